What follows belongs to an exercise in optimizing a design on an open flow for small area, a short achievable clock period and few clock cycles per item; a production flow would make more cautious choices.
At most, simulation tests tie the RTL to the original design; equivalence was not proved.
The runs stand in the order in which they began. Some may have run side by side, so a run need not build on the results above it, and the first need not be the original design.
The series may have gaps, and a smaller design here may also do less where the tests do not look.
Only the layout flow was run in runs 1, 2, 9, 11, 13 and 19; the RTL was not checked for function there.
Power and IR drop assume default switching activity.

`design/flow/design.v`:
```
`timescale 1ns/1ps
`default_nettype none
module gf2_split_mul (
	input  wire         clk,
	input  wire         rst,
	input  wire         in_valid,
	output logic        in_ready,
	input  wire  [47:0] a,
	input  wire  [47:0] b,
	output logic        out_valid,
	input  wire         out_ready,
	output logic [95:0] c
);
	logic [47:0] a_q, b_q;
	logic        a_full;
	logic [95:0] prod;
	logic        out_take;
	logic        in_take;
	assign out_take  = !out_valid || out_ready;
	assign in_take   = !a_full || out_take;
	assign in_ready  = in_take;
	always_ff @(posedge clk) begin
		if (rst) begin
			a_full    <= 1'b0;
			out_valid <= 1'b0;
		end else begin
			if (in_take)  a_full    <= in_valid;
			if (out_take) out_valid <= a_full;
		end
	end
	always_ff @(posedge clk) begin
		if (in_take) begin
			a_q <= a;
			b_q <= b;
		end
		if (out_take) c <= prod;
	end
	clmul48_comb u_mul (.a(a_q), .b(b_q), .p(prod));
endmodule
module clmul48_comb (
	input  wire  [47:0] a,
	input  wire  [47:0] b,
	output logic [95:0] p
);
	logic n96, n97, n98, n99, n100, n101, n102, n103, n104, n105, n106, n107, n108, n109, n110, n111;
	logic n112, n113, n114, n115, n116, n117, n118, n119, n120, n121, n122, n123, n124, n125, n126, n127;
	logic n128, n129, n130, n131, n132, n133, n134, n135, n136, n137, n138, n139, n140, n141, n142, n143;
	logic n144, n145, n146, n147, n148, n149, n150, n151, n152, n153, n154, n155, n156, n157, n158, n159;
	logic n160, n161, n162, n163, n164, n165, n166, n167, n168, n169, n170, n171, n172, n173, n174, n175;
	logic n176, n177, n178, n179, n180, n181, n182, n183, n184, n185, n186, n187, n188, n189, n190, n191;
	logic n192, n193, n194, n195, n196, n197, n198, n199, n200, n201, n202, n203, n204, n205, n206, n207;
	logic n208, n209, n210, n211, n212, n213, n214, n215, n216, n217, n218, n219, n220, n221, n222, n223;
	logic n224, n225, n226, n227, n228, n229, n230, n231, n232, n233, n234, n235, n236, n237, n238, n239;
	logic n240, n241, n242, n243, n244, n245, n246, n247, n248, n249, n250, n251, n252, n253, n254, n255;
	logic n256, n257, n258, n259, n260, n261, n262, n263, n264, n265, n266, n267, n268, n269, n270, n271;
	logic n272, n273, n274, n275, n276, n277, n278, n279, n280, n281, n282, n283, n284, n285, n286, n287;
	logic n288, n289, n290, n291, n292, n293, n294, n295, n296, n297, n298, n299, n300, n301, n302, n303;
	logic n304, n305, n306, n307, n308, n309, n310, n311, n312, n313, n314, n315, n316, n317, n318, n319;
	logic n320, n321, n322, n323, n324, n325, n326, n327, n328, n329, n330, n331, n332, n333, n334, n335;
	logic n336, n337, n338, n339, n340, n341, n342, n343, n344, n345, n346, n347, n348, n349, n350, n351;
	logic n352, n353, n354, n355, n356, n357, n358, n359, n360, n361, n362, n363, n364, n365, n366, n367;
	logic n368, n369, n370, n371, n372, n373, n374, n375, n376, n377, n378, n379, n380, n381, n382, n383;
	logic n384, n385, n386, n387, n388, n389, n390, n391, n392, n393, n394, n395, n396, n397, n398, n399;
	logic n400, n401, n402, n403, n404, n405, n406, n407, n408, n409, n410, n411, n412, n413, n414, n415;
	logic n416, n417, n418, n419, n420, n421, n422, n423, n424, n425, n426, n427, n428, n429, n430, n431;
	logic n432, n433, n434, n435, n436, n437, n438, n439, n440, n441, n442, n443, n444, n445, n446, n447;
	logic n448, n449, n450, n451, n452, n453, n454, n455, n456, n457, n458, n459, n460, n461, n462, n463;
	logic n464, n465, n466, n467, n468, n469, n470, n471, n472, n473, n474, n475, n476, n477, n478, n479;
	logic n480, n481, n482, n483, n484, n485, n486, n487, n488, n489, n490, n491, n492, n493, n494, n495;
	logic n496, n497, n498, n499, n500, n501, n502, n503, n504, n505, n506, n507, n508, n509, n510, n511;
	logic n512, n513, n514, n515, n516, n517, n518, n519, n520, n521, n522, n523, n524, n525, n526, n527;
	logic n528, n529, n530, n531, n532, n533, n534, n535, n536, n537, n538, n539, n540, n541, n542, n543;
	logic n544, n545, n546, n547, n548, n549, n550, n551, n552, n553, n554, n555, n556, n557, n558, n559;
	logic n560, n561, n562, n563, n564, n565, n566, n567, n568, n569, n570, n571, n572, n573, n574, n575;
	logic n576, n577, n578, n579, n580, n581, n582, n583, n584, n585, n586, n587, n588, n589, n590, n591;
	logic n592, n593, n594, n595, n596, n597, n598, n599, n600, n601, n602, n603, n604, n605, n606, n607;
	logic n608, n609, n610, n611, n612, n613, n614, n615, n616, n617, n618, n619, n620, n621, n622, n623;
	logic n624, n625, n626, n627, n628, n629, n630, n631, n632, n633, n634, n635, n636, n637, n638, n639;
	logic n640, n641, n642, n643, n644, n645, n646, n647, n648, n649, n650, n651, n652, n653, n654, n655;
	logic n656, n657, n658, n659, n660, n661, n662, n663, n664, n665, n666, n667, n668, n669, n670, n671;
	logic n672, n673, n674, n675, n676, n677, n678, n679, n680, n681, n682, n683, n684, n685, n686, n687;
	logic n688, n689, n690, n691, n692, n693, n694, n695, n696, n697, n698, n699, n700, n701, n702, n703;
	logic n704, n705, n706, n707, n708, n709, n710, n711, n712, n713, n714, n715, n716, n717, n718, n719;
	logic n720, n721, n722, n723, n724, n725, n726, n727, n728, n729, n730, n731, n732, n733, n734, n735;
	logic n736, n737, n738, n739, n740, n741, n742, n743, n744, n745, n746, n747, n748, n749, n750, n751;
	logic n752, n753, n754, n755, n756, n757, n758, n759, n760, n761, n762, n763, n764, n765, n766, n767;
	logic n768, n769, n770, n771, n772, n773, n774, n775, n776, n777, n778, n779, n780, n781, n782, n783;
	logic n784, n785, n786, n787, n788, n789, n790, n791, n792, n793, n794, n795, n796, n797, n798, n799;
	logic n800, n801, n802, n803, n804, n805, n806, n807, n808, n809, n810, n811, n812, n813, n814, n815;
	logic n816, n817, n818, n819, n820, n821, n822, n823, n824, n825, n826, n827, n828, n829, n830, n831;
	logic n832, n833, n834, n835, n836, n837, n838, n839, n840, n841, n842, n843, n844, n845, n846, n847;
	logic n848, n849, n850, n851, n852, n853, n854, n855, n856, n857, n858, n859, n860, n861, n862, n863;
	logic n864, n865, n866, n867, n868, n869, n870, n871, n872, n873, n874, n875, n876, n877, n878, n879;
	logic n880, n881, n882, n883, n884, n885, n886, n887, n888, n889, n890, n891, n892, n893, n894, n895;
	logic n896, n897, n898, n899, n900, n901, n902, n903, n904, n905, n906, n907, n908, n909, n910, n911;
	logic n912, n913, n914, n915, n916, n917, n918, n919, n920, n921, n922, n923, n924, n925, n926, n927;
	logic n928, n929, n930, n931, n932, n933, n934, n935, n936, n937, n938, n939, n940, n941, n942, n943;
	logic n944, n945, n946, n947, n948, n949, n950, n951, n952, n953, n954, n955, n956, n957, n958, n959;
	logic n960, n961, n962, n963, n964, n965, n966, n967, n968, n969, n970, n971, n972, n973, n974, n975;
	logic n976, n977, n978, n979, n980, n981, n982, n983, n984, n985, n986, n987, n988, n989, n990, n991;
	logic n992, n993, n994, n995, n996, n997, n998, n999, n1000, n1001, n1002, n1003, n1004, n1005, n1006, n1007;
	logic n1008, n1009, n1010, n1011, n1012, n1013, n1014, n1015, n1016, n1017, n1018, n1019, n1020, n1021, n1022, n1023;
	logic n1024, n1025, n1026, n1027, n1028, n1029, n1030, n1031, n1032, n1033, n1034, n1035, n1036, n1037, n1038, n1039;
	logic n1040, n1041, n1042, n1043, n1044, n1045, n1046, n1047, n1048, n1049, n1050, n1051, n1052, n1053, n1054, n1055;
	logic n1056, n1057, n1058, n1059, n1060, n1061, n1062, n1063, n1064, n1065, n1066, n1067, n1068, n1069, n1070, n1071;
	logic n1072, n1073, n1074, n1075, n1076, n1077, n1078, n1079, n1080, n1081, n1082, n1083, n1084, n1085, n1086, n1087;
	logic n1088, n1089, n1090, n1091, n1092, n1093, n1094, n1095, n1096, n1097, n1098, n1099, n1100, n1101, n1102, n1103;
	logic n1104, n1105, n1106, n1107, n1108, n1109, n1110, n1111, n1112, n1113, n1114, n1115, n1116, n1117, n1118, n1119;
	logic n1120, n1121, n1122, n1123, n1124, n1125, n1126, n1127, n1128, n1129, n1130, n1131, n1132, n1133, n1134, n1135;
	logic n1136, n1137, n1138, n1139, n1140, n1141, n1142, n1143, n1144, n1145, n1146, n1147, n1148, n1149, n1150, n1151;
	logic n1152, n1153, n1154, n1155, n1156, n1157, n1158, n1159, n1160, n1161, n1162, n1163, n1164, n1165, n1166, n1167;
	logic n1168, n1169, n1170, n1171, n1172, n1173, n1174, n1175, n1176, n1177, n1178, n1179, n1180, n1181, n1182, n1183;
	logic n1184, n1185, n1186, n1187, n1188, n1189, n1190, n1191, n1192, n1193, n1194, n1195, n1196, n1197, n1198, n1199;
	logic n1200, n1201, n1202, n1203, n1204, n1205, n1206, n1207, n1208, n1209, n1210, n1211, n1212, n1213, n1214, n1215;
	logic n1216, n1217, n1218, n1219, n1220, n1221, n1222, n1223, n1224, n1225, n1226, n1227, n1228, n1229, n1230, n1231;
	logic n1232, n1233, n1234, n1235, n1236, n1237, n1238, n1239, n1240, n1241, n1242, n1243, n1244, n1245, n1246, n1247;
	logic n1248, n1249, n1250, n1251, n1252, n1253, n1254, n1255, n1256, n1257, n1258, n1259, n1260, n1261, n1262, n1263;
	logic n1264, n1265, n1266, n1267, n1268, n1269, n1270, n1271, n1272, n1273, n1274, n1275, n1276, n1277, n1278, n1279;
	logic n1280, n1281, n1282, n1283, n1284, n1285, n1286, n1287, n1288, n1289, n1290, n1291, n1292, n1293, n1294, n1295;
	logic n1296, n1297, n1298, n1299, n1300, n1301, n1302, n1303, n1304, n1305, n1306, n1307, n1308, n1309, n1310, n1311;
	logic n1312, n1313, n1314, n1315, n1316, n1317, n1318, n1319, n1320, n1321, n1322, n1323, n1324, n1325, n1326, n1327;
	logic n1328, n1329, n1330, n1331, n1332, n1333, n1334, n1335, n1336, n1337, n1338, n1339, n1340, n1341, n1342, n1343;
	logic n1344, n1345, n1346, n1347, n1348, n1349, n1350, n1351, n1352, n1353, n1354, n1355, n1356, n1357, n1358, n1359;
	logic n1360, n1361, n1362, n1363, n1364, n1365, n1366, n1367, n1368, n1369, n1370, n1371, n1372, n1373, n1374, n1375;
	logic n1376, n1377, n1378, n1379, n1380, n1381, n1382, n1383, n1384, n1385, n1386, n1387, n1388, n1389, n1390, n1391;
	logic n1392, n1393, n1394, n1395, n1396, n1397, n1398, n1399, n1400, n1401, n1402, n1403, n1404, n1405, n1406, n1407;
	logic n1408, n1409, n1410, n1411, n1412, n1413, n1414, n1415, n1416, n1417, n1418, n1419, n1420, n1421, n1422, n1423;
	logic n1424, n1425, n1426, n1427, n1428, n1429, n1430, n1431, n1432, n1433, n1434, n1435, n1436, n1437, n1438, n1439;
	logic n1440, n1441, n1442, n1443, n1444, n1445, n1446, n1447, n1448, n1449, n1450, n1451, n1452, n1453, n1454, n1455;
	logic n1456, n1457, n1458, n1459, n1460, n1461, n1462, n1463, n1464, n1465, n1466, n1467, n1468, n1469, n1470, n1471;
	logic n1472, n1473, n1474, n1475, n1476, n1477, n1478, n1479, n1480, n1481, n1482, n1483, n1484, n1485, n1486, n1487;
	logic n1488, n1489, n1490, n1491, n1492, n1493, n1494, n1495, n1496, n1497, n1498, n1499, n1500, n1501, n1502, n1503;
	logic n1504, n1505, n1506, n1507, n1508, n1509, n1510, n1511, n1512, n1513, n1514, n1515, n1516, n1517, n1518, n1519;
	logic n1520, n1521, n1522, n1523, n1524, n1525, n1526, n1527, n1528, n1529, n1530, n1531, n1532, n1533, n1534, n1535;
	logic n1536, n1537, n1538, n1539, n1540, n1541, n1542, n1543, n1544, n1545, n1546, n1547, n1548, n1549, n1550, n1551;
	logic n1552, n1553, n1554, n1555, n1556, n1557, n1558, n1559, n1560, n1561, n1562, n1563, n1564, n1565, n1566, n1567;
	logic n1568, n1569, n1570, n1571, n1572, n1573, n1574, n1575, n1576, n1577, n1578, n1579, n1580, n1581, n1582, n1583;
	logic n1584, n1585, n1586, n1587, n1588, n1589, n1590, n1591, n1592, n1593, n1594, n1595, n1596, n1597, n1598, n1599;
	logic n1600, n1601, n1602, n1603, n1604, n1605, n1606, n1607, n1608, n1609, n1610, n1611, n1612, n1613, n1614, n1615;
	logic n1616, n1617, n1618, n1619, n1620, n1621, n1622, n1623, n1624, n1625, n1626, n1627, n1628, n1629, n1630, n1631;
	logic n1632, n1633, n1634, n1635, n1636, n1637, n1638, n1639, n1640, n1641, n1642, n1643, n1644, n1645, n1646, n1647;
	logic n1648, n1649, n1650, n1651, n1652, n1653, n1654, n1655, n1656, n1657, n1658, n1659, n1660, n1661, n1662, n1663;
	logic n1664, n1665, n1666, n1667, n1668, n1669, n1670, n1671, n1672, n1673, n1674, n1675, n1676, n1677, n1678, n1679;
	logic n1680, n1681, n1682, n1683, n1684, n1685, n1686, n1687, n1688, n1689, n1690, n1691, n1692, n1693, n1694, n1695;
	logic n1696, n1697, n1698, n1699, n1700, n1701, n1702, n1703, n1704, n1705, n1706, n1707, n1708, n1709, n1710, n1711;
	logic n1712, n1713, n1714, n1715, n1716, n1717, n1718, n1719, n1720, n1721, n1722, n1723, n1724, n1725, n1726, n1727;
	logic n1728, n1729, n1730, n1731, n1732, n1733, n1734, n1735, n1736, n1737, n1738, n1739, n1740, n1741, n1742, n1743;
	logic n1744, n1745, n1746, n1747, n1748, n1749, n1750, n1751, n1752, n1753, n1754, n1755, n1756, n1757, n1758, n1759;
	logic n1760, n1761, n1762, n1763, n1764, n1765, n1766, n1767, n1768, n1769, n1770, n1771, n1772, n1773, n1774, n1775;
	logic n1776, n1777, n1778, n1779, n1780, n1781, n1782, n1783, n1784, n1785, n1786, n1787, n1788, n1789, n1790, n1791;
	logic n1792, n1793, n1794, n1795, n1796, n1797, n1798, n1799, n1800, n1801, n1802, n1803, n1804, n1805, n1806, n1807;
	logic n1808, n1809, n1810, n1811, n1812, n1813, n1814, n1815, n1816, n1817, n1818, n1819, n1820, n1821, n1822, n1823;
	logic n1824, n1825, n1826, n1827, n1828, n1829, n1830, n1831, n1832, n1833, n1834, n1835, n1836, n1837, n1838, n1839;
	logic n1840, n1841, n1842, n1843, n1844, n1845, n1846, n1847, n1848, n1849, n1850, n1851, n1852, n1853, n1854, n1855;
	logic n1856, n1857, n1858, n1859, n1860, n1861, n1862, n1863, n1864, n1865, n1866, n1867, n1868, n1869, n1870, n1871;
	logic n1872, n1873, n1874, n1875, n1876, n1877, n1878, n1879, n1880, n1881, n1882, n1883, n1884, n1885, n1886, n1887;
	logic n1888, n1889, n1890, n1891, n1892, n1893, n1894, n1895, n1896, n1897, n1898, n1899, n1900, n1901, n1902, n1903;
	logic n1904, n1905, n1906, n1907, n1908, n1909, n1910, n1911, n1912, n1913, n1914, n1915, n1916, n1917, n1918, n1919;
	logic n1920, n1921, n1922, n1923, n1924, n1925, n1926, n1927, n1928, n1929, n1930, n1931, n1932, n1933, n1934, n1935;
	logic n1936, n1937, n1938, n1939, n1940, n1941, n1942, n1943, n1944, n1945, n1946, n1947, n1948, n1949, n1950, n1951;
	logic n1952, n1953, n1954, n1955, n1956, n1957, n1958, n1959, n1960, n1961, n1962, n1963, n1964, n1965, n1966, n1967;
	logic n1968, n1969, n1970, n1971, n1972, n1973, n1974, n1975, n1976, n1977, n1978, n1979, n1980, n1981, n1982, n1983;
	logic n1984, n1985, n1986, n1987, n1988, n1989, n1990, n1991, n1992, n1993, n1994, n1995, n1996, n1997, n1998, n1999;
	logic n2000, n2001, n2002, n2003, n2004, n2005, n2006, n2007, n2008, n2009, n2010, n2011, n2012, n2013, n2014, n2015;
	logic n2016, n2017, n2018, n2019, n2020, n2021, n2022, n2023, n2024, n2025, n2026, n2027, n2028, n2029, n2030, n2031;
	logic n2032, n2033, n2034, n2035, n2036, n2037, n2038, n2039, n2040, n2041, n2042, n2043, n2044, n2045, n2046, n2047;
	logic n2048, n2049, n2050, n2051, n2052, n2053, n2054, n2055, n2056, n2057, n2058, n2059, n2060, n2061, n2062, n2063;
	logic n2064, n2065, n2066, n2067, n2068, n2069, n2070, n2071, n2072, n2073, n2074, n2075, n2076, n2077, n2078, n2079;
	logic n2080, n2081, n2082, n2083, n2084, n2085, n2086, n2087, n2088, n2089, n2090, n2091, n2092, n2093, n2094, n2095;
	logic n2096, n2097, n2098, n2099, n2100, n2101, n2102, n2103, n2104, n2105, n2106, n2107, n2108, n2109, n2110, n2111;
	logic n2112, n2113, n2114, n2115, n2116, n2117, n2118, n2119, n2120, n2121, n2122, n2123, n2124, n2125, n2126, n2127;
	logic n2128, n2129, n2130, n2131, n2132, n2133, n2134, n2135, n2136, n2137, n2138, n2139, n2140, n2141, n2142, n2143;
	logic n2144, n2145, n2146, n2147, n2148, n2149, n2150, n2151, n2152, n2153, n2154, n2155, n2156, n2157, n2158, n2159;
	logic n2160, n2161, n2162, n2163, n2164, n2165, n2166, n2167, n2168, n2169, n2170, n2171, n2172, n2173, n2174, n2175;
	logic n2176, n2177, n2178, n2179, n2180, n2181, n2182, n2183, n2184, n2185, n2186, n2187, n2188, n2189, n2190, n2191;
	logic n2192, n2193, n2194, n2195, n2196, n2197, n2198, n2199, n2200, n2201, n2202, n2203, n2204, n2205, n2206, n2207;
	logic n2208, n2209, n2210, n2211, n2212, n2213, n2214, n2215, n2216, n2217, n2218, n2219, n2220, n2221, n2222, n2223;
	logic n2224, n2225, n2226, n2227, n2228, n2229, n2230, n2231, n2232, n2233, n2234, n2235, n2236, n2237, n2238, n2239;
	logic n2240, n2241, n2242, n2243, n2244, n2245, n2246, n2247, n2248, n2249, n2250, n2251, n2252, n2253, n2254, n2255;
	logic n2256, n2257, n2258, n2259, n2260, n2261, n2262, n2263, n2264, n2265, n2266, n2267, n2268, n2269, n2270, n2271;
	logic n2272, n2273, n2274, n2275, n2276, n2277, n2278, n2279, n2280, n2281, n2282, n2283, n2284, n2285, n2286, n2287;
	logic n2288, n2289, n2290, n2291, n2292, n2293, n2294, n2295, n2296, n2297, n2298, n2299, n2300, n2301, n2302, n2303;
	logic n2304, n2305, n2306, n2307, n2308, n2309, n2310, n2311, n2312, n2313, n2314, n2315, n2316, n2317, n2318, n2319;
	logic n2320, n2321, n2322, n2323, n2324, n2325, n2326, n2327, n2328, n2329, n2330, n2331, n2332, n2333, n2334, n2335;
	logic n2336, n2337, n2338, n2339, n2340, n2341, n2342, n2343, n2344, n2345, n2346, n2347, n2348, n2349, n2350, n2351;
	logic n2352, n2353, n2354, n2355, n2356, n2357, n2358, n2359, n2360, n2361, n2362, n2363, n2364, n2365, n2366, n2367;
	logic n2368, n2369, n2370, n2371, n2372, n2373, n2374, n2375, n2376, n2377, n2378, n2379, n2380, n2381, n2382, n2383;
	logic n2384, n2385, n2386, n2387, n2388, n2389, n2390, n2391, n2392, n2393, n2394, n2395, n2396, n2397, n2398, n2399;
	logic n2400, n2401, n2402, n2403, n2404, n2405, n2406, n2407, n2408, n2409, n2410, n2411, n2412, n2413, n2414, n2415;
	logic n2416, n2417, n2418, n2419, n2420, n2421, n2422, n2423, n2424, n2425, n2426, n2427, n2428, n2429, n2430, n2431;
	logic n2432, n2433, n2434, n2435, n2436, n2437, n2438, n2439, n2440, n2441, n2442, n2443, n2444, n2445, n2446, n2447;
	logic n2448, n2449, n2450, n2451, n2452, n2453, n2454, n2455, n2456, n2457, n2458, n2459, n2460, n2461, n2462, n2463;
	logic n2464, n2465, n2466, n2467, n2468, n2469, n2470, n2471, n2472, n2473, n2474, n2475, n2476, n2477, n2478, n2479;
	logic n2480, n2481, n2482, n2483, n2484, n2485, n2486, n2487, n2488, n2489, n2490, n2491, n2492, n2493, n2494, n2495;
	logic n2496, n2497, n2498, n2499, n2500, n2501;
	assign n96 = a[0] & b[0];
	assign n97 = a[0] & b[1];
	assign n98 = a[1] & b[0];
	assign n99 = n97 ^ n98;
	assign n100 = a[0] & b[2];
	assign n101 = a[1] & b[1];
	assign n102 = a[2] & b[0];
	assign n103 = n100 ^ n101;
	assign n104 = n102 ^ n103;
	assign n105 = a[0] & b[3];
	assign n106 = a[1] & b[2];
	assign n107 = a[2] & b[1];
	assign n108 = a[3] & b[0];
	assign n109 = n105 ^ n106;
	assign n110 = n107 ^ n108;
	assign n111 = n109 ^ n110;
	assign n112 = a[0] & b[4];
	assign n113 = a[1] & b[3];
	assign n114 = a[2] & b[2];
	assign n115 = a[3] & b[1];
	assign n116 = a[4] & b[0];
	assign n117 = n112 ^ n113;
	assign n118 = n114 ^ n115;
	assign n119 = n116 ^ n117;
	assign n120 = n118 ^ n119;
	assign n121 = a[0] & b[5];
	assign n122 = a[1] & b[4];
	assign n123 = a[2] & b[3];
	assign n124 = a[3] & b[2];
	assign n125 = a[4] & b[1];
	assign n126 = a[5] & b[0];
	assign n127 = n121 ^ n122;
	assign n128 = n123 ^ n124;
	assign n129 = n125 ^ n126;
	assign n130 = n127 ^ n128;
	assign n131 = n129 ^ n130;
	assign n132 = a[1] & b[5];
	assign n133 = a[2] & b[4];
	assign n134 = a[3] & b[3];
	assign n135 = a[4] & b[2];
	assign n136 = a[5] & b[1];
	assign n137 = n132 ^ n133;
	assign n138 = n134 ^ n135;
	assign n139 = n136 ^ n137;
	assign n140 = n138 ^ n139;
	assign n141 = a[2] & b[5];
	assign n142 = a[3] & b[4];
	assign n143 = a[4] & b[3];
	assign n144 = a[5] & b[2];
	assign n145 = n141 ^ n142;
	assign n146 = n143 ^ n144;
	assign n147 = n145 ^ n146;
	assign n148 = a[3] & b[5];
	assign n149 = a[4] & b[4];
	assign n150 = a[5] & b[3];
	assign n151 = n148 ^ n149;
	assign n152 = n150 ^ n151;
	assign n153 = a[4] & b[5];
	assign n154 = a[5] & b[4];
	assign n155 = n153 ^ n154;
	assign n156 = a[5] & b[5];
	assign n157 = a[6] & b[6];
	assign n158 = a[6] & b[7];
	assign n159 = a[7] & b[6];
	assign n160 = n158 ^ n159;
	assign n161 = a[6] & b[8];
	assign n162 = a[7] & b[7];
	assign n163 = a[8] & b[6];
	assign n164 = n161 ^ n162;
	assign n165 = n163 ^ n164;
	assign n166 = a[6] & b[9];
	assign n167 = a[7] & b[8];
	assign n168 = a[8] & b[7];
	assign n169 = a[9] & b[6];
	assign n170 = n166 ^ n167;
	assign n171 = n168 ^ n169;
	assign n172 = n170 ^ n171;
	assign n173 = a[6] & b[10];
	assign n174 = a[7] & b[9];
	assign n175 = a[8] & b[8];
	assign n176 = a[9] & b[7];
	assign n177 = a[10] & b[6];
	assign n178 = n173 ^ n174;
	assign n179 = n175 ^ n176;
	assign n180 = n177 ^ n178;
	assign n181 = n179 ^ n180;
	assign n182 = a[6] & b[11];
	assign n183 = a[7] & b[10];
	assign n184 = a[8] & b[9];
	assign n185 = a[9] & b[8];
	assign n186 = a[10] & b[7];
	assign n187 = a[11] & b[6];
	assign n188 = n182 ^ n183;
	assign n189 = n184 ^ n185;
	assign n190 = n186 ^ n187;
	assign n191 = n188 ^ n189;
	assign n192 = n190 ^ n191;
	assign n193 = a[7] & b[11];
	assign n194 = a[8] & b[10];
	assign n195 = a[9] & b[9];
	assign n196 = a[10] & b[8];
	assign n197 = a[11] & b[7];
	assign n198 = n193 ^ n194;
	assign n199 = n195 ^ n196;
	assign n200 = n197 ^ n198;
	assign n201 = n199 ^ n200;
	assign n202 = a[8] & b[11];
	assign n203 = a[9] & b[10];
	assign n204 = a[10] & b[9];
	assign n205 = a[11] & b[8];
	assign n206 = n202 ^ n203;
	assign n207 = n204 ^ n205;
	assign n208 = n206 ^ n207;
	assign n209 = a[9] & b[11];
	assign n210 = a[10] & b[10];
	assign n211 = a[11] & b[9];
	assign n212 = n209 ^ n210;
	assign n213 = n211 ^ n212;
	assign n214 = a[10] & b[11];
	assign n215 = a[11] & b[10];
	assign n216 = n214 ^ n215;
	assign n217 = a[11] & b[11];
	assign n218 = a[0] ^ a[6];
	assign n219 = a[1] ^ a[7];
	assign n220 = a[2] ^ a[8];
	assign n221 = a[3] ^ a[9];
	assign n222 = a[4] ^ a[10];
	assign n223 = a[5] ^ a[11];
	assign n224 = b[0] ^ b[6];
	assign n225 = b[1] ^ b[7];
	assign n226 = b[2] ^ b[8];
	assign n227 = b[3] ^ b[9];
	assign n228 = b[4] ^ b[10];
	assign n229 = b[5] ^ b[11];
	assign n230 = n218 & n224;
	assign n231 = n218 & n225;
	assign n232 = n219 & n224;
	assign n233 = n231 ^ n232;
	assign n234 = n218 & n226;
	assign n235 = n219 & n225;
	assign n236 = n220 & n224;
	assign n237 = n234 ^ n235;
	assign n238 = n236 ^ n237;
	assign n239 = n218 & n227;
	assign n240 = n219 & n226;
	assign n241 = n220 & n225;
	assign n242 = n221 & n224;
	assign n243 = n239 ^ n240;
	assign n244 = n241 ^ n242;
	assign n245 = n243 ^ n244;
	assign n246 = n218 & n228;
	assign n247 = n219 & n227;
	assign n248 = n220 & n226;
	assign n249 = n221 & n225;
	assign n250 = n222 & n224;
	assign n251 = n246 ^ n247;
	assign n252 = n248 ^ n249;
	assign n253 = n250 ^ n251;
	assign n254 = n252 ^ n253;
	assign n255 = n218 & n229;
	assign n256 = n219 & n228;
	assign n257 = n220 & n227;
	assign n258 = n221 & n226;
	assign n259 = n222 & n225;
	assign n260 = n223 & n224;
	assign n261 = n255 ^ n256;
	assign n262 = n257 ^ n258;
	assign n263 = n259 ^ n260;
	assign n264 = n261 ^ n262;
	assign n265 = n263 ^ n264;
	assign n266 = n219 & n229;
	assign n267 = n220 & n228;
	assign n268 = n221 & n227;
	assign n269 = n222 & n226;
	assign n270 = n223 & n225;
	assign n271 = n266 ^ n267;
	assign n272 = n268 ^ n269;
	assign n273 = n270 ^ n271;
	assign n274 = n272 ^ n273;
	assign n275 = n220 & n229;
	assign n276 = n221 & n228;
	assign n277 = n222 & n227;
	assign n278 = n223 & n226;
	assign n279 = n275 ^ n276;
	assign n280 = n277 ^ n278;
	assign n281 = n279 ^ n280;
	assign n282 = n221 & n229;
	assign n283 = n222 & n228;
	assign n284 = n223 & n227;
	assign n285 = n282 ^ n283;
	assign n286 = n284 ^ n285;
	assign n287 = n222 & n229;
	assign n288 = n223 & n228;
	assign n289 = n287 ^ n288;
	assign n290 = n223 & n229;
	assign n291 = n140 ^ n157;
	assign n292 = n147 ^ n160;
	assign n293 = n152 ^ n165;
	assign n294 = n155 ^ n172;
	assign n295 = n156 ^ n181;
	assign n296 = n96 ^ n230;
	assign n297 = n291 ^ n296;
	assign n298 = n99 ^ n233;
	assign n299 = n292 ^ n298;
	assign n300 = n104 ^ n293;
	assign n301 = n238 ^ n300;
	assign n302 = n111 ^ n294;
	assign n303 = n245 ^ n302;
	assign n304 = n120 ^ n295;
	assign n305 = n254 ^ n304;
	assign n306 = n131 ^ n192;
	assign n307 = n265 ^ n306;
	assign n308 = n201 ^ n291;
	assign n309 = n274 ^ n308;
	assign n310 = n208 ^ n292;
	assign n311 = n281 ^ n310;
	assign n312 = n213 ^ n293;
	assign n313 = n286 ^ n312;
	assign n314 = n216 ^ n289;
	assign n315 = n294 ^ n314;
	assign n316 = n217 ^ n290;
	assign n317 = n295 ^ n316;
	assign n318 = a[12] & b[12];
	assign n319 = a[12] & b[13];
	assign n320 = a[13] & b[12];
	assign n321 = n319 ^ n320;
	assign n322 = a[12] & b[14];
	assign n323 = a[13] & b[13];
	assign n324 = a[14] & b[12];
	assign n325 = n322 ^ n323;
	assign n326 = n324 ^ n325;
	assign n327 = a[12] & b[15];
	assign n328 = a[13] & b[14];
	assign n329 = a[14] & b[13];
	assign n330 = a[15] & b[12];
	assign n331 = n327 ^ n328;
	assign n332 = n329 ^ n330;
	assign n333 = n331 ^ n332;
	assign n334 = a[12] & b[16];
	assign n335 = a[13] & b[15];
	assign n336 = a[14] & b[14];
	assign n337 = a[15] & b[13];
	assign n338 = a[16] & b[12];
	assign n339 = n334 ^ n335;
	assign n340 = n336 ^ n337;
	assign n341 = n338 ^ n339;
	assign n342 = n340 ^ n341;
	assign n343 = a[12] & b[17];
	assign n344 = a[13] & b[16];
	assign n345 = a[14] & b[15];
	assign n346 = a[15] & b[14];
	assign n347 = a[16] & b[13];
	assign n348 = a[17] & b[12];
	assign n349 = n343 ^ n344;
	assign n350 = n345 ^ n346;
	assign n351 = n347 ^ n348;
	assign n352 = n349 ^ n350;
	assign n353 = n351 ^ n352;
	assign n354 = a[13] & b[17];
	assign n355 = a[14] & b[16];
	assign n356 = a[15] & b[15];
	assign n357 = a[16] & b[14];
	assign n358 = a[17] & b[13];
	assign n359 = n354 ^ n355;
	assign n360 = n356 ^ n357;
	assign n361 = n358 ^ n359;
	assign n362 = n360 ^ n361;
	assign n363 = a[14] & b[17];
	assign n364 = a[15] & b[16];
	assign n365 = a[16] & b[15];
	assign n366 = a[17] & b[14];
	assign n367 = n363 ^ n364;
	assign n368 = n365 ^ n366;
	assign n369 = n367 ^ n368;
	assign n370 = a[15] & b[17];
	assign n371 = a[16] & b[16];
	assign n372 = a[17] & b[15];
	assign n373 = n370 ^ n371;
	assign n374 = n372 ^ n373;
	assign n375 = a[16] & b[17];
	assign n376 = a[17] & b[16];
	assign n377 = n375 ^ n376;
	assign n378 = a[17] & b[17];
	assign n379 = a[18] & b[18];
	assign n380 = a[18] & b[19];
	assign n381 = a[19] & b[18];
	assign n382 = n380 ^ n381;
	assign n383 = a[18] & b[20];
	assign n384 = a[19] & b[19];
	assign n385 = a[20] & b[18];
	assign n386 = n383 ^ n384;
	assign n387 = n385 ^ n386;
	assign n388 = a[18] & b[21];
	assign n389 = a[19] & b[20];
	assign n390 = a[20] & b[19];
	assign n391 = a[21] & b[18];
	assign n392 = n388 ^ n389;
	assign n393 = n390 ^ n391;
	assign n394 = n392 ^ n393;
	assign n395 = a[18] & b[22];
	assign n396 = a[19] & b[21];
	assign n397 = a[20] & b[20];
	assign n398 = a[21] & b[19];
	assign n399 = a[22] & b[18];
	assign n400 = n395 ^ n396;
	assign n401 = n397 ^ n398;
	assign n402 = n399 ^ n400;
	assign n403 = n401 ^ n402;
	assign n404 = a[18] & b[23];
	assign n405 = a[19] & b[22];
	assign n406 = a[20] & b[21];
	assign n407 = a[21] & b[20];
	assign n408 = a[22] & b[19];
	assign n409 = a[23] & b[18];
	assign n410 = n404 ^ n405;
	assign n411 = n406 ^ n407;
	assign n412 = n408 ^ n409;
	assign n413 = n410 ^ n411;
	assign n414 = n412 ^ n413;
	assign n415 = a[19] & b[23];
	assign n416 = a[20] & b[22];
	assign n417 = a[21] & b[21];
	assign n418 = a[22] & b[20];
	assign n419 = a[23] & b[19];
	assign n420 = n415 ^ n416;
	assign n421 = n417 ^ n418;
	assign n422 = n419 ^ n420;
	assign n423 = n421 ^ n422;
	assign n424 = a[20] & b[23];
	assign n425 = a[21] & b[22];
	assign n426 = a[22] & b[21];
	assign n427 = a[23] & b[20];
	assign n428 = n424 ^ n425;
	assign n429 = n426 ^ n427;
	assign n430 = n428 ^ n429;
	assign n431 = a[21] & b[23];
	assign n432 = a[22] & b[22];
	assign n433 = a[23] & b[21];
	assign n434 = n431 ^ n432;
	assign n435 = n433 ^ n434;
	assign n436 = a[22] & b[23];
	assign n437 = a[23] & b[22];
	assign n438 = n436 ^ n437;
	assign n439 = a[23] & b[23];
	assign n440 = a[12] ^ a[18];
	assign n441 = a[13] ^ a[19];
	assign n442 = a[14] ^ a[20];
	assign n443 = a[15] ^ a[21];
	assign n444 = a[16] ^ a[22];
	assign n445 = a[17] ^ a[23];
	assign n446 = b[12] ^ b[18];
	assign n447 = b[13] ^ b[19];
	assign n448 = b[14] ^ b[20];
	assign n449 = b[15] ^ b[21];
	assign n450 = b[16] ^ b[22];
	assign n451 = b[17] ^ b[23];
	assign n452 = n440 & n446;
	assign n453 = n440 & n447;
	assign n454 = n441 & n446;
	assign n455 = n453 ^ n454;
	assign n456 = n440 & n448;
	assign n457 = n441 & n447;
	assign n458 = n442 & n446;
	assign n459 = n456 ^ n457;
	assign n460 = n458 ^ n459;
	assign n461 = n440 & n449;
	assign n462 = n441 & n448;
	assign n463 = n442 & n447;
	assign n464 = n443 & n446;
	assign n465 = n461 ^ n462;
	assign n466 = n463 ^ n464;
	assign n467 = n465 ^ n466;
	assign n468 = n440 & n450;
	assign n469 = n441 & n449;
	assign n470 = n442 & n448;
	assign n471 = n443 & n447;
	assign n472 = n444 & n446;
	assign n473 = n468 ^ n469;
	assign n474 = n470 ^ n471;
	assign n475 = n472 ^ n473;
	assign n476 = n474 ^ n475;
	assign n477 = n440 & n451;
	assign n478 = n441 & n450;
	assign n479 = n442 & n449;
	assign n480 = n443 & n448;
	assign n481 = n444 & n447;
	assign n482 = n445 & n446;
	assign n483 = n477 ^ n478;
	assign n484 = n479 ^ n480;
	assign n485 = n481 ^ n482;
	assign n486 = n483 ^ n484;
	assign n487 = n485 ^ n486;
	assign n488 = n441 & n451;
	assign n489 = n442 & n450;
	assign n490 = n443 & n449;
	assign n491 = n444 & n448;
	assign n492 = n445 & n447;
	assign n493 = n488 ^ n489;
	assign n494 = n490 ^ n491;
	assign n495 = n492 ^ n493;
	assign n496 = n494 ^ n495;
	assign n497 = n442 & n451;
	assign n498 = n443 & n450;
	assign n499 = n444 & n449;
	assign n500 = n445 & n448;
	assign n501 = n497 ^ n498;
	assign n502 = n499 ^ n500;
	assign n503 = n501 ^ n502;
	assign n504 = n443 & n451;
	assign n505 = n444 & n450;
	assign n506 = n445 & n449;
	assign n507 = n504 ^ n505;
	assign n508 = n506 ^ n507;
	assign n509 = n444 & n451;
	assign n510 = n445 & n450;
	assign n511 = n509 ^ n510;
	assign n512 = n445 & n451;
	assign n513 = n362 ^ n379;
	assign n514 = n369 ^ n382;
	assign n515 = n374 ^ n387;
	assign n516 = n377 ^ n394;
	assign n517 = n378 ^ n403;
	assign n518 = n318 ^ n452;
	assign n519 = n513 ^ n518;
	assign n520 = n321 ^ n455;
	assign n521 = n514 ^ n520;
	assign n522 = n326 ^ n515;
	assign n523 = n460 ^ n522;
	assign n524 = n333 ^ n516;
	assign n525 = n467 ^ n524;
	assign n526 = n342 ^ n517;
	assign n527 = n476 ^ n526;
	assign n528 = n353 ^ n414;
	assign n529 = n487 ^ n528;
	assign n530 = n423 ^ n513;
	assign n531 = n496 ^ n530;
	assign n532 = n430 ^ n514;
	assign n533 = n503 ^ n532;
	assign n534 = n435 ^ n515;
	assign n535 = n508 ^ n534;
	assign n536 = n438 ^ n511;
	assign n537 = n516 ^ n536;
	assign n538 = n439 ^ n512;
	assign n539 = n517 ^ n538;
	assign n540 = a[0] ^ a[12];
	assign n541 = a[1] ^ a[13];
	assign n542 = a[2] ^ a[14];
	assign n543 = a[3] ^ a[15];
	assign n544 = a[4] ^ a[16];
	assign n545 = a[5] ^ a[17];
	assign n546 = a[6] ^ a[18];
	assign n547 = a[7] ^ a[19];
	assign n548 = a[8] ^ a[20];
	assign n549 = a[9] ^ a[21];
	assign n550 = a[10] ^ a[22];
	assign n551 = a[11] ^ a[23];
	assign n552 = b[0] ^ b[12];
	assign n553 = b[1] ^ b[13];
	assign n554 = b[2] ^ b[14];
	assign n555 = b[3] ^ b[15];
	assign n556 = b[4] ^ b[16];
	assign n557 = b[5] ^ b[17];
	assign n558 = b[6] ^ b[18];
	assign n559 = b[7] ^ b[19];
	assign n560 = b[8] ^ b[20];
	assign n561 = b[9] ^ b[21];
	assign n562 = b[10] ^ b[22];
	assign n563 = b[11] ^ b[23];
	assign n564 = n540 & n552;
	assign n565 = n540 & n553;
	assign n566 = n541 & n552;
	assign n567 = n565 ^ n566;
	assign n568 = n540 & n554;
	assign n569 = n541 & n553;
	assign n570 = n542 & n552;
	assign n571 = n568 ^ n569;
	assign n572 = n570 ^ n571;
	assign n573 = n540 & n555;
	assign n574 = n541 & n554;
	assign n575 = n542 & n553;
	assign n576 = n543 & n552;
	assign n577 = n573 ^ n574;
	assign n578 = n575 ^ n576;
	assign n579 = n577 ^ n578;
	assign n580 = n540 & n556;
	assign n581 = n541 & n555;
	assign n582 = n542 & n554;
	assign n583 = n543 & n553;
	assign n584 = n544 & n552;
	assign n585 = n580 ^ n581;
	assign n586 = n582 ^ n583;
	assign n587 = n584 ^ n585;
	assign n588 = n586 ^ n587;
	assign n589 = n540 & n557;
	assign n590 = n541 & n556;
	assign n591 = n542 & n555;
	assign n592 = n543 & n554;
	assign n593 = n544 & n553;
	assign n594 = n545 & n552;
	assign n595 = n589 ^ n590;
	assign n596 = n591 ^ n592;
	assign n597 = n593 ^ n594;
	assign n598 = n595 ^ n596;
	assign n599 = n597 ^ n598;
	assign n600 = n541 & n557;
	assign n601 = n542 & n556;
	assign n602 = n543 & n555;
	assign n603 = n544 & n554;
	assign n604 = n545 & n553;
	assign n605 = n600 ^ n601;
	assign n606 = n602 ^ n603;
	assign n607 = n604 ^ n605;
	assign n608 = n606 ^ n607;
	assign n609 = n542 & n557;
	assign n610 = n543 & n556;
	assign n611 = n544 & n555;
	assign n612 = n545 & n554;
	assign n613 = n609 ^ n610;
	assign n614 = n611 ^ n612;
	assign n615 = n613 ^ n614;
	assign n616 = n543 & n557;
	assign n617 = n544 & n556;
	assign n618 = n545 & n555;
	assign n619 = n616 ^ n617;
	assign n620 = n618 ^ n619;
	assign n621 = n544 & n557;
	assign n622 = n545 & n556;
	assign n623 = n621 ^ n622;
	assign n624 = n545 & n557;
	assign n625 = n546 & n558;
	assign n626 = n546 & n559;
	assign n627 = n547 & n558;
	assign n628 = n626 ^ n627;
	assign n629 = n546 & n560;
	assign n630 = n547 & n559;
	assign n631 = n548 & n558;
	assign n632 = n629 ^ n630;
	assign n633 = n631 ^ n632;
	assign n634 = n546 & n561;
	assign n635 = n547 & n560;
	assign n636 = n548 & n559;
	assign n637 = n549 & n558;
	assign n638 = n634 ^ n635;
	assign n639 = n636 ^ n637;
	assign n640 = n638 ^ n639;
	assign n641 = n546 & n562;
	assign n642 = n547 & n561;
	assign n643 = n548 & n560;
	assign n644 = n549 & n559;
	assign n645 = n550 & n558;
	assign n646 = n641 ^ n642;
	assign n647 = n643 ^ n644;
	assign n648 = n645 ^ n646;
	assign n649 = n647 ^ n648;
	assign n650 = n546 & n563;
	assign n651 = n547 & n562;
	assign n652 = n548 & n561;
	assign n653 = n549 & n560;
	assign n654 = n550 & n559;
	assign n655 = n551 & n558;
	assign n656 = n650 ^ n651;
	assign n657 = n652 ^ n653;
	assign n658 = n654 ^ n655;
	assign n659 = n656 ^ n657;
	assign n660 = n658 ^ n659;
	assign n661 = n547 & n563;
	assign n662 = n548 & n562;
	assign n663 = n549 & n561;
	assign n664 = n550 & n560;
	assign n665 = n551 & n559;
	assign n666 = n661 ^ n662;
	assign n667 = n663 ^ n664;
	assign n668 = n665 ^ n666;
	assign n669 = n667 ^ n668;
	assign n670 = n548 & n563;
	assign n671 = n549 & n562;
	assign n672 = n550 & n561;
	assign n673 = n551 & n560;
	assign n674 = n670 ^ n671;
	assign n675 = n672 ^ n673;
	assign n676 = n674 ^ n675;
	assign n677 = n549 & n563;
	assign n678 = n550 & n562;
	assign n679 = n551 & n561;
	assign n680 = n677 ^ n678;
	assign n681 = n679 ^ n680;
	assign n682 = n550 & n563;
	assign n683 = n551 & n562;
	assign n684 = n682 ^ n683;
	assign n685 = n551 & n563;
	assign n686 = n540 ^ n546;
	assign n687 = n541 ^ n547;
	assign n688 = n542 ^ n548;
	assign n689 = n543 ^ n549;
	assign n690 = n544 ^ n550;
	assign n691 = n545 ^ n551;
	assign n692 = n552 ^ n558;
	assign n693 = n553 ^ n559;
	assign n694 = n554 ^ n560;
	assign n695 = n555 ^ n561;
	assign n696 = n556 ^ n562;
	assign n697 = n557 ^ n563;
	assign n698 = n686 & n692;
	assign n699 = n686 & n693;
	assign n700 = n687 & n692;
	assign n701 = n699 ^ n700;
	assign n702 = n686 & n694;
	assign n703 = n687 & n693;
	assign n704 = n688 & n692;
	assign n705 = n702 ^ n703;
	assign n706 = n704 ^ n705;
	assign n707 = n686 & n695;
	assign n708 = n687 & n694;
	assign n709 = n688 & n693;
	assign n710 = n689 & n692;
	assign n711 = n707 ^ n708;
	assign n712 = n709 ^ n710;
	assign n713 = n711 ^ n712;
	assign n714 = n686 & n696;
	assign n715 = n687 & n695;
	assign n716 = n688 & n694;
	assign n717 = n689 & n693;
	assign n718 = n690 & n692;
	assign n719 = n714 ^ n715;
	assign n720 = n716 ^ n717;
	assign n721 = n718 ^ n719;
	assign n722 = n720 ^ n721;
	assign n723 = n686 & n697;
	assign n724 = n687 & n696;
	assign n725 = n688 & n695;
	assign n726 = n689 & n694;
	assign n727 = n690 & n693;
	assign n728 = n691 & n692;
	assign n729 = n723 ^ n724;
	assign n730 = n725 ^ n726;
	assign n731 = n727 ^ n728;
	assign n732 = n729 ^ n730;
	assign n733 = n731 ^ n732;
	assign n734 = n687 & n697;
	assign n735 = n688 & n696;
	assign n736 = n689 & n695;
	assign n737 = n690 & n694;
	assign n738 = n691 & n693;
	assign n739 = n734 ^ n735;
	assign n740 = n736 ^ n737;
	assign n741 = n738 ^ n739;
	assign n742 = n740 ^ n741;
	assign n743 = n688 & n697;
	assign n744 = n689 & n696;
	assign n745 = n690 & n695;
	assign n746 = n691 & n694;
	assign n747 = n743 ^ n744;
	assign n748 = n745 ^ n746;
	assign n749 = n747 ^ n748;
	assign n750 = n689 & n697;
	assign n751 = n690 & n696;
	assign n752 = n691 & n695;
	assign n753 = n750 ^ n751;
	assign n754 = n752 ^ n753;
	assign n755 = n690 & n697;
	assign n756 = n691 & n696;
	assign n757 = n755 ^ n756;
	assign n758 = n691 & n697;
	assign n759 = n608 ^ n625;
	assign n760 = n615 ^ n628;
	assign n761 = n620 ^ n633;
	assign n762 = n623 ^ n640;
	assign n763 = n624 ^ n649;
	assign n764 = n564 ^ n698;
	assign n765 = n759 ^ n764;
	assign n766 = n567 ^ n701;
	assign n767 = n760 ^ n766;
	assign n768 = n572 ^ n761;
	assign n769 = n706 ^ n768;
	assign n770 = n579 ^ n762;
	assign n771 = n713 ^ n770;
	assign n772 = n588 ^ n763;
	assign n773 = n722 ^ n772;
	assign n774 = n599 ^ n660;
	assign n775 = n733 ^ n774;
	assign n776 = n669 ^ n759;
	assign n777 = n742 ^ n776;
	assign n778 = n676 ^ n760;
	assign n779 = n749 ^ n778;
	assign n780 = n681 ^ n761;
	assign n781 = n754 ^ n780;
	assign n782 = n684 ^ n757;
	assign n783 = n762 ^ n782;
	assign n784 = n685 ^ n758;
	assign n785 = n763 ^ n784;
	assign n786 = n309 ^ n318;
	assign n787 = n311 ^ n321;
	assign n788 = n313 ^ n326;
	assign n789 = n315 ^ n333;
	assign n790 = n317 ^ n342;
	assign n791 = n192 ^ n353;
	assign n792 = n201 ^ n519;
	assign n793 = n208 ^ n521;
	assign n794 = n213 ^ n523;
	assign n795 = n216 ^ n525;
	assign n796 = n217 ^ n527;
	assign n797 = n96 ^ n564;
	assign n798 = n786 ^ n797;
	assign n799 = n99 ^ n567;
	assign n800 = n787 ^ n799;
	assign n801 = n104 ^ n572;
	assign n802 = n788 ^ n801;
	assign n803 = n111 ^ n579;
	assign n804 = n789 ^ n803;
	assign n805 = n120 ^ n588;
	assign n806 = n790 ^ n805;
	assign n807 = n131 ^ n791;
	assign n808 = n599 ^ n807;
	assign n809 = n297 ^ n792;
	assign n810 = n765 ^ n809;
	assign n811 = n299 ^ n793;
	assign n812 = n767 ^ n811;
	assign n813 = n301 ^ n794;
	assign n814 = n769 ^ n813;
	assign n815 = n303 ^ n795;
	assign n816 = n771 ^ n815;
	assign n817 = n305 ^ n796;
	assign n818 = n773 ^ n817;
	assign n819 = n307 ^ n529;
	assign n820 = n775 ^ n819;
	assign n821 = n531 ^ n786;
	assign n822 = n777 ^ n821;
	assign n823 = n533 ^ n787;
	assign n824 = n779 ^ n823;
	assign n825 = n535 ^ n788;
	assign n826 = n781 ^ n825;
	assign n827 = n537 ^ n789;
	assign n828 = n783 ^ n827;
	assign n829 = n539 ^ n790;
	assign n830 = n785 ^ n829;
	assign n831 = n414 ^ n791;
	assign n832 = n660 ^ n831;
	assign n833 = n423 ^ n669;
	assign n834 = n792 ^ n833;
	assign n835 = n430 ^ n676;
	assign n836 = n793 ^ n835;
	assign n837 = n435 ^ n681;
	assign n838 = n794 ^ n837;
	assign n839 = n438 ^ n684;
	assign n840 = n795 ^ n839;
	assign n841 = n439 ^ n685;
	assign n842 = n796 ^ n841;
	assign n843 = a[24] & b[24];
	assign n844 = a[24] & b[25];
	assign n845 = a[25] & b[24];
	assign n846 = n844 ^ n845;
	assign n847 = a[24] & b[26];
	assign n848 = a[25] & b[25];
	assign n849 = a[26] & b[24];
	assign n850 = n847 ^ n848;
	assign n851 = n849 ^ n850;
	assign n852 = a[24] & b[27];
	assign n853 = a[25] & b[26];
	assign n854 = a[26] & b[25];
	assign n855 = a[27] & b[24];
	assign n856 = n852 ^ n853;
	assign n857 = n854 ^ n855;
	assign n858 = n856 ^ n857;
	assign n859 = a[24] & b[28];
	assign n860 = a[25] & b[27];
	assign n861 = a[26] & b[26];
	assign n862 = a[27] & b[25];
	assign n863 = a[28] & b[24];
	assign n864 = n859 ^ n860;
	assign n865 = n861 ^ n862;
	assign n866 = n863 ^ n864;
	assign n867 = n865 ^ n866;
	assign n868 = a[24] & b[29];
	assign n869 = a[25] & b[28];
	assign n870 = a[26] & b[27];
	assign n871 = a[27] & b[26];
	assign n872 = a[28] & b[25];
	assign n873 = a[29] & b[24];
	assign n874 = n868 ^ n869;
	assign n875 = n870 ^ n871;
	assign n876 = n872 ^ n873;
	assign n877 = n874 ^ n875;
	assign n878 = n876 ^ n877;
	assign n879 = a[25] & b[29];
	assign n880 = a[26] & b[28];
	assign n881 = a[27] & b[27];
	assign n882 = a[28] & b[26];
	assign n883 = a[29] & b[25];
	assign n884 = n879 ^ n880;
	assign n885 = n881 ^ n882;
	assign n886 = n883 ^ n884;
	assign n887 = n885 ^ n886;
	assign n888 = a[26] & b[29];
	assign n889 = a[27] & b[28];
	assign n890 = a[28] & b[27];
	assign n891 = a[29] & b[26];
	assign n892 = n888 ^ n889;
	assign n893 = n890 ^ n891;
	assign n894 = n892 ^ n893;
	assign n895 = a[27] & b[29];
	assign n896 = a[28] & b[28];
	assign n897 = a[29] & b[27];
	assign n898 = n895 ^ n896;
	assign n899 = n897 ^ n898;
	assign n900 = a[28] & b[29];
	assign n901 = a[29] & b[28];
	assign n902 = n900 ^ n901;
	assign n903 = a[29] & b[29];
	assign n904 = a[30] & b[30];
	assign n905 = a[30] & b[31];
	assign n906 = a[31] & b[30];
	assign n907 = n905 ^ n906;
	assign n908 = a[30] & b[32];
	assign n909 = a[31] & b[31];
	assign n910 = a[32] & b[30];
	assign n911 = n908 ^ n909;
	assign n912 = n910 ^ n911;
	assign n913 = a[30] & b[33];
	assign n914 = a[31] & b[32];
	assign n915 = a[32] & b[31];
	assign n916 = a[33] & b[30];
	assign n917 = n913 ^ n914;
	assign n918 = n915 ^ n916;
	assign n919 = n917 ^ n918;
	assign n920 = a[30] & b[34];
	assign n921 = a[31] & b[33];
	assign n922 = a[32] & b[32];
	assign n923 = a[33] & b[31];
	assign n924 = a[34] & b[30];
	assign n925 = n920 ^ n921;
	assign n926 = n922 ^ n923;
	assign n927 = n924 ^ n925;
	assign n928 = n926 ^ n927;
	assign n929 = a[30] & b[35];
	assign n930 = a[31] & b[34];
	assign n931 = a[32] & b[33];
	assign n932 = a[33] & b[32];
	assign n933 = a[34] & b[31];
	assign n934 = a[35] & b[30];
	assign n935 = n929 ^ n930;
	assign n936 = n931 ^ n932;
	assign n937 = n933 ^ n934;
	assign n938 = n935 ^ n936;
	assign n939 = n937 ^ n938;
	assign n940 = a[31] & b[35];
	assign n941 = a[32] & b[34];
	assign n942 = a[33] & b[33];
	assign n943 = a[34] & b[32];
	assign n944 = a[35] & b[31];
	assign n945 = n940 ^ n941;
	assign n946 = n942 ^ n943;
	assign n947 = n944 ^ n945;
	assign n948 = n946 ^ n947;
	assign n949 = a[32] & b[35];
	assign n950 = a[33] & b[34];
	assign n951 = a[34] & b[33];
	assign n952 = a[35] & b[32];
	assign n953 = n949 ^ n950;
	assign n954 = n951 ^ n952;
	assign n955 = n953 ^ n954;
	assign n956 = a[33] & b[35];
	assign n957 = a[34] & b[34];
	assign n958 = a[35] & b[33];
	assign n959 = n956 ^ n957;
	assign n960 = n958 ^ n959;
	assign n961 = a[34] & b[35];
	assign n962 = a[35] & b[34];
	assign n963 = n961 ^ n962;
	assign n964 = a[35] & b[35];
	assign n965 = a[24] ^ a[30];
	assign n966 = a[25] ^ a[31];
	assign n967 = a[26] ^ a[32];
	assign n968 = a[27] ^ a[33];
	assign n969 = a[28] ^ a[34];
	assign n970 = a[29] ^ a[35];
	assign n971 = b[24] ^ b[30];
	assign n972 = b[25] ^ b[31];
	assign n973 = b[26] ^ b[32];
	assign n974 = b[27] ^ b[33];
	assign n975 = b[28] ^ b[34];
	assign n976 = b[29] ^ b[35];
	assign n977 = n965 & n971;
	assign n978 = n965 & n972;
	assign n979 = n966 & n971;
	assign n980 = n978 ^ n979;
	assign n981 = n965 & n973;
	assign n982 = n966 & n972;
	assign n983 = n967 & n971;
	assign n984 = n981 ^ n982;
	assign n985 = n983 ^ n984;
	assign n986 = n965 & n974;
	assign n987 = n966 & n973;
	assign n988 = n967 & n972;
	assign n989 = n968 & n971;
	assign n990 = n986 ^ n987;
	assign n991 = n988 ^ n989;
	assign n992 = n990 ^ n991;
	assign n993 = n965 & n975;
	assign n994 = n966 & n974;
	assign n995 = n967 & n973;
	assign n996 = n968 & n972;
	assign n997 = n969 & n971;
	assign n998 = n993 ^ n994;
	assign n999 = n995 ^ n996;
	assign n1000 = n997 ^ n998;
	assign n1001 = n999 ^ n1000;
	assign n1002 = n965 & n976;
	assign n1003 = n966 & n975;
	assign n1004 = n967 & n974;
	assign n1005 = n968 & n973;
	assign n1006 = n969 & n972;
	assign n1007 = n970 & n971;
	assign n1008 = n1002 ^ n1003;
	assign n1009 = n1004 ^ n1005;
	assign n1010 = n1006 ^ n1007;
	assign n1011 = n1008 ^ n1009;
	assign n1012 = n1010 ^ n1011;
	assign n1013 = n966 & n976;
	assign n1014 = n967 & n975;
	assign n1015 = n968 & n974;
	assign n1016 = n969 & n973;
	assign n1017 = n970 & n972;
	assign n1018 = n1013 ^ n1014;
	assign n1019 = n1015 ^ n1016;
	assign n1020 = n1017 ^ n1018;
	assign n1021 = n1019 ^ n1020;
	assign n1022 = n967 & n976;
	assign n1023 = n968 & n975;
	assign n1024 = n969 & n974;
	assign n1025 = n970 & n973;
	assign n1026 = n1022 ^ n1023;
	assign n1027 = n1024 ^ n1025;
	assign n1028 = n1026 ^ n1027;
	assign n1029 = n968 & n976;
	assign n1030 = n969 & n975;
	assign n1031 = n970 & n974;
	assign n1032 = n1029 ^ n1030;
	assign n1033 = n1031 ^ n1032;
	assign n1034 = n969 & n976;
	assign n1035 = n970 & n975;
	assign n1036 = n1034 ^ n1035;
	assign n1037 = n970 & n976;
	assign n1038 = n887 ^ n904;
	assign n1039 = n894 ^ n907;
	assign n1040 = n899 ^ n912;
	assign n1041 = n902 ^ n919;
	assign n1042 = n903 ^ n928;
	assign n1043 = n843 ^ n977;
	assign n1044 = n1038 ^ n1043;
	assign n1045 = n846 ^ n980;
	assign n1046 = n1039 ^ n1045;
	assign n1047 = n851 ^ n1040;
	assign n1048 = n985 ^ n1047;
	assign n1049 = n858 ^ n1041;
	assign n1050 = n992 ^ n1049;
	assign n1051 = n867 ^ n1042;
	assign n1052 = n1001 ^ n1051;
	assign n1053 = n878 ^ n939;
	assign n1054 = n1012 ^ n1053;
	assign n1055 = n948 ^ n1038;
	assign n1056 = n1021 ^ n1055;
	assign n1057 = n955 ^ n1039;
	assign n1058 = n1028 ^ n1057;
	assign n1059 = n960 ^ n1040;
	assign n1060 = n1033 ^ n1059;
	assign n1061 = n963 ^ n1036;
	assign n1062 = n1041 ^ n1061;
	assign n1063 = n964 ^ n1037;
	assign n1064 = n1042 ^ n1063;
	assign n1065 = a[36] & b[36];
	assign n1066 = a[36] & b[37];
	assign n1067 = a[37] & b[36];
	assign n1068 = n1066 ^ n1067;
	assign n1069 = a[36] & b[38];
	assign n1070 = a[37] & b[37];
	assign n1071 = a[38] & b[36];
	assign n1072 = n1069 ^ n1070;
	assign n1073 = n1071 ^ n1072;
	assign n1074 = a[36] & b[39];
	assign n1075 = a[37] & b[38];
	assign n1076 = a[38] & b[37];
	assign n1077 = a[39] & b[36];
	assign n1078 = n1074 ^ n1075;
	assign n1079 = n1076 ^ n1077;
	assign n1080 = n1078 ^ n1079;
	assign n1081 = a[36] & b[40];
	assign n1082 = a[37] & b[39];
	assign n1083 = a[38] & b[38];
	assign n1084 = a[39] & b[37];
	assign n1085 = a[40] & b[36];
	assign n1086 = n1081 ^ n1082;
	assign n1087 = n1083 ^ n1084;
	assign n1088 = n1085 ^ n1086;
	assign n1089 = n1087 ^ n1088;
	assign n1090 = a[36] & b[41];
	assign n1091 = a[37] & b[40];
	assign n1092 = a[38] & b[39];
	assign n1093 = a[39] & b[38];
	assign n1094 = a[40] & b[37];
	assign n1095 = a[41] & b[36];
	assign n1096 = n1090 ^ n1091;
	assign n1097 = n1092 ^ n1093;
	assign n1098 = n1094 ^ n1095;
	assign n1099 = n1096 ^ n1097;
	assign n1100 = n1098 ^ n1099;
	assign n1101 = a[37] & b[41];
	assign n1102 = a[38] & b[40];
	assign n1103 = a[39] & b[39];
	assign n1104 = a[40] & b[38];
	assign n1105 = a[41] & b[37];
	assign n1106 = n1101 ^ n1102;
	assign n1107 = n1103 ^ n1104;
	assign n1108 = n1105 ^ n1106;
	assign n1109 = n1107 ^ n1108;
	assign n1110 = a[38] & b[41];
	assign n1111 = a[39] & b[40];
	assign n1112 = a[40] & b[39];
	assign n1113 = a[41] & b[38];
	assign n1114 = n1110 ^ n1111;
	assign n1115 = n1112 ^ n1113;
	assign n1116 = n1114 ^ n1115;
	assign n1117 = a[39] & b[41];
	assign n1118 = a[40] & b[40];
	assign n1119 = a[41] & b[39];
	assign n1120 = n1117 ^ n1118;
	assign n1121 = n1119 ^ n1120;
	assign n1122 = a[40] & b[41];
	assign n1123 = a[41] & b[40];
	assign n1124 = n1122 ^ n1123;
	assign n1125 = a[41] & b[41];
	assign n1126 = a[42] & b[42];
	assign n1127 = a[42] & b[43];
	assign n1128 = a[43] & b[42];
	assign n1129 = n1127 ^ n1128;
	assign n1130 = a[42] & b[44];
	assign n1131 = a[43] & b[43];
	assign n1132 = a[44] & b[42];
	assign n1133 = n1130 ^ n1131;
	assign n1134 = n1132 ^ n1133;
	assign n1135 = a[42] & b[45];
	assign n1136 = a[43] & b[44];
	assign n1137 = a[44] & b[43];
	assign n1138 = a[45] & b[42];
	assign n1139 = n1135 ^ n1136;
	assign n1140 = n1137 ^ n1138;
	assign n1141 = n1139 ^ n1140;
	assign n1142 = a[42] & b[46];
	assign n1143 = a[43] & b[45];
	assign n1144 = a[44] & b[44];
	assign n1145 = a[45] & b[43];
	assign n1146 = a[46] & b[42];
	assign n1147 = n1142 ^ n1143;
	assign n1148 = n1144 ^ n1145;
	assign n1149 = n1146 ^ n1147;
	assign n1150 = n1148 ^ n1149;
	assign n1151 = a[42] & b[47];
	assign n1152 = a[43] & b[46];
	assign n1153 = a[44] & b[45];
	assign n1154 = a[45] & b[44];
	assign n1155 = a[46] & b[43];
	assign n1156 = a[47] & b[42];
	assign n1157 = n1151 ^ n1152;
	assign n1158 = n1153 ^ n1154;
	assign n1159 = n1155 ^ n1156;
	assign n1160 = n1157 ^ n1158;
	assign n1161 = n1159 ^ n1160;
	assign n1162 = a[43] & b[47];
	assign n1163 = a[44] & b[46];
	assign n1164 = a[45] & b[45];
	assign n1165 = a[46] & b[44];
	assign n1166 = a[47] & b[43];
	assign n1167 = n1162 ^ n1163;
	assign n1168 = n1164 ^ n1165;
	assign n1169 = n1166 ^ n1167;
	assign n1170 = n1168 ^ n1169;
	assign n1171 = a[44] & b[47];
	assign n1172 = a[45] & b[46];
	assign n1173 = a[46] & b[45];
	assign n1174 = a[47] & b[44];
	assign n1175 = n1171 ^ n1172;
	assign n1176 = n1173 ^ n1174;
	assign n1177 = n1175 ^ n1176;
	assign n1178 = a[45] & b[47];
	assign n1179 = a[46] & b[46];
	assign n1180 = a[47] & b[45];
	assign n1181 = n1178 ^ n1179;
	assign n1182 = n1180 ^ n1181;
	assign n1183 = a[46] & b[47];
	assign n1184 = a[47] & b[46];
	assign n1185 = n1183 ^ n1184;
	assign n1186 = a[47] & b[47];
	assign n1187 = a[36] ^ a[42];
	assign n1188 = a[37] ^ a[43];
	assign n1189 = a[38] ^ a[44];
	assign n1190 = a[39] ^ a[45];
	assign n1191 = a[40] ^ a[46];
	assign n1192 = a[41] ^ a[47];
	assign n1193 = b[36] ^ b[42];
	assign n1194 = b[37] ^ b[43];
	assign n1195 = b[38] ^ b[44];
	assign n1196 = b[39] ^ b[45];
	assign n1197 = b[40] ^ b[46];
	assign n1198 = b[41] ^ b[47];
	assign n1199 = n1187 & n1193;
	assign n1200 = n1187 & n1194;
	assign n1201 = n1188 & n1193;
	assign n1202 = n1200 ^ n1201;
	assign n1203 = n1187 & n1195;
	assign n1204 = n1188 & n1194;
	assign n1205 = n1189 & n1193;
	assign n1206 = n1203 ^ n1204;
	assign n1207 = n1205 ^ n1206;
	assign n1208 = n1187 & n1196;
	assign n1209 = n1188 & n1195;
	assign n1210 = n1189 & n1194;
	assign n1211 = n1190 & n1193;
	assign n1212 = n1208 ^ n1209;
	assign n1213 = n1210 ^ n1211;
	assign n1214 = n1212 ^ n1213;
	assign n1215 = n1187 & n1197;
	assign n1216 = n1188 & n1196;
	assign n1217 = n1189 & n1195;
	assign n1218 = n1190 & n1194;
	assign n1219 = n1191 & n1193;
	assign n1220 = n1215 ^ n1216;
	assign n1221 = n1217 ^ n1218;
	assign n1222 = n1219 ^ n1220;
	assign n1223 = n1221 ^ n1222;
	assign n1224 = n1187 & n1198;
	assign n1225 = n1188 & n1197;
	assign n1226 = n1189 & n1196;
	assign n1227 = n1190 & n1195;
	assign n1228 = n1191 & n1194;
	assign n1229 = n1192 & n1193;
	assign n1230 = n1224 ^ n1225;
	assign n1231 = n1226 ^ n1227;
	assign n1232 = n1228 ^ n1229;
	assign n1233 = n1230 ^ n1231;
	assign n1234 = n1232 ^ n1233;
	assign n1235 = n1188 & n1198;
	assign n1236 = n1189 & n1197;
	assign n1237 = n1190 & n1196;
	assign n1238 = n1191 & n1195;
	assign n1239 = n1192 & n1194;
	assign n1240 = n1235 ^ n1236;
	assign n1241 = n1237 ^ n1238;
	assign n1242 = n1239 ^ n1240;
	assign n1243 = n1241 ^ n1242;
	assign n1244 = n1189 & n1198;
	assign n1245 = n1190 & n1197;
	assign n1246 = n1191 & n1196;
	assign n1247 = n1192 & n1195;
	assign n1248 = n1244 ^ n1245;
	assign n1249 = n1246 ^ n1247;
	assign n1250 = n1248 ^ n1249;
	assign n1251 = n1190 & n1198;
	assign n1252 = n1191 & n1197;
	assign n1253 = n1192 & n1196;
	assign n1254 = n1251 ^ n1252;
	assign n1255 = n1253 ^ n1254;
	assign n1256 = n1191 & n1198;
	assign n1257 = n1192 & n1197;
	assign n1258 = n1256 ^ n1257;
	assign n1259 = n1192 & n1198;
	assign n1260 = n1109 ^ n1126;
	assign n1261 = n1116 ^ n1129;
	assign n1262 = n1121 ^ n1134;
	assign n1263 = n1124 ^ n1141;
	assign n1264 = n1125 ^ n1150;
	assign n1265 = n1065 ^ n1199;
	assign n1266 = n1260 ^ n1265;
	assign n1267 = n1068 ^ n1202;
	assign n1268 = n1261 ^ n1267;
	assign n1269 = n1073 ^ n1262;
	assign n1270 = n1207 ^ n1269;
	assign n1271 = n1080 ^ n1263;
	assign n1272 = n1214 ^ n1271;
	assign n1273 = n1089 ^ n1264;
	assign n1274 = n1223 ^ n1273;
	assign n1275 = n1100 ^ n1161;
	assign n1276 = n1234 ^ n1275;
	assign n1277 = n1170 ^ n1260;
	assign n1278 = n1243 ^ n1277;
	assign n1279 = n1177 ^ n1261;
	assign n1280 = n1250 ^ n1279;
	assign n1281 = n1182 ^ n1262;
	assign n1282 = n1255 ^ n1281;
	assign n1283 = n1185 ^ n1258;
	assign n1284 = n1263 ^ n1283;
	assign n1285 = n1186 ^ n1259;
	assign n1286 = n1264 ^ n1285;
	assign n1287 = a[24] ^ a[36];
	assign n1288 = a[25] ^ a[37];
	assign n1289 = a[26] ^ a[38];
	assign n1290 = a[27] ^ a[39];
	assign n1291 = a[28] ^ a[40];
	assign n1292 = a[29] ^ a[41];
	assign n1293 = a[30] ^ a[42];
	assign n1294 = a[31] ^ a[43];
	assign n1295 = a[32] ^ a[44];
	assign n1296 = a[33] ^ a[45];
	assign n1297 = a[34] ^ a[46];
	assign n1298 = a[35] ^ a[47];
	assign n1299 = b[24] ^ b[36];
	assign n1300 = b[25] ^ b[37];
	assign n1301 = b[26] ^ b[38];
	assign n1302 = b[27] ^ b[39];
	assign n1303 = b[28] ^ b[40];
	assign n1304 = b[29] ^ b[41];
	assign n1305 = b[30] ^ b[42];
	assign n1306 = b[31] ^ b[43];
	assign n1307 = b[32] ^ b[44];
	assign n1308 = b[33] ^ b[45];
	assign n1309 = b[34] ^ b[46];
	assign n1310 = b[35] ^ b[47];
	assign n1311 = n1287 & n1299;
	assign n1312 = n1287 & n1300;
	assign n1313 = n1288 & n1299;
	assign n1314 = n1312 ^ n1313;
	assign n1315 = n1287 & n1301;
	assign n1316 = n1288 & n1300;
	assign n1317 = n1289 & n1299;
	assign n1318 = n1315 ^ n1316;
	assign n1319 = n1317 ^ n1318;
	assign n1320 = n1287 & n1302;
	assign n1321 = n1288 & n1301;
	assign n1322 = n1289 & n1300;
	assign n1323 = n1290 & n1299;
	assign n1324 = n1320 ^ n1321;
	assign n1325 = n1322 ^ n1323;
	assign n1326 = n1324 ^ n1325;
	assign n1327 = n1287 & n1303;
	assign n1328 = n1288 & n1302;
	assign n1329 = n1289 & n1301;
	assign n1330 = n1290 & n1300;
	assign n1331 = n1291 & n1299;
	assign n1332 = n1327 ^ n1328;
	assign n1333 = n1329 ^ n1330;
	assign n1334 = n1331 ^ n1332;
	assign n1335 = n1333 ^ n1334;
	assign n1336 = n1287 & n1304;
	assign n1337 = n1288 & n1303;
	assign n1338 = n1289 & n1302;
	assign n1339 = n1290 & n1301;
	assign n1340 = n1291 & n1300;
	assign n1341 = n1292 & n1299;
	assign n1342 = n1336 ^ n1337;
	assign n1343 = n1338 ^ n1339;
	assign n1344 = n1340 ^ n1341;
	assign n1345 = n1342 ^ n1343;
	assign n1346 = n1344 ^ n1345;
	assign n1347 = n1288 & n1304;
	assign n1348 = n1289 & n1303;
	assign n1349 = n1290 & n1302;
	assign n1350 = n1291 & n1301;
	assign n1351 = n1292 & n1300;
	assign n1352 = n1347 ^ n1348;
	assign n1353 = n1349 ^ n1350;
	assign n1354 = n1351 ^ n1352;
	assign n1355 = n1353 ^ n1354;
	assign n1356 = n1289 & n1304;
	assign n1357 = n1290 & n1303;
	assign n1358 = n1291 & n1302;
	assign n1359 = n1292 & n1301;
	assign n1360 = n1356 ^ n1357;
	assign n1361 = n1358 ^ n1359;
	assign n1362 = n1360 ^ n1361;
	assign n1363 = n1290 & n1304;
	assign n1364 = n1291 & n1303;
	assign n1365 = n1292 & n1302;
	assign n1366 = n1363 ^ n1364;
	assign n1367 = n1365 ^ n1366;
	assign n1368 = n1291 & n1304;
	assign n1369 = n1292 & n1303;
	assign n1370 = n1368 ^ n1369;
	assign n1371 = n1292 & n1304;
	assign n1372 = n1293 & n1305;
	assign n1373 = n1293 & n1306;
	assign n1374 = n1294 & n1305;
	assign n1375 = n1373 ^ n1374;
	assign n1376 = n1293 & n1307;
	assign n1377 = n1294 & n1306;
	assign n1378 = n1295 & n1305;
	assign n1379 = n1376 ^ n1377;
	assign n1380 = n1378 ^ n1379;
	assign n1381 = n1293 & n1308;
	assign n1382 = n1294 & n1307;
	assign n1383 = n1295 & n1306;
	assign n1384 = n1296 & n1305;
	assign n1385 = n1381 ^ n1382;
	assign n1386 = n1383 ^ n1384;
	assign n1387 = n1385 ^ n1386;
	assign n1388 = n1293 & n1309;
	assign n1389 = n1294 & n1308;
	assign n1390 = n1295 & n1307;
	assign n1391 = n1296 & n1306;
	assign n1392 = n1297 & n1305;
	assign n1393 = n1388 ^ n1389;
	assign n1394 = n1390 ^ n1391;
	assign n1395 = n1392 ^ n1393;
	assign n1396 = n1394 ^ n1395;
	assign n1397 = n1293 & n1310;
	assign n1398 = n1294 & n1309;
	assign n1399 = n1295 & n1308;
	assign n1400 = n1296 & n1307;
	assign n1401 = n1297 & n1306;
	assign n1402 = n1298 & n1305;
	assign n1403 = n1397 ^ n1398;
	assign n1404 = n1399 ^ n1400;
	assign n1405 = n1401 ^ n1402;
	assign n1406 = n1403 ^ n1404;
	assign n1407 = n1405 ^ n1406;
	assign n1408 = n1294 & n1310;
	assign n1409 = n1295 & n1309;
	assign n1410 = n1296 & n1308;
	assign n1411 = n1297 & n1307;
	assign n1412 = n1298 & n1306;
	assign n1413 = n1408 ^ n1409;
	assign n1414 = n1410 ^ n1411;
	assign n1415 = n1412 ^ n1413;
	assign n1416 = n1414 ^ n1415;
	assign n1417 = n1295 & n1310;
	assign n1418 = n1296 & n1309;
	assign n1419 = n1297 & n1308;
	assign n1420 = n1298 & n1307;
	assign n1421 = n1417 ^ n1418;
	assign n1422 = n1419 ^ n1420;
	assign n1423 = n1421 ^ n1422;
	assign n1424 = n1296 & n1310;
	assign n1425 = n1297 & n1309;
	assign n1426 = n1298 & n1308;
	assign n1427 = n1424 ^ n1425;
	assign n1428 = n1426 ^ n1427;
	assign n1429 = n1297 & n1310;
	assign n1430 = n1298 & n1309;
	assign n1431 = n1429 ^ n1430;
	assign n1432 = n1298 & n1310;
	assign n1433 = n1287 ^ n1293;
	assign n1434 = n1288 ^ n1294;
	assign n1435 = n1289 ^ n1295;
	assign n1436 = n1290 ^ n1296;
	assign n1437 = n1291 ^ n1297;
	assign n1438 = n1292 ^ n1298;
	assign n1439 = n1299 ^ n1305;
	assign n1440 = n1300 ^ n1306;
	assign n1441 = n1301 ^ n1307;
	assign n1442 = n1302 ^ n1308;
	assign n1443 = n1303 ^ n1309;
	assign n1444 = n1304 ^ n1310;
	assign n1445 = n1433 & n1439;
	assign n1446 = n1433 & n1440;
	assign n1447 = n1434 & n1439;
	assign n1448 = n1446 ^ n1447;
	assign n1449 = n1433 & n1441;
	assign n1450 = n1434 & n1440;
	assign n1451 = n1435 & n1439;
	assign n1452 = n1449 ^ n1450;
	assign n1453 = n1451 ^ n1452;
	assign n1454 = n1433 & n1442;
	assign n1455 = n1434 & n1441;
	assign n1456 = n1435 & n1440;
	assign n1457 = n1436 & n1439;
	assign n1458 = n1454 ^ n1455;
	assign n1459 = n1456 ^ n1457;
	assign n1460 = n1458 ^ n1459;
	assign n1461 = n1433 & n1443;
	assign n1462 = n1434 & n1442;
	assign n1463 = n1435 & n1441;
	assign n1464 = n1436 & n1440;
	assign n1465 = n1437 & n1439;
	assign n1466 = n1461 ^ n1462;
	assign n1467 = n1463 ^ n1464;
	assign n1468 = n1465 ^ n1466;
	assign n1469 = n1467 ^ n1468;
	assign n1470 = n1433 & n1444;
	assign n1471 = n1434 & n1443;
	assign n1472 = n1435 & n1442;
	assign n1473 = n1436 & n1441;
	assign n1474 = n1437 & n1440;
	assign n1475 = n1438 & n1439;
	assign n1476 = n1470 ^ n1471;
	assign n1477 = n1472 ^ n1473;
	assign n1478 = n1474 ^ n1475;
	assign n1479 = n1476 ^ n1477;
	assign n1480 = n1478 ^ n1479;
	assign n1481 = n1434 & n1444;
	assign n1482 = n1435 & n1443;
	assign n1483 = n1436 & n1442;
	assign n1484 = n1437 & n1441;
	assign n1485 = n1438 & n1440;
	assign n1486 = n1481 ^ n1482;
	assign n1487 = n1483 ^ n1484;
	assign n1488 = n1485 ^ n1486;
	assign n1489 = n1487 ^ n1488;
	assign n1490 = n1435 & n1444;
	assign n1491 = n1436 & n1443;
	assign n1492 = n1437 & n1442;
	assign n1493 = n1438 & n1441;
	assign n1494 = n1490 ^ n1491;
	assign n1495 = n1492 ^ n1493;
	assign n1496 = n1494 ^ n1495;
	assign n1497 = n1436 & n1444;
	assign n1498 = n1437 & n1443;
	assign n1499 = n1438 & n1442;
	assign n1500 = n1497 ^ n1498;
	assign n1501 = n1499 ^ n1500;
	assign n1502 = n1437 & n1444;
	assign n1503 = n1438 & n1443;
	assign n1504 = n1502 ^ n1503;
	assign n1505 = n1438 & n1444;
	assign n1506 = n1355 ^ n1372;
	assign n1507 = n1362 ^ n1375;
	assign n1508 = n1367 ^ n1380;
	assign n1509 = n1370 ^ n1387;
	assign n1510 = n1371 ^ n1396;
	assign n1511 = n1311 ^ n1445;
	assign n1512 = n1506 ^ n1511;
	assign n1513 = n1314 ^ n1448;
	assign n1514 = n1507 ^ n1513;
	assign n1515 = n1319 ^ n1508;
	assign n1516 = n1453 ^ n1515;
	assign n1517 = n1326 ^ n1509;
	assign n1518 = n1460 ^ n1517;
	assign n1519 = n1335 ^ n1510;
	assign n1520 = n1469 ^ n1519;
	assign n1521 = n1346 ^ n1407;
	assign n1522 = n1480 ^ n1521;
	assign n1523 = n1416 ^ n1506;
	assign n1524 = n1489 ^ n1523;
	assign n1525 = n1423 ^ n1507;
	assign n1526 = n1496 ^ n1525;
	assign n1527 = n1428 ^ n1508;
	assign n1528 = n1501 ^ n1527;
	assign n1529 = n1431 ^ n1504;
	assign n1530 = n1509 ^ n1529;
	assign n1531 = n1432 ^ n1505;
	assign n1532 = n1510 ^ n1531;
	assign n1533 = n1056 ^ n1065;
	assign n1534 = n1058 ^ n1068;
	assign n1535 = n1060 ^ n1073;
	assign n1536 = n1062 ^ n1080;
	assign n1537 = n1064 ^ n1089;
	assign n1538 = n939 ^ n1100;
	assign n1539 = n948 ^ n1266;
	assign n1540 = n955 ^ n1268;
	assign n1541 = n960 ^ n1270;
	assign n1542 = n963 ^ n1272;
	assign n1543 = n964 ^ n1274;
	assign n1544 = n843 ^ n1311;
	assign n1545 = n1533 ^ n1544;
	assign n1546 = n846 ^ n1314;
	assign n1547 = n1534 ^ n1546;
	assign n1548 = n851 ^ n1319;
	assign n1549 = n1535 ^ n1548;
	assign n1550 = n858 ^ n1326;
	assign n1551 = n1536 ^ n1550;
	assign n1552 = n867 ^ n1335;
	assign n1553 = n1537 ^ n1552;
	assign n1554 = n878 ^ n1538;
	assign n1555 = n1346 ^ n1554;
	assign n1556 = n1044 ^ n1539;
	assign n1557 = n1512 ^ n1556;
	assign n1558 = n1046 ^ n1540;
	assign n1559 = n1514 ^ n1558;
	assign n1560 = n1048 ^ n1541;
	assign n1561 = n1516 ^ n1560;
	assign n1562 = n1050 ^ n1542;
	assign n1563 = n1518 ^ n1562;
	assign n1564 = n1052 ^ n1543;
	assign n1565 = n1520 ^ n1564;
	assign n1566 = n1054 ^ n1276;
	assign n1567 = n1522 ^ n1566;
	assign n1568 = n1278 ^ n1533;
	assign n1569 = n1524 ^ n1568;
	assign n1570 = n1280 ^ n1534;
	assign n1571 = n1526 ^ n1570;
	assign n1572 = n1282 ^ n1535;
	assign n1573 = n1528 ^ n1572;
	assign n1574 = n1284 ^ n1536;
	assign n1575 = n1530 ^ n1574;
	assign n1576 = n1286 ^ n1537;
	assign n1577 = n1532 ^ n1576;
	assign n1578 = n1161 ^ n1538;
	assign n1579 = n1407 ^ n1578;
	assign n1580 = n1170 ^ n1416;
	assign n1581 = n1539 ^ n1580;
	assign n1582 = n1177 ^ n1423;
	assign n1583 = n1540 ^ n1582;
	assign n1584 = n1182 ^ n1428;
	assign n1585 = n1541 ^ n1584;
	assign n1586 = n1185 ^ n1431;
	assign n1587 = n1542 ^ n1586;
	assign n1588 = n1186 ^ n1432;
	assign n1589 = n1543 ^ n1588;
	assign n1590 = a[0] ^ a[24];
	assign n1591 = a[1] ^ a[25];
	assign n1592 = a[2] ^ a[26];
	assign n1593 = a[3] ^ a[27];
	assign n1594 = a[4] ^ a[28];
	assign n1595 = a[5] ^ a[29];
	assign n1596 = a[6] ^ a[30];
	assign n1597 = a[7] ^ a[31];
	assign n1598 = a[8] ^ a[32];
	assign n1599 = a[9] ^ a[33];
	assign n1600 = a[10] ^ a[34];
	assign n1601 = a[11] ^ a[35];
	assign n1602 = a[12] ^ a[36];
	assign n1603 = a[13] ^ a[37];
	assign n1604 = a[14] ^ a[38];
	assign n1605 = a[15] ^ a[39];
	assign n1606 = a[16] ^ a[40];
	assign n1607 = a[17] ^ a[41];
	assign n1608 = a[18] ^ a[42];
	assign n1609 = a[19] ^ a[43];
	assign n1610 = a[20] ^ a[44];
	assign n1611 = a[21] ^ a[45];
	assign n1612 = a[22] ^ a[46];
	assign n1613 = a[23] ^ a[47];
	assign n1614 = b[0] ^ b[24];
	assign n1615 = b[1] ^ b[25];
	assign n1616 = b[2] ^ b[26];
	assign n1617 = b[3] ^ b[27];
	assign n1618 = b[4] ^ b[28];
	assign n1619 = b[5] ^ b[29];
	assign n1620 = b[6] ^ b[30];
	assign n1621 = b[7] ^ b[31];
	assign n1622 = b[8] ^ b[32];
	assign n1623 = b[9] ^ b[33];
	assign n1624 = b[10] ^ b[34];
	assign n1625 = b[11] ^ b[35];
	assign n1626 = b[12] ^ b[36];
	assign n1627 = b[13] ^ b[37];
	assign n1628 = b[14] ^ b[38];
	assign n1629 = b[15] ^ b[39];
	assign n1630 = b[16] ^ b[40];
	assign n1631 = b[17] ^ b[41];
	assign n1632 = b[18] ^ b[42];
	assign n1633 = b[19] ^ b[43];
	assign n1634 = b[20] ^ b[44];
	assign n1635 = b[21] ^ b[45];
	assign n1636 = b[22] ^ b[46];
	assign n1637 = b[23] ^ b[47];
	assign n1638 = n1590 & n1614;
	assign n1639 = n1590 & n1615;
	assign n1640 = n1591 & n1614;
	assign n1641 = n1639 ^ n1640;
	assign n1642 = n1590 & n1616;
	assign n1643 = n1591 & n1615;
	assign n1644 = n1592 & n1614;
	assign n1645 = n1642 ^ n1643;
	assign n1646 = n1644 ^ n1645;
	assign n1647 = n1590 & n1617;
	assign n1648 = n1591 & n1616;
	assign n1649 = n1592 & n1615;
	assign n1650 = n1593 & n1614;
	assign n1651 = n1647 ^ n1648;
	assign n1652 = n1649 ^ n1650;
	assign n1653 = n1651 ^ n1652;
	assign n1654 = n1590 & n1618;
	assign n1655 = n1591 & n1617;
	assign n1656 = n1592 & n1616;
	assign n1657 = n1593 & n1615;
	assign n1658 = n1594 & n1614;
	assign n1659 = n1654 ^ n1655;
	assign n1660 = n1656 ^ n1657;
	assign n1661 = n1658 ^ n1659;
	assign n1662 = n1660 ^ n1661;
	assign n1663 = n1590 & n1619;
	assign n1664 = n1591 & n1618;
	assign n1665 = n1592 & n1617;
	assign n1666 = n1593 & n1616;
	assign n1667 = n1594 & n1615;
	assign n1668 = n1595 & n1614;
	assign n1669 = n1663 ^ n1664;
	assign n1670 = n1665 ^ n1666;
	assign n1671 = n1667 ^ n1668;
	assign n1672 = n1669 ^ n1670;
	assign n1673 = n1671 ^ n1672;
	assign n1674 = n1591 & n1619;
	assign n1675 = n1592 & n1618;
	assign n1676 = n1593 & n1617;
	assign n1677 = n1594 & n1616;
	assign n1678 = n1595 & n1615;
	assign n1679 = n1674 ^ n1675;
	assign n1680 = n1676 ^ n1677;
	assign n1681 = n1678 ^ n1679;
	assign n1682 = n1680 ^ n1681;
	assign n1683 = n1592 & n1619;
	assign n1684 = n1593 & n1618;
	assign n1685 = n1594 & n1617;
	assign n1686 = n1595 & n1616;
	assign n1687 = n1683 ^ n1684;
	assign n1688 = n1685 ^ n1686;
	assign n1689 = n1687 ^ n1688;
	assign n1690 = n1593 & n1619;
	assign n1691 = n1594 & n1618;
	assign n1692 = n1595 & n1617;
	assign n1693 = n1690 ^ n1691;
	assign n1694 = n1692 ^ n1693;
	assign n1695 = n1594 & n1619;
	assign n1696 = n1595 & n1618;
	assign n1697 = n1695 ^ n1696;
	assign n1698 = n1595 & n1619;
	assign n1699 = n1596 & n1620;
	assign n1700 = n1596 & n1621;
	assign n1701 = n1597 & n1620;
	assign n1702 = n1700 ^ n1701;
	assign n1703 = n1596 & n1622;
	assign n1704 = n1597 & n1621;
	assign n1705 = n1598 & n1620;
	assign n1706 = n1703 ^ n1704;
	assign n1707 = n1705 ^ n1706;
	assign n1708 = n1596 & n1623;
	assign n1709 = n1597 & n1622;
	assign n1710 = n1598 & n1621;
	assign n1711 = n1599 & n1620;
	assign n1712 = n1708 ^ n1709;
	assign n1713 = n1710 ^ n1711;
	assign n1714 = n1712 ^ n1713;
	assign n1715 = n1596 & n1624;
	assign n1716 = n1597 & n1623;
	assign n1717 = n1598 & n1622;
	assign n1718 = n1599 & n1621;
	assign n1719 = n1600 & n1620;
	assign n1720 = n1715 ^ n1716;
	assign n1721 = n1717 ^ n1718;
	assign n1722 = n1719 ^ n1720;
	assign n1723 = n1721 ^ n1722;
	assign n1724 = n1596 & n1625;
	assign n1725 = n1597 & n1624;
	assign n1726 = n1598 & n1623;
	assign n1727 = n1599 & n1622;
	assign n1728 = n1600 & n1621;
	assign n1729 = n1601 & n1620;
	assign n1730 = n1724 ^ n1725;
	assign n1731 = n1726 ^ n1727;
	assign n1732 = n1728 ^ n1729;
	assign n1733 = n1730 ^ n1731;
	assign n1734 = n1732 ^ n1733;
	assign n1735 = n1597 & n1625;
	assign n1736 = n1598 & n1624;
	assign n1737 = n1599 & n1623;
	assign n1738 = n1600 & n1622;
	assign n1739 = n1601 & n1621;
	assign n1740 = n1735 ^ n1736;
	assign n1741 = n1737 ^ n1738;
	assign n1742 = n1739 ^ n1740;
	assign n1743 = n1741 ^ n1742;
	assign n1744 = n1598 & n1625;
	assign n1745 = n1599 & n1624;
	assign n1746 = n1600 & n1623;
	assign n1747 = n1601 & n1622;
	assign n1748 = n1744 ^ n1745;
	assign n1749 = n1746 ^ n1747;
	assign n1750 = n1748 ^ n1749;
	assign n1751 = n1599 & n1625;
	assign n1752 = n1600 & n1624;
	assign n1753 = n1601 & n1623;
	assign n1754 = n1751 ^ n1752;
	assign n1755 = n1753 ^ n1754;
	assign n1756 = n1600 & n1625;
	assign n1757 = n1601 & n1624;
	assign n1758 = n1756 ^ n1757;
	assign n1759 = n1601 & n1625;
	assign n1760 = n1590 ^ n1596;
	assign n1761 = n1591 ^ n1597;
	assign n1762 = n1592 ^ n1598;
	assign n1763 = n1593 ^ n1599;
	assign n1764 = n1594 ^ n1600;
	assign n1765 = n1595 ^ n1601;
	assign n1766 = n1614 ^ n1620;
	assign n1767 = n1615 ^ n1621;
	assign n1768 = n1616 ^ n1622;
	assign n1769 = n1617 ^ n1623;
	assign n1770 = n1618 ^ n1624;
	assign n1771 = n1619 ^ n1625;
	assign n1772 = n1760 & n1766;
	assign n1773 = n1760 & n1767;
	assign n1774 = n1761 & n1766;
	assign n1775 = n1773 ^ n1774;
	assign n1776 = n1760 & n1768;
	assign n1777 = n1761 & n1767;
	assign n1778 = n1762 & n1766;
	assign n1779 = n1776 ^ n1777;
	assign n1780 = n1778 ^ n1779;
	assign n1781 = n1760 & n1769;
	assign n1782 = n1761 & n1768;
	assign n1783 = n1762 & n1767;
	assign n1784 = n1763 & n1766;
	assign n1785 = n1781 ^ n1782;
	assign n1786 = n1783 ^ n1784;
	assign n1787 = n1785 ^ n1786;
	assign n1788 = n1760 & n1770;
	assign n1789 = n1761 & n1769;
	assign n1790 = n1762 & n1768;
	assign n1791 = n1763 & n1767;
	assign n1792 = n1764 & n1766;
	assign n1793 = n1788 ^ n1789;
	assign n1794 = n1790 ^ n1791;
	assign n1795 = n1792 ^ n1793;
	assign n1796 = n1794 ^ n1795;
	assign n1797 = n1760 & n1771;
	assign n1798 = n1761 & n1770;
	assign n1799 = n1762 & n1769;
	assign n1800 = n1763 & n1768;
	assign n1801 = n1764 & n1767;
	assign n1802 = n1765 & n1766;
	assign n1803 = n1797 ^ n1798;
	assign n1804 = n1799 ^ n1800;
	assign n1805 = n1801 ^ n1802;
	assign n1806 = n1803 ^ n1804;
	assign n1807 = n1805 ^ n1806;
	assign n1808 = n1761 & n1771;
	assign n1809 = n1762 & n1770;
	assign n1810 = n1763 & n1769;
	assign n1811 = n1764 & n1768;
	assign n1812 = n1765 & n1767;
	assign n1813 = n1808 ^ n1809;
	assign n1814 = n1810 ^ n1811;
	assign n1815 = n1812 ^ n1813;
	assign n1816 = n1814 ^ n1815;
	assign n1817 = n1762 & n1771;
	assign n1818 = n1763 & n1770;
	assign n1819 = n1764 & n1769;
	assign n1820 = n1765 & n1768;
	assign n1821 = n1817 ^ n1818;
	assign n1822 = n1819 ^ n1820;
	assign n1823 = n1821 ^ n1822;
	assign n1824 = n1763 & n1771;
	assign n1825 = n1764 & n1770;
	assign n1826 = n1765 & n1769;
	assign n1827 = n1824 ^ n1825;
	assign n1828 = n1826 ^ n1827;
	assign n1829 = n1764 & n1771;
	assign n1830 = n1765 & n1770;
	assign n1831 = n1829 ^ n1830;
	assign n1832 = n1765 & n1771;
	assign n1833 = n1682 ^ n1699;
	assign n1834 = n1689 ^ n1702;
	assign n1835 = n1694 ^ n1707;
	assign n1836 = n1697 ^ n1714;
	assign n1837 = n1698 ^ n1723;
	assign n1838 = n1638 ^ n1772;
	assign n1839 = n1833 ^ n1838;
	assign n1840 = n1641 ^ n1775;
	assign n1841 = n1834 ^ n1840;
	assign n1842 = n1646 ^ n1835;
	assign n1843 = n1780 ^ n1842;
	assign n1844 = n1653 ^ n1836;
	assign n1845 = n1787 ^ n1844;
	assign n1846 = n1662 ^ n1837;
	assign n1847 = n1796 ^ n1846;
	assign n1848 = n1673 ^ n1734;
	assign n1849 = n1807 ^ n1848;
	assign n1850 = n1743 ^ n1833;
	assign n1851 = n1816 ^ n1850;
	assign n1852 = n1750 ^ n1834;
	assign n1853 = n1823 ^ n1852;
	assign n1854 = n1755 ^ n1835;
	assign n1855 = n1828 ^ n1854;
	assign n1856 = n1758 ^ n1831;
	assign n1857 = n1836 ^ n1856;
	assign n1858 = n1759 ^ n1832;
	assign n1859 = n1837 ^ n1858;
	assign n1860 = n1602 & n1626;
	assign n1861 = n1602 & n1627;
	assign n1862 = n1603 & n1626;
	assign n1863 = n1861 ^ n1862;
	assign n1864 = n1602 & n1628;
	assign n1865 = n1603 & n1627;
	assign n1866 = n1604 & n1626;
	assign n1867 = n1864 ^ n1865;
	assign n1868 = n1866 ^ n1867;
	assign n1869 = n1602 & n1629;
	assign n1870 = n1603 & n1628;
	assign n1871 = n1604 & n1627;
	assign n1872 = n1605 & n1626;
	assign n1873 = n1869 ^ n1870;
	assign n1874 = n1871 ^ n1872;
	assign n1875 = n1873 ^ n1874;
	assign n1876 = n1602 & n1630;
	assign n1877 = n1603 & n1629;
	assign n1878 = n1604 & n1628;
	assign n1879 = n1605 & n1627;
	assign n1880 = n1606 & n1626;
	assign n1881 = n1876 ^ n1877;
	assign n1882 = n1878 ^ n1879;
	assign n1883 = n1880 ^ n1881;
	assign n1884 = n1882 ^ n1883;
	assign n1885 = n1602 & n1631;
	assign n1886 = n1603 & n1630;
	assign n1887 = n1604 & n1629;
	assign n1888 = n1605 & n1628;
	assign n1889 = n1606 & n1627;
	assign n1890 = n1607 & n1626;
	assign n1891 = n1885 ^ n1886;
	assign n1892 = n1887 ^ n1888;
	assign n1893 = n1889 ^ n1890;
	assign n1894 = n1891 ^ n1892;
	assign n1895 = n1893 ^ n1894;
	assign n1896 = n1603 & n1631;
	assign n1897 = n1604 & n1630;
	assign n1898 = n1605 & n1629;
	assign n1899 = n1606 & n1628;
	assign n1900 = n1607 & n1627;
	assign n1901 = n1896 ^ n1897;
	assign n1902 = n1898 ^ n1899;
	assign n1903 = n1900 ^ n1901;
	assign n1904 = n1902 ^ n1903;
	assign n1905 = n1604 & n1631;
	assign n1906 = n1605 & n1630;
	assign n1907 = n1606 & n1629;
	assign n1908 = n1607 & n1628;
	assign n1909 = n1905 ^ n1906;
	assign n1910 = n1907 ^ n1908;
	assign n1911 = n1909 ^ n1910;
	assign n1912 = n1605 & n1631;
	assign n1913 = n1606 & n1630;
	assign n1914 = n1607 & n1629;
	assign n1915 = n1912 ^ n1913;
	assign n1916 = n1914 ^ n1915;
	assign n1917 = n1606 & n1631;
	assign n1918 = n1607 & n1630;
	assign n1919 = n1917 ^ n1918;
	assign n1920 = n1607 & n1631;
	assign n1921 = n1608 & n1632;
	assign n1922 = n1608 & n1633;
	assign n1923 = n1609 & n1632;
	assign n1924 = n1922 ^ n1923;
	assign n1925 = n1608 & n1634;
	assign n1926 = n1609 & n1633;
	assign n1927 = n1610 & n1632;
	assign n1928 = n1925 ^ n1926;
	assign n1929 = n1927 ^ n1928;
	assign n1930 = n1608 & n1635;
	assign n1931 = n1609 & n1634;
	assign n1932 = n1610 & n1633;
	assign n1933 = n1611 & n1632;
	assign n1934 = n1930 ^ n1931;
	assign n1935 = n1932 ^ n1933;
	assign n1936 = n1934 ^ n1935;
	assign n1937 = n1608 & n1636;
	assign n1938 = n1609 & n1635;
	assign n1939 = n1610 & n1634;
	assign n1940 = n1611 & n1633;
	assign n1941 = n1612 & n1632;
	assign n1942 = n1937 ^ n1938;
	assign n1943 = n1939 ^ n1940;
	assign n1944 = n1941 ^ n1942;
	assign n1945 = n1943 ^ n1944;
	assign n1946 = n1608 & n1637;
	assign n1947 = n1609 & n1636;
	assign n1948 = n1610 & n1635;
	assign n1949 = n1611 & n1634;
	assign n1950 = n1612 & n1633;
	assign n1951 = n1613 & n1632;
	assign n1952 = n1946 ^ n1947;
	assign n1953 = n1948 ^ n1949;
	assign n1954 = n1950 ^ n1951;
	assign n1955 = n1952 ^ n1953;
	assign n1956 = n1954 ^ n1955;
	assign n1957 = n1609 & n1637;
	assign n1958 = n1610 & n1636;
	assign n1959 = n1611 & n1635;
	assign n1960 = n1612 & n1634;
	assign n1961 = n1613 & n1633;
	assign n1962 = n1957 ^ n1958;
	assign n1963 = n1959 ^ n1960;
	assign n1964 = n1961 ^ n1962;
	assign n1965 = n1963 ^ n1964;
	assign n1966 = n1610 & n1637;
	assign n1967 = n1611 & n1636;
	assign n1968 = n1612 & n1635;
	assign n1969 = n1613 & n1634;
	assign n1970 = n1966 ^ n1967;
	assign n1971 = n1968 ^ n1969;
	assign n1972 = n1970 ^ n1971;
	assign n1973 = n1611 & n1637;
	assign n1974 = n1612 & n1636;
	assign n1975 = n1613 & n1635;
	assign n1976 = n1973 ^ n1974;
	assign n1977 = n1975 ^ n1976;
	assign n1978 = n1612 & n1637;
	assign n1979 = n1613 & n1636;
	assign n1980 = n1978 ^ n1979;
	assign n1981 = n1613 & n1637;
	assign n1982 = n1602 ^ n1608;
	assign n1983 = n1603 ^ n1609;
	assign n1984 = n1604 ^ n1610;
	assign n1985 = n1605 ^ n1611;
	assign n1986 = n1606 ^ n1612;
	assign n1987 = n1607 ^ n1613;
	assign n1988 = n1626 ^ n1632;
	assign n1989 = n1627 ^ n1633;
	assign n1990 = n1628 ^ n1634;
	assign n1991 = n1629 ^ n1635;
	assign n1992 = n1630 ^ n1636;
	assign n1993 = n1631 ^ n1637;
	assign n1994 = n1982 & n1988;
	assign n1995 = n1982 & n1989;
	assign n1996 = n1983 & n1988;
	assign n1997 = n1995 ^ n1996;
	assign n1998 = n1982 & n1990;
	assign n1999 = n1983 & n1989;
	assign n2000 = n1984 & n1988;
	assign n2001 = n1998 ^ n1999;
	assign n2002 = n2000 ^ n2001;
	assign n2003 = n1982 & n1991;
	assign n2004 = n1983 & n1990;
	assign n2005 = n1984 & n1989;
	assign n2006 = n1985 & n1988;
	assign n2007 = n2003 ^ n2004;
	assign n2008 = n2005 ^ n2006;
	assign n2009 = n2007 ^ n2008;
	assign n2010 = n1982 & n1992;
	assign n2011 = n1983 & n1991;
	assign n2012 = n1984 & n1990;
	assign n2013 = n1985 & n1989;
	assign n2014 = n1986 & n1988;
	assign n2015 = n2010 ^ n2011;
	assign n2016 = n2012 ^ n2013;
	assign n2017 = n2014 ^ n2015;
	assign n2018 = n2016 ^ n2017;
	assign n2019 = n1982 & n1993;
	assign n2020 = n1983 & n1992;
	assign n2021 = n1984 & n1991;
	assign n2022 = n1985 & n1990;
	assign n2023 = n1986 & n1989;
	assign n2024 = n1987 & n1988;
	assign n2025 = n2019 ^ n2020;
	assign n2026 = n2021 ^ n2022;
	assign n2027 = n2023 ^ n2024;
	assign n2028 = n2025 ^ n2026;
	assign n2029 = n2027 ^ n2028;
	assign n2030 = n1983 & n1993;
	assign n2031 = n1984 & n1992;
	assign n2032 = n1985 & n1991;
	assign n2033 = n1986 & n1990;
	assign n2034 = n1987 & n1989;
	assign n2035 = n2030 ^ n2031;
	assign n2036 = n2032 ^ n2033;
	assign n2037 = n2034 ^ n2035;
	assign n2038 = n2036 ^ n2037;
	assign n2039 = n1984 & n1993;
	assign n2040 = n1985 & n1992;
	assign n2041 = n1986 & n1991;
	assign n2042 = n1987 & n1990;
	assign n2043 = n2039 ^ n2040;
	assign n2044 = n2041 ^ n2042;
	assign n2045 = n2043 ^ n2044;
	assign n2046 = n1985 & n1993;
	assign n2047 = n1986 & n1992;
	assign n2048 = n1987 & n1991;
	assign n2049 = n2046 ^ n2047;
	assign n2050 = n2048 ^ n2049;
	assign n2051 = n1986 & n1993;
	assign n2052 = n1987 & n1992;
	assign n2053 = n2051 ^ n2052;
	assign n2054 = n1987 & n1993;
	assign n2055 = n1904 ^ n1921;
	assign n2056 = n1911 ^ n1924;
	assign n2057 = n1916 ^ n1929;
	assign n2058 = n1919 ^ n1936;
	assign n2059 = n1920 ^ n1945;
	assign n2060 = n1860 ^ n1994;
	assign n2061 = n2055 ^ n2060;
	assign n2062 = n1863 ^ n1997;
	assign n2063 = n2056 ^ n2062;
	assign n2064 = n1868 ^ n2057;
	assign n2065 = n2002 ^ n2064;
	assign n2066 = n1875 ^ n2058;
	assign n2067 = n2009 ^ n2066;
	assign n2068 = n1884 ^ n2059;
	assign n2069 = n2018 ^ n2068;
	assign n2070 = n1895 ^ n1956;
	assign n2071 = n2029 ^ n2070;
	assign n2072 = n1965 ^ n2055;
	assign n2073 = n2038 ^ n2072;
	assign n2074 = n1972 ^ n2056;
	assign n2075 = n2045 ^ n2074;
	assign n2076 = n1977 ^ n2057;
	assign n2077 = n2050 ^ n2076;
	assign n2078 = n1980 ^ n2053;
	assign n2079 = n2058 ^ n2078;
	assign n2080 = n1981 ^ n2054;
	assign n2081 = n2059 ^ n2080;
	assign n2082 = n1590 ^ n1602;
	assign n2083 = n1591 ^ n1603;
	assign n2084 = n1592 ^ n1604;
	assign n2085 = n1593 ^ n1605;
	assign n2086 = n1594 ^ n1606;
	assign n2087 = n1595 ^ n1607;
	assign n2088 = n1596 ^ n1608;
	assign n2089 = n1597 ^ n1609;
	assign n2090 = n1598 ^ n1610;
	assign n2091 = n1599 ^ n1611;
	assign n2092 = n1600 ^ n1612;
	assign n2093 = n1601 ^ n1613;
	assign n2094 = n1614 ^ n1626;
	assign n2095 = n1615 ^ n1627;
	assign n2096 = n1616 ^ n1628;
	assign n2097 = n1617 ^ n1629;
	assign n2098 = n1618 ^ n1630;
	assign n2099 = n1619 ^ n1631;
	assign n2100 = n1620 ^ n1632;
	assign n2101 = n1621 ^ n1633;
	assign n2102 = n1622 ^ n1634;
	assign n2103 = n1623 ^ n1635;
	assign n2104 = n1624 ^ n1636;
	assign n2105 = n1625 ^ n1637;
	assign n2106 = n2082 & n2094;
	assign n2107 = n2082 & n2095;
	assign n2108 = n2083 & n2094;
	assign n2109 = n2107 ^ n2108;
	assign n2110 = n2082 & n2096;
	assign n2111 = n2083 & n2095;
	assign n2112 = n2084 & n2094;
	assign n2113 = n2110 ^ n2111;
	assign n2114 = n2112 ^ n2113;
	assign n2115 = n2082 & n2097;
	assign n2116 = n2083 & n2096;
	assign n2117 = n2084 & n2095;
	assign n2118 = n2085 & n2094;
	assign n2119 = n2115 ^ n2116;
	assign n2120 = n2117 ^ n2118;
	assign n2121 = n2119 ^ n2120;
	assign n2122 = n2082 & n2098;
	assign n2123 = n2083 & n2097;
	assign n2124 = n2084 & n2096;
	assign n2125 = n2085 & n2095;
	assign n2126 = n2086 & n2094;
	assign n2127 = n2122 ^ n2123;
	assign n2128 = n2124 ^ n2125;
	assign n2129 = n2126 ^ n2127;
	assign n2130 = n2128 ^ n2129;
	assign n2131 = n2082 & n2099;
	assign n2132 = n2083 & n2098;
	assign n2133 = n2084 & n2097;
	assign n2134 = n2085 & n2096;
	assign n2135 = n2086 & n2095;
	assign n2136 = n2087 & n2094;
	assign n2137 = n2131 ^ n2132;
	assign n2138 = n2133 ^ n2134;
	assign n2139 = n2135 ^ n2136;
	assign n2140 = n2137 ^ n2138;
	assign n2141 = n2139 ^ n2140;
	assign n2142 = n2083 & n2099;
	assign n2143 = n2084 & n2098;
	assign n2144 = n2085 & n2097;
	assign n2145 = n2086 & n2096;
	assign n2146 = n2087 & n2095;
	assign n2147 = n2142 ^ n2143;
	assign n2148 = n2144 ^ n2145;
	assign n2149 = n2146 ^ n2147;
	assign n2150 = n2148 ^ n2149;
	assign n2151 = n2084 & n2099;
	assign n2152 = n2085 & n2098;
	assign n2153 = n2086 & n2097;
	assign n2154 = n2087 & n2096;
	assign n2155 = n2151 ^ n2152;
	assign n2156 = n2153 ^ n2154;
	assign n2157 = n2155 ^ n2156;
	assign n2158 = n2085 & n2099;
	assign n2159 = n2086 & n2098;
	assign n2160 = n2087 & n2097;
	assign n2161 = n2158 ^ n2159;
	assign n2162 = n2160 ^ n2161;
	assign n2163 = n2086 & n2099;
	assign n2164 = n2087 & n2098;
	assign n2165 = n2163 ^ n2164;
	assign n2166 = n2087 & n2099;
	assign n2167 = n2088 & n2100;
	assign n2168 = n2088 & n2101;
	assign n2169 = n2089 & n2100;
	assign n2170 = n2168 ^ n2169;
	assign n2171 = n2088 & n2102;
	assign n2172 = n2089 & n2101;
	assign n2173 = n2090 & n2100;
	assign n2174 = n2171 ^ n2172;
	assign n2175 = n2173 ^ n2174;
	assign n2176 = n2088 & n2103;
	assign n2177 = n2089 & n2102;
	assign n2178 = n2090 & n2101;
	assign n2179 = n2091 & n2100;
	assign n2180 = n2176 ^ n2177;
	assign n2181 = n2178 ^ n2179;
	assign n2182 = n2180 ^ n2181;
	assign n2183 = n2088 & n2104;
	assign n2184 = n2089 & n2103;
	assign n2185 = n2090 & n2102;
	assign n2186 = n2091 & n2101;
	assign n2187 = n2092 & n2100;
	assign n2188 = n2183 ^ n2184;
	assign n2189 = n2185 ^ n2186;
	assign n2190 = n2187 ^ n2188;
	assign n2191 = n2189 ^ n2190;
	assign n2192 = n2088 & n2105;
	assign n2193 = n2089 & n2104;
	assign n2194 = n2090 & n2103;
	assign n2195 = n2091 & n2102;
	assign n2196 = n2092 & n2101;
	assign n2197 = n2093 & n2100;
	assign n2198 = n2192 ^ n2193;
	assign n2199 = n2194 ^ n2195;
	assign n2200 = n2196 ^ n2197;
	assign n2201 = n2198 ^ n2199;
	assign n2202 = n2200 ^ n2201;
	assign n2203 = n2089 & n2105;
	assign n2204 = n2090 & n2104;
	assign n2205 = n2091 & n2103;
	assign n2206 = n2092 & n2102;
	assign n2207 = n2093 & n2101;
	assign n2208 = n2203 ^ n2204;
	assign n2209 = n2205 ^ n2206;
	assign n2210 = n2207 ^ n2208;
	assign n2211 = n2209 ^ n2210;
	assign n2212 = n2090 & n2105;
	assign n2213 = n2091 & n2104;
	assign n2214 = n2092 & n2103;
	assign n2215 = n2093 & n2102;
	assign n2216 = n2212 ^ n2213;
	assign n2217 = n2214 ^ n2215;
	assign n2218 = n2216 ^ n2217;
	assign n2219 = n2091 & n2105;
	assign n2220 = n2092 & n2104;
	assign n2221 = n2093 & n2103;
	assign n2222 = n2219 ^ n2220;
	assign n2223 = n2221 ^ n2222;
	assign n2224 = n2092 & n2105;
	assign n2225 = n2093 & n2104;
	assign n2226 = n2224 ^ n2225;
	assign n2227 = n2093 & n2105;
	assign n2228 = n2082 ^ n2088;
	assign n2229 = n2083 ^ n2089;
	assign n2230 = n2084 ^ n2090;
	assign n2231 = n2085 ^ n2091;
	assign n2232 = n2086 ^ n2092;
	assign n2233 = n2087 ^ n2093;
	assign n2234 = n2094 ^ n2100;
	assign n2235 = n2095 ^ n2101;
	assign n2236 = n2096 ^ n2102;
	assign n2237 = n2097 ^ n2103;
	assign n2238 = n2098 ^ n2104;
	assign n2239 = n2099 ^ n2105;
	assign n2240 = n2228 & n2234;
	assign n2241 = n2228 & n2235;
	assign n2242 = n2229 & n2234;
	assign n2243 = n2241 ^ n2242;
	assign n2244 = n2228 & n2236;
	assign n2245 = n2229 & n2235;
	assign n2246 = n2230 & n2234;
	assign n2247 = n2244 ^ n2245;
	assign n2248 = n2246 ^ n2247;
	assign n2249 = n2228 & n2237;
	assign n2250 = n2229 & n2236;
	assign n2251 = n2230 & n2235;
	assign n2252 = n2231 & n2234;
	assign n2253 = n2249 ^ n2250;
	assign n2254 = n2251 ^ n2252;
	assign n2255 = n2253 ^ n2254;
	assign n2256 = n2228 & n2238;
	assign n2257 = n2229 & n2237;
	assign n2258 = n2230 & n2236;
	assign n2259 = n2231 & n2235;
	assign n2260 = n2232 & n2234;
	assign n2261 = n2256 ^ n2257;
	assign n2262 = n2258 ^ n2259;
	assign n2263 = n2260 ^ n2261;
	assign n2264 = n2262 ^ n2263;
	assign n2265 = n2228 & n2239;
	assign n2266 = n2229 & n2238;
	assign n2267 = n2230 & n2237;
	assign n2268 = n2231 & n2236;
	assign n2269 = n2232 & n2235;
	assign n2270 = n2233 & n2234;
	assign n2271 = n2265 ^ n2266;
	assign n2272 = n2267 ^ n2268;
	assign n2273 = n2269 ^ n2270;
	assign n2274 = n2271 ^ n2272;
	assign n2275 = n2273 ^ n2274;
	assign n2276 = n2229 & n2239;
	assign n2277 = n2230 & n2238;
	assign n2278 = n2231 & n2237;
	assign n2279 = n2232 & n2236;
	assign n2280 = n2233 & n2235;
	assign n2281 = n2276 ^ n2277;
	assign n2282 = n2278 ^ n2279;
	assign n2283 = n2280 ^ n2281;
	assign n2284 = n2282 ^ n2283;
	assign n2285 = n2230 & n2239;
	assign n2286 = n2231 & n2238;
	assign n2287 = n2232 & n2237;
	assign n2288 = n2233 & n2236;
	assign n2289 = n2285 ^ n2286;
	assign n2290 = n2287 ^ n2288;
	assign n2291 = n2289 ^ n2290;
	assign n2292 = n2231 & n2239;
	assign n2293 = n2232 & n2238;
	assign n2294 = n2233 & n2237;
	assign n2295 = n2292 ^ n2293;
	assign n2296 = n2294 ^ n2295;
	assign n2297 = n2232 & n2239;
	assign n2298 = n2233 & n2238;
	assign n2299 = n2297 ^ n2298;
	assign n2300 = n2233 & n2239;
	assign n2301 = n2150 ^ n2167;
	assign n2302 = n2157 ^ n2170;
	assign n2303 = n2162 ^ n2175;
	assign n2304 = n2165 ^ n2182;
	assign n2305 = n2166 ^ n2191;
	assign n2306 = n2106 ^ n2240;
	assign n2307 = n2301 ^ n2306;
	assign n2308 = n2109 ^ n2243;
	assign n2309 = n2302 ^ n2308;
	assign n2310 = n2114 ^ n2303;
	assign n2311 = n2248 ^ n2310;
	assign n2312 = n2121 ^ n2304;
	assign n2313 = n2255 ^ n2312;
	assign n2314 = n2130 ^ n2305;
	assign n2315 = n2264 ^ n2314;
	assign n2316 = n2141 ^ n2202;
	assign n2317 = n2275 ^ n2316;
	assign n2318 = n2211 ^ n2301;
	assign n2319 = n2284 ^ n2318;
	assign n2320 = n2218 ^ n2302;
	assign n2321 = n2291 ^ n2320;
	assign n2322 = n2223 ^ n2303;
	assign n2323 = n2296 ^ n2322;
	assign n2324 = n2226 ^ n2299;
	assign n2325 = n2304 ^ n2324;
	assign n2326 = n2227 ^ n2300;
	assign n2327 = n2305 ^ n2326;
	assign n2328 = n1851 ^ n1860;
	assign n2329 = n1853 ^ n1863;
	assign n2330 = n1855 ^ n1868;
	assign n2331 = n1857 ^ n1875;
	assign n2332 = n1859 ^ n1884;
	assign n2333 = n1734 ^ n1895;
	assign n2334 = n1743 ^ n2061;
	assign n2335 = n1750 ^ n2063;
	assign n2336 = n1755 ^ n2065;
	assign n2337 = n1758 ^ n2067;
	assign n2338 = n1759 ^ n2069;
	assign n2339 = n1638 ^ n2106;
	assign n2340 = n2328 ^ n2339;
	assign n2341 = n1641 ^ n2109;
	assign n2342 = n2329 ^ n2341;
	assign n2343 = n1646 ^ n2114;
	assign n2344 = n2330 ^ n2343;
	assign n2345 = n1653 ^ n2121;
	assign n2346 = n2331 ^ n2345;
	assign n2347 = n1662 ^ n2130;
	assign n2348 = n2332 ^ n2347;
	assign n2349 = n1673 ^ n2333;
	assign n2350 = n2141 ^ n2349;
	assign n2351 = n1839 ^ n2334;
	assign n2352 = n2307 ^ n2351;
	assign n2353 = n1841 ^ n2335;
	assign n2354 = n2309 ^ n2353;
	assign n2355 = n1843 ^ n2336;
	assign n2356 = n2311 ^ n2355;
	assign n2357 = n1845 ^ n2337;
	assign n2358 = n2313 ^ n2357;
	assign n2359 = n1847 ^ n2338;
	assign n2360 = n2315 ^ n2359;
	assign n2361 = n1849 ^ n2071;
	assign n2362 = n2317 ^ n2361;
	assign n2363 = n2073 ^ n2328;
	assign n2364 = n2319 ^ n2363;
	assign n2365 = n2075 ^ n2329;
	assign n2366 = n2321 ^ n2365;
	assign n2367 = n2077 ^ n2330;
	assign n2368 = n2323 ^ n2367;
	assign n2369 = n2079 ^ n2331;
	assign n2370 = n2325 ^ n2369;
	assign n2371 = n2081 ^ n2332;
	assign n2372 = n2327 ^ n2371;
	assign n2373 = n1956 ^ n2333;
	assign n2374 = n2202 ^ n2373;
	assign n2375 = n1965 ^ n2211;
	assign n2376 = n2334 ^ n2375;
	assign n2377 = n1972 ^ n2218;
	assign n2378 = n2335 ^ n2377;
	assign n2379 = n1977 ^ n2223;
	assign n2380 = n2336 ^ n2379;
	assign n2381 = n1980 ^ n2226;
	assign n2382 = n2337 ^ n2381;
	assign n2383 = n1981 ^ n2227;
	assign n2384 = n2338 ^ n2383;
	assign n2385 = n822 ^ n843;
	assign n2386 = n824 ^ n846;
	assign n2387 = n826 ^ n851;
	assign n2388 = n828 ^ n858;
	assign n2389 = n830 ^ n867;
	assign n2390 = n832 ^ n878;
	assign n2391 = n834 ^ n1044;
	assign n2392 = n836 ^ n1046;
	assign n2393 = n838 ^ n1048;
	assign n2394 = n840 ^ n1050;
	assign n2395 = n842 ^ n1052;
	assign n2396 = n529 ^ n1054;
	assign n2397 = n531 ^ n1545;
	assign n2398 = n533 ^ n1547;
	assign n2399 = n535 ^ n1549;
	assign n2400 = n537 ^ n1551;
	assign n2401 = n539 ^ n1553;
	assign n2402 = n414 ^ n1555;
	assign n2403 = n423 ^ n1557;
	assign n2404 = n430 ^ n1559;
	assign n2405 = n435 ^ n1561;
	assign n2406 = n438 ^ n1563;
	assign n2407 = n439 ^ n1565;
	assign n2408 = n96 ^ n1638;
	assign n2409 = n2385 ^ n2408;
	assign n2410 = n99 ^ n1641;
	assign n2411 = n2386 ^ n2410;
	assign n2412 = n104 ^ n1646;
	assign n2413 = n2387 ^ n2412;
	assign n2414 = n111 ^ n1653;
	assign n2415 = n2388 ^ n2414;
	assign n2416 = n120 ^ n1662;
	assign n2417 = n2389 ^ n2416;
	assign n2418 = n131 ^ n1673;
	assign n2419 = n2390 ^ n2418;
	assign n2420 = n297 ^ n1839;
	assign n2421 = n2391 ^ n2420;
	assign n2422 = n299 ^ n1841;
	assign n2423 = n2392 ^ n2422;
	assign n2424 = n301 ^ n1843;
	assign n2425 = n2393 ^ n2424;
	assign n2426 = n303 ^ n1845;
	assign n2427 = n2394 ^ n2426;
	assign n2428 = n305 ^ n1847;
	assign n2429 = n2395 ^ n2428;
	assign n2430 = n307 ^ n2396;
	assign n2431 = n1849 ^ n2430;
	assign n2432 = n798 ^ n2397;
	assign n2433 = n2340 ^ n2432;
	assign n2434 = n800 ^ n2398;
	assign n2435 = n2342 ^ n2434;
	assign n2436 = n802 ^ n2399;
	assign n2437 = n2344 ^ n2436;
	assign n2438 = n804 ^ n2400;
	assign n2439 = n2346 ^ n2438;
	assign n2440 = n806 ^ n2401;
	assign n2441 = n2348 ^ n2440;
	assign n2442 = n808 ^ n2402;
	assign n2443 = n2350 ^ n2442;
	assign n2444 = n810 ^ n2403;
	assign n2445 = n2352 ^ n2444;
	assign n2446 = n812 ^ n2404;
	assign n2447 = n2354 ^ n2446;
	assign n2448 = n814 ^ n2405;
	assign n2449 = n2356 ^ n2448;
	assign n2450 = n816 ^ n2406;
	assign n2451 = n2358 ^ n2450;
	assign n2452 = n818 ^ n2407;
	assign n2453 = n2360 ^ n2452;
	assign n2454 = n820 ^ n1567;
	assign n2455 = n2362 ^ n2454;
	assign n2456 = n1569 ^ n2385;
	assign n2457 = n2364 ^ n2456;
	assign n2458 = n1571 ^ n2386;
	assign n2459 = n2366 ^ n2458;
	assign n2460 = n1573 ^ n2387;
	assign n2461 = n2368 ^ n2460;
	assign n2462 = n1575 ^ n2388;
	assign n2463 = n2370 ^ n2462;
	assign n2464 = n1577 ^ n2389;
	assign n2465 = n2372 ^ n2464;
	assign n2466 = n1579 ^ n2390;
	assign n2467 = n2374 ^ n2466;
	assign n2468 = n1581 ^ n2391;
	assign n2469 = n2376 ^ n2468;
	assign n2470 = n1583 ^ n2392;
	assign n2471 = n2378 ^ n2470;
	assign n2472 = n1585 ^ n2393;
	assign n2473 = n2380 ^ n2472;
	assign n2474 = n1587 ^ n2394;
	assign n2475 = n2382 ^ n2474;
	assign n2476 = n1589 ^ n2395;
	assign n2477 = n2384 ^ n2476;
	assign n2478 = n1276 ^ n2396;
	assign n2479 = n2071 ^ n2478;
	assign n2480 = n1278 ^ n2073;
	assign n2481 = n2397 ^ n2480;
	assign n2482 = n1280 ^ n2075;
	assign n2483 = n2398 ^ n2482;
	assign n2484 = n1282 ^ n2077;
	assign n2485 = n2399 ^ n2484;
	assign n2486 = n1284 ^ n2079;
	assign n2487 = n2400 ^ n2486;
	assign n2488 = n1286 ^ n2081;
	assign n2489 = n2401 ^ n2488;
	assign n2490 = n1161 ^ n1956;
	assign n2491 = n2402 ^ n2490;
	assign n2492 = n1170 ^ n1965;
	assign n2493 = n2403 ^ n2492;
	assign n2494 = n1177 ^ n1972;
	assign n2495 = n2404 ^ n2494;
	assign n2496 = n1182 ^ n1977;
	assign n2497 = n2405 ^ n2496;
	assign n2498 = n1185 ^ n1980;
	assign n2499 = n2406 ^ n2498;
	assign n2500 = n1186 ^ n1981;
	assign n2501 = n2407 ^ n2500;
	assign p[0] = n96;
	assign p[1] = n99;
	assign p[2] = n104;
	assign p[3] = n111;
	assign p[4] = n120;
	assign p[5] = n131;
	assign p[6] = n297;
	assign p[7] = n299;
	assign p[8] = n301;
	assign p[9] = n303;
	assign p[10] = n305;
	assign p[11] = n307;
	assign p[12] = n798;
	assign p[13] = n800;
	assign p[14] = n802;
	assign p[15] = n804;
	assign p[16] = n806;
	assign p[17] = n808;
	assign p[18] = n810;
	assign p[19] = n812;
	assign p[20] = n814;
	assign p[21] = n816;
	assign p[22] = n818;
	assign p[23] = n820;
	assign p[24] = n2409;
	assign p[25] = n2411;
	assign p[26] = n2413;
	assign p[27] = n2415;
	assign p[28] = n2417;
	assign p[29] = n2419;
	assign p[30] = n2421;
	assign p[31] = n2423;
	assign p[32] = n2425;
	assign p[33] = n2427;
	assign p[34] = n2429;
	assign p[35] = n2431;
	assign p[36] = n2433;
	assign p[37] = n2435;
	assign p[38] = n2437;
	assign p[39] = n2439;
	assign p[40] = n2441;
	assign p[41] = n2443;
	assign p[42] = n2445;
	assign p[43] = n2447;
	assign p[44] = n2449;
	assign p[45] = n2451;
	assign p[46] = n2453;
	assign p[47] = n2455;
	assign p[48] = n2457;
	assign p[49] = n2459;
	assign p[50] = n2461;
	assign p[51] = n2463;
	assign p[52] = n2465;
	assign p[53] = n2467;
	assign p[54] = n2469;
	assign p[55] = n2471;
	assign p[56] = n2473;
	assign p[57] = n2475;
	assign p[58] = n2477;
	assign p[59] = n2479;
	assign p[60] = n2481;
	assign p[61] = n2483;
	assign p[62] = n2485;
	assign p[63] = n2487;
	assign p[64] = n2489;
	assign p[65] = n2491;
	assign p[66] = n2493;
	assign p[67] = n2495;
	assign p[68] = n2497;
	assign p[69] = n2499;
	assign p[70] = n2501;
	assign p[71] = n1567;
	assign p[72] = n1569;
	assign p[73] = n1571;
	assign p[74] = n1573;
	assign p[75] = n1575;
	assign p[76] = n1577;
	assign p[77] = n1579;
	assign p[78] = n1581;
	assign p[79] = n1583;
	assign p[80] = n1585;
	assign p[81] = n1587;
	assign p[82] = n1589;
	assign p[83] = n1276;
	assign p[84] = n1278;
	assign p[85] = n1280;
	assign p[86] = n1282;
	assign p[87] = n1284;
	assign p[88] = n1286;
	assign p[89] = n1161;
	assign p[90] = n1170;
	assign p[91] = n1177;
	assign p[92] = n1182;
	assign p[93] = n1185;
	assign p[94] = n1186;
	assign p[95] = 1'b0;
endmodule
`default_nettype wire
```
`design/flow/run.sh`:
```
#!/bin/bash
# synth_recipe.tcl (not shown) runs the flow's synth.tcl, then flattens the netlist and writes it again
# the make line also repeats each setting of config.mk as NAME=value (left out here)
make -C /OpenROAD-flow-scripts/flow DESIGN_CONFIG=/design/flow/config.mk WORK_HOME=/design/flow/orfs CLKGATE_MAP_FILE= SYNTH_SCRIPT=/design/flow/synth_recipe.tcl finish
```
`design/flow/config.mk`:
```
export PLATFORM = sky130hd
export DESIGN_NAME = gf2_split_mul
export DESIGN_NICKNAME = gf2_split_mul
export VERILOG_FILES = /design/flow/design.v
export SDC_FILE = /design/flow/constraint.sdc
export NUM_CORES = 4
export LEC_CHECK = 0
export CAP_MARGIN = 20
export CORE_MARGIN = 2
export CORE_UTILIZATION = 40
export SLEW_MARGIN = 20
```
`design/flow/constraint.sdc`:
```
create_clock -name core_clock -period 5.0 [get_ports {clk}]
set_input_delay 1.0000 -clock core_clock [delete_from_list [all_inputs] [get_ports {clk}]]
set_output_delay 1.0000 -clock core_clock [all_outputs]
set_load 0.01 [all_outputs]
```
==> results of run 1 <==
## how the worst min path moves through the flow
| stage | start | end | slack (ns) | cells past startpoint |
|---|---|---|---|---|
| finish | a_full | out_valid | 0.55 | 2 |
| global route | a_full | out_valid | 0.59 | 2 |
| CTS | a_full | out_valid | 0.55 | 2 |
| detailed placement | a_full | out_valid | 0.53 | 2 |
| global placement | a_full | out_valid | 0.52 | 2 |
| floorplan | a_full | out_valid | 0.46 | 2 |
## tightest hold or removal path, cell delays in order, from the launching register on
cell and delay (ns):
dfxtp_1 0.35, nor2_1 0.11, nor2_1 0.04
## logic make-up (layout without fill, tap and decap cells)
| logic type | Yosys count | after routing |
|---|---|---|
| other | 1 | 1 |
| and+or+nand+nor | 999 | 999 |
| xor gates and xnor gates | 1317 | 1317 |
| AOI/OAI and AO/OA | 31 | 31 |
| DFF | 193 | 193 |
| muxes | 16 | 16 |
| buffers and inverters | 123 | 308 |
## registers in the layout, indices dropped and copies added, names as in the netlist
register	cells
a_full	1
c	95
a_q	48
out_valid	1
b_q	48
## report_power, final
group	internal [uW]	switching (uW)	total, uW
sequential	3370	396	3770
clock	736	692	1430
combinational	9280	10400	19600
total	13400	11400	24800
## stage by stage
| stage | cell area [um2] | total power (uW) |
|---|---|---|
| floorplan | 25000 | 17080 |
| global placement | 27690 | 23270 |
| detailed placement | 27690 | 23320 |
| CTS | 28260 | 24830 |
| global route | 28260 | 26030 |
| finish | 28260 | 24830 |
## area by class of cell
cell class              instances  area (um2)
well taps                     837        1047
clock buffers                  19       432.9
inverters                      10       40.04
clock inverters                13       136.4
fillers                      6015       33450
multi-input cells            2364       18340
flip-flops and latches        193        5776
repair buffers                266        2487
## layer usage
metal	GRT usage (%)	vias to the layer above	share of wire, %
met3	4.507	125	7.5
met2	45.28	840	46
li1	-	8667	-
met4	11.11	0	3.9
met5	0	-	0
met1	37.78	9060	42
## layout by cell type, fill, tap and decap left out, types with 17 or more instances in the layout
master,count
nor2_1,676
xnor2_1,877
edfxtp_1,191
buf_4,70
xor2_1,224
xnor2_2,96
xnor3_1,77
clkdlybuf4s50_1,196
nand2_1,296
clkbuf_16,17
xnor2_4,42
==> flow_metrics.tcl, run 1 <==
set metrics [dict create \
    placed_cells 3670 \
    ys_ff_latch 193 \
    power.leakage_uw 0.01076 \
    post-route-drc-count 0 \
    drive_above_1_share_pct 8.970 \
    place.gp.congestion 0.9924 \
    startpoint "b_q[20]" \
    max-vdd-ir-drop_mv 0.5627 \
    synthMuxAreaShare_pct 0.7156 \
    synth_warnings 1 \
    setup.worst_path.end "c[47]" \
    required_ns 5.25 \
    drt_iter0_drc 1848 \
    die_x_um 254.0 \
    layout_min_cycle_time_ns 4.422 \
    rows 91 \
    crit_path_frequent_cell "xnor2_1" \
    instances_no_fill 3702 \
    r2r-start "b_q[20]" \
    hpwl_um 72480 \
    area_growth_pct 13.03 \
    io_pins 198 \
    max_cap_violations 0 \
    setup_total_negative_slack_ns 0 \
    synth-edff-count 191 \
    synth_most_common_cell "xnor2_1" \
    grt_pass1_wl_um 128700 \
    finalWorstSetupSlack_ns 0.5780 \
    yosys-top-cells-area "xnor2_1, edfxtp_1, nor2_1, xor2_1, xnor3_1" \
    postCtsSetupBuffers 0 \
    power_density_nw_per_um2 878.8 \
    path_class "flop to flop" \
    endpoint_kind "flop" \
    slew_violations 0 \
    firstDrtPassIters 5 \
    clock_skew_ns 0.02742 \
    synthFlopType "edfxtp_1" \
    tightest_slew_ns 1.033 \
    htree_levels 4 \
    synth-xor-area-share_pct 56.44 \
    rsz0062_at_grt "false" \
    synth-compound-area-share_pct 0.8558 \
    critical_path.top_delay_family "XOR/XNOR gates" \
    hp-class "flop to flop" \
    clk_latency_ns 0.52 \
    period_share_pct 88.44 \
    start_util_pct 40.51 \
    synth_fa_ha_area_share_pct 0 \
    cp.arrival_ns 4.67 \
    rrSetupSlack_ns 0.58 \
    clk_path_buf_depth 2 \
    holdBufCountCts 0 \
    synth.avg_cell_area_um2 9.329 \
    routed_wirelength_um 90370 \
    dieHeight_um 254.0 \
    relSlewSlack_pct 30.61 \
    clk_pin_slew_ns 0.08 \
    die-area_um2 64520 \
    synth_common_cells "xnor2_1, nor2_1, nand2_1, xor2_1, edfxtp_1" \
    num_antenna_cells 0 \
    io_buffer_count 196 \
    vias_per_cell 5.049 \
    core_um2 61710 \
    antenna_found_initial 1 \
    ff2ff_path_depth 9 \
    grt_max_degree 62 \
    status "no timing/DRC/antenna violations" \
    synth_comb_area_leader "XOR/XNOR gates" \
    synthDominantCellAreaShare_pct 30.72 \
    cts_tree "done" \
    overflow 0 \
    cpMaxStageDelayCell "xnor2_1" \
    yosysSeqAreaShare_pct 23.10 \
    worst-path-max-fanout 9 \
    clock_sinks 193 \
    r2r-end "c[47]" \
    num-nets-final 2952 \
    place_ws_ns 0.7042 \
    root_buffer "clkbuf_16" \
    synth_cell_types 34 \
    max_freq_ghz 0.2261 \
    cts_made_buffers 17 \
    cp_num_buf_inv 0 \
    slowest_delay_ns 0.94 \
    grtUsageTotal_pct 28.16 \
    hold_viol 0 \
    grt_pass1_vias 18080 \
    async_reset_ff_share_pct 0 \
    syn_inst 2680 \
    cp.depth 9 \
    syn-cell-area_um2 25000 \
    ant_nets 0 \
    setup_viol 0 \
    synth-simple-area-share_pct 15.29 \
    whs_ns 0.5460 \
    routed-via-count 18690 \
    routedWlPerCell_um 24.41 \
    cp-start-kind "flop" \
    cp_cell_sequence "xnor2_1, nor2_1, xnor2_1, xnor3_1, xnor2_1, xnor2_1, xnor3_1, xnor2_1, xnor3_1" \
    yosysTopAreaCell "xnor2_1" \
    final_core_util_pct 45.79 \
    cts_resized 0 \
]
==> inputs of run 2 (changes only) <==
--- a/design/flow/config.mk
+++ b/design/flow/config.mk
@@ -5,7 +5,9 @@
 export SDC_FILE = /design/flow/constraint.sdc
 export NUM_CORES = 4
 export LEC_CHECK = 0
+export ABC_CLOCK_PERIOD_IN_PS = 3000
 export CAP_MARGIN = 20
 export CORE_MARGIN = 2
 export CORE_UTILIZATION = 40
+export SETUP_SLACK_MARGIN = 2.0
 export SLEW_MARGIN = 20
==> run 2 against run 1 <==
Effect of this change:
- register-to-register slack better by 1.1 ns
- clock skew about the same
- still clean
- fmax rose by 32%
- via count increased by 26%
- area after synthesis did not move
- final cell count up 19%
- worst setup slack better by 1.1 ns
- combinational power up about 50%
- first-iteration DRC count is 48% higher
- die area is the same
- highest routed layer is now met5
- utilization is 22 points higher
==> flow_metrics.tcl, run 2 <==
set metrics [dict create \
    status "no timing/DRC/antenna violations" \
    clock_sinks 193 \
    holdBufCountCts 0 \
    drive_above_1_share_pct 41.78 \
    synth_cell_types 34 \
    async_reset_ff_share_pct 0 \
    p_seq_share_pct 10.3 \
    max_freq_ghz 0.2995 \
    cp.arrival_ns 3.62 \
    synthMuxAreaShare_pct 0.7156 \
    yosys-top-cells-area "xnor2_1, edfxtp_1, nor2_1, xor2_1, xnor3_1" \
    slew_violations 0 \
    synth.avg_cell_area_um2 9.329 \
    hold_viol 0 \
    antenna_found_initial 2 \
    met3_usage_pct 5.132 \
    synth-xor-area-share_pct 56.44 \
    synthFlopType "edfxtp_1" \
    synth-edff-count 191 \
    whs_ns 0.5427 \
    relSlewSlack_pct 45.64 \
    cts_tree "done" \
    ys_ff_latch 193 \
    synth-compound-area-share_pct 0.8558 \
    syn_inst 2680 \
    hpwl_um 72970 \
    syn-cell-area_um2 25000 \
    synth-simple-area-share_pct 15.29 \
    largest_reg_flops 95 \
    clk_latency_ns 0.53 \
    start_util_pct 40.51 \
    synthDominantCellAreaShare_pct 30.72 \
    nFillCells 4197 \
    endpoint_kind "flop" \
    routedWlPerCell_um 25.54 \
    worst-path-max-fanout 7 \
    synth_fa_ha_area_share_pct 0 \
    largest-register "c" \
    grtUsageTotal_pct 31.97 \
    switching_share_pct 43.10 \
    met1_usage_pct 40.18 \
    synth_warnings 1 \
    io_buffer_count 196 \
    period_share_pct 66.77 \
    clock_skew_ns 0.02726 \
    ant_nets 0 \
    yosysSeqAreaShare_pct 23.10 \
    path_class "flop to flop" \
    layout_min_cycle_time_ns 3.339 \
    setup_total_negative_slack_ns 0 \
    grt-busiest-layer "met2" \
    clk_path_buf_depth 2 \
    p_int_uw 19520 \
    num_antenna_cells 0 \
    htree_levels 4 \
    final_common_cell "nor2_1" \
    root_buffer "clkbuf_16" \
    setup_viol 0 \
    grt_pass1_vias 22290 \
    core_um2 61710 \
    firstDrtPassIters 7 \
    cts_made_buffers 17 \
    power_switching_uw 14790 \
    grt_pass1_wl_um 147500 \
    io_pins 198 \
    tightest_slew_ns 0.8154 \
    cp-start-kind "flop" \
    area_growth_pct 66.53 \
    largestRegisters "c (95), a_q (48), b_q (48)" \
    max-vdd-ir-drop_mv 0.8065 \
    die-area_um2 64520 \
    place.gp.congestion 1.002 \
    clk_pin_slew_ns 0.09 \
    rows 91 \
    max_cap_violations 0 \
    num-nets-final 3658 \
    dieHeight_um 254.0 \
    required_ns 5.28 \
    synth_comb_area_leader "XOR/XNOR gates" \
    grtUsageMet2_pct 51.66 \
    routed-via-count 23620 \
    combPwrFrac_pct 85.6 \
    power.leakage_uw 0.01741 \
    synth_common_cells "xnor2_1, nor2_1, nand2_1, xor2_1, edfxtp_1" \
    vias_per_cell 5.358 \
    die_x_um 254.0 \
    clkPwrFrac_pct 4.1 \
    overflow 0 \
    drt_iter0_drc 2741 \
    grt_max_degree 61 \
    synth_most_common_cell "xnor2_1" \
    post-route-drc-count 0 \
    power_density_nw_per_um2 824.1 \
    rsz0062_at_grt "true" \
    final_cell_mix "nor2_1, xnor2_1, buf_4" \
    hp-class "flop to flop" \
    routed_wirelength_um 112600 \
    yosysTopAreaCell "xnor2_1" \
]
[run 2: cell count changes in the layout (fill, tap and decap cells not counted), moves of 42 or more]
| cell | previous run | this run |
|---|---|---|
| xor2_1 | 224 | 182 |
| nor2_1 | 676 | 618 |
| xnor2_2 | 96 | 268 |
| xnor2_4 | 42 | 230 |
| buf_6 | 0 | 129 |
| xnor2_1 | 877 | 517 |
| xnor3_1 | 77 | 32 |
| buf_4 | 70 | 488 |
| buf_12 | 0 | 142 |
| xnor3_2 | 0 | 45 |
[run 2: logic make-up (layout without fill, tap and decap cells)]
logic type | after synthesis | count (layout)
xor gates and xnor gates | 1317 | 1317
and+or+nand+nor | 999 | 999
DFF | 193 | 193
buffers and inverters | 123 | 1014
AOI/OAI and AO/OA | 31 | 31
muxes | 16 | 16
other | 1 | 1
[run 2: metrics by stage]
step | setup WS (ns) | power [uW] | instance area, um2 | std cells | util (%)
6_report | 1.661 | 34310 | 41630 | 4408 | 67.47
5_1_grt | 1.624 | 35360 | 41630 | 4408 | 67.47
4_1_cts | 1.813 | 30260 | 38060 | 4260 | 61.67
3_5_place_dp | 0.5717 | 23150 | 27630 | 3658 | 44.77
3_3_place_gp | 0.5686 | 22980 | 27630 | 3658 | 44.77
2_1_floorplan | 2.017 | 17080 | 25030 | 2680 | -
[run 2: path summary, 6_finish.rpt]
path         slack, ns         to     from  cells after the start
max               1.66      c[48]  b_q[31]                     12
min               0.54  out_valid   a_full                      2
max reg2reg       1.66      c[48]  b_q[31]                     12
min reg2reg       0.54  out_valid   a_full                      2
[run 2: worst max-delay path: stages, from the launching register on]
cell and delay (ns):
edfxtp_1 0.38, buf_6 0.17, buf_4 0.17, xnor2_4 0.16
buf_4 0.16, nor2_1 0.14, xor2_1 0.23, xnor2_1 0.13
xnor2_1 0.47, xnor2_2 0.24, xnor2_2 0.27, xnor2_1 0.18
xnor3_1 0.41
[run 2: what timing repair did]
| action | in CTS | in global routing |
|---|---|---|
| gates cloned | 2 | 2 |
| endpoints found under the setup margin | 69 | 48 |
| pin swaps | 274 | 289 |
| gates resized for setup | 552 | 367 |
| setup buffers | 568 | 146 |
[run 2: cell type report]
type | count | area [um2] | area share [%]
Clock inverter | 15 | 146.4 | 0.3516
Inverter | 10 | 41.29 | 0.09917
Timing Repair Buffer | 972 | 10200 | 24.50
Clock buffer | 17 | 425.4 | 1.022
Sequential cell | 193 | 5776 | 13.87
Multi-Input combinational cell | 2364 | 24000 | 57.64
Tap cell | 837 | 1047 | 2.515
[run 2: power groups by stage]
stage | combinational, uW | sequential (uW) | clock, uW
finish | 29400 | 3550 | 1410
global route | 30300 | 3590 | 1500
CTS | 25300 | 3560 | 1440
detailed placement | 19400 | 3800 | 0
global placement | 19200 | 3790 | 0
floorplan | 13400 | 3720 | 0
[run 2: routing by layer]
layer  routed length, um  vias up
met5                  26        -
met4                9593        4
met3               11380      493
met2               51890     1641
met1               39670    11390
li1                    -    10090
==> inputs of run 3 (changes only) <==
--- a/design/flow/design.v
+++ b/design/flow/design.v
@@ -13,7 +13,6 @@
 );
 	logic [47:0] a_q, b_q;
 	logic        a_full;
-	logic [95:0] prod;
 	logic        out_take;
 	logic        in_take;
 	assign out_take  = !out_valid || out_ready;
@@ -33,11 +32,12 @@
 			a_q <= a;
 			b_q <= b;
 		end
-		if (out_take) c <= prod;
 	end
-	clmul48_comb u_mul (.a(a_q), .b(b_q), .p(prod));
+	clmul48_pipe u_mul (.clk(clk), .en(out_take), .a(a_q), .b(b_q), .p(c));
 endmodule
-module clmul48_comb (
+module clmul48_pipe (
+	input  wire         clk,
+	input  wire         en,
 	input  wire  [47:0] a,
 	input  wire  [47:0] b,
 	output logic [95:0] p
@@ -193,6 +193,7 @@
 	logic n2464, n2465, n2466, n2467, n2468, n2469, n2470, n2471, n2472, n2473, n2474, n2475, n2476, n2477, n2478, n2479;
 	logic n2480, n2481, n2482, n2483, n2484, n2485, n2486, n2487, n2488, n2489, n2490, n2491, n2492, n2493, n2494, n2495;
 	logic n2496, n2497, n2498, n2499, n2500, n2501;
+	logic [116:0] r;
 	assign n96 = a[0] & b[0];
 	assign n97 = a[0] & b[1];
 	assign n98 = a[1] & b[0];
@@ -2457,11 +2458,11 @@
 	assign n2357 = n1845 ^ n2337;
 	assign n2358 = n2313 ^ n2357;
 	assign n2359 = n1847 ^ n2338;
-	assign n2360 = n2315 ^ n2359;
+	assign n2360 = r[52] ^ r[62];
 	assign n2361 = n1849 ^ n2071;
 	assign n2362 = n2317 ^ n2361;
 	assign n2363 = n2073 ^ n2328;
-	assign n2364 = n2319 ^ n2363;
+	assign n2364 = r[53] ^ r[63];
 	assign n2365 = n2075 ^ n2329;
 	assign n2366 = n2321 ^ n2365;
 	assign n2367 = n2077 ^ n2330;
@@ -2482,7 +2483,7 @@
 	assign n2382 = n2337 ^ n2381;
 	assign n2383 = n1981 ^ n2227;
 	assign n2384 = n2338 ^ n2383;
-	assign n2385 = n822 ^ n843;
+	assign n2385 = r[25] ^ r[26];
 	assign n2386 = n824 ^ n846;
 	assign n2387 = n826 ^ n851;
 	assign n2388 = n828 ^ n858;
@@ -2504,17 +2505,17 @@
 	assign n2404 = n430 ^ n1559;
 	assign n2405 = n435 ^ n1561;
 	assign n2406 = n438 ^ n1563;
-	assign n2407 = n439 ^ n1565;
+	assign n2407 = r[12] ^ r[39];
 	assign n2408 = n96 ^ n1638;
-	assign n2409 = n2385 ^ n2408;
+	assign n2409 = n2385 ^ r[80];
 	assign n2410 = n99 ^ n1641;
-	assign n2411 = n2386 ^ n2410;
+	assign n2411 = r[72] ^ r[81];
 	assign n2412 = n104 ^ n1646;
-	assign n2413 = n2387 ^ n2412;
+	assign n2413 = r[73] ^ r[82];
 	assign n2414 = n111 ^ n1653;
 	assign n2415 = n2388 ^ n2414;
 	assign n2416 = n120 ^ n1662;
-	assign n2417 = n2389 ^ n2416;
+	assign n2417 = r[74] ^ r[84];
 	assign n2418 = n131 ^ n1673;
 	assign n2419 = n2390 ^ n2418;
 	assign n2420 = n297 ^ n1839;
@@ -2526,59 +2527,59 @@
 	assign n2426 = n303 ^ n1845;
 	assign n2427 = n2394 ^ n2426;
 	assign n2428 = n305 ^ n1847;
-	assign n2429 = n2395 ^ n2428;
+	assign n2429 = r[75] ^ r[90];
 	assign n2430 = n307 ^ n2396;
 	assign n2431 = n1849 ^ n2430;
-	assign n2432 = n798 ^ n2397;
-	assign n2433 = n2340 ^ n2432;
+	assign n2432 = r[13] ^ r[76];
+	assign n2433 = r[54] ^ n2432;
 	assign n2434 = n800 ^ n2398;
-	assign n2435 = n2342 ^ n2434;
+	assign n2435 = r[55] ^ r[92];
 	assign n2436 = n802 ^ n2399;
-	assign n2437 = n2344 ^ n2436;
+	assign n2437 = r[56] ^ r[93];
 	assign n2438 = n804 ^ n2400;
 	assign n2439 = n2346 ^ n2438;
 	assign n2440 = n806 ^ n2401;
-	assign n2441 = n2348 ^ n2440;
+	assign n2441 = r[57] ^ r[95];
 	assign n2442 = n808 ^ n2402;
 	assign n2443 = n2350 ^ n2442;
-	assign n2444 = n810 ^ n2403;
-	assign n2445 = n2352 ^ n2444;
+	assign n2444 = r[19] ^ r[77];
+	assign n2445 = r[58] ^ n2444;
 	assign n2446 = n812 ^ n2404;
-	assign n2447 = n2354 ^ n2446;
-	assign n2448 = n814 ^ n2405;
-	assign n2449 = n2356 ^ n2448;
-	assign n2450 = n816 ^ n2406;
-	assign n2451 = n2358 ^ n2450;
-	assign n2452 = n818 ^ n2407;
+	assign n2447 = r[59] ^ r[97];
+	assign n2448 = r[21] ^ r[78];
+	assign n2449 = r[60] ^ n2448;
+	assign n2450 = r[22] ^ r[79];
+	assign n2451 = r[61] ^ n2450;
+	assign n2452 = r[23] ^ n2407;
 	assign n2453 = n2360 ^ n2452;
 	assign n2454 = n820 ^ n1567;
 	assign n2455 = n2362 ^ n2454;
-	assign n2456 = n1569 ^ n2385;
+	assign n2456 = r[41] ^ n2385;
 	assign n2457 = n2364 ^ n2456;
-	assign n2458 = n1571 ^ n2386;
-	assign n2459 = n2366 ^ n2458;
-	assign n2460 = n1573 ^ n2387;
-	assign n2461 = n2368 ^ n2460;
+	assign n2458 = r[42] ^ r[72];
+	assign n2459 = r[64] ^ n2458;
+	assign n2460 = r[43] ^ r[73];
+	assign n2461 = r[65] ^ n2460;
 	assign n2462 = n1575 ^ n2388;
-	assign n2463 = n2370 ^ n2462;
-	assign n2464 = n1577 ^ n2389;
-	assign n2465 = n2372 ^ n2464;
+	assign n2463 = r[66] ^ r[99];
+	assign n2464 = r[45] ^ r[74];
+	assign n2465 = r[67] ^ n2464;
 	assign n2466 = n1579 ^ n2390;
 	assign n2467 = n2374 ^ n2466;
 	assign n2468 = n1581 ^ n2391;
-	assign n2469 = n2376 ^ n2468;
+	assign n2469 = r[68] ^ r[101];
 	assign n2470 = n1583 ^ n2392;
 	assign n2471 = n2378 ^ n2470;
 	assign n2472 = n1585 ^ n2393;
-	assign n2473 = n2380 ^ n2472;
+	assign n2473 = r[69] ^ r[103];
 	assign n2474 = n1587 ^ n2394;
-	assign n2475 = n2382 ^ n2474;
-	assign n2476 = n1589 ^ n2395;
-	assign n2477 = n2384 ^ n2476;
+	assign n2475 = r[70] ^ r[104];
+	assign n2476 = r[51] ^ r[75];
+	assign n2477 = r[71] ^ n2476;
 	assign n2478 = n1276 ^ n2396;
 	assign n2479 = n2071 ^ n2478;
 	assign n2480 = n1278 ^ n2073;
-	assign n2481 = n2397 ^ n2480;
+	assign n2481 = r[76] ^ r[106];
 	assign n2482 = n1280 ^ n2075;
 	assign n2483 = n2398 ^ n2482;
 	assign n2484 = n1282 ^ n2077;
@@ -2590,110 +2591,231 @@
 	assign n2490 = n1161 ^ n1956;
 	assign n2491 = n2402 ^ n2490;
 	assign n2492 = n1170 ^ n1965;
-	assign n2493 = n2403 ^ n2492;
+	assign n2493 = r[77] ^ r[112];
 	assign n2494 = n1177 ^ n1972;
 	assign n2495 = n2404 ^ n2494;
 	assign n2496 = n1182 ^ n1977;
-	assign n2497 = n2405 ^ n2496;
+	assign n2497 = r[78] ^ r[114];
 	assign n2498 = n1185 ^ n1980;
-	assign n2499 = n2406 ^ n2498;
+	assign n2499 = r[79] ^ r[115];
 	assign n2500 = n1186 ^ n1981;
-	assign n2501 = n2407 ^ n2500;
-	assign p[0] = n96;
-	assign p[1] = n99;
-	assign p[2] = n104;
-	assign p[3] = n111;
-	assign p[4] = n120;
-	assign p[5] = n131;
-	assign p[6] = n297;
-	assign p[7] = n299;
-	assign p[8] = n301;
-	assign p[9] = n303;
-	assign p[10] = n305;
-	assign p[11] = n307;
-	assign p[12] = n798;
-	assign p[13] = n800;
-	assign p[14] = n802;
-	assign p[15] = n804;
-	assign p[16] = n806;
-	assign p[17] = n808;
-	assign p[18] = n810;
-	assign p[19] = n812;
-	assign p[20] = n814;
-	assign p[21] = n816;
-	assign p[22] = n818;
-	assign p[23] = n820;
+	assign n2501 = n2407 ^ r[116];
+	always_ff @(posedge clk) begin
+		if (en) begin
+			r[0] <= n96;
+			r[1] <= n99;
+			r[2] <= n104;
+			r[3] <= n111;
+			r[4] <= n120;
+			r[5] <= n131;
+			r[6] <= n297;
+			r[7] <= n299;
+			r[8] <= n301;
+			r[9] <= n303;
+			r[10] <= n305;
+			r[11] <= n307;
+			r[12] <= n439;
+			r[13] <= n798;
+			r[14] <= n800;
+			r[15] <= n802;
+			r[16] <= n804;
+			r[17] <= n806;
+			r[18] <= n808;
+			r[19] <= n810;
+			r[20] <= n812;
+			r[21] <= n814;
+			r[22] <= n816;
+			r[23] <= n818;
+			r[24] <= n820;
+			r[25] <= n822;
+			r[26] <= n843;
+			r[27] <= n1161;
+			r[28] <= n1170;
+			r[29] <= n1177;
+			r[30] <= n1182;
+			r[31] <= n1185;
+			r[32] <= n1186;
+			r[33] <= n1276;
+			r[34] <= n1278;
+			r[35] <= n1280;
+			r[36] <= n1282;
+			r[37] <= n1284;
+			r[38] <= n1286;
+			r[39] <= n1565;
+			r[40] <= n1567;
+			r[41] <= n1569;
+			r[42] <= n1571;
+			r[43] <= n1573;
+			r[44] <= n1575;
+			r[45] <= n1577;
+			r[46] <= n1579;
+			r[47] <= n1581;
+			r[48] <= n1583;
+			r[49] <= n1585;
+			r[50] <= n1587;
+			r[51] <= n1589;
+			r[52] <= n2315;
+			r[53] <= n2319;
+			r[54] <= n2340;
+			r[55] <= n2342;
+			r[56] <= n2344;
+			r[57] <= n2348;
+			r[58] <= n2352;
+			r[59] <= n2354;
+			r[60] <= n2356;
+			r[61] <= n2358;
+			r[62] <= n2359;
+			r[63] <= n2363;
+			r[64] <= n2366;
+			r[65] <= n2368;
+			r[66] <= n2370;
+			r[67] <= n2372;
+			r[68] <= n2376;
+			r[69] <= n2380;
+			r[70] <= n2382;
+			r[71] <= n2384;
+			r[72] <= n2386;
+			r[73] <= n2387;
+			r[74] <= n2389;
+			r[75] <= n2395;
+			r[76] <= n2397;
+			r[77] <= n2403;
+			r[78] <= n2405;
+			r[79] <= n2406;
+			r[80] <= n2408;
+			r[81] <= n2410;
+			r[82] <= n2412;
+			r[83] <= n2415;
+			r[84] <= n2416;
+			r[85] <= n2419;
+			r[86] <= n2421;
+			r[87] <= n2423;
+			r[88] <= n2425;
+			r[89] <= n2427;
+			r[90] <= n2428;
+			r[91] <= n2431;
+			r[92] <= n2434;
+			r[93] <= n2436;
+			r[94] <= n2439;
+			r[95] <= n2440;
+			r[96] <= n2443;
+			r[97] <= n2446;
+			r[98] <= n2455;
+			r[99] <= n2462;
+			r[100] <= n2467;
+			r[101] <= n2468;
+			r[102] <= n2471;
+			r[103] <= n2472;
+			r[104] <= n2474;
+			r[105] <= n2479;
+			r[106] <= n2480;
+			r[107] <= n2483;
+			r[108] <= n2485;
+			r[109] <= n2487;
+			r[110] <= n2489;
+			r[111] <= n2491;
+			r[112] <= n2492;
+			r[113] <= n2495;
+			r[114] <= n2496;
+			r[115] <= n2498;
+			r[116] <= n2500;
+		end
+	end
+	assign p[0] = r[0];
+	assign p[1] = r[1];
+	assign p[2] = r[2];
+	assign p[3] = r[3];
+	assign p[4] = r[4];
+	assign p[5] = r[5];
+	assign p[6] = r[6];
+	assign p[7] = r[7];
+	assign p[8] = r[8];
+	assign p[9] = r[9];
+	assign p[10] = r[10];
+	assign p[11] = r[11];
+	assign p[12] = r[13];
+	assign p[13] = r[14];
+	assign p[14] = r[15];
+	assign p[15] = r[16];
+	assign p[16] = r[17];
+	assign p[17] = r[18];
+	assign p[18] = r[19];
+	assign p[19] = r[20];
+	assign p[20] = r[21];
+	assign p[21] = r[22];
+	assign p[22] = r[23];
+	assign p[23] = r[24];
 	assign p[24] = n2409;
 	assign p[25] = n2411;
 	assign p[26] = n2413;
-	assign p[27] = n2415;
+	assign p[27] = r[83];
 	assign p[28] = n2417;
-	assign p[29] = n2419;
-	assign p[30] = n2421;
-	assign p[31] = n2423;
-	assign p[32] = n2425;
-	assign p[33] = n2427;
+	assign p[29] = r[85];
+	assign p[30] = r[86];
+	assign p[31] = r[87];
+	assign p[32] = r[88];
+	assign p[33] = r[89];
 	assign p[34] = n2429;
-	assign p[35] = n2431;
+	assign p[35] = r[91];
 	assign p[36] = n2433;
 	assign p[37] = n2435;
 	assign p[38] = n2437;
-	assign p[39] = n2439;
+	assign p[39] = r[94];
 	assign p[40] = n2441;
-	assign p[41] = n2443;
+	assign p[41] = r[96];
 	assign p[42] = n2445;
 	assign p[43] = n2447;
 	assign p[44] = n2449;
 	assign p[45] = n2451;
 	assign p[46] = n2453;
-	assign p[47] = n2455;
+	assign p[47] = r[98];
 	assign p[48] = n2457;
 	assign p[49] = n2459;
 	assign p[50] = n2461;
 	assign p[51] = n2463;
 	assign p[52] = n2465;
-	assign p[53] = n2467;
+	assign p[53] = r[100];
 	assign p[54] = n2469;
-	assign p[55] = n2471;
+	assign p[55] = r[102];
 	assign p[56] = n2473;
 	assign p[57] = n2475;
 	assign p[58] = n2477;
-	assign p[59] = n2479;
+	assign p[59] = r[105];
 	assign p[60] = n2481;
-	assign p[61] = n2483;
-	assign p[62] = n2485;
-	assign p[63] = n2487;
-	assign p[64] = n2489;
-	assign p[65] = n2491;
+	assign p[61] = r[107];
+	assign p[62] = r[108];
+	assign p[63] = r[109];
+	assign p[64] = r[110];
+	assign p[65] = r[111];
 	assign p[66] = n2493;
-	assign p[67] = n2495;
+	assign p[67] = r[113];
 	assign p[68] = n2497;
 	assign p[69] = n2499;
 	assign p[70] = n2501;
-	assign p[71] = n1567;
-	assign p[72] = n1569;
-	assign p[73] = n1571;
-	assign p[74] = n1573;
-	assign p[75] = n1575;
-	assign p[76] = n1577;
-	assign p[77] = n1579;
-	assign p[78] = n1581;
-	assign p[79] = n1583;
-	assign p[80] = n1585;
-	assign p[81] = n1587;
-	assign p[82] = n1589;
-	assign p[83] = n1276;
-	assign p[84] = n1278;
-	assign p[85] = n1280;
-	assign p[86] = n1282;
-	assign p[87] = n1284;
-	assign p[88] = n1286;
-	assign p[89] = n1161;
-	assign p[90] = n1170;
-	assign p[91] = n1177;
-	assign p[92] = n1182;
-	assign p[93] = n1185;
-	assign p[94] = n1186;
+	assign p[71] = r[40];
+	assign p[72] = r[41];
+	assign p[73] = r[42];
+	assign p[74] = r[43];
+	assign p[75] = r[44];
+	assign p[76] = r[45];
+	assign p[77] = r[46];
+	assign p[78] = r[47];
+	assign p[79] = r[48];
+	assign p[80] = r[49];
+	assign p[81] = r[50];
+	assign p[82] = r[51];
+	assign p[83] = r[33];
+	assign p[84] = r[34];
+	assign p[85] = r[35];
+	assign p[86] = r[36];
+	assign p[87] = r[37];
+	assign p[88] = r[38];
+	assign p[89] = r[27];
+	assign p[90] = r[28];
+	assign p[91] = r[29];
+	assign p[92] = r[30];
+	assign p[93] = r[31];
+	assign p[94] = r[32];
 	assign p[95] = 1'b0;
 endmodule
 `default_nettype wire
==> design/flow/config.mk (replaced) <==
export PLATFORM = sky130hd
export DESIGN_NAME = gf2_split_mul
export DESIGN_NICKNAME = gf2_split_mul
export VERILOG_FILES = /design/flow/design.v
export SDC_FILE = /design/flow/constraint.sdc
export NUM_CORES = 4
export LEC_CHECK = 0
export CAP_MARGIN = 20
export CORE_MARGIN = 2
export CORE_UTILIZATION = 40
export SETUP_SLACK_MARGIN = 1.0
export SLEW_MARGIN = 20
==> run 3 against run 2 <==
Effect of this change:
- die area increased by 2.2%
- sequential cell count increased by 22
- highest routed layer is now met4
- critical path type unchanged
- critical path depth decreased by 3
- combinational power decreased by 46%
==> flow_metrics.tcl, run 3 <==
set metrics [dict create \
    grt_pass1_wl_um 131000 \
    cts_tree "done" \
    synth-edff-count 213 \
    routed-via-count 18980 \
    synthFlopType "edfxtp_1" \
    io_buffer_count 196 \
    die-area_um2 65920 \
    finalWorstSetupSlack_ns 1.072 \
    setup.worst_path.end "u_mul.r[98]" \
    yosys-top-cells-area "xnor2_1, edfxtp_1, nor2_1, xor2_1, xnor2_2" \
    place_ws_ns 1.059 \
    yosysSeqAreaShare_pct 25.19 \
    synth_cell_types 33 \
    tightest_slew_ns 1.108 \
    layout_min_cycle_time_ns 3.928 \
    htree_levels 1 \
    yosysTopAreaCell "xnor2_1" \
    placed_cells 3742 \
    max-vdd-ir-drop_mv 0.5621 \
    synth_comb_area_leader "XOR/XNOR gates" \
    slew_violations 0 \
    finalPower_uw 22040 \
    instances_no_fill 3794 \
    num_antenna_cells 0 \
    routedWlPerCell_um 24.03 \
    status "no timing/DRC/antenna violations" \
    ant_nets 0 \
    clk_latency_ns 0.60 \
    antenna_found_initial 0 \
    multi_input_area_um2 17730 \
    whs_ns 0.5408 \
    r2r-start "a_q[9]" \
    largest-register "u_mul.r" \
    grt_max_degree 97 \
    num-nets-final 3026 \
    relSlewSlack_pct 25.63 \
    area_growth_pct 12.13 \
    largest_reg_flops 117 \
    synth.avg_cell_area_um2 9.001 \
    dieHeight_um 256.8 \
    startpoint "a_q[9]" \
    async_reset_ff_share_pct 0 \
    hold_viol 0 \
    worst-path-max-fanout 9 \
    synth_common_cells "xnor2_1, nor2_1, nand2_1, xor2_1, edfxtp_1" \
    synthDominantCellAreaShare_pct 33.62 \
    path_class "flop to flop" \
    max_freq_ghz 0.2546 \
    synth-compound-area-share_pct 0.6561 \
    routed_wirelength_um 91180 \
    vias_per_cell 5.002 \
    synth_warnings 2 \
    grtUsageTotal_pct 27.04 \
    final_common_cell "xnor2_1" \
    rows 92 \
    post-route-drc-count 0 \
    syn_inst 2839 \
    power_density_nw_per_um2 769.4 \
    root_buffer "clkbuf_16" \
    cp.arrival_ns 4.26 \
    die_x_um 256.8 \
    synth_fa_ha_area_share_pct 0 \
    critical_path.top_delay_family "XOR/XNOR gates" \
    seqCellArea_um2 6436 \
    cp_cell_sequence "xnor2_1, nor2_1, xor2_1, xnor2_1, xnor2_1, xnor2_1, xnor2_1, xnor2_1, xnor3_1" \
    cp.depth 9 \
    synthMuxAreaShare_pct 0.6071 \
    place.gp.congestion 0.9991 \
    ys_ff_latch 215 \
    clk_pin_slew_ns 0.06 \
    clk_path_buf_depth 3 \
    r2r-end "u_mul.r[98]" \
    power.leakage_uw 0.01045 \
    synth-simple-area-share_pct 14.87 \
    clock_skew_ns 0.01860 \
    io_pins 198 \
    drive_above_1_share_pct 8.921 \
    cp_num_buf_inv 0 \
    max_cap_violations 0 \
    start_util_pct 40.51 \
    period_share_pct 78.56 \
    hp-class "flop to flop" \
    rsz0062_at_grt "false" \
    core_um2 63080 \
    firstDrtPassIters 5 \
    syn-cell-area_um2 25550 \
    slowest_delay_ns 0.98 \
    crit_path_frequent_cell "xnor2_1" \
    synth_most_common_cell "xnor2_1" \
    drt_iter0_drc 1813 \
    final_cell_mix "xnor2_1, nor2_1, nand2_1" \
    cp-start-kind "flop" \
    synth-xor-area-share_pct 52.89 \
    setup_total_negative_slack_ns 0 \
    nFillCells 6142 \
    grt_pass1_vias 18700 \
    holdBufCountCts 0 \
    clock_sinks 215 \
    largestRegisters "u_mul.r (117), a_q (48), b_q (48)" \
    cts_made_buffers 28 \
    hpwl_um 72300 \
    cpMaxStageDelayCell "xnor2_1" \
    endpoint_kind "flop" \
    ff2ff_path_depth 9 \
    required_ns 5.34 \
    setup_viol 0 \
    rrSetupSlack_ns 1.07 \
    overflow 0 \
]
-- run 3: routing by layer --
metal / vias to the layer above / GRT usage [%] / part of all wire [%]
li1: 8833 / - / -
met1: 9188 / 37.05 / 43
met2: 794 / 42.76 / 45
met3: 162 / 3.193 / 6.7
met4: 0 / 12.02 / 4.8
met5: - / 0 / 0
-- run 3: what timing repair did --
item | 4_1_cts | 5_1_grt
resized for setup | 0 | 9
setup buffers | 0 | 0
endpoints found under the setup margin | 0 | 6
-- run 3: cell type report --
type	count	area share [%]
Tap cell	846	3.694
Sequential cell	215	22.46
Clock buffer	31	2.559
Timing Repair Buffer	257	8.532
Multi-Input combinational cell	2414	61.88
Clock inverter	21	0.7380
Inverter	10	0.1397
-- run 3: where the power goes --
part,switching [uW],total (uW),internal [uW]
Sequential,507,3990,3480
Clock,882,2100,1220
Combinational,8570,16000,7380
Total,9960,22000,12100
-- run 3: worst min-delay path, delay by kind of cell (launching register included) --
kind,cells,cell delay [ns]
DFF,1,0.34
and+or+nand+nor,2,0.15
-- run 3: worst min path at each step --
stage / from / to / slack, ns / cells past startpoint
finish: a_full / out_valid / 0.54 / 2
floorplan: a_full / out_valid / 0.48 / 2
CTS: a_full / out_valid / 0.54 / 2
detailed placement: a_full / out_valid / 0.53 / 2
global placement: a_full / out_valid / 0.52 / 2
global route: a_full / out_valid / 0.60 / 2
-- run 3: cell families (layout without fill, tap and decap cells) --
| logic type | after synthesis | after routing |
|---|---|---|
| flops | 215 | 215 |
| buf+inv | 210 | 319 |
| mux | 14 | 14 |
| compound gates | 26 | 26 |
| xor+xnor | 1379 | 1379 |
| simple gates | 994 | 994 |
| other cells | 1 | 1 |
-- run 3: stage by stage --
stage	area, um2	util [%]
2_1_floorplan	25560	-
3_3_place_gp	27630	43.80
3_5_place_dp	27640	43.81
4_1_cts	28580	45.31
5_1_grt	28650	45.42
6_report	28650	45.42
Testbench counts for the RTL of run 3, summed over its fixed seeds: cycles 2,064, items 2,048.
==> inputs of run 4 (changes only) <==
--- a/design/flow/design.v
+++ b/design/flow/design.v
@@ -11,29 +11,17 @@
 	input  wire         out_ready,
 	output logic [95:0] c
 );
-	logic [47:0] a_q, b_q;
-	logic        a_full;
-	logic        out_take;
-	logic        in_take;
-	assign out_take  = !out_valid || out_ready;
-	assign in_take   = !a_full || out_take;
-	assign in_ready  = in_take;
+	logic out_take;
+	assign out_take = !out_valid || out_ready;
+	assign in_ready = out_take;
 	always_ff @(posedge clk) begin
 		if (rst) begin
-			a_full    <= 1'b0;
 			out_valid <= 1'b0;
-		end else begin
-			if (in_take)  a_full    <= in_valid;
-			if (out_take) out_valid <= a_full;
+		end else if (out_take) begin
+			out_valid <= in_valid;
 		end
 	end
-	always_ff @(posedge clk) begin
-		if (in_take) begin
-			a_q <= a;
-			b_q <= b;
-		end
-	end
-	clmul48_pipe u_mul (.clk(clk), .en(out_take), .a(a_q), .b(b_q), .p(c));
+	clmul48_pipe u_mul (.clk(clk), .en(out_take), .a(a), .b(b), .p(c));
 endmodule
 module clmul48_pipe (
 	input  wire         clk,
@@ -2437,8 +2425,8 @@
 	assign n2336 = n1755 ^ n2065;
 	assign n2337 = n1758 ^ n2067;
 	assign n2338 = n1759 ^ n2069;
-	assign n2339 = n1638 ^ n2106;
-	assign n2340 = n2328 ^ n2339;
+	assign n2339 = r[52] ^ r[70];
+	assign n2340 = r[74] ^ n2339;
 	assign n2341 = n1641 ^ n2109;
 	assign n2342 = n2329 ^ n2341;
 	assign n2343 = n1646 ^ n2114;
@@ -2457,12 +2445,12 @@
 	assign n2356 = n2311 ^ n2355;
 	assign n2357 = n1845 ^ n2337;
 	assign n2358 = n2313 ^ n2357;
-	assign n2359 = n1847 ^ n2338;
-	assign n2360 = r[52] ^ r[62];
+	assign n2359 = r[60] ^ r[75];
+	assign n2360 = r[72] ^ n2359;
 	assign n2361 = n1849 ^ n2071;
 	assign n2362 = n2317 ^ n2361;
-	assign n2363 = n2073 ^ n2328;
-	assign n2364 = r[53] ^ r[63];
+	assign n2363 = r[66] ^ r[74];
+	assign n2364 = r[73] ^ n2363;
 	assign n2365 = n2075 ^ n2329;
 	assign n2366 = n2321 ^ n2365;
 	assign n2367 = n2077 ^ n2330;
@@ -2481,8 +2469,8 @@
 	assign n2380 = n2336 ^ n2379;
 	assign n2381 = n1980 ^ n2226;
 	assign n2382 = n2337 ^ n2381;
-	assign n2383 = n1981 ^ n2227;
-	assign n2384 = n2338 ^ n2383;
+	assign n2383 = r[65] ^ r[71];
+	assign n2384 = r[75] ^ n2383;
 	assign n2385 = r[25] ^ r[26];
 	assign n2386 = n824 ^ n846;
 	assign n2387 = n826 ^ n851;
@@ -2506,100 +2494,100 @@
 	assign n2405 = n435 ^ n1561;
 	assign n2406 = n438 ^ n1563;
 	assign n2407 = r[12] ^ r[39];
-	assign n2408 = n96 ^ n1638;
-	assign n2409 = n2385 ^ r[80];
-	assign n2410 = n99 ^ n1641;
-	assign n2411 = r[72] ^ r[81];
-	assign n2412 = n104 ^ n1646;
-	assign n2413 = r[73] ^ r[82];
-	assign n2414 = n111 ^ n1653;
-	assign n2415 = n2388 ^ n2414;
-	assign n2416 = n120 ^ n1662;
-	assign n2417 = r[74] ^ r[84];
+	assign n2408 = r[0] ^ r[52];
+	assign n2409 = n2385 ^ n2408;
+	assign n2410 = r[1] ^ r[53];
+	assign n2411 = r[91] ^ n2410;
+	assign n2412 = r[2] ^ r[54];
+	assign n2413 = r[92] ^ n2412;
+	assign n2414 = r[3] ^ r[55];
+	assign n2415 = r[93] ^ n2414;
+	assign n2416 = r[4] ^ r[56];
+	assign n2417 = r[94] ^ n2416;
 	assign n2418 = n131 ^ n1673;
 	assign n2419 = n2390 ^ n2418;
-	assign n2420 = n297 ^ n1839;
-	assign n2421 = n2391 ^ n2420;
+	assign n2420 = r[6] ^ r[57];
+	assign n2421 = r[95] ^ n2420;
 	assign n2422 = n299 ^ n1841;
 	assign n2423 = n2392 ^ n2422;
-	assign n2424 = n301 ^ n1843;
-	assign n2425 = n2393 ^ n2424;
-	assign n2426 = n303 ^ n1845;
-	assign n2427 = n2394 ^ n2426;
-	assign n2428 = n305 ^ n1847;
-	assign n2429 = r[75] ^ r[90];
+	assign n2424 = r[8] ^ r[58];
+	assign n2425 = r[96] ^ n2424;
+	assign n2426 = r[9] ^ r[59];
+	assign n2427 = r[97] ^ n2426;
+	assign n2428 = r[10] ^ r[60];
+	assign n2429 = r[98] ^ n2428;
 	assign n2430 = n307 ^ n2396;
 	assign n2431 = n1849 ^ n2430;
-	assign n2432 = r[13] ^ r[76];
-	assign n2433 = r[54] ^ n2432;
-	assign n2434 = n800 ^ n2398;
-	assign n2435 = r[55] ^ r[92];
-	assign n2436 = n802 ^ n2399;
-	assign n2437 = r[56] ^ r[93];
+	assign n2432 = r[13] ^ r[99];
+	assign n2433 = n2340 ^ n2432;
+	assign n2434 = r[14] ^ r[100];
+	assign n2435 = r[76] ^ n2434;
+	assign n2436 = r[15] ^ r[101];
+	assign n2437 = r[77] ^ n2436;
 	assign n2438 = n804 ^ n2400;
 	assign n2439 = n2346 ^ n2438;
-	assign n2440 = n806 ^ n2401;
-	assign n2441 = r[57] ^ r[95];
+	assign n2440 = r[17] ^ r[102];
+	assign n2441 = r[78] ^ n2440;
 	assign n2442 = n808 ^ n2402;
 	assign n2443 = n2350 ^ n2442;
-	assign n2444 = r[19] ^ r[77];
-	assign n2445 = r[58] ^ n2444;
-	assign n2446 = n812 ^ n2404;
-	assign n2447 = r[59] ^ r[97];
-	assign n2448 = r[21] ^ r[78];
-	assign n2449 = r[60] ^ n2448;
-	assign n2450 = r[22] ^ r[79];
-	assign n2451 = r[61] ^ n2450;
+	assign n2444 = r[19] ^ r[103];
+	assign n2445 = r[79] ^ n2444;
+	assign n2446 = r[20] ^ r[104];
+	assign n2447 = r[80] ^ n2446;
+	assign n2448 = r[21] ^ r[105];
+	assign n2449 = r[81] ^ n2448;
+	assign n2450 = r[22] ^ r[106];
+	assign n2451 = r[82] ^ n2450;
 	assign n2452 = r[23] ^ n2407;
 	assign n2453 = n2360 ^ n2452;
-	assign n2454 = n820 ^ n1567;
-	assign n2455 = n2362 ^ n2454;
+	assign n2454 = r[24] ^ r[40];
+	assign n2455 = r[83] ^ n2454;
 	assign n2456 = r[41] ^ n2385;
 	assign n2457 = n2364 ^ n2456;
-	assign n2458 = r[42] ^ r[72];
-	assign n2459 = r[64] ^ n2458;
-	assign n2460 = r[43] ^ r[73];
-	assign n2461 = r[65] ^ n2460;
-	assign n2462 = n1575 ^ n2388;
-	assign n2463 = r[66] ^ r[99];
-	assign n2464 = r[45] ^ r[74];
-	assign n2465 = r[67] ^ n2464;
+	assign n2458 = r[42] ^ r[91];
+	assign n2459 = r[84] ^ n2458;
+	assign n2460 = r[43] ^ r[92];
+	assign n2461 = r[85] ^ n2460;
+	assign n2462 = r[44] ^ r[93];
+	assign n2463 = r[86] ^ n2462;
+	assign n2464 = r[45] ^ r[94];
+	assign n2465 = r[87] ^ n2464;
 	assign n2466 = n1579 ^ n2390;
 	assign n2467 = n2374 ^ n2466;
-	assign n2468 = n1581 ^ n2391;
-	assign n2469 = r[68] ^ r[101];
+	assign n2468 = r[47] ^ r[95];
+	assign n2469 = r[88] ^ n2468;
 	assign n2470 = n1583 ^ n2392;
 	assign n2471 = n2378 ^ n2470;
-	assign n2472 = n1585 ^ n2393;
-	assign n2473 = r[69] ^ r[103];
-	assign n2474 = n1587 ^ n2394;
-	assign n2475 = r[70] ^ r[104];
-	assign n2476 = r[51] ^ r[75];
-	assign n2477 = r[71] ^ n2476;
+	assign n2472 = r[49] ^ r[96];
+	assign n2473 = r[89] ^ n2472;
+	assign n2474 = r[50] ^ r[97];
+	assign n2475 = r[90] ^ n2474;
+	assign n2476 = r[51] ^ r[98];
+	assign n2477 = n2384 ^ n2476;
 	assign n2478 = n1276 ^ n2396;
 	assign n2479 = n2071 ^ n2478;
-	assign n2480 = n1278 ^ n2073;
-	assign n2481 = r[76] ^ r[106];
-	assign n2482 = n1280 ^ n2075;
-	assign n2483 = n2398 ^ n2482;
-	assign n2484 = n1282 ^ n2077;
-	assign n2485 = n2399 ^ n2484;
+	assign n2480 = r[34] ^ r[66];
+	assign n2481 = r[99] ^ n2480;
+	assign n2482 = r[35] ^ r[67];
+	assign n2483 = r[100] ^ n2482;
+	assign n2484 = r[36] ^ r[68];
+	assign n2485 = r[101] ^ n2484;
 	assign n2486 = n1284 ^ n2079;
 	assign n2487 = n2400 ^ n2486;
-	assign n2488 = n1286 ^ n2081;
-	assign n2489 = n2401 ^ n2488;
+	assign n2488 = r[38] ^ r[69];
+	assign n2489 = r[102] ^ n2488;
 	assign n2490 = n1161 ^ n1956;
 	assign n2491 = n2402 ^ n2490;
-	assign n2492 = n1170 ^ n1965;
-	assign n2493 = r[77] ^ r[112];
-	assign n2494 = n1177 ^ n1972;
-	assign n2495 = n2404 ^ n2494;
-	assign n2496 = n1182 ^ n1977;
-	assign n2497 = r[78] ^ r[114];
-	assign n2498 = n1185 ^ n1980;
-	assign n2499 = r[79] ^ r[115];
-	assign n2500 = n1186 ^ n1981;
-	assign n2501 = n2407 ^ r[116];
+	assign n2492 = r[28] ^ r[61];
+	assign n2493 = r[103] ^ n2492;
+	assign n2494 = r[29] ^ r[62];
+	assign n2495 = r[104] ^ n2494;
+	assign n2496 = r[30] ^ r[63];
+	assign n2497 = r[105] ^ n2496;
+	assign n2498 = r[31] ^ r[64];
+	assign n2499 = r[106] ^ n2498;
+	assign n2500 = r[32] ^ r[65];
+	assign n2501 = n2407 ^ n2500;
 	always_ff @(posedge clk) begin
 		if (en) begin
 			r[0] <= n96;
@@ -2654,71 +2642,71 @@
 			r[49] <= n1585;
 			r[50] <= n1587;
 			r[51] <= n1589;
-			r[52] <= n2315;
-			r[53] <= n2319;
-			r[54] <= n2340;
-			r[55] <= n2342;
-			r[56] <= n2344;
-			r[57] <= n2348;
-			r[58] <= n2352;
-			r[59] <= n2354;
-			r[60] <= n2356;
-			r[61] <= n2358;
-			r[62] <= n2359;
-			r[63] <= n2363;
-			r[64] <= n2366;
-			r[65] <= n2368;
-			r[66] <= n2370;
-			r[67] <= n2372;
-			r[68] <= n2376;
-			r[69] <= n2380;
-			r[70] <= n2382;
-			r[71] <= n2384;
-			r[72] <= n2386;
-			r[73] <= n2387;
-			r[74] <= n2389;
-			r[75] <= n2395;
-			r[76] <= n2397;
-			r[77] <= n2403;
-			r[78] <= n2405;
-			r[79] <= n2406;
-			r[80] <= n2408;
-			r[81] <= n2410;
-			r[82] <= n2412;
-			r[83] <= n2415;
-			r[84] <= n2416;
-			r[85] <= n2419;
-			r[86] <= n2421;
-			r[87] <= n2423;
-			r[88] <= n2425;
-			r[89] <= n2427;
-			r[90] <= n2428;
-			r[91] <= n2431;
-			r[92] <= n2434;
-			r[93] <= n2436;
-			r[94] <= n2439;
-			r[95] <= n2440;
-			r[96] <= n2443;
-			r[97] <= n2446;
-			r[98] <= n2455;
-			r[99] <= n2462;
-			r[100] <= n2467;
-			r[101] <= n2468;
-			r[102] <= n2471;
-			r[103] <= n2472;
-			r[104] <= n2474;
-			r[105] <= n2479;
-			r[106] <= n2480;
-			r[107] <= n2483;
-			r[108] <= n2485;
-			r[109] <= n2487;
-			r[110] <= n2489;
-			r[111] <= n2491;
-			r[112] <= n2492;
-			r[113] <= n2495;
-			r[114] <= n2496;
-			r[115] <= n2498;
-			r[116] <= n2500;
+			r[52] <= n1638;
+			r[53] <= n1641;
+			r[54] <= n1646;
+			r[55] <= n1653;
+			r[56] <= n1662;
+			r[57] <= n1839;
+			r[58] <= n1843;
+			r[59] <= n1845;
+			r[60] <= n1847;
+			r[61] <= n1965;
+			r[62] <= n1972;
+			r[63] <= n1977;
+			r[64] <= n1980;
+			r[65] <= n1981;
+			r[66] <= n2073;
+			r[67] <= n2075;
+			r[68] <= n2077;
+			r[69] <= n2081;
+			r[70] <= n2106;
+			r[71] <= n2227;
+			r[72] <= n2315;
+			r[73] <= n2319;
+			r[74] <= n2328;
+			r[75] <= n2338;
+			r[76] <= n2342;
+			r[77] <= n2344;
+			r[78] <= n2348;
+			r[79] <= n2352;
+			r[80] <= n2354;
+			r[81] <= n2356;
+			r[82] <= n2358;
+			r[83] <= n2362;
+			r[84] <= n2366;
+			r[85] <= n2368;
+			r[86] <= n2370;
+			r[87] <= n2372;
+			r[88] <= n2376;
+			r[89] <= n2380;
+			r[90] <= n2382;
+			r[91] <= n2386;
+			r[92] <= n2387;
+			r[93] <= n2388;
+			r[94] <= n2389;
+			r[95] <= n2391;
+			r[96] <= n2393;
+			r[97] <= n2394;
+			r[98] <= n2395;
+			r[99] <= n2397;
+			r[100] <= n2398;
+			r[101] <= n2399;
+			r[102] <= n2401;
+			r[103] <= n2403;
+			r[104] <= n2404;
+			r[105] <= n2405;
+			r[106] <= n2406;
+			r[107] <= n2419;
+			r[108] <= n2423;
+			r[109] <= n2431;
+			r[110] <= n2439;
+			r[111] <= n2443;
+			r[112] <= n2467;
+			r[113] <= n2471;
+			r[114] <= n2479;
+			r[115] <= n2487;
+			r[116] <= n2491;
 		end
 	end
 	assign p[0] = r[0];
@@ -2748,47 +2736,47 @@
 	assign p[24] = n2409;
 	assign p[25] = n2411;
 	assign p[26] = n2413;
-	assign p[27] = r[83];
+	assign p[27] = n2415;
 	assign p[28] = n2417;
-	assign p[29] = r[85];
-	assign p[30] = r[86];
-	assign p[31] = r[87];
-	assign p[32] = r[88];
-	assign p[33] = r[89];
+	assign p[29] = r[107];
+	assign p[30] = n2421;
+	assign p[31] = r[108];
+	assign p[32] = n2425;
+	assign p[33] = n2427;
 	assign p[34] = n2429;
-	assign p[35] = r[91];
+	assign p[35] = r[109];
 	assign p[36] = n2433;
 	assign p[37] = n2435;
 	assign p[38] = n2437;
-	assign p[39] = r[94];
+	assign p[39] = r[110];
 	assign p[40] = n2441;
-	assign p[41] = r[96];
+	assign p[41] = r[111];
 	assign p[42] = n2445;
 	assign p[43] = n2447;
 	assign p[44] = n2449;
 	assign p[45] = n2451;
 	assign p[46] = n2453;
-	assign p[47] = r[98];
+	assign p[47] = n2455;
 	assign p[48] = n2457;
 	assign p[49] = n2459;
 	assign p[50] = n2461;
 	assign p[51] = n2463;
 	assign p[52] = n2465;
-	assign p[53] = r[100];
+	assign p[53] = r[112];
 	assign p[54] = n2469;
-	assign p[55] = r[102];
+	assign p[55] = r[113];
 	assign p[56] = n2473;
 	assign p[57] = n2475;
 	assign p[58] = n2477;
-	assign p[59] = r[105];
+	assign p[59] = r[114];
 	assign p[60] = n2481;
-	assign p[61] = r[107];
-	assign p[62] = r[108];
-	assign p[63] = r[109];
-	assign p[64] = r[110];
-	assign p[65] = r[111];
+	assign p[61] = n2483;
+	assign p[62] = n2485;
+	assign p[63] = r[115];
+	assign p[64] = n2489;
+	assign p[65] = r[116];
 	assign p[66] = n2493;
-	assign p[67] = r[113];
+	assign p[67] = n2495;
 	assign p[68] = n2497;
 	assign p[69] = n2499;
 	assign p[70] = n2501;
--- a/design/flow/config.mk
+++ b/design/flow/config.mk
@@ -7,6 +7,7 @@
 export LEC_CHECK = 0
 export CAP_MARGIN = 20
 export CORE_MARGIN = 2
-export CORE_UTILIZATION = 40
-export SETUP_SLACK_MARGIN = 1.0
+export CORE_UTILIZATION = 60
+export SETUP_SLACK_MARGIN = 2.0
 export SLEW_MARGIN = 20
+export TNS_END_PERCENT = 0
==> run 4 against run 3 <==
Effect of this change:
- still clean on timing, DRC and antenna
- count of clock-buffer cells in the layout decreased by 12
- sequential power shrank 34%
- sequential share of layout area decreased by 10 points
- sequential cell count is 97 lower
- routed wire length down 7.4%
- die area is 42% lower
- hold slack improved by 0.50 ns
- register-to-register slack gained 1.7 ns
- fmax rose by 12%
- first-iteration DRC count is 46% higher
- highest routed layer unchanged
==> flow_metrics.tcl, run 4 <==
set metrics [dict create \
    status "no timing/DRC/antenna violations" \
    period_share_pct 70.07 \
    largest_reg_flops 117 \
    die-area_um2 38500 \
    grt_pass1_vias 18900 \
    clock_skew_ns 0.007104 \
    hpwl_um 68630 \
    r2r-start "out_valid" \
    grt_max_degree 69 \
    final_core_util_pct 77.95 \
    met3_usage_pct 6.378 \
    vias_per_cell 5.670 \
    met1_usage_pct 58.03 \
    htree_levels 4 \
    rsz0062_at_grt "true" \
    syn-cell-area_um2 22170 \
    max_cap_violations 0 \
    firstDrtPassIters 6 \
    synthFlopType "edfxtp_1" \
    worstHoldPathCells 3 \
    endpoint_kind "flop" \
    clk_latency_ns 0.43 \
    max_freq_ghz 0.2854 \
    yosysTopAreaCell "xnor2_1" \
    tightest_slew_ns 0.9334 \
    core_um2 36520 \
    slew_violations 0 \
    nFillCells 2591 \
    drt_iter0_drc 2648 \
    antenna_found_initial 1 \
    routedWlPerCell_um 23.88 \
    routed-via-count 20060 \
    grt-busiest-layer "met2" \
    io_buffer_count 196 \
    ff2ff_path_depth 3 \
    synth.avg_cell_area_um2 8.213 \
    synth_most_common_cell "xnor2_1" \
    setup_total_negative_slack_ns 0 \
    synth_common_cells "xnor2_1, nor2_1, nand2_1, xor2_1, buf_4" \
    layout_min_cycle_time_ns 3.504 \
    final_cell_mix "xnor2_1, nor2_1, buf_4" \
    rows 70 \
    placed_cells 3428 \
    root_buffer "clkbuf_16" \
    routed_wirelength_um 84460 \
    clock_sinks 118 \
    grtUsageMet2_pct 68.59 \
    crit_path_frequent_cell "xnor2_1" \
    path_class "primary input to flop" \
    max-vdd-ir-drop_mv 0.4371 \
    startpoint "b[29]" \
    clk_path_buf_depth 2 \
    cp-start-kind "primary input" \
    required_ns 5.23 \
    grtUsageTotal_pct 43.38 \
    synthDominantCellAreaShare_pct 40.10 \
    largestRegisters "u_mul.r (117), out_valid (1)" \
    hp-class "flop to flop" \
    ant_nets 0 \
    cp.arrival_ns 3.74 \
    yosysSeqAreaShare_pct 15.94 \
    cts_tree "done" \
    post-route-drc-count 0 \
    cp_cell_sequence "dlygate4sd2_1, buf_6, nand2_1, xor2_1, xnor2_1, xnor2_1, xnor2_1, xnor2_1, xnor2_1, xnor2_1" \
    die_x_um 196.2 \
    hold_viol 0 \
    synth_cell_types 28 \
    start_util_pct 60.70 \
    clk_pin_slew_ns 0.06 \
    async_reset_ff_share_pct 0 \
    io_pins 198 \
    largest-register "u_mul.r" \
    syn_inst 2699 \
    final_common_cell "xnor2_1" \
    place.gp.congestion 1.071 \
    area_growth_pct 28.44 \
    slowest_delay_ns 0.57 \
    power.leakage_uw 0.01133 \
    min_from "out_valid" \
    yosys-top-cells-area "xnor2_1, edfxtp_1, nor2_1, xor2_1, xnor2_2" \
    cpMaxStageDelayCell "xnor2_1" \
    num-nets-final 3154 \
    grt_pass1_wl_um 121700 \
    relSlewSlack_pct 37.78 \
    holdBufCountCts 0 \
    ys_ff_latch 118 \
    worst-path-max-fanout 8 \
    drive_above_1_share_pct 23.51 \
    setup_viol 0 \
    synth_warnings 2 \
    synth-edff-count 117 \
    overflow 0 \
    instances_no_fill 3537 \
    cts_made_buffers 17 \
    power_density_nw_per_um2 702.8 \
    dieHeight_um 196.2 \
]
run 4: cell types whose count changed after synthesis, moves of 4 or more:
| cell | delta |
|---|---|
| inv_1 | -6 |
| edfxtp_1 | -96 |
| nand2b_1 | +4 |
| xor2_1 | -39 |
| xnor2_1 | +34 |
| clkbuf_1 | +4 |
| xnor2_2 | -16 |
| xnor2_4 | -19 |
| buf_4 | -11 |
| xnor3_1 | +22 |
run 4: final timing paths:
| kind | endpoint | slack [ns] |
|---|---|---|
| setup reg to reg | u_mul.r[12] | 2.75 |
| setup / recovery | u_mul.r[99] | 1.50 |
| hold reg to reg | out_valid | 1.04 |
| hold / removal | out_valid | 1.04 |
run 4: timing repair:
item | 4_1_cts | 5_1_grt
resized for setup | 602 | 4
pin swaps | 89 | 2
hold endpoints to repair | 0 | 0
setup buffers | 74 | 0
gates cloned | 1 | 0
endpoints found under the setup margin | 140 | 150
run 4: through the flow:
step	area, um2	setup slack, ns	total power [uW]	hold WS [ns]
after global routing	28470	1.552	20640	1.101
after global placement	25280	0.2927	17050	1.044
after floorplan	22180	1.553	12830	1.069
after CTS	28470	1.713	19740	1.086
final	28470	1.496	20010	1.041
after detailed placement	25280	0.2539	17280	1.058
run 4: cell type report:
cell class | count | area (um2) | share of cell area (%)
Multi-Input combinational cell | 2380 | 19190 | 67.41
Timing Repair Buffer | 533 | 4519 | 15.87
Sequential cell | 118 | 3533 | 12.41
Tap cell | 468 | 585.6 | 2.057
Clock buffer | 19 | 452.9 | 1.591
Clock inverter | 13 | 166.4 | 0.5845
Inverter | 4 | 15.01 | 0.05274
Antenna cell | 2 | 5.005 | 0.01758
run 4: worst max-delay path: cells and delay by family:
family | cells | cell delay (ns)
XOR/XNOR | 7 | 2.05
buffers and inverters | 2 | 0.60
AND/OR/NAND/NOR | 1 | 0.08
run 4: layer usage:
layer  up-vias  wire length, um
met3       279             9523
met4         0             5203
met2      1392            37550
met1      9524            32180
li1       8861                -
met5         -                0
run 4: kinds of logic after synthesis:
family	synth area share [%]
and+or+nand+nor	16.91
other	0.01692
AOI/OAI and AO/OA	0.5306
buffers and inverters	6.423
muxes	0.6604
DFF	15.94
xor gates and xnor gates	59.52
run 4: power by group:
group          internal (uW)  switching [uW]
Combinational           8040            8030
Clock                    815             482
Sequential              2280             356
Total                  11100            8870
Testbench counts for the RTL of run 4, summed over its fixed seeds: cycles 2,056, items 2,048.
==> inputs of run 5 (changes only) <==
--- a/design/flow/config.mk
+++ b/design/flow/config.mk
@@ -7,7 +7,7 @@
 export LEC_CHECK = 0
 export CAP_MARGIN = 20
 export CORE_MARGIN = 2
-export CORE_UTILIZATION = 60
-export SETUP_SLACK_MARGIN = 2.0
+export CORE_UTILIZATION = 70
+export SETUP_SLACK_MARGIN = 2.2
 export SLEW_MARGIN = 20
 export TNS_END_PERCENT = 0
==> run 5 against run 4 <==
Effect of this change:
- the flow now stops in clock tree synthesis
- area after synthesis unchanged
- synthesized cell count unchanged
==> flow_metrics.tcl, run 5 <==
set metrics [dict create \
    status "aborted with a tool error" \
    lastStage "clock tree synthesis" \
    error_line "[ERROR DPL-0033] detailed placement checks failed during check placement." \
    hpwl_um 65850 \
    synth_comb_area_leader "XOR/XNOR gates" \
    postCtsSetupBuffers 272 \
    synthDominantCellAreaShare_pct 40.10 \
    synth.avg_cell_area_um2 8.213 \
    cts_made_buffers 17 \
    synthMuxAreaShare_pct 0.6604 \
    clock_sinks 118 \
    syn-cell-area_um2 22170 \
    ys_ff_latch 118 \
    htree_levels 4 \
    dieHeight_um 182.0 \
    cts_resized 737 \
    synth_warnings 2 \
    synth_most_common_cell "xnor2_1" \
    die_x_um 182.0 \
    clk_path_buf_depth 2 \
    place_ws_ns -0.01987 \
    async_reset_ff_share_pct 0 \
    io_pins 198 \
    yosysSeqAreaShare_pct 15.94 \
    io_buffer_count 196 \
    start_util_pct 70.61 \
    root_buffer "clkbuf_16" \
    yosysTopAreaCell "xnor2_1" \
    synth-simple-area-share_pct 16.91 \
    rows 65 \
    synth-edff-count 117 \
    synth_common_cells "xnor2_1, nor2_1, nand2_1, xor2_1, buf_4" \
    syn_inst 2699 \
    synthFlopType "edfxtp_1" \
    synth-xor-area-share_pct 59.52 \
    synth_cell_types 28 \
    place.gp.congestion 1.063 \
    holdBufCountCts 0 \
    yosys-top-cells-area "xnor2_1, edfxtp_1, nor2_1, xor2_1, xnor2_2" \
    synth_fa_ha_area_share_pct 0 \
    synth-compound-area-share_pct 0.5306 \
]
run 5: power by group through the flow:
stage               logic, uW  registers, uW  clock network [uW]
floorplan               10600           2490                   0
global placement        13900           2610                   0
detailed placement      14400           2650                   0
run 5: through the flow:
stage	cells	area (um2)	utilization [%]	hold WS, ns	power [uW]
after floorplan	2699	24060	-	1.069	13130
after global placement	3246	26120	83.19	1.040	16550
after detailed placement	3246	26120	83.19	1.075	17020
run 5: cell families after synthesis:
logic type                Yosys count
AOI/OAI and AO/OA                  19
xor gates and xnor gates         1362
buffers and inverters             201
DFF                               118
muxes                              13
other                               1
and+or+nand+nor                   985
run 5: worst min-delay path by stage:
stage | end | startpoint | depth (start not counted) | slack [ns]
2_1_floorplan | out_valid | rst | 1 | 1.07
3_3_place_gp | out_valid | out_valid | 3 | 1.04
3_5_place_dp | out_valid | out_valid | 3 | 1.07
==> inputs of run 6 (changes only) <==
==> design/flow/flow/run.sh (new file) <==
#!/bin/bash
# Own layout flow: the standard flow (standard.sh) with the standard
# synthesis unchanged, then the layout steps with the delay cells
# (clkdlybuf4s*, dlygate*, dlymetal*) on the don't-use list, so that the
# port buffers and the timing repair use plain buffers instead.
set -euo pipefail
W=$(pwd)
bash standard.sh synth > "$W/flow_synth.log" 2>&1
DELAY_CELLS=""
for c in clkdlybuf4s15_1 clkdlybuf4s15_2 clkdlybuf4s18_1 clkdlybuf4s18_2 \
	clkdlybuf4s25_1 clkdlybuf4s25_2 clkdlybuf4s50_1 clkdlybuf4s50_2 \
	dlygate4sd1_1 dlygate4sd2_1 dlygate4sd3_1 \
	dlymetal6s2s_1 dlymetal6s4s_1 dlymetal6s6s_1; do
	DELAY_CELLS="$DELAY_CELLS sky130_fd_sc_hd__$c"
done
export DONT_USE_CELLS="${DELAY_CELLS# }"
bash standard.sh > "$W/flow_layout.log" 2>&1
==> design/flow/standard.sh (new file) <==
#!/bin/bash
# synth_recipe.tcl (not shown) runs the flow's synth.tcl, then flattens the netlist and writes it again
# the make line also repeats each setting of config.mk as NAME=value (left out here)
make -C /OpenROAD-flow-scripts/flow DESIGN_CONFIG=/design/flow/config.mk WORK_HOME=/design/flow/orfs CLKGATE_MAP_FILE= SYNTH_SCRIPT=/design/flow/synth_recipe.tcl "${@:-finish}"
--- a/design/flow/config.mk
+++ b/design/flow/config.mk
@@ -7,7 +7,8 @@
 export LEC_CHECK = 0
 export CAP_MARGIN = 20
 export CORE_MARGIN = 2
-export CORE_UTILIZATION = 70
-export SETUP_SLACK_MARGIN = 2.2
+export CORE_UTILIZATION = 60
+export PLACE_DENSITY = 0.8
+export SETUP_SLACK_MARGIN = 2.0
 export SLEW_MARGIN = 20
 export TNS_END_PERCENT = 0
removed: design/flow/run.sh
==> run 6 against run 5 <==
Effect of this change:
- the run now finishes clean
- synthesized cell count stayed put
- area after synthesis stayed put
==> flow_metrics.tcl, run 6 <==
set metrics [dict create \
    setup.worst_path.end "u_mul.r[83]" \
    cp_num_buf_inv 2 \
    cp.depth 10 \
    final_common_cell "xnor2_1" \
    endpoint_kind "flop" \
    power_density_nw_per_um2 697.5 \
    num_antenna_cells 0 \
    seqCellArea_um2 3533 \
    clock_sinks 118 \
    slowest_delay_ns 0.40 \
    r2r-end "u_mul.r[65]" \
    largestRegisters "u_mul.r (117), out_valid (1)" \
    power.leakage_uw 0.01136 \
    synth_cell_types 28 \
    dieHeight_um 196.2 \
    vias_per_cell 5.723 \
    multi_input_area_um2 19320 \
    tightest_slew_ns 0.8497 \
    required_ns 5.19 \
    ant_nets 0 \
    finish.instance_area_um2 28560 \
    final_cell_mix "xnor2_1, nor2_1, buf_4" \
    period_share_pct 67.88 \
    relSlewSlack_pct 42.95 \
    finalPower_uw 19920 \
    r2r-start "out_valid" \
    rrSetupSlack_ns 2.60 \
    cp_cell_sequence "clkdlybuf4s15_2, xnor2_2, xnor2_2, nor2_1, xnor2_1, xnor3_1, xnor2_1, buf_4, xnor2_1, xnor3_1" \
    synth_common_cells "xnor2_1, nor2_1, nand2_1, xor2_1, buf_4" \
    slew_violations 0 \
    firstDrtPassIters 8 \
    setup_total_negative_slack_ns 0 \
    area_growth_pct 28.84 \
    drt_iter0_drc 2705 \
    clk_path_buf_depth 2 \
    grt_max_degree 58 \
    die_x_um 196.2 \
    startpoint "a[3]" \
    num-nets-final 3164 \
    htree_levels 4 \
    grt_pass1_wl_um 124800 \
    nFillCells 2522 \
    grt_pass1_vias 19530 \
    finalWorstSetupSlack_ns 1.606 \
    io_buffer_count 196 \
    rows 70 \
    yosysTopAreaCell "xnor2_1" \
    crit_path_frequent_cell "xnor2_1" \
    synthDominantCellAreaShare_pct 40.10 \
    status "no timing/DRC/antenna violations" \
    syn-cell-area_um2 22170 \
    placed_cells 3426 \
    drive_above_1_share_pct 23.56 \
    cts_made_buffers 17 \
    place_ws_ns 0.3879 \
    rsz0062_at_grt "true" \
    overflow 0 \
    place.gp.congestion 1.035 \
    worst-path-max-fanout 9 \
    ff2ff_path_depth 4 \
    synth_warnings 2 \
    routedWlPerCell_um 24.29 \
    worstHoldPathCells 2 \
    syn_inst 2699 \
    core_um2 36520 \
    grtUsageTotal_pct 44.38 \
    max_cap_violations 0 \
    routed_wirelength_um 86120 \
    max-vdd-ir-drop_mv 0.3804 \
    path_class "primary input to flop" \
    antenna_found_initial 1 \
    synth_most_common_cell "xnor2_1" \
    die-area_um2 38500 \
    async_reset_ff_share_pct 0 \
    ys_ff_latch 118 \
    start_util_pct 60.70 \
    synth-edff-count 117 \
    yosysSeqAreaShare_pct 15.94 \
    max_freq_ghz 0.2946 \
    clk_pin_slew_ns 0.07 \
    cp-start-kind "primary input" \
    post-route-drc-count 0 \
    instances_no_fill 3545 \
    layout_min_cycle_time_ns 3.394 \
    root_buffer "clkbuf_16" \
    routed-via-count 20290 \
    critical_path.top_delay_family "XOR/XNOR gates" \
    yosys-top-cells-area "xnor2_1, edfxtp_1, nor2_1, xor2_1, xnor2_2" \
    hp-class "flop to flop" \
    setup_viol 0 \
    synth.avg_cell_area_um2 8.213 \
    cpMaxStageDelayCell "xnor3_1" \
    synthFlopType "edfxtp_1" \
    largest-register "u_mul.r" \
    largest_reg_flops 117 \
    io_pins 198 \
    clock_skew_ns 0.01303 \
    cts_tree "done" \
    cp.arrival_ns 3.58 \
    hpwl_um 68240 \
    clk_latency_ns 0.44 \
    hold_viol 0 \
    place_area_um2 25270 \
]
## run 6: cell counts after synthesis
No cell type changed its count.
## run 6: per-stage QoR
stage	utilization [%]	hold WS [ns]
global route	78.20	0.8417
detailed placement	69.18	0.8390
CTS	78.02	0.8092
finish	78.20	0.8162
floorplan	-	1.069
global placement	69.18	0.7881
## run 6: worst min-delay path by stage
stage	start	slack (ns)	end
global route	out_valid	0.84	u_mul.r[23]
detailed placement	out_valid	0.84	out_valid
finish	out_valid	0.82	out_valid
global placement	out_valid	0.79	out_valid
floorplan	rst	1.07	out_valid
CTS	out_valid	0.81	out_valid
## run 6: layout make-up
class,instances,share of cell area [%]
Multi-Input combinational cell,2381,67.66
Timing Repair Buffer,542,15.67
Sequential cell,118,12.37
Tap cell,468,2.050
Clock buffer,18,1.503
Clock inverter,14,0.6965
Inverter,4,0.05257
## run 6: worst min-delay path: cells and delay by family (launching register included)
family,cells,cell delay [ns]
compound gates,1,0.13
flops,1,0.36
simple gates,1,0.28
## run 6: report_power, final
group / switching (uW) / internal, uW / total (uW)
logic: 7950 / 7980 / 15900
registers: 365 / 2280 / 2650
clock network: 505 / 839 / 1340
## run 6: cells by family after synthesis
logic type / synth area share [%]
buffers and inverters: 6.423
AO/OA/AOI/OAI: 0.5306
flip-flops: 15.94
AND/OR/NAND/NOR: 16.91
multiplexers: 0.6604
XOR/XNOR: 59.52
other: 0.01692
## run 6: repair_timing
item | CTS | global route
hold buffers | 0 | 0
setup endpoints to repair | 157 | 135
cloned | 3 | 0
pin swaps | 85 | 6
endpoints found under the hold margin | 0 | 0
setup buffers | 83 | 1
resized for setup | 631 | 14
## run 6: layer usage
layer,up-vias,wire length (um),GRT usage [%]
met4,0,5616,22.62
met3,334,11030,9.764
met2,1524,37530,69.22
met1,9559,31950,58.03
li1,8870,-,-
met5,-,0,0
==> inputs of run 7 (changes only) <==
==> design/flow/flow/run.sh (replaced) <==
#!/bin/bash
# Own layout flow: the standard flow (standard.sh) with the standard
# synthesis unchanged, then the layout steps with the delay cells
# (clkdlybuf4s*, dlygate*, dlymetal*) added to the don't-use list, so that
# the port buffers and the timing repair use plain buffers instead.
set -euo pipefail
W=$(pwd)
bash standard.sh synth > "$W/flow_synth.log" 2>&1
DELAY_CELLS=""
for c in clkdlybuf4s15_1 clkdlybuf4s15_2 clkdlybuf4s18_1 clkdlybuf4s18_2 \
	clkdlybuf4s25_1 clkdlybuf4s25_2 clkdlybuf4s50_1 clkdlybuf4s50_2 \
	dlygate4sd1_1 dlygate4sd2_1 dlygate4sd3_1 \
	dlymetal6s2s_1 dlymetal6s4s_1 dlymetal6s6s_1; do
	DELAY_CELLS="$DELAY_CELLS sky130_fd_sc_hd__$c"
done
# The design config is read before the platform's, whose list is added to this one.
{ cat "$W/config.mk"; echo "export DONT_USE_CELLS =$DELAY_CELLS"; } > "$W/own_config.mk"
sed "s|DESIGN_CONFIG=[^ ]*|DESIGN_CONFIG=$W/own_config.mk|" "$W/standard.sh" > "$W/own_standard.sh"
grep -q "DESIGN_CONFIG=$W/own_config.mk" "$W/own_standard.sh"
bash "$W/own_standard.sh" > "$W/flow_layout.log" 2>&1
==> run 7 against run 6 <==
Effect of this change:
- still clean on timing, DRC and antenna
- count of clock-buffer cells in the layout rose by 4
- die area stayed put
- global-route usage fell by 0.84 points
- power fell by 5.8%
- register-to-register slack better by 0.45 ns
- synthesized cell count unchanged
- hold slack got worse by 0.093 ns
- final cell count shrank 0.76%
- sequential power is essentially flat
- first-iteration DRC count is 6.4% lower
- fmax rose by 5.2%
==> flow_metrics.tcl, run 7 <==
set metrics [dict create \
    max-vdd-ir-drop_mv 0.4218 \
    routed_wirelength_um 84290 \
    num-nets-final 3138 \
    synthFlopType "edfxtp_1" \
    syn_inst 2699 \
    max_freq_ghz 0.3100 \
    cp_num_buf_inv 2 \
    required_ns 5.16 \
    holdBufCountCts 0 \
    synth_most_common_cell "xnor2_1" \
    dieHeight_um 196.2 \
    io_pins 198 \
    ys_ff_latch 118 \
    root_buffer "clkbuf_16" \
    hold_viol 0 \
    hpwl_um 65810 \
    tightest_slew_ns 0.7838 \
    slowest_delay_ns 0.54 \
    async_reset_ff_share_pct 0 \
    layout_min_cycle_time_ns 3.226 \
    antenna_found_initial 2 \
    worst-path-max-fanout 9 \
    finish.instance_area_um2 28030 \
    routedWlPerCell_um 23.96 \
    cts_tree "done" \
    largestRegisters "u_mul.r (117), out_valid (1)" \
    largest-register "u_mul.r" \
    vias_per_cell 5.744 \
    grtUsageTotal_pct 43.54 \
    max_cap_violations 0 \
    drt_iter0_drc 2531 \
    path_class "primary input to flop" \
    post-route-drc-count 0 \
    grt_max_degree 84 \
    htree_levels 4 \
    relSlewSlack_pct 47.37 \
    critical_path.top_delay_family "XOR/XNOR gates" \
    clock_sinks 118 \
    multi_input_area_um2 20370 \
    cp_cell_sequence "buf_2, xnor2_1, nor2_1, xor2_1, xnor2_1, xnor2_2, buf_6, xnor2_2, xnor3_2, xnor2_1" \
    synth_cell_types 28 \
    largest_reg_flops 117 \
    overflow 0 \
    final_cell_mix "xnor2_1, nor2_1, nand2_1" \
    syn-cell-area_um2 22170 \
    yosys-top-cells-area "xnor2_1, edfxtp_1, nor2_1, xor2_1, xnor2_2" \
    die_x_um 196.2 \
    place.gp.congestion 1.109 \
    grt_pass1_wl_um 122500 \
    crit_path_frequent_cell "xnor2_1" \
    synth_common_cells "xnor2_1, nor2_1, nand2_1, xor2_1, buf_4" \
    setup_total_negative_slack_ns 0 \
    die-area_um2 38500 \
    rows 70 \
    cts_made_buffers 17 \
    period_share_pct 64.52 \
    slew_violations 0 \
    endpoint_kind "flop" \
    synth_warnings 2 \
    yosysTopAreaCell "xnor2_1" \
    setup_viol 0 \
    clock_skew_ns 0.007010 \
    drive_above_1_share_pct 21.54 \
    synthDominantCellAreaShare_pct 40.10 \
    final_common_cell "xnor2_1" \
    num_antenna_cells 0 \
    instances_no_fill 3518 \
    io_buffer_count 196 \
    synth-edff-count 117 \
    rsz0062_at_grt "true" \
    nFillCells 2531 \
    core_um2 36520 \
    ant_nets 0 \
    clk_pin_slew_ns 0.05 \
    cp-start-kind "primary input" \
    hp-class "primary input to flop" \
    firstDrtPassIters 6 \
    grt_pass1_vias 19320 \
    synth.avg_cell_area_um2 8.213 \
    cp.arrival_ns 3.39 \
    yosysSeqAreaShare_pct 15.94 \
    status "no timing/DRC/antenna violations" \
    seqCellArea_um2 3533 \
    clk_latency_ns 0.43 \
    power_density_nw_per_um2 669.2 \
    start_util_pct 60.70 \
    clk_path_buf_depth 2 \
    cpMaxStageDelayCell "xnor3_2" \
    power.leakage_uw 0.01093 \
    place_area_um2 22880 \
    routed-via-count 20210 \
    area_growth_pct 26.43 \
    placed_cells 3356 \
]
run 7: what timing repair did:
action / 4_1_cts / 5_1_grt
setup endpoints to repair: 83 / 58
setup buffers: 108 / 23
pin swaps: 111 / 16
resized for setup: 616 / 40
run 7: worst paths after layout:
kind	end	from	slack [ns]	cells after the start
setup / recovery	u_mul.r[87]	b[46]	1.77	10
hold / removal	out_valid	rst	0.72	2
hold reg to reg	out_valid	out_valid	1.00	2
setup reg to reg	u_mul.r[9]	out_valid	3.05	2
run 7: kinds of logic after synthesis:
| group | Yosys count | share of synthesized area [%] |
|---|---|---|
| and+or+nand+nor | 985 | 16.91 |
| AOI/OAI and AO/OA | 19 | 0.5306 |
| DFF | 118 | 15.94 |
| xor gates and xnor gates | 1362 | 59.52 |
| other | 1 | 0.01692 |
| muxes | 13 | 0.6604 |
| buffers and inverters | 201 | 6.423 |
run 7: metrics by stage:
| step | util [%] | hold slack [ns] | total power (uW) | setup WS [ns] |
|---|---|---|---|---|
| 6_report | 76.74 | 0.7235 | 18760 | 1.774 |
| 5_1_grt | 76.74 | 0.7105 | 19470 | 1.752 |
| 4_1_cts | 75.75 | 0.7152 | 18200 | 1.922 |
| 3_5_place_dp | 62.66 | 0.9950 | 15610 | 0.4066 |
| 3_3_place_gp | 62.66 | 0.9609 | 15380 | 0.4437 |
| 2_1_floorplan | - | 1.069 | 12830 | 1.553 |
run 7: cell type report:
type / instances / share of cell area, %
well taps: 468 / 2.089
clock buffers: 22 / 1.585
multi-input cells: 2380 / 72.70
inverters: 4 / 0.05357
flip-flops and latches: 118 / 12.61
repair buffers: 517 / 10.60
clock inverters: 9 / 0.3705
run 7: report_power, final:
group	switching (uW)	internal (uW)	total [uW]
Clock	441	726	1170
Combinational	7930	7030	15000
Sequential	346	2280	2630
Total	8720	10000	18800
run 7: routing by layer:
| metal | GRT usage, % | part of all wire [%] | up-vias |
|---|---|---|---|
| li1 | - | - | 8839 |
| met1 | 57.18 | 37 | 9524 |
| met2 | 67.39 | 43 | 1514 |
| met3 | 8.149 | 13 | 330 |
| met4 | 25.11 | 7.2 | 0 |
| met5 | 0 | 0 | - |
==> inputs of run 8 (changes only) <==
==> design/flow/run.sh (new file) <==
#!/bin/bash
# synth_recipe.tcl (not shown) runs the flow's synth.tcl, then flattens the netlist and writes it again
# the make line also repeats each setting of config.mk as NAME=value (left out here)
make -C /OpenROAD-flow-scripts/flow DESIGN_CONFIG=/design/flow/config.mk WORK_HOME=/design/flow/orfs CLKGATE_MAP_FILE= SYNTH_SCRIPT=/design/flow/synth_recipe.tcl finish
removed: design/flow/flow/run.sh
removed: design/flow/standard.sh
==> run 8 against run 7 <==
Effect of this change:
- die area is the same
- synthesized cell count is the same
- sequential share of layout area shrank 0.24 points
- count of clock-buffer cells in the layout shrank 4
- largest power group unchanged
- via count grew 0.40%
- clock skew grew 0.0060 ns
- critical path depth is the same
- non-clock buffer count grew 25
- sequential cell count is the same
- highest routed layer unchanged
- power grew 6.2%
- register-to-register slack lost 0.45 ns
==> flow_metrics.tcl, run 8 <==
set metrics [dict create \
    endpoint_kind "flop" \
    cp_num_buf_inv 2 \
    cp.arrival_ns 3.58 \
    crit_path_frequent_cell "xnor2_1" \
    path_class "primary input to flop" \
    largest_reg_flops 117 \
    met3_usage_pct 9.764 \
    cts_made_buffers 17 \
    die-area_um2 38500 \
    synth_warnings 2 \
    slowest_delay_ns 0.40 \
    routed-via-count 20290 \
    r2r-start "out_valid" \
    synth_cell_types 28 \
    synth_comb_area_leader "XOR/XNOR gates" \
    max_freq_ghz 0.2946 \
    ant_nets 0 \
    critical_path.top_delay_family "XOR/XNOR gates" \
    tightest_slew_ns 0.8497 \
    synth_common_cells "xnor2_1, nor2_1, nand2_1, xor2_1, buf_4" \
    place_ws_ns 0.3879 \
    grtUsageTotal_pct 44.38 \
    ys_ff_latch 118 \
    antenna_found_initial 1 \
    synth_fa_ha_area_share_pct 0 \
    instances_no_fill 3545 \
    place.gp.congestion 1.035 \
    setup_viol 0 \
    relSlewSlack_pct 42.95 \
    synth-xor-area-share_pct 59.52 \
    grt_pass1_vias 19530 \
    synth-edff-count 117 \
    slew_violations 0 \
    place_area_um2 25270 \
    ff2ff_path_depth 4 \
    power.leakage_uw 0.01136 \
    finalPower_uw 19920 \
    status "no timing/DRC/antenna violations" \
    syn_inst 2699 \
    met1_usage_pct 58.03 \
    num-nets-final 3164 \
    cpMaxStageDelayCell "xnor3_1" \
    worstHoldPathCells 2 \
    routed_wirelength_um 86120 \
    drive_above_1_share_pct 23.56 \
    power_density_nw_per_um2 697.5 \
    core_um2 36520 \
    yosys-top-cells-area "xnor2_1, edfxtp_1, nor2_1, xor2_1, xnor2_2" \
    rrSetupSlack_ns 2.60 \
    clk_path_buf_depth 2 \
    num_antenna_cells 0 \
    synth.avg_cell_area_um2 8.213 \
    cp_cell_sequence "clkdlybuf4s15_2, xnor2_2, xnor2_2, nor2_1, xnor2_1, xnor3_1, xnor2_1, buf_4, xnor2_1, xnor3_1" \
    async_reset_ff_share_pct 0 \
    startpoint "a[3]" \
    post-route-drc-count 0 \
    rsz0062_at_grt "true" \
    yosysSeqAreaShare_pct 15.94 \
    grt_pass1_wl_um 124800 \
    max_cap_violations 0 \
    finalWorstSetupSlack_ns 1.606 \
    finish.instance_area_um2 28560 \
    required_ns 5.19 \
    clk_pin_slew_ns 0.07 \
    root_buffer "clkbuf_16" \
    dieHeight_um 196.2 \
    max-vdd-ir-drop_mv 0.3804 \
    cp-start-kind "primary input" \
    layout_min_cycle_time_ns 3.394 \
    htree_levels 4 \
    cts_tree "done" \
    yosysTopAreaCell "xnor2_1" \
    drt_iter0_drc 2705 \
    clock_sinks 118 \
    hold_viol 0 \
    largest-register "u_mul.r" \
    start_util_pct 60.70 \
    die_x_um 196.2 \
    final_common_cell "xnor2_1" \
    synthMuxAreaShare_pct 0.6604 \
    final_cell_mix "xnor2_1, nor2_1, buf_4" \
    grt_max_degree 58 \
    placed_cells 3426 \
    vias_per_cell 5.723 \
    holdBufCountCts 0 \
    period_share_pct 67.88 \
    min_from "out_valid" \
    io_pins 198 \
    grtUsageMet2_pct 69.22 \
    hpwl_um 68240 \
    largestRegisters "u_mul.r (117), out_valid (1)" \
    worst-path-max-fanout 9 \
    setup_total_negative_slack_ns 0 \
    synth_most_common_cell "xnor2_1" \
    clk_latency_ns 0.44 \
    grt-busiest-layer "met2" \
    clock_skew_ns 0.01303 \
    synthDominantCellAreaShare_pct 40.10 \
    overflow 0 \
    synth-simple-area-share_pct 16.91 \
    area_growth_pct 28.84 \
    synthFlopType "edfxtp_1" \
    io_buffer_count 196 \
    hp-class "flop to flop" \
    routedWlPerCell_um 24.29 \
    synth-compound-area-share_pct 0.5306 \
    firstDrtPassIters 8 \
    syn-cell-area_um2 22170 \
    rows 70 \
    cp.depth 10 \
]
run 8: logic make-up (layout without fill, tap and decap cells):
logic type,after synthesis,count (layout)
buf+inv,201,578
xor+xnor,1362,1362
simple gates,985,986
mux,13,13
compound gates,19,19
other cells,1,1
flops,118,118
run 8: report_power, final:
group / switching (uW) / internal [uW]
Combinational: 7950 / 7980
Clock: 505 / 839
Sequential: 365 / 2280
Total: 8820 / 11100
run 8: worst paths after layout:
path / to
max: u_mul.r[83]
min: out_valid
max reg2reg: u_mul.r[65]
min reg2reg: out_valid
run 8: timing repair:
item                       4_1_cts  5_1_grt
pin swaps                       85        6
setup endpoints to repair      157      135
setup buffers                   83        1
gates cloned                     3        0
resized for setup              631       14
run 8: cell type report:
type	instances	area, um2
flip-flops and latches	118	3533
fillers	2522	7961
repair buffers	542	4474
well taps	468	585.6
clock buffers	18	429.2
clock inverters	14	198.9
inverters	4	15.01
multi-input cells	2381	19320
run 8: stage by stage:
stage	hold slack [ns]	utilization [%]
floorplan	1.069	-
global placement	0.7881	69.18
detailed placement	0.8390	69.18
CTS	0.8092	78.02
global route	0.8417	78.20
finish	0.8162	78.20
run 8: worst reg2reg max path: cells and delay by family (launching register included):
family	cells	cell delay [ns]
and+or+nand+nor	1	0.17
buffers and inverters	3	1.45
DFF	1	0.36
run 8: metal layers:
layer	part of all wire [%]	wire length, um
met1	37	31950
met2	44	37530
met3	13	11030
met4	6.5	5616
met5	0	0
==> run 9: too many edits to list; what changed since run 8 <==
design/flow/design.v: 2809 -> 3232 lines; modules unchanged: 1
  clmul48_pipe: edited, 2783 -> 3206 lines, shown in part
==> module clmul48_pipe, changes in run 9, first 17 of 5550 lines <==
@@ -155,8 +155,32 @@
 	logic n2448, n2449, n2450, n2451, n2452, n2453, n2454, n2455, n2456, n2457, n2458, n2459, n2460, n2461, n2462, n2463;
 	logic n2464, n2465, n2466, n2467, n2468, n2469, n2470, n2471, n2472, n2473, n2474, n2475, n2476, n2477, n2478, n2479;
 	logic n2480, n2481, n2482, n2483, n2484, n2485, n2486, n2487, n2488, n2489, n2490, n2491, n2492, n2493, n2494, n2495;
-	logic n2496, n2497, n2498, n2499, n2500, n2501;
-	logic [116:0] r;
+	logic n2496, n2497, n2498, n2499, n2500, n2501, n2502, n2503, n2504, n2505, n2506, n2507, n2508, n2509, n2510, n2511;
+	logic n2512, n2513, n2514, n2515, n2516, n2517, n2518, n2519, n2520, n2521, n2522, n2523, n2524, n2525, n2526, n2527;
+	logic n2528, n2529, n2530, n2531, n2532, n2533, n2534, n2535, n2536, n2537, n2538, n2539, n2540, n2541, n2542, n2543;
+	logic n2544, n2545, n2546, n2547, n2548, n2549, n2550, n2551, n2552, n2553, n2554, n2555, n2556, n2557, n2558, n2559;
+	logic n2560, n2561, n2562, n2563, n2564, n2565, n2566, n2567, n2568, n2569, n2570, n2571, n2572, n2573, n2574, n2575;
+	logic n2576, n2577, n2578, n2579, n2580, n2581, n2582, n2583, n2584, n2585, n2586, n2587, n2588, n2589, n2590, n2591;
+	logic n2592, n2593, n2594, n2595, n2596, n2597, n2598, n2599, n2600, n2601, n2602, n2603, n2604, n2605, n2606, n2607;
+	logic n2608, n2609, n2610, n2611, n2612, n2613, n2614, n2615, n2616, n2617, n2618, n2619, n2620, n2621, n2622, n2623;
+	logic n2624, n2625, n2626, n2627, n2628, n2629, n2630, n2631, n2632, n2633, n2634, n2635, n2636, n2637, n2638, n2639;
+	logic n2640, n2641, n2642, n2643, n2644, n2645, n2646, n2647, n2648, n2649, n2650, n2651, n2652, n2653, n2654, n2655;
+	logic n2656, n2657, n2658, n2659, n2660, n2661, n2662, n2663, n2664, n2665, n2666, n2667, n2668, n2669, n2670, n2671;
removed: design/flow/run.sh
==> design/flow/flow/run.sh (new file) <==
#!/bin/bash
# Own layout flow: the standard flow (standard.sh) with the standard
# synthesis unchanged, then the layout steps with the delay cells
# (clkdlybuf4s*, dlygate*, dlymetal*) added to the don't-use list, so that
# the port buffers and the timing repair use plain buffers instead.
set -euo pipefail
W=$(pwd)
bash standard.sh synth > "$W/flow_synth.log" 2>&1
DELAY_CELLS=""
for c in clkdlybuf4s15_1 clkdlybuf4s15_2 clkdlybuf4s18_1 clkdlybuf4s18_2 \
	clkdlybuf4s25_1 clkdlybuf4s25_2 clkdlybuf4s50_1 clkdlybuf4s50_2 \
	dlygate4sd1_1 dlygate4sd2_1 dlygate4sd3_1 \
	dlymetal6s2s_1 dlymetal6s4s_1 dlymetal6s6s_1; do
	DELAY_CELLS="$DELAY_CELLS sky130_fd_sc_hd__$c"
done
# The design config is read before the platform's, whose list is added to this one.
{ cat "$W/config.mk"; echo "export DONT_USE_CELLS =$DELAY_CELLS"; } > "$W/own_config.mk"
sed "s|DESIGN_CONFIG=[^ ]*|DESIGN_CONFIG=$W/own_config.mk|" "$W/standard.sh" > "$W/own_standard.sh"
grep -q "DESIGN_CONFIG=$W/own_config.mk" "$W/own_standard.sh"
bash "$W/own_standard.sh" > "$W/flow_layout.log" 2>&1
==> design/flow/standard.sh (new file) <==
#!/bin/bash
# synth_recipe.tcl (not shown) runs the flow's synth.tcl, then flattens the netlist and writes it again
# the make line also repeats each setting of config.mk as NAME=value (left out here)
make -C /OpenROAD-flow-scripts/flow DESIGN_CONFIG=/design/flow/config.mk WORK_HOME=/design/flow/orfs CLKGATE_MAP_FILE= SYNTH_SCRIPT=/design/flow/synth_recipe.tcl "${@:-finish}"
==> run 9 against run 8 <==
Effect of this change:
- routed wire length down 6.4%
- power down 31%
- fmax up 5.8%
- die area up 6.2%
- still clean on timing, DRC and antenna
- utilization down 11 points
==> flow_metrics.tcl, run 9 <==
set metrics [dict create \
    status "no timing/DRC/antenna violations" \
    yosys-top-cells-area "xnor2_1, edfxtp_1, nor2_1, xor2_1, nand2_1" \
    rows 72 \
    drt_iter0_drc 3235 \
    clk_path_buf_depth 2 \
    final_common_cell "xnor2_1" \
    cts_made_buffers 17 \
    grt_max_degree 131 \
    hpwl_um 61210 \
    ant_nets 0 \
    place.gp.congestion 1.091 \
    multi_input_area_um2 19030 \
    clk_latency_ns 0.45 \
    routedWlPerCell_um 20.85 \
    max_freq_ghz 0.3116 \
    highest_layer "met5" \
    area_growth_pct 10.43 \
    power.leakage_uw 0.009837 \
    rsz0062_at_grt "true" \
    synth_cell_types 17 \
    hold_viol 0 \
    relSlewSlack_pct 31.79 \
    yosysTopAreaCell "xnor2_1" \
    setup_viol 0 \
    hp-class "primary input to flop" \
    synth-edff-count 129 \
    finalPower_uw 13810 \
    overflow 0 \
    power_density_nw_per_um2 530.3 \
    async_reset_ff_share_pct 0 \
    required_ns 5.18 \
    worst-path-max-fanout 12 \
    slew_violations 0 \
    dieHeight_um 202.2 \
    htree_levels 4 \
    firstDrtPassIters 9 \
    post-route-drc-count 0 \
    grtUsageTotal_pct 38.15 \
    wl_met2_um 33870 \
    holdBufCountCts 0 \
    io_pins 198 \
    num_antenna_cells 0 \
    syn-cell-area_um2 23580 \
    routed-via-count 22010 \
    routed_wirelength_um 80650 \
    synth.avg_cell_area_um2 7.322 \
    max-vdd-ir-drop_mv 0.2833 \
    clk_pin_slew_ns 0.06 \
    cts_tree "done" \
    endpoint_kind "flop" \
    layout_min_cycle_time_ns 3.209 \
    path_class "primary input to flop" \
    start_util_pct 60.87 \
    max_cap_violations 0 \
    largest-register "u_mul.r" \
    yosysSeqAreaShare_pct 16.51 \
    clock_skew_ns 0.01629 \
    ys_ff_latch 130 \
    antenna_found_initial 1 \
    vias_per_cell 5.688 \
    p_seq_share_pct 18.4 \
    root_buffer "clkbuf_16" \
    nFillCells 3209 \
    drive_above_1_share_pct 9.579 \
    die-area_um2 40900 \
    p_int_uw 7269 \
    largest_reg_flops 129 \
    synthDominantCellAreaShare_pct 44.24 \
    tightest_slew_ns 1.023 \
    num-nets-final 3438 \
    power_switching_uw 6539 \
    grt_pass1_wl_um 119200 \
    postCtsSetupBuffers 0 \
    die_x_um 202.2 \
    core_um2 38740 \
    clkPwrFrac_pct 9.7 \
    largestRegisters "u_mul.r (129), out_valid (1)" \
    period_share_pct 64.18 \
    synth_warnings 2 \
    synth_common_cells "xnor2_1, nor2_1, nand2_1, xor2_1, clkbuf_1" \
    met3WireLength_um 11790 \
    cp.arrival_ns 3.39 \
    synthFlopType "edfxtp_1" \
    combPwrFrac_pct 71.9 \
    synth_most_common_cell "xnor2_1" \
    io_buffer_count 196 \
    cp-start-kind "primary input" \
    grt_pass1_vias 19870 \
    clock_sinks 130 \
    syn_inst 3220 \
    switching_share_pct 47.36 \
    seqCellArea_um2 3894 \
    route.layer.met1.wl_um 29120 \
    final_core_util_pct 67.22 \
    final_cell_mix "xnor2_1, nor2_1, nand2_1" \
    setup_total_negative_slack_ns 0 \
]
## run 9: worst paths after layout
| check | start | endpoint | slack, ns | cells past startpoint |
|---|---|---|---|---|
| hold reg to reg | out_valid | out_valid | 1.07 | 3 |
| hold / removal | rst | out_valid | 0.71 | 2 |
| setup / recovery | b[26] | u_mul.r[121] | 1.79 | 9 |
| setup reg to reg | out_valid | u_mul.r[22] | 3.38 | 2 |
## run 9: timing repair
action / in CTS / in global routing
hold endpoints to repair: 0 / 0
resized for setup: 113 / 154
endpoints found under the setup margin: 64 / 66
cloned: 0 / 0
## run 9: final cells by class
type                            count  area share [%]
Inverter                            1         0.01442
Clock buffer                       17           1.634
Tap cell                          518           2.489
Multi-Input combinational cell   2777           73.08
Sequential cell                   130           14.95
Clock inverter                     15          0.7208
Timing Repair Buffer              411           7.112
## run 9: cells by family (layout without fill, tap and decap cells)
group	Yosys count	after routing	share of synthesized area, %
XOR/XNOR	1478	1478	56.00
other	1	1	0.01590
AND/OR/NAND/NOR	1297	1297	20.73
buffers and inverters	313	444	6.713
flip-flops	130	130	16.51
AO/OA/AOI/OAI	1	1	0.02121
## run 9: critical path: stages
cell      delay (ns)
buf_1           0.37
clkbuf_4        0.36
nand2_1         0.09
xor2_1          0.20
xnor2_2         0.45
xnor2_1         0.17
xnor2_1         0.16
xnor2_1         0.17
xnor2_1         0.42
## run 9: layer usage
layer,track usage (%),vias to the layer above
met5,0,-
met4,20.99,2
met3,9.174,439
met2,57.77,1736
met1,50.04,10060
li1,-,9769
## run 9: through the flow
step	hold WS, ns	instance area [um2]	std cells	worst slack (ns)
2_1_floorplan	1.069	23590	3220	2.027
3_3_place_gp	1.095	24320	3837	0.9189
3_5_place_dp	1.123	24330	3837	0.8804
4_1_cts	0.6893	25440	3869	1.854
5_1_grt	0.6997	26040	3869	1.777
6_report	0.7138	26040	3869	1.791
## run 9: power groups by stage
stage / clock network [uW] / logic, uW / registers [uW]
after floorplan: 0 / 7910 / 2380
after global placement: 0 / 9360 / 2550
after detailed placement: 0 / 9490 / 2570
after CTS: 1350 / 9620 / 2550
after global routing: 1390 / 10400 / 2590
final: 1340 / 9930 / 2540
==> run 10: too many edits to list; what changed since run 9 <==
design/flow/design.v: 3232 -> 2831 lines; modules unchanged: 1
  clmul48_pipe: edited, 3206 -> 2805 lines, shown in part
==> module clmul48_pipe as of run 10, first 23 of 2805 lines <==
module clmul48_pipe (
	input  wire         clk,
	input  wire         en,
	input  wire  [47:0] a,
	input  wire  [47:0] b,
	output logic [95:0] p
);
	logic n96, n97, n98, n99, n100, n101, n102, n103, n104, n105, n106, n107, n108, n109, n110, n111;
	logic n112, n113, n114, n115, n116, n117, n118, n119, n120, n121, n122, n123, n124, n125, n126, n127;
	logic n128, n129, n130, n131, n132, n133, n134, n135, n136, n137, n138, n139, n140, n141, n142, n143;
	logic n144, n145, n146, n147, n148, n149, n150, n151, n152, n153, n154, n155, n156, n157, n158, n159;
	logic n160, n161, n162, n163, n164, n165, n166, n167, n168, n169, n170, n171, n172, n173, n174, n175;
	logic n176, n177, n178, n179, n180, n181, n182, n183, n184, n185, n186, n187, n188, n189, n190, n191;
	logic n192, n193, n194, n195, n196, n197, n198, n199, n200, n201, n202, n203, n204, n205, n206, n207;
	logic n208, n209, n210, n211, n212, n213, n214, n215, n216, n217, n218, n219, n220, n221, n222, n223;
	logic n224, n225, n226, n227, n228, n229, n230, n231, n232, n233, n234, n235, n236, n237, n238, n239;
	logic n240, n241, n242, n243, n244, n245, n246, n247, n248, n249, n250, n251, n252, n253, n254, n255;
	logic n256, n257, n258, n259, n260, n261, n262, n263, n264, n265, n266, n267, n268, n269, n270, n271;
	logic n272, n273, n274, n275, n276, n277, n278, n279, n280, n281, n282, n283, n284, n285, n286, n287;
	logic n288, n289, n290, n291, n292, n293, n294, n295, n296, n297, n298, n299, n300, n301, n302, n303;
	logic n304, n305, n306, n307, n308, n309, n310, n311, n312, n313, n314, n315, n316, n317, n318, n319;
	logic n320, n321, n322, n323, n324, n325, n326, n327, n328, n329, n330, n331, n332, n333, n334, n335;
	logic n336, n337, n338, n339, n340, n341, n342, n343, n344, n345, n346, n347, n348, n349, n350, n351;
==> run 10 against run 9 <==
Effect of this change:
- fmax decreased by 1.3%
- global-route usage rose by 2.8 points
- final cell count is 11% lower
- still clean on timing, DRC and antenna
- worst setup slack got worse by 0.041 ns
- sequential cell count is 10 higher
- non-clock buffer count is 37 lower
- register-to-register slack got worse by 0.33 ns
- power rose by 28%
- hold slack got worse by 0.011 ns
- die area fell by 1.1%
- final area is 3.2% higher
- critical endpoint unchanged
==> flow_metrics.tcl, run 10 <==
set metrics [dict create \
    root_buffer "clkbuf_16" \
    synthDominantCellAreaShare_pct 38.73 \
    power_density_nw_per_um2 657.8 \
    placed_cells 3381 \
    largest_reg_flops 139 \
    finish.instance_area_um2 26870 \
    final_common_cell "xnor2_1" \
    hold_viol 0 \
    endpoint_kind "flop" \
    layout_min_cycle_time_ns 3.250 \
    met3WireLength_um 8860 \
    worst-path-max-fanout 8 \
    drive_above_1_share_pct 15.94 \
    max_freq_ghz 0.3077 \
    htree_levels 4 \
    drt_iter0_drc 2185 \
    syn_inst 2728 \
    dieHeight_um 201.1 \
    cts_made_buffers 17 \
    synth-simple-area-share_pct 15.83 \
    max-vdd-ir-drop_mv 0.4084 \
    cp-start-kind "primary input" \
    wl_met2_um 37200 \
    slew_violations 0 \
    yosys-top-cells-area "xnor2_1, edfxtp_1, nor2_1, xor2_1, xnor2_2" \
    yosysTopAreaCell "xnor2_1" \
    antenna_found_initial 3 \
    io_buffer_count 196 \
    synth-xor-area-share_pct 59.56 \
    ant_nets 0 \
    io_pins 198 \
    final_cell_mix "xnor2_1, nor2_1, nand2_1" \
    cts_tree "done" \
    synth_warnings 2 \
    required_ns 5.19 \
    area_growth_pct 15.24 \
    status "no timing/DRC/antenna violations" \
    cp.arrival_ns 3.44 \
    hpwl_um 67070 \
    clock_skew_ns 0.01240 \
    setup_viol 0 \
    synth.avg_cell_area_um2 8.546 \
    largestRegisters "u_mul.r (139), out_valid (1)" \
    die_x_um 201.1 \
    vias_per_cell 5.610 \
    setup_total_negative_slack_ns 0 \
    async_reset_ff_share_pct 0 \
    clk_path_buf_depth 2 \
    grt_max_degree 56 \
    clk_pin_slew_ns 0.06 \
    firstDrtPassIters 6 \
    relSlewSlack_pct 41.51 \
    period_share_pct 64.99 \
    route.layer.met1.wl_um 32410 \
    instances_no_fill 3462 \
    die-area_um2 40450 \
    power.leakage_uw 0.009875 \
    routed-via-count 19420 \
    synth_cell_types 21 \
    hp-class "primary input to flop" \
    place_area_um2 24860 \
    synth_most_common_cell "xnor2_1" \
    highest_layer "met5" \
    path_class "primary input to flop" \
    synth-edff-count 139 \
    place_ws_ns 0.7216 \
    holdBufCountCts 0 \
    largest-register "u_mul.r" \
    finalWorstSetupSlack_ns 1.750 \
    place.gp.congestion 1.062 \
    max_cap_violations 0 \
    grt_pass1_wl_um 120700 \
    grt_pass1_vias 18410 \
    start_util_pct 60.61 \
    synth_comb_area_leader "XOR/XNOR gates" \
    synth_common_cells "xnor2_1, nor2_1, nand2_1, xor2_1, buf_4" \
    finalPower_uw 17670 \
    nFillCells 3126 \
    overflow 0 \
    ys_ff_latch 140 \
    synthFlopType "edfxtp_1" \
    yosysSeqAreaShare_pct 17.99 \
    routed_wirelength_um 83880 \
    post-route-drc-count 0 \
    clock_sinks 140 \
    num-nets-final 3029 \
    rows 72 \
    synth_fa_ha_area_share_pct 0 \
    core_um2 38470 \
    synthMuxAreaShare_pct 0.1932 \
    synth-compound-area-share_pct 0.2576 \
    routedWlPerCell_um 24.23 \
    rsz0062_at_grt "true" \
    tightest_slew_ns 0.8710 \
    clk_latency_ns 0.45 \
    grtUsageTotal_pct 40.92 \
    syn-cell-area_um2 23310 \
]
run 10: cell types whose count changed after synthesis, sizes merged, moves of 4 or more:
cell	delta
inv	+5
xor2	-46
nand3b	+4
nor2	-40
clkbuf	-178
o21ai	+4
xnor2	-28
a22oi	+4
buf	+58
nand2	-287
mux2	+4
edfxtp	+10
xnor3	-4
run 10: worst paths after layout:
path	from	to	slack [ns]	cells after the start
worst max-delay path	a[15]	u_mul.r[121]	1.75	9
worst min-delay path	rst	out_valid	0.70	2
worst max register to register	out_valid	u_mul.r[73]	3.05	2
worst min register to register	out_valid	out_valid	0.94	2
run 10: where the power goes:
part / leakage [uW] / switching [uW] / internal, uW
clock: 0.000316 / 554 / 895
sequential: 0.00146 / 556 / 2440
combinational: 0.00809 / 7390 / 5840
run 10: layer usage:
layer	track usage (%)	up-vias
li1	-	8637
met1	53.98	9273
met2	63.77	1238
met3	7.110	271
met4	22.83	2
met5	0	-
run 10: cell type report:
cell class                 count  area, um2  share of cell area, %
clock buffer                  17      425.4                  1.583
antenna                        2      5.005                0.01863
inverter                       6      22.52                0.08383
sequential                   140       4194                  15.61
timing repair buffer         374       1837                  6.836
multi-input combinational   2390      19500                  72.58
clock inverter                15      235.2                 0.8755
tap                          518      648.1                  2.412
run 10: metrics by stage:
step           util [%]  hold WS [ns]
5_1_grt           69.83        0.7265
3_5_place_dp      64.64        0.9651
6_report          69.84        0.7027
3_3_place_gp      64.62        0.9141
4_1_cts           69.10        0.6957
2_1_floorplan         -         1.069
run 10: timing repair:
| action | in CTS | in global routing |
|---|---|---|
| cloned | 0 | 0 |
| setup buffers | 29 | 18 |
| pin swaps | 20 | 7 |
| endpoints found under the setup margin | 86 | 62 |
| gates resized for setup | 179 | 17 |
run 10: kinds of logic (layout without fill, tap and decap cells):
kind of cell	after synthesis	after routing
AO/OA/AOI/OAI	10	10
XOR/XNOR	1400	1400
buffers and inverters	198	412
flip-flops	140	140
multiplexers	4	4
other	1	3
AND/OR/NAND/NOR	975	975
run 10: critical path, stage by stage:
cell and delay [ns]:
buf_2 0.21, xnor2_4 0.55, xnor2_2 0.22, nor2_1 0.18, xnor2_1 0.14, xnor3_1 0.46, xnor2_2 0.18, xnor2_2 0.23
xnor3_1 0.26
Testbench counts for the RTL of run 10, summed over its fixed seeds: cycles 2,056, items 2,048.
==> inputs of run 11 (changes only) <==
==> design/flow/design.v: back to that of run 9 <==
==> design/flow/flow/run.sh (replaced) <==
#!/bin/bash
# Own layout flow: the standard flow (standard.sh) with the standard
# synthesis unchanged, then the layout steps with the delay cells
# (clkdlybuf4s*, dlygate*, dlymetal*) added to the don't-use list, so that
# the port buffers and the timing repair use plain buffers instead, and with
# the buffers of synthesis removed at floorplan (REMOVE_ABC_BUFFERS) instead
# of a timing repair there without wires; the repair after clock tree
# synthesis then sizes the logic with placement parasitics.
set -euo pipefail
W=$(pwd)
bash standard.sh synth > "$W/flow_synth.log" 2>&1
DELAY_CELLS=""
for c in clkdlybuf4s15_1 clkdlybuf4s15_2 clkdlybuf4s18_1 clkdlybuf4s18_2 \
	clkdlybuf4s25_1 clkdlybuf4s25_2 clkdlybuf4s50_1 clkdlybuf4s50_2 \
	dlygate4sd1_1 dlygate4sd2_1 dlygate4sd3_1 \
	dlymetal6s2s_1 dlymetal6s4s_1 dlymetal6s6s_1; do
	DELAY_CELLS="$DELAY_CELLS sky130_fd_sc_hd__$c"
done
# The design config is read before the platform's, whose list is added to this one.
{
	cat "$W/config.mk"
	echo "export DONT_USE_CELLS =$DELAY_CELLS"
	echo "export REMOVE_ABC_BUFFERS = 1"
} > "$W/own_config.mk"
sed "s|DESIGN_CONFIG=[^ ]*|DESIGN_CONFIG=$W/own_config.mk|" "$W/standard.sh" > "$W/own_standard.sh"
grep -q "DESIGN_CONFIG=$W/own_config.mk" "$W/own_standard.sh"
bash "$W/own_standard.sh" > "$W/flow_layout.log" 2>&1
==> run 11 against run 10 <==
Effect of this change:
- area after synthesis rose by 1.1%
- die area increased by 1.1%
- via count grew 12%
- first-iteration DRC count grew 45%
- worst setup slack got worse by 0.0098 ns
- critical path depth unchanged
- sequential share of layout area decreased by 0.43 points
- hold slack better by 0.015 ns
- fmax fell by 0.30%
- utilization shrank 3.6 points
- count of clock-buffer cells in the layout grew 4
- largest cell class unchanged
- largest power group unchanged
- highest routed layer is now met4
==> flow_metrics.tcl, run 11 <==
set metrics [dict create \
    grt_pass1_wl_um 119800 \
    vias_per_cell 5.616 \
    antenna_found_initial 0 \
    async_reset_ff_share_pct 0 \
    critical_path.top_delay_family "XOR/XNOR gates" \
    instances_no_fill 3883 \
    htree_levels 4 \
    root_buffer "clkbuf_16" \
    ant_nets 0 \
    core_um2 38740 \
    setup_viol 0 \
    multi_input_area_um2 18670 \
    overflow 0 \
    cp-start-kind "primary input" \
    relSlewSlack_pct 21.75 \
    nFillCells 3326 \
    yosys-top-cells-area "xnor2_1, edfxtp_1, nor2_1, xor2_1, nand2_1" \
    r2r-start "out_valid" \
    clkPwrFrac_pct 9.0 \
    p_int_uw 7177 \
    grt_max_degree 100 \
    switching_share_pct 47.29 \
    r2r-end "u_mul.r[57]" \
    largest_reg_flops 129 \
    largest-register "u_mul.r" \
    die-area_um2 40900 \
    place.gp.congestion 1.058 \
    final_common_cell "xnor2_1" \
    synth_common_cells "xnor2_1, nor2_1, nand2_1, xor2_1, clkbuf_1" \
    endpoint_kind "flop" \
    largestRegisters "u_mul.r (129), out_valid (1)" \
    grtUsageTotal_pct 38.18 \
    worst-path-max-fanout 10 \
    synthDominantCellAreaShare_pct 44.24 \
    yosysTopAreaCell "xnor2_1" \
    post-route-drc-count 0 \
    syn_inst 3220 \
    clk_latency_ns 0.44 \
    max_freq_ghz 0.3068 \
    crit_path_frequent_cell "xnor2_1" \
    ys_ff_latch 130 \
    power.leakage_uw 0.009647 \
    p_seq_share_pct 18.8 \
    power_switching_uw 6439 \
    cpMaxStageDelayCell "xnor2_1" \
    max_cap_violations 0 \
    combPwrFrac_pct 72.2 \
    synth-edff-count 129 \
    rsz0062_at_grt "true" \
    status "no timing/DRC/antenna violations" \
    finalPower_uw 13620 \
    rows 72 \
    rrSetupSlack_ns 3.04 \
    area_growth_pct 8.799 \
    period_share_pct 65.19 \
    hpwl_um 60770 \
    worstHoldPathCells 2 \
    required_ns 5.17 \
    synth_cell_types 17 \
    clk_path_buf_depth 2 \
    drt_iter0_drc 3159 \
    routedWlPerCell_um 20.52 \
    cp.arrival_ns 3.43 \
    syn-cell-area_um2 23580 \
    cts_tree "done" \
    grt_pass1_vias 20280 \
    routed_wirelength_um 79660 \
    min_to "out_valid" \
    num-nets-final 3453 \
    dieHeight_um 202.2 \
    synth_most_common_cell "xnor2_1" \
    num_antenna_cells 0 \
    die_x_um 202.2 \
    synthFlopType "edfxtp_1" \
    drive_above_1_share_pct 8.678 \
    holdBufCountCts 0 \
    synth.avg_cell_area_um2 7.322 \
    ff2ff_path_depth 2 \
    tightest_slew_ns 1.165 \
    routed-via-count 21810 \
    layout_min_cycle_time_ns 3.260 \
    clock_skew_ns 0.01401 \
    max-vdd-ir-drop_mv 0.2835 \
    clk_pin_slew_ns 0.06 \
    power_density_nw_per_um2 530.8 \
    final_cell_mix "xnor2_1, nor2_1, nand2_1" \
    placed_cells 3851 \
    path_class "primary input to flop" \
    slowest_delay_ns 0.58 \
    io_pins 198 \
    seqCellArea_um2 3894 \
    start_util_pct 60.87 \
    io_buffer_count 196 \
    firstDrtPassIters 6 \
    cp_cell_sequence "buf_1, xnor2_1, xnor2_1, buf_2, nor2_1, xnor2_1, xnor2_1, xnor2_1, xnor3_1" \
    cts_made_buffers 17 \
    slew_violations 0 \
    setup_total_negative_slack_ns 0 \
    yosysSeqAreaShare_pct 16.51 \
    clock_sinks 130 \
    synth_warnings 2 \
    cp_num_buf_inv 2 \
    hp-class "primary input to flop" \
    hold_viol 0 \
    min_from "rst" \
    whs_ns 0.7182 \
]
run 11: cell types whose count changed in the layout (fill, tap and decap cells not counted), moves of 6 or more:
| cell | change |
|---|---|
| buf_1 | +47 |
| buf_2 | -15 |
| buf_4 | -23 |
| buf_6 | -6 |
| clkbuf_2 | +48 |
| clkbuf_4 | +7 |
| edfxtp_1 | -10 |
| nand2_1 | +287 |
| nor2_1 | +37 |
| xnor2_1 | +201 |
| xnor2_2 | -53 |
| xnor2_4 | -120 |
| xnor3_1 | +6 |
| xor2_1 | +48 |
run 11: through the flow:
stage          cell area [um2]  util [%]  worst slack, ns
2_1_floorplan            22000         -          -0.2012
4_1_cts                  25350     65.44            1.889
5_1_grt                  25650     66.22            1.780
6_report                 25650     66.22            1.741
3_5_place_dp             24350     62.86            1.052
3_3_place_gp             24350     62.86            1.086
run 11: worst max-delay path by stage:
stage          startpoint  depth (start not counted)           end
2_1_floorplan   out_ready                          1      in_ready
3_3_place_gp        a[37]                          9  u_mul.r[104]
3_5_place_dp        a[19]                          9  u_mul.r[106]
4_1_cts             b[23]                         10  u_mul.r[111]
5_1_grt             a[46]                          9  u_mul.r[109]
6_report            a[15]                          9  u_mul.r[103]
run 11: power by group through the flow:
stage | registers, uW | clock network (uW) | logic, uW
after floorplan | 2490 | 0 | 6620
after global placement | 2570 | 0 | 9250
after CTS | 2560 | 1240 | 9550
final | 2560 | 1220 | 9830
after detailed placement | 2580 | 0 | 9410
after global routing | 2600 | 1280 | 10400
run 11: layout make-up:
| type | count | area share [%] |
|---|---|---|
| clock buffers | 21 | 1.717 |
| repair buffers | 426 | 7.351 |
| clock inverters | 10 | 0.4341 |
| inverters | 1 | 0.01463 |
| well taps | 518 | 2.527 |
| multi-input cells | 2777 | 72.78 |
| flip-flops and latches | 130 | 15.18 |
run 11: kinds of logic (layout without fill, tap and decap cells):
family / after synthesis / in the layout / share of synthesized area [%]
other: 1 / 1 / 0.01590
buffers and inverters: 313 / 458 / 6.713
AO/OA/AOI/OAI: 1 / 1 / 0.02121
AND/OR/NAND/NOR: 1297 / 1297 / 20.73
flip-flops: 130 / 130 / 16.51
XOR/XNOR: 1478 / 1478 / 56.00
run 11: metal layers:
| layer | global-route usage (%) | wire, um | up-vias |
|---|---|---|---|
| li1 | - | - | 9796 |
| met1 | 51.08 | 29480 | 10030 |
| met2 | 56.89 | 33600 | 1643 |
| met3 | 7.272 | 10680 | 341 |
| met4 | 23.41 | 5906 | 0 |
| met5 | 0 | 0 | - |
run 11: repair_timing:
item	CTS	global route
pin swaps	0	3
resized for setup	121	88
gates cloned	0	0
setup buffers	0	1
setup endpoints to repair	63	66
run 11: worst reg2reg max path, delay by kind of cell (launching register included):
kind	cells	cell delay, ns
flops	1	0.33
buf+inv	1	0.74
simple gates	1	0.40
==> inputs of run 12 (changes only) <==
--- a/design/flow/design.v
+++ b/design/flow/design.v
@@ -205,7 +205,7 @@
 	logic n2848, n2849, n2850, n2851, n2852, n2853, n2854, n2855, n2856, n2857, n2858, n2859, n2860, n2861, n2862, n2863;
 	logic n2864, n2865, n2866, n2867, n2868, n2869, n2870, n2871, n2872, n2873, n2874, n2875, n2876, n2877, n2878, n2879;
 	logic n2880, n2881, n2882, n2883, n2884, n2885, n2886, n2887, n2888;
-	logic [128:0] r;
+	logic [114:0] r;
 	assign n96 = a[0] & b[0];
 	assign n97 = a[0] & b[1];
 	assign n98 = a[1] & b[0];
@@ -2836,12 +2836,12 @@
 	assign n2723 = n2156 ^ n2241;
 	assign n2724 = n2159 ^ n2260;
 	assign n2725 = n2160 ^ n2281;
-	assign n2726 = r[60] ^ r[82];
-	assign n2727 = r[94] ^ n2726;
-	assign n2728 = r[61] ^ r[83];
-	assign n2729 = r[95] ^ n2728;
-	assign n2730 = r[62] ^ r[84];
-	assign n2731 = r[96] ^ n2730;
+	assign n2726 = n1896 ^ n2450;
+	assign n2727 = n2715 ^ n2726;
+	assign n2728 = n1899 ^ n2453;
+	assign n2729 = n2716 ^ n2728;
+	assign n2730 = n1904 ^ n2458;
+	assign n2731 = n2717 ^ n2730;
 	assign n2732 = n1911 ^ n2465;
 	assign n2733 = n2718 ^ n2732;
 	assign n2734 = n1920 ^ n2719;
@@ -2852,20 +2852,20 @@
 	assign n2739 = n2498 ^ n2738;
 	assign n2740 = n1959 ^ n2722;
 	assign n2741 = n2513 ^ n2740;
-	assign n2742 = r[68] ^ r[97];
-	assign n2743 = r[85] ^ n2742;
-	assign n2744 = r[69] ^ r[98];
-	assign n2745 = r[86] ^ n2744;
-	assign n2746 = r[70] ^ r[99];
-	assign n2747 = r[87] ^ n2746;
+	assign n2742 = n1976 ^ n2723;
+	assign n2743 = n2530 ^ n2742;
+	assign n2744 = n1995 ^ n2724;
+	assign n2745 = n2549 ^ n2744;
+	assign n2746 = n2016 ^ n2725;
+	assign n2747 = n2570 ^ n2746;
 	assign n2748 = n2039 ^ n2304;
 	assign n2749 = n2593 ^ n2748;
-	assign n2750 = r[71] ^ r[94];
-	assign n2751 = r[88] ^ n2750;
-	assign n2752 = r[72] ^ r[95];
-	assign n2753 = r[89] ^ n2752;
-	assign n2754 = r[73] ^ r[96];
-	assign n2755 = r[90] ^ n2754;
+	assign n2750 = n2325 ^ n2715;
+	assign n2751 = n2614 ^ n2750;
+	assign n2752 = n2344 ^ n2716;
+	assign n2753 = n2633 ^ n2752;
+	assign n2754 = n2361 ^ n2717;
+	assign n2755 = n2650 ^ n2754;
 	assign n2756 = n2376 ^ n2718;
 	assign n2757 = n2665 ^ n2756;
 	assign n2758 = n2389 ^ n2719;
@@ -2876,15 +2876,15 @@
 	assign n2763 = n2698 ^ n2762;
 	assign n2764 = n2416 ^ n2705;
 	assign n2765 = n2722 ^ n2764;
-	assign n2766 = r[79] ^ r[91];
-	assign n2767 = r[97] ^ n2766;
-	assign n2768 = r[80] ^ r[92];
-	assign n2769 = r[98] ^ n2768;
-	assign n2770 = r[81] ^ r[93];
-	assign n2771 = r[99] ^ n2770;
-	assign n2772 = r[27] ^ r[30];
-	assign n2773 = r[28] ^ r[31];
-	assign n2774 = r[29] ^ r[32];
+	assign n2766 = n2421 ^ n2710;
+	assign n2767 = n2723 ^ n2766;
+	assign n2768 = n2424 ^ n2713;
+	assign n2769 = n2724 ^ n2768;
+	assign n2770 = n2425 ^ n2714;
+	assign n2771 = n2725 ^ n2770;
+	assign n2772 = n951 ^ n972;
+	assign n2773 = n953 ^ n975;
+	assign n2774 = n955 ^ n980;
 	assign n2775 = n957 ^ n987;
 	assign n2776 = n959 ^ n996;
 	assign n2777 = n961 ^ n1007;
@@ -2902,103 +2902,103 @@
 	assign n2789 = n600 ^ n1813;
 	assign n2790 = n609 ^ n1815;
 	assign n2791 = n616 ^ n1817;
-	assign n2792 = r[12] ^ r[45];
-	assign n2793 = r[13] ^ r[46];
-	assign n2794 = r[14] ^ r[47];
-	assign n2795 = r[0] ^ r[60];
-	assign n2796 = n2772 ^ n2795;
-	assign n2797 = r[1] ^ r[61];
-	assign n2798 = n2773 ^ n2797;
-	assign n2799 = r[2] ^ r[62];
-	assign n2800 = n2774 ^ n2799;
-	assign n2801 = r[3] ^ r[63];
-	assign n2802 = r[111] ^ n2801;
-	assign n2803 = r[4] ^ r[64];
-	assign n2804 = r[112] ^ n2803;
-	assign n2805 = r[5] ^ r[65];
-	assign n2806 = r[113] ^ n2805;
-	assign n2807 = r[6] ^ r[66];
-	assign n2808 = r[114] ^ n2807;
-	assign n2809 = r[7] ^ r[67];
-	assign n2810 = r[115] ^ n2809;
-	assign n2811 = r[8] ^ r[68];
-	assign n2812 = r[116] ^ n2811;
-	assign n2813 = r[9] ^ r[69];
-	assign n2814 = r[117] ^ n2813;
-	assign n2815 = r[10] ^ r[70];
-	assign n2816 = r[118] ^ n2815;
+	assign n2792 = n621 ^ n1819;
+	assign n2793 = n624 ^ n1821;
+	assign n2794 = n625 ^ n1823;
+	assign n2795 = r[0] ^ r[48];
+	assign n2796 = r[89] ^ n2795;
+	assign n2797 = r[1] ^ r[49];
+	assign n2798 = r[90] ^ n2797;
+	assign n2799 = r[2] ^ r[50];
+	assign n2800 = r[91] ^ n2799;
+	assign n2801 = r[3] ^ r[51];
+	assign n2802 = r[92] ^ n2801;
+	assign n2803 = r[4] ^ r[52];
+	assign n2804 = r[93] ^ n2803;
+	assign n2805 = r[5] ^ r[53];
+	assign n2806 = r[94] ^ n2805;
+	assign n2807 = r[6] ^ r[54];
+	assign n2808 = r[95] ^ n2807;
+	assign n2809 = n159 ^ n1959;
+	assign n2810 = n2779 ^ n2809;
+	assign n2811 = r[8] ^ r[55];
+	assign n2812 = r[96] ^ n2811;
+	assign n2813 = r[9] ^ r[56];
+	assign n2814 = r[97] ^ n2813;
+	assign n2815 = r[10] ^ r[57];
+	assign n2816 = r[98] ^ n2815;
 	assign n2817 = n239 ^ n2783;
 	assign n2818 = n2039 ^ n2817;
-	assign n2819 = r[15] ^ r[119];
-	assign n2820 = n2727 ^ n2819;
-	assign n2821 = r[16] ^ r[120];
-	assign n2822 = n2729 ^ n2821;
-	assign n2823 = r[17] ^ r[121];
-	assign n2824 = n2731 ^ n2823;
-	assign n2825 = r[18] ^ r[122];
-	assign n2826 = r[100] ^ n2825;
-	assign n2827 = r[19] ^ r[123];
-	assign n2828 = r[101] ^ n2827;
-	assign n2829 = r[20] ^ r[124];
-	assign n2830 = r[102] ^ n2829;
-	assign n2831 = r[21] ^ r[125];
-	assign n2832 = r[103] ^ n2831;
-	assign n2833 = r[22] ^ r[126];
-	assign n2834 = r[104] ^ n2833;
-	assign n2835 = r[23] ^ n2792;
-	assign n2836 = n2743 ^ n2835;
-	assign n2837 = r[24] ^ n2793;
-	assign n2838 = n2745 ^ n2837;
-	assign n2839 = r[25] ^ n2794;
-	assign n2840 = n2747 ^ n2839;
-	assign n2841 = r[26] ^ r[48];
-	assign n2842 = r[105] ^ n2841;
-	assign n2843 = r[49] ^ n2772;
-	assign n2844 = n2751 ^ n2843;
-	assign n2845 = r[50] ^ n2773;
-	assign n2846 = n2753 ^ n2845;
-	assign n2847 = r[51] ^ n2774;
-	assign n2848 = n2755 ^ n2847;
-	assign n2849 = r[52] ^ r[111];
-	assign n2850 = r[106] ^ n2849;
-	assign n2851 = r[53] ^ r[112];
-	assign n2852 = r[107] ^ n2851;
-	assign n2853 = r[54] ^ r[113];
-	assign n2854 = r[108] ^ n2853;
-	assign n2855 = r[55] ^ r[114];
-	assign n2856 = r[109] ^ n2855;
-	assign n2857 = r[56] ^ r[115];
-	assign n2858 = r[110] ^ n2857;
-	assign n2859 = r[57] ^ r[116];
-	assign n2860 = n2767 ^ n2859;
-	assign n2861 = r[58] ^ r[117];
-	assign n2862 = n2769 ^ n2861;
-	assign n2863 = r[59] ^ r[118];
-	assign n2864 = n2771 ^ n2863;
+	assign n2819 = r[12] ^ r[99];
+	assign n2820 = r[68] ^ n2819;
+	assign n2821 = r[13] ^ r[100];
+	assign n2822 = r[69] ^ n2821;
+	assign n2823 = r[14] ^ r[101];
+	assign n2824 = r[70] ^ n2823;
+	assign n2825 = n933 ^ n2787;
+	assign n2826 = n2733 ^ n2825;
+	assign n2827 = r[16] ^ r[102];
+	assign n2828 = r[71] ^ n2827;
+	assign n2829 = r[17] ^ r[103];
+	assign n2830 = r[72] ^ n2829;
+	assign n2831 = r[18] ^ r[104];
+	assign n2832 = r[73] ^ n2831;
+	assign n2833 = r[19] ^ r[105];
+	assign n2834 = r[74] ^ n2833;
+	assign n2835 = r[20] ^ r[106];
+	assign n2836 = r[75] ^ n2835;
+	assign n2837 = r[21] ^ r[107];
+	assign n2838 = r[76] ^ n2837;
+	assign n2839 = r[22] ^ r[108];
+	assign n2840 = r[77] ^ n2839;
+	assign n2841 = r[23] ^ r[36];
+	assign n2842 = r[78] ^ n2841;
+	assign n2843 = r[37] ^ r[89];
+	assign n2844 = r[79] ^ n2843;
+	assign n2845 = r[38] ^ r[90];
+	assign n2846 = r[80] ^ n2845;
+	assign n2847 = r[39] ^ r[91];
+	assign n2848 = r[81] ^ n2847;
+	assign n2849 = r[40] ^ r[92];
+	assign n2850 = r[82] ^ n2849;
+	assign n2851 = r[41] ^ r[93];
+	assign n2852 = r[83] ^ n2851;
+	assign n2853 = r[42] ^ r[94];
+	assign n2854 = r[84] ^ n2853;
+	assign n2855 = r[43] ^ r[95];
+	assign n2856 = r[85] ^ n2855;
+	assign n2857 = n1841 ^ n2779;
+	assign n2858 = n2765 ^ n2857;
+	assign n2859 = r[45] ^ r[96];
+	assign n2860 = r[86] ^ n2859;
+	assign n2861 = r[46] ^ r[97];
+	assign n2862 = r[87] ^ n2861;
+	assign n2863 = r[47] ^ r[98];
+	assign n2864 = r[88] ^ n2863;
 	assign n2865 = n1380 ^ n2783;
 	assign n2866 = n2304 ^ n2865;
-	assign n2867 = r[34] ^ r[71];
-	assign n2868 = r[119] ^ n2867;
-	assign n2869 = r[35] ^ r[72];
-	assign n2870 = r[120] ^ n2869;
-	assign n2871 = r[36] ^ r[73];
-	assign n2872 = r[121] ^ n2871;
-	assign n2873 = r[37] ^ r[74];
-	assign n2874 = r[122] ^ n2873;
-	assign n2875 = r[38] ^ r[75];
-	assign n2876 = r[123] ^ n2875;
-	assign n2877 = r[39] ^ r[76];
-	assign n2878 = r[124] ^ n2877;
-	assign n2879 = r[40] ^ r[77];
-	assign n2880 = r[125] ^ n2879;
-	assign n2881 = r[41] ^ r[78];
-	assign n2882 = r[126] ^ n2881;
-	assign n2883 = r[42] ^ r[79];
-	assign n2884 = n2792 ^ n2883;
-	assign n2885 = r[43] ^ r[80];
-	assign n2886 = n2793 ^ n2885;
-	assign n2887 = r[44] ^ r[81];
-	assign n2888 = n2794 ^ n2887;
+	assign n2867 = r[25] ^ r[58];
+	assign n2868 = r[99] ^ n2867;
+	assign n2869 = r[26] ^ r[59];
+	assign n2870 = r[100] ^ n2869;
+	assign n2871 = r[27] ^ r[60];
+	assign n2872 = r[101] ^ n2871;
+	assign n2873 = n1452 ^ n2376;
+	assign n2874 = n2787 ^ n2873;
+	assign n2875 = r[29] ^ r[61];
+	assign n2876 = r[102] ^ n2875;
+	assign n2877 = r[30] ^ r[62];
+	assign n2878 = r[103] ^ n2877;
+	assign n2879 = r[31] ^ r[63];
+	assign n2880 = r[104] ^ n2879;
+	assign n2881 = r[32] ^ r[64];
+	assign n2882 = r[105] ^ n2881;
+	assign n2883 = r[33] ^ r[65];
+	assign n2884 = r[106] ^ n2883;
+	assign n2885 = r[34] ^ r[66];
+	assign n2886 = r[107] ^ n2885;
+	assign n2887 = r[35] ^ r[67];
+	assign n2888 = r[108] ^ n2887;
 	always_ff @(posedge clk) begin
 		if (en) begin
 			r[0] <= n96;
@@ -3013,123 +3013,109 @@
 			r[9] <= n195;
 			r[10] <= n216;
 			r[11] <= n239;
-			r[12] <= n621;
-			r[13] <= n624;
-			r[14] <= n625;
-			r[15] <= n927;
-			r[16] <= n929;
-			r[17] <= n931;
-			r[18] <= n933;
-			r[19] <= n935;
-			r[20] <= n937;
-			r[21] <= n939;
-			r[22] <= n941;
-			r[23] <= n943;
-			r[24] <= n945;
-			r[25] <= n947;
-			r[26] <= n949;
-			r[27] <= n951;
-			r[28] <= n953;
-			r[29] <= n955;
-			r[30] <= n972;
-			r[31] <= n975;
-			r[32] <= n980;
-			r[33] <= n1380;
-			r[34] <= n1401;
-			r[35] <= n1420;
-			r[36] <= n1437;
-			r[37] <= n1452;
-			r[38] <= n1465;
-			r[39] <= n1476;
-			r[40] <= n1485;
-			r[41] <= n1492;
-			r[42] <= n1497;
-			r[43] <= n1500;
-			r[44] <= n1501;
-			r[45] <= n1819;
-			r[46] <= n1821;
-			r[47] <= n1823;
-			r[48] <= n1825;
-			r[49] <= n1827;
-			r[50] <= n1829;
-			r[51] <= n1831;
-			r[52] <= n1833;
-			r[53] <= n1835;
-			r[54] <= n1837;
-			r[55] <= n1839;
-			r[56] <= n1841;
-			r[57] <= n1843;
-			r[58] <= n1845;
-			r[59] <= n1847;
-			r[60] <= n1896;
-			r[61] <= n1899;
-			r[62] <= n1904;
-			r[63] <= n1911;
-			r[64] <= n1920;
-			r[65] <= n1931;
-			r[66] <= n1944;
-			r[67] <= n1959;
-			r[68] <= n1976;
-			r[69] <= n1995;
-			r[70] <= n2016;
-			r[71] <= n2325;
-			r[72] <= n2344;
-			r[73] <= n2361;
-			r[74] <= n2376;
-			r[75] <= n2389;
-			r[76] <= n2400;
-			r[77] <= n2409;
-			r[78] <= n2416;
-			r[79] <= n2421;
-			r[80] <= n2424;
-			r[81] <= n2425;
-			r[82] <= n2450;
-			r[83] <= n2453;
-			r[84] <= n2458;
-			r[85] <= n2530;
-			r[86] <= n2549;
-			r[87] <= n2570;
-			r[88] <= n2614;
-			r[89] <= n2633;
-			r[90] <= n2650;
-			r[91] <= n2710;
-			r[92] <= n2713;
-			r[93] <= n2714;
-			r[94] <= n2715;
-			r[95] <= n2716;
-			r[96] <= n2717;
-			r[97] <= n2723;
-			r[98] <= n2724;
-			r[99] <= n2725;
-			r[100] <= n2733;
-			r[101] <= n2735;
-			r[102] <= n2737;
-			r[103] <= n2739;
-			r[104] <= n2741;
-			r[105] <= n2749;
-			r[106] <= n2757;
-			r[107] <= n2759;
-			r[108] <= n2761;
-			r[109] <= n2763;
-			r[110] <= n2765;
-			r[111] <= n2775;
-			r[112] <= n2776;
-			r[113] <= n2777;
-			r[114] <= n2778;
-			r[115] <= n2779;
-			r[116] <= n2780;
-			r[117] <= n2781;
-			r[118] <= n2782;
-			r[119] <= n2784;
-			r[120] <= n2785;
-			r[121] <= n2786;
-			r[122] <= n2787;
-			r[123] <= n2788;
-			r[124] <= n2789;
-			r[125] <= n2790;
-			r[126] <= n2791;
-			r[127] <= n2818;
-			r[128] <= n2866;
+			r[12] <= n927;
+			r[13] <= n929;
+			r[14] <= n931;
+			r[15] <= n933;
+			r[16] <= n935;
+			r[17] <= n937;
+			r[18] <= n939;
+			r[19] <= n941;
+			r[20] <= n943;
+			r[21] <= n945;
+			r[22] <= n947;
+			r[23] <= n949;
+			r[24] <= n1380;
+			r[25] <= n1401;
+			r[26] <= n1420;
+			r[27] <= n1437;
+			r[28] <= n1452;
+			r[29] <= n1465;
+			r[30] <= n1476;
+			r[31] <= n1485;
+			r[32] <= n1492;
+			r[33] <= n1497;
+			r[34] <= n1500;
+			r[35] <= n1501;
+			r[36] <= n1825;
+			r[37] <= n1827;
+			r[38] <= n1829;
+			r[39] <= n1831;
+			r[40] <= n1833;
+			r[41] <= n1835;
+			r[42] <= n1837;
+			r[43] <= n1839;
+			r[44] <= n1841;
+			r[45] <= n1843;
+			r[46] <= n1845;
+			r[47] <= n1847;
+			r[48] <= n1896;
+			r[49] <= n1899;
+			r[50] <= n1904;
+			r[51] <= n1911;
+			r[52] <= n1920;
+			r[53] <= n1931;
+			r[54] <= n1944;
+			r[55] <= n1976;
+			r[56] <= n1995;
+			r[57] <= n2016;
+			r[58] <= n2325;
+			r[59] <= n2344;
+			r[60] <= n2361;
+			r[61] <= n2389;
+			r[62] <= n2400;
+			r[63] <= n2409;
+			r[64] <= n2416;
+			r[65] <= n2421;
+			r[66] <= n2424;
+			r[67] <= n2425;
+			r[68] <= n2727;
+			r[69] <= n2729;
+			r[70] <= n2731;
+			r[71] <= n2735;
+			r[72] <= n2737;
+			r[73] <= n2739;
+			r[74] <= n2741;
+			r[75] <= n2743;
+			r[76] <= n2745;
+			r[77] <= n2747;
+			r[78] <= n2749;
+			r[79] <= n2751;
+			r[80] <= n2753;
+			r[81] <= n2755;
+			r[82] <= n2757;
+			r[83] <= n2759;
+			r[84] <= n2761;
+			r[85] <= n2763;
+			r[86] <= n2767;
+			r[87] <= n2769;
+			r[88] <= n2771;
+			r[89] <= n2772;
+			r[90] <= n2773;
+			r[91] <= n2774;
+			r[92] <= n2775;
+			r[93] <= n2776;
+			r[94] <= n2777;
+			r[95] <= n2778;
+			r[96] <= n2780;
+			r[97] <= n2781;
+			r[98] <= n2782;
+			r[99] <= n2784;
+			r[100] <= n2785;
+			r[101] <= n2786;
+			r[102] <= n2788;
+			r[103] <= n2789;
+			r[104] <= n2790;
+			r[105] <= n2791;
+			r[106] <= n2792;
+			r[107] <= n2793;
+			r[108] <= n2794;
+			r[109] <= n2810;
+			r[110] <= n2818;
+			r[111] <= n2826;
+			r[112] <= n2858;
+			r[113] <= n2866;
+			r[114] <= n2874;
 		end
 	end
 	assign p[0] = r[0];
@@ -3144,18 +3130,18 @@
 	assign p[9] = r[9];
 	assign p[10] = r[10];
 	assign p[11] = r[11];
-	assign p[12] = r[15];
-	assign p[13] = r[16];
-	assign p[14] = r[17];
-	assign p[15] = r[18];
-	assign p[16] = r[19];
-	assign p[17] = r[20];
-	assign p[18] = r[21];
-	assign p[19] = r[22];
-	assign p[20] = r[23];
-	assign p[21] = r[24];
-	assign p[22] = r[25];
-	assign p[23] = r[26];
+	assign p[12] = r[12];
+	assign p[13] = r[13];
+	assign p[14] = r[14];
+	assign p[15] = r[15];
+	assign p[16] = r[16];
+	assign p[17] = r[17];
+	assign p[18] = r[18];
+	assign p[19] = r[19];
+	assign p[20] = r[20];
+	assign p[21] = r[21];
+	assign p[22] = r[22];
+	assign p[23] = r[23];
 	assign p[24] = n2796;
 	assign p[25] = n2798;
 	assign p[26] = n2800;
@@ -3163,15 +3149,15 @@
 	assign p[28] = n2804;
 	assign p[29] = n2806;
 	assign p[30] = n2808;
-	assign p[31] = n2810;
+	assign p[31] = r[109];
 	assign p[32] = n2812;
 	assign p[33] = n2814;
 	assign p[34] = n2816;
-	assign p[35] = r[127];
+	assign p[35] = r[110];
 	assign p[36] = n2820;
 	assign p[37] = n2822;
 	assign p[38] = n2824;
-	assign p[39] = n2826;
+	assign p[39] = r[111];
 	assign p[40] = n2828;
 	assign p[41] = n2830;
 	assign p[42] = n2832;
@@ -3187,15 +3173,15 @@
 	assign p[52] = n2852;
 	assign p[53] = n2854;
 	assign p[54] = n2856;
-	assign p[55] = n2858;
+	assign p[55] = r[112];
 	assign p[56] = n2860;
 	assign p[57] = n2862;
 	assign p[58] = n2864;
-	assign p[59] = r[128];
+	assign p[59] = r[113];
 	assign p[60] = n2868;
 	assign p[61] = n2870;
 	assign p[62] = n2872;
-	assign p[63] = n2874;
+	assign p[63] = r[114];
 	assign p[64] = n2876;
 	assign p[65] = n2878;
 	assign p[66] = n2880;
@@ -3203,30 +3189,30 @@
 	assign p[68] = n2884;
 	assign p[69] = n2886;
 	assign p[70] = n2888;
-	assign p[71] = r[48];
-	assign p[72] = r[49];
-	assign p[73] = r[50];
-	assign p[74] = r[51];
-	assign p[75] = r[52];
-	assign p[76] = r[53];
-	assign p[77] = r[54];
-	assign p[78] = r[55];
-	assign p[79] = r[56];
-	assign p[80] = r[57];
-	assign p[81] = r[58];
-	assign p[82] = r[59];
-	assign p[83] = r[33];
-	assign p[84] = r[34];
-	assign p[85] = r[35];
-	assign p[86] = r[36];
-	assign p[87] = r[37];
-	assign p[88] = r[38];
-	assign p[89] = r[39];
-	assign p[90] = r[40];
-	assign p[91] = r[41];
-	assign p[92] = r[42];
-	assign p[93] = r[43];
-	assign p[94] = r[44];
+	assign p[71] = r[36];
+	assign p[72] = r[37];
+	assign p[73] = r[38];
+	assign p[74] = r[39];
+	assign p[75] = r[40];
+	assign p[76] = r[41];
+	assign p[77] = r[42];
+	assign p[78] = r[43];
+	assign p[79] = r[44];
+	assign p[80] = r[45];
+	assign p[81] = r[46];
+	assign p[82] = r[47];
+	assign p[83] = r[24];
+	assign p[84] = r[25];
+	assign p[85] = r[26];
+	assign p[86] = r[27];
+	assign p[87] = r[28];
+	assign p[88] = r[29];
+	assign p[89] = r[30];
+	assign p[90] = r[31];
+	assign p[91] = r[32];
+	assign p[92] = r[33];
+	assign p[93] = r[34];
+	assign p[94] = r[35];
 	assign p[95] = 1'b0;
 endmodule
 `default_nettype wire
==> run 12 against run 11 <==
Effect of this change:
- still clean on timing, DRC and antenna
- synthesized cell count shrank 1.0%
- clock power about the same
- first-iteration DRC count is 10% higher
- routed wire length increased by 2.1%
- power rose by 3.1%
==> flow_metrics.tcl, run 12 <==
set metrics [dict create \
    max-vdd-ir-drop_mv 0.3446 \
    grt_max_degree 49 \
    ff2ff_path_depth 2 \
    required_ns 5.20 \
    synth_common_cells "xnor2_1, nor2_1, nand2_1, xor2_1, clkbuf_1" \
    cp.arrival_ns 3.40 \
    yosys-top-cells-area "xnor2_1, edfxtp_1, nor2_1, xor2_1, nand2_1" \
    synthDominantCellAreaShare_pct 43.67 \
    max_cap_violations 0 \
    hold_viol 0 \
    largest-register "u_mul.r" \
    ant_nets 0 \
    place.gp.congestion 1.081 \
    largestRegisters "u_mul.r (115), out_valid (1)" \
    combPwrFrac_pct 74.2 \
    clkPwrFrac_pct 8.5 \
    multi_input_area_um2 18970 \
    finalWorstSetupSlack_ns 1.797 \
    min_from "rst" \
    clk_path_buf_depth 2 \
    power_switching_uw 6536 \
    die_x_um 200.8 \
    hpwl_um 60760 \
    overflow 0 \
    io_pins 198 \
    grt_pass1_vias 20020 \
    p_int_uw 7506 \
    clk_latency_ns 0.45 \
    routedWlPerCell_um 21.11 \
    cp-start-kind "primary input" \
    post-route-drc-count 0 \
    clock_skew_ns 0.02023 \
    clk_pin_slew_ns 0.07 \
    dieHeight_um 200.8 \
    instances_no_fill 3852 \
    start_util_pct 60.42 \
    synth.avg_cell_area_um2 7.293 \
    syn-cell-area_um2 23240 \
    setup_viol 0 \
    synth_warnings 2 \
    period_share_pct 64.06 \
    ys_ff_latch 116 \
    place_ws_ns 0.7588 \
    p_seq_share_pct 17.4 \
    setup_total_negative_slack_ns 0 \
    firstDrtPassIters 6 \
    io_buffer_count 196 \
    root_buffer "clkbuf_16" \
    wl_met2_um 34300 \
    endpoint_kind "flop" \
    nFillCells 3185 \
    core_um2 38470 \
    largest_reg_flops 115 \
    status "no timing/DRC/antenna violations" \
    route.layer.met1.wl_um 28850 \
    worst-path-max-fanout 12 \
    die-area_um2 40330 \
    startpoint "b[8]" \
    final_cell_mix "xnor2_1, nor2_1, nand2_1" \
    path_class "primary input to flop" \
    synth-edff-count 115 \
    power_density_nw_per_um2 543.8 \
    placed_cells 3813 \
    num-nets-final 3420 \
    vias_per_cell 5.699 \
    met3WireLength_um 11790 \
    cts_tree "done" \
    antenna_found_initial 1 \
    synthFlopType "edfxtp_1" \
    synth_most_common_cell "xnor2_1" \
    cts_made_buffers 17 \
    relSlewSlack_pct 47.79 \
    final_common_cell "xnor2_1" \
    finalPower_uw 14040 \
    yosysTopAreaCell "xnor2_1" \
    htree_levels 4 \
    layout_min_cycle_time_ns 3.203 \
    r2r-start "out_valid" \
    max_freq_ghz 0.3122 \
    worstHoldPathCells 2 \
    clock_sinks 116 \
    rsz0062_at_grt "true" \
    grtUsageTotal_pct 39.12 \
    async_reset_ff_share_pct 0 \
    seqCellArea_um2 3473 \
    syn_inst 3187 \
    slew_violations 0 \
    hp-class "primary input to flop" \
    routed-via-count 21950 \
    power.leakage_uw 0.01005 \
    routed_wirelength_um 81310 \
    drive_above_1_share_pct 11.28 \
    drt_iter0_drc 3479 \
    yosysSeqAreaShare_pct 14.94 \
    rows 72 \
    highest_layer "met4" \
    grt_pass1_wl_um 120900 \
    switching_share_pct 46.55 \
    area_growth_pct 11.10 \
    synth_cell_types 17 \
    tightest_slew_ns 0.7775 \
]
## run 12: cell types whose count changed after synthesis, moves of 11 or more
cell and change:
xnor3_1 +22, clkbuf_1 -31, edfxtp_1 -14, buf_2 +35, xnor2_1 -32, xor2_1 -11
## run 12: power groups by stage
stage / logic [uW] / clock network, uW / registers (uW)
2_1_floorplan: 6810 / 0 / 2350
6_report: 10400 / 1190 / 2440
3_5_place_dp: 9680 / 0 / 2450
5_1_grt: 10900 / 1250 / 2470
3_3_place_gp: 9530 / 0 / 2450
4_1_cts: 9960 / 1210 / 2440
## run 12: final timing paths
path	end	slack (ns)
hold / removal	out_valid	0.71
setup / recovery	u_mul.r[112]	1.80
hold reg to reg	u_mul.r[27]	1.03
setup reg to reg	u_mul.r[46]	3.09
## run 12: metrics by stage
| stage | util [%] | hold WS, ns | cell area, um2 |
|---|---|---|---|
| floorplan | - | 1.069 | 21600 |
| global route | 67.12 | 0.7164 | 25820 |
| CTS | 65.66 | 0.6850 | 25260 |
| detailed placement | 62.39 | 1.034 | 24000 |
| global placement | 62.39 | 1.030 | 24000 |
| finish | 67.13 | 0.7138 | 25820 |
## run 12: cell type report
class,instances,area share [%]
multi-input cells,2752,73.48
flip-flops and latches,116,13.45
repair buffers,430,8.310
well taps,518,2.510
clock buffers,24,1.904
clock inverters,8,0.2956
inverters,3,0.04361
diodes,1,0.009691
## run 12: timing repair
| item | in CTS | in global routing |
|---|---|---|
| hold buffers | 0 | 0 |
| gates resized for setup | 192 | 140 |
| endpoints found under the setup margin | 66 | 61 |
| setup buffers | 0 | 6 |
| pin swaps | 3 | 7 |
| cloned | 0 | 0 |
## run 12: routing by layer
layer | track usage (%) | up-vias
li1 | - | 9708
met1 | 51.62 | 10020
met2 | 58.56 | 1806
met3 | 8.068 | 424
met4 | 24.58 | 0
met5 | 0 | -
## run 12: cell families (layout without fill, tap and decap cells)
group	count (synthesis)	count (layout)	synth area share [%]
xor gates and xnor gates	1450	1450	56.83
and+or+nand+nor	1298	1298	21.01
buffers and inverters	319	465	7.095
DFF	116	116	14.94
AOI/OAI and AO/OA	2	2	0.05920
other	1	2	0.01613
muxes	1	1	0.04845
## run 12: critical path: stages
cell	delay (ns)
buf_1	0.36
clkbuf_4	0.35
nand2_1	0.09
xnor2_1	0.20
xnor2_1	0.18
xnor2_1	0.12
xnor2_1	0.49
xnor2_2	0.23
xnor3_1	0.37
Testbench counts for the RTL of run 12, summed over its fixed seeds: cycles 2,056, items 2,048.
==> inputs of run 13 (changes only) <==
--- a/design/flow/design.v
+++ b/design/flow/design.v
@@ -205,7 +205,7 @@
 	logic n2848, n2849, n2850, n2851, n2852, n2853, n2854, n2855, n2856, n2857, n2858, n2859, n2860, n2861, n2862, n2863;
 	logic n2864, n2865, n2866, n2867, n2868, n2869, n2870, n2871, n2872, n2873, n2874, n2875, n2876, n2877, n2878, n2879;
 	logic n2880, n2881, n2882, n2883, n2884, n2885, n2886, n2887, n2888;
-	logic [114:0] r;
+	logic [100:0] r;
 	assign n96 = a[0] & b[0];
 	assign n97 = a[0] & b[1];
 	assign n98 = a[1] & b[0];
@@ -2906,99 +2906,99 @@
 	assign n2793 = n624 ^ n1821;
 	assign n2794 = n625 ^ n1823;
 	assign n2795 = r[0] ^ r[48];
-	assign n2796 = r[89] ^ n2795;
+	assign n2796 = r[61] ^ n2795;
 	assign n2797 = r[1] ^ r[49];
-	assign n2798 = r[90] ^ n2797;
+	assign n2798 = r[62] ^ n2797;
 	assign n2799 = r[2] ^ r[50];
-	assign n2800 = r[91] ^ n2799;
-	assign n2801 = r[3] ^ r[51];
-	assign n2802 = r[92] ^ n2801;
-	assign n2803 = r[4] ^ r[52];
-	assign n2804 = r[93] ^ n2803;
-	assign n2805 = r[5] ^ r[53];
-	assign n2806 = r[94] ^ n2805;
-	assign n2807 = r[6] ^ r[54];
-	assign n2808 = r[95] ^ n2807;
+	assign n2800 = r[63] ^ n2799;
+	assign n2801 = n111 ^ n1911;
+	assign n2802 = n2775 ^ n2801;
+	assign n2803 = n120 ^ n1920;
+	assign n2804 = n2776 ^ n2803;
+	assign n2805 = n131 ^ n1931;
+	assign n2806 = n2777 ^ n2805;
+	assign n2807 = n144 ^ n1944;
+	assign n2808 = n2778 ^ n2807;
 	assign n2809 = n159 ^ n1959;
 	assign n2810 = n2779 ^ n2809;
-	assign n2811 = r[8] ^ r[55];
-	assign n2812 = r[96] ^ n2811;
-	assign n2813 = r[9] ^ r[56];
-	assign n2814 = r[97] ^ n2813;
-	assign n2815 = r[10] ^ r[57];
-	assign n2816 = r[98] ^ n2815;
+	assign n2811 = n176 ^ n1976;
+	assign n2812 = n2780 ^ n2811;
+	assign n2813 = n195 ^ n1995;
+	assign n2814 = n2781 ^ n2813;
+	assign n2815 = n216 ^ n2016;
+	assign n2816 = n2782 ^ n2815;
 	assign n2817 = n239 ^ n2783;
 	assign n2818 = n2039 ^ n2817;
-	assign n2819 = r[12] ^ r[99];
-	assign n2820 = r[68] ^ n2819;
-	assign n2821 = r[13] ^ r[100];
-	assign n2822 = r[69] ^ n2821;
-	assign n2823 = r[14] ^ r[101];
-	assign n2824 = r[70] ^ n2823;
+	assign n2819 = n927 ^ n2784;
+	assign n2820 = n2727 ^ n2819;
+	assign n2821 = n929 ^ n2785;
+	assign n2822 = n2729 ^ n2821;
+	assign n2823 = n931 ^ n2786;
+	assign n2824 = n2731 ^ n2823;
 	assign n2825 = n933 ^ n2787;
 	assign n2826 = n2733 ^ n2825;
-	assign n2827 = r[16] ^ r[102];
-	assign n2828 = r[71] ^ n2827;
-	assign n2829 = r[17] ^ r[103];
-	assign n2830 = r[72] ^ n2829;
-	assign n2831 = r[18] ^ r[104];
-	assign n2832 = r[73] ^ n2831;
-	assign n2833 = r[19] ^ r[105];
-	assign n2834 = r[74] ^ n2833;
-	assign n2835 = r[20] ^ r[106];
-	assign n2836 = r[75] ^ n2835;
-	assign n2837 = r[21] ^ r[107];
-	assign n2838 = r[76] ^ n2837;
-	assign n2839 = r[22] ^ r[108];
-	assign n2840 = r[77] ^ n2839;
+	assign n2827 = n935 ^ n2788;
+	assign n2828 = n2735 ^ n2827;
+	assign n2829 = n937 ^ n2789;
+	assign n2830 = n2737 ^ n2829;
+	assign n2831 = n939 ^ n2790;
+	assign n2832 = n2739 ^ n2831;
+	assign n2833 = n941 ^ n2791;
+	assign n2834 = n2741 ^ n2833;
+	assign n2835 = r[20] ^ r[64];
+	assign n2836 = r[54] ^ n2835;
+	assign n2837 = r[21] ^ r[65];
+	assign n2838 = r[55] ^ n2837;
+	assign n2839 = r[22] ^ r[66];
+	assign n2840 = r[56] ^ n2839;
 	assign n2841 = r[23] ^ r[36];
-	assign n2842 = r[78] ^ n2841;
-	assign n2843 = r[37] ^ r[89];
-	assign n2844 = r[79] ^ n2843;
-	assign n2845 = r[38] ^ r[90];
-	assign n2846 = r[80] ^ n2845;
-	assign n2847 = r[39] ^ r[91];
-	assign n2848 = r[81] ^ n2847;
-	assign n2849 = r[40] ^ r[92];
-	assign n2850 = r[82] ^ n2849;
-	assign n2851 = r[41] ^ r[93];
-	assign n2852 = r[83] ^ n2851;
-	assign n2853 = r[42] ^ r[94];
-	assign n2854 = r[84] ^ n2853;
-	assign n2855 = r[43] ^ r[95];
-	assign n2856 = r[85] ^ n2855;
+	assign n2842 = r[57] ^ n2841;
+	assign n2843 = r[37] ^ r[61];
+	assign n2844 = r[58] ^ n2843;
+	assign n2845 = r[38] ^ r[62];
+	assign n2846 = r[59] ^ n2845;
+	assign n2847 = r[39] ^ r[63];
+	assign n2848 = r[60] ^ n2847;
+	assign n2849 = n1833 ^ n2775;
+	assign n2850 = n2757 ^ n2849;
+	assign n2851 = n1835 ^ n2776;
+	assign n2852 = n2759 ^ n2851;
+	assign n2853 = n1837 ^ n2777;
+	assign n2854 = n2761 ^ n2853;
+	assign n2855 = n1839 ^ n2778;
+	assign n2856 = n2763 ^ n2855;
 	assign n2857 = n1841 ^ n2779;
 	assign n2858 = n2765 ^ n2857;
-	assign n2859 = r[45] ^ r[96];
-	assign n2860 = r[86] ^ n2859;
-	assign n2861 = r[46] ^ r[97];
-	assign n2862 = r[87] ^ n2861;
-	assign n2863 = r[47] ^ r[98];
-	assign n2864 = r[88] ^ n2863;
+	assign n2859 = n1843 ^ n2780;
+	assign n2860 = n2767 ^ n2859;
+	assign n2861 = n1845 ^ n2781;
+	assign n2862 = n2769 ^ n2861;
+	assign n2863 = n1847 ^ n2782;
+	assign n2864 = n2771 ^ n2863;
 	assign n2865 = n1380 ^ n2783;
 	assign n2866 = n2304 ^ n2865;
-	assign n2867 = r[25] ^ r[58];
-	assign n2868 = r[99] ^ n2867;
-	assign n2869 = r[26] ^ r[59];
-	assign n2870 = r[100] ^ n2869;
-	assign n2871 = r[27] ^ r[60];
-	assign n2872 = r[101] ^ n2871;
+	assign n2867 = n1401 ^ n2325;
+	assign n2868 = n2784 ^ n2867;
+	assign n2869 = n1420 ^ n2344;
+	assign n2870 = n2785 ^ n2869;
+	assign n2871 = n1437 ^ n2361;
+	assign n2872 = n2786 ^ n2871;
 	assign n2873 = n1452 ^ n2376;
 	assign n2874 = n2787 ^ n2873;
-	assign n2875 = r[29] ^ r[61];
-	assign n2876 = r[102] ^ n2875;
-	assign n2877 = r[30] ^ r[62];
-	assign n2878 = r[103] ^ n2877;
-	assign n2879 = r[31] ^ r[63];
-	assign n2880 = r[104] ^ n2879;
-	assign n2881 = r[32] ^ r[64];
-	assign n2882 = r[105] ^ n2881;
-	assign n2883 = r[33] ^ r[65];
-	assign n2884 = r[106] ^ n2883;
-	assign n2885 = r[34] ^ r[66];
-	assign n2886 = r[107] ^ n2885;
-	assign n2887 = r[35] ^ r[67];
-	assign n2888 = r[108] ^ n2887;
+	assign n2875 = n1465 ^ n2389;
+	assign n2876 = n2788 ^ n2875;
+	assign n2877 = n1476 ^ n2400;
+	assign n2878 = n2789 ^ n2877;
+	assign n2879 = n1485 ^ n2409;
+	assign n2880 = n2790 ^ n2879;
+	assign n2881 = n1492 ^ n2416;
+	assign n2882 = n2791 ^ n2881;
+	assign n2883 = r[33] ^ r[51];
+	assign n2884 = r[64] ^ n2883;
+	assign n2885 = r[34] ^ r[52];
+	assign n2886 = r[65] ^ n2885;
+	assign n2887 = r[35] ^ r[53];
+	assign n2888 = r[66] ^ n2887;
 	always_ff @(posedge clk) begin
 		if (en) begin
 			r[0] <= n96;
@@ -3052,70 +3052,56 @@
 			r[48] <= n1896;
 			r[49] <= n1899;
 			r[50] <= n1904;
-			r[51] <= n1911;
-			r[52] <= n1920;
-			r[53] <= n1931;
-			r[54] <= n1944;
-			r[55] <= n1976;
-			r[56] <= n1995;
-			r[57] <= n2016;
-			r[58] <= n2325;
-			r[59] <= n2344;
-			r[60] <= n2361;
-			r[61] <= n2389;
-			r[62] <= n2400;
-			r[63] <= n2409;
-			r[64] <= n2416;
-			r[65] <= n2421;
-			r[66] <= n2424;
-			r[67] <= n2425;
-			r[68] <= n2727;
-			r[69] <= n2729;
-			r[70] <= n2731;
-			r[71] <= n2735;
-			r[72] <= n2737;
-			r[73] <= n2739;
-			r[74] <= n2741;
-			r[75] <= n2743;
-			r[76] <= n2745;
-			r[77] <= n2747;
-			r[78] <= n2749;
-			r[79] <= n2751;
-			r[80] <= n2753;
-			r[81] <= n2755;
-			r[82] <= n2757;
-			r[83] <= n2759;
-			r[84] <= n2761;
-			r[85] <= n2763;
-			r[86] <= n2767;
-			r[87] <= n2769;
-			r[88] <= n2771;
-			r[89] <= n2772;
-			r[90] <= n2773;
-			r[91] <= n2774;
-			r[92] <= n2775;
-			r[93] <= n2776;
-			r[94] <= n2777;
-			r[95] <= n2778;
-			r[96] <= n2780;
-			r[97] <= n2781;
-			r[98] <= n2782;
-			r[99] <= n2784;
-			r[100] <= n2785;
-			r[101] <= n2786;
-			r[102] <= n2788;
-			r[103] <= n2789;
-			r[104] <= n2790;
-			r[105] <= n2791;
-			r[106] <= n2792;
-			r[107] <= n2793;
-			r[108] <= n2794;
-			r[109] <= n2810;
-			r[110] <= n2818;
-			r[111] <= n2826;
-			r[112] <= n2858;
-			r[113] <= n2866;
-			r[114] <= n2874;
+			r[51] <= n2421;
+			r[52] <= n2424;
+			r[53] <= n2425;
+			r[54] <= n2743;
+			r[55] <= n2745;
+			r[56] <= n2747;
+			r[57] <= n2749;
+			r[58] <= n2751;
+			r[59] <= n2753;
+			r[60] <= n2755;
+			r[61] <= n2772;
+			r[62] <= n2773;
+			r[63] <= n2774;
+			r[64] <= n2792;
+			r[65] <= n2793;
+			r[66] <= n2794;
+			r[67] <= n2802;
+			r[68] <= n2804;
+			r[69] <= n2806;
+			r[70] <= n2808;
+			r[71] <= n2810;
+			r[72] <= n2812;
+			r[73] <= n2814;
+			r[74] <= n2816;
+			r[75] <= n2818;
+			r[76] <= n2820;
+			r[77] <= n2822;
+			r[78] <= n2824;
+			r[79] <= n2826;
+			r[80] <= n2828;
+			r[81] <= n2830;
+			r[82] <= n2832;
+			r[83] <= n2834;
+			r[84] <= n2850;
+			r[85] <= n2852;
+			r[86] <= n2854;
+			r[87] <= n2856;
+			r[88] <= n2858;
+			r[89] <= n2860;
+			r[90] <= n2862;
+			r[91] <= n2864;
+			r[92] <= n2866;
+			r[93] <= n2868;
+			r[94] <= n2870;
+			r[95] <= n2872;
+			r[96] <= n2874;
+			r[97] <= n2876;
+			r[98] <= n2878;
+			r[99] <= n2880;
+			r[100] <= n2882;
 		end
 	end
 	assign p[0] = r[0];
@@ -3145,23 +3131,23 @@
 	assign p[24] = n2796;
 	assign p[25] = n2798;
 	assign p[26] = n2800;
-	assign p[27] = n2802;
-	assign p[28] = n2804;
-	assign p[29] = n2806;
-	assign p[30] = n2808;
-	assign p[31] = r[109];
-	assign p[32] = n2812;
-	assign p[33] = n2814;
-	assign p[34] = n2816;
-	assign p[35] = r[110];
-	assign p[36] = n2820;
-	assign p[37] = n2822;
-	assign p[38] = n2824;
-	assign p[39] = r[111];
-	assign p[40] = n2828;
-	assign p[41] = n2830;
-	assign p[42] = n2832;
-	assign p[43] = n2834;
+	assign p[27] = r[67];
+	assign p[28] = r[68];
+	assign p[29] = r[69];
+	assign p[30] = r[70];
+	assign p[31] = r[71];
+	assign p[32] = r[72];
+	assign p[33] = r[73];
+	assign p[34] = r[74];
+	assign p[35] = r[75];
+	assign p[36] = r[76];
+	assign p[37] = r[77];
+	assign p[38] = r[78];
+	assign p[39] = r[79];
+	assign p[40] = r[80];
+	assign p[41] = r[81];
+	assign p[42] = r[82];
+	assign p[43] = r[83];
 	assign p[44] = n2836;
 	assign p[45] = n2838;
 	assign p[46] = n2840;
@@ -3169,23 +3155,23 @@
 	assign p[48] = n2844;
 	assign p[49] = n2846;
 	assign p[50] = n2848;
-	assign p[51] = n2850;
-	assign p[52] = n2852;
-	assign p[53] = n2854;
-	assign p[54] = n2856;
-	assign p[55] = r[112];
-	assign p[56] = n2860;
-	assign p[57] = n2862;
-	assign p[58] = n2864;
-	assign p[59] = r[113];
-	assign p[60] = n2868;
-	assign p[61] = n2870;
-	assign p[62] = n2872;
-	assign p[63] = r[114];
-	assign p[64] = n2876;
-	assign p[65] = n2878;
-	assign p[66] = n2880;
-	assign p[67] = n2882;
+	assign p[51] = r[84];
+	assign p[52] = r[85];
+	assign p[53] = r[86];
+	assign p[54] = r[87];
+	assign p[55] = r[88];
+	assign p[56] = r[89];
+	assign p[57] = r[90];
+	assign p[58] = r[91];
+	assign p[59] = r[92];
+	assign p[60] = r[93];
+	assign p[61] = r[94];
+	assign p[62] = r[95];
+	assign p[63] = r[96];
+	assign p[64] = r[97];
+	assign p[65] = r[98];
+	assign p[66] = r[99];
+	assign p[67] = r[100];
 	assign p[68] = n2884;
 	assign p[69] = n2886;
 	assign p[70] = n2888;
==> run 13 against run 12 <==
Effect of this change:
- critical path type unchanged
- register-to-register slack worse by 0.23 ns
- area after synthesis up 1.1%
- power up 15%
- still clean
- final area up 11%
- largest cell class unchanged
- highest routed layer is now met5
- final cell count up 2.6%
==> flow_metrics.tcl, run 13 <==
set metrics [dict create \
    status "no timing/DRC/antenna violations" \
    whs_ns 0.7380 \
    max-vdd-ir-drop_mv 0.3803 \
    grt-busiest-layer "met2" \
    tightest_slew_ns 0.9431 \
    root_buffer "clkbuf_16" \
    final_cell_mix "xnor2_1, nor2_1, nand2_1" \
    drt_iter0_drc 3411 \
    synth.avg_cell_area_um2 7.546 \
    setup_viol 0 \
    drive_above_1_share_pct 18.23 \
    grt_pass1_vias 21510 \
    met1_usage_pct 57.84 \
    synth_warnings 2 \
    num-nets-final 3529 \
    io_pins 198 \
    max_freq_ghz 0.2992 \
    dieHeight_um 201.9 \
    post-route-drc-count 0 \
    max_cap_violations 0 \
    synth_cell_types 23 \
    grt_pass1_wl_um 134100 \
    met3_usage_pct 8.981 \
    finalWorstSetupSlack_ns 1.658 \
    grt_max_degree 66 \
    clock_sinks 102 \
    yosys-top-cells-area "xnor2_1, edfxtp_1, nor2_1, xor2_1, xnor3_1" \
    syn_inst 3114 \
    endpoint_kind "flop" \
    synthFlopType "edfxtp_1" \
    period_share_pct 66.83 \
    slew_violations 0 \
    placed_cells 3772 \
    area_growth_pct 22.45 \
    io_buffer_count 196 \
    hpwl_um 67460 \
    synthMuxAreaShare_pct 0.04792 \
    routed-via-count 23000 \
    cts_tree "done" \
    cp.arrival_ns 3.51 \
    clk_pin_slew_ns 0.09 \
    instances_no_fill 3953 \
    htree_levels 3 \
    start_util_pct 60.80 \
    rsz0062_at_grt "true" \
    largestRegisters "u_mul.r (101), out_valid (1)" \
    synth-edff-count 101 \
    place.gp.congestion 1.033 \
    die_x_um 201.9 \
    synth_fa_ha_area_share_pct 0 \
    cp-start-kind "primary input" \
    yosysTopAreaCell "xnor2_1" \
    place_ws_ns 0.4274 \
    hp-class "primary input to flop" \
    core_um2 38650 \
    relSlewSlack_pct 37.13 \
    layout_min_cycle_time_ns 3.342 \
    overflow 0 \
    clk_latency_ns 0.42 \
    path_class "primary input to flop" \
    synthDominantCellAreaShare_pct 36.56 \
    clk_path_buf_depth 2 \
    setup_total_negative_slack_ns 0 \
    grtUsageTotal_pct 43.94 \
    cts_made_buffers 9 \
    antenna_found_initial 1 \
    async_reset_ff_share_pct 0 \
    routedWlPerCell_um 23.68 \
    synth_most_common_cell "xnor2_1" \
    synth_comb_area_leader "XOR/XNOR gates" \
    power.leakage_uw 0.01212 \
    rows 72 \
    synth-simple-area-share_pct 20.84 \
    worst-path-max-fanout 10 \
    grtUsageMet2_pct 65.11 \
    required_ns 5.16 \
    synth-xor-area-share_pct 58.48 \
    die-area_um2 40760 \
    synth_common_cells "xnor2_1, nor2_1, nand2_1, xor2_1, buf_2" \
    final_common_cell "xnor2_1" \
    power_density_nw_per_um2 560.3 \
    clock_skew_ns 0.01618 \
    largest-register "u_mul.r" \
    nFillCells 2854 \
    synth-compound-area-share_pct 0.07987 \
    routed_wirelength_um 93610 \
    firstDrtPassIters 8 \
    largest_reg_flops 101 \
    hold_viol 0 \
    ant_nets 0 \
    vias_per_cell 5.818 \
    yosysSeqAreaShare_pct 12.99 \
    syn-cell-area_um2 23500 \
    ys_ff_latch 102 \
]
[run 13: cell type report]
class                      instances  area (um2)  share of cell area (%)
timing repair buffer             620        3961                   13.77
clock inverter                     7       81.33                  0.2826
inverter                           9       33.78                  0.1174
multi-input combinational       2687       20770                   72.18
clock buffer                       9       225.2                  0.7827
sequential                       102        3053                   10.61
antenna                            1       2.502                0.008696
tap                              518       648.1                   2.252
[run 13: what timing repair did]
item                                   in CTS  in global routing
endpoints found under the hold margin       0                  0
gates resized for setup                   514                234
setup buffers                              66                 97
pin swaps                                  47                 76
hold buffers                                0                  0
gates cloned                                0                  1
setup endpoints to repair                  71                 55
[run 13: final timing paths]
check | slack [ns] | cells past startpoint | startpoint | endpoint
worst max register to register | 2.86 | 2 | out_valid | u_mul.r[2]
worst max-delay path | 1.66 | 10 | a[39] | u_mul.r[82]
worst min register to register | 1.03 | 2 | out_valid | out_valid
worst min-delay path | 0.74 | 2 | rst | out_valid
[run 13: metal layers]
metal,routed length [um],part of all wire [%],vias up
met5,17,0.018,-
met1,33080,35,10690
met3,12950,14,515
met2,39220,42,1876
li1,-,-,9917
met4,8336,8.9,2
[run 13: worst max-delay path, cell delays in order]
cell	delay [ns]
clkbuf_4	0.19
buf_6	0.17
xnor2_4	0.25
buf_2	0.32
nor2_1	0.10
xnor2_1	0.17
xnor2_1	0.32
xnor2_2	0.22
xnor2_1	0.46
xor3_1	0.29
[run 13: through the flow]
| step | util (%) | total power [uW] | cell area (um2) |
|---|---|---|---|
| 2_1_floorplan | - | 10140 | 21760 |
| 3_3_place_gp | 63.00 | 13410 | 24350 |
| 3_5_place_dp | 63.02 | 13560 | 24350 |
| 4_1_cts | 70.28 | 15190 | 27160 |
| 5_1_grt | 74.45 | 16580 | 28770 |
| 6_report | 74.46 | 16120 | 28780 |
[run 13: logic make-up (layout without fill, tap and decap cells)]
group,Yosys count,in the layout
other,1,2
flip-flops,102,102
AND/OR/NAND/NOR,1300,1300
AO/OA/AOI/OAI,3,3
XOR/XNOR,1382,1382
buffers and inverters,325,645
multiplexers,1,1
[run 13: where the power goes]
| part | switching [uW] | internal (uW) |
|---|---|---|
| logic | 6730 | 6430 |
| registers | 199 | 1950 |
| clock network | 420 | 396 |
==> inputs of run 14 (changes only) <==
==> design/flow/design.v: back to that of run 12 <==
--- a/design/flow/config.mk
+++ b/design/flow/config.mk
@@ -9,6 +9,6 @@
 export CORE_MARGIN = 2
 export CORE_UTILIZATION = 60
 export PLACE_DENSITY = 0.8
-export SETUP_SLACK_MARGIN = 2.0
+export SETUP_SLACK_MARGIN = 2.3
 export SLEW_MARGIN = 20
 export TNS_END_PERCENT = 0
==> run 14 against run 13 <==
Effect of this change:
- global-route usage fell by 1.8 points
- count of clock-buffer cells in the layout rose by 15
- die area fell by 1.1%
- power fell by 5.7%
- critical endpoint is now u_mul.r[106]
- largest power group unchanged
==> flow_metrics.tcl, run 14 <==
set metrics [dict create \
    status "no timing/DRC/antenna violations" \
    min_from "rst" \
    clk_pin_slew_ns 0.05 \
    synth.avg_cell_area_um2 7.293 \
    root_buffer "clkbuf_16" \
    cts_made_buffers 17 \
    ant_nets 0 \
    layout_min_cycle_time_ns 3.335 \
    hp-class "primary input to flop" \
    drive_above_1_share_pct 17.08 \
    holdBufCountCts 0 \
    routed_wirelength_um 95880 \
    clk_latency_ns 0.45 \
    die_x_um 200.8 \
    finalWorstSetupSlack_ns 1.665 \
    clk_path_buf_depth 2 \
    yosys-top-cells-area "xnor2_1, edfxtp_1, nor2_1, xor2_1, nand2_1" \
    synth_most_common_cell "xnor2_1" \
    synth-edff-count 115 \
    period_share_pct 66.70 \
    final_cell_mix "xnor2_1, nor2_1, nand2_1" \
    syn-cell-area_um2 23240 \
    place_ws_ns 0.7588 \
    async_reset_ff_share_pct 0 \
    dieHeight_um 200.8 \
    grt_pass1_vias 21580 \
    power_density_nw_per_um2 540.2 \
    synth_cell_types 17 \
    routedWlPerCell_um 23.92 \
    clock_sinks 116 \
    synth_warnings 2 \
    cp-start-kind "primary input" \
    firstDrtPassIters 11 \
    yosysSeqAreaShare_pct 14.94 \
    antenna_found_initial 3 \
    worst-path-max-fanout 5 \
    start_util_pct 60.42 \
    clock_skew_ns 0.02267 \
    grt_pass1_wl_um 129500 \
    synth_common_cells "xnor2_1, nor2_1, nand2_1, xor2_1, clkbuf_1" \
    io_pins 198 \
    max_freq_ghz 0.2999 \
    die-area_um2 40330 \
    hpwl_um 60760 \
    met3_usage_pct 14.61 \
    tightest_slew_ns 0.8354 \
    grtUsageMet2_pct 62.85 \
    setup_viol 0 \
    overflow 0 \
    core_um2 38470 \
    routed-via-count 24250 \
    final_common_cell "xnor2_1" \
    place.gp.congestion 1.081 \
    path_class "primary input to flop" \
    setup_total_negative_slack_ns 0 \
    largest_reg_flops 115 \
    area_growth_pct 21.14 \
    largestRegisters "u_mul.r (115), out_valid (1)" \
    yosysTopAreaCell "xnor2_1" \
    synthDominantCellAreaShare_pct 43.67 \
    power.leakage_uw 0.01124 \
    ff2ff_path_depth 2 \
    ys_ff_latch 116 \
    io_buffer_count 196 \
    grt_max_degree 49 \
    hold_viol 0 \
    required_ns 5.17 \
    cts_tree "done" \
    synthFlopType "edfxtp_1" \
    num-nets-final 3577 \
    relSlewSlack_pct 43.91 \
    r2r-end "u_mul.r[58]" \
    endpoint_kind "flop" \
    max_cap_violations 0 \
    slew_violations 0 \
    rows 72 \
    post-route-drc-count 0 \
    max-vdd-ir-drop_mv 0.3612 \
    worstHoldPathCells 2 \
    met1_usage_pct 50.90 \
    num_antenna_cells 0 \
    drt_iter0_drc 4998 \
    r2r-start "out_valid" \
    grt-busiest-layer "met2" \
    min_to "out_valid" \
    rsz0062_at_grt "true" \
    vias_per_cell 6.051 \
    cp.arrival_ns 3.51 \
    rrSetupSlack_ns 3.07 \
    htree_levels 4 \
    largest-register "u_mul.r" \
    syn_inst 3187 \
    grtUsageTotal_pct 42.18 \
]
==> run 14: changes by cell type after synthesis, sizes merged, moves of 6 or more <==
cell / previous run / this run
xnor3: 101 / 37
xor2: 275 / 254
edfxtp: 101 / 115
xnor2: 998 / 1159
inv: 9 / 3
xor3: 8 / 0
buf: 234 / 169
clkbuf: 82 / 147
==> run 14: how the worst max path moves through the flow <==
stage | startpoint | end | slack (ns)
floorplan | out_ready | in_ready | 0.13
global placement | a[35] | u_mul.r[112] | 0.82
detailed placement | a[20] | u_mul.r[112] | 0.76
CTS | b[45] | u_mul.r[112] | 2.17
global route | b[0] | u_mul.r[111] | 1.77
finish | b[26] | u_mul.r[106] | 1.67
==> run 14: per-layer routing <==
| layer | share of wire [%] | wire length [um] |
|---|---|---|
| met5 | 0.013 | 12 |
| met1 | 31 | 30200 |
| met2 | 40 | 38530 |
| met3 | 18 | 16800 |
| met4 | 11 | 10340 |
==> run 14: where the power goes <==
group          internal (uW)  switching [uW]  total [uW]
combinational           5250            6300       11600
clock                    733             473        1210
sequential              2030             427        2450
total                   8010            7200       15200
==> run 14: cells by family after synthesis <==
kind of cell    synth area share, %
flops                         14.94
buf+inv                       7.095
other cells                 0.01613
compound gates              0.05920
mux                         0.04845
xor+xnor                      56.83
simple gates                  21.01
==> run 14: layout make-up <==
type / count / area (um2)
multi-input cells: 2752 / 19810
inverters: 3 / 11.26
repair buffers: 587 / 3642
fillers: 2563 / 10310
flip-flops and latches: 116 / 3473
clock inverters: 8 / 76.32
clock buffers: 24 / 491.7
well taps: 518 / 648.1
==> run 14: timing repair <==
item,4_1_cts,5_1_grt
endpoints found under the hold margin,0,0
gates cloned,1,1
pin swaps,46,67
setup buffers,76,85
gates resized for setup,507,179
setup endpoints to repair,94,75
==> run 14: critical path, cell delays in order <==
cell     delay (ns)
buf_4          0.18
buf_12         0.14
buf_1          0.27
nand2_1        0.17
xnor2_1        0.21
xnor2_1        0.16
xnor2_1        0.15
xnor2_2        0.59
xnor2_1        0.17
xnor2_1        0.45
==> run 14: metrics by stage <==
stage                     hold slack (ns)  util, %  total power (uW)  cell area [um2]  cells
after floorplan                     1.069        -              9162            21600   2871
after global placement              1.030    62.39             11980            24000   3813
after detailed placement            1.034    62.39             12130            24000   3813
after CTS                          0.6850    70.20             14170            27000   3922
after global routing               0.7164    73.19             15610            28160   4008
final                              0.7130    73.19             15210            28160   4008
Testbench counts for the RTL of run 14, summed over its fixed seeds: cycles 2,056, items 2,048.
==> inputs of run 15 (changes only) <==
--- a/design/flow/config.mk
+++ b/design/flow/config.mk
@@ -7,8 +7,8 @@
 export LEC_CHECK = 0
 export CAP_MARGIN = 20
 export CORE_MARGIN = 2
-export CORE_UTILIZATION = 60
-export PLACE_DENSITY = 0.8
-export SETUP_SLACK_MARGIN = 2.3
+export CORE_UTILIZATION = 65
+export PLACE_DENSITY = 0.85
+export SETUP_SLACK_MARGIN = 2.0
 export SLEW_MARGIN = 20
 export TNS_END_PERCENT = 0
==> run 15 against run 14 <==
Effect of this change:
- count of clock-buffer cells in the layout down 6
- critical path type unchanged
- sequential cell count did not move
- critical path depth shrank 1
- sequential power is essentially flat
- largest power group unchanged
- global-route usage is 2.8 points higher
- still clean on timing, DRC and antenna
- clock skew shrank 0.014 ns
- worst setup slack better by 0.073 ns
==> flow_metrics.tcl, run 15 <==
set metrics [dict create \
    drive_above_1_share_pct 10.84 \
    min_to "out_valid" \
    ys_ff_latch 116 \
    setup_total_negative_slack_ns 0 \
    num_antenna_cells 0 \
    multi_input_area_um2 18830 \
    cts_made_buffers 17 \
    hp-class "primary input to flop" \
    synth_cell_types 17 \
    largest_reg_flops 115 \
    slowest_delay_ns 0.48 \
    drt_iter0_drc 3741 \
    path_class "primary input to flop" \
    start_util_pct 65.66 \
    yosysTopAreaCell "xnor2_1" \
    synth_most_common_cell "xnor2_1" \
    area_growth_pct 9.986 \
    slew_violations 0 \
    cp-start-kind "primary input" \
    place.gp.congestion 1.105 \
    hpwl_um 63670 \
    routed-via-count 22750 \
    cp_cell_sequence "buf_1, buf_2, nand2_1, xnor2_1, xnor2_1, xnor2_1, xnor2_2, xnor2_1, xor2_1" \
    max_cap_violations 0 \
    switching_share_pct 47.05 \
    required_ns 5.17 \
    r2r-end "u_mul.r[54]" \
    rsz0062_at_grt "true" \
    clk_pin_slew_ns 0.06 \
    finish.instance_area_um2 25560 \
    tightest_slew_ns 0.8298 \
    power_switching_uw 6635 \
    period_share_pct 65.23 \
    r2r-start "out_valid" \
    status "no timing/DRC/antenna violations" \
    antenna_found_initial 0 \
    cts_tree "done" \
    final_common_cell "xnor2_1" \
    vias_per_cell 5.988 \
    num-nets-final 3425 \
    ff2ff_path_depth 2 \
    final_core_util_pct 72.22 \
    largestRegisters "u_mul.r (115), out_valid (1)" \
    setup_viol 0 \
    endpoint_kind "flop" \
    p_int_uw 7467 \
    ant_nets 0 \
    dieHeight_um 193.1 \
    routedWlPerCell_um 22.42 \
    synth-edff-count 115 \
    syn_inst 3187 \
    nFillCells 2695 \
    async_reset_ff_share_pct 0 \
    grt_pass1_vias 21120 \
    synthFlopType "edfxtp_1" \
    cp_num_buf_inv 2 \
    io_buffer_count 196 \
    synth_warnings 2 \
    max-vdd-ir-drop_mv 0.5018 \
    grt_pass1_wl_um 125700 \
    clock_skew_ns 0.008632 \
    finalWorstSetupSlack_ns 1.738 \
    firstDrtPassIters 6 \
    grtUsageTotal_pct 44.99 \
    worstHoldPathCells 2 \
    layout_min_cycle_time_ns 3.262 \
    syn-cell-area_um2 23240 \
    io_pins 198 \
    clk_path_buf_depth 2 \
    root_buffer "clkbuf_16" \
    synthDominantCellAreaShare_pct 43.67 \
    routed_wirelength_um 85160 \
    place_ws_ns 0.8937 \
    crit_path_frequent_cell "xnor2_1" \
    place_area_um2 23970 \
    die-area_um2 37290 \
    worst-path-max-fanout 11 \
    yosys-top-cells-area "xnor2_1, edfxtp_1, nor2_1, xor2_1, nand2_1" \
    power_density_nw_per_um2 551.7 \
    cp.arrival_ns 3.43 \
    rows 69 \
    seqCellArea_um2 3473 \
    cpMaxStageDelayCell "xor2_1" \
    synth_common_cells "xnor2_1, nor2_1, nand2_1, xor2_1, clkbuf_1" \
    power.leakage_uw 0.009995 \
    die_x_um 193.1 \
    synth.avg_cell_area_um2 7.293 \
    critical_path.top_delay_family "XOR/XNOR gates" \
    post-route-drc-count 0 \
    grt_max_degree 48 \
    min_from "rst" \
    htree_levels 4 \
    relSlewSlack_pct 44.28 \
    clkPwrFrac_pct 9.1 \
    yosysSeqAreaShare_pct 14.94 \
    finalPower_uw 14100 \
    largest-register "u_mul.r" \
    p_seq_share_pct 17.5 \
    overflow 0 \
    rrSetupSlack_ns 3.14 \
    clk_latency_ns 0.43 \
    max_freq_ghz 0.3066 \
    hold_viol 0 \
    combPwrFrac_pct 73.5 \
    clock_sinks 116 \
    final_cell_mix "xnor2_1, nor2_1, nand2_1" \
    core_um2 35400 \
]
-- run 15: cell type report --
class | instances | share of cell area, %
Multi-Input combinational cell | 2752 | 73.66
Sequential cell | 116 | 13.59
Timing Repair Buffer | 435 | 8.144
Tap cell | 461 | 2.256
Clock buffer | 18 | 1.679
Clock inverter | 14 | 0.6265
Inverter | 3 | 0.04405
-- run 15: through the flow --
| step | hold WS, ns | std cells |
|---|---|---|
| finish | 0.7147 | 3799 |
| floorplan | 1.069 | 2871 |
| global placement | 0.9614 | 3761 |
| global route | 0.7139 | 3799 |
| detailed placement | 1.014 | 3761 |
| CTS | 0.7089 | 3793 |
-- run 15: worst max path at each step --
stage,start,endpoint,slack (ns),cells after the start
2_1_floorplan,out_ready,in_ready,0.13,1
3_3_place_gp,b[23],u_mul.r[92],0.94,10
3_5_place_dp,a[19],u_mul.r[92],0.89,9
4_1_cts,a[11],u_mul.r[78],1.87,10
5_1_grt,b[17],u_mul.r[76],1.79,9
6_report,a[28],u_mul.r[114],1.74,9
-- run 15: power groups by stage --
stage | combinational, uW | clock [uW] | sequential, uW
after floorplan | 6810 | 0 | 2350
after global placement | 9520 | 0 | 2440
after detailed placement | 9730 | 0 | 2460
after CTS | 9960 | 1280 | 2450
after global routing | 10800 | 1310 | 2480
final | 10400 | 1280 | 2460
-- run 15: logic make-up after synthesis --
family	synth area share [%]
flip-flops	14.94
AO/OA/AOI/OAI	0.05920
multiplexers	0.04845
other	0.01613
XOR/XNOR	56.83
AND/OR/NAND/NOR	21.01
buffers and inverters	7.095
-- run 15: timing repair --
action / 4_1_cts / 5_1_grt
hold buffers: 0 / 0
setup buffers: 0 / 6
gates resized for setup: 198 / 80
endpoints found under the setup margin: 67 / 64
pin swaps: 0 / 1
-- run 15: worst reg2reg max path, cell delays in order (launching register included) --
cell,delay (ns)
dfxtp_1,0.33
nand2b_4,0.49
buf_4,0.63
-- run 15: layer usage --
layer / GRT usage (%) / wire length (um) / vias up
li1: - / - / 9724
met1: 56.42 / 28900 / 10510
met2: 66.09 / 35080 / 2003
met3: 12.90 / 13300 / 513
met4: 32.28 / 7878 / 0
met5: 0 / 0 / -
==> inputs of run 16 (changes only) <==
--- a/design/flow/flow/run.sh
+++ b/design/flow/flow/run.sh
@@ -5,7 +5,8 @@
 # the port buffers and the timing repair use plain buffers instead, and with
 # the buffers of synthesis removed at floorplan (REMOVE_ABC_BUFFERS) instead
 # of a timing repair there without wires; the repair after clock tree
-# synthesis then sizes the logic with placement parasitics.
+# synthesis then sizes the logic with placement parasitics. The port
+# buffers are buf_2 cells instead of the weakest buffer.
 set -euo pipefail
 W=$(pwd)
 bash standard.sh synth > "$W/flow_synth.log" 2>&1
@@ -21,6 +22,7 @@
 	cat "$W/config.mk"
 	echo "export DONT_USE_CELLS =$DELAY_CELLS"
 	echo "export REMOVE_ABC_BUFFERS = 1"
+	echo "export BUFFER_PORTS_ARGS = -buffer_cell sky130_fd_sc_hd__buf_2"
 } > "$W/own_config.mk"
 sed "s|DESIGN_CONFIG=[^ ]*|DESIGN_CONFIG=$W/own_config.mk|" "$W/standard.sh" > "$W/own_standard.sh"
 grep -q "DESIGN_CONFIG=$W/own_config.mk" "$W/own_standard.sh"
--- a/design/flow/config.mk
+++ b/design/flow/config.mk
@@ -7,8 +7,8 @@
 export LEC_CHECK = 0
 export CAP_MARGIN = 20
 export CORE_MARGIN = 2
-export CORE_UTILIZATION = 65
-export PLACE_DENSITY = 0.85
+export CORE_UTILIZATION = 60
+export PLACE_DENSITY = 0.8
 export SETUP_SLACK_MARGIN = 2.0
 export SLEW_MARGIN = 20
 export TNS_END_PERCENT = 0
==> run 16 against run 15 <==
Effect of this change:
- sequential cell count stayed put
- fmax is 6.2% lower
- register-to-register slack worse by 0.18 ns
- utilization is 5.0 points lower
- final cell count is 0.71% lower
- critical path type unchanged
- largest power group unchanged
==> flow_metrics.tcl, run 16 <==
set metrics [dict create \
    hp-class "primary input to flop" \
    grt_max_degree 72 \
    antenna_found_initial 1 \
    synth_cell_types 17 \
    cp.arrival_ns 3.65 \
    max_cap_violations 0 \
    status "no timing/DRC/antenna violations" \
    synth_common_cells "xnor2_1, nor2_1, nand2_1, xor2_1, clkbuf_1" \
    root_buffer "clkbuf_16" \
    r2r-end "u_mul.r[108]" \
    final_common_cell "xnor2_1" \
    required_ns 5.18 \
    start_util_pct 60.42 \
    cts_tree "done" \
    async_reset_ff_share_pct 0 \
    rrSetupSlack_ns 2.96 \
    io_buffer_count 196 \
    setup_viol 0 \
    syn_inst 3187 \
    clk_latency_ns 0.45 \
    worst-path-max-fanout 14 \
    tightest_slew_ns 1.165 \
    grtUsageTotal_pct 40.31 \
    routed-via-count 22350 \
    grt_pass1_wl_um 124900 \
    largest_reg_flops 115 \
    yosys-top-cells-area "xnor2_1, edfxtp_1, nor2_1, xor2_1, nand2_1" \
    path_class "primary input to flop" \
    die-area_um2 40330 \
    ant_nets 0 \
    startpoint "a[7]" \
    synth.avg_cell_area_um2 7.293 \
    synthDominantCellAreaShare_pct 43.67 \
    synthFlopType "edfxtp_1" \
    met3WireLength_um 12780 \
    setup_total_negative_slack_ns 0 \
    grt_pass1_vias 21010 \
    rows 72 \
    ff2ff_path_depth 2 \
    endpoint_kind "flop" \
    area_growth_pct 11.27 \
    drt_iter0_drc 3754 \
    drive_above_1_share_pct 13.15 \
    hpwl_um 60310 \
    setup.worst_path.end "u_mul.r[76]" \
    clock_sinks 116 \
    instances_no_fill 3772 \
    firstDrtPassIters 6 \
    r2r-start "out_valid" \
    largest-register "u_mul.r" \
    slew_violations 0 \
    num_antenna_cells 0 \
    max-vdd-ir-drop_mv 0.3269 \
    routedWlPerCell_um 22.66 \
    finish.instance_area_um2 25860 \
    highest_layer "met4" \
    largestRegisters "u_mul.r (115), out_valid (1)" \
    core_um2 38470 \
    num-nets-final 3345 \
    clk_pin_slew_ns 0.05 \
    placed_cells 3721 \
    synth_most_common_cell "xnor2_1" \
    routed_wirelength_um 85460 \
    worstHoldPathCells 2 \
    synth-edff-count 115 \
    layout_min_cycle_time_ns 3.476 \
    vias_per_cell 5.925 \
    io_pins 198 \
    wl_met2_um 36020 \
    power_density_nw_per_um2 549.8 \
    clk_path_buf_depth 2 \
    clock_skew_ns 0.01815 \
    post-route-drc-count 0 \
    relSlewSlack_pct 21.76 \
    rsz0062_at_grt "true" \
    overflow 0 \
    cp-start-kind "primary input" \
    syn-cell-area_um2 23240 \
    ys_ff_latch 116 \
    route.layer.met1.wl_um 29660 \
    cts_made_buffers 17 \
    die_x_um 200.8 \
    final_cell_mix "xnor2_1, nor2_1, nand2_1" \
    yosysTopAreaCell "xnor2_1" \
    period_share_pct 69.51 \
    place_area_um2 23850 \
    max_freq_ghz 0.2877 \
    place.gp.congestion 1.040 \
    htree_levels 4 \
    synth_warnings 2 \
    power.leakage_uw 0.01017 \
    yosysSeqAreaShare_pct 14.94 \
    dieHeight_um 200.8 \
    hold_viol 0 \
    final_core_util_pct 67.23 \
]
==> run 16: kinds of logic (layout without fill, tap and decap cells) <==
logic type | count (synthesis) | in the layout | share of synthesized area (%)
flip-flops | 116 | 116 | 14.94
other | 1 | 1 | 0.01613
multiplexers | 1 | 1 | 0.04845
buffers and inverters | 319 | 386 | 7.095
AO/OA/AOI/OAI | 2 | 2 | 0.05920
AND/OR/NAND/NOR | 1298 | 1298 | 21.01
XOR/XNOR | 1450 | 1450 | 56.83
==> run 16: cell type report <==
type | count | area (um2)
clock buffers | 21 | 440.4
well taps | 518 | 648.1
flip-flops and latches | 116 | 3473
clock inverters | 7 | 86.33
fillers | 3175 | 12610
multi-input cells | 2752 | 19210
repair buffers | 355 | 1991
inverters | 3 | 11.26
==> run 16: power breakdown <==
part           switching, uW  leakage (uW)  total [uW]  internal (uW)
Clock                    468      0.000247        1180            715
Sequential               390       0.00121        2420           2030
Combinational           5770       0.00872       10600           4850
Total                   6630        0.0102       14200           7590
==> run 16: how the worst min path moves through the flow <==
stage	startpoint	end	slack [ns]
after detailed placement	out_valid	out_valid	0.93
after CTS	rst	out_valid	0.70
after floorplan	rst	out_valid	1.07
after global placement	out_valid	out_valid	0.90
after global routing	rst	out_valid	0.71
final	rst	out_valid	0.72
==> run 16: timing repair <==
action / CTS / global route
resized for setup: 108 / 173
hold buffers: 0 / 0
endpoints found under the setup margin: 59 / 59
pin swaps: 0 / 12
setup buffers: 0 / 23
==> run 16: layer usage <==
metal  vias to the layer above  track usage, %
met5                         -               0
met3                       484           8.523
met2                      1958           60.70
met1                     10360           52.31
li1                       9550               -
met4                         0           26.48
==> run 16: critical path, stage by stage <==
cell and delay (ns):
clkbuf_4 0.23, xnor2_1 0.68, xnor2_1 0.23, buf_2 0.36, nor2_1 0.09, xnor2_1 0.20
xnor3_1 0.29, xnor2_2 0.21, xnor3_1 0.33
==> run 16: per-stage QoR <==
stage               power (uW)  hold WS, ns  setup slack (ns)
floorplan                 9162        1.069            0.1308
global placement         12110       0.8974            0.8436
detailed placement       12310       0.9302            0.8942
CTS                      13660       0.7034             1.831
global route             14700       0.7097             1.513
finish                   14220       0.7186             1.524
==> inputs of run 17 (changes only) <==
--- a/design/flow/flow/run.sh
+++ b/design/flow/flow/run.sh
@@ -6,7 +6,7 @@
 # the buffers of synthesis removed at floorplan (REMOVE_ABC_BUFFERS) instead
 # of a timing repair there without wires; the repair after clock tree
 # synthesis then sizes the logic with placement parasitics. The port
-# buffers are buf_2 cells instead of the weakest buffer.
+# buffers are buf_4 cells instead of the weakest buffer.
 set -euo pipefail
 W=$(pwd)
 bash standard.sh synth > "$W/flow_synth.log" 2>&1
@@ -22,7 +22,7 @@
 	cat "$W/config.mk"
 	echo "export DONT_USE_CELLS =$DELAY_CELLS"
 	echo "export REMOVE_ABC_BUFFERS = 1"
-	echo "export BUFFER_PORTS_ARGS = -buffer_cell sky130_fd_sc_hd__buf_2"
+	echo "export BUFFER_PORTS_ARGS = -buffer_cell sky130_fd_sc_hd__buf_4"
 } > "$W/own_config.mk"
 sed "s|DESIGN_CONFIG=[^ ]*|DESIGN_CONFIG=$W/own_config.mk|" "$W/standard.sh" > "$W/own_standard.sh"
 grep -q "DESIGN_CONFIG=$W/own_config.mk" "$W/own_standard.sh"
--- a/design/flow/config.mk
+++ b/design/flow/config.mk
@@ -9,6 +9,6 @@
 export CORE_MARGIN = 2
 export CORE_UTILIZATION = 60
 export PLACE_DENSITY = 0.8
-export SETUP_SLACK_MARGIN = 2.0
+export SETUP_SLACK_MARGIN = 1.8
 export SLEW_MARGIN = 20
 export TNS_END_PERCENT = 0
==> run 17 against run 16 <==
Effect of this change:
- highest routed layer is now met5
- power up 1.3%
- combinational power about the same
- final area down 2.3%
- clock skew down 0.0011 ns
- area after synthesis unchanged
==> flow_metrics.tcl, run 17 <==
set metrics [dict create \
    start_util_pct 60.42 \
    synth_common_cells "xnor2_1, nor2_1, nand2_1, xor2_1, clkbuf_1" \
    status "no timing/DRC/antenna violations" \
    dieHeight_um 200.8 \
    hold_viol 0 \
    postCtsSetupBuffers 0 \
    grtUsageTotal_pct 40.21 \
    syn_inst 3187 \
    cts_made_buffers 17 \
    max_cap_violations 0 \
    holdBufCountCts 0 \
    max_freq_ghz 0.2971 \
    final_cell_mix "xnor2_1, nor2_1, nand2_1" \
    yosysTopAreaCell "xnor2_1" \
    area_growth_pct 8.667 \
    grt_max_degree 100 \
    synthFlopType "edfxtp_1" \
    grt_pass1_wl_um 124400 \
    clock_sinks 116 \
    yosysSeqAreaShare_pct 14.94 \
    finalWorstSetupSlack_ns 1.634 \
    die-area_um2 40330 \
    overflow 0 \
    tightest_slew_ns 1.029 \
    hp-class "primary input to flop" \
    root_buffer "clkbuf_16" \
    grt_pass1_vias 20760 \
    synth_warnings 2 \
    num-nets-final 3318 \
    required_ns 5.18 \
    cp.arrival_ns 3.55 \
    die_x_um 200.8 \
    setup_viol 0 \
    combPwrFrac_pct 73.1 \
    core_um2 38470 \
    power_density_nw_per_um2 570.5 \
    cp-start-kind "primary input" \
    rrSetupSlack_ns 3.07 \
    rows 72 \
    worst-path-max-fanout 14 \
    io_buffer_count 196 \
    async_reset_ff_share_pct 0 \
    relSlewSlack_pct 30.93 \
    slew_violations 0 \
    p_seq_share_pct 16.8 \
    final_common_cell "xnor2_1" \
    ys_ff_latch 116 \
    synth.avg_cell_area_um2 7.293 \
    cts_tree "done" \
    max-vdd-ir-drop_mv 0.3745 \
    layout_min_cycle_time_ns 3.366 \
    power_switching_uw 6449 \
    drive_above_1_share_pct 10.31 \
    io_pins 198 \
    period_share_pct 67.32 \
    p_int_uw 7961 \
    syn-cell-area_um2 23240 \
    routed_wirelength_um 82350 \
    htree_levels 4 \
    clk_latency_ns 0.46 \
    post-route-drc-count 0 \
    synth_cell_types 17 \
    clkPwrFrac_pct 10.1 \
    clk_path_buf_depth 2 \
    endpoint_kind "flop" \
    firstDrtPassIters 6 \
    routedWlPerCell_um 21.96 \
    path_class "primary input to flop" \
    clock_skew_ns 0.01710 \
    antenna_found_initial 2 \
    place.gp.congestion 1.028 \
    routed-via-count 21540 \
    place_ws_ns 1.038 \
    synth-edff-count 115 \
    ant_nets 0 \
    drt_iter0_drc 3047 \
    synth_most_common_cell "xnor2_1" \
    synthDominantCellAreaShare_pct 43.67 \
    largestRegisters "u_mul.r (115), out_valid (1)" \
    setup_total_negative_slack_ns 0 \
    clk_pin_slew_ns 0.05 \
    vias_per_cell 5.745 \
    rsz0062_at_grt "true" \
    largest-register "u_mul.r" \
    hpwl_um 60090 \
    power.leakage_uw 0.009814 \
    largest_reg_flops 115 \
    yosys-top-cells-area "xnor2_1, edfxtp_1, nor2_1, xor2_1, nand2_1" \
    switching_share_pct 44.75 \
    cts_resized 38 \
]
==> run 17: changes by cell type in the layout (fill, tap and decap cells not counted), moves of 4 or more <==
cell and delta:
buf_1 +8, xnor2_4 -30, clkbuf_4 -87, xnor2_2 -33, buf_2 -136, xnor2_1 +63
buf_4 +187, bufinv_16 +4, clkbuf_2 +4
==> run 17: logic make-up (layout without fill, tap and decap cells) <==
family	count (synthesis)	in the layout	synth area share, %
AOI/OAI and AO/OA	2	2	0.05920
xor gates and xnor gates	1450	1450	56.83
buffers and inverters	319	363	7.095
DFF	116	116	14.94
muxes	1	1	0.04845
other	1	2	0.01613
and+or+nand+nor	1298	1298	21.01
==> run 17: through the flow <==
step	utilization (%)	std cells	cell area [um2]	hold WS, ns	total power, uW
after global routing	65.65	3749	25250	0.6986	14960
final	65.66	3750	25260	0.7085	14410
after CTS	65.39	3749	25150	0.6914	14190
after global placement	63.14	3717	24290	0.8435	12510
after floorplan	-	2871	21600	1.069	9162
after detailed placement	63.20	3717	24310	0.8634	12680
==> run 17: path summary, 6_finish.rpt <==
path | from | end | depth (start not counted)
setup / recovery | a[17] | u_mul.r[111] | 8
hold / removal | rst | out_valid | 2
setup reg to reg | out_valid | u_mul.r[11] | 2
hold reg to reg | out_valid | out_valid | 2
==> run 17: final cells by class <==
cell class,instances,area [um2]
fillers,3276,13210
repair buffers,328,2073
multi-input cells,2752,18380
diodes,1,2.502
clock inverters,8,197.7
flip-flops and latches,116,3473
well taps,518,648.1
clock buffers,24,471.7
inverters,3,11.26
==> run 17: worst max-delay path: stages <==
cell	delay (ns)
buf_4	0.28
nand2_1	0.11
xor2_1	0.19
xnor2_1	0.21
xnor3_1	0.49
xnor2_1	0.25
xnor2_1	0.58
xnor3_1	0.43
==> run 17: routing by layer <==
layer / vias up / wire, um / part of all wire [%] / GRT usage (%)
li1: 9487 / - / - / -
met1: 10080 / 30240 / 37 / 52.26
met2: 1600 / 35370 / 43 / 61.16
met3: 379 / 11380 / 14 / 10.42
met4: 2 / 5342 / 6.5 / 21.75
met5: - / 11 / 0.013 / 0
==> run 17: power groups by stage <==
| stage | combinational (uW) | sequential [uW] | clock, uW |
|---|---|---|---|
| 2_1_floorplan | 6810 | 2350 | 0 |
| 3_3_place_gp | 10100 | 2420 | 0 |
| 3_5_place_dp | 10300 | 2430 | 0 |
| 4_1_cts | 10300 | 2420 | 1460 |
| 5_1_grt | 11000 | 2450 | 1500 |
| 6_report | 10500 | 2410 | 1460 |
==> inputs of run 18 (changes only) <==
--- a/design/flow/config.mk
+++ b/design/flow/config.mk
@@ -9,6 +9,6 @@
 export CORE_MARGIN = 2
 export CORE_UTILIZATION = 60
 export PLACE_DENSITY = 0.8
-export SETUP_SLACK_MARGIN = 1.8
+export SETUP_SLACK_MARGIN = 2.0
 export SLEW_MARGIN = 20
 export TNS_END_PERCENT = 0
==> run 18 against run 17 <==
Effect of this change:
- highest routed layer unchanged
- clock skew down 0.0022 ns
- fmax up 4.5%
- sequential share of layout area down 0.21 points
- worst setup slack better by 0.15 ns
- power up 1.1%
- non-clock buffer count up 2
- via count up 0.82%
==> flow_metrics.tcl, run 18 <==
set metrics [dict create \
    min_to "out_valid" \
    clk_pin_slew_ns 0.07 \
    routed-via-count 21720 \
    rows 72 \
    htree_levels 4 \
    cts_made_buffers 17 \
    routedWlPerCell_um 21.97 \
    worst-path-max-fanout 14 \
    dieHeight_um 200.8 \
    synth.avg_cell_area_um2 7.293 \
    nFillCells 3197 \
    r2r-end "u_mul.r[11]" \
    tightest_slew_ns 1.063 \
    place.gp.congestion 1.028 \
    worstHoldPathCells 2 \
    synth_most_common_cell "xnor2_1" \
    rrSetupSlack_ns 3.05 \
    num-nets-final 3320 \
    synth_common_cells "xnor2_1, nor2_1, nand2_1, xor2_1, clkbuf_1" \
    routed_wirelength_um 82440 \
    antenna_found_initial 2 \
    slew_violations 0 \
    grtUsageTotal_pct 40.30 \
    yosysSeqAreaShare_pct 14.94 \
    largestRegisters "u_mul.r (115), out_valid (1)" \
    ant_nets 0 \
    synth_cell_types 17 \
    core_um2 38470 \
    setup_viol 0 \
    grt_pass1_vias 20710 \
    r2r-start "out_valid" \
    io_buffer_count 196 \
    largest-register "u_mul.r" \
    cp-start-kind "primary input" \
    clk_path_buf_depth 2 \
    io_pins 198 \
    async_reset_ff_share_pct 0 \
    setup_total_negative_slack_ns 0 \
    power.leakage_uw 0.01003 \
    max-vdd-ir-drop_mv 0.3702 \
    clock_sinks 116 \
    path_class "primary input to flop" \
    area_growth_pct 10.33 \
    hp-class "primary input to flop" \
    final_cell_mix "xnor2_1, nor2_1, nand2_1" \
    synthFlopType "edfxtp_1" \
    die-area_um2 40330 \
    vias_per_cell 5.789 \
    rsz0062_at_grt "true" \
    firstDrtPassIters 6 \
    yosys-top-cells-area "xnor2_1, edfxtp_1, nor2_1, xor2_1, nand2_1" \
    yosysTopAreaCell "xnor2_1" \
    overflow 0 \
    clock_skew_ns 0.01487 \
    power_density_nw_per_um2 568.1 \
    max_freq_ghz 0.3106 \
    ff2ff_path_depth 2 \
    syn-cell-area_um2 23240 \
    finalPower_uw 14570 \
    cts_tree "done" \
    largest_reg_flops 115 \
    grt_max_degree 100 \
    final_common_cell "xnor2_1" \
    clk_latency_ns 0.46 \
    synth-edff-count 115 \
    drt_iter0_drc 3108 \
    period_share_pct 64.40 \
    max_cap_violations 0 \
    relSlewSlack_pct 28.62 \
    crit_path_frequent_cell "xnor2_1" \
    holdBufCountCts 0 \
    grt_pass1_wl_um 124600 \
    ys_ff_latch 116 \
    layout_min_cycle_time_ns 3.220 \
    synth_warnings 2 \
    drive_above_1_share_pct 11.72 \
    die_x_um 200.8 \
    cpMaxStageDelayCell "xnor2_1" \
    root_buffer "clkbuf_16" \
    slowest_delay_ns 0.48 \
    hpwl_um 60090 \
    post-route-drc-count 0 \
    hold_viol 0 \
    required_ns 5.21 \
    min_from "rst" \
    syn_inst 3187 \
    status "no timing/DRC/antenna violations" \
    start_util_pct 60.42 \
    cp_cell_sequence "buf_4, xnor2_1, xnor2_2, buf_2, nor2_1, xor2_1, xnor2_1, xnor3_1, xnor2_1" \
    cp.arrival_ns 3.43 \
    synthDominantCellAreaShare_pct 43.67 \
    endpoint_kind "flop" \
]
## run 18: where the power goes
part           internal, uW  switching (uW)  total, uW
sequential             2030             396       2420
clock                   963             491       1450
combinational          5080            5620      10700
total                  8060            6500      14600
## run 18: final cells by class
type | count | area, um2 | share of cell area [%]
clock buffer | 24 | 471.7 | 1.840
multi-input combinational | 2752 | 18710 | 72.98
sequential | 116 | 3473 | 13.55
inverter | 3 | 11.26 | 0.04392
tap | 518 | 648.1 | 2.528
antenna | 1 | 2.502 | 0.009759
timing repair buffer | 330 | 2125 | 8.285
clock inverter | 8 | 197.7 | 0.7710
## run 18: routing by layer
| layer | up-vias | wire [um] | track usage, % | part of all wire [%] |
|---|---|---|---|---|
| met5 | - | 11 | 0 | 0.013 |
| met4 | 2 | 5308 | 22.20 | 6.4 |
| met3 | 374 | 11520 | 11.04 | 14 |
| met2 | 1723 | 35500 | 61.01 | 43 |
| met1 | 10130 | 30090 | 52.11 | 37 |
| li1 | 9490 | - | - | - |
## run 18: worst max path at each step
stage / startpoint / to / cells past startpoint / slack (ns)
after floorplan: out_ready / in_ready / 1 / 0.13
after detailed placement: a[23] / u_mul.r[82] / 8 / 1.04
after global placement: b[23] / u_mul.r[78] / 8 / 0.98
after global routing: a[20] / u_mul.r[81] / 9 / 1.81
after CTS: a[42] / u_mul.r[76] / 9 / 1.94
final: b[29] / u_mul.r[78] / 9 / 1.78
## run 18: timing repair
item                                    4_1_cts  5_1_grt
pin swaps                                     0        1
resized for setup                           116       14
endpoints found under the setup margin       39       42
setup buffers                                 0        2
gates cloned                                  0        0
## run 18: logic make-up after synthesis
| family | after synthesis | synth area share (%) |
|---|---|---|
| simple gates | 1298 | 21.01 |
| xor+xnor | 1450 | 56.83 |
| buf+inv | 319 | 7.095 |
| flops | 116 | 14.94 |
| mux | 1 | 0.04845 |
| other cells | 1 | 0.01613 |
| compound gates | 2 | 0.05920 |
## run 18: worst max-delay path: cells and delay by family
| family | cells | cell delay (ns) |
|---|---|---|
| buffers and inverters | 2 | 0.50 |
| XOR/XNOR | 6 | 1.82 |
| AND/OR/NAND/NOR | 1 | 0.09 |
## run 18: metrics by stage
stage / hold WS, ns / cells / instance area (um2) / utilization [%] / setup WS (ns)
global route: 0.6970 / 3751 / 25640 / 66.65 / 1.809
finish: 0.7070 / 3752 / 25640 / 66.66 / 1.780
floorplan: 1.069 / 2871 / 21600 / - / 0.1308
detailed placement: 0.8634 / 3717 / 24310 / 63.20 / 1.038
CTS: 0.6914 / 3749 / 25560 / 66.46 / 1.942
global placement: 0.8435 / 3717 / 24290 / 63.14 / 0.9845
==> inputs of run 19 (changes only) <==
--- a/design/flow/design.v
+++ b/design/flow/design.v
@@ -205,7 +205,7 @@
 	logic n2848, n2849, n2850, n2851, n2852, n2853, n2854, n2855, n2856, n2857, n2858, n2859, n2860, n2861, n2862, n2863;
 	logic n2864, n2865, n2866, n2867, n2868, n2869, n2870, n2871, n2872, n2873, n2874, n2875, n2876, n2877, n2878, n2879;
 	logic n2880, n2881, n2882, n2883, n2884, n2885, n2886, n2887, n2888;
-	logic [114:0] r;
+	logic [160:0] r;
 	assign n96 = a[0] & b[0];
 	assign n97 = a[0] & b[1];
 	assign n98 = a[1] & b[0];
@@ -1036,12 +1036,12 @@
 	assign n923 = n356 ^ n441;
 	assign n924 = n359 ^ n460;
 	assign n925 = n360 ^ n481;
-	assign n926 = n96 ^ n650;
-	assign n927 = n915 ^ n926;
-	assign n928 = n99 ^ n653;
-	assign n929 = n916 ^ n928;
-	assign n930 = n104 ^ n658;
-	assign n931 = n917 ^ n930;
+	assign n926 = r[0] ^ r[22];
+	assign n927 = r[34] ^ n926;
+	assign n928 = r[1] ^ r[23];
+	assign n929 = r[35] ^ n928;
+	assign n930 = r[2] ^ r[24];
+	assign n931 = r[36] ^ n930;
 	assign n932 = n111 ^ n665;
 	assign n933 = n918 ^ n932;
 	assign n934 = n120 ^ n919;
@@ -1052,20 +1052,20 @@
 	assign n939 = n698 ^ n938;
 	assign n940 = n159 ^ n922;
 	assign n941 = n713 ^ n940;
-	assign n942 = n176 ^ n923;
-	assign n943 = n730 ^ n942;
-	assign n944 = n195 ^ n924;
-	assign n945 = n749 ^ n944;
-	assign n946 = n216 ^ n925;
-	assign n947 = n770 ^ n946;
+	assign n942 = r[8] ^ r[37];
+	assign n943 = r[25] ^ n942;
+	assign n944 = r[9] ^ r[38];
+	assign n945 = r[26] ^ n944;
+	assign n946 = r[10] ^ r[39];
+	assign n947 = r[27] ^ n946;
 	assign n948 = n239 ^ n504;
 	assign n949 = n793 ^ n948;
-	assign n950 = n525 ^ n915;
-	assign n951 = n814 ^ n950;
-	assign n952 = n544 ^ n916;
-	assign n953 = n833 ^ n952;
-	assign n954 = n561 ^ n917;
-	assign n955 = n850 ^ n954;
+	assign n950 = r[12] ^ r[34];
+	assign n951 = r[28] ^ n950;
+	assign n952 = r[13] ^ r[35];
+	assign n953 = r[29] ^ n952;
+	assign n954 = r[14] ^ r[36];
+	assign n955 = r[30] ^ n954;
 	assign n956 = n576 ^ n918;
 	assign n957 = n865 ^ n956;
 	assign n958 = n589 ^ n919;
@@ -1076,12 +1076,12 @@
 	assign n963 = n898 ^ n962;
 	assign n964 = n616 ^ n905;
 	assign n965 = n922 ^ n964;
-	assign n966 = n621 ^ n910;
-	assign n967 = n923 ^ n966;
-	assign n968 = n624 ^ n913;
-	assign n969 = n924 ^ n968;
-	assign n970 = n625 ^ n914;
-	assign n971 = n925 ^ n970;
+	assign n966 = r[19] ^ r[31];
+	assign n967 = r[37] ^ n966;
+	assign n968 = r[20] ^ r[32];
+	assign n969 = r[38] ^ n968;
+	assign n970 = r[21] ^ r[33];
+	assign n971 = r[39] ^ n970;
 	assign n972 = a[24] & b[24];
 	assign n973 = a[24] & b[25];
 	assign n974 = a[25] & b[24];
@@ -1912,12 +1912,12 @@
 	assign n1799 = n1232 ^ n1317;
 	assign n1800 = n1235 ^ n1336;
 	assign n1801 = n1236 ^ n1357;
-	assign n1802 = n972 ^ n1526;
-	assign n1803 = n1791 ^ n1802;
-	assign n1804 = n975 ^ n1529;
-	assign n1805 = n1792 ^ n1804;
-	assign n1806 = n980 ^ n1534;
-	assign n1807 = n1793 ^ n1806;
+	assign n1802 = r[50] ^ r[72];
+	assign n1803 = r[84] ^ n1802;
+	assign n1804 = r[51] ^ r[73];
+	assign n1805 = r[85] ^ n1804;
+	assign n1806 = r[52] ^ r[74];
+	assign n1807 = r[86] ^ n1806;
 	assign n1808 = n987 ^ n1541;
 	assign n1809 = n1794 ^ n1808;
 	assign n1810 = n996 ^ n1795;
@@ -1928,20 +1928,20 @@
 	assign n1815 = n1574 ^ n1814;
 	assign n1816 = n1035 ^ n1798;
 	assign n1817 = n1589 ^ n1816;
-	assign n1818 = n1052 ^ n1799;
-	assign n1819 = n1606 ^ n1818;
-	assign n1820 = n1071 ^ n1800;
-	assign n1821 = n1625 ^ n1820;
-	assign n1822 = n1092 ^ n1801;
-	assign n1823 = n1646 ^ n1822;
+	assign n1818 = r[57] ^ r[87];
+	assign n1819 = r[75] ^ n1818;
+	assign n1820 = r[58] ^ r[88];
+	assign n1821 = r[76] ^ n1820;
+	assign n1822 = r[59] ^ r[89];
+	assign n1823 = r[77] ^ n1822;
 	assign n1824 = n1115 ^ n1380;
 	assign n1825 = n1669 ^ n1824;
-	assign n1826 = n1401 ^ n1791;
-	assign n1827 = n1690 ^ n1826;
-	assign n1828 = n1420 ^ n1792;
-	assign n1829 = n1709 ^ n1828;
-	assign n1830 = n1437 ^ n1793;
-	assign n1831 = n1726 ^ n1830;
+	assign n1826 = r[61] ^ r[84];
+	assign n1827 = r[78] ^ n1826;
+	assign n1828 = r[62] ^ r[85];
+	assign n1829 = r[79] ^ n1828;
+	assign n1830 = r[63] ^ r[86];
+	assign n1831 = r[80] ^ n1830;
 	assign n1832 = n1452 ^ n1794;
 	assign n1833 = n1741 ^ n1832;
 	assign n1834 = n1465 ^ n1795;
@@ -1952,12 +1952,12 @@
 	assign n1839 = n1774 ^ n1838;
 	assign n1840 = n1492 ^ n1781;
 	assign n1841 = n1798 ^ n1840;
-	assign n1842 = n1497 ^ n1786;
-	assign n1843 = n1799 ^ n1842;
-	assign n1844 = n1500 ^ n1789;
-	assign n1845 = n1800 ^ n1844;
-	assign n1846 = n1501 ^ n1790;
-	assign n1847 = n1801 ^ n1846;
+	assign n1842 = r[69] ^ r[81];
+	assign n1843 = r[87] ^ n1842;
+	assign n1844 = r[70] ^ r[82];
+	assign n1845 = r[88] ^ n1844;
+	assign n1846 = r[71] ^ r[83];
+	assign n1847 = r[89] ^ n1846;
 	assign n1848 = a[0] ^ a[24];
 	assign n1849 = a[1] ^ a[25];
 	assign n1850 = a[2] ^ a[26];
@@ -2836,169 +2836,169 @@
 	assign n2723 = n2156 ^ n2241;
 	assign n2724 = n2159 ^ n2260;
 	assign n2725 = n2160 ^ n2281;
-	assign n2726 = n1896 ^ n2450;
-	assign n2727 = n2715 ^ n2726;
-	assign n2728 = n1899 ^ n2453;
-	assign n2729 = n2716 ^ n2728;
-	assign n2730 = n1904 ^ n2458;
-	assign n2731 = n2717 ^ n2730;
-	assign n2732 = n1911 ^ n2465;
-	assign n2733 = n2718 ^ n2732;
-	assign n2734 = n1920 ^ n2719;
-	assign n2735 = n2474 ^ n2734;
-	assign n2736 = n1931 ^ n2720;
-	assign n2737 = n2485 ^ n2736;
-	assign n2738 = n1944 ^ n2721;
-	assign n2739 = n2498 ^ n2738;
-	assign n2740 = n1959 ^ n2722;
-	assign n2741 = n2513 ^ n2740;
-	assign n2742 = n1976 ^ n2723;
-	assign n2743 = n2530 ^ n2742;
-	assign n2744 = n1995 ^ n2724;
-	assign n2745 = n2549 ^ n2744;
-	assign n2746 = n2016 ^ n2725;
-	assign n2747 = n2570 ^ n2746;
-	assign n2748 = n2039 ^ n2304;
-	assign n2749 = n2593 ^ n2748;
-	assign n2750 = n2325 ^ n2715;
-	assign n2751 = n2614 ^ n2750;
-	assign n2752 = n2344 ^ n2716;
-	assign n2753 = n2633 ^ n2752;
-	assign n2754 = n2361 ^ n2717;
-	assign n2755 = n2650 ^ n2754;
-	assign n2756 = n2376 ^ n2718;
-	assign n2757 = n2665 ^ n2756;
-	assign n2758 = n2389 ^ n2719;
-	assign n2759 = n2678 ^ n2758;
-	assign n2760 = n2400 ^ n2720;
-	assign n2761 = n2689 ^ n2760;
-	assign n2762 = n2409 ^ n2721;
-	assign n2763 = n2698 ^ n2762;
-	assign n2764 = n2416 ^ n2705;
-	assign n2765 = n2722 ^ n2764;
-	assign n2766 = n2421 ^ n2710;
-	assign n2767 = n2723 ^ n2766;
-	assign n2768 = n2424 ^ n2713;
-	assign n2769 = n2724 ^ n2768;
-	assign n2770 = n2425 ^ n2714;
-	assign n2771 = n2725 ^ n2770;
-	assign n2772 = n951 ^ n972;
-	assign n2773 = n953 ^ n975;
-	assign n2774 = n955 ^ n980;
-	assign n2775 = n957 ^ n987;
-	assign n2776 = n959 ^ n996;
-	assign n2777 = n961 ^ n1007;
-	assign n2778 = n963 ^ n1020;
+	assign n2726 = r[100] ^ r[124];
+	assign n2727 = r[147] ^ n2726;
+	assign n2728 = r[101] ^ r[125];
+	assign n2729 = r[148] ^ n2728;
+	assign n2730 = r[102] ^ r[126];
+	assign n2731 = r[149] ^ n2730;
+	assign n2732 = r[103] ^ r[127];
+	assign n2733 = r[150] ^ n2732;
+	assign n2734 = r[104] ^ r[151];
+	assign n2735 = r[128] ^ n2734;
+	assign n2736 = r[105] ^ r[152];
+	assign n2737 = r[129] ^ n2736;
+	assign n2738 = r[106] ^ r[153];
+	assign n2739 = r[130] ^ n2738;
+	assign n2740 = r[107] ^ r[154];
+	assign n2741 = r[131] ^ n2740;
+	assign n2742 = r[108] ^ r[155];
+	assign n2743 = r[132] ^ n2742;
+	assign n2744 = r[109] ^ r[156];
+	assign n2745 = r[133] ^ n2744;
+	assign n2746 = r[110] ^ r[157];
+	assign n2747 = r[134] ^ n2746;
+	assign n2748 = r[111] ^ r[112];
+	assign n2749 = r[135] ^ n2748;
+	assign n2750 = r[113] ^ r[147];
+	assign n2751 = r[136] ^ n2750;
+	assign n2752 = r[114] ^ r[148];
+	assign n2753 = r[137] ^ n2752;
+	assign n2754 = r[115] ^ r[149];
+	assign n2755 = r[138] ^ n2754;
+	assign n2756 = r[116] ^ r[150];
+	assign n2757 = r[139] ^ n2756;
+	assign n2758 = r[117] ^ r[151];
+	assign n2759 = r[140] ^ n2758;
+	assign n2760 = r[118] ^ r[152];
+	assign n2761 = r[141] ^ n2760;
+	assign n2762 = r[119] ^ r[153];
+	assign n2763 = r[142] ^ n2762;
+	assign n2764 = r[120] ^ r[143];
+	assign n2765 = r[154] ^ n2764;
+	assign n2766 = r[121] ^ r[144];
+	assign n2767 = r[155] ^ n2766;
+	assign n2768 = r[122] ^ r[145];
+	assign n2769 = r[156] ^ n2768;
+	assign n2770 = r[123] ^ r[146];
+	assign n2771 = r[157] ^ n2770;
+	assign n2772 = n951 ^ r[50];
+	assign n2773 = n953 ^ r[51];
+	assign n2774 = n955 ^ r[52];
+	assign n2775 = r[46] ^ r[53];
+	assign n2776 = r[47] ^ r[54];
+	assign n2777 = r[48] ^ r[55];
+	assign n2778 = r[49] ^ r[56];
 	assign n2779 = n965 ^ n1035;
-	assign n2780 = n967 ^ n1052;
-	assign n2781 = n969 ^ n1071;
-	assign n2782 = n971 ^ n1092;
+	assign n2780 = n967 ^ r[57];
+	assign n2781 = n969 ^ r[58];
+	assign n2782 = n971 ^ r[59];
 	assign n2783 = n504 ^ n1115;
-	assign n2784 = n525 ^ n1803;
-	assign n2785 = n544 ^ n1805;
-	assign n2786 = n561 ^ n1807;
+	assign n2784 = r[12] ^ n1803;
+	assign n2785 = r[13] ^ n1805;
+	assign n2786 = r[14] ^ n1807;
 	assign n2787 = n576 ^ n1809;
-	assign n2788 = n589 ^ n1811;
-	assign n2789 = n600 ^ n1813;
-	assign n2790 = n609 ^ n1815;
-	assign n2791 = n616 ^ n1817;
-	assign n2792 = n621 ^ n1819;
-	assign n2793 = n624 ^ n1821;
-	assign n2794 = n625 ^ n1823;
-	assign n2795 = r[0] ^ r[48];
-	assign n2796 = r[89] ^ n2795;
-	assign n2797 = r[1] ^ r[49];
-	assign n2798 = r[90] ^ n2797;
-	assign n2799 = r[2] ^ r[50];
-	assign n2800 = r[91] ^ n2799;
-	assign n2801 = r[3] ^ r[51];
-	assign n2802 = r[92] ^ n2801;
-	assign n2803 = r[4] ^ r[52];
-	assign n2804 = r[93] ^ n2803;
-	assign n2805 = r[5] ^ r[53];
-	assign n2806 = r[94] ^ n2805;
-	assign n2807 = r[6] ^ r[54];
-	assign n2808 = r[95] ^ n2807;
-	assign n2809 = n159 ^ n1959;
-	assign n2810 = n2779 ^ n2809;
-	assign n2811 = r[8] ^ r[55];
-	assign n2812 = r[96] ^ n2811;
-	assign n2813 = r[9] ^ r[56];
-	assign n2814 = r[97] ^ n2813;
-	assign n2815 = r[10] ^ r[57];
-	assign n2816 = r[98] ^ n2815;
-	assign n2817 = n239 ^ n2783;
-	assign n2818 = n2039 ^ n2817;
-	assign n2819 = r[12] ^ r[99];
-	assign n2820 = r[68] ^ n2819;
-	assign n2821 = r[13] ^ r[100];
-	assign n2822 = r[69] ^ n2821;
-	assign n2823 = r[14] ^ r[101];
-	assign n2824 = r[70] ^ n2823;
-	assign n2825 = n933 ^ n2787;
+	assign n2788 = r[15] ^ r[90];
+	assign n2789 = r[16] ^ r[91];
+	assign n2790 = r[17] ^ r[92];
+	assign n2791 = r[18] ^ r[93];
+	assign n2792 = r[19] ^ n1819;
+	assign n2793 = r[20] ^ n1821;
+	assign n2794 = r[21] ^ n1823;
+	assign n2795 = r[0] ^ r[100];
+	assign n2796 = n2772 ^ n2795;
+	assign n2797 = r[1] ^ r[101];
+	assign n2798 = n2773 ^ n2797;
+	assign n2799 = r[2] ^ r[102];
+	assign n2800 = n2774 ^ n2799;
+	assign n2801 = r[3] ^ r[103];
+	assign n2802 = n2775 ^ n2801;
+	assign n2803 = r[4] ^ r[104];
+	assign n2804 = n2776 ^ n2803;
+	assign n2805 = r[5] ^ r[105];
+	assign n2806 = n2777 ^ n2805;
+	assign n2807 = r[6] ^ r[106];
+	assign n2808 = n2778 ^ n2807;
+	assign n2809 = r[7] ^ r[107];
+	assign n2810 = r[158] ^ n2809;
+	assign n2811 = r[8] ^ r[108];
+	assign n2812 = n2780 ^ n2811;
+	assign n2813 = r[9] ^ r[109];
+	assign n2814 = n2781 ^ n2813;
+	assign n2815 = r[10] ^ r[110];
+	assign n2816 = n2782 ^ n2815;
+	assign n2817 = r[11] ^ r[159];
+	assign n2818 = r[111] ^ n2817;
+	assign n2819 = n927 ^ n2784;
+	assign n2820 = n2727 ^ n2819;
+	assign n2821 = n929 ^ n2785;
+	assign n2822 = n2729 ^ n2821;
+	assign n2823 = n931 ^ n2786;
+	assign n2824 = n2731 ^ n2823;
+	assign n2825 = r[40] ^ r[160];
 	assign n2826 = n2733 ^ n2825;
-	assign n2827 = r[16] ^ r[102];
-	assign n2828 = r[71] ^ n2827;
-	assign n2829 = r[17] ^ r[103];
-	assign n2830 = r[72] ^ n2829;
-	assign n2831 = r[18] ^ r[104];
-	assign n2832 = r[73] ^ n2831;
-	assign n2833 = r[19] ^ r[105];
-	assign n2834 = r[74] ^ n2833;
-	assign n2835 = r[20] ^ r[106];
-	assign n2836 = r[75] ^ n2835;
-	assign n2837 = r[21] ^ r[107];
-	assign n2838 = r[76] ^ n2837;
-	assign n2839 = r[22] ^ r[108];
-	assign n2840 = r[77] ^ n2839;
-	assign n2841 = r[23] ^ r[36];
-	assign n2842 = r[78] ^ n2841;
-	assign n2843 = r[37] ^ r[89];
-	assign n2844 = r[79] ^ n2843;
-	assign n2845 = r[38] ^ r[90];
-	assign n2846 = r[80] ^ n2845;
-	assign n2847 = r[39] ^ r[91];
-	assign n2848 = r[81] ^ n2847;
-	assign n2849 = r[40] ^ r[92];
-	assign n2850 = r[82] ^ n2849;
-	assign n2851 = r[41] ^ r[93];
-	assign n2852 = r[83] ^ n2851;
-	assign n2853 = r[42] ^ r[94];
-	assign n2854 = r[84] ^ n2853;
-	assign n2855 = r[43] ^ r[95];
-	assign n2856 = r[85] ^ n2855;
-	assign n2857 = n1841 ^ n2779;
+	assign n2827 = r[41] ^ n2788;
+	assign n2828 = n2735 ^ n2827;
+	assign n2829 = r[42] ^ n2789;
+	assign n2830 = n2737 ^ n2829;
+	assign n2831 = r[43] ^ n2790;
+	assign n2832 = n2739 ^ n2831;
+	assign n2833 = r[44] ^ n2791;
+	assign n2834 = n2741 ^ n2833;
+	assign n2835 = n943 ^ n2792;
+	assign n2836 = n2743 ^ n2835;
+	assign n2837 = n945 ^ n2793;
+	assign n2838 = n2745 ^ n2837;
+	assign n2839 = n947 ^ n2794;
+	assign n2840 = n2747 ^ n2839;
+	assign n2841 = r[45] ^ r[94];
+	assign n2842 = n2749 ^ n2841;
+	assign n2843 = n1827 ^ n2772;
+	assign n2844 = n2751 ^ n2843;
+	assign n2845 = n1829 ^ n2773;
+	assign n2846 = n2753 ^ n2845;
+	assign n2847 = n1831 ^ n2774;
+	assign n2848 = n2755 ^ n2847;
+	assign n2849 = r[95] ^ n2775;
+	assign n2850 = n2757 ^ n2849;
+	assign n2851 = r[96] ^ n2776;
+	assign n2852 = n2759 ^ n2851;
+	assign n2853 = r[97] ^ n2777;
+	assign n2854 = n2761 ^ n2853;
+	assign n2855 = r[98] ^ n2778;
+	assign n2856 = n2763 ^ n2855;
+	assign n2857 = r[99] ^ r[158];
 	assign n2858 = n2765 ^ n2857;
-	assign n2859 = r[45] ^ r[96];
-	assign n2860 = r[86] ^ n2859;
-	assign n2861 = r[46] ^ r[97];
-	assign n2862 = r[87] ^ n2861;
-	assign n2863 = r[47] ^ r[98];
-	assign n2864 = r[88] ^ n2863;
-	assign n2865 = n1380 ^ n2783;
-	assign n2866 = n2304 ^ n2865;
-	assign n2867 = r[25] ^ r[58];
-	assign n2868 = r[99] ^ n2867;
-	assign n2869 = r[26] ^ r[59];
-	assign n2870 = r[100] ^ n2869;
-	assign n2871 = r[27] ^ r[60];
-	assign n2872 = r[101] ^ n2871;
-	assign n2873 = n1452 ^ n2376;
-	assign n2874 = n2787 ^ n2873;
-	assign n2875 = r[29] ^ r[61];
-	assign n2876 = r[102] ^ n2875;
-	assign n2877 = r[30] ^ r[62];
-	assign n2878 = r[103] ^ n2877;
-	assign n2879 = r[31] ^ r[63];
-	assign n2880 = r[104] ^ n2879;
-	assign n2881 = r[32] ^ r[64];
-	assign n2882 = r[105] ^ n2881;
-	assign n2883 = r[33] ^ r[65];
-	assign n2884 = r[106] ^ n2883;
-	assign n2885 = r[34] ^ r[66];
-	assign n2886 = r[107] ^ n2885;
-	assign n2887 = r[35] ^ r[67];
-	assign n2888 = r[108] ^ n2887;
+	assign n2859 = n1843 ^ n2780;
+	assign n2860 = n2767 ^ n2859;
+	assign n2861 = n1845 ^ n2781;
+	assign n2862 = n2769 ^ n2861;
+	assign n2863 = n1847 ^ n2782;
+	assign n2864 = n2771 ^ n2863;
+	assign n2865 = r[60] ^ r[159];
+	assign n2866 = r[112] ^ n2865;
+	assign n2867 = r[61] ^ r[113];
+	assign n2868 = n2784 ^ n2867;
+	assign n2869 = r[62] ^ r[114];
+	assign n2870 = n2785 ^ n2869;
+	assign n2871 = r[63] ^ r[115];
+	assign n2872 = n2786 ^ n2871;
+	assign n2873 = r[64] ^ r[116];
+	assign n2874 = r[160] ^ n2873;
+	assign n2875 = r[65] ^ r[117];
+	assign n2876 = n2788 ^ n2875;
+	assign n2877 = r[66] ^ r[118];
+	assign n2878 = n2789 ^ n2877;
+	assign n2879 = r[67] ^ r[119];
+	assign n2880 = n2790 ^ n2879;
+	assign n2881 = r[68] ^ r[120];
+	assign n2882 = n2791 ^ n2881;
+	assign n2883 = r[69] ^ r[121];
+	assign n2884 = n2792 ^ n2883;
+	assign n2885 = r[70] ^ r[122];
+	assign n2886 = n2793 ^ n2885;
+	assign n2887 = r[71] ^ r[123];
+	assign n2888 = n2794 ^ n2887;
 	always_ff @(posedge clk) begin
 		if (en) begin
 			r[0] <= n96;
@@ -3013,109 +3013,155 @@
 			r[9] <= n195;
 			r[10] <= n216;
 			r[11] <= n239;
-			r[12] <= n927;
-			r[13] <= n929;
-			r[14] <= n931;
-			r[15] <= n933;
-			r[16] <= n935;
-			r[17] <= n937;
-			r[18] <= n939;
-			r[19] <= n941;
-			r[20] <= n943;
-			r[21] <= n945;
-			r[22] <= n947;
-			r[23] <= n949;
-			r[24] <= n1380;
-			r[25] <= n1401;
-			r[26] <= n1420;
-			r[27] <= n1437;
-			r[28] <= n1452;
-			r[29] <= n1465;
-			r[30] <= n1476;
-			r[31] <= n1485;
-			r[32] <= n1492;
-			r[33] <= n1497;
-			r[34] <= n1500;
-			r[35] <= n1501;
-			r[36] <= n1825;
-			r[37] <= n1827;
-			r[38] <= n1829;
-			r[39] <= n1831;
-			r[40] <= n1833;
-			r[41] <= n1835;
-			r[42] <= n1837;
-			r[43] <= n1839;
-			r[44] <= n1841;
-			r[45] <= n1843;
-			r[46] <= n1845;
-			r[47] <= n1847;
-			r[48] <= n1896;
-			r[49] <= n1899;
-			r[50] <= n1904;
-			r[51] <= n1911;
-			r[52] <= n1920;
-			r[53] <= n1931;
-			r[54] <= n1944;
-			r[55] <= n1976;
-			r[56] <= n1995;
-			r[57] <= n2016;
-			r[58] <= n2325;
-			r[59] <= n2344;
-			r[60] <= n2361;
-			r[61] <= n2389;
-			r[62] <= n2400;
-			r[63] <= n2409;
-			r[64] <= n2416;
-			r[65] <= n2421;
-			r[66] <= n2424;
-			r[67] <= n2425;
-			r[68] <= n2727;
-			r[69] <= n2729;
-			r[70] <= n2731;
-			r[71] <= n2735;
-			r[72] <= n2737;
-			r[73] <= n2739;
-			r[74] <= n2741;
-			r[75] <= n2743;
-			r[76] <= n2745;
-			r[77] <= n2747;
-			r[78] <= n2749;
-			r[79] <= n2751;
-			r[80] <= n2753;
-			r[81] <= n2755;
-			r[82] <= n2757;
-			r[83] <= n2759;
-			r[84] <= n2761;
-			r[85] <= n2763;
-			r[86] <= n2767;
-			r[87] <= n2769;
-			r[88] <= n2771;
-			r[89] <= n2772;
-			r[90] <= n2773;
-			r[91] <= n2774;
-			r[92] <= n2775;
-			r[93] <= n2776;
-			r[94] <= n2777;
-			r[95] <= n2778;
-			r[96] <= n2780;
-			r[97] <= n2781;
-			r[98] <= n2782;
-			r[99] <= n2784;
-			r[100] <= n2785;
-			r[101] <= n2786;
-			r[102] <= n2788;
-			r[103] <= n2789;
-			r[104] <= n2790;
-			r[105] <= n2791;
-			r[106] <= n2792;
-			r[107] <= n2793;
-			r[108] <= n2794;
-			r[109] <= n2810;
-			r[110] <= n2818;
-			r[111] <= n2826;
-			r[112] <= n2858;
-			r[113] <= n2866;
-			r[114] <= n2874;
+			r[12] <= n525;
+			r[13] <= n544;
+			r[14] <= n561;
+			r[15] <= n589;
+			r[16] <= n600;
+			r[17] <= n609;
+			r[18] <= n616;
+			r[19] <= n621;
+			r[20] <= n624;
+			r[21] <= n625;
+			r[22] <= n650;
+			r[23] <= n653;
+			r[24] <= n658;
+			r[25] <= n730;
+			r[26] <= n749;
+			r[27] <= n770;
+			r[28] <= n814;
+			r[29] <= n833;
+			r[30] <= n850;
+			r[31] <= n910;
+			r[32] <= n913;
+			r[33] <= n914;
+			r[34] <= n915;
+			r[35] <= n916;
+			r[36] <= n917;
+			r[37] <= n923;
+			r[38] <= n924;
+			r[39] <= n925;
+			r[40] <= n933;
+			r[41] <= n935;
+			r[42] <= n937;
+			r[43] <= n939;
+			r[44] <= n941;
+			r[45] <= n949;
+			r[46] <= n957;
+			r[47] <= n959;
+			r[48] <= n961;
+			r[49] <= n963;
+			r[50] <= n972;
+			r[51] <= n975;
+			r[52] <= n980;
+			r[53] <= n987;
+			r[54] <= n996;
+			r[55] <= n1007;
+			r[56] <= n1020;
+			r[57] <= n1052;
+			r[58] <= n1071;
+			r[59] <= n1092;
+			r[60] <= n1380;
+			r[61] <= n1401;
+			r[62] <= n1420;
+			r[63] <= n1437;
+			r[64] <= n1452;
+			r[65] <= n1465;
+			r[66] <= n1476;
+			r[67] <= n1485;
+			r[68] <= n1492;
+			r[69] <= n1497;
+			r[70] <= n1500;
+			r[71] <= n1501;
+			r[72] <= n1526;
+			r[73] <= n1529;
+			r[74] <= n1534;
+			r[75] <= n1606;
+			r[76] <= n1625;
+			r[77] <= n1646;
+			r[78] <= n1690;
+			r[79] <= n1709;
+			r[80] <= n1726;
+			r[81] <= n1786;
+			r[82] <= n1789;
+			r[83] <= n1790;
+			r[84] <= n1791;
+			r[85] <= n1792;
+			r[86] <= n1793;
+			r[87] <= n1799;
+			r[88] <= n1800;
+			r[89] <= n1801;
+			r[90] <= n1811;
+			r[91] <= n1813;
+			r[92] <= n1815;
+			r[93] <= n1817;
+			r[94] <= n1825;
+			r[95] <= n1833;
+			r[96] <= n1835;
+			r[97] <= n1837;
+			r[98] <= n1839;
+			r[99] <= n1841;
+			r[100] <= n1896;
+			r[101] <= n1899;
+			r[102] <= n1904;
+			r[103] <= n1911;
+			r[104] <= n1920;
+			r[105] <= n1931;
+			r[106] <= n1944;
+			r[107] <= n1959;
+			r[108] <= n1976;
+			r[109] <= n1995;
+			r[110] <= n2016;
+			r[111] <= n2039;
+			r[112] <= n2304;
+			r[113] <= n2325;
+			r[114] <= n2344;
+			r[115] <= n2361;
+			r[116] <= n2376;
+			r[117] <= n2389;
+			r[118] <= n2400;
+			r[119] <= n2409;
+			r[120] <= n2416;
+			r[121] <= n2421;
+			r[122] <= n2424;
+			r[123] <= n2425;
+			r[124] <= n2450;
+			r[125] <= n2453;
+			r[126] <= n2458;
+			r[127] <= n2465;
+			r[128] <= n2474;
+			r[129] <= n2485;
+			r[130] <= n2498;
+			r[131] <= n2513;
+			r[132] <= n2530;
+			r[133] <= n2549;
+			r[134] <= n2570;
+			r[135] <= n2593;
+			r[136] <= n2614;
+			r[137] <= n2633;
+			r[138] <= n2650;
+			r[139] <= n2665;
+			r[140] <= n2678;
+			r[141] <= n2689;
+			r[142] <= n2698;
+			r[143] <= n2705;
+			r[144] <= n2710;
+			r[145] <= n2713;
+			r[146] <= n2714;
+			r[147] <= n2715;
+			r[148] <= n2716;
+			r[149] <= n2717;
+			r[150] <= n2718;
+			r[151] <= n2719;
+			r[152] <= n2720;
+			r[153] <= n2721;
+			r[154] <= n2722;
+			r[155] <= n2723;
+			r[156] <= n2724;
+			r[157] <= n2725;
+			r[158] <= n2779;
+			r[159] <= n2783;
+			r[160] <= n2787;
 		end
 	end
 	assign p[0] = r[0];
@@ -3130,18 +3176,18 @@
 	assign p[9] = r[9];
 	assign p[10] = r[10];
 	assign p[11] = r[11];
-	assign p[12] = r[12];
-	assign p[13] = r[13];
-	assign p[14] = r[14];
-	assign p[15] = r[15];
-	assign p[16] = r[16];
-	assign p[17] = r[17];
-	assign p[18] = r[18];
-	assign p[19] = r[19];
-	assign p[20] = r[20];
-	assign p[21] = r[21];
-	assign p[22] = r[22];
-	assign p[23] = r[23];
+	assign p[12] = n927;
+	assign p[13] = n929;
+	assign p[14] = n931;
+	assign p[15] = r[40];
+	assign p[16] = r[41];
+	assign p[17] = r[42];
+	assign p[18] = r[43];
+	assign p[19] = r[44];
+	assign p[20] = n943;
+	assign p[21] = n945;
+	assign p[22] = n947;
+	assign p[23] = r[45];
 	assign p[24] = n2796;
 	assign p[25] = n2798;
 	assign p[26] = n2800;
@@ -3149,15 +3195,15 @@
 	assign p[28] = n2804;
 	assign p[29] = n2806;
 	assign p[30] = n2808;
-	assign p[31] = r[109];
+	assign p[31] = n2810;
 	assign p[32] = n2812;
 	assign p[33] = n2814;
 	assign p[34] = n2816;
-	assign p[35] = r[110];
+	assign p[35] = n2818;
 	assign p[36] = n2820;
 	assign p[37] = n2822;
 	assign p[38] = n2824;
-	assign p[39] = r[111];
+	assign p[39] = n2826;
 	assign p[40] = n2828;
 	assign p[41] = n2830;
 	assign p[42] = n2832;
@@ -3173,15 +3219,15 @@
 	assign p[52] = n2852;
 	assign p[53] = n2854;
 	assign p[54] = n2856;
-	assign p[55] = r[112];
+	assign p[55] = n2858;
 	assign p[56] = n2860;
 	assign p[57] = n2862;
 	assign p[58] = n2864;
-	assign p[59] = r[113];
+	assign p[59] = n2866;
 	assign p[60] = n2868;
 	assign p[61] = n2870;
 	assign p[62] = n2872;
-	assign p[63] = r[114];
+	assign p[63] = n2874;
 	assign p[64] = n2876;
 	assign p[65] = n2878;
 	assign p[66] = n2880;
@@ -3189,30 +3235,30 @@
 	assign p[68] = n2884;
 	assign p[69] = n2886;
 	assign p[70] = n2888;
-	assign p[71] = r[36];
-	assign p[72] = r[37];
-	assign p[73] = r[38];
-	assign p[74] = r[39];
-	assign p[75] = r[40];
-	assign p[76] = r[41];
-	assign p[77] = r[42];
-	assign p[78] = r[43];
-	assign p[79] = r[44];
-	assign p[80] = r[45];
-	assign p[81] = r[46];
-	assign p[82] = r[47];
-	assign p[83] = r[24];
-	assign p[84] = r[25];
-	assign p[85] = r[26];
-	assign p[86] = r[27];
-	assign p[87] = r[28];
-	assign p[88] = r[29];
-	assign p[89] = r[30];
-	assign p[90] = r[31];
-	assign p[91] = r[32];
-	assign p[92] = r[33];
-	assign p[93] = r[34];
-	assign p[94] = r[35];
+	assign p[71] = r[94];
+	assign p[72] = n1827;
+	assign p[73] = n1829;
+	assign p[74] = n1831;
+	assign p[75] = r[95];
+	assign p[76] = r[96];
+	assign p[77] = r[97];
+	assign p[78] = r[98];
+	assign p[79] = r[99];
+	assign p[80] = n1843;
+	assign p[81] = n1845;
+	assign p[82] = n1847;
+	assign p[83] = r[60];
+	assign p[84] = r[61];
+	assign p[85] = r[62];
+	assign p[86] = r[63];
+	assign p[87] = r[64];
+	assign p[88] = r[65];
+	assign p[89] = r[66];
+	assign p[90] = r[67];
+	assign p[91] = r[68];
+	assign p[92] = r[69];
+	assign p[93] = r[70];
+	assign p[94] = r[71];
 	assign p[95] = 1'b0;
 endmodule
 `default_nettype wire
==> run 19 against run 18 <==
Effect of this change:
- power is 9.1% higher
- global-route usage is 0.98 points lower
- largest power group unchanged
- via count is 1.8% higher
- combinational power is 8% higher
- final cell count is 0.85% higher
- worst setup slack better by 0.16 ns
==> flow_metrics.tcl, run 19 <==
set metrics [dict create \
    synthDominantCellAreaShare_pct 39.32 \
    largest-register "u_mul.r" \
    synth_most_common_cell "xnor2_1" \
    die-area_um2 43310 \
    dieHeight_um 208.1 \
    synth_warnings 2 \
    setup_total_negative_slack_ns 0 \
    status "no timing/DRC/antenna violations" \
    num-nets-final 3339 \
    nFillCells 3418 \
    crit_path_frequent_cell "xnor2_1" \
    max_cap_violations 0 \
    rows 74 \
    ff2ff_path_depth 2 \
    grtUsageTotal_pct 39.33 \
    antenna_found_initial 4 \
    holdBufCountCts 0 \
    largest_reg_flops 161 \
    routedWlPerCell_um 22.84 \
    finalWorstSetupSlack_ns 1.939 \
    post-route-drc-count 0 \
    path_class "primary input to flop" \
    routed-via-count 22110 \
    grtUsageMet2_pct 59.75 \
    hp-class "primary input to flop" \
    layout_min_cycle_time_ns 3.061 \
    worst-path-max-fanout 14 \
    start_util_pct 60.94 \
    clk_pin_slew_ns 0.07 \
    synth-edff-count 161 \
    largestRegisters "u_mul.r (161), out_valid (1)" \
    syn-cell-area_um2 25000 \
    cpMaxStageDelayCell "buf_1" \
    cp_cell_sequence "buf_4, xnor2_1, buf_1, nor2_1, xnor2_1, xnor2_1, xnor3_1, xnor3_1" \
    hpwl_um 62010 \
    rsz0062_at_grt "true" \
    final_core_util_pct 65.83 \
    synthFlopType "edfxtp_1" \
    die_x_um 208.1 \
    clock_skew_ns 0.008256 \
    grt-busiest-layer "met2" \
    async_reset_ff_share_pct 0 \
    yosysSeqAreaShare_pct 19.42 \
    clock_sinks 162 \
    rrSetupSlack_ns 2.75 \
    vias_per_cell 5.843 \
    seqCellArea_um2 4855 \
    cts_made_buffers 17 \
    startpoint "b[7]" \
    endpoint_kind "flop" \
    multi_input_area_um2 19050 \
    yosys-top-cells-area "xnor2_1, edfxtp_1, nor2_1, xor2_1, nand2_1" \
    setup_viol 0 \
    worstHoldPathCells 2 \
    hold_viol 0 \
    period_share_pct 61.22 \
    tightest_slew_ns 1.185 \
    io_pins 198 \
    max_freq_ghz 0.3267 \
    min_to "out_valid" \
    grt_max_degree 71 \
    drt_iter0_drc 3617 \
    firstDrtPassIters 19 \
    synth_common_cells "xnor2_1, nor2_1, nand2_1, xor2_1, edfxtp_1" \
    area_growth_pct 8.034 \
    overflow 0 \
    max-vdd-ir-drop_mv 0.5307 \
    place.gp.congestion 1.006 \
    root_buffer "clkbuf_16" \
    io_buffer_count 196 \
    drive_above_1_share_pct 10.64 \
    power_density_nw_per_um2 588.5 \
    routed_wirelength_um 86420 \
    cp-start-kind "primary input" \
    htree_levels 4 \
    cp.arrival_ns 3.27 \
    synth_cell_types 16 \
    power.leakage_uw 0.01032 \
    final_cell_mix "xnor2_1, nor2_1, nand2_1" \
    met3_usage_pct 9.419 \
    final_common_cell "xnor2_1" \
    cts_tree "done" \
    met1_usage_pct 51.43 \
    core_um2 41020 \
    r2r-end "u_mul.r[65]" \
    synth.avg_cell_area_um2 7.724 \
    min_from "rst" \
    ant_nets 0 \
    whs_ns 0.6875 \
    place_ws_ns 1.408 \
    clk_latency_ns 0.46 \
    slowest_delay_ns 0.61 \
    yosysTopAreaCell "xnor2_1" \
    slew_violations 0 \
    clk_path_buf_depth 2 \
    relSlewSlack_pct 20.59 \
    syn_inst 3236 \
    ys_ff_latch 162 \
    grt_pass1_wl_um 128800 \
    required_ns 5.21 \
    grt_pass1_vias 21270 \
    r2r-start "out_valid" \
]
==> run 19: cell count changes in the layout (fill, tap and decap cells not counted), moves of 5 or more <==
cell,delta
buf_1,+46
edfxtp_1,+46
xor2_1,+9
xor2_4,+5
xnor2_1,-34
clkbuf_1,-5
buf_2,-72
xnor3_1,-8
xnor2_2,+45
buf_4,-6
bufinv_16,-6
==> run 19: cell families after synthesis <==
group	Yosys count	share of synthesized area, %
buf+inv	313	6.838
flops	162	19.42
other cells	1	0.01500
compound gates	1	0.02000
simple gates	1297	19.53
xor+xnor	1462	54.18
==> run 19: cell type report <==
type,instances,area share (%)
clock inverter,14,0.4031
timing repair buffer,296,7.020
inverter,1,0.01390
sequential,162,17.98
antenna,1,0.009267
clock buffer,17,1.575
multi-input combinational,2761,70.54
tap,532,2.465
==> run 19: through the flow <==
step           instance area, um2  total power, uW  instances
6_report                    27000            15890       3784
5_1_grt                     27000            16550       3783
4_1_cts                     26740            15620       3781
3_5_place_dp                25970            14140       3749
3_3_place_gp                25910            13940       3749
2_1_floorplan               23290             9912       2924
==> run 19: routing by layer <==
metal / wire, um / share of wire [%]
met2: 37150 / 43
met5: 31 / 0.036
met3: 11700 / 14
met1: 31810 / 37
met4: 5735 / 6.6
==> run 19: how the worst max path moves through the flow <==
stage | end | slack, ns | depth (start not counted)
3_3_place_gp | u_mul.r[135] | 1.40 | 8
6_report | u_mul.r[45] | 1.94 | 8
4_1_cts | c[44] | 1.93 | 5
2_1_floorplan | in_ready | -0.96 | 1
5_1_grt | c[36] | 1.90 | 5
3_5_place_dp | u_mul.r[138] | 1.41 | 7
==> run 19: critical path: cells and delay by family <==
family        cells  cell delay [ns]
buf+inv           2             0.81
simple gates      1             0.11
xor+xnor          5             1.34
==> run 19: report_power, final <==
part           internal (uW)  switching, uW
combinational           5660           5980
clock                    638            621
sequential              2430            565
==> run 19: timing repair <==
action	4_1_cts	5_1_grt
setup buffers	1	2
resized for setup	26	25
pin swaps	2	2
endpoints found under the setup margin	37	49
endpoints found under the hold margin	0	0

[port drivers added, routing unchanged]
How much do the figures lean on ideal ports? The routed layouts below were timed once more, with nothing changed but the port constraints. Step 1: set_driving_cell puts a clkbuf_16 on clk and a buf_2 on each other input, an assumption about the parent block. Step 2, shift: input delay + t, output delay - t, t = (earliest + latest rising clock arrival at the registers) / 2. This alone moves slack from input paths to output paths. a / b / c = no drivers / after step 1 / after step 2; a / b = the first two.
| run | shift t [ns] | slack for setup (ns) | worst setup path at the end | pins driven straight from the clock port |
|---|---|---|---|---|
| run 1 | 0.571 | 0.578 / 0.578 / 0.578 | register to register | 1 |
| run 2 | 0.581 | 1.661 / 1.661 / 1.661 | register to register | 1 |
| run 3 | 0.649 | 1.072 / 1.072 / 1.072 | register to register | 1 |
| run 4 | 0.475 | 1.496 / 1.528 / 1.053 | input to register | 1 |
| run 6 | 0.480 | 1.606 / 1.635 / 1.154 | input to register | 1 |
| run 7 | 0.473 | 1.774 / 1.803 / 1.330 | input to register | 1 |
| run 8 | 0.480 | 1.606 / 1.635 / 1.154 | input to register | 1 |
| run 9 | 0.492 | 1.791 / 1.818 / 1.326 | input to register | 1 |
| run 10 | 0.496 | 1.750 / 1.777 / 1.281 | input to register | 1 |
| run 11 | 0.480 | 1.740 / 1.764 / 1.283 | input to register | 1 |
| run 12 | 0.486 | 1.797 / 1.821 / 1.335 | input to register | 1 |
| run 13 | 0.467 | 1.658 / 1.689 / 1.222 | input to register | 1 |
| run 14 | 0.487 | 1.665 / 1.689 / 1.202 | input to register | 1 |
| run 15 | 0.477 | 1.738 / 1.761 / 1.284 | input to register | 1 |
| run 16 | 0.494 | 1.524 / 1.559 / 1.065 | input to register | 1 |
| run 17 | 0.497 | 1.634 / 1.663 / 1.165 | input to register | 1 |
| run 18 | 0.495 | 1.780 / 1.808 / 1.313 | input to register | 1 |
| run 19 | 0.514 | 1.939 / 1.883 / 1.456 | input to register | 1 |
After both steps setup and hold are still met in every run listed. For run 19, which loses most, drivers alone change the setup slack by -0.056 ns; drivers and shift together by -0.483 ns.
